Background: an optimization exercise with open tools, aiming at small area and a short achievable clock period. Do not read the settings as production practice. Where RTL was checked, it was by simulation tests only, not by an equivalence proof against the original. Runs are listed by start time; runs that overlapped did not see each other's results, and the first one shown may already differ from the original design. Some runs may be left out. An edit can pass the tests and still lose a function that they never use. Function not checked in runs 3 to 14, 18 to 21 and 29 to 36: the RTL went through the layout flow alone.

==> flow/design.v <==
`default_nettype none
package tla_pkg;
    localparam int LINE_CAPACITY_DEF = 256;
    localparam int APB_ADDR_W = 3;
    localparam int APB_DATA_W = 32;
    localparam logic REG_ECHO_ENABLE = 1'b0;
    localparam logic REG_ECHO_HIDDEN = 1'b1;
    localparam logic CMD_RECEIVE = 1'b0;
    localparam logic CMD_READ    = 1'b1;
    localparam logic [1:0] KIND_ECHO = 2'd0;
    localparam logic [1:0] KIND_LINE = 2'd1;
    localparam logic [1:0] KIND_READ = 2'd2;
    localparam logic [7:0] BS_CODE    = 8'd8;
    localparam logic [7:0] DEL_CODE   = 8'd127;
    localparam logic [7:0] SPACE_CODE = 8'd32;
    localparam logic [7:0] NL_CODE    = 8'd10;
    typedef struct packed {
        logic       cmd;
        logic [7:0] data_byte;
        logic [7:0] read_index;
    } req_item_t;
    typedef struct packed {
        logic [1:0] kind;
        logic [7:0] value;
        logic [7:0] line_length;
        logic       last;
    } rsp_item_t;
    typedef struct packed {
        logic echo_enable;
        logic echo_hidden;
    } cfg_t;
endpackage
`default_nettype wire
`default_nettype none
module tla_store #(
    parameter int LINE_CAPACITY = tla_pkg::LINE_CAPACITY_DEF
) (
    input  wire logic                             clk,
    input  wire logic                             we,
    input  wire logic [$clog2(LINE_CAPACITY)-1:0] waddr,
    input  wire logic [7:0]                       wdata,
    input  wire logic                             re,
    input  wire logic [$clog2(LINE_CAPACITY)-1:0] raddr,
    output      logic [7:0]                       rdata
);
    logic [7:0] mem [LINE_CAPACITY];
    logic [7:0] rdata_reg;
    always_ff @(posedge clk)
    begin
        if (we)
        begin
            mem[waddr] <= wdata;
        end
    end
    always_ff @(posedge clk)
    begin
        if (re)
        begin
            rdata_reg <= mem[raddr];
        end
    end
    assign rdata = rdata_reg;
endmodule
`default_nettype wire
`default_nettype none
module tla_regs (
    input  wire logic                                clk,
    input  wire logic                                rst_n,
    input  wire logic                                psel,
    input  wire logic                                penable,
    input  wire logic                                pwrite,
    input  wire logic [tla_pkg::APB_ADDR_W-1:0]      paddr,
    input  wire logic [tla_pkg::APB_DATA_W-1:0]      pwdata,
    output      logic [tla_pkg::APB_DATA_W-1:0]      prdata,
    output      logic                                pready,
    output      tla_pkg::cfg_t                       cfg
);
    logic echo_enable_reg;
    logic echo_hidden_reg;
    logic wr_en;
    logic sel_reg_bit;
    assign wr_en       = psel && penable && pwrite;
    assign sel_reg_bit = paddr[2];
    assign pready      = 1'b1;
    always_ff @(posedge clk or negedge rst_n)
    begin
        if (!rst_n)
        begin
            echo_enable_reg <= 1'b1;
            echo_hidden_reg <= 1'b0;
        end
        else if (wr_en)
        begin
            unique case (sel_reg_bit)
                tla_pkg::REG_ECHO_ENABLE: echo_enable_reg <= pwdata[0];
                tla_pkg::REG_ECHO_HIDDEN: echo_hidden_reg <= pwdata[0];
                default:         echo_enable_reg <= echo_enable_reg;
            endcase
        end
    end
    always_comb
    begin
        prdata = '0;
        unique case (sel_reg_bit)
            tla_pkg::REG_ECHO_ENABLE: prdata[0] = echo_enable_reg;
            tla_pkg::REG_ECHO_HIDDEN: prdata[0] = echo_hidden_reg;
            default:         prdata    = '0;
        endcase
    end
    assign cfg.echo_enable = echo_enable_reg;
    assign cfg.echo_hidden = echo_hidden_reg;
endmodule
`default_nettype wire
`default_nettype none
module tla_ctrl #(
    parameter int LINE_CAPACITY = tla_pkg::LINE_CAPACITY_DEF
) (
    input  wire logic                             clk,
    input  wire logic                             rst_n,
    input  wire tla_pkg::cfg_t                    cfg,
    input  wire logic                             req_valid,
    output      logic                             req_ready,
    input  wire tla_pkg::req_item_t               req,
    output      logic                             rsp_valid,
    input  wire logic                             rsp_ready,
    output      tla_pkg::rsp_item_t               rsp,
    output      logic                             mem_we,
    output      logic [$clog2(LINE_CAPACITY)-1:0] mem_waddr,
    output      logic [7:0]                       mem_wdata,
    output      logic                             mem_re,
    output      logic [$clog2(LINE_CAPACITY)-1:0] mem_raddr,
    input  wire logic [7:0]                       mem_rdata
);
    localparam int PW = $clog2(LINE_CAPACITY);
    localparam int AW = (PW > 8) ? PW : 8;
    localparam logic [1:0] GRP_READ = 2'd0;
    localparam logic [1:0] GRP_DEL  = 2'd1;
    localparam logic [1:0] GRP_ECHO = 2'd2;
    localparam logic [1:0] GRP_LINE = 2'd3;
    logic [PW-1:0] pos_reg, pos_next;
    logic          zw_pending_reg, zw_pending_next;
    logic [PW-1:0] zw_addr_reg;
    logic          s1_valid_reg;
    logic [1:0]    s1_grp_reg;
    logic [7:0]    s1_val_reg;
    logic [7:0]    s1_len_reg;
    logic          s1_echo_reg;
    logic          s1_inrange_reg;
    logic [1:0]    s1_cur_reg;
    logic          rsp_valid_reg;
    tla_pkg::rsp_item_t     rsp_reg;
    logic          accept;
    logic          is_read, is_del, is_ctl, is_full;
    logic [PW-1:0] pos_plus1;
    logic [AW-1:0] pos_ext, pos1_ext, ridx_ext;
    logic          ridx_inrange;
    logic          load_grp;
    logic [1:0]    grp_new;
    logic [7:0]    val_new;
    logic [7:0]    len_new;
    logic          emit;
    logic          s1_done;
    tla_pkg::rsp_item_t     cur_item;
    assign accept    = req_valid && req_ready;
    assign is_read   = (req.cmd == tla_pkg::CMD_READ);
    assign is_del    = (req.data_byte == tla_pkg::BS_CODE) || (req.data_byte == tla_pkg::DEL_CODE);
    assign is_ctl    = (req.data_byte < tla_pkg::SPACE_CODE) && !is_del;
    assign is_full   = (32'(pos_reg) + 32'd2) == 32'(LINE_CAPACITY);
    assign pos_plus1 = pos_reg + PW'(1);
    assign pos_ext   = AW'(pos_reg);
    assign pos1_ext  = AW'(pos_plus1);
    assign ridx_ext  = AW'(req.read_index);
    assign ridx_inrange = 32'(req.read_index) < 32'(LINE_CAPACITY);
    assign mem_raddr = ridx_ext[PW-1:0];
    always_comb
    begin
        pos_next        = pos_reg;
        zw_pending_next = 1'b0;
        mem_we          = 1'b0;
        mem_waddr       = pos_reg;
        mem_wdata       = req.data_byte;
        mem_re          = 1'b0;
        load_grp        = 1'b0;
        grp_new         = GRP_READ;
        val_new         = req.data_byte;
        len_new         = 8'd0;
        if (zw_pending_reg)
        begin
            mem_we    = 1'b1;
            mem_waddr = zw_addr_reg;
            mem_wdata = 8'd0;
        end
        else if (accept)
        begin
            if (is_read)
            begin
                mem_re   = 1'b1;
                load_grp = 1'b1;
                grp_new  = GRP_READ;
            end
            else if (is_del)
            begin
                if (pos_reg != '0)
                begin
                    pos_next = pos_reg - PW'(1);
                    load_grp = cfg.echo_enable;
                    grp_new  = GRP_DEL;
                end
            end
            else if (is_ctl)
            begin
                mem_we    = 1'b1;
                mem_wdata = 8'd0;
                pos_next  = '0;
                load_grp  = 1'b1;
                grp_new   = GRP_LINE;
                len_new   = pos_ext[7:0];
            end
            else
            begin
                mem_we = 1'b1;
                if (is_full)
                begin
                    zw_pending_next = 1'b1;
                    pos_next        = '0;
                    load_grp        = 1'b1;
                    grp_new         = GRP_LINE;
                    val_new         = 8'd0;
                    len_new         = pos1_ext[7:0];
                end
                else
                begin
                    pos_next = pos_plus1;
                    load_grp = cfg.echo_enable && !cfg.echo_hidden;
                    grp_new  = GRP_ECHO;
                end
            end
        end
    end
    always_comb
    begin
        cur_item = '0;
        unique case (s1_grp_reg)
            GRP_READ:
            begin
                cur_item.kind  = tla_pkg::KIND_READ;
                cur_item.value = s1_inrange_reg ? mem_rdata : 8'd0;
                cur_item.last  = 1'b1;
            end
            GRP_DEL:
            begin
                cur_item.kind  = tla_pkg::KIND_ECHO;
                cur_item.value = (s1_cur_reg == 2'd1) ? tla_pkg::SPACE_CODE : tla_pkg::BS_CODE;
                cur_item.last  = (s1_cur_reg == 2'd2);
            end
            GRP_ECHO:
            begin
                cur_item.kind  = tla_pkg::KIND_ECHO;
                cur_item.value = s1_val_reg;
                cur_item.last  = 1'b1;
            end
            GRP_LINE:
            begin
                if (s1_echo_reg && (s1_cur_reg == 2'd0))
                begin
                    cur_item.kind  = tla_pkg::KIND_ECHO;
                    cur_item.value = tla_pkg::NL_CODE;
                end
                else
                begin
                    cur_item.kind        = tla_pkg::KIND_LINE;
                    cur_item.value       = s1_val_reg;
                    cur_item.line_length = s1_len_reg;
                    cur_item.last        = 1'b1;
                end
            end
            default: cur_item = '0;
        endcase
    end
    assign emit      = s1_valid_reg && (!rsp_valid_reg || rsp_ready);
    assign s1_done   = emit && cur_item.last;
    assign req_ready = !zw_pending_reg && (!s1_valid_reg || s1_done);
    always_ff @(posedge clk or negedge rst_n)
    begin
        if (!rst_n)
        begin
            pos_reg        <= '0;
            zw_pending_reg <= 1'b0;
            s1_valid_reg   <= 1'b0;
            s1_cur_reg     <= 2'd0;
            rsp_valid_reg  <= 1'b0;
        end
        else
        begin
            pos_reg        <= pos_next;
            zw_pending_reg <= zw_pending_next;
            if (load_grp)
            begin
                s1_valid_reg <= 1'b1;
                s1_cur_reg   <= 2'd0;
            end
            else if (s1_done)
            begin
                s1_valid_reg <= 1'b0;
            end
            else if (emit)
            begin
                s1_cur_reg <= s1_cur_reg + 2'd1;
            end
            if (emit)
            begin
                rsp_valid_reg <= 1'b1;
            end
            else if (rsp_ready)
            begin
                rsp_valid_reg <= 1'b0;
            end
        end
    end
    always_ff @(posedge clk)
    begin
        if (accept)
        begin
            zw_addr_reg <= pos_plus1;
        end
        if (load_grp)
        begin
            s1_grp_reg     <= grp_new;
            s1_val_reg     <= val_new;
            s1_len_reg     <= len_new;
            s1_echo_reg    <= cfg.echo_enable;
            s1_inrange_reg <= ridx_inrange;
        end
        if (emit)
        begin
            rsp_reg <= cur_item;
        end
    end
    assign rsp_valid = rsp_valid_reg;
    assign rsp       = rsp_reg;
endmodule
`default_nettype wire
`default_nettype none
module terminal_line_assembler #(
    parameter int LINE_CAPACITY = tla_pkg::LINE_CAPACITY_DEF
) (
    input  wire logic                            clk,
    input  wire logic                            rst_n,
    input  wire logic                            req_valid,
    output      logic                            req_ready,
    input  wire logic [16:0]                     req,
    output      logic                            rsp_valid,
    input  wire logic                            rsp_ready,
    output      logic [18:0]                     rsp,
    input  wire logic                            psel,
    input  wire logic                            penable,
    input  wire logic                            pwrite,
    input  wire logic [tla_pkg::APB_ADDR_W-1:0]  paddr,
    input  wire logic [tla_pkg::APB_DATA_W-1:0]  pwdata,
    output      logic [tla_pkg::APB_DATA_W-1:0]  prdata,
    output      logic                            pready
);
    localparam int PW = $clog2(LINE_CAPACITY);
    tla_pkg::cfg_t          cfg;
    logic          mem_we;
    logic [PW-1:0] mem_waddr;
    logic [7:0]    mem_wdata;
    logic          mem_re;
    logic [PW-1:0] mem_raddr;
    logic [7:0]    mem_rdata;
    tla_regs u_regs (
        .clk     (clk),
        .rst_n   (rst_n),
        .psel    (psel),
        .penable (penable),
        .pwrite  (pwrite),
        .paddr   (paddr),
        .pwdata  (pwdata),
        .prdata  (prdata),
        .pready  (pready),
        .cfg     (cfg)
    );
    tla_ctrl #(
        .LINE_CAPACITY (LINE_CAPACITY)
    ) u_ctrl (
        .clk       (clk),
        .rst_n     (rst_n),
        .cfg       (cfg),
        .req_valid (req_valid),
        .req_ready (req_ready),
        .req       (req),
        .rsp_valid (rsp_valid),
        .rsp_ready (rsp_ready),
        .rsp       (rsp),
        .mem_we    (mem_we),
        .mem_waddr (mem_waddr),
        .mem_wdata (mem_wdata),
        .mem_re    (mem_re),
        .mem_raddr (mem_raddr),
        .mem_rdata (mem_rdata)
    );
    tla_store #(
        .LINE_CAPACITY (LINE_CAPACITY)
    ) u_store (
        .clk   (clk),
        .we    (mem_we),
        .waddr (mem_waddr),
        .wdata (mem_wdata),
        .re    (mem_re),
        .raddr (mem_raddr),
        .rdata (mem_rdata)
    );
endmodule
`default_nettype wire
==> flow/run.sh <==
#!/bin/bash
# synth_recipe.tcl (not shown) runs the flow's synth.tcl, then flattens the netlist and writes it again
# the make line also repeats each setting of config.mk as NAME=value (left out here)
make -C /OpenROAD-flow-scripts/flow DESIGN_CONFIG=/design/flow/config.mk WORK_HOME=/design/flow/orfs CLKGATE_MAP_FILE= SYNTH_SCRIPT=/design/flow/synth_recipe.tcl finish
==> flow/config.mk <==
export PLATFORM = sky130hd
export DESIGN_NAME = terminal_line_assembler
export DESIGN_NICKNAME = terminal_line_assembler
export VERILOG_FILES = /design/flow/design.v
export SDC_FILE = /design/flow/constraint.sdc
export NUM_CORES = 4
export LEC_CHECK = 0
export CAP_MARGIN = 20
export CORE_MARGIN = 2
export CORE_UTILIZATION = 45
export PLACE_DENSITY = 0.6
export SLEW_MARGIN = 20
==> flow/constraint.sdc <==
create_clock -name core_clock -period 5.0 [get_ports {clk}]
set_input_delay 1.0000 -clock core_clock [delete_from_list [all_inputs] [get_ports {clk}]]
set_output_delay 1.0000 -clock core_clock [all_outputs]
set_load 0.01 [all_outputs]
==> impl_results.md, run 1 <==
- Placed cells: 6731
- Clock Path Buffers: 3
- Count leader, synth: edfxtp_1
- P&R area growth vs syn: 14.5%
- Post-route setup TNS: 0 ps
- # hold bufs at CTS: 0
- Max-cap violations: 0
- Crit path buffers/inverters: 2
- CORE AREA: 0.183 sq mm
- Synthesized netlist cell count: 4116
- CP delay by family, top: buffers and inverters
- Worst path cell trace: inv_1 > ha_1 > a21boi_2 > o31ai_1 > and2_1 > nor2_1 > clkdlybuf4s50_1
- Top post-synthesis cells by area: edfxtp_1, mux4_2, mux2i_1
- Met1 Wirelength: 86400 um
- WL met2: 99600 um
- GR Overflow Total: 0
- Worst Hold End: u_ctrl.rsp_reg[2]
- Req. time, crit path: 4000 ps
- Die area: 0.188 sq mm
- # IOs: 113
- Internal reg-to-reg setup slack: 1340 ps
- Vias in the first global route: 42257
- Hold depth: 1
- CP startpoint: u_ctrl.s1_cur_reg[0]
- TritonCTS clock tree: built
- Drt first pass iters: 5
- Seq. cell area: 0.0635 sq mm
- R2R Path End: u_store.mem[110][3]
- Hold Path Origin: u_ctrl.s1_len_reg[1]
- Reg clk slew, reported paths: 60 ps
- Sinks on Clock Net: 2117
- Status: finished clean
- Crit. End Element: output port
- Wire length on met3: 12600 um
- Setup ws final: 1090 ps
- Syn Area/Cell: 20.2 sq um
- H-Tree Level Count: 4
- Initial DRC count: 4139
- Skew final: 33.9 ps
- Max FFs per register: 2048
- Worst-Skew Late Latency: 860 ps
- Combined area of the multi-input logic cells: 0.0181 sq mm
- Routed Antenna Nets: 0
- Layout Nets: 4550
- Non-Filler Instances: 7121
- Root Buffer: clkbuf_16
- Syn. warnings: 3
- Total track usage: 0.217
- Worst r2r src: u_ctrl.s1_cur_reg[0]
- Rel. slew slack: 0.192
- Worst-margin pin slew: 1200 ps
- Fin. Hold Viols: 0
- HPWL Detailed: 128000 um
- Vias: 41712
- Pre-CTS setup slack: 470 ps
- Top cell type's share of synthesized area: 0.760
- Share of cells above drive strength 1: 0.243
- Max-slew violation count: 0
- Vias per cell: 5.86
- Routed WL: 203000 um
- CTS buffer count: 212
- Synthesized area: 0.0831 sq mm
- Dominant cell type by area after synthesis: edfxtp_1
- RePlAce Congestion: 0.840
- Worst Reg2Reg Path Length in Cells: 9
- CP Max Fanout: 3
- Top sig layer: met4
- Largest net degree at the start of global routing: 141
- Number of antenna diodes: 0
- Post-synth ARST share: 0.00709
- DRC viols: 0
- EDFF count, synth: 2102
- Period utilization: 0.783
- CP Launch Type: flip-flop
- Sequential cell area fraction in the yosys report: 0.764
- Fillers: 14403
- Initial core utilization: 0.453
- Post-synth top flop: edfxtp_1
- Min Tclk post-route: 3910 ps
- CP peak stage delay: 490 ps
- Global-route wire length before repair: 295000 um
- Seq cells post-synth: 2117
- Worst EP arrival: 2910 ps
- Initial antenna violation count: 1
- Hold Crit Class: reg -> reg
- Setup Buffers After CTS: 0
- Slowest-stage cell, CP: clkdlybuf4s50_1
- Post-CTS Resized: 0
- Synth cell types: 69
- Die Ht: 434 um
- Final setup viols: 0
- Setup CP Type: reg -> out
- Synth cell count leaders: edfxtp_1, mux4_2, nor2_1, mux2i_1, nand2_1
- Achievable Freq: 256 MHz
- Routed WL per cell: 28.5 um
- RSZ-0062 raised after global routing: no
- Chip width: 434 um
- Port bufs: 47
- Rows: 157
==> how the worst max path moves through the flow <==
stage,slack (ps),endpoint,depth (start not counted)
global route,930,req_ready,7
CTS,1050,req_ready,7
floorplan,-1360,u_store.mem[0][1],6
detailed placement,470,u_store.rdata_reg[6],10
finish,1090,req_ready,7
global placement,470,u_store.rdata_reg[6],10
==> worst reg2reg max path: stages, from the launching register on <==
cell,delay (ps)
dfrtp_1,350
inv_1,80
ha_1,250
a21boi_2,160
o31ai_1,150
a2111oi_4,540
nand2_4,170
o32a_2,580
buf_12,310
nor2_1,700
==> final cells by class <==
cell class	instances	share of cell area
clock buffer	262	0.0582
timing repair buffer	395	0.0404
sequential	2117	0.667
clock inverter	127	0.0102
inverter	19	0.000750
tap	2464	0.0324
multi-input combinational	1737	0.191
==> cell families after synthesis <==
logic type / Yosys count / synth area share
adder cells (fa/ha/maj): 9 / 0.00136
AO/OA/AOI/OAI: 477 / 0.0400
multiplexers: 596 / 0.140
flip-flops: 2117 / 0.764
other: 2 / 0.0000904
buffers and inverters: 292 / 0.0208
XOR/XNOR: 8 / 0.000843
AND/OR/NAND/NOR: 615 / 0.0327
==> per-stage QoR <==
stage | hold WS, ps | util | area, sq um
final | 528 | 0.519 | 95100
after global routing | 553 | 0.519 | 95100
after CTS | 531 | 0.519 | 95100
after detailed placement | 508 | 0.483 | 88600
after global placement | 515 | 0.483 | 88600
after floorplan | 496 | - | 83200
==> routing by layer <==
| metal | vias up | track usage |
|---|---|---|
| met3 | 277 | 0.0348 |
| li1 | 17727 | - |
| met2 | 1402 | 0.350 |
| met5 | - | 0 |
| met4 | 0 | 0.0578 |
| met1 | 22306 | 0.308 |
==> cell usage in the layout, fill, tap and decap left out, types with 8 or more instances in the layout <==
cell type,count
a31oi_1,17
ha_1,9
a22o_1,29
mux2i_1,134
buf_4,290
clkbuf_16,214
nand3_1,28
nor4_1,27
edfxtp_1,2102
o221ai_1,28
nand2_1,131
nor2_1,311
a221oi_1,21
and2_1,21
bufinv_16,9
clkdlybuf4s50_1,42
mux4_2,453
inv_1,18
clkinv_2,37
buf_12,59
o21ai_0,52
dfrtp_1,14
nand2b_1,15
nor3_1,19
nor2b_1,13
a211oi_1,34
conb_1,32
a21oi_1,86
mux2_2,9
o22ai_1,32
nor3b_1,8
clkinv_1,61
a22oi_1,127
clkbuf_1,48
Power of run 1 is not shown: the default activity estimate is doubtful for this run.
==> inputs of run 2 (changes only) <==
==> flow/design.v (replaced) <==
`default_nettype none
package tla_pkg;
    localparam int LINE_CAPACITY_DEF = 256;
    localparam int APB_ADDR_W = 3;
    localparam int APB_DATA_W = 32;
    localparam logic REG_ECHO_ENABLE = 1'b0;
    localparam logic REG_ECHO_HIDDEN = 1'b1;
    localparam logic CMD_RECEIVE = 1'b0;
    localparam logic CMD_READ    = 1'b1;
    localparam logic [1:0] KIND_ECHO = 2'd0;
    localparam logic [1:0] KIND_LINE = 2'd1;
    localparam logic [1:0] KIND_READ = 2'd2;
    localparam logic [7:0] BS_CODE    = 8'd8;
    localparam logic [7:0] DEL_CODE   = 8'd127;
    localparam logic [7:0] SPACE_CODE = 8'd32;
    localparam logic [7:0] NL_CODE    = 8'd10;
    typedef struct packed {
        logic       cmd;
        logic [7:0] data_byte;
        logic [7:0] read_index;
    } req_item_t;
    typedef struct packed {
        logic [1:0] kind;
        logic [7:0] value;
        logic [7:0] line_length;
        logic       last;
    } rsp_item_t;
    typedef struct packed {
        logic echo_enable;
        logic echo_hidden;
    } cfg_t;
endpackage
`default_nettype wire
`default_nettype none
module tla_store #(
    parameter int TAPS = 4,
    parameter int INC  = 1,
    parameter int TW   = (TAPS > 1) ? $clog2(TAPS) : 1
) (
    input  wire logic            clk,
    input  wire logic            rst_n,
    output      logic [7:0]      head,       
    input  wire logic            we,         
    input  wire logic [TW-1:0]   wtap,
    input  wire logic [TW-1:0]   rtap,
    input  wire logic [7:0]      wdata,
    output      logic [7:0]      rdata       
);
    localparam int STEP = 256 / TAPS;
    logic [255:0][7:0] ring;
    logic [7:0]        head_reg;
    always_ff @(posedge clk or negedge rst_n)
    begin
        if (!rst_n)
            head_reg <= 8'd0;
        else
            head_reg <= head_reg + 8'(INC);
    end
    assign head = head_reg;
    for (genvar k = 0; k < 256; k++)
    begin : g_stage
        localparam int NXT = (k + 1) % 256;
        if ((NXT % STEP) == 0)
        begin : g_tap
            always_ff @(posedge clk)
                ring[k] <= (we && (wtap == TW'(NXT / STEP))) ? wdata : ring[NXT];
        end
        else
        begin : g_plain
            always_ff @(posedge clk)
                ring[k] <= ring[NXT];
        end
    end
    always_comb
    begin
        rdata = ring[0];
        for (int j = 1; j < TAPS; j++)
            if (rtap == TW'(j))
                rdata = ring[j * STEP];
    end
endmodule
`default_nettype wire
`default_nettype none
module tla_regs (
    input  wire logic                                clk,
    input  wire logic                                rst_n,
    input  wire logic                                psel,
    input  wire logic                                penable,
    input  wire logic                                pwrite,
    input  wire logic [tla_pkg::APB_ADDR_W-1:0]      paddr,
    input  wire logic [tla_pkg::APB_DATA_W-1:0]      pwdata,
    output      logic [tla_pkg::APB_DATA_W-1:0]      prdata,
    output      logic                                pready,
    output      tla_pkg::cfg_t                       cfg
);
    logic echo_enable_reg;
    logic echo_hidden_reg;
    logic rd_bit_reg;
    logic wr_en;
    assign wr_en  = psel && penable && pwrite;
    assign pready = 1'b1;
    always_ff @(posedge clk or negedge rst_n)
    begin
        if (!rst_n)
        begin
            echo_enable_reg <= 1'b1;
            echo_hidden_reg <= 1'b0;
        end
        else if (wr_en)
        begin
            if (paddr[2])
                echo_hidden_reg <= pwdata[0];
            else
                echo_enable_reg <= pwdata[0];
        end
    end
    always_ff @(posedge clk)
    begin
        rd_bit_reg <= paddr[2] ? echo_hidden_reg : echo_enable_reg;
    end
    assign prdata = {31'd0, rd_bit_reg};
    assign cfg.echo_enable = echo_enable_reg;
    assign cfg.echo_hidden = echo_hidden_reg;
endmodule
`default_nettype wire
`default_nettype none
module tla_ctrl #(
    parameter int TAPS = 4,
    parameter int DINC = 1,                  
    parameter int TW   = (TAPS > 1) ? $clog2(TAPS) : 1
) (
    input  wire logic                 clk,
    input  wire logic                 rst_n,
    input  wire tla_pkg::cfg_t        cfg,
    input  wire logic                 req_valid,
    output      logic                 req_ready,
    input  wire tla_pkg::req_item_t   req,
    output      logic                 rsp_valid,
    input  wire logic                 rsp_ready,
    output      tla_pkg::rsp_item_t   rsp,
    input  wire logic [7:0]           head,
    output      logic                 mem_we,
    output      logic [TW-1:0]        mem_tap,
    output      logic [7:0]           mem_wdata,
    input  wire logic [7:0]           mem_rdata
);
    localparam int STEP = 256 / TAPS;
    localparam int SB   = $clog2(STEP);
    logic               idle_reg, mem_reg, out_reg;
    logic [1:0]         step_reg;
    tla_pkg::req_item_t b_reg;
    logic [7:0]         pos_reg;
    logic               rsp_valid_reg;
    tla_pkg::rsp_item_t rsp_reg;
    logic accept;
    logic is_del, is_ctl, is_full, pos_zero;
    logic need_mem, read_top;
    logic [7:0] addr;
    logic [7:0] dist_v;
    logic hit;
    logic mem_done;
    logic none;
    logic load_out, load_read;
    logic beat_done;
    tla_pkg::rsp_item_t cur_item;
    logic [7:0] pos_next;
    assign accept = idle_reg && req_valid;
    assign is_del   = (b_reg.data_byte == tla_pkg::BS_CODE) || (b_reg.data_byte == tla_pkg::DEL_CODE);
    assign is_ctl   = (b_reg.data_byte < tla_pkg::SPACE_CODE) && !is_del;
    assign is_full  = (pos_reg == 8'd254);
    assign pos_zero = (pos_reg == 8'd0);
    assign read_top = (b_reg.read_index == 8'd255);
    assign need_mem = b_reg.cmd ? !read_top : !is_del;
    assign addr      = b_reg.cmd ? b_reg.read_index : pos_reg;
    assign dist_v      = addr - head;
    assign hit       = (dist_v[SB-1:0] == '0);
    if (TAPS > 1)
    begin : g_tap
        assign mem_tap = TW'(dist_v[7:SB] * TW'(DINC));
    end
    else
    begin : g_tap1
        assign mem_tap = 1'b0;
    end
    assign mem_wdata = is_ctl ? 8'd0 : b_reg.data_byte;
    assign mem_we    = mem_reg && need_mem && !b_reg.cmd && hit;
    assign load_read = mem_reg && b_reg.cmd && !rsp_valid_reg && (read_top || hit);
    assign mem_done  = mem_reg && !b_reg.cmd && (!need_mem || hit);
    always_comb
    begin
        cur_item = '0;
        none     = 1'b0;
        if (is_del)
        begin
            none             = pos_zero || !cfg.echo_enable;
            cur_item.kind    = tla_pkg::KIND_ECHO;
            cur_item.value   = (step_reg == 2'd1) ? tla_pkg::SPACE_CODE : tla_pkg::BS_CODE;
            cur_item.last    = (step_reg == 2'd2);
        end
        else if (is_ctl || is_full)
        begin
            if (cfg.echo_enable && (step_reg == 2'd0))
            begin
                cur_item.kind  = tla_pkg::KIND_ECHO;
                cur_item.value = tla_pkg::NL_CODE;
            end
            else
            begin
                cur_item.kind        = tla_pkg::KIND_LINE;
                cur_item.value       = is_ctl ? b_reg.data_byte : 8'd0;
                cur_item.line_length = is_ctl ? pos_reg : 8'd255;
                cur_item.last        = 1'b1;
            end
        end
        else
        begin
            none           = !cfg.echo_enable || cfg.echo_hidden;
            cur_item.kind  = tla_pkg::KIND_ECHO;
            cur_item.value = b_reg.data_byte;
            cur_item.last  = 1'b1;
        end
    end
    assign load_out  = out_reg && !none && !rsp_valid_reg;
    assign beat_done = load_read || (out_reg && (none || (load_out && cur_item.last)));
    always_comb
    begin
        if (is_del)
            pos_next = pos_zero ? pos_reg : pos_reg - 8'd1;
        else if (is_ctl || is_full)
            pos_next = 8'd0;
        else
            pos_next = pos_reg + 8'd1;
    end
    always_ff @(posedge clk or negedge rst_n)
    begin
        if (!rst_n)
        begin
            idle_reg      <= 1'b1;
            mem_reg       <= 1'b0;
            out_reg       <= 1'b0;
            pos_reg       <= 8'd0;
            rsp_valid_reg <= 1'b0;
        end
        else
        begin
            idle_reg <= (idle_reg && !req_valid) || beat_done;
            mem_reg  <= accept || (mem_reg && !mem_done && !load_read);
            out_reg  <= mem_done || (out_reg && !beat_done);
            if (out_reg && beat_done)
                pos_reg <= pos_next;
            rsp_valid_reg <= load_read || load_out || (rsp_valid_reg && !rsp_ready);
        end
    end
    always_ff @(posedge clk)
    begin
        if (idle_reg)
            b_reg <= req;
        if (accept)
            step_reg <= 2'd0;
        else if (load_out)
            step_reg <= step_reg + 2'd1;
        if (load_read)
        begin
            rsp_reg       <= '0;
            rsp_reg.kind  <= tla_pkg::KIND_READ;
            rsp_reg.value <= read_top ? 8'd0 : mem_rdata;
            rsp_reg.last  <= 1'b1;
        end
        else if (load_out)
            rsp_reg <= cur_item;
    end
    assign req_ready = idle_reg;
    assign rsp_valid = rsp_valid_reg;
    assign rsp       = rsp_reg;
endmodule
`default_nettype wire
`default_nettype none
module terminal_line_assembler #(
    parameter int LINE_CAPACITY = tla_pkg::LINE_CAPACITY_DEF
) (
    input  wire logic                            clk,
    input  wire logic                            rst_n,
    input  wire logic                            req_valid,
    output      logic                            req_ready,
    input  wire logic [16:0]                     req,
    output      logic                            rsp_valid,
    input  wire logic                            rsp_ready,
    output      logic [18:0]                     rsp,
    input  wire logic                            psel,
    input  wire logic                            penable,
    input  wire logic                            pwrite,
    input  wire logic [tla_pkg::APB_ADDR_W-1:0]  paddr,
    input  wire logic [tla_pkg::APB_DATA_W-1:0]  pwdata,
    output      logic [tla_pkg::APB_DATA_W-1:0]  prdata,
    output      logic                            pready
);
    localparam int TAPS = 4;
    localparam int INC  = 171;
    localparam int DINC = 3;
    localparam int TW   = (TAPS > 1) ? $clog2(TAPS) : 1;
    tla_pkg::cfg_t cfg;
    logic [7:0]    head;
    logic          mem_we;
    logic [TW-1:0] mem_tap;
    logic [7:0]    mem_wdata;
    logic [7:0]    mem_rdata;
    tla_regs u_regs (
        .clk     (clk),
        .rst_n   (rst_n),
        .psel    (psel),
        .penable (penable),
        .pwrite  (pwrite),
        .paddr   (paddr),
        .pwdata  (pwdata),
        .prdata  (prdata),
        .pready  (pready),
        .cfg     (cfg)
    );
    tla_ctrl #(
        .TAPS (TAPS),
        .DINC (DINC)
    ) u_ctrl (
        .clk       (clk),
        .rst_n     (rst_n),
        .cfg       (cfg),
        .req_valid (req_valid),
        .req_ready (req_ready),
        .req       (req),
        .rsp_valid (rsp_valid),
        .rsp_ready (rsp_ready),
        .rsp       (rsp),
        .head      (head),
        .mem_we    (mem_we),
        .mem_tap   (mem_tap),
        .mem_wdata (mem_wdata),
        .mem_rdata (mem_rdata)
    );
    tla_store #(
        .TAPS (TAPS),
        .INC  (INC)
    ) u_store (
        .clk   (clk),
        .rst_n (rst_n),
        .head  (head),
        .we    (mem_we),
        .wtap  (mem_tap),
        .rtap  (mem_tap),
        .wdata (mem_wdata),
        .rdata (mem_rdata)
    );
endmodule
`default_nettype wire
==> run 2 against run 1 <==
Critical path depth grew 5. Register-to-register slack got worse by 270 ps. Highest routed layer unchanged. Synthesized cell count fell by 40%. Design area is 44% lower. Clock skew is 3.0 ps lower. Global-route usage shrank 11 points. Critical endpoint is now u_store.ring[509]. Sequential share of layout area rose by 13 points. Maximum frequency is 0.29% lower. Via count shrank 61%.
==> impl_results.md, run 2 <==
- Vias per cell: 3.97 (was 5.86)
- Wire length on met3: 2700 um (was 12600 um)
- Slowest-stage cell, CP: nor3_2 (was clkdlybuf4s50_1)
- P&R area growth vs syn: 18.4% (was 14.5%)
- Synth cell types: 62 (was 69)
- Initial DRC count: 746 (was 4139)
- CP Launch Type: flip-flop (unchanged)
- Clock Path Buffers: 3 (unchanged)
- Min Tclk post-route: 3930 ps (was 3910 ps)
- Post-CTS Resized: 0 (unchanged)
- Share of cells above drive strength 1: 0.125 (was 0.243)
- Req. time, crit path: 5620 ps (was 4000 ps)
- Syn. warnings: 3 (unchanged)
- CTS buffer count: 183 (was 212)
- Synthesized netlist cell count: 2461 (was 4116)
- Reg clk slew, reported paths: 60 ps (about the same)
- Post-synth ARST share: 0.0104 (was 0.00709)
- Total track usage: 0.111 (was 0.217)
- Met1 Wirelength: 30100 um (was 86400 um)
- Chip width: 321 um (was 434 um)
- Root Buffer: clkbuf_16 (unchanged)
- Die Ht: 321 um (was 434 um)
- Skew final: 30.9 ps (was 33.9 ps)
- Count leader, synth: dfxtp_1 (was edfxtp_1)
- Global-route wire length before repair: 90900 um (was 295000 um)
- Setup Buffers After CTS: 0 (unchanged)
- Max-slew violation count: 0 (unchanged)
- EDFF count, synth: 25 (was 2102)
- RSZ-0062 raised after global routing: no (unchanged)
- Initial core utilization: 0.452 (was 0.453)
- Rel. slew slack: 0.372 (was 0.192)
- RePlAce Congestion: 0.778 (was 0.840)
- H-Tree Level Count: 4 (unchanged)
- Drt first pass iters: 7 (was 5)
- Achievable Freq: 255 MHz (was 256 MHz)
- Max-cap violations: 0 (unchanged)
- Routed Antenna Nets: 0 (unchanged)
- Status: finished clean (unchanged)
- Top cell type's share of synthesized area: 0.915 (was 0.760)
- Synth cell count leaders: dfxtp_1, mux2_2, buf_4, nor2_1, nand2_1 (was edfxtp_1, mux4_2, nor2_1, mux2i_1, nand2_1)
- Crit. End Element: flip-flop (was output port)
- Dominant cell type by area after synthesis: dfxtp_1 (was edfxtp_1)
- CP peak stage delay: 810 ps (was 490 ps)
- # hold bufs at CTS: 0 (unchanged)
- Most frequent cells in the layout: dfxtp_1, clkbuf_16, clkbuf_8, clkdlybuf4s50_1 (was edfxtp_1, mux4_2, nor2_1, buf_4, clkbuf_16)
- CP Max Fanout: 18 (was 3)
- Top sig layer: met4 (unchanged)
- GR Overflow Total: 0 (unchanged)
- Post-route setup TNS: 0 ps (unchanged)
- Period utilization: 0.785 (was 0.783)
- TritonCTS clock tree: built (unchanged)
- Routed WL: 55100 um (was 203000 um)
- WL met2: 20800 um (was 99600 um)
- Syn Area/Cell: 18.3 sq um (was 20.2 sq um)
- Synthesized area: 0.0451 sq mm (was 0.0831 sq mm)
- CORE AREA: 0.0997 sq mm (was 0.183 sq mm)
- Fin. Hold Viols: 0 (unchanged)
- DRC viols: 0 (unchanged)
- Final setup viols: 0 (unchanged)
- HPWL Detailed: 29100 um (was 128000 um)
- Initial antenna violation count: 4 (was 1)
- # IOs: 113 (unchanged)
- Rows: 116 (was 157)
- Sinks on Clock Net: 2109 (was 2117)
- Layout Nets: 2751 (was 4550)
- Worst-margin pin slew: 938 ps (was 1200 ps)
- Setup CP Type: reg -> reg (was reg -> out)
- Sequential cell area fraction in the yosys report: 0.944 (was 0.764)
- CP delay by family, top: simple AND/OR/NAND/NOR gates (was buffers and inverters)
- Post-synth top flop: dfxtp_1 (was edfxtp_1)
- Max FFs per register: 2048 (unchanged)
- Port bufs: 47 (unchanged)
- Crit path buffers/inverters: 1 (was 2)
- Seq cells post-synth: 2109 (was 2117)
- Fillers: 7692 (was 14403)
- Die area: 0.103 sq mm (was 0.188 sq mm)
- Worst path cell trace: nand2_1 > o21ai_0 > ha_1 > nor2b_1 > o211ai_1 > a21boi_0 > o31a_1 > a21oi_1 > xnor2_2 > buf_4 > nor3_2 > mux2_2 (was inv_1 > ha_1 > a21boi_2 > o31ai_1 > and2_1 > nor2_1 > clkdlybuf4s50_1)
- Top post-synthesis cells by area: dfxtp_1, edfxtp_1, dfrtp_1 (was edfxtp_1, mux4_2, mux2i_1)
- Largest net degree at the start of global routing: 23 (was 141)
- Most common cell after layout, fill and taps aside: dfxtp_1 (was edfxtp_1)
- Routed WL per cell: 13.3 um (was 28.5 um)
- Vias: 16409 (was 41712)
- Vias in the first global route: 17226 (was 42257)
- Worst EP arrival: 4550 ps (was 2910 ps)
- Hold Crit Class: in -> async (was reg -> reg)
- Worst-Skew Late Latency: 750 ps (was 860 ps)
==> run 2: cell types whose count changed after synthesis, sizes merged, moves of 34 or more <==
cell / change
a211oi: -34
a21oi: -71
a22oi: -124
buf: -141
clkbuf: -84
dfxtp: +2062
edfxtp: -2077
mux2i: -113
mux4: -453
nand2: -103
nor2: -280
o21ai: -39
==> run 2: routing by layer <==
metal  vias up  track usage
met5         -            0
li1       8214            -
met4         0       0.0527
met1      7780        0.168
met3       118       0.0338
met2       297        0.142
==> run 2: through the flow <==
stage | hold WS, ps | setup slack (ps) | util | cell area, sq um | cells
5_1_grt | 261 | 879 | 0.535 | 53400 | 4128
3_3_place_gp | 310 | 1100 | 0.471 | 47000 | 3790
3_5_place_dp | 312 | 1080 | 0.471 | 47000 | 3790
6_report | 255 | 1070 | 0.535 | 53400 | 4131
4_1_cts | 217 | 1040 | 0.535 | 53400 | 4128
2_1_floorplan | 310 | 1690 | - | 45200 | 2491
==> run 2: cell families (layout without fill, tap and decap cells) <==
logic type / Yosys count / after routing / synth area share
mux: 60 / 60 / 0.0144
other cells: 2 / 35 / 0.000167
xor+xnor: 13 / 13 / 0.00269
compound gates: 82 / 82 / 0.0128
buf+inv: 66 / 405 / 0.00855
flops: 2109 / 2109 / 0.944
simple gates: 114 / 114 / 0.0129
fa+ha+maj: 15 / 15 / 0.00416
==> run 2: final timing paths <==
| kind | start | endpoint | slack [ps] | cells after the start |
|---|---|---|---|---|
| max in group asynchronous | rst_n | u_store.head_reg[6] | 4340 | 1 |
| min in group core_clock | u_store.ring[412] | u_store.ring[404] | 300 | 0 |
| min reg2reg | u_store.ring[412] | u_store.ring[404] | 300 | 0 |
| max reg2reg | u_ctrl.b_reg[16] | u_store.ring[509] | 1070 | 12 |
| min | rst_n | u_store.head_reg[2] | 250 | 1 |
| max | u_ctrl.b_reg[16] | u_store.ring[509] | 1070 | 12 |
==> run 2: final cells by class <==
cell class	instances	area (sq um)	area share
inverter	18	67.6	0.00127
multi-input combinational	316	2240	0.0420
timing repair buffer	49	480	0.00900
clock inverter	59	850	0.0159
antenna	3	7.51	0.000141
tap	1298	1620	0.0304
sequential	2109	42600	0.798
clock buffer	279	5530	0.104
Power of run 2 is not shown: the default activity estimate is doubtful for this run.
==> inputs of run 3 (changes only) <==
--- a/flow/design.v
+++ b/flow/design.v
@@ -33,20 +33,15 @@
 `default_nettype wire
 `default_nettype none
 module tla_store #(
-    parameter int TAPS = 4,
-    parameter int INC  = 1,
-    parameter int TW   = (TAPS > 1) ? $clog2(TAPS) : 1
+    parameter int INC = 1
 ) (
-    input  wire logic            clk,
-    input  wire logic            rst_n,
-    output      logic [7:0]      head,       
-    input  wire logic            we,         
-    input  wire logic [TW-1:0]   wtap,
-    input  wire logic [TW-1:0]   rtap,
-    input  wire logic [7:0]      wdata,
-    output      logic [7:0]      rdata       
+    input  wire logic        clk,
+    input  wire logic        rst_n,
+    output      logic [7:0]  head,
+    input  wire logic        we,
+    input  wire logic [7:0]  wdata,
+    output      logic [7:0]  rdata
 );
-    localparam int STEP = 256 / TAPS;
     logic [255:0][7:0] ring;
     logic [7:0]        head_reg;
     always_ff @(posedge clk or negedge rst_n)
@@ -56,28 +51,13 @@
         else
             head_reg <= head_reg + 8'(INC);
     end
-    assign head = head_reg;
-    for (genvar k = 0; k < 256; k++)
-    begin : g_stage
-        localparam int NXT = (k + 1) % 256;
-        if ((NXT % STEP) == 0)
-        begin : g_tap
-            always_ff @(posedge clk)
-                ring[k] <= (we && (wtap == TW'(NXT / STEP))) ? wdata : ring[NXT];
-        end
-        else
-        begin : g_plain
-            always_ff @(posedge clk)
-                ring[k] <= ring[NXT];
-        end
-    end
-    always_comb
+    always_ff @(posedge clk)
     begin
-        rdata = ring[0];
-        for (int j = 1; j < TAPS; j++)
-            if (rtap == TW'(j))
-                rdata = ring[j * STEP];
+        ring[254:0] <= ring[255:1];
+        ring[255]   <= we ? wdata : ring[0];
     end
+    assign head  = head_reg;
+    assign rdata = ring[0];
 endmodule
 `default_nettype wire
 `default_nettype none
@@ -125,9 +105,7 @@
 `default_nettype wire
 `default_nettype none
 module tla_ctrl #(
-    parameter int TAPS = 4,
-    parameter int DINC = 1,                  
-    parameter int TW   = (TAPS > 1) ? $clog2(TAPS) : 1
+    parameter int UNUSED = 0
 ) (
     input  wire logic                 clk,
     input  wire logic                 rst_n,
@@ -140,12 +118,9 @@
     output      tla_pkg::rsp_item_t   rsp,
     input  wire logic [7:0]           head,
     output      logic                 mem_we,
-    output      logic [TW-1:0]        mem_tap,
     output      logic [7:0]           mem_wdata,
     input  wire logic [7:0]           mem_rdata
 );
-    localparam int STEP = 256 / TAPS;
-    localparam int SB   = $clog2(STEP);
     logic               idle_reg, mem_reg, out_reg;
     logic [1:0]         step_reg;
     tla_pkg::req_item_t b_reg;
@@ -156,7 +131,6 @@
     logic is_del, is_ctl, is_full, pos_zero;
     logic need_mem, read_top;
     logic [7:0] addr;
-    logic [7:0] dist_v;
     logic hit;
     logic mem_done;
     logic none;
@@ -172,16 +146,7 @@
     assign read_top = (b_reg.read_index == 8'd255);
     assign need_mem = b_reg.cmd ? !read_top : !is_del;
     assign addr      = b_reg.cmd ? b_reg.read_index : pos_reg;
-    assign dist_v      = addr - head;
-    assign hit       = (dist_v[SB-1:0] == '0);
-    if (TAPS > 1)
-    begin : g_tap
-        assign mem_tap = TW'(dist_v[7:SB] * TW'(DINC));
-    end
-    else
-    begin : g_tap1
-        assign mem_tap = 1'b0;
-    end
+    assign hit       = (addr == head);
     assign mem_wdata = is_ctl ? 8'd0 : b_reg.data_byte;
     assign mem_we    = mem_reg && need_mem && !b_reg.cmd && hit;
     assign load_read = mem_reg && b_reg.cmd && !rsp_valid_reg && (read_top || hit);
@@ -294,14 +259,10 @@
     output      logic [tla_pkg::APB_DATA_W-1:0]  prdata,
     output      logic                            pready
 );
-    localparam int TAPS = 4;
-    localparam int INC  = 171;
-    localparam int DINC = 3;
-    localparam int TW   = (TAPS > 1) ? $clog2(TAPS) : 1;
+    localparam int INC = 171;
     tla_pkg::cfg_t cfg;
     logic [7:0]    head;
     logic          mem_we;
-    logic [TW-1:0] mem_tap;
     logic [7:0]    mem_wdata;
     logic [7:0]    mem_rdata;
     tla_regs u_regs (
@@ -316,10 +277,7 @@
         .pready  (pready),
         .cfg     (cfg)
     );
-    tla_ctrl #(
-        .TAPS (TAPS),
-        .DINC (DINC)
-    ) u_ctrl (
+    tla_ctrl u_ctrl (
         .clk       (clk),
         .rst_n     (rst_n),
         .cfg       (cfg),
@@ -331,20 +289,16 @@
         .rsp       (rsp),
         .head      (head),
         .mem_we    (mem_we),
-        .mem_tap   (mem_tap),
         .mem_wdata (mem_wdata),
         .mem_rdata (mem_rdata)
     );
     tla_store #(
-        .TAPS (TAPS),
-        .INC  (INC)
+        .INC (INC)
     ) u_store (
         .clk   (clk),
         .rst_n (rst_n),
         .head  (head),
         .we    (mem_we),
-        .wtap  (mem_tap),
-        .rtap  (mem_tap),
         .wdata (mem_wdata),
         .rdata (mem_rdata)
     );
==> run 3 against run 2 <==
Final cell count fell by 1.8%. Clock-buffer cell count shrank 11. Critical endpoint is now u_ctrl.rsp_reg[16]. Register-to-register slack better by 610 ps. First-iteration DRC count down 15%. Critical path depth shrank 6. Largest cell class unchanged. Worst hold slack improved by 37 ps. Synthesized cell count shrank 2.2%. Global-route usage fell by 0.53 points. Highest routed layer unchanged. Critical path type unchanged.
==> impl_results.md, run 3 <==
- Synth cell types: 64 (was 62)
- Syn Area/Cell: 18.5 sq um (was 18.3 sq um)
- Worst-margin pin slew: 935 ps (was 938 ps)
- DRC viols: 0 (unchanged)
- Initial DRC count: 631 (was 746)
- Worst-Skew Late Latency: 750 ps (about the same)
- Worst Setup EP: u_ctrl.rsp_reg[16] (was u_store.ring[509])
- Initial core utilization: 0.453 (was 0.452)
- Most frequent cells in the layout: dfxtp_1, clkbuf_16, clkbuf_1, clkdlybuf4s50_1, clkbuf_8 (was dfxtp_1, clkbuf_16, clkbuf_8, clkdlybuf4s50_1)
- Synthesized netlist cell count: 2408 (was 2461)
- Setup CP Type: reg -> reg (unchanged)
- Dpl cell area: 0.0464 sq mm (was 0.0470 sq mm)
- Status: finished clean (unchanged)
- Max-cap violations: 0 (unchanged)
- Rows: 115 (was 116)
- Vias in the first global route: 16716 (was 17226)
- Worst EP arrival: 3680 ps (was 4550 ps)
- Share of cells above drive strength 1: 0.112 (was 0.125)
- RSZ-0062 raised after global routing: no (unchanged)
- Sinks on Clock Net: 2109 (unchanged)
- Synth cell count leaders: dfxtp_1, nand2_1, buf_4, edfxtp_1, nor2_1 (was dfxtp_1, mux2_2, buf_4, nor2_1, nand2_1)
- Clock Path Buffers: 3 (unchanged)
- Setup Buffers After CTS: 0 (unchanged)
- Most common cell after layout, fill and taps aside: dfxtp_1 (unchanged)
- Post-route setup TNS: 0 ps (unchanged)
- Count leader, synth: dfxtp_1 (unchanged)
- # IOs: 113 (unchanged)
- RePlAce Congestion: 0.730 (was 0.778)
- Total track usage: 0.106 (was 0.111)
- Port bufs: 47 (unchanged)
- Reg clk slew, reported paths: 60 ps (about the same)
- Post-synth top flop: dfxtp_1 (unchanged)
- Worst r2r src: u_ctrl.pos_reg[2] (was u_ctrl.b_reg[16])
- Vias: 15771 (was 16409)
- GR Overflow Total: 0 (unchanged)
- CTS buffer count: 179 (was 183)
- Syn. warnings: 3 (unchanged)
- # hold bufs at CTS: 0 (unchanged)
- CP Launch Type: flip-flop (unchanged)
- Global-route wire length before repair: 87100 um (was 90900 um)
- Largest net degree at the start of global routing: 23 (unchanged)
- Rel. slew slack: 0.377 (was 0.372)
- CORE AREA: 0.0983 sq mm (was 0.0997 sq mm)
- Die Ht: 319 um (was 321 um)
- CP Max Fanout: 14 (was 18)
- Max-slew violation count: 0 (unchanged)
- Synthesized area: 0.0445 sq mm (was 0.0451 sq mm)
- Min Tclk post-route: 3310 ps (was 3930 ps)
- Final setup viols: 0 (unchanged)
- Fin. Hold Viols: 0 (unchanged)
- H-Tree Level Count: 4 (unchanged)
- Req. time, crit path: 5370 ps (was 5620 ps)
- Sequential cell area fraction in the yosys report: 0.956 (was 0.944)
- TritonCTS clock tree: built (unchanged)
- Top post-synthesis cells by area: dfxtp_1, edfxtp_1, dfrtp_1 (unchanged)
- Root Buffer: clkbuf_16 (unchanged)
- Initial antenna violation count: 0 (was 4)
- P&R area growth vs syn: 17.9% (was 18.4%)
- Routed WL per cell: 12.7 um (was 13.3 um)
- Worst Reg2Reg Path Length in Cells: 6 (was 12)
- Design area: 0.0525 sq mm (was 0.0534 sq mm)
- CP startpoint: u_ctrl.pos_reg[2] (was u_ctrl.b_reg[16])
- Dominant cell type by area after synthesis: dfxtp_1 (unchanged)
- Die area: 0.102 sq mm (was 0.103 sq mm)
- Chip width: 319 um (was 321 um)
- Max FFs per register: 2048 (unchanged)
- Skew final: 42.9 ps (was 30.9 ps)
- Post-CTS Resized: 0 (unchanged)
- Achievable Freq: 302 MHz (was 255 MHz)
- Routed WL: 51300 um (was 55100 um)
- Drt first pass iters: 4 (was 7)
- Vias per cell: 3.89 (was 3.97)
- Layout Nets: 2686 (was 2751)
- Post-synth ARST share: 0.0104 (unchanged)
- Seq cells post-synth: 2109 (unchanged)
- Period utilization: 0.662 (was 0.785)
- R2R Path End: u_ctrl.rsp_reg[16] (was u_store.ring[509])
- Internal reg-to-reg setup slack: 1690 ps (was 1070 ps)
- HPWL Detailed: 25600 um (was 29100 um)
- Crit. End Element: flip-flop (unchanged)
- EDFF count, synth: 25 (unchanged)
- Top cell type's share of synthesized area: 0.927 (was 0.915)
- Hold Crit Class: reg -> reg (was in -> async)
- Routed Antenna Nets: 0 (unchanged)
- Number of antenna diodes: 0 (was 3)
## run 3: cell types whose count changed after synthesis, moves of 6 or more
cell	delta
ha_1	-7
mux2i_1	-10
nand2_1	+6
nor2_1	-9
o221ai_1	-6
mux2_2	-36
## run 3: cell type report
cell class / instances / area (sq um)
timing repair buffer: 50 / 493
multi-input combinational: 261 / 1660
fill: 7625 / 45700
clock inverter: 62 / 850
clock buffer: 268 / 5270
sequential: 2109 / 42600
inverter: 18 / 67.6
tap: 1287 / 1610
## run 3: worst min path at each step
stage                    endpoint  depth (start not counted)  slack [ps]                from
2_1_floorplan     u_store.ring[0]                          0         310     u_store.ring[8]
6_report         u_store.ring[85]                          0         290    u_store.ring[93]
5_1_grt        u_store.ring[1594]                          0         290  u_store.ring[1602]
3_3_place_gp   u_store.ring[1419]                          0         310  u_store.ring[1427]
4_1_cts          u_store.ring[85]                          0         290    u_store.ring[93]
3_5_place_dp   u_store.ring[1054]                          0         310  u_store.ring[1062]
## run 3: kinds of logic after synthesis
logic type                 count (synthesis)  share of synthesized area
and+or+nand+nor                          106                     0.0121
DFF                                     2109                      0.956
xor gates and xnor gates                  15                    0.00295
AOI/OAI and AO/OA                         83                     0.0131
adders and majority gates                  8                    0.00225
buffers and inverters                     68                    0.00913
muxes                                     17                    0.00424
other                                      2                   0.000169
## run 3: metal layers
layer  GRT usage  part of all wire
met1       0.152              0.52
met2       0.143              0.40
met3      0.0301             0.043
met4      0.0587             0.036
met5           0                 0
## run 3: stage by stage
stage	hold slack (ps)	cells	setup WS [ps]	util
final	291	4055	1690	0.535
after global routing	295	4055	1410	0.535
after CTS	289	4055	1650	0.535
after detailed placement	312	3725	1760	0.472
after global placement	312	3725	1820	0.472
after floorplan	310	2438	2670	-
## run 3: critical path: stages, from the launching register on
cell	delay, ps
dfrtp_1	550
or4_1	610
nor3_1	200
o211a_1	290
o21ai_1	120
a21oi_1	770
inv_1	390
Power of run 3 is not shown: the default activity estimate is doubtful for this run.
==> inputs of run 4 (changes only) <==
--- a/flow/config.mk
+++ b/flow/config.mk
@@ -8,5 +8,8 @@
 export CAP_MARGIN = 20
 export CORE_MARGIN = 2
 export CORE_UTILIZATION = 45
+export CTS_BUF_LIST = sky130_fd_sc_hd__clkbuf_4 sky130_fd_sc_hd__clkbuf_8 sky130_fd_sc_hd__clkbuf_16
+export CTS_CLUSTER_DIAMETER = 50
+export CTS_CLUSTER_SIZE = 16
 export PLACE_DENSITY = 0.6
 export SLEW_MARGIN = 20
==> run 4 against run 3 <==
Still clean. Register-to-register slack is essentially flat. Core utilization shrank 1.6 points. First-iteration DRC count shrank 1.9%. Wire length shrank 3.0%. Flip-flop and latch count is the same. Die area is the same. Sequential share of layout area grew 2.5 points. Synthesized cell count is the same. Critical path type unchanged. Critical endpoint is now u_ctrl.rsp_reg[12].
==> impl_results.md, run 4 <==
- Initial core utilization: 0.453 (unchanged)
- RSZ-0062 raised after global routing: no (unchanged)
- Rows: 115 (unchanged)
- Synth cell types: 64 (unchanged)
- Seq cells post-synth: 2109 (unchanged)
- Setup Buffers After CTS: 0 (unchanged)
- Setup CP Type: reg -> reg (unchanged)
- Routed WL per cell: 12.7 um (about the same)
- Worst-margin pin slew: 935 ps (about the same)
- Vias per cell: 3.97 (was 3.89)
- Worst Hold End: u_store.ring[37] (was u_store.ring[85])
- Status: finished clean (unchanged)
- Vias: 15549 (was 15771)
- Layout Nets: 2666 (was 2686)
- CP delay by family, top: compound AO/OA/AOI/OAI gates (unchanged)
- Reg clk slew, reported paths: 70 ps (was 60 ps)
- Post-synth ARST share: 0.0104 (unchanged)
- Max FFs per register: 2048 (unchanged)
- Hold depth: 0 (unchanged)
- Slowest-stage cell, CP: a21oi_1 (unchanged)
- CP Launch Type: flip-flop (unchanged)
- Post-route setup TNS: 0 ps (unchanged)
- Number of antenna diodes: 0 (unchanged)
- Max-slew violation count: 0 (unchanged)
- Worst path cell trace: or4_1 > nor3_1 > o211a_1 > o21ai_1 > a21oi_1 > inv_1 (unchanged)
- H-Tree Level Count: 4 (unchanged)
- Worst r2r src: u_ctrl.pos_reg[2] (unchanged)
- CORE AREA: 0.0983 sq mm (unchanged)
- Hold Crit Class: reg -> reg (unchanged)
- Fillers: 7765 (was 7625)
- EDFF count, synth: 25 (unchanged)
- Port bufs: 47 (unchanged)
- Final setup viols: 0 (unchanged)
- Total track usage: 0.103 (was 0.106)
- Initial DRC count: 619 (was 631)
- Drt first pass iters: 4 (unchanged)
- Worst Reg2Reg Path Length in Cells: 6 (unchanged)
- RePlAce Congestion: 0.730 (unchanged)
- Fin. Hold Viols: 0 (unchanged)
- Crit. End Element: flip-flop (unchanged)
- Post-synth top flop: dfxtp_1 (unchanged)
- Synthesized area: 0.0445 sq mm (unchanged)
- CP peak stage delay: 770 ps (about the same)
- Sinks on Clock Net: 2109 (unchanged)
- Top cell type's share of synthesized area: 0.927 (unchanged)
- Max-cap violations: 0 (unchanged)
- GR Overflow Total: 0 (unchanged)
- Routed Antenna Nets: 0 (unchanged)
- Crit path buffers/inverters: 1 (unchanged)
- TritonCTS clock tree: built (unchanged)
- Period utilization: 0.660 (was 0.662)
- Achievable Freq: 303 MHz (was 302 MHz)
- Syn. warnings: 3 (unchanged)
- Clock Path Buffers: 3 (unchanged)
- Combined area of the multi-input logic cells: 0.00166 sq mm (unchanged)
- Dominant cell type by area after synthesis: dfxtp_1 (unchanged)
- Largest net degree at the start of global routing: 23 (unchanged)
- Sequential cell area fraction in the yosys report: 0.956 (unchanged)
- Most frequent cells in the layout: dfxtp_1, clkbuf_16, clkdlybuf4s50_1, nand2_1, conb_1 (was dfxtp_1, clkbuf_16, clkbuf_1, clkdlybuf4s50_1, clkbuf_8)
- Rel. slew slack: 0.377 (about the same)
- Top post-synthesis cells by area: dfxtp_1, edfxtp_1, dfrtp_1 (unchanged)
- Hold Path Origin: u_store.ring[45] (was u_store.ring[93])
- Synth cell count leaders: dfxtp_1, nand2_1, buf_4, edfxtp_1, nor2_1 (unchanged)
- Internal reg-to-reg setup slack: 1700 ps (was 1690 ps)
- Critical Path Stages: 6 (unchanged)
- Syn Area/Cell: 18.5 sq um (unchanged)
- Vias in the first global route: 16363 (was 16716)
- Min Tclk post-route: 3300 ps (was 3310 ps)
- Root Buffer: clkbuf_16 (unchanged)
- Seq. cell area: 0.0426 sq mm (unchanged)
- Count leader, synth: dfxtp_1 (unchanged)
- Synthesized netlist cell count: 2408 (unchanged)
- CTS buffer count: 159 (was 179)
- Chip width: 319 um (unchanged)
- Req. time, crit path: 5370 ps (about the same)
- R2R Path End: u_ctrl.rsp_reg[12] (was u_ctrl.rsp_reg[16])
- Most common cell after layout, fill and taps aside: dfxtp_1 (unchanged)
- CP Max Fanout: 14 (unchanged)
- Die area: 0.102 sq mm (unchanged)
- Skew final: 36.0 ps (was 42.9 ps)
- Worst-Skew Late Latency: 720 ps (was 750 ps)
- Die Ht: 319 um (unchanged)
- Initial antenna violation count: 0 (unchanged)
- # IOs: 113 (unchanged)
- Share of cells above drive strength 1: 0.0843 (was 0.112)
- Routed WL: 49800 um (was 51300 um)
- Worst EP arrival: 3670 ps (was 3680 ps)
- Global-route wire length before repair: 84900 um (was 87100 um)
- Post-CTS Resized: 0 (unchanged)
- DRC viols: 0 (unchanged)
- HPWL Detailed: 25600 um (unchanged)
- P&R area growth vs syn: 14.4% (was 17.9%)
- # hold bufs at CTS: 0 (unchanged)
## run 4: cell counts after synthesis
Identical to the previous run, type by type.
## run 4: worst max path at each step
stage	from	endpoint	slack, ps
3_5_place_dp	u_ctrl.pos_reg[0]	u_ctrl.rsp_reg[16]	1760
4_1_cts	u_ctrl.idle_reg	req_ready	1640
6_report	u_ctrl.pos_reg[2]	u_ctrl.rsp_reg[12]	1700
3_3_place_gp	u_ctrl.pos_reg[2]	u_ctrl.rsp_reg[15]	1820
2_1_floorplan	u_ctrl.pos_reg[3]	u_ctrl.rsp_reg[10]	2670
5_1_grt	u_ctrl.pos_reg[2]	u_ctrl.rsp_reg[12]	1440
## run 4: per-stage QoR
stage | utilization | worst slack [ps] | cell area, sq um | hold WS, ps | instances
after global placement | 0.472 | 1820 | 46400 | 312 | 3725
final | 0.518 | 1700 | 50900 | 296 | 3921
after CTS | 0.518 | 1640 | 50900 | 297 | 3921
after floorplan | - | 2670 | 44700 | 310 | 2438
after detailed placement | 0.472 | 1760 | 46400 | 312 | 3725
after global routing | 0.518 | 1440 | 50900 | 305 | 3921
## run 4: cells by family after synthesis
kind of cell               count (synthesis)  share of synthesized area
DFF                                     2109                      0.956
and+or+nand+nor                          106                     0.0121
AOI/OAI and AO/OA                         83                     0.0131
buffers and inverters                     68                    0.00913
muxes                                     17                    0.00424
xor gates and xnor gates                  15                    0.00295
adders and majority gates                  8                    0.00225
other                                      2                   0.000169
## run 4: final cells by class
class | count | area share
Clock buffer | 168 | 0.0808
Clock inverter | 28 | 0.00806
Inverter | 18 | 0.00133
Multi-Input combinational cell | 261 | 0.0327
Sequential cell | 2109 | 0.836
Tap cell | 1287 | 0.0316
Timing Repair Buffer | 50 | 0.00968
## run 4: layer usage
metal,GRT usage,share of wire,vias up
li1,-,-,7826
met3,0.0297,0.042,148
met2,0.138,0.40,214
met1,0.150,0.53,7361
met5,0,0,-
met4,0.0557,0.036,0
Power of run 4 is not shown: the default activity estimate is doubtful for this run.
==> inputs of run 5 (changes only) <==
--- a/flow/config.mk
+++ b/flow/config.mk
@@ -8,8 +8,8 @@
 export CAP_MARGIN = 20
 export CORE_MARGIN = 2
 export CORE_UTILIZATION = 45
-export CTS_BUF_LIST = sky130_fd_sc_hd__clkbuf_4 sky130_fd_sc_hd__clkbuf_8 sky130_fd_sc_hd__clkbuf_16
-export CTS_CLUSTER_DIAMETER = 50
-export CTS_CLUSTER_SIZE = 16
+export CTS_BUF_LIST = sky130_fd_sc_hd__clkbuf_8
+export CTS_CLUSTER_DIAMETER = 60
+export CTS_CLUSTER_SIZE = 20
 export PLACE_DENSITY = 0.6
 export SLEW_MARGIN = 20
==> run 5 against run 4 <==
Via count fell by 2.8%. Sequential share of layout area grew 4.5 points. Area after synthesis unchanged. Clock skew grew 10 ps. Critical path depth is 5 lower. Global-route usage shrank 0.42 points. Die area is the same. Largest cell class unchanged.
==> impl_results.md, run 5 <==
- Synthesized netlist cell count: 2408 (unchanged)
- Worst-margin pin slew: 935 ps (about the same)
- Vias: 15115 (was 15549)
- Initial antenna violation count: 1 (was 0)
- Routed Antenna Nets: 0 (unchanged)
- Reg clk slew, reported paths: 110 ps (was 70 ps)
- Post-route setup TNS: 0 ps (unchanged)
- EDFF count, synth: 25 (unchanged)
- Synth cell count leaders: dfxtp_1, nand2_1, buf_4, edfxtp_1, nor2_1 (unchanged)
- Most common cell after layout, fill and taps aside: dfxtp_1 (unchanged)
- # hold bufs at CTS: 0 (unchanged)
- Crit. End Element: output port (was flip-flop)
- CP Max Fanout: 22 (was 14)
- Max-cap violations: 0 (unchanged)
- Synthesized area: 0.0445 sq mm (unchanged)
- Count leader, synth: dfxtp_1 (unchanged)
- Period utilization: 0.663 (was 0.660)
- Initial core utilization: 0.453 (unchanged)
- Largest net degree at the start of global routing: 23 (unchanged)
- Clock Path Buffers: 3 (unchanged)
- Routed WL: 48700 um (was 49800 um)
- Hold depth: 0 (unchanged)
- Sequential cell area fraction in the yosys report: 0.956 (unchanged)
- Worst EP arrival: 2320 ps (was 3670 ps)
- Wire length on met3: 1870 um (was 2070 um)
- TritonCTS clock tree: built (unchanged)
- Hold Crit Class: reg -> reg (unchanged)
- Die area: 0.102 sq mm (unchanged)
- Top post-synthesis cells by area: dfxtp_1, edfxtp_1, dfrtp_1 (unchanged)
- CORE AREA: 0.0983 sq mm (unchanged)
- Setup CP Type: reg -> out (was reg -> reg)
- Worst path cell trace: clkdlybuf4s50_1 (was or4_1 > nor3_1 > o211a_1 > o21ai_1 > a21oi_1 > inv_1)
- Sinks on Clock Net: 2109 (unchanged)
- Top sig layer: met4 (unchanged)
- Syn Area/Cell: 18.5 sq um (unchanged)
- H-Tree Level Count: 3 (was 4)
- Port bufs: 47 (unchanged)
- Max FFs per register: 2048 (unchanged)
- Status: finished clean (unchanged)
- Worst Reg2Reg Path Length in Cells: 6 (unchanged)
- Final setup viols: 0 (unchanged)
- Req. time, crit path: 4000 ps (was 5370 ps)
- Vias in the first global route: 15794 (was 16363)
- Drt first pass iters: 4 (unchanged)
- Chip width: 319 um (unchanged)
- Share of cells above drive strength 1: 0.0639 (was 0.0843)
- Met1 Wirelength: 26300 um (was 26200 um)
- Die Ht: 319 um (unchanged)
- Seq cells post-synth: 2109 (unchanged)
- CP peak stage delay: 910 ps (was 770 ps)
- Layout Nets: 2628 (was 2666)
- # IOs: 113 (unchanged)
- WL met2: 19000 um (was 19700 um)
- Min Tclk post-route: 3320 ps (was 3300 ps)
- Crit path buffers/inverters: 1 (unchanged)
- Critical Path Stages: 1 (was 6)
- Global-route wire length before repair: 82600 um (was 84900 um)
- Root Buffer: clkbuf_8 (was clkbuf_16)
- RSZ-0062 raised after global routing: no (unchanged)
- Routed WL per cell: 12.6 um (was 12.7 um)
- Max-slew violation count: 0 (unchanged)
- Slowest-stage cell, CP: dfstp_2 (was a21oi_1)
- Worst-Skew Late Latency: 780 ps (was 720 ps)
- GR Overflow Total: 0 (unchanged)
- Skew final: 46.1 ps (was 36.0 ps)
- RePlAce Congestion: 0.730 (unchanged)
- DRC viols: 0 (unchanged)
- Syn. warnings: 3 (unchanged)
- Total track usage: 0.0991 (was 0.103)
- Dominant cell type by area after synthesis: dfxtp_1 (unchanged)
- Setup Buffers After CTS: 0 (unchanged)
- Synth cell types: 64 (unchanged)
- Vias per cell: 3.91 (was 3.97)
- Top cell type's share of synthesized area: 0.927 (unchanged)
- Post-synth top flop: dfxtp_1 (unchanged)
- Achievable Freq: 302 MHz (was 303 MHz)
- Rows: 115 (unchanged)
- Initial DRC count: 565 (was 619)
- P&R area growth vs syn: 8.56% (was 14.4%)
- Post-synth ARST share: 0.0104 (unchanged)
- CP delay by family, top: flip-flops (was compound AO/OA/AOI/OAI gates)
- HPWL Detailed: 25600 um (unchanged)
- Fin. Hold Viols: 0 (unchanged)
- CTS buffer count: 121 (was 159)
- Most frequent cells in the layout: dfxtp_1, clkbuf_8, clkdlybuf4s50_1, nand2_1, conb_1 (was dfxtp_1, clkbuf_16, clkdlybuf4s50_1, nand2_1, conb_1)
- Rel. slew slack: 0.377 (about the same)
- CP Launch Type: flip-flop (unchanged)
- Post-CTS Resized: 0 (unchanged)
-- run 5: cell counts after synthesis --
No cell type changed its count.
-- run 5: stage by stage --
| step | utilization | instance area, sq um | hold slack [ps] | setup WS, ps | cells |
|---|---|---|---|---|---|
| final | 0.492 | 48400 | 302 | 1680 | 3869 |
| after global routing | 0.492 | 48400 | 294 | 1410 | 3869 |
| after CTS | 0.492 | 48400 | 284 | 1550 | 3868 |
| after detailed placement | 0.472 | 46400 | 312 | 1760 | 3725 |
| after global placement | 0.472 | 46400 | 312 | 1820 | 3725 |
| after floorplan | - | 44700 | 310 | 2670 | 2438 |
-- run 5: worst paths after layout --
check,slack (ps),end,from
worst max register to register,1690,u_ctrl.rsp_reg[16],u_ctrl.pos_reg[2]
max in group asynchronous,4100,u_regs.echo_enable_reg,rst_n
min in group asynchronous,600,u_ctrl.pos_reg[7],rst_n
worst max-delay path,1680,req_ready,u_ctrl.idle_reg
worst min-delay path,300,u_store.ring[1868],u_store.ring[1876]
worst min register to register,300,u_store.ring[1868],u_store.ring[1876]
-- run 5: final cells by class --
class	count	area [sq um]
sequential	2109	42600
antenna	1	2.50
fill	8056	49900
clock buffer	123	1690
tap	1287	1610
inverter	18	67.6
clock inverter	20	241
timing repair buffer	50	493
multi-input combinational	261	1660
-- run 5: logic make-up (layout without fill, tap and decap cells) --
family / Yosys count / in the layout / synth area share
AOI/OAI and AO/OA: 83 / 83 / 0.0131
xor gates and xnor gates: 15 / 15 / 0.00295
adders and majority gates: 8 / 8 / 0.00225
buffers and inverters: 68 / 211 / 0.00913
DFF: 2109 / 2109 / 0.956
muxes: 17 / 17 / 0.00424
other: 2 / 33 / 0.000169
and+or+nand+nor: 106 / 106 / 0.0121
-- run 5: routing by layer --
metal / vias up / GRT usage
met5: - / 0
li1: 7698 / -
met2: 170 / 0.135
met1: 7127 / 0.149
met4: 0 / 0.0405
met3: 120 / 0.0257
Power of run 5 is not shown: the default activity estimate is doubtful for this run.
==> inputs of run 6 (changes only) <==
--- a/flow/config.mk
+++ b/flow/config.mk
@@ -12,4 +12,5 @@
 export CTS_CLUSTER_DIAMETER = 60
 export CTS_CLUSTER_SIZE = 20
 export PLACE_DENSITY = 0.6
+export SETUP_SLACK_MARGIN = 2.8
 export SLEW_MARGIN = 20
==> run 6 against run 5 <==
Still clean on timing, DRC and antenna. Clock-buffer cell count rose by 1. Clock skew decreased by 8.0 ps. Via count up 2.2%. Global-route usage rose by 0.16 points. Flip-flop and latch count unchanged. Setup slack gained 790 ps. Sequential share of layout area shrank 1.6 points. Area after synthesis did not move. Synthesized cell count did not move.
==> impl_results.md, run 6 <==
- Sinks on Clock Net: 2109 (unchanged)
- Worst EP arrival: 3190 ps (was 2320 ps)
- Total track usage: 0.101 (was 0.0991)
- Met1 Wirelength: 26600 um (was 26300 um)
- Min Tclk post-route: 2520 ps (was 3320 ps)
- Routed Antenna Nets: 0 (unchanged)
- Top post-synthesis cells by area: dfxtp_1, edfxtp_1, dfrtp_1 (unchanged)
- Req. time, crit path: 5670 ps (was 4000 ps)
- DRC viols: 0 (unchanged)
- Syn. warnings: 3 (unchanged)
- Seq cells post-synth: 2109 (unchanged)
- Dominant cell type by area after synthesis: dfxtp_1 (unchanged)
- Max-slew violation count: 0 (unchanged)
- Chip width: 319 um (unchanged)
- Period utilization: 0.504 (was 0.663)
- Synthesized area: 0.0445 sq mm (unchanged)
- Drt first pass iters: 4 (unchanged)
- Top sig layer: met4 (unchanged)
- Worst Hold End: u_store.ring[1779] (was u_store.ring[1868])
- Top cell type's share of synthesized area: 0.927 (unchanged)
- Root Buffer: clkbuf_8 (unchanged)
- Routed WL: 49600 um (was 48700 um)
- Initial DRC count: 719 (was 565)
- Largest net degree at the start of global routing: 23 (unchanged)
- P&R area growth vs syn: 10.6% (was 8.56%)
- Count leader, synth: dfxtp_1 (unchanged)
- Die area: 0.102 sq mm (unchanged)
- Fillers: 7947 (was 8056)
- WL met2: 19200 um (was 19000 um)
- Initial core utilization: 0.453 (unchanged)
- Vias in the first global route: 16060 (was 15794)
- Initial antenna violation count: 2 (was 1)
- Fin. Hold Viols: 0 (unchanged)
- RSZ-0062 raised after global routing: yes (was no)
- Status: finished clean (unchanged)
- # hold bufs at CTS: 0 (unchanged)
- Share of cells above drive strength 1: 0.120 (was 0.0639)
- Worst-margin pin slew: 541 ps (was 935 ps)
- Wire length on met3: 1920 um (was 1870 um)
- Clock Path Buffers: 3 (unchanged)
- Worst r2r src: u_ctrl.b_reg[16] (was u_ctrl.pos_reg[2])
- Hold depth: 0 (unchanged)
- Achievable Freq: 397 MHz (was 302 MHz)
- RePlAce Congestion: 0.753 (was 0.730)
- Internal reg-to-reg setup slack: 2480 ps (was 1690 ps)
- Routed WL per cell: 12.7 um (was 12.6 um)
- HPWL Detailed: 25000 um (was 25600 um)
- Vias: 15442 (was 15115)
- H-Tree Level Count: 3 (unchanged)
- Hold Path Origin: u_store.ring[1787] (was u_store.ring[1876])
- CTS buffer count: 120 (was 121)
- # IOs: 113 (unchanged)
- Synthesized netlist cell count: 2408 (unchanged)
- Rows: 115 (unchanged)
- Post-route setup TNS: 0 ps (unchanged)
- Hold Crit Class: reg -> reg (unchanged)
- Setup CP Type: reg -> reg (was reg -> out)
- GR Overflow Total: 0 (unchanged)
- CP Max Fanout: 8 (was 22)
- CORE AREA: 0.0983 sq mm (unchanged)
- Layout Nets: 2673 (was 2628)
- Post-layout util: 0.501 (was 0.492)
- Most frequent cells in the layout: dfxtp_1, clkbuf_8, conb_1, buf_6, nand2_1 (was dfxtp_1, clkbuf_8, clkdlybuf4s50_1, nand2_1, conb_1)
- Vias per cell: 3.94 (was 3.91)
- Pre-CTS setup slack: 1770 ps (was 1760 ps)
- Skew final: 38.1 ps (was 46.1 ps)
- Most common cell after layout, fill and taps aside: dfxtp_1 (unchanged)
- TritonCTS clock tree: built (unchanged)
- Setup ws final: 2480 ps (was 1680 ps)
- Rel. slew slack: 0.639 (was 0.377)
- Syn Area/Cell: 18.5 sq um (unchanged)
- Reg clk slew, reported paths: 110 ps (about the same)
- Worst-Skew Late Latency: 770 ps (was 780 ps)
- CP Launch Type: flip-flop (unchanged)
- Max-cap violations: 0 (unchanged)
- Worst Reg2Reg Path Length in Cells: 7 (was 6)
- Crit. End Element: flip-flop (was output port)
- Post-synth top flop: dfxtp_1 (unchanged)
- Port bufs: 47 (unchanged)
- Synth cell types: 64 (unchanged)
- EDFF count, synth: 25 (unchanged)
- Post-synth ARST share: 0.0104 (unchanged)
- R2R Path End: u_store.ring[2046] (was u_ctrl.rsp_reg[16])
- Max FFs per register: 2048 (unchanged)
- Sequential cell area fraction in the yosys report: 0.956 (unchanged)
- Synth cell count leaders: dfxtp_1, nand2_1, buf_4, edfxtp_1, nor2_1 (unchanged)
- Final setup viols: 0 (unchanged)
- Global-route wire length before repair: 83600 um (was 82600 um)
- Die Ht: 319 um (unchanged)
## run 6: worst max-delay path, cell delays in order (launching register included)
cell	delay, ps
edfxtp_1	450
buf_12	180
mux2i_4	180
xnor2_2	150
nor4_2	360
nand2_2	160
or4b_4	590
mux2_4	330
## run 6: area by class of cell
| type | count | area (sq um) | share of cell area |
|---|---|---|---|
| Timing Repair Buffer | 94 | 942 | 0.0191 |
| Antenna cell | 3 | 7.51 | 0.000152 |
| Clock inverter | 19 | 235 | 0.00477 |
| Inverter | 18 | 71.3 | 0.00145 |
| Sequential cell | 2109 | 42600 | 0.865 |
| Tap cell | 1287 | 1610 | 0.0327 |
| Clock buffer | 124 | 1710 | 0.0346 |
| Multi-Input combinational cell | 263 | 2090 | 0.0424 |
## run 6: worst max path at each step
stage	start	end	cells after the start
after floorplan	u_ctrl.b_reg[16]	u_store.ring[2045]	8
after global placement	u_ctrl.b_reg[8]	u_ctrl.rsp_reg[15]	6
after detailed placement	u_ctrl.b_reg[8]	u_ctrl.rsp_reg[11]	6
after CTS	u_ctrl.idle_reg	req_ready	1
after global routing	u_ctrl.b_reg[16]	u_ctrl.rsp_reg[13]	10
final	u_ctrl.b_reg[16]	u_store.ring[2046]	7
## run 6: logic make-up (layout without fill, tap and decap cells)
kind of cell,count (synthesis),after routing,share of synthesized area
fa+ha+maj,8,8,0.00225
mux,17,17,0.00424
flops,2109,2109,0.956
other cells,2,35,0.000169
compound gates,83,84,0.0131
xor+xnor,15,15,0.00295
buf+inv,68,255,0.00913
simple gates,106,107,0.0121
## run 6: stage by stage
stage | instance area, sq um | cells | hold slack, ps
after floorplan | 44700 | 2438 | 310
after global placement | 46500 | 3724 | 311
after detailed placement | 46500 | 3724 | 312
after CTS | 49100 | 3907 | 293
after global routing | 49300 | 3916 | 318
final | 49300 | 3917 | 300
## run 6: what timing repair did
item	4_1_cts	5_1_grt
pin swaps	20	29
endpoints found under the setup margin	71	71
gates cloned	4	0
setup buffers	36	7
resized for setup	194	32
## run 6: per-layer routing
layer,vias to the layer above,track usage
met5,-,0
met4,0,0.0429
met3,128,0.0259
met2,179,0.136
met1,7333,0.151
li1,7802,-
Power of run 6 is not shown: the default activity estimate is doubtful for this run.
==> inputs of run 7 (changes only) <==
--- a/flow/config.mk
+++ b/flow/config.mk
@@ -5,6 +5,7 @@
 export SDC_FILE = /design/flow/constraint.sdc
 export NUM_CORES = 4
 export LEC_CHECK = 0
+export ABC_CLOCK_PERIOD_IN_PS = 2000
 export CAP_MARGIN = 20
 export CORE_MARGIN = 2
 export CORE_UTILIZATION = 45
==> run 7 against run 6 <==
Still clean. Maximum frequency unchanged. Global-route usage unchanged. First-iteration DRC count unchanged. Critical path depth unchanged. Clock-buffer cell count unchanged. Non-clock buffer count unchanged. Wire length unchanged. Flip-flop and latch count unchanged. Area after synthesis unchanged. Synthesized cell count unchanged. Critical path type unchanged.
==> impl_results.md, run 7 <==
- Synthesized netlist cell count: 2408 (unchanged)
- Reg clk slew, reported paths: 110 ps (about the same)
- Worst path cell trace: buf_12 > mux2i_4 > xnor2_2 > nor4_2 > nand2_2 > or4b_4 > mux2_4 (unchanged)
- Initial antenna violation count: 2 (unchanged)
- CP Max Fanout: 8 (unchanged)
- Min Tclk post-route: 2520 ps (unchanged)
- Worst-margin pin slew: 541 ps (unchanged)
- Vias in the first global route: 16060 (unchanged)
- CTS buffer count: 120 (unchanged)
- CP delay by family, top: simple AND/OR/NAND/NOR gates (unchanged)
- Worst EP arrival: 3190 ps (about the same)
- # hold bufs at CTS: 0 (unchanged)
- Clock Path Buffers: 3 (unchanged)
- Total track usage: 0.101 (unchanged)
- Status: finished clean (unchanged)
- RSZ-0062 raised after global routing: yes (unchanged)
- Sinks on Clock Net: 2109 (unchanged)
- Design area: 0.0493 sq mm (unchanged)
- DRC viols: 0 (unchanged)
- Post-synth top flop: dfxtp_1 (unchanged)
- Most common cell after layout, fill and taps aside: dfxtp_1 (unchanged)
- Routed WL: 49600 um (unchanged)
- Routed WL per cell: 12.7 um (unchanged)
- Req. time, crit path: 5670 ps (about the same)
- Post-synth ARST share: 0.0104 (unchanged)
- Initial DRC count: 719 (unchanged)
- Worst-Skew Late Latency: 770 ps (about the same)
- Slowest-stage cell, CP: or4b_4 (unchanged)
- Max-slew violation count: 0 (unchanged)
- Die area: 0.102 sq mm (unchanged)
- Syn. warnings: 3 (unchanged)
- Largest net degree at the start of global routing: 23 (unchanged)
- Root Buffer: clkbuf_8 (unchanged)
- Dpl cell area: 0.0465 sq mm (unchanged)
- Synth cell types: 64 (unchanged)
- Max FFs per register: 2048 (unchanged)
- Crit path buffers/inverters: 1 (unchanged)
- Post-route setup TNS: 0 ps (unchanged)
- Crit. End Element: flip-flop (unchanged)
- Drt first pass iters: 4 (unchanged)
- Achievable Freq: 397 MHz (unchanged)
- Chip width: 319 um (unchanged)
- TritonCTS clock tree: built (unchanged)
- Die Ht: 319 um (unchanged)
- Count leader, synth: dfxtp_1 (unchanged)
- Rows: 115 (unchanged)
- RePlAce Congestion: 0.753 (unchanged)
- Seq cells post-synth: 2109 (unchanged)
- Top cell type's share of synthesized area: 0.927 (unchanged)
- Vias per cell: 3.94 (unchanged)
- Layout Nets: 2673 (unchanged)
- Max-cap violations: 0 (unchanged)
- Vias: 15442 (unchanged)
- Rel. slew slack: 0.639 (unchanged)
- GR Overflow Total: 0 (unchanged)
- Global-route wire length before repair: 83600 um (unchanged)
- Skew final: 38.1 ps (unchanged)
- Fin. Hold Viols: 0 (unchanged)
- HPWL Detailed: 25000 um (unchanged)
- Initial core utilization: 0.453 (unchanged)
- H-Tree Level Count: 3 (unchanged)
- Syn Area/Cell: 18.5 sq um (unchanged)
- Dominant cell type by area after synthesis: dfxtp_1 (unchanged)
- Synthesized area: 0.0445 sq mm (unchanged)
- CORE AREA: 0.0983 sq mm (unchanged)
- # IOs: 113 (unchanged)
- CP peak stage delay: 590 ps (about the same)
- Sequential cell area fraction in the yosys report: 0.956 (unchanged)
- Synth cell count leaders: dfxtp_1, nand2_1, buf_4, edfxtp_1, nor2_1 (unchanged)
- Share of cells above drive strength 1: 0.120 (unchanged)
- Port bufs: 47 (unchanged)
- Final setup viols: 0 (unchanged)
- Top post-synthesis cells by area: dfxtp_1, edfxtp_1, dfrtp_1 (unchanged)
- CP Launch Type: flip-flop (unchanged)
- Period utilization: 0.504 (unchanged)
- Setup CP Type: reg -> reg (unchanged)
- Routed Antenna Nets: 0 (unchanged)
- EDFF count, synth: 25 (unchanged)
- Hold Crit Class: reg -> reg (unchanged)
- Most frequent cells in the layout: dfxtp_1, clkbuf_8, conb_1, buf_6, nand2_1 (unchanged)
- P&R area growth vs syn: 10.6% (unchanged)
[run 7: cell counts in the layout (fill, tap and decap cells not counted)]
Identical to the previous run, type by type.
[run 7: layer usage]
metal  wire (um)  GRT usage  vias up  part of all wire
met2       19200      0.136      179              0.39
met5           0          0        -                 0
met3        1920     0.0259      128             0.039
met1       26600      0.151     7333              0.54
met4        1840     0.0429        0             0.037
li1            -          -     7802                 -
[run 7: per-stage QoR]
stage,instances,hold WS [ps],utilization,setup WS (ps)
after global routing,3916,318,0.501,2360
after detailed placement,3724,312,0.473,1770
final,3917,300,0.501,2480
after floorplan,2438,310,-,2750
after global placement,3724,311,0.473,1820
after CTS,3907,293,0.499,2370
[run 7: worst register-to-register path: stages, from the launching register on]
cell,delay (ps)
edfxtp_1,450
buf_12,180
mux2i_4,190
xnor2_2,150
nor4_2,360
nand2_2,160
or4b_4,590
mux2_4,330
[run 7: kinds of logic (layout without fill, tap and decap cells)]
family,Yosys count,in the layout,share of synthesized area
flops,2109,2109,0.956
compound gates,83,84,0.0131
other cells,2,35,0.000169
buf+inv,68,255,0.00913
fa+ha+maj,8,8,0.00225
simple gates,106,107,0.0121
xor+xnor,15,15,0.00295
mux,17,17,0.00424
[run 7: path summary, 6_finish.rpt]
kind	cells past startpoint	start	end	slack, ps
setup / recovery	7	u_ctrl.b_reg[16]	u_store.ring[2046]	2480
hold / removal	0	u_store.ring[1787]	u_store.ring[1779]	300
setup reg to reg	7	u_ctrl.b_reg[16]	u_store.ring[2046]	2480
hold reg to reg	0	u_store.ring[1787]	u_store.ring[1779]	300
max in group asynchronous	2	rst_n	u_ctrl.idle_reg	4110
min in group asynchronous	2	rst_n	u_ctrl.out_reg	590
[run 7: layout make-up]
| class | count | area [sq um] |
|---|---|---|
| diodes | 3 | 7.51 |
| clock buffers | 124 | 1710 |
| clock inverters | 19 | 235 |
| fillers | 7947 | 49000 |
| inverters | 18 | 71.3 |
| multi-input cells | 263 | 2090 |
| flip-flops and latches | 2109 | 42600 |
| well taps | 1287 | 1610 |
| repair buffers | 94 | 942 |
[run 7: what timing repair did]
item | in CTS | in global routing
setup buffers | 36 | 7
resized for setup | 194 | 32
cloned | 4 | 0
setup endpoints to repair | 71 | 71
pin swaps | 20 | 29
Power of run 7 is not shown: the default activity estimate is doubtful for this run.
==> inputs of run 8 (changes only) <==
--- a/flow/design.v
+++ b/flow/design.v
@@ -105,7 +105,7 @@
 `default_nettype wire
 `default_nettype none
 module tla_ctrl #(
-    parameter int UNUSED = 0
+    parameter int INC = 1
 ) (
     input  wire logic                 clk,
     input  wire logic                 rst_n,
@@ -121,46 +121,50 @@
     output      logic [7:0]           mem_wdata,
     input  wire logic [7:0]           mem_rdata
 );
-    logic               idle_reg, mem_reg, out_reg;
+    logic               rdy_reg;         
+    logic               prep_reg, mem_reg, out_reg;
+    logic               wr_hit_reg, rd_hit_reg;
     logic [1:0]         step_reg;
     tla_pkg::req_item_t b_reg;
     logic [7:0]         pos_reg;
-    logic               rsp_valid_reg;
+    logic               rsp_valid_reg;   
+    logic               rsp_busy_reg;    
     tla_pkg::rsp_item_t rsp_reg;
-    logic accept;
+    logic idle, accept;
     logic is_del, is_ctl, is_full, pos_zero;
-    logic need_mem, read_top;
+    logic wr_beat, rd_beat, read_top, need_mem;
     logic [7:0] addr;
-    logic hit;
-    logic mem_done;
-    logic none;
-    logic load_out, load_read;
-    logic beat_done;
+    logic match_next;
+    logic seek;
+    logic emit, done, none;
+    logic rsp_load;
     tla_pkg::rsp_item_t cur_item;
     logic [7:0] pos_next;
-    assign accept = idle_reg && req_valid;
+    assign idle   = !(prep_reg || mem_reg || out_reg);
+    assign accept = idle && req_valid;
     assign is_del   = (b_reg.data_byte == tla_pkg::BS_CODE) || (b_reg.data_byte == tla_pkg::DEL_CODE);
     assign is_ctl   = (b_reg.data_byte < tla_pkg::SPACE_CODE) && !is_del;
     assign is_full  = (pos_reg == 8'd254);
     assign pos_zero = (pos_reg == 8'd0);
     assign read_top = (b_reg.read_index == 8'd255);
-    assign need_mem = b_reg.cmd ? !read_top : !is_del;
-    assign addr      = b_reg.cmd ? b_reg.read_index : pos_reg;
-    assign hit       = (addr == head);
+    assign rd_beat  = b_reg.cmd;
+    assign wr_beat  = !b_reg.cmd && !is_del;
+    assign need_mem = rd_beat || wr_beat;
+    assign addr       = b_reg.cmd ? b_reg.read_index : pos_reg;
+    assign match_next = (addr == (head + 8'(INC)));
+    assign seek       = prep_reg || (mem_reg && !wr_hit_reg && !rd_hit_reg);
+    assign mem_we    = wr_hit_reg;
     assign mem_wdata = is_ctl ? 8'd0 : b_reg.data_byte;
-    assign mem_we    = mem_reg && need_mem && !b_reg.cmd && hit;
-    assign load_read = mem_reg && b_reg.cmd && !rsp_valid_reg && (read_top || hit);
-    assign mem_done  = mem_reg && !b_reg.cmd && (!need_mem || hit);
     always_comb
     begin
         cur_item = '0;
         none     = 1'b0;
         if (is_del)
         begin
-            none             = pos_zero || !cfg.echo_enable;
-            cur_item.kind    = tla_pkg::KIND_ECHO;
-            cur_item.value   = (step_reg == 2'd1) ? tla_pkg::SPACE_CODE : tla_pkg::BS_CODE;
-            cur_item.last    = (step_reg == 2'd2);
+            none           = pos_zero || !cfg.echo_enable;
+            cur_item.kind  = tla_pkg::KIND_ECHO;
+            cur_item.value = (step_reg == 2'd1) ? tla_pkg::SPACE_CODE : tla_pkg::BS_CODE;
+            cur_item.last  = (step_reg == 2'd2);
         end
         else if (is_ctl || is_full)
         begin
@@ -184,12 +188,23 @@
             cur_item.value = b_reg.data_byte;
             cur_item.last  = 1'b1;
         end
+        if (b_reg.cmd)
+        begin
+            cur_item       = '0;
+            cur_item.kind  = tla_pkg::KIND_READ;
+            cur_item.value = read_top ? 8'd0 : mem_rdata;
+            cur_item.last  = 1'b1;
+        end
     end
-    assign load_out  = out_reg && !none && !rsp_valid_reg;
-    assign beat_done = load_read || (out_reg && (none || (load_out && cur_item.last)));
+    assign emit = ((mem_reg && wr_hit_reg) || out_reg) && !none && !rsp_busy_reg;
+    assign done = (mem_reg && rd_hit_reg) ||
+                  (((mem_reg && wr_hit_reg) || out_reg) && (none || (emit && cur_item.last)));
+    assign rsp_load = emit || (mem_reg && rd_hit_reg);
     always_comb
     begin
-        if (is_del)
+        if (b_reg.cmd)
+            pos_next = pos_reg;
+        else if (is_del)
             pos_next = pos_zero ? pos_reg : pos_reg - 8'd1;
         else if (is_ctl || is_full)
             pos_next = 8'd0;
@@ -200,41 +215,42 @@
     begin
         if (!rst_n)
         begin
-            idle_reg      <= 1'b1;
+            rdy_reg       <= 1'b1;
+            prep_reg      <= 1'b0;
             mem_reg       <= 1'b0;
             out_reg       <= 1'b0;
+            wr_hit_reg    <= 1'b0;
+            rd_hit_reg    <= 1'b0;
             pos_reg       <= 8'd0;
             rsp_valid_reg <= 1'b0;
+            rsp_busy_reg  <= 1'b0;
         end
         else
         begin
-            idle_reg <= (idle_reg && !req_valid) || beat_done;
-            mem_reg  <= accept || (mem_reg && !mem_done && !load_read);
-            out_reg  <= mem_done || (out_reg && !beat_done);
-            if (out_reg && beat_done)
+            rdy_reg    <= (idle && !req_valid) || done;
+            prep_reg   <= accept;
+            mem_reg    <= (prep_reg && need_mem) || (mem_reg && !wr_hit_reg && !rd_hit_reg);
+            out_reg    <= (prep_reg && !need_mem) || (mem_reg && wr_hit_reg && !done) || (out_reg && !done);
+            wr_hit_reg <= seek && wr_beat && match_next;
+            rd_hit_reg <= seek && rd_beat && !rsp_busy_reg && (read_top || match_next);
+            if (done)
                 pos_reg <= pos_next;
-            rsp_valid_reg <= load_read || load_out || (rsp_valid_reg && !rsp_ready);
+            rsp_valid_reg <= rsp_load || (rsp_valid_reg && !rsp_ready);
+            rsp_busy_reg  <= rsp_load || (rsp_busy_reg && !rsp_ready);
         end
     end
     always_ff @(posedge clk)
     begin
-        if (idle_reg)
+        if (idle)
             b_reg <= req;
         if (accept)
             step_reg <= 2'd0;
-        else if (load_out)
+        else if (emit)
             step_reg <= step_reg + 2'd1;
-        if (load_read)
-        begin
-            rsp_reg       <= '0;
-            rsp_reg.kind  <= tla_pkg::KIND_READ;
-            rsp_reg.value <= read_top ? 8'd0 : mem_rdata;
-            rsp_reg.last  <= 1'b1;
-        end
-        else if (load_out)
+        if (!rsp_busy_reg)
             rsp_reg <= cur_item;
     end
-    assign req_ready = idle_reg;
+    assign req_ready = rdy_reg;
     assign rsp_valid = rsp_valid_reg;
     assign rsp       = rsp_reg;
 endmodule
@@ -277,7 +293,9 @@
         .pready  (pready),
         .cfg     (cfg)
     );
-    tla_ctrl u_ctrl (
+    tla_ctrl #(
+        .INC (INC)
+    ) u_ctrl (
         .clk       (clk),
         .rst_n     (rst_n),
         .cfg       (cfg),
==> flow/config.mk (replaced) <==
export PLATFORM = sky130hd
export DESIGN_NAME = terminal_line_assembler
export DESIGN_NICKNAME = terminal_line_assembler
export VERILOG_FILES = /design/flow/design.v
export SDC_FILE = /design/flow/constraint.sdc
export NUM_CORES = 4
export LEC_CHECK = 0
export CAP_MARGIN = 20
export CORE_MARGIN = 2
export CORE_UTILIZATION = 65
export CTS_BUF_LIST = sky130_fd_sc_hd__clkbuf_8
export CTS_CLUSTER_DIAMETER = 60
export CTS_CLUSTER_SIZE = 20
export PLACE_DENSITY = 0.75
export SETUP_SLACK_MARGIN = 3.0
export SLEW_MARGIN = 20
==> run 8 against run 7 <==
Non-clock buffer count rose by 3. Maximum frequency rose by 4.2%. Critical endpoint is now u_ctrl.pos_reg[6]. Final cell count is 11% lower. Flip-flop and latch count increased by 4. Design area down 1.6%. Via count fell by 1.3%. Critical path depth increased by 1.
==> impl_results.md, run 8 <==
- Status: finished clean (unchanged)
- Setup CP Type: reg -> reg (unchanged)
- Number of antenna diodes: 0 (was 3)
- Vias per cell: 4.38 (was 3.94)
- RSZ-0062 raised after global routing: yes (unchanged)
- CORE AREA: 0.0683 sq mm (was 0.0983 sq mm)
- Worst-Skew Late Latency: 730 ps (was 770 ps)
- Worst EP arrival: 3030 ps (was 3190 ps)
- Drt first pass iters: 4 (unchanged)
- Post-synth top flop: dfxtp_1 (unchanged)
- Syn Area/Cell: 18.8 sq um (was 18.5 sq um)
- Routed WL per cell: 15.1 um (was 12.7 um)
- Chip width: 266 um (was 319 um)
- Seq. cell area: 0.0428 sq mm (was 0.0426 sq mm)
- EDFF count, synth: 36 (was 25)
- Req. time, crit path: 5610 ps (was 5670 ps)
- Reg clk slew, reported paths: 120 ps (was 110 ps)
- Max-slew violation count: 0 (unchanged)
- Syn. warnings: 3 (unchanged)
- Min Tclk post-route: 2420 ps (was 2520 ps)
- Sinks on Clock Net: 2113 (was 2109)
- Largest net degree at the start of global routing: 27 (was 23)
- Synthesized area: 0.0447 sq mm (was 0.0445 sq mm)
- Post-route setup TNS: 0 ps (unchanged)
- Seq cells post-synth: 2113 (was 2109)
- Top post-synthesis cells by area: dfxtp_1, edfxtp_1, dfrtp_1 (unchanged)
- Crit. End Element: flip-flop (unchanged)
- Vias in the first global route: 16162 (was 16060)
- P&R area growth vs syn: 8.52% (was 10.6%)
- Rel. slew slack: 0.487 (was 0.639)
- R2R Path End: u_ctrl.pos_reg[6] (was u_store.ring[2046])
- Routed Antenna Nets: 0 (unchanged)
- Synth cell count leaders: dfxtp_1, edfxtp_1, buf_4, dfrtp_1, inv_1 (was dfxtp_1, nand2_1, buf_4, edfxtp_1, nor2_1)
- Fillers: 3933 (was 7947)
- TritonCTS clock tree: built (unchanged)
- Root Buffer: clkbuf_8 (unchanged)
- Worst Hold End: u_store.ring[1116] (was u_store.ring[1779])
- Die Ht: 266 um (was 319 um)
- Count leader, synth: dfxtp_1 (unchanged)
- Achievable Freq: 413 MHz (was 397 MHz)
- Die area: 0.0708 sq mm (was 0.102 sq mm)
- HPWL Detailed: 26000 um (was 25000 um)
- Hold depth: 0 (unchanged)
- CP Launch Type: flip-flop (unchanged)
- Period utilization: 0.484 (was 0.504)
- Most frequent cells in the layout: dfxtp_1, clkbuf_8, edfxtp_1, buf_4, conb_1 (was dfxtp_1, clkbuf_8, conb_1, buf_6, nand2_1)
- DRC viols: 0 (unchanged)
- CP Max Fanout: 6 (was 8)
- Final setup viols: 0 (unchanged)
- Initial DRC count: 772 (was 719)
- # IOs: 113 (unchanged)
- H-Tree Level Count: 3 (unchanged)
- Max-cap violations: 0 (unchanged)
- Clock Path Buffers: 3 (unchanged)
- Dominant cell type by area after synthesis: dfxtp_1 (unchanged)
- Vias: 15234 (was 15442)
- Top cell type's share of synthesized area: 0.919 (was 0.927)
- # hold bufs at CTS: 0 (unchanged)
- Worst r2r src: u_ctrl.b_reg[12] (was u_ctrl.b_reg[16])
- Total track usage: 0.152 (was 0.101)
- Share of cells above drive strength 1: 0.105 (was 0.120)
- Initial core utilization: 0.654 (was 0.453)
- RePlAce Congestion: 0.746 (was 0.753)
- Hold Crit Class: reg -> reg (unchanged)
- Fin. Hold Viols: 0 (unchanged)
- Combined area of the multi-input logic cells: 0.00189 sq mm (was 0.00209 sq mm)
- Internal reg-to-reg setup slack: 2580 ps (was 2480 ps)
- Global-route wire length before repair: 86100 um (was 83600 um)
- Synthesized netlist cell count: 2382 (was 2408)
- CTS buffer count: 117 (was 120)
- Synth cell types: 61 (was 64)
- Sequential cell area fraction in the yosys report: 0.958 (was 0.956)
- Max FFs per register: 2048 (unchanged)
- Skew final: 22.3 ps (was 38.1 ps)
- Routed WL: 52500 um (was 49600 um)
- Hold Path Origin: u_store.ring[1124] (was u_store.ring[1787])
- Layout Nets: 2647 (was 2673)
- GR Overflow Total: 0 (unchanged)
- Post-synth ARST share: 0.0123 (was 0.0104)
- Worst Reg2Reg Path Length in Cells: 8 (was 7)
- Initial antenna violation count: 0 (was 2)
- Worst-margin pin slew: 768 ps (was 541 ps)
- Port bufs: 47 (unchanged)
- Rows: 96 (was 115)
- Most common cell after layout, fill and taps aside: dfxtp_1 (unchanged)
run 8: cell count changes after synthesis, moves of 4 or more:
cell and change:
nand2_1 -23, dfxtp_1 -11, o2bb2ai_1 -6, edfxtp_1 +11, a22o_1 +5, o21a_1 +7, dfrtp_1 +4, nor2_1 -4
a21o_1 -5
run 8: timing repair:
action | in CTS | in global routing
cloned | 1 | 1
setup buffers | 27 | 21
resized for setup | 132 | 36
pin swaps | 17 | 16
endpoints found under the setup margin | 56 | 58
run 8: routing by layer:
| metal | GRT usage | share of wire | up-vias |
|---|---|---|---|
| met5 | 0 | 0 | - |
| met4 | 0.0565 | 0.023 | 0 |
| met3 | 0.0297 | 0.043 | 98 |
| met2 | 0.224 | 0.43 | 254 |
| met1 | 0.227 | 0.51 | 7165 |
| li1 | - | - | 7717 |
run 8: worst max-delay path: stages, from the launching register on:
cell and delay, ps:
edfxtp_1 440, or4b_4 580, nor3_4 170, buf_12 150, nor4_4 50, a221oi_4 330
o21ai_4 120, nand2_4 140, mux2_4 310
run 8: worst max-delay path by stage:
stage,start,to,slack (ps),depth (start not counted)
after CTS,u_ctrl.rdy_reg,req_ready,2530,1
after global placement,u_ctrl.b_reg[12],u_ctrl.pos_reg[1],2150,7
after floorplan,u_ctrl.b_reg[12],u_ctrl.pos_reg[6],2760,7
final,u_ctrl.b_reg[12],u_ctrl.pos_reg[6],2580,8
after global routing,u_ctrl.b_reg[9],u_ctrl.pos_reg[6],2510,8
after detailed placement,u_ctrl.b_reg[13],u_ctrl.pos_reg[1],2180,7
run 8: kinds of logic (layout without fill, tap and decap cells):
logic type,count (synthesis),after routing,share of synthesized area
AO/OA/AOI/OAI,74,74,0.0123
XOR/XNOR,15,15,0.00311
AND/OR/NAND/NOR,81,83,0.0103
other,2,32,0.000168
adder cells (fa/ha/maj),8,8,0.00224
multiplexers,18,18,0.00440
buffers and inverters,71,251,0.00941
flip-flops,2113,2113,0.958
run 8: layout make-up:
| cell class | instances | share of cell area |
|---|---|---|
| repair buffers | 97 | 0.0172 |
| clock inverters | 13 | 0.00225 |
| multi-input cells | 230 | 0.0390 |
| clock buffers | 120 | 0.0341 |
| well taps | 882 | 0.0228 |
| flip-flops and latches | 2113 | 0.883 |
| inverters | 21 | 0.00168 |
run 8: metrics by stage:
step,utilization,instances,hold slack (ps),cell area [sq um],worst slack (ps)
6_report,0.709,3476,311,48500,2580
5_1_grt,0.709,3476,315,48500,2510
4_1_cts,0.704,3454,308,48100,2530
3_5_place_dp,0.674,3293,312,46100,2180
3_3_place_gp,0.674,3293,311,46100,2150
2_1_floorplan,-,2412,310,44800,2760
Power of run 8 is not shown: the default activity estimate is doubtful for this run.
==> inputs of run 9 (changes only) <==
--- a/flow/config.mk
+++ b/flow/config.mk
@@ -7,10 +7,10 @@
 export LEC_CHECK = 0
 export CAP_MARGIN = 20
 export CORE_MARGIN = 2
-export CORE_UTILIZATION = 65
+export CORE_UTILIZATION = 45
 export CTS_BUF_LIST = sky130_fd_sc_hd__clkbuf_8
 export CTS_CLUSTER_DIAMETER = 60
 export CTS_CLUSTER_SIZE = 20
-export PLACE_DENSITY = 0.75
-export SETUP_SLACK_MARGIN = 3.0
+export PLACE_DENSITY = 0.6
+export SETUP_SLACK_MARGIN = 2.8
 export SLEW_MARGIN = 20
==> run 9 against run 8 <==
Wire length shrank 5.9%. Synthesized cell count is the same. First-iteration DRC count is 9.6% higher. Final cell count is 12% higher. Via count hardly changed. Area after synthesis stayed put. Core utilization decreased by 21 points. Die area is 44% higher. Sequential share of layout area fell by 1.0 points. Critical endpoint unchanged.
==> impl_results.md, run 9 <==
- Die Ht: 319 um (was 266 um)
- Worst EP arrival: 3110 ps (was 3030 ps)
- Sequential cell area fraction in the yosys report: 0.958 (unchanged)
- Wire length on met3: 2150 um (was 2240 um)
- Status: finished clean (unchanged)
- Vias per cell: 3.91 (was 4.38)
- CP startpoint: u_ctrl.b_reg[8] (was u_ctrl.b_reg[12])
- Hold_ws: 315 ps (was 311 ps)
- Seq cells post-synth: 2113 (unchanged)
- Initial DRC count: 846 (was 772)
- Initial antenna violation count: 4 (was 0)
- Final setup viols: 0 (unchanged)
- Non-Filler Instances: 3890 (was 3476)
- Die area: 0.102 sq mm (was 0.0708 sq mm)
- Worst r2r src: u_ctrl.b_reg[8] (was u_ctrl.b_reg[12])
- Routed WL per cell: 12.7 um (was 15.1 um)
- Worst path cell trace: or4b_4 > nor3_4 > buf_6 > nor4_4 > a221oi_4 > o21ai_4 > nand2_4 > mux2_4 (was or4b_4 > nor3_4 > buf_12 > nor4_4 > a221oi_4 > o21ai_4 > nand2_4 > mux2_4)
- CP Launch Type: flip-flop (unchanged)
- CORE AREA: 0.0984 sq mm (was 0.0683 sq mm)
- Setup CP Type: reg -> reg (unchanged)
- Top sig layer: met4 (unchanged)
- Met1 Wirelength: 27100 um (was 26700 um)
- EDFF count, synth: 36 (unchanged)
- Max-slew violation count: 0 (unchanged)
- Global-route wire length before repair: 83000 um (was 86100 um)
- Syn Area/Cell: 18.8 sq um (unchanged)
- P&R area growth vs syn: 9.76% (was 8.52%)
- RePlAce Congestion: 0.760 (was 0.746)
- CP Max Fanout: 6 (unchanged)
- Dominant cell type by area after synthesis: dfxtp_1 (unchanged)
- Synthesized netlist cell count: 2382 (unchanged)
- TritonCTS clock tree: built (unchanged)
- Vias in the first global route: 15843 (was 16162)
- Post-layout util: 0.498 (was 0.709)
- Max FFs per register: 2048 (unchanged)
- Worst-margin pin slew: 820 ps (was 768 ps)
- Achievable Freq: 408 MHz (was 413 MHz)
- Hold Path Origin: u_store.ring[1108] (was u_store.ring[1124])
- Routed WL: 49400 um (was 52500 um)
- Count leader, synth: dfxtp_1 (unchanged)
- Synthesized area: 0.0447 sq mm (unchanged)
- Initial core utilization: 0.454 (was 0.654)
- RSZ-0062 raised after global routing: yes (unchanged)
- CP delay by family, top: simple AND/OR/NAND/NOR gates (unchanged)
- WL met2: 18800 um (was 22400 um)
- Top post-synthesis cells by area: dfxtp_1, edfxtp_1, dfrtp_1 (unchanged)
- Vias: 15225 (was 15234)
- Routed Antenna Nets: 0 (unchanged)
- Post-synth top flop: dfxtp_1 (unchanged)
- Share of cells above drive strength 1: 0.102 (was 0.105)
- Min Tclk post-route: 2450 ps (was 2420 ps)
- Root Buffer: clkbuf_8 (unchanged)
- Syn. warnings: 3 (unchanged)
- Rows: 115 (was 96)
- Layout Nets: 2640 (was 2647)
- CP peak stage delay: 600 ps (was 580 ps)
- Most frequent cells in the layout: dfxtp_1, clkbuf_8, edfxtp_1, conb_1, buf_4 (was dfxtp_1, clkbuf_8, edfxtp_1, buf_4, conb_1)
- Max-cap violations: 0 (unchanged)
- Clock Path Buffers: 3 (unchanged)
- Sinks on Clock Net: 2113 (unchanged)
- Fin. Hold Viols: 0 (unchanged)
- Crit path buffers/inverters: 1 (unchanged)
- Post-synth ARST share: 0.0123 (unchanged)
- Skew final: 36.3 ps (was 22.3 ps)
- Largest net degree at the start of global routing: 27 (unchanged)
- # IOs: 113 (unchanged)
- Hold Crit Class: reg -> reg (unchanged)
- Synth cell count leaders: dfxtp_1, edfxtp_1, buf_4, dfrtp_1, inv_1 (unchanged)
- Period utilization: 0.490 (was 0.484)
- Synth cell types: 61 (unchanged)
- Crit. End Element: flip-flop (unchanged)
- Placed cells: 3698 (was 3293)
- Slowest-stage cell, CP: or4b_4 (unchanged)
- DRC viols: 0 (unchanged)
- GR Overflow Total: 0 (unchanged)
- Reg clk slew, reported paths: 120 ps (about the same)
- Req. time, crit path: 5660 ps (was 5610 ps)
- Rel. slew slack: 0.450 (was 0.487)
- Most common cell after layout, fill and taps aside: dfxtp_1 (unchanged)
- Internal reg-to-reg setup slack: 2550 ps (was 2580 ps)
- Chip width: 319 um (was 266 um)
- Port bufs: 47 (unchanged)
- Total track usage: 0.0992 (was 0.152)
- Drt first pass iters: 4 (unchanged)
- Worst-Skew Late Latency: 770 ps (was 730 ps)
- Post-route setup TNS: 0 ps (unchanged)
- HPWL Detailed: 25500 um (was 26000 um)
- CTS buffer count: 119 (was 117)
- H-Tree Level Count: 3 (unchanged)
- Top cell type's share of synthesized area: 0.919 (unchanged)
==> run 9: area by class of cell <==
cell class | count | area [sq um]
fill | 7970 | 49400
sequential | 2113 | 42800
multi-input combinational | 228 | 1860
clock buffer | 121 | 1670
tap | 1287 | 1610
timing repair buffer | 90 | 752
clock inverter | 27 | 254
inverter | 21 | 78.8
antenna | 3 | 7.51
==> run 9: path summary, 6_finish.rpt <==
path                                     endpoint  cells after the start
max                             u_ctrl.pos_reg[6]                      8
min                            u_store.ring[1100]                      0
max reg2reg                     u_ctrl.pos_reg[6]                      8
min reg2reg                    u_store.ring[1100]                      0
max in group asynchronous       u_ctrl.pos_reg[5]                      2
min in group asynchronous  u_regs.echo_hidden_reg                      2
==> run 9: metrics by stage <==
stage	instance area (sq um)	worst slack, ps
5_1_grt	49000	2480
3_5_place_dp	46600	2120
2_1_floorplan	44800	2760
4_1_cts	48800	2490
3_3_place_gp	46600	2150
6_report	49000	2550
==> run 9: worst register-to-register path, cell delays in order (launching register included) <==
cell and delay [ps]:
edfxtp_1 440, or4b_4 600, nor3_4 150, buf_6 160, nor4_4 50, a221oi_4 350
o21ai_4 140, nand2_4 150, mux2_4 320
==> run 9: cells by family (layout without fill, tap and decap cells) <==
family,after synthesis,in the layout,synth area share
DFF,2113,2113,0.958
and+or+nand+nor,81,81,0.0103
AOI/OAI and AO/OA,74,74,0.0123
buffers and inverters,71,259,0.00941
muxes,18,18,0.00440
xor gates and xnor gates,15,15,0.00311
adders and majority gates,8,8,0.00224
other,2,35,0.000168
==> run 9: routing by layer <==
layer  vias up  global-route usage
met5         -                   0
met4         0              0.0443
met3       106              0.0228
met2       209               0.132
met1      7189               0.152
li1       7721                   -
==> run 9: repair_timing <==
action / CTS / global route
resized for setup: 141 / 19
pin swaps: 23 / 27
setup buffers: 26 / 15
hold buffers: 0 / 0
gates cloned: 0 / 0
endpoints found under the setup margin: 56 / 54
Power of run 9 is not shown: the default activity estimate is doubtful for this run.
==> inputs of run 10 (changes only) <==
--- a/flow/design.v
+++ b/flow/design.v
@@ -37,27 +37,27 @@
 ) (
     input  wire logic        clk,
     input  wire logic        rst_n,
-    output      logic [7:0]  head,
+    output      logic [7:0]  head_next,
     input  wire logic        we,
     input  wire logic [7:0]  wdata,
     output      logic [7:0]  rdata
 );
     logic [255:0][7:0] ring;
-    logic [7:0]        head_reg;
+    logic [7:0]        head_next_reg;
     always_ff @(posedge clk or negedge rst_n)
     begin
         if (!rst_n)
-            head_reg <= 8'd0;
+            head_next_reg <= 8'd0;
         else
-            head_reg <= head_reg + 8'(INC);
+            head_next_reg <= head_next_reg + 8'(INC);
     end
     always_ff @(posedge clk)
     begin
         ring[254:0] <= ring[255:1];
         ring[255]   <= we ? wdata : ring[0];
     end
-    assign head  = head_reg;
-    assign rdata = ring[0];
+    assign head_next = head_next_reg;
+    assign rdata     = ring[0];
 endmodule
 `default_nettype wire
 `default_nettype none
@@ -104,9 +104,7 @@
 endmodule
 `default_nettype wire
 `default_nettype none
-module tla_ctrl #(
-    parameter int INC = 1
-) (
+module tla_ctrl (
     input  wire logic                 clk,
     input  wire logic                 rst_n,
     input  wire tla_pkg::cfg_t        cfg,
@@ -116,7 +114,7 @@
     output      logic                 rsp_valid,
     input  wire logic                 rsp_ready,
     output      tla_pkg::rsp_item_t   rsp,
-    input  wire logic [7:0]           head,
+    input  wire logic [7:0]           head_next,
     output      logic                 mem_we,
     output      logic [7:0]           mem_wdata,
     input  wire logic [7:0]           mem_rdata
@@ -126,13 +124,15 @@
     logic               wr_hit_reg, rd_hit_reg;
     logic [1:0]         step_reg;
     tla_pkg::req_item_t b_reg;
+    logic               del_reg, ctl_reg;    
     logic [7:0]         pos_reg;
-    logic               rsp_valid_reg;   
-    logic               rsp_busy_reg;    
+    logic               zero_reg, full_reg;  
+    logic               rsp_valid_reg;       
+    logic               rsp_busy_reg;        
     tla_pkg::rsp_item_t rsp_reg;
     logic idle, accept;
-    logic is_del, is_ctl, is_full, pos_zero;
-    logic wr_beat, rd_beat, read_top, need_mem;
+    logic req_del, req_ctl;
+    logic wr_beat, rd_beat, need_mem, read_top, is_line;
     logic [7:0] addr;
     logic match_next;
     logic seek;
@@ -141,32 +141,37 @@
     tla_pkg::rsp_item_t cur_item;
     logic [7:0] pos_next;
     assign idle   = !(prep_reg || mem_reg || out_reg);
-    assign accept = idle && req_valid;
-    assign is_del   = (b_reg.data_byte == tla_pkg::BS_CODE) || (b_reg.data_byte == tla_pkg::DEL_CODE);
-    assign is_ctl   = (b_reg.data_byte < tla_pkg::SPACE_CODE) && !is_del;
-    assign is_full  = (pos_reg == 8'd254);
-    assign pos_zero = (pos_reg == 8'd0);
+    assign accept = rdy_reg && req_valid;
+    assign req_del = (req.data_byte == tla_pkg::BS_CODE) || (req.data_byte == tla_pkg::DEL_CODE);
+    assign req_ctl = (req.data_byte < tla_pkg::SPACE_CODE) && !req_del;
     assign read_top = (b_reg.read_index == 8'd255);
     assign rd_beat  = b_reg.cmd;
-    assign wr_beat  = !b_reg.cmd && !is_del;
+    assign wr_beat  = !b_reg.cmd && !del_reg;
     assign need_mem = rd_beat || wr_beat;
+    assign is_line  = ctl_reg || full_reg;
     assign addr       = b_reg.cmd ? b_reg.read_index : pos_reg;
-    assign match_next = (addr == (head + 8'(INC)));
+    assign match_next = (addr == head_next);
     assign seek       = prep_reg || (mem_reg && !wr_hit_reg && !rd_hit_reg);
     assign mem_we    = wr_hit_reg;
-    assign mem_wdata = is_ctl ? 8'd0 : b_reg.data_byte;
+    assign mem_wdata = ctl_reg ? 8'd0 : b_reg.data_byte;
     always_comb
     begin
         cur_item = '0;
         none     = 1'b0;
-        if (is_del)
+        if (b_reg.cmd)
+        begin
+            cur_item.kind  = tla_pkg::KIND_READ;
+            cur_item.value = read_top ? 8'd0 : mem_rdata;
+            cur_item.last  = 1'b1;
+        end
+        else if (del_reg)
         begin
-            none           = pos_zero || !cfg.echo_enable;
+            none           = zero_reg || !cfg.echo_enable;
             cur_item.kind  = tla_pkg::KIND_ECHO;
             cur_item.value = (step_reg == 2'd1) ? tla_pkg::SPACE_CODE : tla_pkg::BS_CODE;
             cur_item.last  = (step_reg == 2'd2);
         end
-        else if (is_ctl || is_full)
+        else if (is_line)
         begin
             if (cfg.echo_enable && (step_reg == 2'd0))
             begin
@@ -176,8 +181,8 @@
             else
             begin
                 cur_item.kind        = tla_pkg::KIND_LINE;
-                cur_item.value       = is_ctl ? b_reg.data_byte : 8'd0;
-                cur_item.line_length = is_ctl ? pos_reg : 8'd255;
+                cur_item.value       = ctl_reg ? b_reg.data_byte : 8'd0;
+                cur_item.line_length = ctl_reg ? pos_reg : 8'd255;
                 cur_item.last        = 1'b1;
             end
         end
@@ -188,13 +193,6 @@
             cur_item.value = b_reg.data_byte;
             cur_item.last  = 1'b1;
         end
-        if (b_reg.cmd)
-        begin
-            cur_item       = '0;
-            cur_item.kind  = tla_pkg::KIND_READ;
-            cur_item.value = read_top ? 8'd0 : mem_rdata;
-            cur_item.last  = 1'b1;
-        end
     end
     assign emit = ((mem_reg && wr_hit_reg) || out_reg) && !none && !rsp_busy_reg;
     assign done = (mem_reg && rd_hit_reg) ||
@@ -204,9 +202,9 @@
     begin
         if (b_reg.cmd)
             pos_next = pos_reg;
-        else if (is_del)
-            pos_next = pos_zero ? pos_reg : pos_reg - 8'd1;
-        else if (is_ctl || is_full)
+        else if (del_reg)
+            pos_next = zero_reg ? pos_reg : pos_reg - 8'd1;
+        else if (is_line)
             pos_next = 8'd0;
         else
             pos_next = pos_reg + 8'd1;
@@ -215,7 +213,7 @@
     begin
         if (!rst_n)
         begin
-            rdy_reg       <= 1'b1;
+            rdy_reg       <= 1'b0;
             prep_reg      <= 1'b0;
             mem_reg       <= 1'b0;
             out_reg       <= 1'b0;
@@ -227,7 +225,7 @@
         end
         else
         begin
-            rdy_reg    <= (idle && !req_valid) || done;
+            rdy_reg    <= (idle && !accept) || done;
             prep_reg   <= accept;
             mem_reg    <= (prep_reg && need_mem) || (mem_reg && !wr_hit_reg && !rd_hit_reg);
             out_reg    <= (prep_reg && !need_mem) || (mem_reg && wr_hit_reg && !done) || (out_reg && !done);
@@ -242,7 +240,13 @@
     always_ff @(posedge clk)
     begin
         if (idle)
-            b_reg <= req;
+        begin
+            b_reg   <= req;
+            del_reg <= req_del;
+            ctl_reg <= req_ctl;
+        end
+        zero_reg <= (pos_reg == 8'd0);
+        full_reg <= (pos_reg == 8'd254);
         if (accept)
             step_reg <= 2'd0;
         else if (emit)
@@ -277,7 +281,7 @@
 );
     localparam int INC = 171;
     tla_pkg::cfg_t cfg;
-    logic [7:0]    head;
+    logic [7:0]    head_next;
     logic          mem_we;
     logic [7:0]    mem_wdata;
     logic [7:0]    mem_rdata;
@@ -293,9 +297,7 @@
         .pready  (pready),
         .cfg     (cfg)
     );
-    tla_ctrl #(
-        .INC (INC)
-    ) u_ctrl (
+    tla_ctrl u_ctrl (
         .clk       (clk),
         .rst_n     (rst_n),
         .cfg       (cfg),
@@ -305,7 +307,7 @@
         .rsp_valid (rsp_valid),
         .rsp_ready (rsp_ready),
         .rsp       (rsp),
-        .head      (head),
+        .head_next (head_next),
         .mem_we    (mem_we),
         .mem_wdata (mem_wdata),
         .mem_rdata (mem_rdata)
@@ -315,7 +317,7 @@
     ) u_store (
         .clk   (clk),
         .rst_n (rst_n),
-        .head  (head),
+        .head_next (head_next),
         .we    (mem_we),
         .wdata (mem_wdata),
         .rdata (mem_rdata)
--- a/flow/config.mk
+++ b/flow/config.mk
@@ -7,10 +7,10 @@
 export LEC_CHECK = 0
 export CAP_MARGIN = 20
 export CORE_MARGIN = 2
-export CORE_UTILIZATION = 45
+export CORE_UTILIZATION = 65
 export CTS_BUF_LIST = sky130_fd_sc_hd__clkbuf_8
 export CTS_CLUSTER_DIAMETER = 60
 export CTS_CLUSTER_SIZE = 20
-export PLACE_DENSITY = 0.6
-export SETUP_SLACK_MARGIN = 2.8
+export PLACE_DENSITY = 0.75
+export SETUP_SLACK_MARGIN = 3.0
 export SLEW_MARGIN = 20
==> run 10 against run 9 <==
Register-to-register slack improved by 280 ps. Global-route usage increased by 5.2 points. Wire length up 4.5%. Die area fell by 30%. Setup slack improved by 160 ps. Sequential share of layout area up 1.7 points. Final cell count fell by 11%. Clock-buffer cell count rose by 3. Critical path depth is 7 lower. Maximum frequency rose by 6.8%. Non-clock buffer count is 16 lower. Worst hold slack improved by 3.7 ps. Largest cell class unchanged.
==> impl_results.md, run 10 <==
- H-Tree Level Count: 3 (unchanged)
- Hold Path Origin: u_store.ring[337] (was u_store.ring[1108])
- Total track usage: 0.151 (was 0.0992)
- Slowest-stage cell, CP: dfrtp_1 (was or4b_4)
- Initial core utilization: 0.653 (was 0.454)
- CP delay by family, top: flip-flops (was simple AND/OR/NAND/NOR gates)
- Worst Setup EP: req_ready (was u_ctrl.pos_reg[6])
- Worst-Skew Late Latency: 730 ps (was 770 ps)
- Chip width: 266 um (was 319 um)
- Vias per cell: 4.38 (was 3.91)
- Max-slew violation count: 0 (unchanged)
- CORE AREA: 0.0683 sq mm (was 0.0984 sq mm)
- Fin. Hold Viols: 0 (unchanged)
- Crit. End Element: output port (was flip-flop)
- Post-route setup TNS: 0 ps (unchanged)
- R2R Path End: u_ctrl.pos_reg[3] (was u_ctrl.pos_reg[6])
- Hold Crit Class: reg -> reg (unchanged)
- Worst Reg2Reg Path Length in Cells: 6 (was 8)
- Hold depth: 0 (unchanged)
- Worst r2r src: u_ctrl.del_reg (was u_ctrl.b_reg[8])
- GR Overflow Total: 0 (unchanged)
- Synth cell types: 58 (was 61)
- Global Route met3 Usage: 0.0303 (was 0.0228)
- Rel. slew slack: 0.525 (was 0.450)
- Synth cell count leaders: dfxtp_1, edfxtp_1, buf_4, inv_1, dfrtp_1 (was dfxtp_1, edfxtp_1, buf_4, dfrtp_1, inv_1)
- Seq. cell area: 0.0429 sq mm (was 0.0428 sq mm)
- Skew final: 23.9 ps (was 36.3 ps)
- Root Buffer: clkbuf_8 (unchanged)
- Internal reg-to-reg setup slack: 2830 ps (was 2550 ps)
- HPWL Detailed: 25400 um (was 25500 um)
- CP peak stage delay: 420 ps (was 600 ps)
- Share of cells above drive strength 1: 0.0858 (was 0.102)
- Syn Area/Cell: 18.8 sq um (about the same)
- RSZ-0062 raised after global routing: yes (unchanged)
- CP startpoint: u_ctrl.rdy_reg (was u_ctrl.b_reg[8])
- Seq cells post-synth: 2117 (was 2113)
- Max FFs per register: 2048 (unchanged)
- P&R area growth vs syn: 7.91% (was 9.76%)
- Critical Path Stages: 1 (was 8)
- Die area: 0.0708 sq mm (was 0.102 sq mm)
- Reg clk slew, reported paths: 120 ps (about the same)
- DRC viols: 0 (unchanged)
- EDFF count, synth: 38 (was 36)
- Req. time, crit path: 4000 ps (was 5660 ps)
- Vias: 15145 (was 15225)
- Synthesized area: 0.0447 sq mm (about the same)
- Crit path buffers/inverters: 1 (unchanged)
- Routed WL per cell: 14.9 um (was 12.7 um)
- # IOs: 113 (unchanged)
- Achievable Freq: 436 MHz (was 408 MHz)
- Layout Nets: 2627 (was 2640)
- Global-route wire length before repair: 85700 um (was 83000 um)
- Sequential cell area fraction in the yosys report: 0.960 (was 0.958)
- Combined area of the multi-input logic cells: 0.00161 sq mm (was 0.00186 sq mm)
- Grt met1 use: 0.227 (was 0.152)
- Routed WL: 51600 um (was 49400 um)
- Clock Path Buffers: 3 (unchanged)
- Top cell type's share of synthesized area: 0.920 (was 0.919)
- Syn. warnings: 3 (unchanged)
- Rows: 96 (was 115)
- Synthesized netlist cell count: 2381 (was 2382)
- Worst EP arrival: 1290 ps (was 3110 ps)
- Initial DRC count: 764 (was 846)
- Port bufs: 47 (unchanged)
- Largest net degree at the start of global routing: 27 (unchanged)
- Top post-synthesis cells by area: dfxtp_1, edfxtp_1, dfrtp_1 (unchanged)
- Post-layout util: 0.705 (was 0.498)
- Most common cell after layout, fill and taps aside: dfxtp_1 (unchanged)
- CP Launch Type: flip-flop (unchanged)
- Die Ht: 266 um (was 319 um)
- Worst path cell trace: buf_2 (was or4b_4 > nor3_4 > buf_6 > nor4_4 > a221oi_4 > o21ai_4 > nand2_4 > mux2_4)
- CTS buffer count: 119 (unchanged)
- Min Tclk post-route: 2290 ps (was 2450 ps)
- Sinks on Clock Net: 2117 (was 2113)
- Met2 Use GR: 0.220 (was 0.132)
- Initial antenna violation count: 3 (was 4)
- Dominant cell type by area after synthesis: dfxtp_1 (unchanged)
- TritonCTS clock tree: built (unchanged)
- CP Max Fanout: 2 (was 6)
- Period utilization: 0.459 (was 0.490)
- Worst-margin pin slew: 712 ps (was 820 ps)
- Most frequent cells in the layout: dfxtp_1, clkbuf_8, edfxtp_1, conb_1, inv_1 (was dfxtp_1, clkbuf_8, edfxtp_1, conb_1, buf_4)
- RePlAce Congestion: 0.724 (was 0.760)
- Post-synth ARST share: 0.0123 (about the same)
- GR peak layer: met1 (unchanged)
- Setup CP Type: reg -> out (was reg -> reg)
- Design area: 0.0482 sq mm (was 0.0490 sq mm)
- Status: finished clean (unchanged)
- Final setup viols: 0 (unchanged)
- Post-synth top flop: dfxtp_1 (unchanged)
- Max-cap violations: 0 (unchanged)
- Drt first pass iters: 6 (was 4)
- Vias in the first global route: 16035 (was 15843)
- Dpl cell area: 0.0461 sq mm (was 0.0466 sq mm)
- Fillers: 3999 (was 7970)
- Routed Antenna Nets: 0 (unchanged)
- Count leader, synth: dfxtp_1 (unchanged)
## run 10: repair_timing
action,4_1_cts,5_1_grt
setup buffers,18,6
resized for setup,111,22
setup endpoints to repair,44,36
hold buffers,0,0
cloned,1,0
pin swaps,9,11
## run 10: area by class of cell
cell class / instances / share of cell area
diodes: 2 / 0.000104
well taps: 882 / 0.0229
flip-flops and latches: 2117 / 0.890
clock inverters: 14 / 0.00291
inverters: 28 / 0.00218
repair buffers: 74 / 0.0131
clock buffers: 124 / 0.0354
multi-input cells: 220 / 0.0334
## run 10: worst min path at each step
stage	endpoint	slack (ps)
after global routing	u_store.ring[1833]	320
after global placement	u_store.ring[11]	310
after detailed placement	u_store.ring[1070]	310
final	u_store.ring[329]	320
after floorplan	u_store.ring[0]	310
after CTS	u_store.ring[1833]	320
## run 10: metal layers
metal | routed length [um] | share of wire | up-vias
li1 | - | - | 7668
met1 | 26600 | 0.51 | 7175
met2 | 22000 | 0.43 | 217
met3 | 2060 | 0.040 | 85
met4 | 1070 | 0.021 | 0
met5 | 0 | 0 | -
## run 10: cells by family after synthesis
group / after synthesis / synth area share
XOR/XNOR: 15 / 0.00294
adder cells (fa/ha/maj): 8 / 0.00224
buffers and inverters: 74 / 0.00936
other: 2 / 0.000168
AND/OR/NAND/NOR: 85 / 0.00995
multiplexers: 16 / 0.00381
AO/OA/AOI/OAI: 64 / 0.0111
flip-flops: 2117 / 0.960
## run 10: metrics by stage
step	cells	setup WS [ps]	hold slack [ps]
floorplan	2411	2790	310
global placement	3296	2110	310
detailed placement	3296	2180	312
CTS	3453	2620	316
global route	3460	2630	322
finish	3461	2710	319
## run 10: worst register-to-register path, delay by kind of cell (launching register included)
family	cells	cell delay, ps
DFF	1	500
buffers and inverters	1	150
AOI/OAI and AO/OA	2	420
and+or+nand+nor	2	660
muxes	1	320
Power of run 10 is not shown: the default activity estimate is doubtful for this run.
==> inputs of run 11 (changes only) <==
--- a/flow/config.mk
+++ b/flow/config.mk
@@ -7,10 +7,10 @@
 export LEC_CHECK = 0
 export CAP_MARGIN = 20
 export CORE_MARGIN = 2
-export CORE_UTILIZATION = 65
+export CORE_UTILIZATION = 80
 export CTS_BUF_LIST = sky130_fd_sc_hd__clkbuf_8
 export CTS_CLUSTER_DIAMETER = 60
 export CTS_CLUSTER_SIZE = 20
-export PLACE_DENSITY = 0.75
+export PLACE_DENSITY = 0.88
 export SETUP_SLACK_MARGIN = 3.0
 export SLEW_MARGIN = 20
==> run 11 against run 10 <==
Area after synthesis stayed put. The flow now stops in detailed placement (3_5_place_dp). Synthesized cell count stayed put.
==> impl_results.md, run 11 <==
- Top cell type's share of synthesized area: 0.920 (unchanged)
- Initial core utilization: 0.811 (was 0.653)
- Syn. warnings: 3 (unchanged)
- Top post-synthesis cells by area: dfxtp_1, edfxtp_1, dfrtp_1 (unchanged)
- Syn Area/Cell: 18.8 sq um (unchanged)
- Exit stage: detailed placement (3_5_place_dp)
- Synthesized netlist cell count: 2381 (unchanged)
- Chip width: 240 um (was 266 um)
- RePlAce Congestion: 0.760 (was 0.724)
- Status: stopped before the end (was finished clean)
- Post-synth ARST share: 0.0123 (unchanged)
- Dominant cell type by area after synthesis: dfxtp_1 (unchanged)
- Stop err: [ERROR DPL-0033] detailed placement checks failed during check placement.
- Seq cells post-synth: 2117 (unchanged)
- Synth cell types: 58 (unchanged)
- Post-synth top flop: dfxtp_1 (unchanged)
- Rows: 86 (was 96)
- Synthesized area: 0.0447 sq mm (unchanged)
- Count leader, synth: dfxtp_1 (unchanged)
- EDFF count, synth: 38 (unchanged)
- Die Ht: 240 um (was 266 um)
- Sequential cell area fraction in the yosys report: 0.960 (unchanged)
- Synth cell count leaders: dfxtp_1, edfxtp_1, buf_4, inv_1, dfrtp_1 (unchanged)
- Port bufs: 47 (unchanged)
- HPWL Detailed: 43600 um (was 25400 um)
- # IOs: 113 (unchanged)
-- run 11: kinds of logic after synthesis --
family,share of synthesized area
other cells,0.000168
fa+ha+maj,0.00224
buf+inv,0.00936
compound gates,0.0111
simple gates,0.00995
xor+xnor,0.00294
mux,0.00381
flops,0.960
-- run 11: worst max path at each step --
| stage | slack (ps) | depth (start not counted) | end |
|---|---|---|---|
| after global placement | 2160 | 6 | u_ctrl.ctl_reg |
| after floorplan | 2790 | 5 | u_ctrl.ctl_reg |
-- run 11: per-stage QoR --
step / std cells / worst slack (ps) / hold slack [ps] / cell area, sq um
after floorplan: 2411 / 2790 / 310 / 44800
after global placement: 3162 / 2160 / 311 / 45900
==> inputs of run 12 (changes only) <==
--- a/flow/config.mk
+++ b/flow/config.mk
@@ -7,10 +7,10 @@
 export LEC_CHECK = 0
 export CAP_MARGIN = 20
 export CORE_MARGIN = 2
-export CORE_UTILIZATION = 80
+export CORE_UTILIZATION = 65
 export CTS_BUF_LIST = sky130_fd_sc_hd__clkbuf_8
 export CTS_CLUSTER_DIAMETER = 60
 export CTS_CLUSTER_SIZE = 20
-export PLACE_DENSITY = 0.88
-export SETUP_SLACK_MARGIN = 3.0
+export PLACE_DENSITY = 0.75
+export SETUP_SLACK_MARGIN = 2.5
 export SLEW_MARGIN = 20
==> run 12 against run 11 <==
Now clean on timing, DRC and antenna. Area after synthesis did not move. Synthesized cell count unchanged.
==> impl_results.md, run 12 <==
- Reg clk slew, reported paths: 110 ps
- Seq cells post-synth: 2117 (unchanged)
- Count leader, synth: dfxtp_1 (unchanged)
- Sequential cell area fraction in the yosys report: 0.960 (unchanged)
- Layout Nets: 2610
- Port bufs: 47 (unchanged)
- H-Tree Level Count: 3
- CP Launch Type: flip-flop
- CTS buffer count: 118
- Initial core utilization: 0.653 (was 0.811)
- Die area: 0.0708 sq mm
- Crit path buffers/inverters: 1
- Share of cells above drive strength 1: 0.0628
- Initial antenna violation count: 1
- Max FFs per register: 2048
- Chip width: 266 um (was 240 um)
- Setup ws final: 2580 ps
- Routed WL: 51000 um
- Routed Antenna Nets: 0
- Initial DRC count: 700
- Min Tclk post-route: 2420 ps
- Worst path cell trace: clkdlybuf4s15_1
- R2R Path End: u_ctrl.pos_reg[3]
- Sinks on Clock Net: 2117
- Clock Path Buffers: 3
- Skew final: 17.9 ps
- Vias per cell: 4.37
- # hold bufs at CTS: 0
- CP Max Fanout: 2
- Max-cap violations: 0
- Adder-Cell Fraction of Synth Area: 0.00224 (unchanged)
- Rel. slew slack: 0.514
- Rows: 96 (was 86)
- Largest net degree at the start of global routing: 27
- Setup CP Type: reg -> out
- Hold Crit Class: reg -> reg
- P&R area growth vs syn: 7.31%
- Vias in the first global route: 15745
- Post-synth top flop: dfxtp_1 (unchanged)
- CP peak stage delay: 430 ps
- Worst Setup EP: req_ready
- Status: finished clean (was stopped before the end)
- Worst-Skew Late Latency: 740 ps
- CP delay by family, top: flip-flops
- GR Overflow Total: 0
- Achievable Freq: 414 MHz
- Global-route wire length before repair: 81600 um
- Critical Path Stages: 1
- HPWL Detailed: 25400 um (was 43600 um)
- Vias: 15065
- Worst Reg2Reg Path Length in Cells: 5
- Crit. End Element: output port
- Most frequent cells in the layout: dfxtp_1, clkbuf_8, edfxtp_1, inv_1, conb_1
- Fraction of synthesized area in multiplexers: 0.00381 (unchanged)
- Simple-Gate Fraction of Synth Area: 0.00995 (unchanged)
- Drt first pass iters: 4
- TritonCTS clock tree: built
- Post-route setup TNS: 0 ps
- Synthesized area: 0.0447 sq mm (unchanged)
- Final setup viols: 0
- # IOs: 113 (unchanged)
- Worst EP arrival: 1420 ps
- CORE AREA: 0.0683 sq mm
- Fillers: 4034
- RSZ-0062 raised after global routing: no
- Post-synth ARST share: 0.0123 (unchanged)
- CP startpoint: u_ctrl.rdy_reg
- Syn. warnings: 3 (unchanged)
- EDFF count, synth: 38 (unchanged)
- Slowest-stage cell, CP: dfrtp_1
- Synthesized netlist cell count: 2381 (unchanged)
- RePlAce Congestion: 0.736 (was 0.760)
- Req. time, crit path: 4000 ps
- DRC viols: 0
- Main combinational cell family by area after synthesis: compound AO/OA/AOI/OAI gates (unchanged)
- Synth cell types: 58 (unchanged)
- Root Buffer: clkbuf_8
- Top post-synthesis cells by area: dfxtp_1, edfxtp_1, dfrtp_1 (unchanged)
- Fin. Hold Viols: 0
- XOR/XNOR Fraction of Synth Area: 0.00294 (unchanged)
- Internal reg-to-reg setup slack: 2660 ps
- Die Ht: 266 um (was 240 um)
- Period utilization: 0.483
- Worst-margin pin slew: 729 ps
- Routed WL per cell: 14.8 um
- Synth cell count leaders: dfxtp_1, edfxtp_1, buf_4, inv_1, dfrtp_1 (unchanged)
- Max-slew violation count: 0
- Worst r2r src: u_ctrl.ctl_reg
- Compound-gate portion of the synthesized area: 0.0111 (unchanged)
- Top cell type's share of synthesized area: 0.920 (unchanged)
- Syn Area/Cell: 18.8 sq um (unchanged)
- Pre-CTS setup slack: 2110 ps
- Total track usage: 0.143
- Dominant cell type by area after synthesis: dfxtp_1 (unchanged)
- Most common cell after layout, fill and taps aside: dfxtp_1
## run 12: cell counts after synthesis
No cell type changed its count.
## run 12: repair_timing
action / CTS / global route
gates resized for setup: 26 / 1
gates cloned: 0 / 0
setup buffers: 5 / 4
endpoints found under the setup margin: 27 / 6
## run 12: cells by family after synthesis
family	after synthesis
flip-flops	2117
AND/OR/NAND/NOR	85
buffers and inverters	74
AO/OA/AOI/OAI	64
multiplexers	16
XOR/XNOR	15
adder cells (fa/ha/maj)	8
other	2
## run 12: layout make-up
| class | instances | area, sq um | area share |
|---|---|---|---|
| Clock buffer | 121 | 1670 | 0.0347 |
| Inverter | 28 | 105 | 0.00219 |
| Tap cell | 882 | 1100 | 0.0230 |
| Antenna cell | 1 | 2.50 | 0.0000522 |
| Multi-Input combinational cell | 220 | 1470 | 0.0307 |
| Sequential cell | 2117 | 42900 | 0.895 |
| Timing Repair Buffer | 58 | 531 | 0.0111 |
| Clock inverter | 18 | 155 | 0.00324 |
## run 12: stage by stage
| stage | cells | hold WS, ps | instance area (sq um) | util |
|---|---|---|---|---|
| 2_1_floorplan | 2411 | 310 | 44800 | - |
| 3_3_place_gp | 3296 | 310 | 46100 | 0.674 |
| 3_5_place_dp | 3296 | 312 | 46100 | 0.674 |
| 4_1_cts | 3440 | 312 | 47900 | 0.701 |
| 5_1_grt | 3445 | 312 | 47900 | 0.701 |
| 6_report | 3445 | 314 | 47900 | 0.701 |
## run 12: worst min-delay path by stage
stage,start,to,cells after the start
finish,u_store.ring[1001],u_store.ring[993],0
detailed placement,u_store.ring[109],u_store.ring[101],0
floorplan,u_store.ring[8],u_store.ring[0],0
global route,u_store.ring[1049],u_store.ring[1041],0
global placement,u_store.ring[21],u_store.ring[13],0
CTS,u_store.ring[1956],u_store.ring[1948],0
## run 12: layer usage
layer | vias to the layer above | share of wire | GRT usage
met2 | 239 | 0.43 | 0.204
met4 | 0 | 0.022 | 0.0533
met3 | 89 | 0.040 | 0.0291
met5 | - | 0 | 0
li1 | 7629 | - | -
met1 | 7108 | 0.51 | 0.217
Power of run 12 is not shown: the default activity estimate is doubtful for this run.
==> inputs of run 13 (changes only) <==
--- a/flow/config.mk
+++ b/flow/config.mk
@@ -12,5 +12,4 @@
 export CTS_CLUSTER_DIAMETER = 60
 export CTS_CLUSTER_SIZE = 20
 export PLACE_DENSITY = 0.75
-export SETUP_SLACK_MARGIN = 2.5
 export SLEW_MARGIN = 20
==> run 13 against run 12 <==
Non-clock buffer count is 9 lower. Worst hold slack worse by 0.95 ps. Core utilization is 0.073 points lower. Area after synthesis stayed put. Final cell count is 0.26% lower. Largest cell class unchanged. Global-route usage hardly changed. Synthesized cell count stayed put. Register-to-register slack worse by 280 ps. Wire length is 0.17% lower.
==> impl_results.md, run 13 <==
- Critical Path Stages: 1 (unchanged)
- Achievable Freq: 370 MHz (was 414 MHz)
- Min Tclk post-route: 2710 ps (was 2420 ps)
- Max-cap violations: 0 (unchanged)
- CP Launch Type: flip-flop (unchanged)
- Die area: 0.0708 sq mm (unchanged)
- Port bufs: 47 (unchanged)
- Worst r2r src: u_ctrl.del_reg (was u_ctrl.ctl_reg)
- Top cell type's share of synthesized area: 0.920 (unchanged)
- Chip width: 266 um (unchanged)
- Hold depth: 0 (unchanged)
- Max-slew violation count: 0 (unchanged)
- RePlAce Congestion: 0.736 (unchanged)
- H-Tree Level Count: 3 (unchanged)
- Reg clk slew, reported paths: 110 ps (about the same)
- CP startpoint: u_ctrl.rdy_reg (unchanged)
- TritonCTS clock tree: built (unchanged)
- Hold Path Origin: u_store.ring[1001] (unchanged)
- Setup ws final: 2290 ps (was 2580 ps)
- Synthesized area: 0.0447 sq mm (unchanged)
- Sinks on Clock Net: 2117 (unchanged)
- Slowest-stage cell, CP: clkdlybuf4s50_1 (was dfrtp_1)
- Post-synth ARST share: 0.0123 (unchanged)
- Syn. warnings: 3 (unchanged)
- Root Buffer: clkbuf_8 (unchanged)
- Post-synth top flop: dfxtp_1 (unchanged)
- P&R area growth vs syn: 7.20% (was 7.31%)
- Synth cell count leaders: dfxtp_1, edfxtp_1, buf_4, inv_1, dfrtp_1 (unchanged)
- Syn Area/Cell: 18.8 sq um (unchanged)
- Initial core utilization: 0.653 (unchanged)
- Crit path buffers/inverters: 1 (unchanged)
- Clock Path Buffers: 3 (unchanged)
- Top post-synthesis cells by area: dfxtp_1, edfxtp_1, dfrtp_1 (unchanged)
- Drt first pass iters: 4 (unchanged)
- Max FFs per register: 2048 (unchanged)
- Layout Nets: 2601 (was 2610)
- Placed cells: 3296 (unchanged)
- Synthesized netlist cell count: 2381 (unchanged)
- Crit. End Element: output port (unchanged)
- Largest net degree at the start of global routing: 27 (unchanged)
- CP peak stage delay: 560 ps (was 430 ps)
- Worst Reg2Reg Path Length in Cells: 5 (unchanged)
- Non-Filler Instances: 3436 (was 3445)
- CTS buffer count: 118 (unchanged)
- Worst EP arrival: 1710 ps (was 1420 ps)
- Seq cells post-synth: 2117 (unchanged)
- Dominant cell type by area after synthesis: dfxtp_1 (unchanged)
- Worst path cell trace: clkdlybuf4s50_1 (was clkdlybuf4s15_1)
- Worst-margin pin slew: 722 ps (was 729 ps)
- Rows: 96 (unchanged)
- Status: finished clean (unchanged)
- Final setup viols: 0 (unchanged)
- Setup Buffers After CTS: 0 (was 5)
- Most frequent cells in the layout: dfxtp_1, clkbuf_8, clkdlybuf4s50_1, edfxtp_1, inv_1 (was dfxtp_1, clkbuf_8, edfxtp_1, inv_1, conb_1)
- Most common cell after layout, fill and taps aside: dfxtp_1 (unchanged)
- Post-route setup TNS: 0 ps (unchanged)
- Vias per cell: 4.37 (about the same)
- Period utilization: 0.541 (was 0.483)
- Initial DRC count: 729 (was 700)
- Post-CTS Resized: 0 (was 26)
- RSZ-0062 raised after global routing: no (unchanged)
- Routed WL per cell: 14.8 um (about the same)
- CORE AREA: 0.0683 sq mm (unchanged)
- Fin. Hold Viols: 0 (unchanged)
- Rel. slew slack: 0.519 (was 0.514)
- Vias in the first global route: 15728 (was 15745)
- Hold Crit Class: reg -> reg (unchanged)
- Sequential cell area fraction in the yosys report: 0.960 (unchanged)
- Routed WL: 50900 um (was 51000 um)
- Vias: 15024 (was 15065)
- Die Ht: 266 um (unchanged)
- GR Overflow Total: 0 (unchanged)
- Initial antenna violation count: 1 (unchanged)
- Total track usage: 0.142 (was 0.143)
- DRC viols: 0 (unchanged)
- Count leader, synth: dfxtp_1 (unchanged)
- Worst-Skew Late Latency: 740 ps (about the same)
- Setup CP Type: reg -> out (unchanged)
- HPWL Detailed: 25400 um (unchanged)
- CP Max Fanout: 2 (unchanged)
- Global-route wire length before repair: 81500 um (was 81600 um)
- Pre-CTS setup slack: 2110 ps (unchanged)
- CP delay by family, top: buffers and inverters (was flip-flops)
- # hold bufs at CTS: 0 (unchanged)
- EDFF count, synth: 38 (unchanged)
- # IOs: 113 (unchanged)
- Routed Antenna Nets: 0 (unchanged)
- Synth cell types: 58 (unchanged)
- Req. time, crit path: 4000 ps (about the same)
- Skew final: 18.7 ps (was 17.9 ps)
- Share of cells above drive strength 1: 0.0595 (was 0.0628)
## run 13: cell counts after synthesis
No cell type changed its count.
## run 13: through the flow
step | area, sq um | util | hold WS (ps)
floorplan | 44800 | - | 310
global placement | 46100 | 0.674 | 310
detailed placement | 46100 | 0.674 | 312
CTS | 47900 | 0.700 | 312
global route | 47900 | 0.701 | 312
finish | 47900 | 0.701 | 313
## run 13: logic make-up after synthesis
kind of cell               after synthesis  synth area share
and+or+nand+nor                         85           0.00995
xor gates and xnor gates                15           0.00294
adders and majority gates                8           0.00224
other                                    2          0.000168
muxes                                   16           0.00381
DFF                                   2117             0.960
buffers and inverters                   74           0.00936
AOI/OAI and AO/OA                       64            0.0111
## run 13: worst paths after layout
path                                            endpoint  slack [ps]
worst max-delay path                           req_ready        2290
worst min-delay path                   u_store.ring[993]         310
worst max register to register         u_ctrl.pos_reg[3]        2380
worst min register to register         u_store.ring[993]         310
max in group asynchronous         u_regs.echo_enable_reg        4060
min in group asynchronous       u_store.head_next_reg[1]         630
## run 13: final cells by class
| cell class | instances | area, sq um |
|---|---|---|
| antenna | 1 | 2.50 |
| timing repair buffer | 49 | 485 |
| inverter | 28 | 105 |
| multi-input combinational | 220 | 1470 |
| sequential | 2117 | 42900 |
| tap | 882 | 1100 |
| fill | 4028 | 20500 |
| clock buffer | 121 | 1670 |
| clock inverter | 18 | 155 |
## run 13: metal layers
layer / vias up / GRT usage / wire length [um]
met3: 89 / 0.0291 / 2090
li1: 7614 / - / -
met2: 233 / 0.203 / 21700
met1: 7088 / 0.217 / 26000
met5: - / 0 / 0
met4: 0 / 0.0533 / 1120
Power of run 13 is not shown: the default activity estimate is doubtful for this run.
==> inputs of run 14 (changes only) <==
--- a/flow/config.mk
+++ b/flow/config.mk
@@ -12,4 +12,5 @@
 export CTS_CLUSTER_DIAMETER = 60
 export CTS_CLUSTER_SIZE = 20
 export PLACE_DENSITY = 0.75
+export SETUP_SLACK_MARGIN = 3.3
 export SLEW_MARGIN = 20
==> run 14 against run 13 <==
Still clean. Clock-buffer cell count unchanged. Register-to-register slack better by 510 ps. Via count up 0.67%. Clock skew up 12 ps. Area after synthesis unchanged. First-iteration DRC count up 9.2%. Core utilization up 0.71 points. Global-route usage up 0.78 points. Critical path type unchanged. Critical endpoint is now rsp[0]. Highest routed layer unchanged.
==> impl_results.md, run 14 <==
- Status: finished clean (unchanged)
- Synth cell types: 58 (unchanged)
- Vias in the first global route: 16058 (was 15728)
- Syn Area/Cell: 18.8 sq um (unchanged)
- Routed WL per cell: 14.9 um (was 14.8 um)
- Largest net degree at the start of global routing: 27 (unchanged)
- Top post-synthesis cells by area: dfxtp_1, edfxtp_1, dfrtp_1 (unchanged)
- Max-cap violations: 0 (unchanged)
- Req. time, crit path: 4000 ps (about the same)
- RSZ-0062 raised after global routing: yes (was no)
- Reg clk slew, reported paths: 120 ps (was 110 ps)
- DRC viols: 0 (unchanged)
- Min Tclk post-route: 2280 ps (was 2710 ps)
- Worst-Skew Late Latency: 740 ps (about the same)
- Crit path buffers/inverters: 1 (unchanged)
- Max FFs per register: 2048 (unchanged)
- Global-route wire length before repair: 85100 um (was 81500 um)
- Initial core utilization: 0.653 (unchanged)
- Max-slew violation count: 0 (unchanged)
- Port bufs: 47 (unchanged)
- Count leader, synth: dfxtp_1 (unchanged)
- HPWL Detailed: 26800 um (was 25400 um)
- CORE AREA: 0.0683 sq mm (unchanged)
- H-Tree Level Count: 3 (unchanged)
- Setup CP Type: reg -> out (unchanged)
- Rows: 96 (unchanged)
- Hold Crit Class: reg -> reg (unchanged)
- Fin. Hold Viols: 0 (unchanged)
- CTS buffer count: 118 (unchanged)
- CP peak stage delay: 390 ps (was 560 ps)
- Rel. slew slack: 0.540 (was 0.519)
- Post-route setup TNS: 0 ps (unchanged)
- Synthesized area: 0.0447 sq mm (unchanged)
- Period utilization: 0.455 (was 0.541)
- CP delay by family, top: flip-flops (was buffers and inverters)
- Most common cell after layout, fill and taps aside: dfxtp_1 (unchanged)
- RePlAce Congestion: 0.741 (was 0.736)
- Crit. End Element: output port (unchanged)
- Initial DRC count: 796 (was 729)
- Worst EP arrival: 1280 ps (was 1710 ps)
- Post-synth ARST share: 0.0123 (unchanged)
- Vias: 15125 (was 15024)
- EDFF count, synth: 38 (unchanged)
- Sinks on Clock Net: 2117 (unchanged)
- GR Overflow Total: 0 (unchanged)
- P&R area growth vs syn: 8.28% (was 7.20%)
- Top cell type's share of synthesized area: 0.920 (unchanged)
- Routed WL: 51700 um (was 50900 um)
- Top sig layer: met4 (unchanged)
- Initial antenna violation count: 2 (was 1)
- Routed Antenna Nets: 0 (unchanged)
- Worst-margin pin slew: 689 ps (was 722 ps)
- Syn. warnings: 3 (unchanged)
- Post-synth top flop: dfxtp_1 (unchanged)
- Seq cells post-synth: 2117 (unchanged)
- Drt first pass iters: 5 (was 4)
- # hold bufs at CTS: 0 (unchanged)
- CP Launch Type: flip-flop (unchanged)
- Clock Path Buffers: 3 (unchanged)
- Share of cells above drive strength 1: 0.0971 (was 0.0595)
- Met1 Wirelength: 26400 um (was 26000 um)
- # IOs: 113 (unchanged)
- Total track usage: 0.150 (was 0.142)
- Sequential cell area fraction in the yosys report: 0.960 (unchanged)
- Root Buffer: clkbuf_8 (unchanged)
- Most frequent cells in the layout: dfxtp_1, clkbuf_8, edfxtp_1, conb_1, inv_1 (was dfxtp_1, clkbuf_8, clkdlybuf4s50_1, edfxtp_1, inv_1)
- TritonCTS clock tree: built (unchanged)
- Layout Nets: 2635 (was 2601)
- Worst path cell trace: buf_2 (was clkdlybuf4s50_1)
- Slowest-stage cell, CP: edfxtp_1 (was clkdlybuf4s50_1)
- Die area: 0.0708 sq mm (unchanged)
- Skew final: 30.8 ps (was 18.7 ps)
- Vias per cell: 4.36 (was 4.37)
- Wire length on met3: 1960 um (was 2090 um)
- CP Max Fanout: 1 (was 2)
- Dominant cell type by area after synthesis: dfxtp_1 (unchanged)
- Final setup viols: 0 (unchanged)
- WL met2: 22400 um (was 21700 um)
- Synth cell count leaders: dfxtp_1, edfxtp_1, buf_4, inv_1, dfrtp_1 (unchanged)
- Synthesized netlist cell count: 2381 (unchanged)
- Chip width: 266 um (unchanged)
- Achievable Freq: 439 MHz (was 370 MHz)
- Die Ht: 266 um (unchanged)
-- run 14: cell counts after synthesis --
Identical to the previous run, type by type.
-- run 14: repair_timing --
action | CTS | global route
setup endpoints to repair | 67 | 56
resized for setup | 123 | 49
setup buffers | 19 | 15
pin swaps | 6 | 12
hold endpoints to repair | 0 | 0
-- run 14: final timing paths --
path                                               end  slack [ps]               start  depth (start not counted)
max in group asynchronous       u_regs.echo_enable_reg        4060               rst_n                          2
worst min-delay path                u_store.ring[1075]         310  u_store.ring[1083]                          0
worst min register to register      u_store.ring[1075]         310  u_store.ring[1083]                          0
worst max-delay path                            rsp[0]        2720   u_ctrl.rsp_reg[0]                          1
min in group asynchronous            u_ctrl.pos_reg[4]         640               rst_n                          2
worst max register to register       u_ctrl.pos_reg[6]        2890    u_ctrl.b_reg[16]                          7
-- run 14: kinds of logic after synthesis --
group           after synthesis  share of synthesized area
buf+inv                      74                    0.00936
flops                      2117                      0.960
simple gates                 85                    0.00995
compound gates               64                     0.0111
xor+xnor                     15                    0.00294
mux                          16                    0.00381
other cells                   2                   0.000168
fa+ha+maj                     8                    0.00224
-- run 14: layer usage --
layer,track usage,vias up
li1,-,7681
met1,0.221,7125
met2,0.224,235
met3,0.0297,84
met4,0.0534,0
met5,0,-
-- run 14: final cells by class --
| class | instances | area (sq um) |
|---|---|---|
| diodes | 3 | 7.51 |
| clock buffers | 121 | 1670 |
| clock inverters | 17 | 171 |
| fillers | 4002 | 20000 |
| inverters | 28 | 105 |
| multi-input cells | 220 | 1730 |
| flip-flops and latches | 2117 | 42900 |
| well taps | 882 | 1100 |
| repair buffers | 83 | 678 |
-- run 14: through the flow --
| stage | hold slack (ps) | util | cell area, sq um | std cells | setup WS (ps) |
|---|---|---|---|---|---|
| finish | 314 | 0.708 | 48400 | 3471 | 2720 |
| global route | 312 | 0.708 | 48400 | 3470 | 2630 |
| CTS | 317 | 0.703 | 48100 | 3453 | 2640 |
| detailed placement | 312 | 0.674 | 46100 | 3296 | 2190 |
| global placement | 310 | 0.674 | 46100 | 3296 | 2170 |
| floorplan | 310 | - | 44800 | 2411 | 2790 |
Power of run 14 is not shown: the default activity estimate is doubtful for this run.
==> inputs of run 15 (changes only) <==
--- a/flow/design.v
+++ b/flow/design.v
@@ -119,140 +119,169 @@
     output      logic [7:0]           mem_wdata,
     input  wire logic [7:0]           mem_rdata
 );
-    logic               rdy_reg;         
-    logic               prep_reg, mem_reg, out_reg;
+    logic               rdy_reg;
+    logic               got_reg;
     logic               wr_hit_reg, rd_hit_reg;
-    logic [1:0]         step_reg;
-    tla_pkg::req_item_t b_reg;
-    logic               del_reg, ctl_reg;    
+    logic               out_reg;
+    logic               odel_reg;        
+    logic               ostep_reg;       
+    logic [4:0]         lbyte_reg;       
     logic [7:0]         pos_reg;
-    logic               zero_reg, full_reg;  
-    logic               rsp_valid_reg;       
-    logic               rsp_busy_reg;        
+    logic               rsp_valid_reg;   
+    logic               rsp_busy_reg;    
     tla_pkg::rsp_item_t rsp_reg;
-    logic idle, accept;
-    logic req_del, req_ctl;
-    logic wr_beat, rd_beat, need_mem, read_top, is_line;
-    logic [7:0] addr;
-    logic match_next;
-    logic seek;
-    logic emit, done, none;
-    logic rsp_load;
-    tla_pkg::rsp_item_t cur_item;
-    logic [7:0] pos_next;
-    assign idle   = !(prep_reg || mem_reg || out_reg);
-    assign accept = rdy_reg && req_valid;
-    assign req_del = (req.data_byte == tla_pkg::BS_CODE) || (req.data_byte == tla_pkg::DEL_CODE);
-    assign req_ctl = (req.data_byte < tla_pkg::SPACE_CODE) && !req_del;
-    assign read_top = (b_reg.read_index == 8'd255);
-    assign rd_beat  = b_reg.cmd;
-    assign wr_beat  = !b_reg.cmd && !del_reg;
-    assign need_mem = rd_beat || wr_beat;
-    assign is_line  = ctl_reg || full_reg;
-    assign addr       = b_reg.cmd ? b_reg.read_index : pos_reg;
-    assign match_next = (addr == head_next);
-    assign seek       = prep_reg || (mem_reg && !wr_hit_reg && !rd_hit_reg);
+    logic is_del, is_ctl, is_full, pos_zero, read_top;
+    logic seeking, del_now, pending, accept;
+    logic wr_next, rd_next;
+    logic emit;
+    logic first_res, rsp_load;
+    tla_pkg::rsp_item_t first_item, out_item, load_item;
+    logic [7:0] pos_acc;
+    logic out_acc, odel_acc;
+    assign is_del   = (req.data_byte == tla_pkg::BS_CODE) || (req.data_byte == tla_pkg::DEL_CODE);
+    assign is_ctl   = (req.data_byte < tla_pkg::SPACE_CODE) && !is_del;
+    assign is_full  = (pos_reg == 8'd254);
+    assign pos_zero = (pos_reg == 8'd0);
+    assign read_top = (req.read_index == 8'd255);
+    assign seeking = !(got_reg || rdy_reg || out_reg || wr_hit_reg || rd_hit_reg);
+    assign wr_next = seeking && req_valid && !req.cmd && !is_del && (pos_reg == head_next);
+    assign rd_next = seeking && req_valid && req.cmd && (!rsp_busy_reg || rsp_ready) &&
+                     (read_top || (req.read_index == head_next));
+    assign del_now = seeking && req_valid && !req.cmd && is_del;
+    assign pending = got_reg || wr_hit_reg || rd_hit_reg || del_now;
+    assign accept  = rdy_reg && req_valid;
     assign mem_we    = wr_hit_reg;
-    assign mem_wdata = ctl_reg ? 8'd0 : b_reg.data_byte;
+    assign mem_wdata = is_ctl ? 8'd0 : req.data_byte;
     always_comb
     begin
-        cur_item = '0;
-        none     = 1'b0;
-        if (b_reg.cmd)
-        begin
-            cur_item.kind  = tla_pkg::KIND_READ;
-            cur_item.value = read_top ? 8'd0 : mem_rdata;
-            cur_item.last  = 1'b1;
-        end
-        else if (del_reg)
-        begin
-            none           = zero_reg || !cfg.echo_enable;
-            cur_item.kind  = tla_pkg::KIND_ECHO;
-            cur_item.value = (step_reg == 2'd1) ? tla_pkg::SPACE_CODE : tla_pkg::BS_CODE;
-            cur_item.last  = (step_reg == 2'd2);
+        first_item = '0;
+        first_res  = 1'b0;
+        pos_acc    = pos_reg;
+        out_acc    = 1'b0;
+        odel_acc   = 1'b0;
+        if (req.cmd)
+        begin
+            first_res = 1'b1;
+        end
+        else if (is_del)
+        begin
+            first_item.kind  = tla_pkg::KIND_ECHO;
+            first_item.value = tla_pkg::BS_CODE;
+            if (!pos_zero)
+            begin
+                pos_acc   = pos_reg - 8'd1;
+                first_res = cfg.echo_enable;
+                out_acc   = cfg.echo_enable;
+                odel_acc  = 1'b1;
+            end
         end
-        else if (is_line)
+        else if (is_ctl || is_full)
         begin
-            if (cfg.echo_enable && (step_reg == 2'd0))
+            first_res = 1'b1;
+            if (cfg.echo_enable)
             begin
-                cur_item.kind  = tla_pkg::KIND_ECHO;
-                cur_item.value = tla_pkg::NL_CODE;
+                first_item.kind  = tla_pkg::KIND_ECHO;
+                first_item.value = tla_pkg::NL_CODE;
+                out_acc          = 1'b1;
+                pos_acc          = is_ctl ? pos_reg : 8'd255;
             end
             else
             begin
-                cur_item.kind        = tla_pkg::KIND_LINE;
-                cur_item.value       = ctl_reg ? b_reg.data_byte : 8'd0;
-                cur_item.line_length = ctl_reg ? pos_reg : 8'd255;
-                cur_item.last        = 1'b1;
+                first_item.kind        = tla_pkg::KIND_LINE;
+                first_item.value       = is_ctl ? req.data_byte : 8'd0;
+                first_item.line_length = is_ctl ? pos_reg : 8'd255;
+                first_item.last        = 1'b1;
+                pos_acc                = 8'd0;
             end
         end
         else
         begin
-            none           = !cfg.echo_enable || cfg.echo_hidden;
-            cur_item.kind  = tla_pkg::KIND_ECHO;
-            cur_item.value = b_reg.data_byte;
-            cur_item.last  = 1'b1;
+            first_item.kind  = tla_pkg::KIND_ECHO;
+            first_item.value = req.data_byte;
+            first_item.last  = 1'b1;
+            first_res        = cfg.echo_enable && !cfg.echo_hidden;
+            pos_acc          = pos_reg + 8'd1;
         end
     end
-    assign emit = ((mem_reg && wr_hit_reg) || out_reg) && !none && !rsp_busy_reg;
-    assign done = (mem_reg && rd_hit_reg) ||
-                  (((mem_reg && wr_hit_reg) || out_reg) && (none || (emit && cur_item.last)));
-    assign rsp_load = emit || (mem_reg && rd_hit_reg);
     always_comb
     begin
-        if (b_reg.cmd)
-            pos_next = pos_reg;
-        else if (del_reg)
-            pos_next = zero_reg ? pos_reg : pos_reg - 8'd1;
-        else if (is_line)
-            pos_next = 8'd0;
+        out_item = '0;
+        if (odel_reg)
+        begin
+            out_item.kind  = tla_pkg::KIND_ECHO;
+            out_item.value = ostep_reg ? tla_pkg::BS_CODE : tla_pkg::SPACE_CODE;
+            out_item.last  = ostep_reg;
+        end
         else
-            pos_next = pos_reg + 8'd1;
+        begin
+            out_item.kind        = tla_pkg::KIND_LINE;
+            out_item.value       = {3'd0, lbyte_reg};
+            out_item.line_length = pos_reg;
+            out_item.last        = 1'b1;
+        end
     end
+    assign emit = out_reg && !rsp_busy_reg;
+    always_comb
+    begin
+        if (rd_hit_reg)
+        begin
+            load_item       = '0;
+            load_item.kind  = tla_pkg::KIND_READ;
+            load_item.value = read_top ? 8'd0 : mem_rdata;
+            load_item.last  = 1'b1;
+        end
+        else if (out_reg)
+            load_item = out_item;
+        else
+            load_item = first_item;
+    end
+    assign rsp_load = rd_hit_reg || emit || (accept && first_res && !req.cmd);
     always_ff @(posedge clk or negedge rst_n)
     begin
         if (!rst_n)
         begin
             rdy_reg       <= 1'b0;
-            prep_reg      <= 1'b0;
-            mem_reg       <= 1'b0;
-            out_reg       <= 1'b0;
+            got_reg       <= 1'b0;
             wr_hit_reg    <= 1'b0;
             rd_hit_reg    <= 1'b0;
+            out_reg       <= 1'b0;
             pos_reg       <= 8'd0;
             rsp_valid_reg <= 1'b0;
             rsp_busy_reg  <= 1'b0;
         end
         else
         begin
-            rdy_reg    <= (idle && !accept) || done;
-            prep_reg   <= accept;
-            mem_reg    <= (prep_reg && need_mem) || (mem_reg && !wr_hit_reg && !rd_hit_reg);
-            out_reg    <= (prep_reg && !need_mem) || (mem_reg && wr_hit_reg && !done) || (out_reg && !done);
-            wr_hit_reg <= seek && wr_beat && match_next;
-            rd_hit_reg <= seek && rd_beat && !rsp_busy_reg && (read_top || match_next);
-            if (done)
-                pos_reg <= pos_next;
-            rsp_valid_reg <= rsp_load || (rsp_valid_reg && !rsp_ready);
-            rsp_busy_reg  <= rsp_load || (rsp_busy_reg && !rsp_ready);
+            rdy_reg    <= pending && !rsp_busy_reg;
+            got_reg    <= pending && rsp_busy_reg;
+            wr_hit_reg <= wr_next;
+            rd_hit_reg <= rd_next;
+            if (accept)
+            begin
+                out_reg <= out_acc;
+                pos_reg <= pos_acc;
+            end
+            else if (emit && out_item.last)
+            begin
+                out_reg <= 1'b0;
+                if (!odel_reg)
+                    pos_reg <= 8'd0;
+            end
+            rsp_valid_reg <= (accept && first_res) || emit || (rsp_valid_reg && !rsp_ready);
+            rsp_busy_reg  <= (accept && first_res) || emit || (rsp_busy_reg && !rsp_ready);
         end
     end
     always_ff @(posedge clk)
     begin
-        if (idle)
+        if (accept)
         begin
-            b_reg   <= req;
-            del_reg <= req_del;
-            ctl_reg <= req_ctl;
+            odel_reg  <= odel_acc;
+            ostep_reg <= 1'b0;
+            lbyte_reg <= is_ctl ? req.data_byte[4:0] : 5'd0;
         end
-        zero_reg <= (pos_reg == 8'd0);
-        full_reg <= (pos_reg == 8'd254);
-        if (accept)
-            step_reg <= 2'd0;
         else if (emit)
-            step_reg <= step_reg + 2'd1;
-        if (!rsp_busy_reg)
-            rsp_reg <= cur_item;
+            ostep_reg <= 1'b1;
+        if (rsp_load)
+            rsp_reg <= load_item;
     end
     assign req_ready = rdy_reg;
     assign rsp_valid = rsp_valid_reg;
--- a/flow/config.mk
+++ b/flow/config.mk
@@ -8,9 +8,9 @@
 export CAP_MARGIN = 20
 export CORE_MARGIN = 2
 export CORE_UTILIZATION = 65
-export CTS_BUF_LIST = sky130_fd_sc_hd__clkbuf_8
+export CTS_BUF_LIST = sky130_fd_sc_hd__clkbuf_16
 export CTS_CLUSTER_DIAMETER = 60
-export CTS_CLUSTER_SIZE = 20
+export CTS_CLUSTER_SIZE = 30
 export PLACE_DENSITY = 0.75
-export SETUP_SLACK_MARGIN = 3.3
+export SETUP_SLACK_MARGIN = 3.0
 export SLEW_MARGIN = 20
==> run 15 against run 14 <==
Clock skew is 5.8 ps higher. Setup slack improved by 36 ps. Non-clock buffer count is 1 lower. Critical endpoint is now req_ready. Highest routed layer unchanged.
==> impl_results.md, run 15 <==
- Skew final: 36.6 ps (was 30.8 ps)
- Initial core utilization: 0.659 (was 0.653)
- Crit path buffers/inverters: 1 (unchanged)
- Final setup viols: 0 (unchanged)
- Global-route wire length before repair: 96700 um (was 85100 um)
- HPWL Detailed: 26500 um (was 26800 um)
- # IOs: 113 (unchanged)
- CTS buffer count: 86 (was 118)
- Share of cells above drive strength 1: 0.0938 (was 0.0971)
- Post-synth top flop: dfxtp_1 (unchanged)
- Vias in the first global route: 16765 (was 16058)
- Design area: 0.0488 sq mm (was 0.0484 sq mm)
- RePlAce Congestion: 0.777 (was 0.741)
- Post-synth ARST share: 0.0119 (was 0.0123)
- Post-route setup TNS: 0 ps (unchanged)
- Max FFs per register: 2048 (unchanged)
- Most common cell after layout, fill and taps aside: dfxtp_1 (unchanged)
- Hold_ws: 322 ps (was 314 ps)
- DRC viols: 0 (unchanged)
- Count leader, synth: dfxtp_1 (unchanged)
- Worst-margin pin slew: 602 ps (was 689 ps)
- Dominant cell type by area after synthesis: dfxtp_1 (unchanged)
- Min Tclk post-route: 2240 ps (was 2280 ps)
- Slowest-stage cell, CP: dfrtp_1 (was edfxtp_1)
- Reg clk slew, reported paths: 100 ps (was 120 ps)
- Syn Area/Cell: 18.5 sq um (was 18.8 sq um)
- Synth cell types: 67 (was 58)
- Rows: 95 (was 96)
- Worst EP arrival: 1240 ps (was 1280 ps)
- CORE AREA: 0.0674 sq mm (was 0.0683 sq mm)
- Initial DRC count: 823 (was 796)
- Initial antenna violation count: 0 (was 2)
- Routed WL: 59700 um (was 51700 um)
- Top post-synthesis cells by area: dfxtp_1, edfxtp_1, dfrtp_1 (unchanged)
- Port bufs: 47 (unchanged)
- Top cell type's share of synthesized area: 0.925 (was 0.920)
- Synthesized netlist cell count: 2397 (was 2381)
- Layout Nets: 2610 (was 2635)
- Rel. slew slack: 0.599 (was 0.540)
- Vias: 15541 (was 15125)
- Seq cells post-synth: 2100 (was 2117)
- Chip width: 265 um (was 266 um)
- Achievable Freq: 446 MHz (was 439 MHz)
- CP delay by family, top: flip-flops (unchanged)
- Total track usage: 0.176 (was 0.150)
- Dpl cell area: 0.0458 sq mm (was 0.0461 sq mm)
- GR Overflow Total: 0 (unchanged)
- Die area: 0.0704 sq mm (was 0.0708 sq mm)
- CP Max Fanout: 2 (was 1)
- Setup CP Type: reg -> out (unchanged)
- Synthesized area: 0.0444 sq mm (was 0.0447 sq mm)
- Hold Crit Class: reg -> reg (unchanged)
- H-Tree Level Count: 3 (unchanged)
- Sinks on Clock Net: 2100 (was 2117)
- RSZ-0062 raised after global routing: yes (unchanged)
- Routed Antenna Nets: 0 (unchanged)
- Fin. Hold Viols: 0 (unchanged)
- Largest net degree at the start of global routing: 32 (was 27)
- P&R area growth vs syn: 9.98% (was 8.28%)
- Clock Path Buffers: 3 (unchanged)
- TritonCTS clock tree: built (unchanged)
- Req. time, crit path: 4000 ps (about the same)
- CP peak stage delay: 440 ps (was 390 ps)
- Routed WL per cell: 17.3 um (was 14.9 um)
- CP Launch Type: flip-flop (unchanged)
- Root Buffer: clkbuf_16 (was clkbuf_8)
- Worst path cell trace: buf_6 (was buf_2)
- Post-layout util: 0.724 (was 0.708)
- Die Ht: 265 um (was 266 um)
- Syn. warnings: 3 (unchanged)
- Max-slew violation count: 0 (unchanged)
- Drt first pass iters: 5 (unchanged)
- Worst-Skew Late Latency: 660 ps (was 740 ps)
- Crit. End Element: output port (unchanged)
- EDFF count, synth: 25 (was 38)
- Number of antenna diodes: 0 (was 3)
- Status: finished clean (unchanged)
- Period utilization: 0.448 (was 0.455)
- Most frequent cells in the layout: dfxtp_1, clkbuf_16, conb_1, buf_4, edfxtp_1 (was dfxtp_1, clkbuf_8, edfxtp_1, conb_1, inv_1)
- Vias per cell: 4.50 (was 4.36)
- # hold bufs at CTS: 0 (unchanged)
- Max-cap violations: 0 (unchanged)
- Sequential cell area fraction in the yosys report: 0.956 (was 0.960)
- Synth cell count leaders: dfxtp_1, buf_4, edfxtp_1, dfrtp_1, nor2_1 (was dfxtp_1, edfxtp_1, buf_4, inv_1, dfrtp_1)
-- run 15: cell type report --
| cell class | count | area, sq um |
|---|---|---|
| clock buffers | 91 | 2280 |
| multi-input cells | 262 | 1940 |
| repair buffers | 82 | 684 |
| fillers | 3781 | 18600 |
| flip-flops and latches | 2100 | 42400 |
| inverters | 15 | 62.6 |
| well taps | 873 | 1090 |
| clock inverters | 29 | 332 |
-- run 15: path summary, 6_finish.rpt --
kind / slack (ps) / depth (start not counted) / endpoint / startpoint
max: 2760 / 1 / req_ready / u_ctrl.rdy_reg
min: 320 / 0 / u_store.ring[817] / u_store.ring[825]
max reg2reg: 3000 / 7 / u_ctrl.rsp_reg[15] / u_ctrl.pos_reg[1]
min reg2reg: 320 / 0 / u_store.ring[817] / u_store.ring[825]
max in group asynchronous: 3930 / 2 / u_regs.echo_enable_reg / rst_n
min in group asynchronous: 730 / 2 / u_ctrl.rdy_reg / rst_n
-- run 15: cells by family (layout without fill, tap and decap cells) --
kind of cell             Yosys count  after routing  synth area share
flip-flops                      2100           2100             0.956
AND/OR/NAND/NOR                  115            116            0.0145
AO/OA/AOI/OAI                     79             80            0.0130
buffers and inverters             67            217           0.00916
XOR/XNOR                          21             21           0.00414
multiplexers                       9              9           0.00220
adder cells (fa/ha/maj)            4              4           0.00113
other                              2             32          0.000169
-- run 15: what timing repair did --
item	in CTS	in global routing
setup endpoints to repair	84	65
endpoints found under the hold margin	0	0
setup buffers	21	12
gates cloned	2	1
gates resized for setup	162	25
pin swaps	12	9
-- run 15: metrics by stage --
| stage | std cells | worst slack, ps |
|---|---|---|
| after global placement | 3296 | 1350 |
| after detailed placement | 3296 | 1240 |
| final | 3452 | 2760 |
| after global routing | 3452 | 2690 |
| after CTS | 3439 | 2710 |
| after floorplan | 2427 | 2380 |
-- run 15: metal layers --
layer / vias to the layer above / routed length, um / track usage
met3: 97 / 2220 / 0.0309
met1: 7492 / 28300 / 0.248
met2: 221 / 28000 / 0.283
met5: - / 0 / 0
met4: 0 / 1170 / 0.0525
li1: 7731 / - / -
Power of run 15 is not shown: the default activity estimate is doubtful for this run.
==> inputs of run 16 (changes only) <==
--- a/flow/config.mk
+++ b/flow/config.mk
@@ -8,9 +8,9 @@
 export CAP_MARGIN = 20
 export CORE_MARGIN = 2
 export CORE_UTILIZATION = 65
-export CTS_BUF_LIST = sky130_fd_sc_hd__clkbuf_16
-export CTS_CLUSTER_DIAMETER = 60
-export CTS_CLUSTER_SIZE = 30
+export CTS_BUF_LIST = sky130_fd_sc_hd__clkbuf_8
+export CTS_CLUSTER_DIAMETER = 50
+export CTS_CLUSTER_SIZE = 16
 export PLACE_DENSITY = 0.75
 export SETUP_SLACK_MARGIN = 3.0
 export SLEW_MARGIN = 20
==> run 16 against run 15 <==
Still clean on timing, DRC and antenna. First-iteration DRC count decreased by 4.5%. Final cell count is 1.6% higher. Synthesized cell count unchanged. Core utilization shrank 0.45 points. Worst hold slack got worse by 14 ps. Clock skew down 6.2 ps. Non-clock buffer count down 7. Sequential share of layout area grew 0.54 points. Critical endpoint is now rsp_valid.
==> impl_results.md, run 16 <==
- CP peak stage delay: 440 ps (about the same)
- CP Max Fanout: 2 (unchanged)
- Drt first pass iters: 7 (was 5)
- Number of antenna diodes: 0 (unchanged)
- Port bufs: 47 (unchanged)
- GR Overflow Total: 0 (unchanged)
- Most frequent cells in the layout: dfxtp_1, clkbuf_8, conb_1, edfxtp_1, buf_4 (was dfxtp_1, clkbuf_16, conb_1, buf_4, edfxtp_1)
- Chip width: 265 um (unchanged)
- Period utilization: 0.474 (was 0.448)
- Die area: 0.0704 sq mm (unchanged)
- DRC viols: 0 (unchanged)
- Worst EP arrival: 1370 ps (was 1240 ps)
- Dominant cell type by area after synthesis: dfxtp_1 (unchanged)
- Design area: 0.0485 sq mm (was 0.0488 sq mm)
- Max-slew violation count: 0 (unchanged)
- Most common cell after layout, fill and taps aside: dfxtp_1 (unchanged)
- P&R area growth vs syn: 9.30% (was 9.98%)
- Slowest-stage cell, CP: dfrtp_1 (unchanged)
- Synthesized netlist cell count: 2397 (unchanged)
- Root Buffer: clkbuf_8 (was clkbuf_16)
- Achievable Freq: 422 MHz (was 446 MHz)
- Max-cap violations: 0 (unchanged)
- Largest net degree at the start of global routing: 26 (was 32)
- Syn Area/Cell: 18.5 sq um (unchanged)
- Placed cells: 3296 (unchanged)
- Top cell type's share of synthesized area: 0.925 (unchanged)
- Initial DRC count: 786 (was 823)
- Rows: 95 (unchanged)
- Hold Crit Class: reg -> reg (unchanged)
- Synthesized area: 0.0444 sq mm (unchanged)
- Layout Nets: 2669 (was 2610)
- Synth cell count leaders: dfxtp_1, buf_4, edfxtp_1, dfrtp_1, nor2_1 (unchanged)
- Synth cell types: 67 (unchanged)
- Reg clk slew, reported paths: 100 ps (about the same)
- Share of cells above drive strength 1: 0.111 (was 0.0938)
- RePlAce Congestion: 0.777 (unchanged)
- Total track usage: 0.161 (was 0.176)
- Req. time, crit path: 4000 ps (about the same)
- CP Launch Type: flip-flop (unchanged)
- Non-Filler Instances: 3508 (was 3452)
- CP delay by family, top: flip-flops (unchanged)
- Worst-Skew Late Latency: 790 ps (was 660 ps)
- # IOs: 113 (unchanged)
- Routed WL per cell: 15.5 um (was 17.3 um)
- Crit. End Element: output port (unchanged)
- Post-synth ARST share: 0.0119 (unchanged)
- EDFF count, synth: 25 (unchanged)
- Top post-synthesis cells by area: dfxtp_1, edfxtp_1, dfrtp_1 (unchanged)
- Setup CP Type: reg -> out (unchanged)
- Initial antenna violation count: 1 (was 0)
- Seq cells post-synth: 2100 (unchanged)
- Sinks on Clock Net: 2100 (unchanged)
- Rel. slew slack: 0.573 (was 0.599)
- H-Tree Level Count: 4 (was 3)
- Max FFs per register: 2048 (unchanged)
- Crit path buffers/inverters: 1 (unchanged)
- Fin. Hold Viols: 0 (unchanged)
- Status: finished clean (unchanged)
- Initial core utilization: 0.659 (unchanged)
- Global-route wire length before repair: 89600 um (was 96700 um)
- Post-route setup TNS: 0 ps (unchanged)
- Syn. warnings: 3 (unchanged)
- HPWL Detailed: 26500 um (unchanged)
- Clock Path Buffers: 3 (unchanged)
- Routed WL: 54300 um (was 59700 um)
- Skew final: 30.4 ps (was 36.6 ps)
- Die Ht: 265 um (unchanged)
- Vias: 15631 (was 15541)
- Post-synth top flop: dfxtp_1 (unchanged)
- Dpl cell area: 0.0458 sq mm (unchanged)
- Worst-margin pin slew: 638 ps (was 602 ps)
- # hold bufs at CTS: 0 (unchanged)
- Worst path cell trace: buf_6 (unchanged)
- Vias in the first global route: 16634 (was 16765)
- CTS buffer count: 153 (was 86)
- CORE AREA: 0.0674 sq mm (unchanged)
- Sequential cell area fraction in the yosys report: 0.956 (unchanged)
- Count leader, synth: dfxtp_1 (unchanged)
- Fillers: 3804 (was 3781)
- TritonCTS clock tree: built (unchanged)
- Final setup viols: 0 (unchanged)
- Routed Antenna Nets: 0 (unchanged)
- Vias per cell: 4.46 (was 4.50)
- RSZ-0062 raised after global routing: yes (unchanged)
- Min Tclk post-route: 2370 ps (was 2240 ps)
==> run 16: routing by layer <==
metal | up-vias | global-route usage | wire length (um) | part of all wire
met3 | 113 | 0.0397 | 2260 | 0.042
met2 | 289 | 0.237 | 23700 | 0.44
met5 | - | 0 | 0 | 0
met4 | 0 | 0.0699 | 1420 | 0.026
met1 | 7402 | 0.231 | 26900 | 0.50
li1 | 7827 | - | - | -
==> run 16: repair_timing <==
| action | CTS | global route |
|---|---|---|
| setup buffers | 21 | 6 |
| gates cloned | 1 | 0 |
| endpoints found under the setup margin | 84 | 65 |
| gates resized for setup | 129 | 31 |
| hold endpoints to repair | 0 | 0 |
| pin swaps | 9 | 6 |
==> run 16: metrics by stage <==
stage	hold slack, ps	setup slack [ps]	util
2_1_floorplan	310	2380	-
3_3_place_gp	310	1350	0.680
3_5_place_dp	312	1240	0.680
4_1_cts	303	2530	0.719
5_1_grt	318	2550	0.720
6_report	307	2630	0.720
==> run 16: logic make-up after synthesis <==
family | count (synthesis) | share of synthesized area
adder cells (fa/ha/maj) | 4 | 0.00113
AND/OR/NAND/NOR | 115 | 0.0145
XOR/XNOR | 21 | 0.00414
flip-flops | 2100 | 0.956
buffers and inverters | 67 | 0.00916
multiplexers | 9 | 0.00220
AO/OA/AOI/OAI | 79 | 0.0130
other | 2 | 0.000169
==> run 16: worst paths after layout <==
path,from,to,slack (ps),cells after the start
max,u_ctrl.rsp_valid_reg,rsp_valid,2630,1
min,u_store.ring[1847],u_store.ring[1839],310,0
max reg2reg,u_ctrl.pos_reg[0],u_ctrl.rsp_reg[12],3060,7
min reg2reg,u_store.ring[1847],u_store.ring[1839],310,0
max in group asynchronous,rst_n,u_regs.echo_enable_reg,4060,2
min in group asynchronous,rst_n,u_store.head_next_reg[6],610,2
==> run 16: final cells by class <==
type	count	area [sq um]	area share
multi-input combinational	261	1880	0.0387
clock inverter	21	218	0.00449
sequential	2100	42400	0.875
timing repair buffer	75	589	0.0121
clock buffer	163	2240	0.0462
tap	873	1090	0.0225
inverter	15	62.6	0.00129
Power of run 16 is not shown: the default activity estimate is doubtful for this run.
==> inputs of run 17 (changes only) <==
==> flow/config.mk (replaced) <==
export PLATFORM = sky130hd
export DESIGN_NAME = terminal_line_assembler
export DESIGN_NICKNAME = terminal_line_assembler
export VERILOG_FILES = /design/flow/design.v
export SDC_FILE = /design/flow/constraint.sdc
export NUM_CORES = 4
export LEC_CHECK = 0
export CAP_MARGIN = 20
export CORE_MARGIN = 2
export CORE_UTILIZATION = 72
export CTS_BUF_LIST = sky130_fd_sc_hd__clkbuf_16
export CTS_CLUSTER_DIAMETER = 60
export CTS_CLUSTER_SIZE = 30
export PLACE_DENSITY = 0.8
export SETUP_SLACK_MARGIN = 3.0
export SLEW_MARGIN = 20
==> run 17 against run 16 <==
Maximum frequency increased by 8.3%. Final cell count down 4.4%. Critical path type unchanged. Register-to-register slack worse by 150 ps. Die area decreased by 9.6%. Wire length is 23% higher. Setup slack better by 180 ps. Non-clock buffer count is 17 higher. Clock skew about the same. Worst hold slack improved by 13 ps. Sequential share of layout area about the same. Critical path depth unchanged.
==> impl_results.md, run 17 <==
- Syn Area/Cell: 18.5 sq um (unchanged)
- RePlAce Congestion: 0.758 (was 0.777)
- CP Max Fanout: 2 (unchanged)
- Synth cell types: 67 (unchanged)
- CP startpoint: u_ctrl.rsp_valid_reg (unchanged)
- Final setup viols: 0 (unchanged)
- Routed WL per cell: 19.9 um (was 15.5 um)
- Setup ws final: 2810 ps (was 2630 ps)
- Most common cell after layout, fill and taps aside: dfxtp_1 (unchanged)
- Seq cells post-synth: 2100 (unchanged)
- DRC viols: 0 (unchanged)
- Worst path cell trace: buf_2 (was buf_6)
- CORE AREA: 0.0614 sq mm (was 0.0674 sq mm)
- H-Tree Level Count: 3 (was 4)
- Global Route met3 Usage: 0.0313 (was 0.0397)
- Drt first pass iters: 4 (was 7)
- Layout Nets: 2616 (was 2669)
- # IOs: 113 (unchanged)
- Vias: 15690 (was 15631)
- Worst r2r src: u_ctrl.pos_reg[3] (was u_ctrl.pos_reg[0])
- Min Tclk post-route: 2190 ps (was 2370 ps)
- Worst-Skew Late Latency: 640 ps (was 790 ps)
- P&R area growth vs syn: 9.31% (was 9.30%)
- CP peak stage delay: 420 ps (was 440 ps)
- Post-synth ARST share: 0.0119 (unchanged)
- TritonCTS clock tree: built (unchanged)
- Vias per cell: 4.68 (was 4.46)
- Status: finished clean (unchanged)
- Total track usage: 0.215 (was 0.161)
- Port bufs: 47 (unchanged)
- Skew final: 30.5 ps (was 30.4 ps)
- Global-route wire length before repair: 104000 um (was 89600 um)
- Root Buffer: clkbuf_16 (was clkbuf_8)
- HPWL Detailed: 29400 um (was 26500 um)
- Post-route setup TNS: 0 ps (unchanged)
- Max-cap violations: 0 (unchanged)
- Max-slew violation count: 0 (unchanged)
- Combined area of the multi-input logic cells: 0.00199 sq mm (was 0.00188 sq mm)
- Max FFs per register: 2048 (unchanged)
- Most frequent cells in the layout: dfxtp_1, clkbuf_16, buf_4, conb_1, edfxtp_1 (was dfxtp_1, clkbuf_8, conb_1, edfxtp_1, buf_4)
- RSZ-0062 raised after global routing: yes (unchanged)
- Critical Path Stages: 1 (unchanged)
- Seq. cell area: 0.0424 sq mm (about the same)
- Hold Crit Class: reg -> reg (unchanged)
- Share of cells above drive strength 1: 0.0928 (was 0.111)
- Number of antenna diodes: 0 (unchanged)
- Fin. Hold Viols: 0 (unchanged)
- Rel. slew slack: 0.644 (was 0.573)
- GR Overflow Total: 0 (unchanged)
- Top post-synthesis cells by area: dfxtp_1, edfxtp_1, dfrtp_1 (unchanged)
- Chip width: 252 um (was 265 um)
- CTS buffer count: 82 (was 153)
- Rows: 91 (was 95)
- Die Ht: 252 um (was 265 um)
- Pre-CTS setup slack: 1300 ps (was 1240 ps)
- Achievable Freq: 457 MHz (was 422 MHz)
- Largest net degree at the start of global routing: 32 (was 26)
- Worst Reg2Reg Path Length in Cells: 7 (unchanged)
- Worst Setup EP: rsp_valid (unchanged)
- Fillers: 2865 (was 3804)
- Synth cell count leaders: dfxtp_1, buf_4, edfxtp_1, dfrtp_1, nor2_1 (unchanged)
- Period utilization: 0.437 (was 0.474)
- Internal reg-to-reg setup slack: 2910 ps (was 3060 ps)
- GR peak layer: met2 (unchanged)
- R2R Path End: u_ctrl.rsp_reg[14] (was u_ctrl.rsp_reg[12])
- Reg clk slew, reported paths: 100 ps (about the same)
- Post-synth top flop: dfxtp_1 (unchanged)
- Routed Antenna Nets: 0 (unchanged)
- Count leader, synth: dfxtp_1 (unchanged)
- Initial core utilization: 0.723 (was 0.659)
- CP delay by family, top: flip-flops (unchanged)
- Hold_ws: 320 ps (was 307 ps)
- # hold bufs at CTS: 0 (unchanged)
- Grt met1 use: 0.292 (was 0.231)
- Setup CP Type: reg -> out (unchanged)
- Crit path buffers/inverters: 1 (unchanged)
- Sinks on Clock Net: 2100 (unchanged)
- Worst-margin pin slew: 535 ps (was 638 ps)
- Slowest-stage cell, CP: dfrtp_1 (unchanged)
- CP Launch Type: flip-flop (unchanged)
- Vias in the first global route: 17331 (was 16634)
- Syn. warnings: 3 (unchanged)
- Met2 Use GR: 0.366 (was 0.237)
- Req. time, crit path: 4000 ps (about the same)
- Initial antenna violation count: 1 (unchanged)
- Die area: 0.0636 sq mm (was 0.0704 sq mm)
- Crit. End Element: output port (unchanged)
- Synthesized area: 0.0444 sq mm (unchanged)
- Initial DRC count: 753 (was 786)
- Sequential cell area fraction in the yosys report: 0.956 (unchanged)
- EDFF count, synth: 25 (unchanged)
- Dominant cell type by area after synthesis: dfxtp_1 (unchanged)
- Worst EP arrival: 1190 ps (was 1370 ps)
- Top cell type's share of synthesized area: 0.925 (unchanged)
- Synthesized netlist cell count: 2397 (unchanged)
- Routed WL: 66700 um (was 54300 um)
- Clock Path Buffers: 3 (unchanged)
run 17: routing by layer:
metal	part of all wire	wire length (um)
met5	0.00020	13
met4	0.019	1260
met3	0.033	2170
met2	0.50	33300
met1	0.45	29900
run 17: per-stage QoR:
stage,instance area (sq um),cells,util
finish,48500,3355,0.791
global route,48500,3355,0.791
CTS,48400,3347,0.788
detailed placement,45700,3214,0.745
global placement,45700,3214,0.745
floorplan,44600,2427,-
run 17: timing repair:
item,in CTS,in global routing
cloned,4,1
pin swaps,16,10
setup buffers,33,7
gates resized for setup,172,35
endpoints found under the setup margin,84,67
run 17: how the worst min path moves through the flow:
| stage | to | depth (start not counted) | from |
|---|---|---|---|
| after detailed placement | u_store.ring[1003] | 0 | u_store.ring[1011] |
| after global routing | u_store.ring[41] | 0 | u_store.ring[49] |
| after CTS | u_store.ring[11] | 0 | u_store.ring[19] |
| after global placement | u_store.ring[35] | 0 | u_store.ring[43] |
| after floorplan | u_store.ring[0] | 0 | u_store.ring[8] |
| final | u_store.ring[41] | 0 | u_store.ring[49] |
run 17: cell families after synthesis:
family	after synthesis	synth area share
flip-flops	2100	0.956
AND/OR/NAND/NOR	115	0.0145
AO/OA/AOI/OAI	79	0.0130
buffers and inverters	67	0.00916
XOR/XNOR	21	0.00414
multiplexers	9	0.00220
adder cells (fa/ha/maj)	4	0.00113
other	2	0.000169
run 17: cell type report:
| cell class | instances | area share |
|---|---|---|
| flip-flops and latches | 2100 | 0.875 |
| clock buffers | 83 | 0.0428 |
| multi-input cells | 262 | 0.0411 |
| well taps | 790 | 0.0204 |
| repair buffers | 92 | 0.0165 |
| clock inverters | 13 | 0.00348 |
| inverters | 15 | 0.00129 |
Power of run 17 is not shown: the default activity estimate is doubtful for this run.
==> inputs of run 18 (changes only) <==
--- a/flow/design.v
+++ b/flow/design.v
@@ -42,19 +42,23 @@
     input  wire logic [7:0]  wdata,
     output      logic [7:0]  rdata
 );
-    logic [255:0][7:0] ring;
+    logic [254:0][7:0] ring;
     logic [7:0]        head_next_reg;
+    logic [8:0]        sum;
+    assign sum = {1'b0, head_next_reg} + 9'(INC);
     always_ff @(posedge clk or negedge rst_n)
     begin
         if (!rst_n)
             head_next_reg <= 8'd0;
+        else if (sum >= 9'd255)
+            head_next_reg <= 8'(sum - 9'd255);
         else
-            head_next_reg <= head_next_reg + 8'(INC);
+            head_next_reg <= sum[7:0];
     end
     always_ff @(posedge clk)
     begin
-        ring[254:0] <= ring[255:1];
-        ring[255]   <= we ? wdata : ring[0];
+        ring[253:0] <= ring[254:1];
+        ring[254]   <= we ? wdata : ring[0];
     end
     assign head_next = head_next_reg;
     assign rdata     = ring[0];
@@ -127,6 +131,8 @@
     logic               ostep_reg;       
     logic [4:0]         lbyte_reg;       
     logic [7:0]         pos_reg;
+    logic               zero_reg, full_reg;  
+    logic               rhold_reg;       
     logic               rsp_valid_reg;   
     logic               rsp_busy_reg;    
     tla_pkg::rsp_item_t rsp_reg;
@@ -140,8 +146,8 @@
     logic out_acc, odel_acc;
     assign is_del   = (req.data_byte == tla_pkg::BS_CODE) || (req.data_byte == tla_pkg::DEL_CODE);
     assign is_ctl   = (req.data_byte < tla_pkg::SPACE_CODE) && !is_del;
-    assign is_full  = (pos_reg == 8'd254);
-    assign pos_zero = (pos_reg == 8'd0);
+    assign is_full  = full_reg;
+    assign pos_zero = zero_reg;
     assign read_top = (req.read_index == 8'd255);
     assign seeking = !(got_reg || rdy_reg || out_reg || wr_hit_reg || rd_hit_reg);
     assign wr_next = seeking && req_valid && !req.cmd && !is_del && (pos_reg == head_next);
@@ -235,13 +241,14 @@
         else
             load_item = first_item;
     end
-    assign rsp_load = rd_hit_reg || emit || (accept && first_res && !req.cmd);
+    assign rsp_load = !rsp_busy_reg && !rhold_reg;
     always_ff @(posedge clk or negedge rst_n)
     begin
         if (!rst_n)
         begin
             rdy_reg       <= 1'b0;
             got_reg       <= 1'b0;
+            rhold_reg     <= 1'b0;
             wr_hit_reg    <= 1'b0;
             rd_hit_reg    <= 1'b0;
             out_reg       <= 1'b0;
@@ -251,8 +258,9 @@
         end
         else
         begin
-            rdy_reg    <= pending && !rsp_busy_reg;
-            got_reg    <= pending && rsp_busy_reg;
+            rdy_reg    <= got_reg && !rsp_busy_reg;
+            got_reg    <= pending && !(got_reg && !rsp_busy_reg);
+            rhold_reg  <= rd_hit_reg || (rhold_reg && !accept);
             wr_hit_reg <= wr_next;
             rd_hit_reg <= rd_next;
             if (accept)
@@ -280,6 +288,8 @@
         end
         else if (emit)
             ostep_reg <= 1'b1;
+        zero_reg <= (pos_reg == 8'd0);
+        full_reg <= (pos_reg == 8'd254);
         if (rsp_load)
             rsp_reg <= load_item;
     end
@@ -308,7 +318,7 @@
     output      logic [tla_pkg::APB_DATA_W-1:0]  prdata,
     output      logic                            pready
 );
-    localparam int INC = 171;
+    localparam int INC = 64;
     tla_pkg::cfg_t cfg;
     logic [7:0]    head_next;
     logic          mem_we;
==> run 18 against run 17 <==
Clock skew fell by 2.3 ps. Core utilization rose by 0.12 points. Maximum frequency fell by 2.4%. Final cell count rose by 0.86%. Design area rose by 0.15%. Register-to-register slack got worse by 70 ps. Critical path type is now in -> reg. Largest cell class unchanged.
==> impl_results.md, run 18 <==
- Worst path cell trace: buf_8 > or4b_4 > buf_6 > o21ai_4 > buf_6 > a21oi_4 > nor2_2 > nor3_2 > a221o_1 (was buf_2)
- Post-route setup TNS: 0 ps (unchanged)
- Crit-path most repeated cell: buf_6
- CP Max Fanout: 4 (was 2)
- Crit. End Element: flip-flop (was output port)
- RePlAce Congestion: 0.799 (was 0.758)
- Rows: 91 (unchanged)
- # IOs: 113 (unchanged)
- HPWL Detailed: 29900 um (was 29400 um)
- Status: finished clean (unchanged)
- H-Tree Level Count: 3 (unchanged)
- Die area: 0.0637 sq mm (was 0.0636 sq mm)
- Slowest-stage cell, CP: or4b_4 (was dfrtp_1)
- Sequential cell area fraction in the yosys report: 0.953 (was 0.956)
- Port bufs: 47 (unchanged)
- Hold Crit Class: reg -> reg (unchanged)
- Internal reg-to-reg setup slack: 2840 ps (was 2910 ps)
- Skew final: 28.2 ps (was 30.5 ps)
- Initial DRC count: 927 (was 753)
- Req. time, crit path: 5400 ps (was 4000 ps)
- Synthesized area: 0.0444 sq mm (about the same)
- Most common cell after layout, fill and taps aside: dfxtp_1 (unchanged)
- Chip width: 252 um (about the same)
- Dominant cell type by area after synthesis: dfxtp_1 (unchanged)
- Global-route wire length before repair: 108000 um (was 104000 um)
- Vias per cell: 4.73 (was 4.68)
- Worst-margin pin slew: 764 ps (was 535 ps)
- Routed WL: 69200 um (was 66700 um)
- Top post-synthesis cells by area: dfxtp_1, edfxtp_1, dfrtp_1 (unchanged)
- Fin. Hold Viols: 0 (unchanged)
- Max FFs per register: 2040 (was 2048)
- Sinks on Clock Net: 2095 (was 2100)
- Syn Area/Cell: 18.3 sq um (was 18.5 sq um)
- Period utilization: 0.448 (was 0.437)
- Rel. slew slack: 0.491 (was 0.644)
- Largest net degree at the start of global routing: 32 (unchanged)
- Initial core utilization: 0.724 (was 0.723)
- Total track usage: 0.224 (was 0.215)
- DRC viols: 0 (unchanged)
- Synth cell types: 63 (was 67)
- Min Tclk post-route: 2240 ps (was 2190 ps)
- GR Overflow Total: 0 (unchanged)
- Count leader, synth: dfxtp_1 (unchanged)
- TritonCTS clock tree: built (unchanged)
- Routed Antenna Nets: 0 (unchanged)
- Reg clk slew, reported paths: 130 ps (was 100 ps)
- RSZ-0062 raised after global routing: yes (unchanged)
- Routed WL per cell: 20.4 um (was 19.9 um)
- Post-synth ARST share: 0.0124 (was 0.0119)
- CTS buffer count: 82 (unchanged)
- Setup CP Type: in -> reg (was reg -> out)
- Most frequent cells in the layout: dfxtp_1, clkbuf_16, conb_1, buf_2, edfxtp_1 (was dfxtp_1, clkbuf_16, buf_4, conb_1, edfxtp_1)
- Post-synth top flop: dfxtp_1 (unchanged)
- Synthesized netlist cell count: 2428 (was 2397)
- Root Buffer: clkbuf_16 (unchanged)
- Final setup viols: 0 (unchanged)
- Non-Filler Instances: 3384 (was 3355)
- Syn. warnings: 3 (unchanged)
- # hold bufs at CTS: 0 (unchanged)
- CP Launch Type: primary input (was flip-flop)
- Seq cells post-synth: 2095 (was 2100)
- Layout Nets: 2638 (was 2616)
- Vias: 16023 (was 15690)
- Worst-Skew Late Latency: 660 ps (was 640 ps)
- Placed cells: 3239 (was 3214)
- CORE AREA: 0.0614 sq mm (unchanged)
- EDFF count, synth: 25 (unchanged)
- Clock Path Buffers: 3 (unchanged)
- Vias in the first global route: 17704 (was 17331)
- Top cell type's share of synthesized area: 0.921 (was 0.925)
- Share of cells above drive strength 1: 0.0902 (was 0.0928)
- Drt first pass iters: 7 (was 4)
- Die Ht: 252 um (about the same)
- CP peak stage delay: 560 ps (was 420 ps)
- Synth cell count leaders: dfxtp_1, buf_4, nand2_1, nor2_1 (was dfxtp_1, buf_4, edfxtp_1, dfrtp_1, nor2_1)
- Initial antenna violation count: 2 (was 1)
- Achievable Freq: 446 MHz (was 457 MHz)
- Worst EP arrival: 2640 ps (was 1190 ps)
- Max-cap violations: 0 (unchanged)
- P&R area growth vs syn: 9.39% (was 9.31%)
- Max-slew violation count: 0 (unchanged)
-- run 18: final cells by class --
type                            count  area (sq um)
Timing Repair Buffer               87           756
Clock buffer                       84          2100
Fill cell                        2816         12800
Inverter                           18          73.8
Antenna cell                        1          2.50
Multi-Input combinational cell    288          2120
Sequential cell                  2095         42300
Clock inverter                     21           214
Tap cell                          790           988
-- run 18: worst paths after layout --
| kind | start | endpoint | cells past startpoint |
|---|---|---|---|
| hold / removal | u_store.ring[476] | u_store.ring[468] | 0 |
| setup reg to reg | u_ctrl.pos_reg[1] | u_ctrl.pos_reg[4] | 6 |
| max in group asynchronous | rst_n | u_ctrl.pos_reg[0] | 1 |
| hold reg to reg | u_store.ring[476] | u_store.ring[468] | 0 |
| min in group asynchronous | rst_n | u_ctrl.pos_reg[7] | 1 |
| setup / recovery | req[12] | u_ctrl.rsp_reg[10] | 9 |
-- run 18: metrics by stage --
step | util | setup slack [ps] | area [sq um] | hold slack (ps)
finish | 0.792 | 2760 | 48600 | 325
global route | 0.792 | 2740 | 48600 | 326
CTS | 0.787 | 2750 | 48300 | 322
detailed placement | 0.744 | 1250 | 45700 | 312
global placement | 0.744 | 1260 | 45700 | 311
floorplan | - | 2360 | 44600 | 310
-- run 18: kinds of logic (layout without fill, tap and decap cells) --
| kind of cell | after synthesis | after routing | synth area share |
|---|---|---|---|
| XOR/XNOR | 24 | 24 | 0.00473 |
| buffers and inverters | 75 | 210 | 0.00932 |
| adder cells (fa/ha/maj) | 7 | 7 | 0.00197 |
| AO/OA/AOI/OAI | 91 | 91 | 0.0141 |
| flip-flops | 2095 | 2095 | 0.953 |
| other | 2 | 33 | 0.000169 |
| AND/OR/NAND/NOR | 127 | 127 | 0.0151 |
| multiplexers | 7 | 7 | 0.00172 |
-- run 18: critical path, delay by kind of cell --
kind / cells / cell delay [ps]
AO/OA/AOI/OAI: 3 / 510
buffers and inverters: 3 / 410
AND/OR/NAND/NOR: 3 / 700
-- run 18: what timing repair did --
action	4_1_cts	5_1_grt
endpoints found under the setup margin	56	54
gates resized for setup	176	48
pin swaps	33	29
cloned	0	0
setup buffers	28	11
-- run 18: metal layers --
layer / vias up / global-route usage / share of wire
li1: 7785 / - / -
met1: 7790 / 0.299 / 0.44
met2: 313 / 0.384 / 0.50
met3: 133 / 0.0371 / 0.035
met4: 2 / 0.0654 / 0.026
met5: - / 0 / 0.00019
Power of run 18 is not shown: the default activity estimate is doubtful for this run.
==> inputs of run 19 (changes only) <==
--- a/flow/design.v
+++ b/flow/design.v
@@ -39,6 +39,7 @@
     input  wire logic        rst_n,
     output      logic [7:0]  head_next,
     input  wire logic        we,
+    input  wire logic [1:0]  port,
     input  wire logic [7:0]  wdata,
     output      logic [7:0]  rdata
 );
@@ -57,11 +58,22 @@
     end
     always_ff @(posedge clk)
     begin
-        ring[253:0] <= ring[254:1];
-        ring[254]   <= we ? wdata : ring[0];
+        ring[83:0]    <= ring[84:1];
+        ring[84]      <= (we && (port == 2'd1)) ? wdata : ring[85];
+        ring[168:85]  <= ring[169:86];
+        ring[169]     <= (we && (port == 2'd2)) ? wdata : ring[170];
+        ring[253:170] <= ring[254:171];
+        ring[254]     <= (we && (port == 2'd0)) ? wdata : ring[0];
     end
     assign head_next = head_next_reg;
-    assign rdata     = ring[0];
+    always_comb
+    begin
+        case (port)
+            2'd1:    rdata = ring[85];
+            2'd2:    rdata = ring[170];
+            default: rdata = ring[0];
+        endcase
+    end
 endmodule
 `default_nettype wire
 `default_nettype none
@@ -120,12 +132,14 @@
     output      tla_pkg::rsp_item_t   rsp,
     input  wire logic [7:0]           head_next,
     output      logic                 mem_we,
+    output      logic [1:0]           mem_port,
     output      logic [7:0]           mem_wdata,
     input  wire logic [7:0]           mem_rdata
 );
     logic               rdy_reg;
     logic               got_reg;
     logic               wr_hit_reg, rd_hit_reg;
+    logic [1:0]         port_reg;        
     logic               out_reg;
     logic               odel_reg;        
     logic               ostep_reg;       
@@ -139,6 +153,10 @@
     logic is_del, is_ctl, is_full, pos_zero, read_top;
     logic seeking, del_now, pending, accept;
     logic wr_next, rd_next;
+    logic [7:0] addr, ahead;
+    logic [8:0] diff;
+    logic at_port;
+    logic [1:0] port_next;
     logic emit;
     logic first_res, rsp_load;
     tla_pkg::rsp_item_t first_item, out_item, load_item;
@@ -150,13 +168,19 @@
     assign pos_zero = zero_reg;
     assign read_top = (req.read_index == 8'd255);
     assign seeking = !(got_reg || rdy_reg || out_reg || wr_hit_reg || rd_hit_reg);
-    assign wr_next = seeking && req_valid && !req.cmd && !is_del && (pos_reg == head_next);
+    assign addr      = req.cmd ? req.read_index : pos_reg;
+    assign diff      = {1'b0, addr} - {1'b0, head_next};
+    assign ahead      = diff[8] ? 8'(diff + 9'd255) : diff[7:0];
+    assign at_port   = (ahead == 8'd0) || (ahead == 8'd85) || (ahead == 8'd170);
+    assign port_next = (ahead == 8'd85) ? 2'd1 : (ahead == 8'd170) ? 2'd2 : 2'd0;
+    assign wr_next = seeking && req_valid && !req.cmd && !is_del && at_port;
     assign rd_next = seeking && req_valid && req.cmd && (!rsp_busy_reg || rsp_ready) &&
-                     (read_top || (req.read_index == head_next));
+                     (read_top || at_port);
     assign del_now = seeking && req_valid && !req.cmd && is_del;
     assign pending = got_reg || wr_hit_reg || rd_hit_reg || del_now;
     assign accept  = rdy_reg && req_valid;
     assign mem_we    = wr_hit_reg;
+    assign mem_port  = port_reg;
     assign mem_wdata = is_ctl ? 8'd0 : req.data_byte;
     always_comb
     begin
@@ -280,6 +304,7 @@
     end
     always_ff @(posedge clk)
     begin
+        port_reg <= port_next;
         if (accept)
         begin
             odel_reg  <= odel_acc;
@@ -322,6 +347,7 @@
     tla_pkg::cfg_t cfg;
     logic [7:0]    head_next;
     logic          mem_we;
+    logic [1:0]    mem_port;
     logic [7:0]    mem_wdata;
     logic [7:0]    mem_rdata;
     tla_regs u_regs (
@@ -348,6 +374,7 @@
         .rsp       (rsp),
         .head_next (head_next),
         .mem_we    (mem_we),
+        .mem_port  (mem_port),
         .mem_wdata (mem_wdata),
         .mem_rdata (mem_rdata)
     );
@@ -358,6 +385,7 @@
         .rst_n (rst_n),
         .head_next (head_next),
         .we    (mem_we),
+        .port  (mem_port),
         .wdata (mem_wdata),
         .rdata (mem_rdata)
     );
--- a/flow/config.mk
+++ b/flow/config.mk
@@ -9,8 +9,8 @@
 export CORE_MARGIN = 2
 export CORE_UTILIZATION = 72
 export CTS_BUF_LIST = sky130_fd_sc_hd__clkbuf_16
-export CTS_CLUSTER_DIAMETER = 60
-export CTS_CLUSTER_SIZE = 30
+export CTS_CLUSTER_DIAMETER = 55
+export CTS_CLUSTER_SIZE = 26
 export PLACE_DENSITY = 0.8
 export SETUP_SLACK_MARGIN = 3.0
 export SLEW_MARGIN = 20
==> run 19 against run 18 <==
Core utilization is 3.5 points higher. First-iteration DRC count is 77% higher. Critical endpoint is now u_ctrl.rd_hit_reg. Maximum frequency down 28%. Flip-flop and latch count grew 2. Still clean on timing, DRC and antenna. Global-route usage grew 4.8 points. Highest routed layer unchanged.
==> impl_results.md, run 19 <==
- Status: finished clean (unchanged)
- Achievable Freq: 320 MHz (was 446 MHz)
- Fin. Hold Viols: 0 (unchanged)
- # hold bufs at CTS: 0 (unchanged)
- Sequential cell area fraction in the yosys report: 0.935 (was 0.953)
- Synthesized area: 0.0453 sq mm (was 0.0444 sq mm)
- H-Tree Level Count: 3 (unchanged)
- Syn Area/Cell: 17.7 sq um (was 18.3 sq um)
- Hold Crit Class: reg -> reg (unchanged)
- Max-cap violations: 0 (unchanged)
- Root Buffer: clkbuf_16 (unchanged)
- Synth cell types: 71 (was 63)
- Setup CP Type: in -> reg (unchanged)
- Hold depth: 0 (unchanged)
- CP Max Fanout: 8 (was 4)
- Initial antenna violation count: 9 (was 2)
- CP peak stage delay: 390 ps (was 560 ps)
- Routed WL per cell: 25.2 um (was 20.4 um)
- Dominant cell type by area after synthesis: dfxtp_1 (unchanged)
- Die area: 0.0650 sq mm (was 0.0637 sq mm)
- HPWL Detailed: 37900 um (was 29900 um)
- Post-synth top flop: dfxtp_1 (unchanged)
- CORE AREA: 0.0619 sq mm (was 0.0614 sq mm)
- Layout Nets: 2865 (was 2638)
- Routed Antenna Nets: 0 (unchanged)
- P&R area growth vs syn: 13.1% (was 9.39%)
- Syn. warnings: 3 (unchanged)
- Rows: 91 (unchanged)
- Top cell type's share of synthesized area: 0.904 (was 0.921)
- GR Overflow Total: 0 (unchanged)
- Hold Path Origin: u_store.ring[1665] (was u_store.ring[476])
- Reg clk slew, reported paths: 120 ps (was 130 ps)
- CTS buffer count: 99 (was 82)
- Vias in the first global route: 20172 (was 17704)
- Largest net degree at the start of global routing: 28 (was 32)
- Worst Hold End: u_store.ring[1657] (was u_store.ring[468])
- Chip width: 255 um (was 252 um)
- Internal reg-to-reg setup slack: 1890 ps (was 2840 ps)
- Initial core utilization: 0.731 (was 0.724)
- Rel. slew slack: 0.388 (was 0.491)
- EDFF count, synth: 25 (unchanged)
- Most common cell after layout, fill and taps aside: dfxtp_1 (unchanged)
- Worst path cell trace: buf_12 > mux2i_4 > ha_4 > fa_2 > buf_6 > xor2_4 > buf_4 > nor2_1 > nor4b_2 > a31oi_1 > nor4_2 > nand4b_1 > a311oi_2 (was buf_8 > or4b_4 > buf_6 > o21ai_4 > buf_6 > a21oi_4 > nor2_2 > nor3_2 > a221o_1)
- Seq cells post-synth: 2097 (was 2095)
- Fillers: 2563 (was 2816)
- Synthesized netlist cell count: 2557 (was 2428)
- Worst-Skew Late Latency: 700 ps (was 660 ps)
- Period utilization: 0.624 (was 0.448)
- Min Tclk post-route: 3120 ps (was 2240 ps)
- Max-slew violation count: 0 (unchanged)
- Post-synth ARST share: 0.0124 (about the same)
- RePlAce Congestion: 0.787 (was 0.799)
- Synth cell count leaders: dfxtp_1, nand2_1, o21ai_0, nor2_1, buf_4 (was dfxtp_1, buf_4, nand2_1, nor2_1)
- Share of cells above drive strength 1: 0.145 (was 0.0902)
- Most frequent cells in the layout: dfxtp_1, clkbuf_16, buf_4, nand2_1, buf_6 (was dfxtp_1, clkbuf_16, conb_1, buf_2, edfxtp_1)
- Vias: 18558 (was 16023)
- # IOs: 113 (unchanged)
- Slowest-stage cell, CP: fa_2 (was or4b_4)
- Drt first pass iters: 5 (was 7)
- Worst EP arrival: 3690 ps (was 2640 ps)
- Top post-synthesis cells by area: dfxtp_1, edfxtp_1, dfrtp_1 (unchanged)
- R2R Path End: u_ctrl.rd_hit_reg (was u_ctrl.pos_reg[4])
- Sinks on Clock Net: 2097 (was 2095)
- Crit. End Element: flip-flop (unchanged)
- Final setup viols: 0 (unchanged)
- TritonCTS clock tree: built (unchanged)
- CP Launch Type: primary input (unchanged)
- Routed WL: 92100 um (was 69200 um)
- Total track usage: 0.272 (was 0.224)
- Worst-margin pin slew: 916 ps (was 764 ps)
- Max FFs per register: 2040 (unchanged)
- RSZ-0062 raised after global routing: yes (unchanged)
- Count leader, synth: dfxtp_1 (unchanged)
- Worst r2r src: u_ctrl.pos_reg[4] (was u_ctrl.pos_reg[1])
- Clock Path Buffers: 3 (unchanged)
- DRC viols: 0 (unchanged)
- Port bufs: 47 (unchanged)
- Global-route wire length before repair: 128000 um (was 108000 um)
- Post-route setup TNS: 0 ps (unchanged)
- Vias per cell: 5.07 (was 4.73)
- Die Ht: 255 um (was 252 um)
- Initial DRC count: 1643 (was 927)
- Skew final: 39.2 ps (was 28.2 ps)
- Req. time, crit path: 5570 ps (was 5400 ps)
- Worst Reg2Reg Path Length in Cells: 11 (was 6)
==> run 19: changes by cell type in the layout (fill, tap and decap cells not counted), sizes merged, moves of 12 or more <==
cell / before / now
ha: 7 / 20
buf: 71 / 132
nand2: 27 / 63
clkinv: 4 / 16
clkbuf: 84 / 101
o21ai: 24 / 46
nor2: 26 / 39
==> run 19: through the flow <==
stage	instance area [sq um]	setup slack, ps	instances	utilization	hold slack, ps
after floorplan	45700	1410	2587	-	310
after global placement	46800	446	3423	0.756	310
after detailed placement	46800	552	3423	0.756	312
after CTS	50600	1980	3618	0.817	305
after global routing	51200	1740	3658	0.827	308
final	51200	1880	3659	0.827	306
==> run 19: layout make-up <==
type,instances,area [sq um],area share
antenna,3,7.51,0.000147
sequential,2097,42400,0.827
inverter,21,78.8,0.00154
tap,837,1050,0.0204
multi-input combinational,419,3540,0.0691
timing repair buffer,147,1280,0.0250
clock buffer,100,2500,0.0488
clock inverter,35,405,0.00791
==> run 19: repair_timing <==
item	CTS	global route
resized for setup	266	74
endpoints found under the setup margin	84	76
hold endpoints to repair	0	0
pin swaps	62	56
setup buffers	59	37
gates cloned	1	1
==> run 19: how the worst max path moves through the flow <==
| stage | start | to | slack, ps | cells after the start |
|---|---|---|---|---|
| after floorplan | req[16] | u_ctrl.rd_hit_reg | 1410 | 13 |
| after global placement | req[16] | u_ctrl.rd_hit_reg | 450 | 11 |
| after detailed placement | req[16] | u_ctrl.rd_hit_reg | 550 | 11 |
| after CTS | req[16] | u_ctrl.rd_hit_reg | 1980 | 13 |
| after global routing | req[1] | u_ctrl.rd_hit_reg | 1740 | 14 |
| final | req[16] | u_ctrl.rd_hit_reg | 1880 | 13 |
==> run 19: logic make-up after synthesis <==
family	Yosys count	synth area share
and+or+nand+nor	181	0.0197
AOI/OAI and AO/OA	143	0.0211
xor gates and xnor gates	19	0.00400
buffers and inverters	73	0.00895
DFF	2097	0.935
muxes	21	0.00508
other	2	0.000166
adders and majority gates	21	0.00596
==> run 19: routing by layer <==
| metal | part of all wire | wire length, um | GRT usage | vias up |
|---|---|---|---|---|
| met3 | 0.044 | 4090 | 0.0441 | 293 |
| met5 | 0.00051 | 47 | 0 | - |
| met1 | 0.36 | 33500 | 0.316 | 9124 |
| met4 | 0.055 | 5050 | 0.0964 | 6 |
| met2 | 0.54 | 49400 | 0.508 | 669 |
| li1 | - | - | - | 8466 |
==> run 19: critical path: cells and delay by family <==
| kind | cells | cell delay (ps) |
|---|---|---|
| mux | 1 | 190 |
| compound gates | 2 | 390 |
| buf+inv | 3 | 430 |
| fa+ha+maj | 2 | 560 |
| xor+xnor | 1 | 210 |
| simple gates | 4 | 910 |
Power of run 19 is not shown: the default activity estimate is doubtful for this run.
==> inputs of run 20 (changes only) <==
--- a/flow/design.v
+++ b/flow/design.v
@@ -33,7 +33,8 @@
 `default_nettype wire
 `default_nettype none
 module tla_store #(
-    parameter int INC = 1
+    parameter int INC  = 1,
+    parameter int PACE = 1       
 ) (
     input  wire logic        clk,
     input  wire logic        rst_n,
@@ -43,34 +44,40 @@
     input  wire logic [7:0]  wdata,
     output      logic [7:0]  rdata
 );
-    logic [254:0][7:0] ring;
+    localparam int K1 = (64 * 1 * PACE) % 256;
+    localparam int K2 = (64 * 2 * PACE) % 256;
+    localparam int K3 = (64 * 3 * PACE) % 256;
+    logic [255:0][7:0] ring;
     logic [7:0]        head_next_reg;
-    logic [8:0]        sum;
-    assign sum = {1'b0, head_next_reg} + 9'(INC);
     always_ff @(posedge clk or negedge rst_n)
     begin
         if (!rst_n)
             head_next_reg <= 8'd0;
-        else if (sum >= 9'd255)
-            head_next_reg <= 8'(sum - 9'd255);
         else
-            head_next_reg <= sum[7:0];
+            head_next_reg <= head_next_reg + 8'(INC);
     end
-    always_ff @(posedge clk)
-    begin
-        ring[83:0]    <= ring[84:1];
-        ring[84]      <= (we && (port == 2'd1)) ? wdata : ring[85];
-        ring[168:85]  <= ring[169:86];
-        ring[169]     <= (we && (port == 2'd2)) ? wdata : ring[170];
-        ring[253:170] <= ring[254:171];
-        ring[254]     <= (we && (port == 2'd0)) ? wdata : ring[0];
+    for (genvar k = 0; k < 256; k++)
+    begin : g_stage
+        localparam int NXT = (k + 1) % 256;
+        localparam int P   = (NXT == 0) ? 0 : (NXT == K1) ? 1 : (NXT == K2) ? 2 : (NXT == K3) ? 3 : -1;
+        if (P >= 0)
+        begin : g_port
+            always_ff @(posedge clk)
+                ring[k] <= (we && (port == 2'(P))) ? wdata : ring[NXT];
+        end
+        else
+        begin : g_plain
+            always_ff @(posedge clk)
+                ring[k] <= ring[NXT];
+        end
     end
     assign head_next = head_next_reg;
     always_comb
     begin
         case (port)
-            2'd1:    rdata = ring[85];
-            2'd2:    rdata = ring[170];
+            2'd1:    rdata = ring[K1];
+            2'd2:    rdata = ring[K2];
+            2'd3:    rdata = ring[K3];
             default: rdata = ring[0];
         endcase
     end
@@ -153,8 +160,7 @@
     logic is_del, is_ctl, is_full, pos_zero, read_top;
     logic seeking, del_now, pending, accept;
     logic wr_next, rd_next;
-    logic [7:0] addr, ahead;
-    logic [8:0] diff;
+    logic [7:0] addr;
     logic at_port;
     logic [1:0] port_next;
     logic emit;
@@ -169,10 +175,8 @@
     assign read_top = (req.read_index == 8'd255);
     assign seeking = !(got_reg || rdy_reg || out_reg || wr_hit_reg || rd_hit_reg);
     assign addr      = req.cmd ? req.read_index : pos_reg;
-    assign diff      = {1'b0, addr} - {1'b0, head_next};
-    assign ahead      = diff[8] ? 8'(diff + 9'd255) : diff[7:0];
-    assign at_port   = (ahead == 8'd0) || (ahead == 8'd85) || (ahead == 8'd170);
-    assign port_next = (ahead == 8'd85) ? 2'd1 : (ahead == 8'd170) ? 2'd2 : 2'd0;
+    assign at_port   = (addr[5:0] == head_next[5:0]);
+    assign port_next = addr[7:6] - head_next[7:6];
     assign wr_next = seeking && req_valid && !req.cmd && !is_del && at_port;
     assign rd_next = seeking && req_valid && req.cmd && (!rsp_busy_reg || rsp_ready) &&
                      (read_top || at_port);
@@ -282,8 +286,8 @@
         end
         else
         begin
-            rdy_reg    <= got_reg && !rsp_busy_reg;
-            got_reg    <= pending && !(got_reg && !rsp_busy_reg);
+            rdy_reg    <= pending && !rsp_busy_reg;
+            got_reg    <= pending && rsp_busy_reg;
             rhold_reg  <= rd_hit_reg || (rhold_reg && !accept);
             wr_hit_reg <= wr_next;
             rd_hit_reg <= rd_next;
@@ -343,7 +347,8 @@
     output      logic [tla_pkg::APB_DATA_W-1:0]  prdata,
     output      logic                            pready
 );
-    localparam int INC = 64;
+    localparam int INC  = 171;
+    localparam int PACE = 3;
     tla_pkg::cfg_t cfg;
     logic [7:0]    head_next;
     logic          mem_we;
@@ -379,7 +384,8 @@
         .mem_rdata (mem_rdata)
     );
     tla_store #(
-        .INC (INC)
+        .INC  (INC),
+        .PACE (PACE)
     ) u_store (
         .clk   (clk),
         .rst_n (rst_n),
==> run 20 against run 19 <==
Worst hold slack got worse by 2.8 ps. Critical endpoint is now rsp[10]. Core utilization fell by 0.61 points. Flip-flop and latch count rose by 8. Die area fell by 0.21%. Design area fell by 0.74%. Still clean on timing, DRC and antenna. Clock-buffer cell count rose by 4. Largest cell class unchanged. Setup slack improved by 730 ps.
==> impl_results.md, run 20 <==
- Max-slew violation count: 0 (unchanged)
- Die area: 0.0648 sq mm (was 0.0650 sq mm)
- Vias: 17771 (was 18558)
- HPWL Detailed: 41200 um (was 37900 um)
- Synth cell types: 71 (unchanged)
- Achievable Freq: 418 MHz (was 320 MHz)
- Fraction of synthesized area in multiplexers: 0.00874 (was 0.00508)
- Hold depth: 0 (unchanged)
- Simple-Gate Fraction of Synth Area: 0.0188 (was 0.0197)
- Vias per cell: 4.95 (was 5.07)
- GR Overflow Total: 0 (unchanged)
- Sinks on Clock Net: 2105 (was 2097)
- Min Tclk post-route: 2390 ps (was 3120 ps)
- Initial core utilization: 0.730 (was 0.731)
- Main combinational cell family by area after synthesis: simple AND/OR/NAND/NOR gates (was compound AO/OA/AOI/OAI gates)
- Routed WL: 86800 um (was 92100 um)
- Layout Nets: 2770 (was 2865)
- Worst Reg2Reg Path Length in Cells: 7 (was 11)
- CP Launch Type: flip-flop (was primary input)
- Vias in the first global route: 19854 (was 20172)
- Skew final: 34.2 ps (was 39.2 ps)
- Post-synth top flop: dfxtp_1 (unchanged)
- Top cell type's share of synthesized area: 0.909 (was 0.904)
- Crit path buffers/inverters: 1 (was 3)
- CORE AREA: 0.0619 sq mm (unchanged)
- Slowest-stage cell, CP: edfxtp_1 (was fa_2)
- Top post-synthesis cells by area: dfxtp_1, edfxtp_1, dfrtp_1 (unchanged)
- Status: finished clean (unchanged)
- Adder-Cell Fraction of Synth Area: 0.00166 (was 0.00596)
- Hold_ws: 304 ps (was 306 ps)
- Hold Crit Class: reg -> reg (unchanged)
- Count leader, synth: dfxtp_1 (unchanged)
- Routed Antenna Nets: 0 (unchanged)
- Port bufs: 47 (unchanged)
- EDFF count, synth: 25 (unchanged)
- Fin. Hold Viols: 0 (unchanged)
- DRC viols: 0 (unchanged)
- Worst-margin pin slew: 1120 ps (was 916 ps)
- Post-synth ARST share: 0.0124 (about the same)
- Routed WL per cell: 24.2 um (was 25.2 um)
- Req. time, crit path: 4000 ps (was 5570 ps)
- Reg clk slew, reported paths: 120 ps (about the same)
- XOR/XNOR Fraction of Synth Area: 0.00291 (was 0.00400)
- CP peak stage delay: 530 ps (was 390 ps)
- Setup CP Type: reg -> out (was in -> reg)
- P&R area growth vs syn: 12.5% (was 13.1%)
- Initial DRC count: 1501 (was 1643)
- Max-cap violations: 0 (unchanged)
- CTS buffer count: 99 (unchanged)
- Clock Path Buffers: 3 (unchanged)
- RSZ-0062 raised after global routing: yes (unchanged)
- TritonCTS clock tree: built (unchanged)
- Rows: 91 (unchanged)
- Seq cells post-synth: 2105 (was 2097)
- Syn Area/Cell: 18.1 sq um (was 17.7 sq um)
- Max FFs per register: 2048 (was 2040)
- Drt first pass iters: 6 (was 5)
- Post-route setup TNS: 0 ps (unchanged)
- Worst-Skew Late Latency: 690 ps (was 700 ps)
- Initial antenna violation count: 4 (was 9)
- Rel. slew slack: 0.253 (was 0.388)
- Fillers: 2636 (was 2563)
- Final setup viols: 0 (unchanged)
- Share of cells above drive strength 1: 0.135 (was 0.145)
- Compound-gate portion of the synthesized area: 0.0176 (was 0.0211)
- RePlAce Congestion: 0.788 (was 0.787)
- Syn. warnings: 3 (unchanged)
- Most frequent cells in the layout: dfxtp_1, clkbuf_16, buf_4, nand2_1, buf_6 (unchanged)
- Synth cell count leaders: dfxtp_1, nand2_1, o21ai_0, buf_4 (was dfxtp_1, nand2_1, o21ai_0, nor2_1, buf_4)
- Chip width: 255 um (about the same)
- Seq. cell area: 0.0425 sq mm (was 0.0424 sq mm)
- Most common cell after layout, fill and taps aside: dfxtp_1 (unchanged)
- CP Max Fanout: 1 (was 8)
- H-Tree Level Count: 3 (unchanged)
- # IOs: 113 (unchanged)
- Largest net degree at the start of global routing: 28 (unchanged)
- Critical Path Stages: 1 (was 13)
- Synthesized area: 0.0452 sq mm (was 0.0453 sq mm)
- Global-route wire length before repair: 129000 um (was 128000 um)
- Dominant cell type by area after synthesis: dfxtp_1 (unchanged)
- Combined area of the multi-input logic cells: 0.00284 sq mm (was 0.00354 sq mm)
- Worst path cell trace: buf_6 (was buf_12 > mux2i_4 > ha_4 > fa_2 > buf_6 > xor2_4 > buf_4 > nor2_1 > nor4b_2 > a31oi_1 > nor4_2 > nand4b_1 > a311oi_2)
- Total track usage: 0.275 (was 0.272)
- Root Buffer: clkbuf_16 (unchanged)
- Sequential cell area fraction in the yosys report: 0.940 (was 0.935)
- Synthesized netlist cell count: 2501 (was 2557)
- CP delay by family, top: flip-flops (was simple AND/OR/NAND/NOR gates)
- Crit. End Element: output port (was flip-flop)
- Worst EP arrival: 1390 ps (was 3690 ps)
- Die Ht: 255 um (about the same)
- Period utilization: 0.478 (was 0.624)
## run 20: path summary, 6_finish.rpt
check / start / to / slack (ps)
max reg2reg: u_ctrl.rdy_reg / u_ctrl.pos_reg[7] / 2860
min: u_store.ring[1304] / u_store.ring[1296] / 300
max in group asynchronous: rst_n / u_ctrl.pos_reg[2] / 3880
max: u_ctrl.rsp_reg[10] / rsp[10] / 2610
min reg2reg: u_store.ring[1304] / u_store.ring[1296] / 300
min in group asynchronous: rst_n / u_ctrl.rhold_reg / 740
## run 20: repair_timing
item	4_1_cts	5_1_grt
endpoints found under the hold margin	0	0
hold buffers	0	0
gates cloned	2	0
endpoints found under the setup margin	91	56
gates resized for setup	230	54
pin swaps	39	32
setup buffers	67	14
## run 20: cells by family (layout without fill, tap and decap cells)
| logic type | Yosys count | count (layout) |
|---|---|---|
| compound gates | 111 | 112 |
| xor+xnor | 15 | 15 |
| fa+ha+maj | 6 | 6 |
| buf+inv | 78 | 293 |
| flops | 2105 | 2105 |
| mux | 28 | 28 |
| other cells | 2 | 34 |
| simple gates | 156 | 157 |
## run 20: metal layers
| metal | track usage | vias up | share of wire |
|---|---|---|---|
| li1 | - | 8252 | - |
| met1 | 0.346 | 8740 | 0.41 |
| met2 | 0.468 | 540 | 0.50 |
| met3 | 0.0513 | 235 | 0.047 |
| met4 | 0.119 | 4 | 0.045 |
| met5 | 0 | - | 0.00030 |
## run 20: area by class of cell
type / instances / share of cell area
sequential: 2105 / 0.837
multi-input combinational: 350 / 0.0558
clock buffer: 104 / 0.0512
inverter: 16 / 0.00130
tap: 837 / 0.0206
clock inverter: 40 / 0.00974
timing repair buffer: 133 / 0.0247
antenna: 2 / 0.0000984
## run 20: through the flow
stage / utilization / setup WS (ps) / cell area, sq um / std cells
2_1_floorplan: - / 2440 / 45400 / 2531
3_3_place_gp: 0.752 / 1010 / 46600 / 3358
3_5_place_dp: 0.752 / 942 / 46600 / 3358
4_1_cts: 0.815 / 2610 / 50500 / 3571
5_1_grt: 0.821 / 2590 / 50900 / 3585
6_report: 0.821 / 2610 / 50900 / 3587
Power of run 20 is not shown: the default activity estimate is doubtful for this run.
==> inputs of run 21 (changes only) <==
--- a/flow/config.mk
+++ b/flow/config.mk
@@ -9,8 +9,8 @@
 export CORE_MARGIN = 2
 export CORE_UTILIZATION = 72
 export CTS_BUF_LIST = sky130_fd_sc_hd__clkbuf_16
-export CTS_CLUSTER_DIAMETER = 55
-export CTS_CLUSTER_SIZE = 26
+export CTS_CLUSTER_DIAMETER = 60
+export CTS_CLUSTER_SIZE = 30
 export PLACE_DENSITY = 0.8
 export SETUP_SLACK_MARGIN = 3.0
 export SLEW_MARGIN = 20
==> run 21 against run 20 <==
Critical path depth unchanged. Critical endpoint unchanged. Core utilization down 1.6 points. Worst hold slack better by 11 ps. Clock-buffer cell count down 20. Maximum frequency up 2.0%. Wire length up 3.2%. First-iteration DRC count up 9.3%. Critical path type unchanged.
==> impl_results.md, run 21 <==
- Total track usage: 0.271 (was 0.275)
- Final setup viols: 0 (unchanged)
- EDFF count, synth: 25 (unchanged)
- Combined area of the multi-input logic cells: 0.00280 sq mm (was 0.00284 sq mm)
- Syn Area/Cell: 18.1 sq um (unchanged)
- Synthesized area: 0.0452 sq mm (unchanged)
- Crit path buffers/inverters: 1 (unchanged)
- CTS buffer count: 83 (was 99)
- CP Max Fanout: 1 (unchanged)
- Worst-Skew Late Latency: 680 ps (was 690 ps)
- Worst path cell trace: buf_6 (unchanged)
- Sinks on Clock Net: 2105 (unchanged)
- Vias: 17728 (was 17771)
- Hold depth: 0 (unchanged)
- Max-slew violation count: 0 (unchanged)
- Initial antenna violation count: 3 (was 4)
- P&R area growth vs syn: 10.3% (was 12.5%)
- Synth cell types: 71 (unchanged)
- Hold Crit Class: reg -> reg (unchanged)
- Worst-margin pin slew: 1120 ps (about the same)
- Post-synth top flop: dfxtp_1 (unchanged)
- Achievable Freq: 426 MHz (was 418 MHz)
- Sequential cell area fraction in the yosys report: 0.940 (unchanged)
- Setup CP Type: reg -> out (unchanged)
- Design area: 0.0499 sq mm (was 0.0509 sq mm)
- Root Buffer: clkbuf_16 (unchanged)
- Global-route wire length before repair: 127000 um (was 129000 um)
- Max-cap violations: 0 (unchanged)
- Most common cell after layout, fill and taps aside: dfxtp_1 (unchanged)
- Fin. Hold Viols: 0 (unchanged)
- RSZ-0062 raised after global routing: yes (unchanged)
- Vias in the first global route: 19347 (was 19854)
- Hold Path Origin: u_store.ring[210] (was u_store.ring[1304])
- H-Tree Level Count: 3 (unchanged)
- Skew final: 40.4 ps (was 34.2 ps)
- Setup ws final: 2660 ps (was 2610 ps)
- Post-synth ARST share: 0.0124 (unchanged)
- Routed WL per cell: 25.4 um (was 24.2 um)
- Die area: 0.0648 sq mm (unchanged)
- R2R Path End: u_ctrl.pos_reg[5] (was u_ctrl.pos_reg[7])
- Die Ht: 255 um (unchanged)
- Rows: 91 (unchanged)
- Routed WL: 89600 um (was 86800 um)
- Post-layout util: 0.805 (was 0.821)
- Initial core utilization: 0.730 (unchanged)
- # IOs: 113 (unchanged)
- Critical Path Stages: 1 (unchanged)
- Slowest-stage cell, CP: edfxtp_1 (unchanged)
- CP Launch Type: flip-flop (unchanged)
- Worst Reg2Reg Path Length in Cells: 6 (was 7)
- Seq. cell area: 0.0425 sq mm (about the same)
- Routed Antenna Nets: 0 (unchanged)
- Rel. slew slack: 0.249 (was 0.253)
- Dpl cell area: 0.0466 sq mm (unchanged)
- CP peak stage delay: 520 ps (was 530 ps)
- Met1 Wirelength: 36600 um (was 35400 um)
- # hold bufs at CTS: 0 (unchanged)
- Synthesized netlist cell count: 2501 (unchanged)
- Seq cells post-synth: 2105 (unchanged)
- Count leader, synth: dfxtp_1 (unchanged)
- TritonCTS clock tree: built (unchanged)
- Period utilization: 0.469 (was 0.478)
- Wire length on met3: 3700 um (was 4050 um)
- Min Tclk post-route: 2340 ps (was 2390 ps)
- Worst EP arrival: 1340 ps (was 1390 ps)
- Top cell type's share of synthesized area: 0.909 (unchanged)
- Status: finished clean (unchanged)
- CORE AREA: 0.0619 sq mm (unchanged)
- Initial DRC count: 1641 (was 1501)
- Fillers: 2825 (was 2636)
- Worst r2r src: u_regs.echo_enable_reg (was u_ctrl.rdy_reg)
- GR Overflow Total: 0 (unchanged)
- Top sig layer: met5 (unchanged)
- RePlAce Congestion: 0.788 (unchanged)
- Top post-synthesis cells by area: dfxtp_1, edfxtp_1, dfrtp_1 (unchanged)
- Largest net degree at the start of global routing: 32 (was 28)
- Dominant cell type by area after synthesis: dfxtp_1 (unchanged)
- Syn. warnings: 3 (unchanged)
- Pre-CTS setup slack: 942 ps (unchanged)
- Port bufs: 47 (unchanged)
- Synth cell count leaders: dfxtp_1, nand2_1, o21ai_0, buf_4 (unchanged)
- Drt first pass iters: 6 (unchanged)
- Layout Nets: 2741 (was 2770)
- Req. time, crit path: 4000 ps (about the same)
- Crit. End Element: output port (unchanged)
- Post-route setup TNS: 0 ps (unchanged)
- Chip width: 255 um (unchanged)
- Share of cells above drive strength 1: 0.114 (was 0.135)
- Clock Path Buffers: 3 (unchanged)
- HPWL Detailed: 41200 um (unchanged)
- Vias per cell: 5.02 (was 4.95)
- Max FFs per register: 2048 (unchanged)
- WL met2: 46200 um (was 43400 um)
- Reg clk slew, reported paths: 110 ps (was 120 ps)
- CP delay by family, top: flip-flops (unchanged)
- Worst Hold End: u_store.ring[202] (was u_store.ring[1296])
- Internal reg-to-reg setup slack: 2800 ps (was 2860 ps)
- Most frequent cells in the layout: dfxtp_1, clkbuf_16, buf_4, nand2_1, conb_1 (was dfxtp_1, clkbuf_16, buf_4, nand2_1, buf_6)
- DRC viols: 0 (unchanged)
==> run 21: cell count changes in the layout (fill, tap and decap cells not counted), sizes merged <==
cell,delta
clkbuf,-21
buf,-12
clkinv,-8
inv,-6
bufinv,-5
clkinvlp,-5
clkdlybuf4s50,-1
diode,-1
dlymetal6s2s,+1
==> run 21: metal layers <==
metal  up-vias  global-route usage
met3       205              0.0461
met1      8848               0.346
met5         -                   0
met2       500               0.471
li1       8173                   -
met4         2              0.0951
==> run 21: timing repair <==
item                                   4_1_cts  5_1_grt
endpoints found under the hold margin        0        0
gates cloned                                 2        0
setup endpoints to repair                   91       53
setup buffers                               51       17
gates resized for setup                    243       34
pin swaps                                   34       30
==> run 21: cell type report <==
| class | count | area share |
|---|---|---|
| flip-flops and latches | 2105 | 0.853 |
| multi-input cells | 350 | 0.0562 |
| clock buffers | 84 | 0.0421 |
| repair buffers | 120 | 0.0226 |
| well taps | 837 | 0.0210 |
| clock inverters | 16 | 0.00376 |
| inverters | 16 | 0.00138 |
| diodes | 1 | 0.0000502 |
==> run 21: through the flow <==
stage	cells	hold WS [ps]
finish	3529	314
global route	3528	314
CTS	3511	320
detailed placement	3358	312
global placement	3358	310
floorplan	2531	310
==> run 21: how the worst max path moves through the flow <==
stage	startpoint	slack, ps	to
3_5_place_dp	req[13]	940	u_ctrl.pos_reg[5]
3_3_place_gp	req[13]	1010	u_ctrl.pos_reg[5]
2_1_floorplan	req[15]	2440	u_ctrl.rsp_reg[3]
6_report	u_ctrl.rsp_reg[10]	2660	rsp[10]
4_1_cts	u_ctrl.rsp_reg[11]	2640	rsp[11]
5_1_grt	u_ctrl.rsp_reg[11]	2640	rsp[11]
==> run 21: cell families (layout without fill, tap and decap cells) <==
family	count (synthesis)	in the layout	synth area share
other cells	2	33	0.000166
flops	2105	2105	0.940
mux	28	28	0.00874
xor+xnor	15	15	0.00291
simple gates	156	157	0.0188
fa+ha+maj	6	6	0.00166
compound gates	111	112	0.0176
buf+inv	78	236	0.00969
Power of run 21 is not shown: the default activity estimate is doubtful for this run.
==> inputs of run 22 (changes only) <==
--- a/flow/design.v
+++ b/flow/design.v
@@ -33,54 +33,35 @@
 `default_nettype wire
 `default_nettype none
 module tla_store #(
-    parameter int INC  = 1,
-    parameter int PACE = 1       
+    parameter int INC = 1
 ) (
     input  wire logic        clk,
     input  wire logic        rst_n,
-    output      logic [7:0]  head_next,
+    output      logic [5:0]  head_next,
     input  wire logic        we,
-    input  wire logic [1:0]  port,
+    input  wire logic [1:0]  ring_sel,
     input  wire logic [7:0]  wdata,
     output      logic [7:0]  rdata
 );
-    localparam int K1 = (64 * 1 * PACE) % 256;
-    localparam int K2 = (64 * 2 * PACE) % 256;
-    localparam int K3 = (64 * 3 * PACE) % 256;
-    logic [255:0][7:0] ring;
-    logic [7:0]        head_next_reg;
+    logic [3:0][63:0][7:0] ring;
+    logic [5:0]            head_next_reg;
     always_ff @(posedge clk or negedge rst_n)
     begin
         if (!rst_n)
-            head_next_reg <= 8'd0;
+            head_next_reg <= 6'd0;
         else
-            head_next_reg <= head_next_reg + 8'(INC);
+            head_next_reg <= head_next_reg + 6'(INC);
     end
-    for (genvar k = 0; k < 256; k++)
-    begin : g_stage
-        localparam int NXT = (k + 1) % 256;
-        localparam int P   = (NXT == 0) ? 0 : (NXT == K1) ? 1 : (NXT == K2) ? 2 : (NXT == K3) ? 3 : -1;
-        if (P >= 0)
-        begin : g_port
-            always_ff @(posedge clk)
-                ring[k] <= (we && (port == 2'(P))) ? wdata : ring[NXT];
-        end
-        else
-        begin : g_plain
-            always_ff @(posedge clk)
-                ring[k] <= ring[NXT];
+    for (genvar r = 0; r < 4; r++)
+    begin : g_ring
+        always_ff @(posedge clk)
+        begin
+            ring[r][62:0] <= ring[r][63:1];
+            ring[r][63]   <= (we && (ring_sel == 2'(r))) ? wdata : ring[r][0];
         end
     end
     assign head_next = head_next_reg;
-    always_comb
-    begin
-        case (port)
-            2'd1:    rdata = ring[K1];
-            2'd2:    rdata = ring[K2];
-            2'd3:    rdata = ring[K3];
-            default: rdata = ring[0];
-        endcase
-    end
+    assign rdata     = ring[ring_sel][0];
 endmodule
 `default_nettype wire
 `default_nettype none
@@ -137,16 +118,16 @@
     output      logic                 rsp_valid,
     input  wire logic                 rsp_ready,
     output      tla_pkg::rsp_item_t   rsp,
-    input  wire logic [7:0]           head_next,
+    input  wire logic [5:0]           head_next,
     output      logic                 mem_we,
-    output      logic [1:0]           mem_port,
+    output      logic [1:0]           mem_ring,
     output      logic [7:0]           mem_wdata,
     input  wire logic [7:0]           mem_rdata
 );
     logic               rdy_reg;
     logic               got_reg;
     logic               wr_hit_reg, rd_hit_reg;
-    logic [1:0]         port_reg;        
+    logic [1:0]         ring_reg;        
     logic               out_reg;
     logic               odel_reg;        
     logic               ostep_reg;       
@@ -162,7 +143,6 @@
     logic wr_next, rd_next;
     logic [7:0] addr;
     logic at_port;
-    logic [1:0] port_next;
     logic emit;
     logic first_res, rsp_load;
     tla_pkg::rsp_item_t first_item, out_item, load_item;
@@ -175,8 +155,7 @@
     assign read_top = (req.read_index == 8'd255);
     assign seeking = !(got_reg || rdy_reg || out_reg || wr_hit_reg || rd_hit_reg);
     assign addr      = req.cmd ? req.read_index : pos_reg;
-    assign at_port   = (addr[5:0] == head_next[5:0]);
-    assign port_next = addr[7:6] - head_next[7:6];
+    assign at_port   = (addr[5:0] == head_next);
     assign wr_next = seeking && req_valid && !req.cmd && !is_del && at_port;
     assign rd_next = seeking && req_valid && req.cmd && (!rsp_busy_reg || rsp_ready) &&
                      (read_top || at_port);
@@ -184,7 +163,7 @@
     assign pending = got_reg || wr_hit_reg || rd_hit_reg || del_now;
     assign accept  = rdy_reg && req_valid;
     assign mem_we    = wr_hit_reg;
-    assign mem_port  = port_reg;
+    assign mem_ring  = ring_reg;
     assign mem_wdata = is_ctl ? 8'd0 : req.data_byte;
     always_comb
     begin
@@ -308,7 +287,7 @@
     end
     always_ff @(posedge clk)
     begin
-        port_reg <= port_next;
+        ring_reg <= addr[7:6];
         if (accept)
         begin
             odel_reg  <= odel_acc;
@@ -347,12 +326,11 @@
     output      logic [tla_pkg::APB_DATA_W-1:0]  prdata,
     output      logic                            pready
 );
-    localparam int INC  = 171;
-    localparam int PACE = 3;
+    localparam int INC = 43;
     tla_pkg::cfg_t cfg;
-    logic [7:0]    head_next;
+    logic [5:0]    head_next;
     logic          mem_we;
-    logic [1:0]    mem_port;
+    logic [1:0]    mem_ring;
     logic [7:0]    mem_wdata;
     logic [7:0]    mem_rdata;
     tla_regs u_regs (
@@ -379,19 +357,18 @@
         .rsp       (rsp),
         .head_next (head_next),
         .mem_we    (mem_we),
-        .mem_port  (mem_port),
+        .mem_ring  (mem_ring),
         .mem_wdata (mem_wdata),
         .mem_rdata (mem_rdata)
     );
     tla_store #(
-        .INC  (INC),
-        .PACE (PACE)
+        .INC (INC)
     ) u_store (
         .clk   (clk),
         .rst_n (rst_n),
         .head_next (head_next),
         .we    (mem_we),
-        .port  (mem_port),
+        .ring_sel (mem_ring),
         .wdata (mem_wdata),
         .rdata (mem_rdata)
     );
--- a/flow/config.mk
+++ b/flow/config.mk
@@ -9,8 +9,8 @@
 export CORE_MARGIN = 2
 export CORE_UTILIZATION = 72
 export CTS_BUF_LIST = sky130_fd_sc_hd__clkbuf_16
-export CTS_CLUSTER_DIAMETER = 60
-export CTS_CLUSTER_SIZE = 30
+export CTS_CLUSTER_DIAMETER = 55
+export CTS_CLUSTER_SIZE = 26
 export PLACE_DENSITY = 0.8
 export SETUP_SLACK_MARGIN = 3.0
 export SLEW_MARGIN = 20
==> run 22 against run 21 <==
Still clean. Synthesized cell count fell by 1.1%. Global-route usage decreased by 3.8 points. Setup slack better by 50 ps. First-iteration DRC count shrank 28%. Core utilization grew 0.32 points. Die area fell by 0.55%. Critical path type unchanged. Critical endpoint is now req_ready. Largest cell class unchanged.
==> impl_results.md, run 22 <==
- Setup CP Type: reg -> out (unchanged)
- Routed WL: 72700 um (was 89600 um)
- Die area: 0.0645 sq mm (was 0.0648 sq mm)
- Dominant cell type by area after synthesis: dfxtp_1 (unchanged)
- Worst-Skew Late Latency: 690 ps (was 680 ps)
- Fraction of synthesized area in multiplexers: 0.00935 (was 0.00874)
- Layout Nets: 2698 (was 2741)
- Period utilization: 0.459 (was 0.469)
- Fin. Hold Viols: 0 (unchanged)
- Fillers: 2845 (was 2825)
- Min Tclk post-route: 2300 ps (was 2340 ps)
- P&R area growth vs syn: 11.0% (was 10.3%)
- Placed cells: 3329 (was 3358)
- Max-slew violation count: 0 (unchanged)
- DRC viols: 0 (unchanged)
- Post-route setup TNS: 0 ps (unchanged)
- Most frequent cells in the layout: dfxtp_1, clkbuf_16, nand2_1, conb_1, o21ai_0 (was dfxtp_1, clkbuf_16, buf_4, nand2_1, conb_1)
- Vias per cell: 4.78 (was 5.02)
- Post-synth top flop: dfxtp_1 (unchanged)
- Synth cell types: 72 (was 71)
- Vias: 16815 (was 17728)
- Simple-Gate Fraction of Synth Area: 0.0153 (was 0.0188)
- Root Buffer: clkbuf_16 (unchanged)
- Achievable Freq: 436 MHz (was 426 MHz)
- Drt first pass iters: 5 (was 6)
- Crit path buffers/inverters: 1 (unchanged)
- Die Ht: 254 um (was 255 um)
- Syn Area/Cell: 18.2 sq um (was 18.1 sq um)
- RSZ-0062 raised after global routing: yes (unchanged)
- Seq cells post-synth: 2103 (was 2105)
- Non-Filler Instances: 3519 (was 3529)
- CP Launch Type: flip-flop (unchanged)
- Synthesized area: 0.0450 sq mm (was 0.0452 sq mm)
- Share of cells above drive strength 1: 0.111 (was 0.114)
- Final setup viols: 0 (unchanged)
- Total track usage: 0.232 (was 0.271)
- Skew final: 38.2 ps (was 40.4 ps)
- Count leader, synth: dfxtp_1 (unchanged)
- Global-route wire length before repair: 111000 um (was 127000 um)
- HPWL Detailed: 35600 um (was 41200 um)
- Crit. End Element: output port (unchanged)
- CTS buffer count: 97 (was 83)
- Largest net degree at the start of global routing: 28 (was 32)
- CP Max Fanout: 3 (was 1)
- Chip width: 254 um (was 255 um)
- Synthesized netlist cell count: 2474 (was 2501)
- WL met2: 35600 um (was 46200 um)
- Worst path cell trace: buf_6 (unchanged)
- Wire length on met3: 3740 um (was 3700 um)
- Met1 Wirelength: 31300 um (was 36600 um)
- Rel. slew slack: 0.435 (was 0.249)
- GR Overflow Total: 0 (unchanged)
- Initial core utilization: 0.729 (was 0.730)
- CP delay by family, top: flip-flops (unchanged)
- Top sig layer: met5 (unchanged)
- Req. time, crit path: 4000 ps (about the same)
- Status: finished clean (unchanged)
- Synth cell count leaders: dfxtp_1, nand2_1, o21ai_0, buf_4, edfxtp_1 (was dfxtp_1, nand2_1, o21ai_0, buf_4)
- Initial DRC count: 1186 (was 1641)
- Top post-synthesis cells by area: dfxtp_1, edfxtp_1, dfrtp_1 (unchanged)
- EDFF count, synth: 25 (unchanged)
- Syn. warnings: 3 (unchanged)
- Clock Path Buffers: 3 (unchanged)
- RePlAce Congestion: 0.820 (was 0.788)
- Top cell type's share of synthesized area: 0.915 (was 0.909)
- Internal reg-to-reg setup slack: 2910 ps (was 2800 ps)
- Slowest-stage cell, CP: dfrtp_1 (was edfxtp_1)
- Rows: 91 (unchanged)
- Most common cell after layout, fill and taps aside: dfxtp_1 (unchanged)
- Worst-margin pin slew: 848 ps (was 1120 ps)
- Vias in the first global route: 18353 (was 19347)
- # IOs: 113 (unchanged)
- Sinks on Clock Net: 2103 (was 2105)
- Reg clk slew, reported paths: 100 ps (was 110 ps)
- Compound-gate portion of the synthesized area: 0.0169 (was 0.0176)
- Max-cap violations: 0 (unchanged)
- Routed WL per cell: 20.7 um (was 25.4 um)
- Worst EP arrival: 1300 ps (was 1340 ps)
- Max FFs per register: 2048 (unchanged)
- Main combinational cell family by area after synthesis: compound AO/OA/AOI/OAI gates (was simple AND/OR/NAND/NOR gates)
- Sequential cell area fraction in the yosys report: 0.945 (was 0.940)
- Post-synth ARST share: 0.0114 (was 0.0124)
- Hold Crit Class: reg -> reg (unchanged)
- TritonCTS clock tree: built (unchanged)
- Adder-Cell Fraction of Synth Area: 0.00139 (was 0.00166)
- CP peak stage delay: 450 ps (was 520 ps)
- Initial antenna violation count: 4 (was 3)
- XOR/XNOR Fraction of Synth Area: 0.00253 (was 0.00291)
- H-Tree Level Count: 3 (unchanged)
- Port bufs: 47 (unchanged)
- Routed Antenna Nets: 0 (unchanged)
- CORE AREA: 0.0617 sq mm (was 0.0619 sq mm)
[run 22: metal layers]
metal	vias to the layer above	GRT usage
met5	-	0
met4	4	0.0770
met3	145	0.0475
met2	484	0.387
met1	8121	0.309
li1	8061	-
[run 22: area by class of cell]
| cell class | count | area [sq um] | share of cell area |
|---|---|---|---|
| tap | 837 | 1050 | 0.0210 |
| timing repair buffer | 92 | 801 | 0.0161 |
| sequential | 2103 | 42500 | 0.851 |
| antenna | 2 | 5.00 | 0.000100 |
| clock buffer | 98 | 2450 | 0.0492 |
| multi-input combinational | 325 | 2470 | 0.0496 |
| clock inverter | 47 | 573 | 0.0115 |
| inverter | 15 | 60.1 | 0.00120 |
[run 22: stage by stage]
step / area, sq um / worst slack [ps] / hold WS (ps) / utilization
after CTS: 49600 / 2690 / 302 / 0.804
after detailed placement: 46300 / 1150 / 312 / 0.750
final: 49900 / 2700 / 312 / 0.808
after floorplan: 45200 / 2370 / 310 / -
after global routing: 49900 / 2680 / 317 / 0.808
after global placement: 46300 / 1250 / 310 / 0.750
[run 22: worst paths after layout]
| path | to | cells after the start | from |
|---|---|---|---|
| min | u_store.ring[1633] | 0 | u_store.ring[1641] |
| max reg2reg | u_ctrl.pos_reg[6] | 5 | u_ctrl.out_reg |
| max | req_ready | 1 | u_ctrl.rdy_reg |
| min reg2reg | u_store.ring[1633] | 0 | u_store.ring[1641] |
| max in group asynchronous | u_ctrl.pos_reg[0] | 2 | rst_n |
| min in group asynchronous | u_regs.echo_hidden_reg | 2 | rst_n |
[run 22: cells by family (layout without fill, tap and decap cells)]
| kind of cell | Yosys count | count (layout) |
|---|---|---|
| buffers and inverters | 77 | 252 |
| other | 2 | 34 |
| multiplexers | 30 | 30 |
| flip-flops | 2103 | 2103 |
| XOR/XNOR | 13 | 13 |
| AND/OR/NAND/NOR | 131 | 131 |
| adder cells (fa/ha/maj) | 5 | 5 |
| AO/OA/AOI/OAI | 113 | 114 |
[run 22: repair_timing]
action / in CTS / in global routing
endpoints found under the setup margin: 84 / 62
hold buffers: 0 / 0
pin swaps: 23 / 29
cloned: 1 / 0
hold endpoints to repair: 0 / 0
setup buffers: 30 / 12
resized for setup: 186 / 55
Power of run 22 is not shown: the default activity estimate is doubtful for this run.
==> inputs of run 23 (changes only) <==
--- a/flow/config.mk
+++ b/flow/config.mk
@@ -9,8 +9,8 @@
 export CORE_MARGIN = 2
 export CORE_UTILIZATION = 72
 export CTS_BUF_LIST = sky130_fd_sc_hd__clkbuf_16
-export CTS_CLUSTER_DIAMETER = 55
-export CTS_CLUSTER_SIZE = 26
+export CTS_CLUSTER_DIAMETER = 60
+export CTS_CLUSTER_SIZE = 30
 export PLACE_DENSITY = 0.8
 export SETUP_SLACK_MARGIN = 3.0
 export SLEW_MARGIN = 20
==> run 23 against run 22 <==
Largest cell class unchanged. Die area unchanged. Worst hold slack gained 2.0 ps. Global-route usage shrank 0.58 points. Maximum frequency increased by 2.3%. Still clean on timing, DRC and antenna. Area after synthesis stayed put. Register-to-register slack better by 90 ps. Critical path depth is the same.
==> impl_results.md, run 23 <==
- Status: finished clean (unchanged)
- Initial core utilization: 0.729 (unchanged)
- RePlAce Congestion: 0.820 (unchanged)
- CTS buffer count: 81 (was 97)
- Vias per cell: 4.77 (was 4.78)
- Most frequent cells in the layout: dfxtp_1, clkbuf_16, nand2_1, conb_1, o21ai_0 (unchanged)
- Achievable Freq: 446 MHz (was 436 MHz)
- Layout Nets: 2676 (was 2698)
- Routed WL per cell: 20.3 um (was 20.7 um)
- Met2 Use GR: 0.382 (was 0.387)
- Fin. Hold Viols: 0 (unchanged)
- RSZ-0062 raised after global routing: yes (unchanged)
- Share of cells above drive strength 1: 0.0939 (was 0.111)
- Routed WL: 70500 um (was 72700 um)
- Port bufs: 47 (unchanged)
- Hold depth: 0 (unchanged)
- GR Overflow Total: 0 (unchanged)
- Clock Path Buffers: 3 (unchanged)
- Crit. End Element: output port (unchanged)
- Final setup viols: 0 (unchanged)
- Worst-margin pin slew: 672 ps (was 848 ps)
- Worst EP arrival: 1240 ps (was 1300 ps)
- Non-Filler Instances: 3472 (was 3519)
- Die Ht: 254 um (unchanged)
- Initial antenna violation count: 10 (was 4)
- Post-synth ARST share: 0.0114 (unchanged)
- Post-synth top flop: dfxtp_1 (unchanged)
- Worst Hold End: u_store.ring[705] (was u_store.ring[1633])
- Most common cell after layout, fill and taps aside: dfxtp_1 (unchanged)
- DRC viols: 0 (unchanged)
- Post-route setup TNS: 0 ps (unchanged)
- Min Tclk post-route: 2240 ps (was 2300 ps)
- Routed Antenna Nets: 0 (unchanged)
- Die area: 0.0645 sq mm (unchanged)
- CP delay by family, top: flip-flops (unchanged)
- Seq cells post-synth: 2103 (unchanged)
- Largest net degree at the start of global routing: 32 (was 28)
- Skew final: 36.5 ps (was 38.2 ps)
- Rel. slew slack: 0.550 (was 0.435)
- Global Route met3 Usage: 0.0393 (was 0.0475)
- GR peak layer: met2 (unchanged)
- Worst r2r src: u_ctrl.out_reg (unchanged)
- R2R Path End: u_ctrl.pos_reg[6] (unchanged)
- Grt met1 use: 0.305 (was 0.309)
- Sequential cell area fraction in the yosys report: 0.945 (unchanged)
- Crit path buffers/inverters: 1 (unchanged)
- Root Buffer: clkbuf_16 (unchanged)
- Max FFs per register: 2048 (unchanged)
- Synth cell count leaders: dfxtp_1, nand2_1, o21ai_0, buf_4, edfxtp_1 (unchanged)
- CP Launch Type: flip-flop (unchanged)
- Syn Area/Cell: 18.2 sq um (unchanged)
- Synthesized area: 0.0450 sq mm (unchanged)
- Setup CP Type: reg -> out (unchanged)
- Syn. warnings: 3 (unchanged)
- Synthesized netlist cell count: 2474 (unchanged)
- Worst-Skew Late Latency: 650 ps (was 690 ps)
- CORE AREA: 0.0617 sq mm (unchanged)
- Req. time, crit path: 4000 ps (about the same)
- Global-route wire length before repair: 109000 um (was 111000 um)
- Placed cells: 3329 (unchanged)
- Vias in the first global route: 18169 (was 18353)
- EDFF count, synth: 25 (unchanged)
- Max-slew violation count: 0 (unchanged)
- CP Max Fanout: 2 (was 3)
- Critical Path Stages: 1 (unchanged)
- TritonCTS clock tree: built (unchanged)
- Initial DRC count: 1174 (was 1186)
- P&R area growth vs syn: 8.99% (was 11.0%)
- Total track usage: 0.227 (was 0.232)
- # IOs: 113 (unchanged)
- Slowest-stage cell, CP: dfrtp_1 (unchanged)
- Period utilization: 0.449 (was 0.459)
- Vias: 16564 (was 16815)
- Synth cell types: 72 (unchanged)
- Worst Reg2Reg Path Length in Cells: 5 (unchanged)
- HPWL Detailed: 35600 um (unchanged)
- Chip width: 254 um (unchanged)
- Max-cap violations: 0 (unchanged)
- Hold Path Origin: u_store.ring[713] (was u_store.ring[1641])
- Hold Crit Class: reg -> reg (unchanged)
- Reg clk slew, reported paths: 110 ps (was 100 ps)
- Count leader, synth: dfxtp_1 (unchanged)
- Drt first pass iters: 5 (unchanged)
- Top cell type's share of synthesized area: 0.915 (unchanged)
- Worst path cell trace: buf_6 (unchanged)
- Sinks on Clock Net: 2103 (unchanged)
- Dominant cell type by area after synthesis: dfxtp_1 (unchanged)
- H-Tree Level Count: 3 (unchanged)
- Top post-synthesis cells by area: dfxtp_1, edfxtp_1, dfrtp_1 (unchanged)
- Internal reg-to-reg setup slack: 3000 ps (was 2910 ps)
- Rows: 91 (unchanged)
- CP peak stage delay: 440 ps (was 450 ps)
[run 23: final cells by class]
class	instances	area, sq um
Timing Repair Buffer	86	758
Clock inverter	18	126
Antenna cell	4	10.0
Clock buffer	84	2100
Fill cell	2953	12700
Inverter	15	60.1
Sequential cell	2103	42500
Tap cell	837	1050
Multi-Input combinational cell	325	2420
[run 23: worst max-delay path by stage]
stage,start,slack [ps],to
4_1_cts,u_ctrl.rsp_reg[12],2730,rsp[12]
3_3_place_gp,req[15],1250,u_ctrl.rsp_reg[0]
2_1_floorplan,req[12],2370,u_ctrl.rsp_reg[11]
5_1_grt,u_ctrl.rsp_reg[15],2710,rsp[15]
3_5_place_dp,req[15],1150,u_ctrl.rsp_reg[0]
6_report,u_ctrl.rdy_reg,2760,req_ready
[run 23: layer usage]
layer / part of all wire / vias up
met5: 0.00058 / -
met4: 0.025 / 6
met3: 0.038 / 127
met2: 0.49 / 351
met1: 0.44 / 8098
li1: - / 7982
[run 23: logic make-up after synthesis]
family,count (synthesis),share of synthesized area
DFF,2103,0.945
buffers and inverters,77,0.00966
muxes,30,0.00935
other,2,0.000167
and+or+nand+nor,131,0.0153
adders and majority gates,5,0.00139
AOI/OAI and AO/OA,113,0.0169
xor gates and xnor gates,13,0.00253
[run 23: timing repair]
| item | in CTS | in global routing |
|---|---|---|
| cloned | 1 | 0 |
| setup buffers | 31 | 5 |
| hold buffers | 0 | 0 |
| resized for setup | 201 | 27 |
| endpoints found under the setup margin | 84 | 61 |
| pin swaps | 29 | 22 |
[run 23: stage by stage]
| step | hold WS, ps | utilization | instance area (sq um) | worst slack (ps) |
|---|---|---|---|---|
| finish | 314 | 0.794 | 49000 | 2760 |
| global route | 331 | 0.794 | 49000 | 2710 |
| CTS | 322 | 0.792 | 48900 | 2730 |
| detailed placement | 312 | 0.750 | 46300 | 1150 |
| global placement | 310 | 0.750 | 46300 | 1250 |
| floorplan | 310 | - | 45200 | 2370 |
Power of run 23 is not shown: the default activity estimate is doubtful for this run.
==> inputs of run 24 (changes only) <==
--- a/flow/config.mk
+++ b/flow/config.mk
@@ -5,6 +5,7 @@
 export SDC_FILE = /design/flow/constraint.sdc
 export NUM_CORES = 4
 export LEC_CHECK = 0
+export ABC_AREA = 1
 export CAP_MARGIN = 20
 export CORE_MARGIN = 2
 export CORE_UTILIZATION = 72
==> run 24 against run 23 <==
Still clean. Design area down 0.53%. Sequential share of layout area up 0.45 points. Clock-buffer cell count up 1. Die area about the same. Wire length up 8.4%. Core utilization down 0.42 points. Worst hold slack worse by 3.9 ps. Critical path type unchanged. Largest cell class unchanged.
==> impl_results.md, run 24 <==
- Routed Antenna Nets: 0 (unchanged)
- Non-Filler Instances: 3607 (was 3472)
- # IOs: 113 (unchanged)
- Vias: 17162 (was 16564)
- # hold bufs at CTS: 0 (unchanged)
- Final setup viols: 0 (unchanged)
- RSZ-0062 raised after global routing: yes (unchanged)
- CP delay by family, top: flip-flops (unchanged)
- Crit. End Element: output port (unchanged)
- Most frequent cells in the layout: dfxtp_1, nand2_1, clkbuf_16, o21ai_0, nor2_1 (was dfxtp_1, clkbuf_16, nand2_1, conb_1, o21ai_0)
- Period utilization: 0.466 (was 0.449)
- Largest net degree at the start of global routing: 32 (unchanged)
- CP Launch Type: flip-flop (unchanged)
- Post-route setup TNS: 0 ps (unchanged)
- Skew final: 32.7 ps (was 36.5 ps)
- Worst-Skew Late Latency: 650 ps (about the same)
- Drt first pass iters: 6 (was 5)
- P&R area growth vs syn: 8.38% (was 8.99%)
- Initial antenna violation count: 6 (was 10)
- HPWL Detailed: 39800 um (was 35600 um)
- Reg clk slew, reported paths: 120 ps (was 110 ps)
- Synthesized area: 0.0450 sq mm (about the same)
- Post-synth top flop: dfxtp_1 (unchanged)
- CORE AREA: 0.0617 sq mm (unchanged)
- Dominant cell type by area after synthesis: dfxtp_1 (unchanged)
- Syn. warnings: 3 (unchanged)
- Seq cells post-synth: 2103 (unchanged)
- Achievable Freq: 430 MHz (was 446 MHz)
- Top cell type's share of synthesized area: 0.914 (was 0.915)
- Fin. Hold Viols: 0 (unchanged)
- Post-synth ARST share: 0.0114 (unchanged)
- Req. time, crit path: 4000 ps (about the same)
- DRC viols: 0 (unchanged)
- CP Max Fanout: 1 (was 2)
- Crit path buffers/inverters: 1 (unchanged)
- Slowest-stage cell, CP: edfxtp_1 (was dfrtp_1)
- Top post-synthesis cells by area: dfxtp_1, nand2_1, edfxtp_1 (was dfxtp_1, edfxtp_1, dfrtp_1)
- Worst-margin pin slew: 699 ps (was 672 ps)
- Synthesized netlist cell count: 2621 (was 2474)
- Max FFs per register: 2048 (unchanged)
- Synth cell count leaders: dfxtp_1, nand2_1, o21ai_0, nor2_1, inv_1 (was dfxtp_1, nand2_1, o21ai_0, buf_4, edfxtp_1)
- Min Tclk post-route: 2330 ps (was 2240 ps)
- Sequential cell area fraction in the yosys report: 0.944 (was 0.945)
- Rows: 91 (unchanged)
- Global-route wire length before repair: 117000 um (was 109000 um)
- Setup CP Type: reg -> out (unchanged)
- Clock Path Buffers: 3 (unchanged)
- CTS buffer count: 82 (was 81)
- Port bufs: 47 (unchanged)
- Worst path cell trace: buf_6 (unchanged)
- GR Overflow Total: 0 (unchanged)
- Most common cell after layout, fill and taps aside: dfxtp_1 (unchanged)
- Share of cells above drive strength 1: 0.0665 (was 0.0939)
- Root Buffer: clkbuf_16 (unchanged)
- Initial DRC count: 1101 (was 1174)
- Vias per cell: 4.76 (was 4.77)
- Sinks on Clock Net: 2103 (unchanged)
- Rel. slew slack: 0.533 (was 0.550)
- Max-cap violations: 0 (unchanged)
- Layout Nets: 2818 (was 2676)
- Routed WL: 76500 um (was 70500 um)
- Max-slew violation count: 0 (unchanged)
- CP peak stage delay: 520 ps (was 440 ps)
- Routed WL per cell: 21.2 um (was 20.3 um)
- Status: finished clean (unchanged)
- TritonCTS clock tree: built (unchanged)
- Die area: 0.0645 sq mm (about the same)
- Syn Area/Cell: 17.2 sq um (was 18.2 sq um)
- Worst EP arrival: 1330 ps (was 1240 ps)
- Hold Crit Class: reg -> reg (unchanged)
- Chip width: 254 um (about the same)
- Die Ht: 254 um (about the same)
- Vias in the first global route: 18941 (was 18169)
- Fillers: 2955 (was 2953)
- Placed cells: 3491 (was 3329)
- Synth cell types: 36 (was 72)
- Total track usage: 0.247 (was 0.227)
- RePlAce Congestion: 0.815 (was 0.820)
- Count leader, synth: dfxtp_1 (unchanged)
- EDFF count, synth: 25 (unchanged)
- Initial core utilization: 0.729 (about the same)
- H-Tree Level Count: 3 (unchanged)
==> run 24: logic make-up (layout without fill, tap and decap cells) <==
kind of cell / Yosys count / after routing / share of synthesized area
DFF: 2103 / 2103 / 0.944
adders and majority gates: 5 / 5 / 0.00139
buffers and inverters: 92 / 208 / 0.0107
AOI/OAI and AO/OA: 95 / 95 / 0.0115
and+or+nand+nor: 310 / 310 / 0.0291
xor gates and xnor gates: 14 / 14 / 0.00273
other: 2 / 35 / 0.000167
==> run 24: cell type report <==
type,instances,area [sq um],share of cell area
inverter,46,200,0.00411
clock inverter,12,145,0.00298
timing repair buffer,65,510,0.0105
sequential,2103,42500,0.871
multi-input combinational,456,2230,0.0457
antenna,3,7.51,0.000154
tap,837,1050,0.0215
clock buffer,85,2130,0.0436
==> run 24: final timing paths <==
| check | start | end | slack [ps] | cells past startpoint |
|---|---|---|---|---|
| worst max-delay path | u_ctrl.rsp_reg[13] | rsp[13] | 2670 | 1 |
| worst min-delay path | u_store.ring[730] | u_store.ring[722] | 310 | 0 |
| worst max register to register | u_ctrl.ring_reg[1] | u_store.ring[1533] | 3090 | 4 |
| worst min register to register | u_store.ring[730] | u_store.ring[722] | 310 | 0 |
| max in group asynchronous | rst_n | u_regs.echo_enable_reg | 3960 | 2 |
| min in group asynchronous | rst_n | u_ctrl.pos_reg[0] | 710 | 2 |
==> run 24: what timing repair did <==
action / in CTS / in global routing
cloned: 0 / 0
pin swaps: 5 / 3
resized for setup: 119 / 34
setup buffers: 12 / 4
endpoints found under the hold margin: 0 / 0
setup endpoints to repair: 79 / 60
==> run 24: stage by stage <==
stage | setup slack, ps | hold slack (ps) | util | cell area (sq um)
global placement | 1750 | 310 | 0.751 | 46400
CTS | 2640 | 309 | 0.788 | 48600
global route | 2630 | 327 | 0.790 | 48700
finish | 2670 | 311 | 0.790 | 48700
detailed placement | 1760 | 312 | 0.751 | 46400
floorplan | 2880 | 310 | - | 45100
==> run 24: routing by layer <==
layer  vias up  GRT usage  wire [um]
li1       8250          -          -
met1      8358      0.305      31200
met2       371      0.448      40400
met3       179     0.0379       2450
met4         4     0.0783       2410
met5         -          0         26
Power of run 24 is not shown: the default activity estimate is doubtful for this run.
==> inputs of run 25 (changes only) <==
--- a/flow/config.mk
+++ b/flow/config.mk
@@ -5,12 +5,11 @@
 export SDC_FILE = /design/flow/constraint.sdc
 export NUM_CORES = 4
 export LEC_CHECK = 0
-export ABC_AREA = 1
 export CAP_MARGIN = 20
 export CORE_MARGIN = 2
 export CORE_UTILIZATION = 72
 export CTS_BUF_LIST = sky130_fd_sc_hd__clkbuf_16
-export CTS_CLUSTER_DIAMETER = 60
+export CTS_CLUSTER_DIAMETER = 45
 export CTS_CLUSTER_SIZE = 30
 export PLACE_DENSITY = 0.8
 export SETUP_SLACK_MARGIN = 3.0
==> run 25 against run 24 <==
Clock skew increased by 18 ps. Via count increased by 4.8%. Final cell count increased by 0.36%. Wire length increased by 7.3%. Core utilization increased by 4.6 points. Still clean on timing, DRC and antenna.
==> impl_results.md, run 25 <==
- CP startpoint: u_ctrl.rsp_reg[12] (was u_ctrl.rsp_reg[13])
- Synthesized netlist cell count: 2474 (was 2621)
- CP Launch Type: flip-flop (unchanged)
- Setup ws final: 2650 ps (was 2670 ps)
- Non-Filler Instances: 3620 (was 3607)
- Period utilization: 0.470 (was 0.466)
- Post-synth ARST share: 0.0114 (unchanged)
- Count leader, synth: dfxtp_1 (unchanged)
- Sequential cell area fraction in the yosys report: 0.945 (was 0.944)
- Routed WL per cell: 22.7 um (was 21.2 um)
- CP delay by family, top: flip-flops (unchanged)
- HPWL Detailed: 35600 um (was 39800 um)
- Initial DRC count: 1578 (was 1101)
- H-Tree Level Count: 4 (was 3)
- P&R area growth vs syn: 14.7% (was 8.38%)
- CTS buffer count: 131 (was 82)
- Fillers: 2511 (was 2955)
- Adder-Cell Fraction of Synth Area: 0.00139 (about the same)
- Final setup viols: 0 (unchanged)
- Most common cell after layout, fill and taps aside: dfxtp_1 (unchanged)
- Top cell type's share of synthesized area: 0.915 (was 0.914)
- Top post-synthesis cells by area: dfxtp_1, edfxtp_1, dfrtp_1 (was dfxtp_1, nand2_1, edfxtp_1)
- RePlAce Congestion: 0.820 (was 0.815)
- Worst r2r src: u_ctrl.pos_reg[3] (was u_ctrl.ring_reg[1])
- Simple-Gate Fraction of Synth Area: 0.0153 (was 0.0291)
- Rows: 91 (unchanged)
- Synth cell count leaders: dfxtp_1, nand2_1, o21ai_0, buf_4, edfxtp_1 (was dfxtp_1, nand2_1, o21ai_0, nor2_1, inv_1)
- Max-slew violation count: 0 (unchanged)
- Largest net degree at the start of global routing: 30 (was 32)
- Syn. warnings: 3 (unchanged)
- Worst Setup EP: rsp[12] (was rsp[13])
- Status: finished clean (unchanged)
- Main combinational cell family by area after synthesis: compound AO/OA/AOI/OAI gates (was simple AND/OR/NAND/NOR gates)
- Pre-CTS setup slack: 1150 ps (was 1760 ps)
- Vias per cell: 4.97 (was 4.76)
- Routed Antenna Nets: 0 (unchanged)
- Worst EP arrival: 1350 ps (was 1330 ps)
- Fin. Hold Viols: 0 (unchanged)
- Critical Path Stages: 1 (unchanged)
- Max-cap violations: 0 (unchanged)
- Initial core utilization: 0.729 (about the same)
- Initial antenna violation count: 7 (was 6)
- Synthesized area: 0.0450 sq mm (about the same)
- CP Max Fanout: 1 (unchanged)
- Global-route wire length before repair: 121000 um (was 117000 um)
- CORE AREA: 0.0617 sq mm (unchanged)
- Max FFs per register: 2048 (unchanged)
- Seq. cell area: 0.0425 sq mm (about the same)
- Vias: 17980 (was 17162)
- Reg clk slew, reported paths: 130 ps (was 120 ps)
- Sinks on Clock Net: 2103 (unchanged)
- RSZ-0062 raised after global routing: yes (unchanged)
- EDFF count, synth: 25 (unchanged)
- CP peak stage delay: 450 ps (was 520 ps)
- Setup CP Type: reg -> out (unchanged)
- # hold bufs at CTS: 0 (unchanged)
- Die Ht: 254 um (about the same)
- Combined area of the multi-input logic cells: 0.00252 sq mm (was 0.00223 sq mm)
- Hold Crit Class: reg -> reg (unchanged)
- Worst-margin pin slew: 813 ps (was 699 ps)
- Achievable Freq: 425 MHz (was 430 MHz)
- Post-synth top flop: dfxtp_1 (unchanged)
- Routed WL: 82000 um (was 76500 um)
- Clock Path Buffers: 3 (unchanged)
- XOR/XNOR Fraction of Synth Area: 0.00253 (was 0.00273)
- Die area: 0.0645 sq mm (about the same)
- R2R Path End: u_ctrl.pos_reg[6] (was u_store.ring[1533])
- Drt first pass iters: 6 (unchanged)
- Fraction of synthesized area in multiplexers: 0.00935 (was 0)
- Worst Reg2Reg Path Length in Cells: 5 (was 4)
- Crit path buffers/inverters: 1 (unchanged)
- Root Buffer: clkbuf_16 (unchanged)
- Share of cells above drive strength 1: 0.145 (was 0.0665)
- Syn Area/Cell: 18.2 sq um (was 17.2 sq um)
- Worst path cell trace: buf_6 (unchanged)
- Crit. End Element: output port (unchanged)
- Most frequent cells in the layout: dfxtp_1, clkbuf_16, nand2_1, buf_4, conb_1 (was dfxtp_1, nand2_1, clkbuf_16, o21ai_0, nor2_1)
- Vias in the first global route: 19454 (was 18941)
- Skew final: 50.9 ps (was 32.7 ps)
- Synth cell types: 72 (was 36)
- Internal reg-to-reg setup slack: 2780 ps (was 3090 ps)
- Chip width: 254 um (about the same)
- Min Tclk post-route: 2350 ps (was 2330 ps)
- Port bufs: 47 (unchanged)
- Worst-Skew Late Latency: 740 ps (was 650 ps)
- Req. time, crit path: 4000 ps (about the same)
- Post-route setup TNS: 0 ps (unchanged)
- Compound-gate portion of the synthesized area: 0.0169 (was 0.0115)
- TritonCTS clock tree: built (unchanged)
- Rel. slew slack: 0.458 (was 0.533)
- GR Overflow Total: 0 (unchanged)
- DRC viols: 0 (unchanged)
- Layout Nets: 2739 (was 2818)
- # IOs: 113 (unchanged)
- Seq cells post-synth: 2103 (unchanged)
- Placed cells: 3329 (was 3491)
- Dominant cell type by area after synthesis: dfxtp_1 (unchanged)
- Slowest-stage cell, CP: edfxtp_1 (unchanged)
- Total track usage: 0.257 (was 0.247)
run 25: cell type report:
class / count / share of cell area
clock inverter: 96 / 0.0200
sequential: 2103 / 0.824
timing repair buffer: 99 / 0.0174
antenna: 5 / 0.000243
multi-input combinational: 325 / 0.0490
clock buffer: 140 / 0.0679
tap: 837 / 0.0203
inverter: 15 / 0.00116
run 25: logic make-up (layout without fill, tap and decap cells):
family / count (synthesis) / in the layout
AO/OA/AOI/OAI: 113 / 114
adder cells (fa/ha/maj): 5 / 5
AND/OR/NAND/NOR: 131 / 131
multiplexers: 30 / 30
flip-flops: 2103 / 2103
XOR/XNOR: 13 / 13
buffers and inverters: 77 / 350
other: 2 / 37
run 25: through the flow:
| step | hold slack, ps | utilization | instance area [sq um] |
|---|---|---|---|
| after floorplan | 310 | - | 45200 |
| after global placement | 310 | 0.750 | 46300 |
| after detailed placement | 312 | 0.750 | 46300 |
| after CTS | 291 | 0.828 | 51100 |
| after global routing | 297 | 0.835 | 51500 |
| final | 296 | 0.836 | 51600 |
run 25: routing by layer:
| metal | GRT usage | share of wire | up-vias |
|---|---|---|---|
| met5 | 0 | 0.00016 | - |
| met3 | 0.0560 | 0.060 | 281 |
| met1 | 0.326 | 0.40 | 8779 |
| met4 | 0.0931 | 0.039 | 2 |
| li1 | - | - | 8217 |
| met2 | 0.439 | 0.50 | 701 |
run 25: how the worst min path moves through the flow:
stage	from	endpoint	slack (ps)	cells after the start
finish	u_store.ring[980]	u_store.ring[972]	300	0
global route	u_store.ring[140]	u_store.ring[132]	300	0
CTS	u_store.ring[140]	u_store.ring[132]	290	0
detailed placement	u_store.ring[1367]	u_store.ring[1359]	310	0
global placement	u_store.ring[511]	u_store.ring[503]	310	0
floorplan	u_store.ring[8]	u_store.ring[0]	310	0
run 25: what timing repair did:
| item | CTS | global route |
|---|---|---|
| gates cloned | 2 | 1 |
| gates resized for setup | 183 | 70 |
| setup buffers | 27 | 20 |
| pin swaps | 23 | 35 |
| endpoints found under the hold margin | 0 | 0 |
| endpoints found under the setup margin | 78 | 50 |
Power of run 25 is not shown: the default activity estimate is doubtful for this run.
==> inputs of run 26 (changes only) <==
--- a/flow/config.mk
+++ b/flow/config.mk
@@ -9,8 +9,8 @@
 export CORE_MARGIN = 2
 export CORE_UTILIZATION = 72
 export CTS_BUF_LIST = sky130_fd_sc_hd__clkbuf_16
-export CTS_CLUSTER_DIAMETER = 45
-export CTS_CLUSTER_SIZE = 30
+export CTS_CLUSTER_DIAMETER = 60
+export CTS_CLUSTER_SIZE = 28
 export PLACE_DENSITY = 0.8
 export SETUP_SLACK_MARGIN = 3.0
 export SLEW_MARGIN = 20
==> run 26 against run 25 <==
Still clean on timing, DRC and antenna. Core utilization down 3.8 points. Flip-flop and latch count unchanged. First-iteration DRC count down 38%. Worst hold slack better by 23 ps. Critical endpoint is now req_ready. Clock skew down 16 ps. Sequential share of layout area up 3.9 points.
==> impl_results.md, run 26 <==
- Fin. Hold Viols: 0 (unchanged)
- Layout Nets: 2683 (was 2739)
- Max-cap violations: 0 (unchanged)
- Synthesized area: 0.0450 sq mm (unchanged)
- Post-synth ARST share: 0.0114 (unchanged)
- RePlAce Congestion: 0.820 (unchanged)
- Worst-Skew Late Latency: 660 ps (was 740 ps)
- Post-route setup TNS: 0 ps (unchanged)
- EDFF count, synth: 25 (unchanged)
- Min Tclk post-route: 2260 ps (was 2350 ps)
- Skew final: 34.9 ps (was 50.9 ps)
- CP Max Fanout: 2 (was 1)
- DRC viols: 0 (unchanged)
- Share of cells above drive strength 1: 0.101 (was 0.145)
- Routed WL per cell: 20.4 um (was 22.7 um)
- Most common cell after layout, fill and taps aside: dfxtp_1 (unchanged)
- Die area: 0.0645 sq mm (unchanged)
- Post-synth top flop: dfxtp_1 (unchanged)
- Top cell type's share of synthesized area: 0.915 (unchanged)
- Sinks on Clock Net: 2103 (unchanged)
- Setup CP Type: reg -> out (unchanged)
- Port bufs: 47 (unchanged)
- Count leader, synth: dfxtp_1 (unchanged)
- CP peak stage delay: 450 ps (about the same)
- CP delay by family, top: flip-flops (unchanged)
- Routed WL: 71100 um (was 82000 um)
- CORE AREA: 0.0617 sq mm (unchanged)
- Max-slew violation count: 0 (unchanged)
- Final setup viols: 0 (unchanged)
- Hold_ws: 319 ps (was 296 ps)
- Vias in the first global route: 18047 (was 19454)
- Max FFs per register: 2048 (unchanged)
- Rows: 91 (unchanged)
- Crit path buffers/inverters: 1 (unchanged)
- Sequential cell area fraction in the yosys report: 0.945 (unchanged)
- Worst EP arrival: 1260 ps (was 1350 ps)
- Most frequent cells in the layout: dfxtp_1, clkbuf_16, nand2_1, o21ai_0, conb_1 (was dfxtp_1, clkbuf_16, nand2_1, buf_4, conb_1)
- Global-route wire length before repair: 109000 um (was 121000 um)
- Root Buffer: clkbuf_16 (unchanged)
- # IOs: 113 (unchanged)
- Period utilization: 0.451 (was 0.470)
- Drt first pass iters: 4 (was 6)
- Vias per cell: 4.80 (was 4.97)
- CTS buffer count: 86 (was 131)
- Slowest-stage cell, CP: dfrtp_1 (was edfxtp_1)
- Rel. slew slack: 0.547 (was 0.458)
- Clock Path Buffers: 3 (unchanged)
- Top post-synthesis cells by area: dfxtp_1, edfxtp_1, dfrtp_1 (unchanged)
- Status: finished clean (unchanged)
- Largest net degree at the start of global routing: 30 (unchanged)
- CP Launch Type: flip-flop (unchanged)
- Seq cells post-synth: 2103 (unchanged)
- Vias: 16711 (was 17980)
- Worst-margin pin slew: 678 ps (was 813 ps)
- Achievable Freq: 443 MHz (was 425 MHz)
- # hold bufs at CTS: 0 (unchanged)
- Syn. warnings: 3 (unchanged)
- Crit. End Element: output port (unchanged)
- Total track usage: 0.226 (was 0.257)
- Synth cell count leaders: dfxtp_1, nand2_1, o21ai_0, buf_4, edfxtp_1 (unchanged)
- Worst path cell trace: buf_6 (unchanged)
- Die Ht: 254 um (unchanged)
- Initial core utilization: 0.729 (unchanged)
- H-Tree Level Count: 3 (was 4)
- Initial antenna violation count: 5 (was 7)
- Routed Antenna Nets: 0 (unchanged)
- Initial DRC count: 975 (was 1578)
- Reg clk slew, reported paths: 110 ps (was 130 ps)
- P&R area growth vs syn: 9.50% (was 14.7%)
- RSZ-0062 raised after global routing: yes (unchanged)
- Chip width: 254 um (unchanged)
- Synth cell types: 72 (unchanged)
- GR Overflow Total: 0 (unchanged)
- HPWL Detailed: 35600 um (unchanged)
- Req. time, crit path: 4000 ps (about the same)
- Dominant cell type by area after synthesis: dfxtp_1 (unchanged)
- Synthesized netlist cell count: 2474 (unchanged)
- Hold Crit Class: reg -> reg (unchanged)
- Syn Area/Cell: 18.2 sq um (unchanged)
- TritonCTS clock tree: built (unchanged)
==> run 26: worst paths after layout <==
path	start	end	slack [ps]	depth (start not counted)
min in group asynchronous	rst_n	u_regs.echo_hidden_reg	720	2
min	u_store.ring[970]	u_store.ring[962]	320	0
max in group asynchronous	rst_n	u_ctrl.pos_reg[0]	3930	2
min reg2reg	u_store.ring[970]	u_store.ring[962]	320	0
max reg2reg	u_ctrl.ring_reg[0]	u_ctrl.rsp_reg[13]	3050	3
max	u_ctrl.rdy_reg	req_ready	2740	1
==> run 26: cells by family (layout without fill, tap and decap cells) <==
group / after synthesis / after routing / synth area share
other: 2 / 36 / 0.000167
adder cells (fa/ha/maj): 5 / 5 / 0.00139
buffers and inverters: 77 / 209 / 0.00966
multiplexers: 30 / 30 / 0.00935
flip-flops: 2103 / 2103 / 0.945
XOR/XNOR: 13 / 13 / 0.00253
AND/OR/NAND/NOR: 131 / 131 / 0.0153
AO/OA/AOI/OAI: 113 / 114 / 0.0169
==> run 26: area by class of cell <==
| cell class | instances | area (sq um) |
|---|---|---|
| diodes | 4 | 10.0 |
| clock buffers | 91 | 2280 |
| clock inverters | 15 | 130 |
| fillers | 2935 | 12500 |
| inverters | 15 | 60.1 |
| multi-input cells | 325 | 2480 |
| flip-flops and latches | 2103 | 42500 |
| well taps | 837 | 1050 |
| repair buffers | 88 | 747 |
==> run 26: layer usage <==
layer | GRT usage | up-vias | wire (um)
met2 | 0.383 | 379 | 35100
met1 | 0.306 | 8198 | 31400
li1 | - | 7987 | -
met3 | 0.0365 | 145 | 2600
met4 | 0.0649 | 2 | 1970
met5 | 0 | - | 18
==> run 26: through the flow <==
stage	setup WS, ps	util	cells	instance area (sq um)
5_1_grt	2700	0.798	3475	49200
2_1_floorplan	2370	-	2504	45200
4_1_cts	2710	0.793	3463	49000
3_5_place_dp	1150	0.750	3329	46300
6_report	2740	0.798	3478	49200
3_3_place_gp	1250	0.750	3329	46300
==> run 26: timing repair <==
action,4_1_cts,5_1_grt
setup endpoints to repair,85,54
resized for setup,194,45
pin swaps,26,25
cloned,1,1
setup buffers,27,10
Power of run 26 is not shown: the default activity estimate is doubtful for this run.
==> inputs of run 27 (changes only) <==
--- a/flow/config.mk
+++ b/flow/config.mk
@@ -10,7 +10,7 @@
 export CORE_UTILIZATION = 72
 export CTS_BUF_LIST = sky130_fd_sc_hd__clkbuf_16
 export CTS_CLUSTER_DIAMETER = 60
-export CTS_CLUSTER_SIZE = 28
-export PLACE_DENSITY = 0.8
+export CTS_CLUSTER_SIZE = 30
+export PLACE_DENSITY = 0.86
 export SETUP_SLACK_MARGIN = 3.0
 export SLEW_MARGIN = 20
==> run 27 against run 26 <==
Clock skew down 2.1 ps. Synthesized cell count unchanged. Wire length up 17%. Sequential share of layout area down 0.14 points. Still clean. Maximum frequency down 4.0%. Worst hold slack worse by 9.8 ps. Register-to-register slack worse by 300 ps.
==> impl_results.md, run 27 <==
- Vias per cell: 5.02 (was 4.80)
- Design area: 0.0493 sq mm (was 0.0492 sq mm)
- Achievable Freq: 426 MHz (was 443 MHz)
- Main combinational cell family by area after synthesis: compound AO/OA/AOI/OAI gates (unchanged)
- Max FFs per register: 2048 (unchanged)
- Most frequent cells in the layout: dfxtp_1, clkbuf_16, nand2_1, buf_4, conb_1 (was dfxtp_1, clkbuf_16, nand2_1, o21ai_0, conb_1)
- Count leader, synth: dfxtp_1 (unchanged)
- CP Launch Type: flip-flop (unchanged)
- Drt first pass iters: 5 (was 4)
- CTS buffer count: 81 (was 86)
- Chip width: 254 um (unchanged)
- Simple-Gate Fraction of Synth Area: 0.0153 (unchanged)
- Most common cell after layout, fill and taps aside: dfxtp_1 (unchanged)
- Routed WL per cell: 23.9 um (was 20.4 um)
- Worst EP arrival: 1350 ps (was 1260 ps)
- TritonCTS clock tree: built (unchanged)
- Synth cell count leaders: dfxtp_1, nand2_1, o21ai_0, buf_4, edfxtp_1 (unchanged)
- Vias: 17506 (was 16711)
- Final setup viols: 0 (unchanged)
- CP delay by family, top: flip-flops (unchanged)
- Global Route met3 Usage: 0.0506 (was 0.0365)
- Max-slew violation count: 0 (unchanged)
- EDFF count, synth: 25 (unchanged)
- Global-route wire length before repair: 118000 um (was 109000 um)
- Fraction of synthesized area in multiplexers: 0.00935 (unchanged)
- GR Overflow Total: 0 (unchanged)
- Compound-gate portion of the synthesized area: 0.0169 (unchanged)
- Initial core utilization: 0.729 (unchanged)
- DRC viols: 0 (unchanged)
- Post-synth ARST share: 0.0114 (unchanged)
- Max-cap violations: 0 (unchanged)
- RePlAce Congestion: 0.812 (was 0.820)
- GR peak layer: met2 (unchanged)
- Worst-Skew Late Latency: 670 ps (was 660 ps)
- P&R area growth vs syn: 9.68% (was 9.50%)
- H-Tree Level Count: 3 (unchanged)
- Synthesized netlist cell count: 2474 (unchanged)
- Vias in the first global route: 18655 (was 18047)
- Hold Crit Class: reg -> reg (unchanged)
- Status: finished clean (unchanged)
- Min Tclk post-route: 2350 ps (was 2260 ps)
- Share of cells above drive strength 1: 0.107 (was 0.101)
- Met2 Use GR: 0.424 (was 0.383)
- CP Max Fanout: 1 (was 2)
- Initial DRC count: 1471 (was 975)
- HPWL Detailed: 40500 um (was 35600 um)
- Reg clk slew, reported paths: 110 ps (about the same)
- Crit path buffers/inverters: 1 (unchanged)
- Sinks on Clock Net: 2103 (unchanged)
- Syn Area/Cell: 18.2 sq um (unchanged)
- Dominant cell type by area after synthesis: dfxtp_1 (unchanged)
- Dpl cell area: 0.0463 sq mm (about the same)
- Die Ht: 254 um (unchanged)
- Sequential cell area fraction in the yosys report: 0.945 (unchanged)
- Worst path cell trace: buf_6 (unchanged)
- Grt met1 use: 0.312 (was 0.306)
- Largest net degree at the start of global routing: 32 (was 30)
- Clock Path Buffers: 3 (unchanged)
- Period utilization: 0.470 (was 0.451)
- Syn. warnings: 3 (unchanged)
- Layout Nets: 2693 (was 2683)
- Skew final: 32.8 ps (was 34.9 ps)
- Synthesized area: 0.0450 sq mm (unchanged)
- Slowest-stage cell, CP: edfxtp_1 (was dfrtp_1)
- Top cell type's share of synthesized area: 0.915 (unchanged)
- Initial antenna violation count: 6 (was 5)
- XOR/XNOR Fraction of Synth Area: 0.00253 (unchanged)
- Root Buffer: clkbuf_16 (unchanged)
- Top post-synthesis cells by area: dfxtp_1, edfxtp_1, dfrtp_1 (unchanged)
- Post-route setup TNS: 0 ps (unchanged)
- CP peak stage delay: 510 ps (was 450 ps)
- Worst-margin pin slew: 666 ps (was 678 ps)
- Adder-Cell Fraction of Synth Area: 0.00139 (unchanged)
- Total track usage: 0.250 (was 0.226)
- CORE AREA: 0.0617 sq mm (unchanged)
- Seq cells post-synth: 2103 (unchanged)
- Rows: 91 (unchanged)
- Rel. slew slack: 0.555 (was 0.547)
- Port bufs: 47 (unchanged)
- Routed WL: 83200 um (was 71100 um)
- Routed Antenna Nets: 0 (unchanged)
- RSZ-0062 raised after global routing: yes (unchanged)
- Req. time, crit path: 4000 ps (about the same)
- # IOs: 113 (unchanged)
- Fin. Hold Viols: 0 (unchanged)
- Setup CP Type: reg -> out (unchanged)
- Post-synth top flop: dfxtp_1 (unchanged)
- Die area: 0.0645 sq mm (unchanged)
- Crit. End Element: output port (unchanged)
- Synth cell types: 72 (unchanged)
-- run 27: cell counts after synthesis --
Identical to the previous run, type by type.
-- run 27: final cells by class --
| cell class | count | area [sq um] |
|---|---|---|
| clock buffer | 83 | 2080 |
| tap | 837 | 1050 |
| sequential | 2103 | 42500 |
| timing repair buffer | 103 | 937 |
| multi-input combinational | 325 | 2570 |
| inverter | 15 | 60.1 |
| antenna | 3 | 7.51 |
| clock inverter | 18 | 135 |
| fill | 2788 | 12400 |
-- run 27: logic make-up after synthesis --
group                      count (synthesis)
DFF                                     2103
and+or+nand+nor                          131
AOI/OAI and AO/OA                        113
buffers and inverters                     77
muxes                                     30
xor gates and xnor gates                  13
adders and majority gates                  5
other                                      2
-- run 27: layer usage --
layer  share of wire  wire length (um)
met1            0.39             32200
met2            0.50             41800
met3           0.055              4610
met4           0.054              4530
met5         0.00032                27
-- run 27: path summary, 6_finish.rpt --
kind,end,slack [ps],start,depth (start not counted)
max,rsp[12],2650,u_ctrl.rsp_reg[12],1
min,u_store.ring[1257],310,u_store.ring[1265],0
max reg2reg,u_ctrl.pos_reg[7],2750,u_ctrl.pos_reg[3],6
min reg2reg,u_store.ring[1257],310,u_store.ring[1265],0
max in group asynchronous,u_regs.echo_enable_reg,3950,rst_n,2
min in group asynchronous,u_regs.echo_hidden_reg,740,rst_n,2
-- run 27: per-stage QoR --
step / instances / setup WS, ps / hold WS [ps] / util
CTS: 3471 / 2670 / 327 / 0.794
global route: 3484 / 2620 / 318 / 0.799
detailed placement: 3330 / 1140 / 312 / 0.750
floorplan: 2504 / 2370 / 310 / -
global placement: 3330 / 1230 / 310 / 0.750
finish: 3487 / 2650 / 309 / 0.799
-- run 27: what timing repair did --
| item | 4_1_cts | 5_1_grt |
|---|---|---|
| setup buffers | 38 | 13 |
| hold buffers | 0 | 0 |
| resized for setup | 213 | 51 |
| pin swaps | 34 | 34 |
| cloned | 2 | 0 |
| hold endpoints to repair | 0 | 0 |
| endpoints found under the setup margin | 82 | 56 |
Power of run 27 is not shown: the default activity estimate is doubtful for this run.
==> inputs of run 28 (changes only) <==
--- a/flow/config.mk
+++ b/flow/config.mk
@@ -7,10 +7,10 @@
 export LEC_CHECK = 0
 export CAP_MARGIN = 20
 export CORE_MARGIN = 2
-export CORE_UTILIZATION = 72
+export CORE_UTILIZATION = 70
 export CTS_BUF_LIST = sky130_fd_sc_hd__clkbuf_16
 export CTS_CLUSTER_DIAMETER = 60
 export CTS_CLUSTER_SIZE = 30
-export PLACE_DENSITY = 0.86
+export PLACE_DENSITY = 0.8
 export SETUP_SLACK_MARGIN = 3.0
 export SLEW_MARGIN = 20
==> run 28 against run 27 <==
Flip-flop and latch count did not move. Design area shrank 0.31%. Core utilization decreased by 2.3 points. Highest routed layer unchanged. Die area up 2.8%. Synthesized cell count is the same. Setup slack better by 55 ps. Clock-buffer cell count up 2. Register-to-register slack improved by 250 ps. Still clean on timing, DRC and antenna. Largest cell class unchanged. Worst hold slack improved by 8.0 ps. Sequential share of layout area increased by 0.26 points. Critical path depth unchanged. Wire length shrank 15%.
==> impl_results.md, run 28 <==
- Worst-Skew Late Latency: 660 ps (was 670 ps)
- HPWL Detailed: 35500 um (was 40500 um)
- Clock Path Buffers: 3 (unchanged)
- EDFF count, synth: 25 (unchanged)
- Fillers: 3116 (was 2788)
- Met1 Wirelength: 30900 um (was 32200 um)
- Final setup viols: 0 (unchanged)
- CP peak stage delay: 470 ps (was 510 ps)
- Setup CP Type: reg -> out (unchanged)
- H-Tree Level Count: 3 (unchanged)
- RePlAce Congestion: 0.807 (was 0.812)
- Synth cell count leaders: dfxtp_1, nand2_1, o21ai_0, buf_4, edfxtp_1 (unchanged)
- Post-synth ARST share: 0.0114 (unchanged)
- Most frequent cells in the layout: dfxtp_1, clkbuf_16, nand2_1, conb_1 (was dfxtp_1, clkbuf_16, nand2_1, buf_4, conb_1)
- Min Tclk post-route: 2300 ps (was 2350 ps)
- Vias: 16484 (was 17506)
- Wire length on met3: 2760 um (was 4610 um)
- Post-route setup TNS: 0 ps (unchanged)
- Reg clk slew, reported paths: 100 ps (was 110 ps)
- Initial antenna violation count: 9 (was 6)
- Worst path cell trace: buf_2 (was buf_6)
- Max-slew violation count: 0 (unchanged)
- Routed WL: 70400 um (was 83200 um)
- Vias in the first global route: 18111 (was 18655)
- CORE AREA: 0.0633 sq mm (was 0.0617 sq mm)
- Post-synth top flop: dfxtp_1 (unchanged)
- Syn Area/Cell: 18.2 sq um (unchanged)
- GR Overflow Total: 0 (unchanged)
- Worst-margin pin slew: 845 ps (was 666 ps)
- Chip width: 257 um (was 254 um)
- Worst EP arrival: 1300 ps (was 1350 ps)
- Req. time, crit path: 4000 ps (about the same)
- DRC viols: 0 (unchanged)
- Period utilization: 0.459 (was 0.470)
- Synthesized netlist cell count: 2474 (unchanged)
- Share of cells above drive strength 1: 0.101 (was 0.107)
- Seq cells post-synth: 2103 (unchanged)
- Max FFs per register: 2048 (unchanged)
- Rel. slew slack: 0.437 (was 0.555)
- WL met2: 35200 um (was 41800 um)
- Global-route wire length before repair: 109000 um (was 118000 um)
- Syn. warnings: 3 (unchanged)
- CTS buffer count: 82 (was 81)
- Port bufs: 47 (unchanged)
- Synth cell types: 72 (unchanged)
- Synthesized area: 0.0450 sq mm (unchanged)
- RSZ-0062 raised after global routing: yes (unchanged)
- Vias per cell: 4.73 (was 5.02)
- P&R area growth vs syn: 9.34% (was 9.68%)
- Die area: 0.0663 sq mm (was 0.0645 sq mm)
- Most common cell after layout, fill and taps aside: dfxtp_1 (unchanged)
- Top cell type's share of synthesized area: 0.915 (unchanged)
- Total track usage: 0.219 (was 0.250)
- Routed Antenna Nets: 0 (unchanged)
- Initial core utilization: 0.710 (was 0.729)
- Top post-synthesis cells by area: dfxtp_1, edfxtp_1, dfrtp_1 (unchanged)
- Max-cap violations: 0 (unchanged)
- Fin. Hold Viols: 0 (unchanged)
- Skew final: 31.6 ps (was 32.8 ps)
- Crit. End Element: output port (unchanged)
- CP Max Fanout: 2 (was 1)
- Routed WL per cell: 20.2 um (was 23.9 um)
- Top sig layer: met5 (unchanged)
- CP delay by family, top: flip-flops (unchanged)
- Crit path buffers/inverters: 1 (unchanged)
- Slowest-stage cell, CP: edfxtp_1 (unchanged)
- Status: finished clean (unchanged)
- TritonCTS clock tree: built (unchanged)
- Achievable Freq: 436 MHz (was 426 MHz)
- Rows: 92 (was 91)
- Layout Nets: 2682 (was 2693)
- Dominant cell type by area after synthesis: dfxtp_1 (unchanged)
- # IOs: 113 (unchanged)
- Sinks on Clock Net: 2103 (unchanged)
- Count leader, synth: dfxtp_1 (unchanged)
- Largest net degree at the start of global routing: 32 (unchanged)
- Root Buffer: clkbuf_16 (unchanged)
- Die Ht: 257 um (was 254 um)
- Initial DRC count: 1161 (was 1471)
- Hold Crit Class: reg -> reg (unchanged)
- CP Launch Type: flip-flop (unchanged)
- Sequential cell area fraction in the yosys report: 0.945 (unchanged)
- # hold bufs at CTS: 0 (unchanged)
- Drt first pass iters: 4 (was 5)
[run 28: changes by cell type in the layout (fill, tap and decap cells not counted), sizes merged]
cell / delta
diode: -2
clkbuf: +4
clkdlybuf4s15: -1
dlygate4sd2: -2
clkdlybuf4s50: +4
a21oi: -1
inv: +2
clkinv: -2
dlymetal6s2s: -2
buf: -12
[run 28: cells by family (layout without fill, tap and decap cells)]
group                    count (synthesis)  count (layout)  synth area share
flip-flops                            2103            2103             0.945
other                                    2              33          0.000167
buffers and inverters                   77             210           0.00966
adder cells (fa/ha/maj)                  5               5           0.00139
XOR/XNOR                                13              13           0.00253
multiplexers                            30              30           0.00935
AO/OA/AOI/OAI                          113             113            0.0169
AND/OR/NAND/NOR                        131             131            0.0153
[run 28: final cells by class]
class / count / area [sq um] / area share
antenna: 1 / 2.50 / 0.0000509
timing repair buffer: 92 / 786 / 0.0160
inverter: 15 / 60.1 / 0.00122
sequential: 2103 / 42500 / 0.864
clock buffer: 85 / 2130 / 0.0433
tap: 846 / 1060 / 0.0215
clock inverter: 18 / 189 / 0.00384
multi-input combinational: 324 / 2460 / 0.0500
[run 28: what timing repair did]
action	CTS	global route
endpoints found under the setup margin	83	57
pin swaps	28	23
setup buffers	36	5
gates resized for setup	193	38
[run 28: through the flow]
step	hold slack, ps	cell area [sq um]	cells	util	setup WS, ps
after floorplan	310	45200	2504	-	2370
after global placement	311	46300	3339	0.731	1500
after detailed placement	312	46300	3339	0.731	1450
after CTS	318	49000	3478	0.774	2670
after global routing	323	49200	3483	0.776	2650
final	317	49200	3484	0.776	2700
[run 28: worst paths after layout]
path | slack, ps | start | cells past startpoint | to
max in group asynchronous | 3930 | rst_n | 2 | u_regs.echo_enable_reg
hold / removal | 320 | u_store.ring[1389] | 0 | u_store.ring[1381]
min in group asynchronous | 720 | rst_n | 2 | u_ctrl.rsp_valid_reg
hold reg to reg | 320 | u_store.ring[1389] | 0 | u_store.ring[1381]
setup / recovery | 2700 | u_ctrl.rsp_reg[10] | 1 | rsp[10]
setup reg to reg | 3000 | u_ctrl.rd_hit_reg | 4 | u_ctrl.got_reg
[run 28: routing by layer]
| metal | global-route usage | up-vias |
|---|---|---|
| met5 | 0 | - |
| met4 | 0.0551 | 4 |
| met2 | 0.376 | 351 |
| li1 | - | 7978 |
| met1 | 0.292 | 8030 |
| met3 | 0.0384 | 121 |
[run 28: worst reg2reg max path, stage by stage, from the launching register on]
cell	delay [ps]
dfrtp_1	700
nor3_2	450
nand3_1	210
or3_4	420
a21oi_2	150
Power of run 28 is not shown: the default activity estimate is doubtful for this run.
==> inputs of run 29 (changes only) <==
--- a/flow/design.v
+++ b/flow/design.v
@@ -139,6 +139,7 @@
     logic               rsp_busy_reg;    
     tla_pkg::rsp_item_t rsp_reg;
     logic is_del, is_ctl, is_full, pos_zero, read_top;
+    logic del_reg, ctl_reg;              
     logic seeking, del_now, pending, accept;
     logic wr_next, rd_next;
     logic [7:0] addr;
@@ -164,7 +165,7 @@
     assign accept  = rdy_reg && req_valid;
     assign mem_we    = wr_hit_reg;
     assign mem_ring  = ring_reg;
-    assign mem_wdata = is_ctl ? 8'd0 : req.data_byte;
+    assign mem_wdata = ctl_reg ? 8'd0 : req.data_byte;
     always_comb
     begin
         first_item = '0;
@@ -176,7 +177,7 @@
         begin
             first_res = 1'b1;
         end
-        else if (is_del)
+        else if (del_reg)
         begin
             first_item.kind  = tla_pkg::KIND_ECHO;
             first_item.value = tla_pkg::BS_CODE;
@@ -188,7 +189,7 @@
                 odel_acc  = 1'b1;
             end
         end
-        else if (is_ctl || is_full)
+        else if (ctl_reg || is_full)
         begin
             first_res = 1'b1;
             if (cfg.echo_enable)
@@ -196,13 +197,13 @@
                 first_item.kind  = tla_pkg::KIND_ECHO;
                 first_item.value = tla_pkg::NL_CODE;
                 out_acc          = 1'b1;
-                pos_acc          = is_ctl ? pos_reg : 8'd255;
+                pos_acc          = ctl_reg ? pos_reg : 8'd255;
             end
             else
             begin
                 first_item.kind        = tla_pkg::KIND_LINE;
-                first_item.value       = is_ctl ? req.data_byte : 8'd0;
-                first_item.line_length = is_ctl ? pos_reg : 8'd255;
+                first_item.value       = ctl_reg ? req.data_byte : 8'd0;
+                first_item.line_length = ctl_reg ? pos_reg : 8'd255;
                 first_item.last        = 1'b1;
                 pos_acc                = 8'd0;
             end
@@ -292,10 +293,12 @@
         begin
             odel_reg  <= odel_acc;
             ostep_reg <= 1'b0;
-            lbyte_reg <= is_ctl ? req.data_byte[4:0] : 5'd0;
+            lbyte_reg <= ctl_reg ? req.data_byte[4:0] : 5'd0;
         end
         else if (emit)
             ostep_reg <= 1'b1;
+        del_reg  <= is_del;
+        ctl_reg  <= is_ctl;
         zero_reg <= (pos_reg == 8'd0);
         full_reg <= (pos_reg == 8'd254);
         if (rsp_load)
--- a/flow/config.mk
+++ b/flow/config.mk
@@ -7,7 +7,7 @@
 export LEC_CHECK = 0
 export CAP_MARGIN = 20
 export CORE_MARGIN = 2
-export CORE_UTILIZATION = 70
+export CORE_UTILIZATION = 72
 export CTS_BUF_LIST = sky130_fd_sc_hd__clkbuf_16
 export CTS_CLUSTER_DIAMETER = 60
 export CTS_CLUSTER_SIZE = 30
==> run 29 against run 28 <==
Final cell count is 1.0% lower. Flip-flop and latch count is 2 higher. Wire length grew 3.7%. Sequential share of layout area rose by 1.2 points. Clock-buffer cell count is 2 lower. Global-route usage rose by 1.6 points. Die area fell by 2.8%. Still clean on timing, DRC and antenna. Clock skew shrank 1.3 ps. Design area decreased by 1.2%. Critical endpoint unchanged. Area after synthesis decreased by 0.12%. Maximum frequency up 0.24%.
==> impl_results.md, run 29 <==
- Status: finished clean (unchanged)
- Initial core utilization: 0.728 (was 0.710)
- Sequential cell area fraction in the yosys report: 0.947 (was 0.945)
- Die area: 0.0644 sq mm (was 0.0663 sq mm)
- Post-synth top flop: dfxtp_1 (unchanged)
- Layout Nets: 2659 (was 2682)
- Hold Crit Class: reg -> reg (unchanged)
- CORE AREA: 0.0617 sq mm (was 0.0633 sq mm)
- Initial DRC count: 1109 (was 1161)
- CP peak stage delay: 480 ps (was 470 ps)
- Share of cells above drive strength 1: 0.0690 (was 0.101)
- Max-slew violation count: 0 (unchanged)
- Max FFs per register: 2048 (unchanged)
- Synth cell count leaders: dfxtp_1, nand2_1, o21ai_0, buf_4, edfxtp_1 (unchanged)
- DRC viols: 0 (unchanged)
- Global-route wire length before repair: 111000 um (was 109000 um)
- Crit path buffers/inverters: 1 (unchanged)
- Seq cells post-synth: 2105 (was 2103)
- Min Tclk post-route: 2290 ps (was 2300 ps)
- Drt first pass iters: 7 (was 4)
- Clock Path Buffers: 3 (unchanged)
- Die Ht: 254 um (was 257 um)
- Worst path cell trace: buf_6 (was buf_2)
- Routed WL: 73100 um (was 70400 um)
- Synthesized netlist cell count: 2482 (was 2474)
- RePlAce Congestion: 0.785 (was 0.807)
- Achievable Freq: 437 MHz (was 436 MHz)
- Port bufs: 47 (unchanged)
- Routed Antenna Nets: 0 (unchanged)
- Slowest-stage cell, CP: edfxtp_1 (unchanged)
- Top post-synthesis cells by area: dfxtp_1, edfxtp_1, dfrtp_1 (unchanged)
- CP delay by family, top: flip-flops (unchanged)
- Non-Filler Instances: 3448 (was 3484)
- Post-synth ARST share: 0.0114 (about the same)
- Root Buffer: clkbuf_16 (unchanged)
- Vias per cell: 4.80 (was 4.73)
- RSZ-0062 raised after global routing: yes (unchanged)
- EDFF count, synth: 25 (unchanged)
- H-Tree Level Count: 3 (unchanged)
- Chip width: 254 um (was 257 um)
- Setup CP Type: reg -> out (unchanged)
- Post-route setup TNS: 0 ps (unchanged)
- Syn Area/Cell: 18.1 sq um (was 18.2 sq um)
- Reg clk slew, reported paths: 110 ps (was 100 ps)
- Hold_ws: 304 ps (was 317 ps)
- Syn. warnings: 3 (unchanged)
- Internal reg-to-reg setup slack: 3090 ps (was 3000 ps)
- Synthesized area: 0.0449 sq mm (was 0.0450 sq mm)
- Routed WL per cell: 21.2 um (was 20.2 um)
- Worst-Skew Late Latency: 660 ps (about the same)
- Max-cap violations: 0 (unchanged)
- Top cell type's share of synthesized area: 0.917 (was 0.915)
- Worst EP arrival: 1290 ps (was 1300 ps)
- Crit. End Element: output port (unchanged)
- # hold bufs at CTS: 0 (unchanged)
- Synth cell types: 66 (was 72)
- Vias: 16562 (was 16484)
- TritonCTS clock tree: built (unchanged)
- Most frequent cells in the layout: dfxtp_1, clkbuf_16, nand2_1, o21ai_0, conb_1 (was dfxtp_1, clkbuf_16, nand2_1, conb_1)
- Final setup viols: 0 (unchanged)
- Count leader, synth: dfxtp_1 (unchanged)
- HPWL Detailed: 37000 um (was 35500 um)
- CTS buffer count: 82 (unchanged)
- Most common cell after layout, fill and taps aside: dfxtp_1 (unchanged)
- Post-layout util: 0.787 (was 0.776)
- Worst-margin pin slew: 704 ps (was 845 ps)
- # IOs: 113 (unchanged)
- Placed cells: 3338 (was 3339)
- Sinks on Clock Net: 2105 (was 2103)
- Rows: 91 (was 92)
- Initial antenna violation count: 1 (was 9)
- P&R area growth vs syn: 8.13% (was 9.34%)
- Skew final: 30.4 ps (was 31.6 ps)
- Fin. Hold Viols: 0 (unchanged)
- Total track usage: 0.235 (was 0.219)
- CP Max Fanout: 1 (was 2)
- Rel. slew slack: 0.529 (was 0.437)
- Dominant cell type by area after synthesis: dfxtp_1 (unchanged)
- Vias in the first global route: 18211 (was 18111)
- GR Overflow Total: 0 (unchanged)
- Req. time, crit path: 4000 ps (about the same)
- Largest net degree at the start of global routing: 32 (unchanged)
- Period utilization: 0.458 (was 0.459)
- CP Launch Type: flip-flop (unchanged)
==> run 29: metrics by stage <==
| step | setup WS (ps) | instance area (sq um) |
|---|---|---|
| after floorplan | 2800 | 45100 |
| after global placement | 1930 | 46200 |
| after detailed placement | 1910 | 46200 |
| after CTS | 2670 | 48500 |
| after global routing | 2670 | 48600 |
| final | 2710 | 48600 |
==> run 29: final timing paths <==
path	from	to	cells past startpoint
max	u_ctrl.rsp_reg[10]	rsp[10]	1
min	u_store.ring[280]	u_store.ring[272]	0
max reg2reg	u_ctrl.ctl_reg	u_ctrl.pos_reg[2]	5
min reg2reg	u_store.ring[280]	u_store.ring[272]	0
max in group asynchronous	rst_n	u_ctrl.pos_reg[0]	1
min in group asynchronous	rst_n	u_store.head_next_reg[1]	1
==> run 29: cell families after synthesis <==
logic type,share of synthesized area
other,0.000167
muxes,0.00658
buffers and inverters,0.0101
DFF,0.947
AOI/OAI and AO/OA,0.0156
xor gates and xnor gates,0.00312
and+or+nand+nor,0.0164
adders and majority gates,0.00139
==> run 29: metal layers <==
metal | vias to the layer above | track usage | routed length [um]
li1 | 7894 | - | -
met1 | 8095 | 0.295 | 30500
met2 | 396 | 0.417 | 37400
met3 | 177 | 0.0363 | 2630
met4 | 0 | 0.0798 | 2500
met5 | - | 0 | 0
==> run 29: timing repair <==
| action | CTS | global route |
|---|---|---|
| setup endpoints to repair | 63 | 51 |
| resized for setup | 135 | 13 |
| setup buffers | 9 | 1 |
| pin swaps | 11 | 3 |
==> run 29: cell type report <==
| type | instances | area [sq um] |
|---|---|---|
| Multi-Input combinational cell | 325 | 2170 |
| Timing Repair Buffer | 59 | 492 |
| Tap cell | 837 | 1050 |
| Inverter | 22 | 82.6 |
| Sequential cell | 2105 | 42500 |
| Fill cell | 2938 | 13200 |
| Antenna cell | 2 | 5.00 |
| Clock buffer | 83 | 2080 |
| Clock inverter | 15 | 153 |
Power of run 29 is not shown: the default activity estimate is doubtful for this run.
==> inputs of run 30 (changes only) <==
==> flow/flow/run.sh (new file) <==
#!/bin/bash
# Layout: the standard flow (standard.sh), with the port buffers made of
# buf_1 cells instead of the default delay buffers; the resizer still sizes
# them up where timing needs it. The flow's output goes to standard.log.
set -u
bash standard.sh BUFFER_PORTS_ARGS="-buffer_cell sky130_fd_sc_hd__buf_1" finish > standard.log 2>&1
==> flow/standard.sh (new file) <==
#!/bin/bash
# synth_recipe.tcl (not shown) runs the flow's synth.tcl, then flattens the netlist and writes it again
# the make line also repeats each setting of config.mk as NAME=value (left out here)
make -C /OpenROAD-flow-scripts/flow DESIGN_CONFIG=/design/flow/config.mk WORK_HOME=/design/flow/orfs CLKGATE_MAP_FILE= SYNTH_SCRIPT=/design/flow/synth_recipe.tcl "${@:-finish}"
removed: flow/run.sh
==> run 30 against run 29 <==
Still clean on timing, DRC and antenna. Worst hold slack improved by 3.8 ps. Core utilization down 0.23 points. First-iteration DRC count grew 25%. Register-to-register slack worse by 100 ps. Clock-buffer cell count grew 1. Via count grew 1.5%. Sequential share of layout area increased by 0.26 points. Global-route usage up 0.86 points. Non-clock buffer count fell by 1. Design area is 0.30% lower.
==> impl_results.md, run 30 <==
- Syn. warnings: 3 (unchanged)
- RSZ-0062 raised after global routing: yes (unchanged)
- Max-cap violations: 0 (unchanged)
- Period utilization: 0.461 (was 0.458)
- Global-route wire length before repair: 115000 um (was 111000 um)
- Synthesized area: 0.0449 sq mm (unchanged)
- Rel. slew slack: 0.547 (was 0.529)
- Sequential cell area fraction in the yosys report: 0.947 (unchanged)
- RePlAce Congestion: 0.823 (was 0.785)
- CP peak stage delay: 470 ps (was 480 ps)
- Largest net degree at the start of global routing: 32 (unchanged)
- Worst EP arrival: 1300 ps (was 1290 ps)
- Skew final: 32.5 ps (was 30.4 ps)
- Syn Area/Cell: 18.1 sq um (unchanged)
- Vias in the first global route: 18431 (was 18211)
- Share of cells above drive strength 1: 0.0655 (was 0.0690)
- Worst path cell trace: clkbuf_2 (was buf_6)
- Port bufs: 47 (unchanged)
- Worst-Skew Late Latency: 670 ps (was 660 ps)
- TritonCTS clock tree: built (unchanged)
- Hold Crit Class: reg -> reg (unchanged)
- Status: finished clean (unchanged)
- Initial core utilization: 0.728 (unchanged)
- Vias per cell: 4.88 (was 4.80)
- Total track usage: 0.243 (was 0.235)
- Routed WL per cell: 21.9 um (was 21.2 um)
- Initial DRC count: 1382 (was 1109)
- Sinks on Clock Net: 2105 (unchanged)
- Die Ht: 254 um (unchanged)
- H-Tree Level Count: 3 (unchanged)
- CP delay by family, top: flip-flops (unchanged)
- Post-layout util: 0.784 (was 0.787)
- Max FFs per register: 2048 (unchanged)
- CP Max Fanout: 1 (unchanged)
- HPWL Detailed: 36300 um (was 37000 um)
- DRC viols: 0 (unchanged)
- Routed WL: 75300 um (was 73100 um)
- Reg clk slew, reported paths: 120 ps (was 110 ps)
- Synth cell count leaders: dfxtp_1, nand2_1, o21ai_0, buf_4, edfxtp_1 (unchanged)
- Min Tclk post-route: 2300 ps (was 2290 ps)
- Initial antenna violation count: 6 (was 1)
- Main combinational cell family by area after synthesis: simple AND/OR/NAND/NOR gates (unchanged)
- Root Buffer: clkbuf_16 (unchanged)
- XOR/XNOR Fraction of Synth Area: 0.00312 (unchanged)
- Compound-gate portion of the synthesized area: 0.0156 (unchanged)
- # IOs: 113 (unchanged)
- Post-route setup TNS: 0 ps (unchanged)
- Drt first pass iters: 6 (was 7)
- Vias: 16815 (was 16562)
- Top cell type's share of synthesized area: 0.917 (unchanged)
- Adder-Cell Fraction of Synth Area: 0.00139 (unchanged)
- Routed Antenna Nets: 0 (unchanged)
- Max-slew violation count: 0 (unchanged)
- Post-synth ARST share: 0.0114 (unchanged)
- Fin. Hold Viols: 0 (unchanged)
- Slowest-stage cell, CP: edfxtp_1 (unchanged)
- CORE AREA: 0.0617 sq mm (unchanged)
- Synth cell types: 66 (unchanged)
- GR Overflow Total: 0 (unchanged)
- Fillers: 2950 (was 2938)
- Die area: 0.0644 sq mm (unchanged)
- Top post-synthesis cells by area: dfxtp_1, edfxtp_1, dfrtp_1 (unchanged)
- Layout Nets: 2657 (was 2659)
- P&R area growth vs syn: 7.81% (was 8.13%)
- Final setup viols: 0 (unchanged)
- Fraction of synthesized area in multiplexers: 0.00658 (unchanged)
- CP Launch Type: flip-flop (unchanged)
- Most common cell after layout, fill and taps aside: dfxtp_1 (unchanged)
- Most frequent cells in the layout: dfxtp_1, clkbuf_16, nand2_1, o21ai_0, conb_1 (unchanged)
- EDFF count, synth: 25 (unchanged)
- Req. time, crit path: 4000 ps (about the same)
- Clock Path Buffers: 3 (unchanged)
- Seq cells post-synth: 2105 (unchanged)
- Crit path buffers/inverters: 1 (unchanged)
- Dominant cell type by area after synthesis: dfxtp_1 (unchanged)
- Crit. End Element: output port (unchanged)
- Achievable Freq: 434 MHz (was 437 MHz)
- Synthesized netlist cell count: 2482 (unchanged)
- Chip width: 254 um (unchanged)
- Post-synth top flop: dfxtp_1 (unchanged)
- Worst-margin pin slew: 679 ps (was 704 ps)
- Count leader, synth: dfxtp_1 (unchanged)
- CTS buffer count: 81 (was 82)
- Setup CP Type: reg -> out (unchanged)
- Rows: 91 (unchanged)
- Simple-Gate Fraction of Synth Area: 0.0164 (unchanged)
## run 30: path summary, 6_finish.rpt
| path | start | to | slack (ps) | cells past startpoint |
|---|---|---|---|---|
| worst min-delay path | u_store.ring[1778] | u_store.ring[1770] | 310 | 0 |
| min in group asynchronous | rst_n | u_store.head_next_reg[0] | 340 | 2 |
| max in group asynchronous | rst_n | u_ctrl.pos_reg[0] | 4340 | 2 |
| worst max register to register | u_ctrl.ring_reg[1] | u_store.ring[2047] | 2990 | 2 |
| worst max-delay path | u_ctrl.rsp_reg[11] | rsp[11] | 2700 | 1 |
| worst min register to register | u_store.ring[1778] | u_store.ring[1770] | 310 | 0 |
## run 30: per-stage QoR
| stage | setup WS, ps | area [sq um] | hold slack [ps] | std cells |
|---|---|---|---|---|
| 6_report | 2700 | 48400 | 308 | 3448 |
| 5_1_grt | 2640 | 48400 | 316 | 3446 |
| 4_1_cts | 2640 | 48300 | 317 | 3445 |
| 3_5_place_dp | 2300 | 45900 | 312 | 3339 |
| 3_3_place_gp | 2370 | 45900 | 310 | 3339 |
| 2_1_floorplan | 2800 | 45100 | 310 | 2512 |
## run 30: cell type report
type	instances	area [sq um]	share of cell area
Antenna cell	2	5.00	0.000103
Clock buffer	84	2100	0.0434
Clock inverter	15	154	0.00318
Inverter	22	82.6	0.00171
Multi-Input combinational cell	325	2160	0.0447
Sequential cell	2105	42500	0.878
Tap cell	837	1050	0.0216
Timing Repair Buffer	58	330	0.00682
## run 30: cell families (layout without fill, tap and decap cells)
family | count (synthesis) | count (layout)
xor+xnor | 16 | 16
flops | 2105 | 2105
simple gates | 143 | 143
mux | 19 | 19
other cells | 2 | 34
compound gates | 110 | 110
buf+inv | 82 | 179
fa+ha+maj | 5 | 5
## run 30: timing repair
item                                    CTS  global route
pin swaps                                 2             1
resized for setup                        36            35
setup buffers                             7             1
endpoints found under the setup margin   59            34
hold buffers                              0             0
## run 30: routing by layer
metal  wire length, um  up-vias  track usage
met3              3440      210       0.0446
li1                  -     7887            -
met1             30100     8234        0.295
met4              3030        2       0.0936
met5                14        -            0
met2             38800      482        0.434
Power of run 30 is not shown: the default activity estimate is doubtful for this run.
==> inputs of run 31 (changes only) <==
==> flow/run.sh (new file) <==
#!/bin/bash
# synth_recipe.tcl (not shown) runs the flow's synth.tcl, then flattens the netlist and writes it again
# the make line also repeats each setting of config.mk as NAME=value (left out here)
make -C /OpenROAD-flow-scripts/flow DESIGN_CONFIG=/design/flow/config.mk WORK_HOME=/design/flow/orfs CLKGATE_MAP_FILE= SYNTH_SCRIPT=/design/flow/synth_recipe.tcl finish
--- a/flow/config.mk
+++ b/flow/config.mk
@@ -12,5 +12,5 @@
 export CTS_CLUSTER_DIAMETER = 60
 export CTS_CLUSTER_SIZE = 30
 export PLACE_DENSITY = 0.8
-export SETUP_SLACK_MARGIN = 3.0
+export SETUP_SLACK_MARGIN = 3.15
 export SLEW_MARGIN = 20
removed: flow/flow/run.sh
removed: flow/standard.sh
==> run 31 against run 30 <==
Clock skew decreased by 0.71 ps. Synthesized cell count unchanged. Worst hold slack about the same. Core utilization increased by 0.87 points. Register-to-register slack got worse by 80 ps. Setup slack got worse by 45 ps. Maximum frequency decreased by 1.9%. Area after synthesis unchanged. Final cell count increased by 0.93%. Design area increased by 1.1%. Sequential share of layout area decreased by 0.94 points. Critical endpoint is now rsp[17].
==> impl_results.md, run 31 <==
- Status: finished clean (unchanged)
- Grt met1 use: 0.296 (was 0.295)
- RePlAce Congestion: 0.829 (was 0.823)
- Worst-margin pin slew: 631 ps (was 679 ps)
- Worst r2r src: u_ctrl.out_reg (was u_ctrl.ring_reg[1])
- EDFF count, synth: 25 (unchanged)
- Chip width: 254 um (unchanged)
- GR peak layer: met2 (unchanged)
- Port bufs: 47 (unchanged)
- RSZ-0062 raised after global routing: yes (unchanged)
- CP startpoint: u_ctrl.rsp_reg[17] (was u_ctrl.rsp_reg[11])
- Crit path buffers/inverters: 1 (unchanged)
- Top cell type's share of synthesized area: 0.917 (unchanged)
- Initial core utilization: 0.728 (unchanged)
- CP Launch Type: flip-flop (unchanged)
- Fin. Hold Viols: 0 (unchanged)
- Synthesized netlist cell count: 2482 (unchanged)
- GR Overflow Total: 0 (unchanged)
- Rows: 91 (unchanged)
- Slowest-stage cell, CP: edfxtp_1 (unchanged)
- Dominant cell type by area after synthesis: dfxtp_1 (unchanged)
- Initial antenna violation count: 7 (was 6)
- Total track usage: 0.237 (was 0.243)
- Routed WL: 79800 um (was 75300 um)
- Initial DRC count: 1574 (was 1382)
- Req. time, crit path: 4000 ps (about the same)
- Worst EP arrival: 1350 ps (was 1300 ps)
- Max-slew violation count: 0 (unchanged)
- Clock Path Buffers: 3 (unchanged)
- Period utilization: 0.470 (was 0.461)
- Root Buffer: clkbuf_16 (unchanged)
- CP delay by family, top: flip-flops (unchanged)
- DRC viols: 0 (unchanged)
- Layout Nets: 2682 (was 2657)
- Seq cells post-synth: 2105 (unchanged)
- CP peak stage delay: 510 ps (was 470 ps)
- Post-synth top flop: dfxtp_1 (unchanged)
- Global Route met3 Usage: 0.0422 (was 0.0446)
- Routed WL per cell: 22.9 um (was 21.9 um)
- Min Tclk post-route: 2350 ps (was 2300 ps)
- Drt first pass iters: 7 (was 6)
- Worst-Skew Late Latency: 660 ps (was 670 ps)
- Non-Filler Instances: 3480 (was 3448)
- Final setup viols: 0 (unchanged)
- Most common cell after layout, fill and taps aside: dfxtp_1 (unchanged)
- H-Tree Level Count: 3 (unchanged)
- Syn Area/Cell: 18.1 sq um (unchanged)
- Synth cell count leaders: dfxtp_1, nand2_1, o21ai_0, buf_4, edfxtp_1 (unchanged)
- Vias: 17180 (was 16815)
- # hold bufs at CTS: 0 (unchanged)
- Hold Crit Class: reg -> reg (unchanged)
- Hold Path Origin: u_store.ring[992] (was u_store.ring[1778])
- Die Ht: 254 um (unchanged)
- Vias per cell: 4.94 (was 4.88)
- Largest net degree at the start of global routing: 32 (unchanged)
- Routed Antenna Nets: 0 (unchanged)
- Max FFs per register: 2048 (unchanged)
- Skew final: 31.8 ps (was 32.5 ps)
- Rel. slew slack: 0.579 (was 0.547)
- Post-route setup TNS: 0 ps (unchanged)
- # IOs: 113 (unchanged)
- Most frequent cells in the layout: dfxtp_1, clkbuf_16, nand2_1, o21ai_0, buf_4 (was dfxtp_1, clkbuf_16, nand2_1, o21ai_0, conb_1)
- Share of cells above drive strength 1: 0.0841 (was 0.0655)
- TritonCTS clock tree: built (unchanged)
- Global-route wire length before repair: 112000 um (was 115000 um)
- Crit. End Element: output port (unchanged)
- Placed cells: 3338 (was 3339)
- Worst path cell trace: buf_6 (was clkbuf_2)
- HPWL Detailed: 35200 um (was 36300 um)
- Vias in the first global route: 18157 (was 18431)
- Sequential cell area fraction in the yosys report: 0.947 (unchanged)
- Sinks on Clock Net: 2105 (unchanged)
- CP Max Fanout: 1 (unchanged)
- Synthesized area: 0.0449 sq mm (unchanged)
- Top post-synthesis cells by area: dfxtp_1, edfxtp_1, dfrtp_1 (unchanged)
- Count leader, synth: dfxtp_1 (unchanged)
- P&R area growth vs syn: 9.01% (was 7.81%)
- Die area: 0.0644 sq mm (unchanged)
- Met2 Use GR: 0.423 (was 0.434)
- Achievable Freq: 426 MHz (was 434 MHz)
- Setup CP Type: reg -> out (unchanged)
- CORE AREA: 0.0617 sq mm (unchanged)
- Reg clk slew, reported paths: 110 ps (was 120 ps)
- Synth cell types: 66 (unchanged)
- Post-synth ARST share: 0.0114 (unchanged)
- Syn. warnings: 3 (unchanged)
- CTS buffer count: 81 (unchanged)
- Max-cap violations: 0 (unchanged)
run 31: cell count changes in the layout (fill, tap and decap cells not counted), moves of 4 or more:
cell and change:
buf_2 +10, o21ai_0 +7, buf_4 +23, dlymetal6s2s_1 +5, buf_6 +8, dlygate4sd2_1 +6, buf_1 -26, clkdlybuf4s50_1 +8
dfrtp_1 -5, clkbuf_2 -11, o21ai_1 -4, dfrtp_2 +4
run 31: cell families after synthesis:
| logic type | synth area share |
|---|---|
| flip-flops | 0.947 |
| AND/OR/NAND/NOR | 0.0164 |
| AO/OA/AOI/OAI | 0.0156 |
| buffers and inverters | 0.0101 |
| multiplexers | 0.00658 |
| XOR/XNOR | 0.00312 |
| adder cells (fa/ha/maj) | 0.00139 |
| other | 0.000167 |
run 31: cell type report:
| type | instances | area [sq um] |
|---|---|---|
| multi-input combinational | 325 | 2250 |
| fill | 2851 | 12800 |
| clock buffer | 84 | 2100 |
| inverter | 22 | 82.6 |
| sequential | 2105 | 42500 |
| tap | 837 | 1050 |
| clock inverter | 20 | 196 |
| timing repair buffer | 83 | 722 |
| antenna | 4 | 10.0 |
run 31: metrics by stage:
step                instance area, sq um  utilization  hold slack (ps)  setup slack, ps
floorplan                          45100            -              310             2800
global placement                   46200        0.749              310             2010
detailed placement                 46200        0.749              312             2010
CTS                                48600        0.788              309             2660
global route                       48900        0.793              317             2600
finish                             49000        0.793              308             2650
run 31: worst paths after layout:
path / to / slack (ps) / depth (start not counted)
min reg2reg: u_store.ring[984] / 310 / 0
max reg2reg: u_ctrl.rsp_reg[10] / 2910 / 4
min: u_store.ring[984] / 310 / 0
max in group asynchronous: u_ctrl.pos_reg[1] / 4190 / 1
max: rsp[17] / 2650 / 1
min in group asynchronous: u_store.head_next_reg[5] / 340 / 1
run 31: layer usage:
| metal | up-vias | routed length [um] | part of all wire |
|---|---|---|---|
| met2 | 573 | 41600 | 0.52 |
| li1 | 7953 | - | - |
| met5 | - | 38 | 0.00048 |
| met4 | 6 | 2800 | 0.035 |
| met3 | 227 | 3600 | 0.045 |
| met1 | 8421 | 31700 | 0.40 |
run 31: timing repair:
| action | CTS | global route |
|---|---|---|
| resized for setup | 159 | 33 |
| pin swaps | 13 | 9 |
| setup endpoints to repair | 78 | 46 |
| hold endpoints to repair | 0 | 0 |
| setup buffers | 9 | 25 |
Power of run 31 is not shown: the default activity estimate is doubtful for this run.
==> inputs of run 32 (changes only) <==
--- a/flow/design.v
+++ b/flow/design.v
@@ -301,8 +301,7 @@
         ctl_reg  <= is_ctl;
         zero_reg <= (pos_reg == 8'd0);
         full_reg <= (pos_reg == 8'd254);
-        if (rsp_load)
-            rsp_reg <= load_item;
+        rsp_reg <= (load_item & {19{rsp_load}}) | (rsp_reg & {19{!rsp_load}});
     end
     assign req_ready = rdy_reg;
     assign rsp_valid = rsp_valid_reg;
--- a/flow/config.mk
+++ b/flow/config.mk
@@ -12,5 +12,5 @@
 export CTS_CLUSTER_DIAMETER = 60
 export CTS_CLUSTER_SIZE = 30
 export PLACE_DENSITY = 0.8
-export SETUP_SLACK_MARGIN = 3.15
+export SETUP_SLACK_MARGIN = 3.0
 export SLEW_MARGIN = 20
==> run 32 against run 31 <==
Final cell count shrank 0.57%. First-iteration DRC count shrank 31%. Setup slack lost 10 ps. Core utilization shrank 0.42 points. Critical path depth is the same. Critical path type unchanged. Still clean. Die area grew 0.15%. Largest cell class unchanged. Synthesized cell count is essentially flat. Non-clock buffer count shrank 16.
==> impl_results.md, run 32 <==
- Top cell type's share of synthesized area: 0.915 (was 0.917)
- CP Max Fanout: 1 (unchanged)
- Worst-Skew Late Latency: 670 ps (was 660 ps)
- Seq cells post-synth: 2105 (unchanged)
- Max-cap violations: 0 (unchanged)
- Vias in the first global route: 18159 (was 18157)
- Post-synth top flop: dfxtp_1 (unchanged)
- Vias: 16588 (was 17180)
- Routed WL per cell: 21.0 um (was 22.9 um)
- Worst Reg2Reg Path Length in Cells: 3 (was 4)
- Port bufs: 47 (unchanged)
- Reg clk slew, reported paths: 110 ps (about the same)
- Count leader, synth: dfxtp_1 (unchanged)
- Internal reg-to-reg setup slack: 3060 ps (was 2910 ps)
- Syn. warnings: 3 (unchanged)
- CTS buffer count: 82 (was 81)
- Clock Path Buffers: 3 (unchanged)
- Worst r2r src: u_ctrl.ring_reg[0] (was u_ctrl.out_reg)
- Setup CP Type: reg -> out (unchanged)
- Root Buffer: clkbuf_16 (unchanged)
- Share of cells above drive strength 1: 0.0698 (was 0.0841)
- Adder-Cell Fraction of Synth Area: 0.00139 (about the same)
- Chip width: 254 um (about the same)
- Synth cell count leaders: dfxtp_1, nand2_1, o21ai_0, buf_4, edfxtp_1 (unchanged)
- Sinks on Clock Net: 2105 (unchanged)
- CP peak stage delay: 510 ps (about the same)
- CORE AREA: 0.0617 sq mm (unchanged)
- Layout Nets: 2668 (was 2682)
- Die area: 0.0645 sq mm (was 0.0644 sq mm)
- Period utilization: 0.472 (was 0.470)
- Initial DRC count: 1086 (was 1574)
- Most common cell after layout, fill and taps aside: dfxtp_1 (unchanged)
- Initial antenna violation count: 10 (was 7)
- Rows: 91 (unchanged)
- Simple-Gate Fraction of Synth Area: 0.0170 (was 0.0164)
- Synth cell types: 72 (was 66)
- Combined area of the multi-input logic cells: 0.00219 sq mm (was 0.00225 sq mm)
- Largest net degree at the start of global routing: 32 (unchanged)
- Skew final: 27.1 ps (was 31.8 ps)
- CP delay by family, top: flip-flops (unchanged)
- Crit path buffers/inverters: 1 (unchanged)
- Non-Filler Instances: 3460 (was 3480)
- Vias per cell: 4.79 (was 4.94)
- Synthesized netlist cell count: 2484 (was 2482)
- Main combinational cell family by area after synthesis: simple AND/OR/NAND/NOR gates (unchanged)
- Fin. Hold Viols: 0 (unchanged)
- Max-slew violation count: 0 (unchanged)
- Initial core utilization: 0.729 (was 0.728)
- Routed Antenna Nets: 0 (unchanged)
- # hold bufs at CTS: 0 (unchanged)
- Req. time, crit path: 4000 ps (about the same)
- Max FFs per register: 2048 (unchanged)
- Final setup viols: 0 (unchanged)
- Min Tclk post-route: 2360 ps (was 2350 ps)
- Drt first pass iters: 5 (was 7)
- Routed WL: 72800 um (was 79800 um)
- GR Overflow Total: 0 (unchanged)
- RePlAce Congestion: 0.780 (was 0.829)
- Fillers: 2943 (was 2851)
- Sequential cell area fraction in the yosys report: 0.945 (was 0.947)
- Top post-synthesis cells by area: dfxtp_1, edfxtp_1, dfrtp_1 (unchanged)
- Compound-gate portion of the synthesized area: 0.0164 (was 0.0156)
- Worst path cell trace: buf_6 (unchanged)
- Post-synth ARST share: 0.0114 (unchanged)
- RSZ-0062 raised after global routing: yes (unchanged)
- Worst Setup EP: rsp[14] (was rsp[17])
- Total track usage: 0.234 (was 0.237)
- CP Launch Type: flip-flop (unchanged)
- H-Tree Level Count: 3 (unchanged)
- # IOs: 113 (unchanged)
- EDFF count, synth: 25 (unchanged)
- Rel. slew slack: 0.303 (was 0.579)
- Status: finished clean (unchanged)
- Hold Crit Class: reg -> reg (unchanged)
- Global-route wire length before repair: 111000 um (was 112000 um)
- Achievable Freq: 424 MHz (was 426 MHz)
- Slowest-stage cell, CP: edfxtp_1 (unchanged)
- DRC viols: 0 (unchanged)
- Crit. End Element: output port (unchanged)
- Dominant cell type by area after synthesis: dfxtp_1 (unchanged)
- Most frequent cells in the layout: dfxtp_1, clkbuf_16, nand2_1, o21ai_0, conb_1 (was dfxtp_1, clkbuf_16, nand2_1, o21ai_0, buf_4)
- Placed cells: 3337 (was 3338)
- HPWL Detailed: 35500 um (was 35200 um)
- Worst EP arrival: 1360 ps (was 1350 ps)
- Syn Area/Cell: 18.1 sq um (about the same)
- P&R area growth vs syn: 8.27% (was 9.01%)
- Critical Path Stages: 1 (unchanged)
- TritonCTS clock tree: built (unchanged)
- Seq. cell area: 0.0425 sq mm (about the same)
- Fraction of synthesized area in multiplexers: 0.00679 (was 0.00658)
- Die Ht: 254 um (about the same)
- XOR/XNOR Fraction of Synth Area: 0.00312 (about the same)
- Post-layout util: 0.789 (was 0.793)
- Worst-margin pin slew: 1040 ps (was 631 ps)
- Synthesized area: 0.0450 sq mm (was 0.0449 sq mm)
- Post-route setup TNS: 0 ps (unchanged)
[run 32: changes by cell type after synthesis, moves of 4 or more]
cell / before / now
nor3_1: 7 / 2
xor2_1: 7 / 2
o22ai_1: 9 / 1
a21oi_1: 10 / 19
o21a_1: 9 / 4
inv_1: 22 / 13
nand2b_1: 11 / 4
a21boi_0: 0 / 4
clkbuf_1: 20 / 16
nor2_1: 24 / 19
xnor2_1: 9 / 14
nand2_1: 50 / 67
[run 32: final cells by class]
| class | instances | share of cell area |
|---|---|---|
| repair buffers | 67 | 0.0114 |
| multi-input cells | 334 | 0.0449 |
| clock inverters | 14 | 0.00293 |
| well taps | 837 | 0.0215 |
| inverters | 14 | 0.00113 |
| diodes | 2 | 0.000103 |
| flip-flops and latches | 2105 | 0.873 |
| clock buffers | 87 | 0.0447 |
[run 32: logic make-up (layout without fill, tap and decap cells)]
| logic type | after synthesis | after routing |
|---|---|---|
| AO/OA/AOI/OAI | 115 | 115 |
| XOR/XNOR | 16 | 16 |
| adder cells (fa/ha/maj) | 5 | 5 |
| buffers and inverters | 75 | 182 |
| flip-flops | 2105 | 2105 |
| multiplexers | 20 | 20 |
| other | 2 | 34 |
| AND/OR/NAND/NOR | 146 | 146 |
[run 32: worst min path at each step]
stage	from	cells after the start	endpoint	slack [ps]
after floorplan	u_store.ring[8]	0	u_store.ring[0]	310
final	u_store.ring[1802]	0	u_store.ring[1794]	320
after CTS	rst_n	1	u_ctrl.rsp_busy_reg	310
after global routing	u_store.ring[1802]	0	u_store.ring[1794]	320
after global placement	u_store.ring[1561]	0	u_store.ring[1553]	310
after detailed placement	u_store.ring[133]	0	u_store.ring[125]	310
[run 32: repair_timing]
item | CTS | global route
pin swaps | 5 | 2
setup buffers | 10 | 10
gates resized for setup | 112 | 17
setup endpoints to repair | 88 | 39
[run 32: layer usage]
layer	vias up	share of wire	track usage
met1	8090	0.42	0.298
met4	6	0.031	0.0845
met2	388	0.51	0.408
li1	7947	-	-
met3	157	0.037	0.0349
met5	-	0.00060	0
[run 32: through the flow]
stage	hold WS [ps]	area, sq um	worst slack, ps
3_5_place_dp	312	46200	1560
3_3_place_gp	310	46200	1650
5_1_grt	315	48700	2610
4_1_cts	313	48600	2610
2_1_floorplan	310	45100	2770
6_report	317	48700	2640
Power of run 32 is not shown: the default activity estimate is doubtful for this run.
==> inputs of run 33 (changes only) <==
--- a/flow/design.v
+++ b/flow/design.v
@@ -301,7 +301,8 @@
         ctl_reg  <= is_ctl;
         zero_reg <= (pos_reg == 8'd0);
         full_reg <= (pos_reg == 8'd254);
-        rsp_reg <= (load_item & {19{rsp_load}}) | (rsp_reg & {19{!rsp_load}});
+        if (rsp_load)
+            rsp_reg <= load_item;
     end
     assign req_ready = rdy_reg;
     assign rsp_valid = rsp_valid_reg;
--- a/flow/config.mk
+++ b/flow/config.mk
@@ -12,5 +12,5 @@
 export CTS_CLUSTER_DIAMETER = 60
 export CTS_CLUSTER_SIZE = 30
 export PLACE_DENSITY = 0.8
-export SETUP_SLACK_MARGIN = 3.0
+export SETUP_SLACK_MARGIN = 2.6
 export SLEW_MARGIN = 20
==> run 33 against run 32 <==
Worst hold slack lost 3.9 ps. Final cell count shrank 0.61%. Maximum frequency shrank 2.5%. Still clean. Global-route usage shrank 0.49 points. Area after synthesis shrank 0.15%. Critical path type is now in -> reg. Wire length shrank 1.4%. Via count grew 0.19%.
==> impl_results.md, run 33 <==
- Hold_ws: 313 ps (was 317 ps)
- Post-route setup TNS: 0 ps (unchanged)
- HPWL Detailed: 35400 um (was 35500 um)
- Adder-Cell Fraction of Synth Area: 0.00139 (about the same)
- Worst Reg2Reg Path Length in Cells: 4 (was 3)
- Top post-synthesis cells by area: dfxtp_1, edfxtp_1, dfrtp_1 (unchanged)
- EDFF count, synth: 25 (unchanged)
- Vias: 16619 (was 16588)
- Routed Antenna Nets: 0 (unchanged)
- CP Max Fanout: 8 (was 1)
- CORE AREA: 0.0617 sq mm (unchanged)
- Req. time, crit path: 5580 ps (was 4000 ps)
- Worst-Skew Late Latency: 670 ps (about the same)
- Achievable Freq: 414 MHz (was 424 MHz)
- Layout Nets: 2649 (was 2668)
- Die Ht: 254 um (about the same)
- DRC viols: 0 (unchanged)
- Post-synth ARST share: 0.0114 (unchanged)
- Total track usage: 0.229 (was 0.234)
- Vias per cell: 4.83 (was 4.79)
- Sinks on Clock Net: 2105 (unchanged)
- Non-Filler Instances: 3439 (was 3460)
- Global Route met3 Usage: 0.0397 (was 0.0349)
- Rows: 91 (unchanged)
- Port bufs: 47 (unchanged)
- Fin. Hold Viols: 0 (unchanged)
- Dpl cell area: 0.0462 sq mm (about the same)
- Chip width: 254 um (about the same)
- P&R area growth vs syn: 7.97% (was 8.27%)
- Max FFs per register: 2048 (unchanged)
- Initial core utilization: 0.728 (was 0.729)
- Setup CP Type: in -> reg (was reg -> out)
- Top cell type's share of synthesized area: 0.917 (was 0.915)
- Global-route wire length before repair: 109000 um (was 111000 um)
- Placed cells: 3337 (unchanged)
- RePlAce Congestion: 0.887 (was 0.780)
- Final setup viols: 0 (unchanged)
- Synth cell types: 66 (was 72)
- Count leader, synth: dfxtp_1 (unchanged)
- Max-cap violations: 0 (unchanged)
- Root Buffer: clkbuf_16 (unchanged)
- Status: finished clean (unchanged)
- Hold depth: 0 (unchanged)
- Main combinational cell family by area after synthesis: simple AND/OR/NAND/NOR gates (unchanged)
- Worst-margin pin slew: 874 ps (was 1040 ps)
- Synthesized netlist cell count: 2482 (was 2484)
- Hold Crit Class: reg -> reg (unchanged)
- Routed WL: 71700 um (was 72800 um)
- RSZ-0062 raised after global routing: yes (unchanged)
- Compound-gate portion of the synthesized area: 0.0156 (was 0.0164)
- Fillers: 2949 (was 2943)
- Skew final: 23.5 ps (was 27.1 ps)
- Clock Path Buffers: 3 (unchanged)
- Period utilization: 0.484 (was 0.472)
- Vias in the first global route: 17968 (was 18159)
- Synthesized area: 0.0449 sq mm (was 0.0450 sq mm)
- Reg clk slew, reported paths: 110 ps (about the same)
- CP Launch Type: primary input (was flip-flop)
- Crit. End Element: flip-flop (was output port)
- Most frequent cells in the layout: dfxtp_1, clkbuf_16, nand2_1, o21ai_0, conb_1 (unchanged)
- Synth cell count leaders: dfxtp_1, nand2_1, o21ai_0, buf_4, edfxtp_1 (unchanged)
- Dominant cell type by area after synthesis: dfxtp_1 (unchanged)
- Sequential cell area fraction in the yosys report: 0.947 (was 0.945)
- Design area: 0.0485 sq mm (was 0.0487 sq mm)
- Fraction of synthesized area in multiplexers: 0.00658 (was 0.00679)
- Seq cells post-synth: 2105 (unchanged)
- Routed WL per cell: 20.9 um (was 21.0 um)
- Most common cell after layout, fill and taps aside: dfxtp_1 (unchanged)
- GR peak layer: met2 (unchanged)
- Rel. slew slack: 0.415 (was 0.303)
- Grt met1 use: 0.292 (was 0.298)
- Min Tclk post-route: 2420 ps (was 2360 ps)
- H-Tree Level Count: 3 (unchanged)
- Largest net degree at the start of global routing: 32 (unchanged)
- Syn Area/Cell: 18.1 sq um (about the same)
- Share of cells above drive strength 1: 0.0538 (was 0.0698)
- Met2 Use GR: 0.401 (was 0.408)
- Worst EP arrival: 3000 ps (was 1360 ps)
- Syn. warnings: 3 (unchanged)
- Simple-Gate Fraction of Synth Area: 0.0164 (was 0.0170)
- Die area: 0.0644 sq mm (was 0.0645 sq mm)
- # IOs: 113 (unchanged)
- TritonCTS clock tree: built (unchanged)
- Initial DRC count: 1274 (was 1086)
- Initial antenna violation count: 7 (was 10)
- Post-synth top flop: dfxtp_1 (unchanged)
- GR Overflow Total: 0 (unchanged)
- CTS buffer count: 82 (unchanged)
- Drt first pass iters: 5 (unchanged)
- Max-slew violation count: 0 (unchanged)
- XOR/XNOR Fraction of Synth Area: 0.00312 (about the same)
-- run 33: layout make-up --
| class | count | area [sq um] | share of cell area |
|---|---|---|---|
| Antenna cell | 1 | 2.50 | 0.0000516 |
| Clock buffer | 86 | 2150 | 0.0444 |
| Clock inverter | 14 | 165 | 0.00341 |
| Inverter | 22 | 82.6 | 0.00170 |
| Multi-Input combinational cell | 325 | 2090 | 0.0430 |
| Sequential cell | 2105 | 42500 | 0.877 |
| Tap cell | 837 | 1050 | 0.0216 |
| Timing Repair Buffer | 49 | 434 | 0.00896 |
-- run 33: through the flow --
step                      utilization  setup WS [ps]
final                           0.786           2580
after global routing            0.786           2590
after CTS                       0.785           2440
after detailed placement        0.748           2010
after global placement          0.748           2040
after floorplan                     -           2690
-- run 33: layer usage --
layer	up-vias	wire length [um]
li1	7885	-
met1	8009	29800
met2	501	36300
met3	218	3140
met4	6	2550
met5	-	42
-- run 33: critical path, stage by stage --
cell and delay [ps]:
clkdlybuf4s50_1 470, nand2_1 270, a211oi_4 110, a31oi_1 710
o21bai_1 260, o2bb2ai_1 160
-- run 33: cells by family after synthesis --
kind of cell             Yosys count
AO/OA/AOI/OAI                    110
adder cells (fa/ha/maj)            5
AND/OR/NAND/NOR                  143
buffers and inverters             82
XOR/XNOR                          16
flip-flops                      2105
multiplexers                      19
other                              2
-- run 33: path summary, 6_finish.rpt --
kind | start | end | slack [ps]
worst max register to register | u_ctrl.del_reg | u_ctrl.pos_reg[3] | 2720
worst min register to register | u_store.ring[1324] | u_store.ring[1316] | 310
worst min-delay path | u_store.ring[1324] | u_store.ring[1316] | 310
min in group asynchronous | rst_n | u_store.head_next_reg[1] | 330
worst max-delay path | req_valid | u_ctrl.pos_reg[3] | 2580
max in group asynchronous | rst_n | u_ctrl.out_reg | 4270
-- run 33: repair_timing --
item	4_1_cts	5_1_grt
pin swaps	0	1
cloned	0	0
gates resized for setup	60	14
endpoints found under the setup margin	22	21
setup buffers	0	0
hold buffers	0	0
Power of run 33 is not shown: the default activity estimate is doubtful for this run.
==> inputs of run 34 (changes only) <==
--- a/flow/config.mk
+++ b/flow/config.mk
@@ -12,5 +12,5 @@
 export CTS_CLUSTER_DIAMETER = 60
 export CTS_CLUSTER_SIZE = 30
 export PLACE_DENSITY = 0.8
-export SETUP_SLACK_MARGIN = 2.6
+export SETUP_SLACK_MARGIN = 2.8
 export SLEW_MARGIN = 20
==> run 34 against run 33 <==
Still clean. Non-clock buffer count is 6 higher. Design area hardly changed. Synthesized cell count unchanged. Largest cell class unchanged.
==> impl_results.md, run 34 <==
- Status: finished clean (unchanged)
- # IOs: 113 (unchanged)
- Syn. warnings: 3 (unchanged)
- Count leader, synth: dfxtp_1 (unchanged)
- Skew final: 30.6 ps (was 23.5 ps)
- Wire length on met3: 3220 um (was 3140 um)
- Fillers: 2929 (was 2949)
- Clock Path Buffers: 3 (unchanged)
- Post-synth top flop: dfxtp_1 (unchanged)
- WL met2: 36500 um (was 36300 um)
- Routed WL: 72400 um (was 71700 um)
- H-Tree Level Count: 3 (unchanged)
- Post-route setup TNS: 0 ps (unchanged)
- Min Tclk post-route: 2270 ps (was 2420 ps)
- Initial DRC count: 1241 (was 1274)
- Synth cell count leaders: dfxtp_1, nand2_1, o21ai_0, buf_4, edfxtp_1 (unchanged)
- Dominant cell type by area after synthesis: dfxtp_1 (unchanged)
- Hold Crit Class: reg -> reg (unchanged)
- CP delay by family, top: flip-flops (was compound AO/OA/AOI/OAI gates)
- Post-synth ARST share: 0.0114 (unchanged)
- Most frequent cells in the layout: dfxtp_1, clkbuf_16, nand2_1, o21ai_0, conb_1 (unchanged)
- Global-route wire length before repair: 110000 um (was 109000 um)
- Top cell type's share of synthesized area: 0.917 (unchanged)
- Worst EP arrival: 1270 ps (was 3000 ps)
- Root Buffer: clkbuf_16 (unchanged)
- Crit path buffers/inverters: 1 (unchanged)
- RePlAce Congestion: 0.870 (was 0.887)
- Vias per cell: 4.83 (about the same)
- Synth cell types: 66 (unchanged)
- Seq cells post-synth: 2105 (unchanged)
- Total track usage: 0.233 (was 0.229)
- Period utilization: 0.455 (was 0.484)
- Routed Antenna Nets: 0 (unchanged)
- Initial core utilization: 0.728 (unchanged)
- Max-slew violation count: 0 (unchanged)
- Slowest-stage cell, CP: edfxtp_1 (was a31oi_1)
- Achievable Freq: 440 MHz (was 414 MHz)
- Sinks on Clock Net: 2105 (unchanged)
- P&R area growth vs syn: 7.90% (was 7.97%)
- Die Ht: 254 um (unchanged)
- CP Launch Type: flip-flop (was primary input)
- Sequential cell area fraction in the yosys report: 0.947 (unchanged)
- Die area: 0.0644 sq mm (unchanged)
- Rel. slew slack: 0.452 (was 0.415)
- Max FFs per register: 2048 (unchanged)
- CP Max Fanout: 1 (was 8)
- # hold bufs at CTS: 0 (unchanged)
- Worst path cell trace: buf_6 (was clkdlybuf4s50_1 > nand2_1 > a211oi_4 > a31oi_1 > o21bai_1 > o2bb2ai_1)
- Share of cells above drive strength 1: 0.0603 (was 0.0538)
- Largest net degree at the start of global routing: 32 (unchanged)
- HPWL Detailed: 36900 um (was 35400 um)
- Worst-Skew Late Latency: 660 ps (was 670 ps)
- Crit. End Element: output port (was flip-flop)
- Combined area of the multi-input logic cells: 0.00211 sq mm (was 0.00209 sq mm)
- EDFF count, synth: 25 (unchanged)
- Final setup viols: 0 (unchanged)
- Vias: 16641 (was 16619)
- CORE AREA: 0.0617 sq mm (unchanged)
- Layout Nets: 2654 (was 2649)
- Top post-synthesis cells by area: dfxtp_1, edfxtp_1, dfrtp_1 (unchanged)
- Port bufs: 47 (unchanged)
- Drt first pass iters: 6 (was 5)
- Most common cell after layout, fill and taps aside: dfxtp_1 (unchanged)
- CP peak stage delay: 470 ps (was 710 ps)
- Seq. cell area: 0.0425 sq mm (about the same)
- Fin. Hold Viols: 0 (unchanged)
- GR Overflow Total: 0 (unchanged)
- Top sig layer: met5 (unchanged)
- Syn Area/Cell: 18.1 sq um (unchanged)
- Routed WL per cell: 21.0 um (was 20.9 um)
- Worst-margin pin slew: 820 ps (was 874 ps)
- Met1 Wirelength: 30100 um (was 29800 um)
- Max-cap violations: 0 (unchanged)
- Req. time, crit path: 4000 ps (was 5580 ps)
- Reg clk slew, reported paths: 120 ps (was 110 ps)
- TritonCTS clock tree: built (unchanged)
- Synthesized netlist cell count: 2482 (unchanged)
- DRC viols: 0 (unchanged)
- Rows: 91 (unchanged)
- CTS buffer count: 81 (was 82)
- Chip width: 254 um (unchanged)
- Initial antenna violation count: 6 (was 7)
- Setup CP Type: reg -> out (was in -> reg)
- RSZ-0062 raised after global routing: yes (unchanged)
- Vias in the first global route: 18049 (was 17968)
- Synthesized area: 0.0449 sq mm (unchanged)
-- run 34: cell counts after synthesis --
Identical to the previous run, type by type.
-- run 34: worst paths after layout --
| path | from | end | slack, ps | cells after the start |
|---|---|---|---|---|
| worst max register to register | u_ctrl.pos_reg[1] | u_ctrl.pos_reg[2] | 2890 | 5 |
| max in group asynchronous | rst_n | u_ctrl.pos_reg[6] | 4260 | 1 |
| min in group asynchronous | rst_n | u_store.head_next_reg[0] | 330 | 1 |
| worst max-delay path | u_ctrl.rsp_reg[10] | rsp[10] | 2730 | 1 |
| worst min register to register | u_store.ring[848] | u_store.ring[840] | 310 | 0 |
| worst min-delay path | u_store.ring[848] | u_store.ring[840] | 310 | 0 |
-- run 34: kinds of logic after synthesis --
kind of cell,after synthesis,share of synthesized area
AOI/OAI and AO/OA,110,0.0156
xor gates and xnor gates,16,0.00312
adders and majority gates,5,0.00139
buffers and inverters,82,0.0101
DFF,2105,0.947
muxes,19,0.00658
other,2,0.000167
and+or+nand+nor,143,0.0164
-- run 34: layout make-up --
| type | count | share of cell area |
|---|---|---|
| flip-flops and latches | 2105 | 0.877 |
| multi-input cells | 325 | 0.0435 |
| inverters | 22 | 0.00170 |
| diodes | 3 | 0.000155 |
| clock inverters | 13 | 0.00263 |
| repair buffers | 55 | 0.00999 |
| well taps | 837 | 0.0216 |
| clock buffers | 83 | 0.0429 |
-- run 34: per-layer routing --
layer	global-route usage	vias up
met3	0.0440	178
met5	0	-
li1	-	7890
met1	0.293	8045
met4	0.0807	2
met2	0.407	526
-- run 34: through the flow --
| step | instances | setup WS (ps) | hold slack, ps | utilization | area, sq um |
|---|---|---|---|---|---|
| 2_1_floorplan | 2512 | 2800 | 310 | - | 45000 |
| 6_report | 3443 | 2730 | 307 | 0.785 | 48500 |
| 4_1_cts | 3439 | 2690 | 305 | 0.784 | 48400 |
| 5_1_grt | 3440 | 2670 | 309 | 0.785 | 48400 |
| 3_3_place_gp | 3338 | 1860 | 310 | 0.749 | 46200 |
| 3_5_place_dp | 3338 | 1760 | 312 | 0.748 | 46200 |
-- run 34: what timing repair did --
| item | CTS | global route |
|---|---|---|
| pin swaps | 2 | 1 |
| endpoints found under the setup margin | 51 | 25 |
| setup buffers | 5 | 1 |
| resized for setup | 118 | 8 |
Power of run 34 is not shown: the default activity estimate is doubtful for this run.
==> inputs of run 35 (changes only) <==
--- a/flow/config.mk
+++ b/flow/config.mk
@@ -10,7 +10,7 @@
 export CORE_UTILIZATION = 72
 export CTS_BUF_LIST = sky130_fd_sc_hd__clkbuf_16
 export CTS_CLUSTER_DIAMETER = 60
-export CTS_CLUSTER_SIZE = 30
+export CTS_CLUSTER_SIZE = 29
 export PLACE_DENSITY = 0.8
-export SETUP_SLACK_MARGIN = 2.8
+export SETUP_SLACK_MARGIN = 3.0
 export SLEW_MARGIN = 20
==> run 35 against run 34 <==
Worst hold slack better by 0.94 ps. Wire length grew 7.0%. Sequential share of layout area fell by 0.55 points. Critical endpoint is now rsp[9]. First-iteration DRC count increased by 9.5%. Maximum frequency decreased by 0.84%. Highest routed layer unchanged. Via count is 1.7% higher.
==> impl_results.md, run 35 <==
- Sinks on Clock Net: 2105 (unchanged)
- Global-route wire length before repair: 117000 um (was 110000 um)
- Worst EP arrival: 1290 ps (was 1270 ps)
- Synth cell types: 66 (unchanged)
- Worst-Skew Late Latency: 680 ps (was 660 ps)
- Synthesized area: 0.0449 sq mm (unchanged)
- Initial core utilization: 0.728 (unchanged)
- HPWL Detailed: 37000 um (was 36900 um)
- Status: finished clean (unchanged)
- Root Buffer: clkbuf_16 (unchanged)
- Die Ht: 254 um (unchanged)
- Dominant cell type by area after synthesis: dfxtp_1 (unchanged)
- Max FFs per register: 2048 (unchanged)
- Routed Antenna Nets: 0 (unchanged)
- TritonCTS clock tree: built (unchanged)
- Clock Path Buffers: 3 (unchanged)
- CP peak stage delay: 460 ps (was 470 ps)
- Non-Filler Instances: 3452 (was 3443)
- Drt first pass iters: 7 (was 6)
- Most frequent cells in the layout: dfxtp_1, clkbuf_16, nand2_1, o21ai_0, conb_1 (unchanged)
- Share of cells above drive strength 1: 0.0735 (was 0.0603)
- Top post-synthesis cells by area: dfxtp_1, edfxtp_1, dfrtp_1 (unchanged)
- Worst path cell trace: buf_6 (unchanged)
- Crit path buffers/inverters: 1 (unchanged)
- Layout Nets: 2659 (was 2654)
- CP Launch Type: flip-flop (unchanged)
- Period utilization: 0.459 (was 0.455)
- GR Overflow Total: 0 (unchanged)
- Chip width: 254 um (unchanged)
- Routed WL per cell: 22.4 um (was 21.0 um)
- Top cell type's share of synthesized area: 0.917 (unchanged)
- Port bufs: 47 (unchanged)
- Achievable Freq: 436 MHz (was 440 MHz)
- Fin. Hold Viols: 0 (unchanged)
- Initial antenna violation count: 7 (was 6)
- # IOs: 113 (unchanged)
- Post-synth top flop: dfxtp_1 (unchanged)
- Req. time, crit path: 4000 ps (about the same)
- Post-synth ARST share: 0.0114 (unchanged)
- RePlAce Congestion: 0.785 (was 0.870)
- CTS buffer count: 84 (was 81)
- Total track usage: 0.250 (was 0.233)
- Syn Area/Cell: 18.1 sq um (unchanged)
- Die area: 0.0644 sq mm (unchanged)
- Max-cap violations: 0 (unchanged)
- Slowest-stage cell, CP: edfxtp_1 (unchanged)
- CORE AREA: 0.0617 sq mm (unchanged)
- CP delay by family, top: flip-flops (unchanged)
- Synthesized netlist cell count: 2482 (unchanged)
- Count leader, synth: dfxtp_1 (unchanged)
- Vias in the first global route: 18436 (was 18049)
- P&R area growth vs syn: 8.61% (was 7.90%)
- Reg clk slew, reported paths: 120 ps (about the same)
- DRC viols: 0 (unchanged)
- Seq cells post-synth: 2105 (unchanged)
- Setup CP Type: reg -> out (unchanged)
- Crit. End Element: output port (unchanged)
- Synth cell count leaders: dfxtp_1, nand2_1, o21ai_0, buf_4, edfxtp_1 (unchanged)
- RSZ-0062 raised after global routing: yes (unchanged)
- Initial DRC count: 1359 (was 1241)
- Hold Crit Class: reg -> reg (unchanged)
- Routed WL: 77400 um (was 72400 um)
- Max-slew violation count: 0 (unchanged)
- Most common cell after layout, fill and taps aside: dfxtp_1 (unchanged)
- Syn. warnings: 3 (unchanged)
- Vias per cell: 4.90 (was 4.83)
- Post-route setup TNS: 0 ps (unchanged)
- Sequential cell area fraction in the yosys report: 0.947 (unchanged)
- Placed cells: 3338 (unchanged)
- Worst-margin pin slew: 725 ps (was 820 ps)
- Vias: 16921 (was 16641)
- Hold_ws: 308 ps (was 307 ps)
- H-Tree Level Count: 3 (unchanged)
- Largest net degree at the start of global routing: 31 (was 32)
- Rows: 91 (unchanged)
- Skew final: 32.7 ps (was 30.6 ps)
- Rel. slew slack: 0.515 (was 0.452)
- EDFF count, synth: 25 (unchanged)
- Fillers: 2882 (was 2929)
- Min Tclk post-route: 2290 ps (was 2270 ps)
- Final setup viols: 0 (unchanged)
- CP Max Fanout: 1 (unchanged)
==> run 35: cell counts after synthesis <==
No cell type changed its count.
==> run 35: layout make-up <==
class                      count  area [sq um]  share of cell area
clock buffer                  88          2200              0.0452
tap                          837          1050              0.0215
clock inverter                15           158             0.00323
multi-input combinational    325          2240              0.0459
sequential                  2105         42500               0.872
inverter                      22          85.1             0.00174
timing repair buffer          57           505              0.0104
antenna                        3          7.51            0.000154
==> run 35: kinds of logic after synthesis <==
family	after synthesis	synth area share
compound gates	110	0.0156
flops	2105	0.947
fa+ha+maj	5	0.00139
xor+xnor	16	0.00312
buf+inv	82	0.0101
mux	19	0.00658
simple gates	143	0.0164
other cells	2	0.000167
==> run 35: layer usage <==
layer / track usage / vias to the layer above / share of wire
li1: - / 7902 / -
met1: 0.308 / 8282 / 0.40
met2: 0.431 / 504 / 0.50
met3: 0.0453 / 231 / 0.045
met4: 0.113 / 2 / 0.047
met5: 0 / - / 0.00017
==> run 35: per-stage QoR <==
stage                     utilization  instance area (sq um)  setup slack [ps]
after floorplan                     -                  45100              2800
after global placement          0.749                  46200              1930
after detailed placement        0.749                  46200              1910
after CTS                       0.789                  48700              2690
after global routing            0.790                  48800              2690
final                           0.790                  48800              2710
==> run 35: worst paths after layout <==
kind                               startpoint  cells after the start                  endpoint  slack, ps
setup / recovery            u_ctrl.rsp_reg[9]                      1                    rsp[9]       2710
hold / removal             u_store.ring[1374]                      0        u_store.ring[1366]        310
setup reg to reg            u_ctrl.rd_hit_reg                      4            u_ctrl.got_reg       3070
hold reg to reg            u_store.ring[1374]                      0        u_store.ring[1366]        310
max in group asynchronous               rst_n                      1         u_ctrl.pos_reg[0]       4190
min in group asynchronous               rst_n                      1  u_store.head_next_reg[1]        340
==> run 35: worst register-to-register path: stages, from the launching register on <==
cell	delay [ps]
dfrtp_2	590
nor3_2	420
nand3_1	330
o31ai_4	350
and2_1	190
==> run 35: what timing repair did <==
| action | 4_1_cts | 5_1_grt |
|---|---|---|
| hold buffers | 0 | 0 |
| gates cloned | 1 | 0 |
| resized for setup | 142 | 25 |
| pin swaps | 10 | 5 |
| endpoints found under the setup margin | 62 | 53 |
| hold endpoints to repair | 0 | 0 |
| setup buffers | 6 | 1 |
Power of run 35 is not shown: the default activity estimate is doubtful for this run.
==> inputs of run 36 (changes only) <==
--- a/flow/config.mk
+++ b/flow/config.mk
@@ -7,10 +7,10 @@
 export LEC_CHECK = 0
 export CAP_MARGIN = 20
 export CORE_MARGIN = 2
-export CORE_UTILIZATION = 72
+export CORE_UTILIZATION = 74
 export CTS_BUF_LIST = sky130_fd_sc_hd__clkbuf_16
 export CTS_CLUSTER_DIAMETER = 60
-export CTS_CLUSTER_SIZE = 29
+export CTS_CLUSTER_SIZE = 30
 export PLACE_DENSITY = 0.8
 export SETUP_SLACK_MARGIN = 3.0
 export SLEW_MARGIN = 20
==> run 36 against run 35 <==
First-iteration DRC count fell by 7.7%. Critical endpoint is now rsp[13]. Clock-buffer cell count fell by 3. Core utilization increased by 1.8 points. Global-route usage shrank 0.21 points. Clock skew increased by 1.3 ps. Register-to-register slack worse by 30 ps. Design area is 0.36% lower. Largest cell class unchanged. Flip-flop and latch count did not move. Final cell count shrank 1.6%. Maximum frequency shrank 0.52%. Setup slack got worse by 12 ps. Worst hold slack better by 14 ps.
==> impl_results.md, run 36 <==
- # IOs: 113 (unchanged)
- TritonCTS clock tree: built (unchanged)
- Total track usage: 0.247 (was 0.250)
- RSZ-0062 raised after global routing: yes (unchanged)
- Worst EP arrival: 1310 ps (was 1290 ps)
- Routed WL: 75600 um (was 77400 um)
- Syn. warnings: 3 (unchanged)
- Max-slew violation count: 0 (unchanged)
- Initial core utilization: 0.747 (was 0.728)
- Sinks on Clock Net: 2105 (unchanged)
- Rel. slew slack: 0.492 (was 0.515)
- Status: finished clean (unchanged)
- CP delay by family, top: flip-flops (unchanged)
- Worst-margin pin slew: 762 ps (was 725 ps)
- GR Overflow Total: 0 (unchanged)
- Global-route wire length before repair: 115000 um (was 117000 um)
- Achievable Freq: 434 MHz (was 436 MHz)
- Vias: 16872 (was 16921)
- Final setup viols: 0 (unchanged)
- Vias per cell: 4.97 (was 4.90)
- Min Tclk post-route: 2310 ps (was 2290 ps)
- CP peak stage delay: 480 ps (was 460 ps)
- Vias in the first global route: 18501 (was 18436)
- Req. time, crit path: 4000 ps (about the same)
- Placed cells: 3283 (was 3338)
- Worst-Skew Late Latency: 660 ps (was 680 ps)
- EDFF count, synth: 25 (unchanged)
- Hold Crit Class: reg -> reg (unchanged)
- Seq cells post-synth: 2105 (unchanged)
- Die Ht: 250 um (was 254 um)
- CORE AREA: 0.0601 sq mm (was 0.0617 sq mm)
- Die area: 0.0627 sq mm (was 0.0644 sq mm)
- Layout Nets: 2661 (was 2659)
- Max FFs per register: 2048 (unchanged)
- Clock Path Buffers: 3 (unchanged)
- Crit. End Element: output port (unchanged)
- Initial DRC count: 1254 (was 1359)
- Design area: 0.0486 sq mm (was 0.0488 sq mm)
- Sequential cell area fraction in the yosys report: 0.947 (unchanged)
- Skew final: 34.0 ps (was 32.7 ps)
- Syn Area/Cell: 18.1 sq um (unchanged)
- Drt first pass iters: 7 (unchanged)
- Most frequent cells in the layout: dfxtp_1, clkbuf_16, nand2_1, o21ai_0, conb_1 (unchanged)
- Synthesized area: 0.0449 sq mm (unchanged)
- Count leader, synth: dfxtp_1 (unchanged)
- HPWL Detailed: 35800 um (was 37000 um)
- Wire length on met3: 3140 um (was 3510 um)
- CP Max Fanout: 1 (unchanged)
- Synth cell types: 66 (unchanged)
- Post-synth top flop: dfxtp_1 (unchanged)
- CTS buffer count: 81 (was 84)
- Rows: 90 (was 91)
- Fillers: 2652 (was 2882)
- Synth cell count leaders: dfxtp_1, nand2_1, o21ai_0, buf_4, edfxtp_1 (unchanged)
- WL met2: 39100 um (was 39000 um)
- Routed Antenna Nets: 0 (unchanged)
- Largest net degree at the start of global routing: 32 (was 31)
- H-Tree Level Count: 3 (unchanged)
- Dominant cell type by area after synthesis: dfxtp_1 (unchanged)
- Post-route setup TNS: 0 ps (unchanged)
- Non-Filler Instances: 3396 (was 3452)
- Met1 Wirelength: 30800 um (was 31200 um)
- Synthesized netlist cell count: 2482 (unchanged)
- Most common cell after layout, fill and taps aside: dfxtp_1 (unchanged)
- Reg clk slew, reported paths: 120 ps (about the same)
- Initial antenna violation count: 2 (was 7)
- Port bufs: 47 (unchanged)
- CP Launch Type: flip-flop (unchanged)
- Top cell type's share of synthesized area: 0.917 (unchanged)
- Slowest-stage cell, CP: edfxtp_1 (unchanged)
- Dpl cell area: 0.0461 sq mm (was 0.0462 sq mm)
- RePlAce Congestion: 0.791 (was 0.785)
- P&R area growth vs syn: 8.22% (was 8.61%)
- Fin. Hold Viols: 0 (unchanged)
- Top sig layer: met4 (was met5)
- Setup CP Type: reg -> out (unchanged)
- Chip width: 250 um (was 254 um)
- Routed WL per cell: 22.3 um (was 22.4 um)
- Worst path cell trace: buf_6 (unchanged)
- Max-cap violations: 0 (unchanged)
- Period utilization: 0.461 (was 0.459)
- Share of cells above drive strength 1: 0.0731 (was 0.0735)
- Post-synth ARST share: 0.0114 (unchanged)
- Top post-synthesis cells by area: dfxtp_1, edfxtp_1, dfrtp_1 (unchanged)
- DRC viols: 0 (unchanged)
- Crit path buffers/inverters: 1 (unchanged)
- Root Buffer: clkbuf_16 (unchanged)
-- run 36: cell counts after synthesis --
No cell type changed its count.
-- run 36: layer usage --
metal	GRT usage	vias to the layer above
li1	-	7895
met1	0.313	8235
met2	0.437	543
met3	0.0403	199
met4	0.0830	0
met5	0	-
-- run 36: layout make-up --
cell class / count / area, sq um / area share
clock inverter: 14 / 119 / 0.00245
inverter: 22 / 86.3 / 0.00178
tap: 782 / 978 / 0.0201
clock buffer: 85 / 2130 / 0.0438
sequential: 2105 / 42500 / 0.875
timing repair buffer: 62 / 536 / 0.0110
antenna: 1 / 2.50 / 0.0000515
multi-input combinational: 325 / 2220 / 0.0456
-- run 36: cells by family after synthesis --
logic type | count (synthesis) | share of synthesized area
other | 2 | 0.000167
xor gates and xnor gates | 16 | 0.00312
and+or+nand+nor | 143 | 0.0164
muxes | 19 | 0.00658
AOI/OAI and AO/OA | 110 | 0.0156
buffers and inverters | 82 | 0.0101
adders and majority gates | 5 | 0.00139
DFF | 2105 | 0.947
-- run 36: metrics by stage --
step / hold slack (ps) / setup slack (ps) / utilization
finish: 322 / 2690 / 0.808
floorplan: 310 / 2800 / -
CTS: 317 / 2680 / 0.806
global route: 327 / 2670 / 0.808
global placement: 310 / 2070 / 0.767
detailed placement: 312 / 1760 / 0.767
-- run 36: worst paths after layout --
| path | depth (start not counted) | slack, ps | start | endpoint |
|---|---|---|---|---|
| min | 0 | 320 | u_store.ring[1397] | u_store.ring[1389] |
| max in group asynchronous | 1 | 4200 | rst_n | u_ctrl.pos_reg[1] |
| max | 1 | 2690 | u_ctrl.rsp_reg[13] | rsp[13] |
| min in group asynchronous | 1 | 340 | rst_n | u_store.head_next_reg[2] |
| max reg2reg | 5 | 3040 | u_ctrl.pos_reg[2] | u_ctrl.pos_reg[7] |
| min reg2reg | 0 | 320 | u_store.ring[1397] | u_store.ring[1389] |
-- run 36: timing repair --
item                                    CTS  global route
resized for setup                       144            24
setup buffers                            11             2
pin swaps                                10             4
endpoints found under the setup margin   71            39
hold buffers                              0             0
Power of run 36 is not shown: the default activity estimate is doubtful for this run.

what the ideal ports hide:
The results above use ideal ports. As a check the final layouts listed here were re-extracted and re-timed, cells and wires unchanged. Step 1 sets driving cells, clkbuf_16 on the clock port and buf_2 on the other inputs (assumed; they add their load-dependent delay and slew). Step 2, shift: input delay + t, output delay - t, t = (earliest + latest rising clock arrival at the registers) / 2. This alone moves slack from input paths to output paths. a / b / c = ideal / step 1 / step 2; a / b = the first two.
run	shift t [ns]	slack for setup (ns)	hold slack, ns	clock arrival spread, ns	slew at the worst register clock pin (ns)
run 1	0.926	1.086 / 1.001 / 0.471	0.528 / 0.528 / 0.528	0.036 / 0.036	0.07 / 0.07
run 2	0.797	1.075 / 1.075 / 1.075	0.255 / 0.219 / 0.296	0.040 / 0.039	0.07 / 0.07
run 3	0.790	1.690 / 1.685 / 1.690	0.291 / 0.291 / 0.291	0.054 / 0.054	0.07 / 0.07
run 4	0.772	1.701 / 1.681 / 1.701	0.296 / 0.296 / 0.296	0.050 / 0.051	0.07 / 0.07
run 5	0.820	1.684 / 1.626 / 1.695	0.302 / 0.302 / 0.302	0.048 / 0.048	0.11 / 0.11
run 6	0.812	2.478 / 2.426 / 2.478	0.300 / 0.300 / 0.300	0.056 / 0.056	0.12 / 0.12
run 7	0.812	2.478 / 2.426 / 2.478	0.300 / 0.300 / 0.300	0.056 / 0.056	0.12 / 0.12
run 8	0.780	2.580 / 2.576 / 2.580	0.311 / 0.311 / 0.311	0.031 / 0.031	0.12 / 0.12
run 9	0.807	2.551 / 2.551 / 2.551	0.315 / 0.315 / 0.315	0.042 / 0.042	0.12 / 0.12
run 10	0.778	2.706 / 2.654 / 2.278	0.319 / 0.319 / 0.319	0.032 / 0.031	0.12 / 0.12
run 12	0.794	2.583 / 2.525 / 2.118	0.314 / 0.314 / 0.314	0.031 / 0.031	0.12 / 0.12
run 13	0.794	2.295 / 2.237 / 2.102	0.313 / 0.313 / 0.313	0.032 / 0.031	0.12 / 0.12
run 14	0.786	2.723 / 2.665 / 2.455	0.314 / 0.314 / 0.314	0.037 / 0.038	0.12 / 0.12
run 15	0.705	2.759 / 2.696 / 2.262	0.322 / 0.322 / 0.322	0.041 / 0.041	0.11 / 0.11
run 16	0.832	2.632 / 2.574 / 2.230	0.307 / 0.307 / 0.307	0.036 / 0.036	0.10 / 0.10
run 17	0.696	2.814 / 2.749 / 2.227	0.320 / 0.320 / 0.320	0.035 / 0.035	0.12 / 0.12
run 18	0.715	2.759 / 2.742 / 2.065	0.325 / 0.325 / 0.325	0.050 / 0.050	0.13 / 0.13
run 19	0.732	1.879 / 1.884 / 1.152	0.306 / 0.306 / 0.306	0.062 / 0.062	0.13 / 0.13
run 20	0.739	2.608 / 2.544 / 1.939	0.304 / 0.304 / 0.304	0.046 / 0.046	0.12 / 0.12
run 21	0.724	2.655 / 2.590 / 2.028	0.314 / 0.314 / 0.314	0.052 / 0.051	0.12 / 0.12
run 22	0.734	2.705 / 2.642 / 2.075	0.312 / 0.312 / 0.312	0.042 / 0.042	0.10 / 0.10
run 23	0.701	2.757 / 2.694 / 2.129	0.314 / 0.314 / 0.314	0.041 / 0.041	0.11 / 0.11
run 24	0.707	2.672 / 2.604 / 2.332	0.311 / 0.311 / 0.311	0.053 / 0.053	0.12 / 0.12
run 25	0.780	2.649 / 2.589 / 2.006	0.296 / 0.296 / 0.296	0.067 / 0.067	0.13 / 0.13
run 26	0.706	2.744 / 2.681 / 2.156	0.319 / 0.319 / 0.319	0.036 / 0.037	0.11 / 0.11
run 27	0.716	2.650 / 2.590 / 1.906	0.309 / 0.309 / 0.309	0.044 / 0.044	0.12 / 0.12
run 28	0.709	2.704 / 2.641 / 2.059	0.317 / 0.317 / 0.317	0.039 / 0.038	0.12 / 0.12
run 29	0.693	2.710 / 2.652 / 2.321	0.304 / 0.304 / 0.304	0.052 / 0.052	0.12 / 0.12
run 30	0.709	2.697 / 2.637 / 2.255	0.308 / 0.308 / 0.308	0.040 / 0.040	0.12 / 0.12
run 31	0.710	2.652 / 2.593 / 2.292	0.308 / 0.308 / 0.308	0.038 / 0.037	0.12 / 0.12
run 32	0.714	2.642 / 2.578 / 2.273	0.317 / 0.294 / 0.317	0.035 / 0.035	0.12 / 0.12
run 33	0.709	2.582 / 2.559 / 1.894	0.313 / 0.298 / 0.313	0.033 / 0.032	0.12 / 0.12
run 34	0.700	2.725 / 2.665 / 2.071	0.307 / 0.295 / 0.307	0.036 / 0.036	0.12 / 0.12
run 35	0.719	2.706 / 2.644 / 2.279	0.308 / 0.308 / 0.308	0.061 / 0.062	0.12 / 0.12
run 36	0.705	2.694 / 2.632 / 2.253	0.322 / 0.314 / 0.322	0.035 / 0.035	0.12 / 0.12
After both steps every run listed still meets setup and hold. For run 27, which loses most, drivers alone change the setup slack by -0.060 ns; drivers and shift together by -0.744 ns.
